This is an optimization exercise on Yosys and OpenROAD, whose aim is small area, a short achievable clock period and few clock cycles per item, not a production implementation.
At most, simulation tests tie the RTL to the original design; equivalence was not proved.
Order is by start time. A run may have started before the one above it ended, and the first run may already hold edits.
The series may have gaps, and a smaller design here may also do less where the tests do not look.
For runs 4, 5, 7 to 11, 13, 14, 17, 20, 21, 27, 28, 31, 32, 40 and 41, only the layout was checked, not whether the RTL still works.

<file path="design/flow/design.v">
`timescale 1ns/100ps
package pipe_pkg;
  typedef logic [32-1:0] word_t;
  typedef logic [3-1:0]  reg_t;
  typedef logic [16-1:0]  imm_t;
  typedef enum logic [3:0] {
    OP_AND  = 4'd0,
    OP_NOT  = 4'd1,
    OP_OR   = 4'd2,
    OP_XOR  = 4'd3,
    OP_ADD  = 4'd4,
    OP_SUB  = 4'd5,
    OP_MOV0 = 4'd6,
    OP_MOV1 = 4'd7,
    OP_MOVI = 4'd8
  } opcode_t;
  typedef enum logic {
    FWD_RF = 1'b0,
    FWD_S3 = 1'b1
  } fwd_sel_t;
endpackage
`timescale 1ns/100ps
module inst_queue #(
  parameter int DEPTH = 16
) (
  input  logic    clk,
  input  logic    rst,
  input  logic    in_pass,
  input  pipe_pkg::opcode_t in_op,
  input  pipe_pkg::reg_t    in_ra0,
  input  pipe_pkg::reg_t    in_ra1,
  input  pipe_pkg::reg_t    in_wa,
  input  pipe_pkg::imm_t    in_imm,
  input  logic    pop,
  output logic    in_accept,
  output logic    q_vld,
  output pipe_pkg::opcode_t q_op,
  output pipe_pkg::reg_t    q_ra0,
  output pipe_pkg::reg_t    q_ra1,
  output pipe_pkg::reg_t    q_wa,
  output pipe_pkg::imm_t    q_imm
);
  localparam int AW = $clog2(DEPTH);
  pipe_pkg::opcode_t op_mem [DEPTH];
  pipe_pkg::reg_t    ra0_mem [DEPTH];
  pipe_pkg::reg_t    ra1_mem [DEPTH];
  pipe_pkg::reg_t    wa_mem [DEPTH];
  pipe_pkg::imm_t    imm_mem [DEPTH];
  logic [AW:0] wr_ptr;
  logic [AW:0] rd_ptr;
  logic [AW:0] wr_ptr_nxt;
  logic [AW:0] rd_ptr_nxt;
  logic        push;
  logic        full_r;
  logic        empty_r;
  assign push = in_pass & in_accept;
  assign wr_ptr_nxt = wr_ptr + {{AW{1'b0}}, push};
  assign rd_ptr_nxt = rd_ptr + {{AW{1'b0}}, pop};
  always_ff @(posedge clk) begin
    if (rst) begin
      wr_ptr  <= '0;
      rd_ptr  <= '0;
      full_r  <= 1'b0;
      empty_r <= 1'b1;
    end else begin
      wr_ptr  <= wr_ptr_nxt;
      rd_ptr  <= rd_ptr_nxt;
      empty_r <= (rd_ptr_nxt == wr_ptr_nxt);
      full_r  <= (rd_ptr_nxt[AW] != wr_ptr_nxt[AW]) &&
                 (rd_ptr_nxt[AW-1:0] == wr_ptr_nxt[AW-1:0]);
    end
  end
  always_ff @(posedge clk) begin
    if (push) begin
      op_mem[wr_ptr[AW-1:0]]  <= in_op;
      ra0_mem[wr_ptr[AW-1:0]] <= in_ra0;
      ra1_mem[wr_ptr[AW-1:0]] <= in_ra1;
      wa_mem[wr_ptr[AW-1:0]]  <= in_wa;
      imm_mem[wr_ptr[AW-1:0]] <= in_imm;
    end
  end
  assign in_accept = ~full_r;
  assign q_vld = ~empty_r;
  assign q_op  = op_mem[rd_ptr[AW-1:0]];
  assign q_ra0 = ra0_mem[rd_ptr[AW-1:0]];
  assign q_ra1 = ra1_mem[rd_ptr[AW-1:0]];
  assign q_wa  = wa_mem[rd_ptr[AW-1:0]];
  assign q_imm = imm_mem[rd_ptr[AW-1:0]];
endmodule
`timescale 1ns/100ps
module reg_file (
  input  logic  clk,
  input  logic  ren,
  input  pipe_pkg::reg_t  ra0,
  input  pipe_pkg::reg_t  ra1,
  input  logic  wen,
  input  pipe_pkg::reg_t  wa,
  input  pipe_pkg::word_t wdata,
  output pipe_pkg::word_t rdata0,
  output pipe_pkg::word_t rdata1
);
  localparam int N_REGS = 1 << 3;
  pipe_pkg::word_t mem [N_REGS];
  always_ff @(posedge clk) begin
    if (wen) begin
      mem[wa] <= wdata;
    end
  end
  always_ff @(posedge clk) begin
    if (ren) begin
      rdata0 <= (wen && (wa == ra0)) ? wdata : mem[ra0];
      rdata1 <= (wen && (wa == ra1)) ? wdata : mem[ra1];
    end
  end
endmodule
`timescale 1ns/100ps
module issue_stage (
  input  logic     clk,
  input  logic     rst,
  input  logic     hold,
  input  logic     q_vld,
  input  pipe_pkg::opcode_t  q_op,
  input  pipe_pkg::reg_t     q_ra0,
  input  pipe_pkg::reg_t     q_ra1,
  input  pipe_pkg::reg_t     q_wa,
  input  pipe_pkg::imm_t     q_imm,
  output logic     pop,
  output logic     ren,
  output pipe_pkg::reg_t     rf_ra0,
  output pipe_pkg::reg_t     rf_ra1,
  output logic     s2_vld,
  output pipe_pkg::opcode_t  s2_op,
  output pipe_pkg::reg_t     s2_wa,
  output pipe_pkg::imm_t     s2_imm,
  output pipe_pkg::fwd_sel_t s2_fwd0,
  output pipe_pkg::fwd_sel_t s2_fwd1
);
  logic     s1_vld;
  pipe_pkg::opcode_t  s1_op;
  pipe_pkg::reg_t     s1_ra0;
  pipe_pkg::reg_t     s1_ra1;
  pipe_pkg::reg_t     s1_wa;
  pipe_pkg::imm_t     s1_imm;
  pipe_pkg::fwd_sel_t s1_fwd0;
  pipe_pkg::fwd_sel_t s1_fwd1;
  assign pop = q_vld & ~hold;
  assign ren    = s1_vld & ~hold;
  assign rf_ra0 = s1_ra0;
  assign rf_ra1 = s1_ra1;
  always_comb begin
    s1_fwd0 = (s2_vld && (s2_wa == s1_ra0)) ? pipe_pkg::FWD_S3 : pipe_pkg::FWD_RF;
    s1_fwd1 = (s2_vld && (s2_wa == s1_ra1)) ? pipe_pkg::FWD_S3 : pipe_pkg::FWD_RF;
  end
  always_ff @(posedge clk) begin
    if (rst) begin
      s1_vld <= 1'b0;
      s2_vld <= 1'b0;
    end else if (!hold) begin
      s1_vld <= pop;
      s2_vld <= s1_vld;
    end
  end
  always_ff @(posedge clk) begin
    if (!hold) begin
      s1_op   <= q_op;
      s1_ra0  <= q_ra0;
      s1_ra1  <= q_ra1;
      s1_wa   <= q_wa;
      s1_imm  <= q_imm;
      s2_op   <= s1_op;
      s2_wa   <= s1_wa;
      s2_imm  <= s1_imm;
      s2_fwd0 <= s1_fwd0;
      s2_fwd1 <= s1_fwd1;
    end
  end
endmodule
`timescale 1ns/100ps
module exec_unit (
  input  logic     clk,
  input  logic     rst,
  input  logic     hold,
  input  logic     s2_vld,
  input  pipe_pkg::opcode_t  s2_op,
  input  pipe_pkg::reg_t     s2_wa,
  input  pipe_pkg::imm_t     s2_imm,
  input  pipe_pkg::fwd_sel_t s2_fwd0,
  input  pipe_pkg::fwd_sel_t s2_fwd1,
  input  pipe_pkg::word_t    rdata0,
  input  pipe_pkg::word_t    rdata1,
  output logic     wen,
  output pipe_pkg::reg_t     wa,
  output pipe_pkg::word_t    wdata,
  output logic     out_vld,
  output pipe_pkg::reg_t     out_wa,
  output pipe_pkg::word_t    out_wdata
);
  pipe_pkg::word_t opa;
  pipe_pkg::word_t opb;
  pipe_pkg::word_t alu_res;
  logic  s3_vld;
  pipe_pkg::reg_t  s3_wa;
  pipe_pkg::word_t s3_wdata;
  assign opa = (s2_fwd0 == pipe_pkg::FWD_S3) ? s3_wdata : rdata0;
  assign opb = (s2_fwd1 == pipe_pkg::FWD_S3) ? s3_wdata : rdata1;
  always_comb begin
    case (s2_op)
      pipe_pkg::OP_AND:  alu_res = opa & opb;
      pipe_pkg::OP_NOT:  alu_res = ~opa;
      pipe_pkg::OP_OR:   alu_res = opa | opb;
      pipe_pkg::OP_XOR:  alu_res = opa ^ opb;
      pipe_pkg::OP_ADD:  alu_res = opa + opb;
      pipe_pkg::OP_SUB:  alu_res = opa - opb;
      pipe_pkg::OP_MOV0: alu_res = opa;
      pipe_pkg::OP_MOV1: alu_res = opb;
      pipe_pkg::OP_MOVI: alu_res = pipe_pkg::word_t'(s2_imm);
      default: alu_res = opa;
    endcase
  end
  always_ff @(posedge clk) begin
    if (rst) begin
      s3_vld <= 1'b0;
    end else if (!hold) begin
      s3_vld <= s2_vld;
    end
  end
  always_ff @(posedge clk) begin
    if (!hold) begin
      s3_wa    <= s2_wa;
      s3_wdata <= alu_res;
    end
  end
  assign wen   = s3_vld & ~hold;
  assign wa    = s3_wa;
  assign wdata = s3_wdata;
  always_ff @(posedge clk) begin
    if (rst) begin
      out_vld <= 1'b0;
    end else begin
      out_vld <= wen;
    end
  end
  always_ff @(posedge clk) begin
    if (wen) begin
      out_wa    <= s3_wa;
      out_wdata <= s3_wdata;
    end
  end
endmodule
`timescale 1ns/100ps
module precompute_pipe (
  input  logic    clk,
  input  logic    rst,
  input  logic    in_pass,
  input  logic [3:0]  in_op,
  input  logic [2:0]  in_ra0,
  input  logic [2:0]  in_ra1,
  input  logic [2:0]  in_wa,
  input  logic [15:0] in_imm,
  input  logic    hold,
  output logic    in_accept,
  output logic    out_vld,
  output logic [2:0]  out_wa,
  output logic [31:0] out_wdata
);
  logic     q_vld;
  pipe_pkg::opcode_t  q_op;
  pipe_pkg::reg_t     q_ra0;
  pipe_pkg::reg_t     q_ra1;
  pipe_pkg::reg_t     q_wa;
  pipe_pkg::imm_t     q_imm;
  logic     pop;
  logic     ren;
  pipe_pkg::reg_t     rf_ra0;
  pipe_pkg::reg_t     rf_ra1;
  pipe_pkg::word_t    rdata0;
  pipe_pkg::word_t    rdata1;
  logic     s2_vld;
  pipe_pkg::opcode_t  s2_op;
  pipe_pkg::reg_t     s2_wa;
  pipe_pkg::imm_t     s2_imm;
  pipe_pkg::fwd_sel_t s2_fwd0;
  pipe_pkg::fwd_sel_t s2_fwd1;
  logic     wen;
  pipe_pkg::reg_t     wa;
  pipe_pkg::word_t    wdata;
  inst_queue i_inst_queue (
    .clk       (clk),
    .rst       (rst),
    .in_pass   (in_pass),
    .in_op     (pipe_pkg::opcode_t'(in_op)),
    .in_ra0    (in_ra0),
    .in_ra1    (in_ra1),
    .in_wa     (in_wa),
    .in_imm    (in_imm),
    .pop       (pop),
    .in_accept (in_accept),
    .q_vld     (q_vld),
    .q_op      (q_op),
    .q_ra0     (q_ra0),
    .q_ra1     (q_ra1),
    .q_wa      (q_wa),
    .q_imm     (q_imm)
  );
  issue_stage i_issue_stage (
    .clk     (clk),
    .rst     (rst),
    .hold    (hold),
    .q_vld   (q_vld),
    .q_op    (q_op),
    .q_ra0   (q_ra0),
    .q_ra1   (q_ra1),
    .q_wa    (q_wa),
    .q_imm   (q_imm),
    .pop     (pop),
    .ren     (ren),
    .rf_ra0  (rf_ra0),
    .rf_ra1  (rf_ra1),
    .s2_vld  (s2_vld),
    .s2_op   (s2_op),
    .s2_wa   (s2_wa),
    .s2_imm  (s2_imm),
    .s2_fwd0 (s2_fwd0),
    .s2_fwd1 (s2_fwd1)
  );
  reg_file i_reg_file (
    .clk    (clk),
    .ren    (ren),
    .ra0    (rf_ra0),
    .ra1    (rf_ra1),
    .wen    (wen),
    .wa     (wa),
    .wdata  (wdata),
    .rdata0 (rdata0),
    .rdata1 (rdata1)
  );
  exec_unit i_exec_unit (
    .clk       (clk),
    .rst       (rst),
    .hold      (hold),
    .s2_vld    (s2_vld),
    .s2_op     (s2_op),
    .s2_wa     (s2_wa),
    .s2_imm    (s2_imm),
    .s2_fwd0   (s2_fwd0),
    .s2_fwd1   (s2_fwd1),
    .rdata0    (rdata0),
    .rdata1    (rdata1),
    .wen       (wen),
    .wa        (wa),
    .wdata     (wdata),
    .out_vld   (out_vld),
    .out_wa    (out_wa),
    .out_wdata (out_wdata)
  );
endmodule
</file>
<file path="design/flow/run.sh">
#!/bin/bash
# synth_recipe.tcl (not shown) runs the flow's synth.tcl, then flattens the netlist and writes it again
# the make line also repeats each setting of config.mk as NAME=value (left out here)
make -C /OpenROAD-flow-scripts/flow DESIGN_CONFIG=/design/flow/config.mk WORK_HOME=/design/flow/orfs CLKGATE_MAP_FILE= SYNTH_SCRIPT=/design/flow/synth_recipe.tcl finish
</file>
<file path="design/flow/config.mk">
export PLATFORM = sky130hd
export DESIGN_NAME = precompute_pipe
export DESIGN_NICKNAME = precompute_pipe
export VERILOG_FILES = /design/flow/design.v
export SDC_FILE = /design/flow/constraint.sdc
export NUM_CORES = 4
export LEC_CHECK = 0
export CAP_MARGIN = 20
export CORE_MARGIN = 2
export CORE_UTILIZATION = 40
export PLACE_DENSITY = 0.6
export SLEW_MARGIN = 20
</file>
<file path="design/flow/constraint.sdc">
create_clock -name core_clock -period 4.5 [get_ports {clk}]
set_input_delay 0.9000 -clock core_clock [delete_from_list [all_inputs] [get_ports {clk}]]
set_output_delay 0.9000 -clock core_clock [all_outputs]
set_load 0.01 [all_outputs]
</file>
==> results.ini, run 1 <==
[clocking]
clkTransAtPathRegs_ps=60
cts_buffer_depth=3
cts_tree=done
hold_buffers=0
numCtsBuffers=99
htreeDepth=3
root_buffer=clkbuf_16
clock_sinks=924
clock_latency_ps=680

[global_route]
antenna_found_initial=7
grt_usage=0.187
grt_max_degree=97
grt_pass1_wl_mm=150
grt_overflow=0
grt_pass1_vias=23845

[layout]
fillers=8645
drive_above_1_share=0.253
fin_util=0.473
num_antenna_cells=0
stdcell_area_um2=48300
nNetsFinal=2671
area_delta_synth_final_pct=16.7

[drt]
drc_errors=0
via_per_inst=5.64
vias=22487
detail-route-antenna-nets=0
wl_per_cell_um=25.0
routed_wl_mm=99.6
drtIter0Drc=1806
drtPass1Iterations=7

[setup_path]
worstRegToRegCells=20
start_kind=flop
critPathArrivalTime_ps=4740
crit_chain=buf_6 > buf_12 > buf_12 > nor4_1 > a21oi_2 > nor4_4 > buf_4 > nor2b_4 > nor2_2 > xnor2_1 > ha_1 > a21o_1 > a21oi_2 > o21bai_1 > a221o_1 > a21oi_1 > o21ai_1 > a21oi_1 > mux2i_1 > o211ai_1
critical_path_class=flop to flop
reg2reg_from=i_issue_stage.s2_fwd1$_DFFE_PN_
rr_endpoint=i_exec_unit.s3_wdata[30]$_DFFE_PN_
crit_slowest_cell=edfxtp_1
crit_fanout=10
required_ps=4880
regToRegSetupSlack_ps=140
slowest_delay_ps=510
end_kind=flop

[timing]
fin_crit_sh=0.970
skew_ps=39.4
tightestPinTransition_ps=1200
rsz0062_at_grt=true
period_needed_ps=4360
fmax_mhz=229
maxSlewViolCount=0
slew_headroom=0.200
finalSetupViolCount=0
hold_viol=0

[hold_path]
hold_end=i_issue_stage.s2_imm[9]$_DFFE_PN_
min_from=i_issue_stage.s1_imm[9]$_DFFE_PN_
worst_hold_path_type=flop to flop
holdPathStages=0

[floorplanning]
die_area_um2=106000
core-area_um2=102000
num_rows=117
die_w_um=326
initial_core_util=0.405
die_y_um=326
ioPinCount=70

[logic_synthesis]
synth_warnings=4
ys.flop_type=edfxtp_1
synth_fp_nets=2477
ys_seq_elements=924
yosysSeqAreaShare=0.667
postSynthAreaPerCell_um2=17.7
synth.cell_area_um2=41400
async_flop_share=0
synth-edff-count=908
netlist_instances=2343
ys_types=71

[place]
place.gp.congestion=0.899
io_buffer_count=69
hpwl_mm=59.9
post_dp_cell_area_um2=44700

[status]
status=timing/DRC/antenna clean

[flow_run]
drv_cap=0

stage by stage:
stage	worst slack [ps]	hold WS, ps	cells	setup TNS [ps]
global route	-59.4	436	3984	-133
global placement	-103	404	3786	-103
floorplan	-68.3	400	2343	-6550
finish	137	423	3984	0
CTS	7.08	424	3969	0
detailed placement	-174	407	3786	-625
cells in the mapped netlist (all sizes together) (41+ instances only):
cell    instances  area share
ha            100       0.030
mux2i         128       0.032
nor2           84      0.0076
xnor2          51       0.011
buf            41      0.0050
nand2         125       0.011
mux4          273        0.15
o21ai         100       0.012
clkbuf         88      0.0080
a21oi          69      0.0083
inv            77      0.0070
edfxtp        908        0.66
critical path: cells and delay by family, from the launching register on:
kind | cells | cell delay [ps]
AOI/OAI and AO/OA | 9 | 1440
xor gates and xnor gates | 1 | 170
adders and majority gates | 1 | 260
buffers and inverters | 4 | 650
DFF | 1 | 510
muxes | 1 | 210
and+or+nand+nor | 4 | 840
flip-flops by register name, summed over array words and instances, names as in the netlist, 32 cells and up:
register / cells
i_exec_unit.s3_wdata: 32
i_inst_queue.ra0_mem: 48
i_inst_queue.imm_mem: 256
i_reg_file.mem: 256
i_inst_queue.op_mem: 64
i_inst_queue.wa_mem: 48
i_exec_unit.out_wdata: 32
i_reg_file.rdata0: 32
i_reg_file.rdata1: 32
i_inst_queue.ra1_mem: 48
layer usage:
metal  GRT usage  part of all wire
met5           0           0.00059
met4      0.0553             0.026
met3      0.0278             0.042
met2       0.327              0.51
met1       0.242              0.42
logic make-up (layout without fill, tap and decap cells):
logic type	count (synthesis)	count (layout)	synth area share
XOR/XNOR	77	77	0.0163
AO/OA/AOI/OAI	309	309	0.0478
multiplexers	409	409	0.183
buffers and inverters	206	479	0.0199
flip-flops	924	924	0.667
adder cells (fa/ha/maj)	101	101	0.0307
AND/OR/NAND/NOR	317	317	0.0355
repair_timing:
item,in CTS,in global routing
pin swaps,2,21
gates resized for setup,11,39
hold endpoints to repair,0,0
gates cloned,0,0
setup buffers,3,15
endpoints found under the setup margin,7,11
how the worst max path moves through the flow:
stage | from | endpoint | slack [ps]
2_1_floorplan | hold | i_reg_file.mem[2][0]$_DFFE_PP_ | -70
3_3_place_gp | i_issue_stage.s2_fwd1$_DFFE_PN_ | i_exec_unit.s3_wdata[30]$_DFFE_PN_ | -100
3_5_place_dp | i_issue_stage.s2_fwd1$_DFFE_PN_ | i_exec_unit.s3_wdata[30]$_DFFE_PN_ | -170
4_1_cts | i_issue_stage.s2_fwd1$_DFFE_PN_ | i_exec_unit.s3_wdata[30]$_DFFE_PN_ | 7
5_1_grt | i_issue_stage.s2_fwd1$_DFFE_PN_ | i_exec_unit.s3_wdata[30]$_DFFE_PN_ | -60
6_report | i_issue_stage.s2_fwd1$_DFFE_PN_ | i_exec_unit.s3_wdata[30]$_DFFE_PN_ | 140
placed cells by master, fill, tap and decap left out, types with 12 or more instances in the layout:
cell and instances:
xnor2_1 50, xor2_1 26, clkinv_2 15, a21oi_1 62, edfxtp_1 908, nand2_1 123, ha_1 99, clkbuf_1 20
buf_4 131, o221ai_1 15, buf_12 17, clkbuf_16 101, nand2b_1 15, nand3_1 16, nor2_4 17, o21ai_0 94
a31oi_1 12, a221oi_1 29, clkdlybuf4s50_1 69, nor2_1 64, mux4_2 273, o22ai_1 13, nor3_1 12, inv_1 71
mux2i_1 117, clkinv_1 21, dfxtp_1 12
cell type report:
cell class	instances	area, um^2	share of cell area
timing repair buffer	222	2070	0.0430
multi-input combinational	1213	13400	0.277
inverter	77	292	0.00604
clock inverter	59	626	0.0130
tap	1368	1710	0.0354
clock buffer	121	2600	0.0539
sequential	924	27600	0.572
Testbench counts, summed over its fixed seeds: cycles 12,040, items 12,000.
Power of run 1 is not shown: the default activity estimate is doubtful for this run.
==> run 2, diff against run 1 <==
==> design/flow/design.v (replaced) <==
`timescale 1ns/100ps
package pipe_pkg;
  typedef logic [32-1:0] word_t;
  typedef logic [3-1:0]  reg_t;
  typedef logic [16-1:0]  imm_t;
  typedef enum logic [3:0] {
    OP_AND  = 4'd0,
    OP_NOT  = 4'd1,
    OP_OR   = 4'd2,
    OP_XOR  = 4'd3,
    OP_ADD  = 4'd4,
    OP_SUB  = 4'd5,
    OP_MOV0 = 4'd6,
    OP_MOV1 = 4'd7,
    OP_MOVI = 4'd8
  } opcode_t;
  typedef enum logic {
    FWD_RF = 1'b0,
    FWD_S3 = 1'b1
  } fwd_sel_t;
endpackage
`timescale 1ns/100ps
module inst_queue (
  input  logic        clk,
  input  logic        rst,
  input  logic        in_pass,
  input  logic [19:0] in_enc,
  input  logic        hold,
  output logic        in_accept,
  output logic        h_vld,
  output logic [19:0] h_enc
);
  localparam int DEPTH = 15;
  logic [19:0] mem [DEPTH];
  logic [3:0]  wr_ptr;
  logic [3:0]  rd_ptr;
  logic [3:0]  cnt;
  logic        full_r;
  logic        empty_r;
  logic push;
  logic h_free;
  logic buf_wr;
  logic buf_rd;
  logic [3:0] cnt_nxt;
  assign push   = in_pass & ~full_r;
  assign h_free = ~h_vld | ~hold;
  assign buf_rd = h_free & ~empty_r;
  assign buf_wr = push & ~(h_free & empty_r);
  always_comb begin
    cnt_nxt = cnt;
    if (buf_wr & ~buf_rd) cnt_nxt = cnt + 4'd1;
    else if (buf_rd & ~buf_wr) cnt_nxt = cnt - 4'd1;
  end
  always_ff @(posedge clk) begin
    if (rst) begin
      wr_ptr  <= '0;
      rd_ptr  <= '0;
      cnt     <= '0;
      full_r  <= 1'b0;
      empty_r <= 1'b1;
      h_vld   <= 1'b0;
    end else begin
      if (buf_wr) wr_ptr <= (wr_ptr == 4'(DEPTH - 1)) ? 4'd0 : wr_ptr + 4'd1;
      if (buf_rd) rd_ptr <= (rd_ptr == 4'(DEPTH - 1)) ? 4'd0 : rd_ptr + 4'd1;
      cnt     <= cnt_nxt;
      full_r  <= (cnt_nxt == 4'(DEPTH));
      empty_r <= (cnt_nxt == 4'd0);
      if (h_free) h_vld <= ~empty_r | push;
    end
  end
  always_ff @(posedge clk) begin
    if (!full_r) mem[wr_ptr] <= in_enc;
  end
  always_ff @(posedge clk) begin
    if (h_free) h_enc <= empty_r ? in_enc : mem[rd_ptr];
  end
  assign in_accept = ~full_r;
endmodule
`timescale 1ns/100ps
module reg_file (
  input  logic  clk,
  input  pipe_pkg::reg_t  ra0,
  input  pipe_pkg::reg_t  ra1,
  input  logic  wen,
  input  pipe_pkg::reg_t  wa,
  input  pipe_pkg::word_t wdata,
  output pipe_pkg::word_t rdata0,
  output pipe_pkg::word_t rdata1
);
  localparam int N_REGS = 1 << 3;
  pipe_pkg::word_t mem [N_REGS];
  always_ff @(posedge clk) begin
    if (wen) begin
      mem[wa] <= wdata;
    end
  end
  assign rdata0 = mem[ra0];
  assign rdata1 = mem[ra1];
endmodule
`timescale 1ns/100ps
module issue_stage (
  input  pipe_pkg::opcode_t in_op,
  input  pipe_pkg::reg_t    in_ra0,
  input  pipe_pkg::reg_t    in_ra1,
  input  pipe_pkg::reg_t    in_wa,
  input  pipe_pkg::imm_t    in_imm,
  output logic [19:0]       enc
);
  logic       movi;
  logic       arith;
  logic       sub;
  logic [3:0] lut;
  always_comb begin
    movi  = 1'b0;
    arith = 1'b0;
    sub   = 1'b0;
    case (in_op)
      pipe_pkg::OP_AND:  lut = 4'b1000;
      pipe_pkg::OP_NOT:  lut = 4'b0011;
      pipe_pkg::OP_OR:   lut = 4'b1110;
      pipe_pkg::OP_XOR:  lut = 4'b0110;
      pipe_pkg::OP_ADD:  begin lut = 4'b0000; arith = 1'b1; end
      pipe_pkg::OP_SUB:  begin lut = 4'b0000; arith = 1'b1; sub = 1'b1; end
      pipe_pkg::OP_MOV0: lut = 4'b1100;
      pipe_pkg::OP_MOV1: lut = 4'b1010;
      pipe_pkg::OP_MOVI: begin lut = 4'b0000; movi = 1'b1; end
      default:           lut = 4'b1100;
    endcase
  end
  assign enc = {in_wa, movi,
                movi ? in_imm : {4'b0000, lut, arith, sub, in_ra1, in_ra0}};
endmodule
`timescale 1ns/100ps
module exec_unit (
  input  logic            clk,
  input  logic            rst,
  input  logic            exec,
  input  logic [19:0]     h_enc,
  input  pipe_pkg::word_t opa,
  input  pipe_pkg::word_t opb,
  output pipe_pkg::word_t res,
  output logic            out_vld,
  output pipe_pkg::reg_t  out_wa,
  output pipe_pkg::word_t out_wdata
);
  logic        movi;
  logic [15:0] pl;
  logic [3:0]  lut;
  logic        arith;
  logic        sub;
  logic [32:0] sum;
  pipe_pkg::word_t other;
  assign movi  = h_enc[16];
  assign pl    = h_enc[15:0];
  assign lut   = pl[11:8];
  assign arith = pl[7] & ~movi;
  assign sub   = pl[6];
  assign sum = {opa, 1'b1} + {opb ^ {32{sub}}, sub};
  always_comb begin
    for (int i = 0; i < 32; i++) begin
      other[i] = lut[{opa[i], opb[i]}];
    end
    if (movi) other = {16'd0, pl};
  end
  assign res = arith ? sum[32:1] : other;
  always_ff @(posedge clk) begin
    if (rst) out_vld <= 1'b0;
    else     out_vld <= exec;
  end
  always_ff @(posedge clk) begin
    out_wa    <= h_enc[19:17];
    out_wdata <= res;
  end
endmodule
`timescale 1ns/100ps
module precompute_pipe (
  input  logic    clk,
  input  logic    rst,
  input  logic    in_pass,
  input  logic [3:0]  in_op,
  input  logic [2:0]  in_ra0,
  input  logic [2:0]  in_ra1,
  input  logic [2:0]  in_wa,
  input  logic [15:0] in_imm,
  input  logic    hold,
  output logic    in_accept,
  output logic    out_vld,
  output logic [2:0]  out_wa,
  output logic [31:0] out_wdata
);
  logic [19:0] in_enc;
  logic        h_vld;
  logic [19:0] h_enc;
  logic        exec;
  pipe_pkg::word_t opa;
  pipe_pkg::word_t opb;
  pipe_pkg::word_t res;
  issue_stage i_issue_stage (
    .in_op  (pipe_pkg::opcode_t'(in_op)),
    .in_ra0 (in_ra0),
    .in_ra1 (in_ra1),
    .in_wa  (in_wa),
    .in_imm (in_imm),
    .enc    (in_enc)
  );
  inst_queue i_inst_queue (
    .clk       (clk),
    .rst       (rst),
    .in_pass   (in_pass),
    .in_enc    (in_enc),
    .hold      (hold),
    .in_accept (in_accept),
    .h_vld     (h_vld),
    .h_enc     (h_enc)
  );
  assign exec = h_vld & ~hold;
  reg_file i_reg_file (
    .clk    (clk),
    .ra0    (h_enc[2:0]),
    .ra1    (h_enc[5:3]),
    .wen    (exec),
    .wa     (h_enc[19:17]),
    .wdata  (res),
    .rdata0 (opa),
    .rdata1 (opb)
  );
  exec_unit i_exec_unit (
    .clk       (clk),
    .rst       (rst),
    .exec      (exec),
    .h_enc     (h_enc),
    .opa       (opa),
    .opb       (opb),
    .res       (res),
    .out_vld   (out_vld),
    .out_wa    (out_wa),
    .out_wdata (out_wdata)
  );
endmodule
==> run 2 against run 1 <==
  * Routed wire length down 29%
  * Setup slack worse by 19 ps
  * Flip-flop and latch count down 287
  * Synthesized cell count down 27%
  * Non-clock buffer count down 25
  * Utilization up 0.34 points
  * Critical path depth down 4
  * Cell count down 28%
  * Still clean
  * Synthesized area down 30%
  * Sequential share of layout area down 2.9 points
==> results.ini, run 2 <==
[hold_path]
holdPathStages=0  ; unchanged
hold_end=i_exec_unit.out_wa[1]$_DFF_P_
worst_hold_path_type=flop to flop
min_from=i_inst_queue.h_enc[18]$_DFFE_PN_

[clocking]
clkTransAtPathRegs_ps=60  ; about the same
clock_sinks=637  ; -31%
htreeDepth=3  ; unchanged
hold_buffers=0  ; unchanged
numCtsBuffers=67  ; -32%
clock_latency_ps=630  ; -50 ps
cts_buffer_depth=3  ; unchanged
root_buffer=clkbuf_16
cts_tree=done

[place]
io_buffer_count=69  ; unchanged
dp.cells=2746  ; -27%
hpwl_mm=43.7  ; -27%
post_dp_cell_area_um2=31800  ; -29%
place.gp.congestion=0.935  ; +4.0%

[logic_synthesis]
synth_area_leaders=edfxtp_1 59%, mux4_2 16%, dfxtp_1 4.2%
ys_seq_elements=637  ; -31%
ys_types=64  ; -9.9%
synth_most_common_cell=edfxtp_1
synthTopCellsByCount=576 x edfxtp_1, 208 x mux4_2, 99 x mux2i_1
synth_fp_nets=1775  ; -28%
synth-edff-count=576  ; -37%
netlist_instances=1709  ; -27%
async_flop_share=0  ; unchanged
synth_warnings=4  ; unchanged
postSynthAreaPerCell_um2=17.0  ; -3.5%
yosysSeqAreaShare=0.636  ; -0.0306
yosys.area.top_type=edfxtp_1
synth.cell_area_um2=29100  ; -30%
ys.flop_type=edfxtp_1
yosysTopAreaCellShare=0.594  ; -0.0648

[drt]
drtPass1Iterations=5  ; -2
drtIter0Drc=1314  ; -27%
detail-route-antenna-nets=0  ; unchanged
routed_wl_mm=70.9  ; -29%
vias=16277  ; -28%
via_per_inst=5.66  ; +0.20%
wl_per_cell_um=24.7  ; -1.4%
drc_errors=0  ; unchanged

[timing]
fin_crit_sh=0.974  ; +0.00411
fmax_mhz=228  ; -0.42%
skew_ps=24.1  ; -15.3 ps
period_needed_ps=4380  ; +18.5 ps
fin_tns_setup_ps=0  ; unchanged
hold_viol=0  ; unchanged
maxSlewViolCount=0  ; unchanged
holdWs_ps=414  ; -8.56 ps
slew_headroom=0.272  ; +0.0712
finalSetupViolCount=0  ; unchanged
tightestPinTransition_ps=1090  ; -106 ps

[floorplanning]
core-area_um2=71700  ; -30%
ioPinCount=70  ; unchanged
die_y_um=274  ; -16%
die_w_um=274  ; -16%
initial_core_util=0.406  ; +0.000896
die_area_um2=75000  ; -29%
num_rows=98  ; -16%

[layout]
regMostFlops=i_inst_queue.mem
regArea_um2=18500  ; -33%
drive_above_1_share=0.286  ; +0.0336
nNetsFinal=1942  ; -27%
final_cell_mix=576 x edfxtp_1, 208 x mux4_2, 112 x buf_4, 93 x mux2i_1, 71 x nand2_1
final_common_cell=edfxtp_1
largest_reg_flops=300
area_delta_synth_final_pct=17.3
fillers=6033  ; -30%
layout.cells.non_filler=2878  ; -28%
multi_input_area_um2=10300  ; -23%
num_antenna_cells=0  ; unchanged
stdcell_area_um2=34100  ; -29%

[setup_path]
start_kind=flop
rr_endpoint=i_reg_file.mem[2][30]$_DFFE_PP_
critPathArrivalTime_ps=4750  ; about the same
regToRegSetupSlack_ps=120  ; -20 ps
critical_path_class=flop to flop
end_kind=flop
required_ps=4870  ; about the same
worstRegToRegCells=16  ; -20%
crit_fanout=17  ; +7

[global_route]
antenna_found_initial=0  ; -7
grt_max_degree=50  ; -48%
grt_pass1_wl_mm=108  ; -28%
grt_pass1_vias=17185  ; -28%
grt_overflow=0  ; unchanged
grt_usage=0.193  ; +0.00545

[flow_run]
drv_cap=0  ; unchanged

[status]
status=timing/DRC/antenna clean

run 2: changes by cell type after synthesis, moves of 20 or more:
| cell | before | now |
|---|---|---|
| a221oi_1 | 30 | 2 |
| a211oi_1 | 2 | 45 |
| nand2_1 | 124 | 71 |
| edfxtp_1 | 908 | 576 |
| clkbuf_1 | 88 | 62 |
| mux2_2 | 8 | 56 |
| ha_1 | 100 | 33 |
| nor2b_1 | 7 | 34 |
| mux4_2 | 273 | 208 |
| inv_1 | 72 | 28 |
| mux2i_1 | 119 | 99 |
| dfxtp_1 | 16 | 61 |
| o21ai_0 | 96 | 56 |
run 2: timing repair:
| item | CTS | global route |
|---|---|---|
| endpoints found under the setup margin | 32 | 116 |
| gates cloned | 0 | 0 |
| setup buffers | 1 | 9 |
| gates resized for setup | 4 | 26 |
| hold endpoints to repair | 0 | 0 |
| pin swaps | 1 | 3 |
run 2: cell families (layout without fill, tap and decap cells):
kind of cell	count (synthesis)	after routing	share of synthesized area
compound gates	238	238	0.0535
xor+xnor	64	64	0.0193
fa+ha+maj	34	34	0.0145
buf+inv	127	346	0.0179
flops	637	637	0.636
mux	365	365	0.218
simple gates	244	244	0.0405
run 2: per-stage QoR:
stage / worst slack (ps) / utilization
2_1_floorplan: 42.8 / -
3_3_place_gp: -31.0 / 0.443
3_5_place_dp: -37.5 / 0.443
4_1_cts: 8.25 / 0.474
5_1_grt: -1.88 / 0.476
6_report: 118 / 0.476
run 2: routing by layer:
| metal | track usage | part of all wire |
|---|---|---|
| met5 | 0 | 0 |
| met4 | 0.0500 | 0.020 |
| met3 | 0.0268 | 0.040 |
| met2 | 0.331 | 0.51 |
| met1 | 0.258 | 0.43 |
run 2: how the worst max path moves through the flow:
| stage | slack, ps | cells past startpoint | to | startpoint |
|---|---|---|---|---|
| final | 120 | 16 | i_reg_file.mem[2][30]$_DFFE_PP_ | flop |
| after global routing | -2 | 16 | i_reg_file.mem[6][31]$_DFFE_PP_ | flop |
| after CTS | 8 | 14 | i_reg_file.mem[2][12]$_DFFE_PP_ | flop |
| after detailed placement | -40 | 14 | i_reg_file.mem[0][22]$_DFFE_PP_ | flop |
| after global placement | -30 | 16 | i_reg_file.mem[4][30]$_DFFE_PP_ | flop |
| after floorplan | 40 | 16 | i_reg_file.mem[0][22]$_DFFE_PP_ | flop |
run 2: final cells by class:
type                    count  area share
inverters                  28     0.00308
clock buffers              92      0.0536
clock inverters            29      0.0108
flip-flops and latches    637       0.543
repair buffers            197      0.0534
well taps                 950      0.0348
multi-input cells         945       0.301
run 2: worst max-delay path, stage by stage, from the launching register on:
cell	delay, ps
dfxtp_4	460
buf_12	230
buf_4	210
mux4_2	510
mux2_2	340
ha_2	420
and3_1	210
nand3_1	140
nor3_2	280
o21ai_0	180
buf_4	180
nand3_1	100
a41oi_1	150
a21oi_1	210
xnor2_1	160
o22ai_2	140
buf_4	200
Testbench counts for the RTL of run 2, summed over its fixed seeds: cycles 12,016, items 12,000.
Power of run 2 is not shown: the default activity estimate is doubtful for this run.
==> run 3, diff against run 2 <==
--- a/design/flow/config.mk
+++ b/design/flow/config.mk
@@ -9,4 +9,5 @@
 export CORE_MARGIN = 2
 export CORE_UTILIZATION = 40
 export PLACE_DENSITY = 0.6
+export SETUP_SLACK_MARGIN = 1.5
 export SLEW_MARGIN = 20
==> run 3 against run 2 <==
  * Clock-buffer cell count down 1
  * Synthesized cell count unchanged
  * Die area unchanged
  * Flip-flop and latch count unchanged
  * Hold slack worse by 9.0 ps
  * Clock skew down 7.6 ps
  * Cell count up 3.7%
  * Critical endpoint is now i_reg_file.mem[0][23]$_DFFE_PP_
==> results.ini, run 3 <==
[drt]
vias=17066  ; +4.8%
drtIter0Drc=1478  ; +12%
detail-route-antenna-nets=0  ; unchanged
via_per_inst=5.72  ; +1.1%
drc_errors=0  ; unchanged
routed_wl_mm=74.8  ; +5.4%
wl_per_cell_um=25.1  ; +1.7%
drtPass1Iterations=5  ; unchanged

[timing]
skew_ps=16.5  ; -7.57 ps
fin_tns_setup_ps=0  ; unchanged
fin_crit_sh=0.896  ; -0.0776
slew_headroom=0.252  ; -0.0199
hold_viol=0  ; unchanged
fmax_mhz=248  ; +8.7%
maxSlewViolCount=0  ; unchanged
rsz0062_at_grt=true
finalSetupViolCount=0  ; unchanged
tightestPinTransition_ps=1120  ; +27.6 ps
period_needed_ps=4030  ; -349 ps

[global_route]
grt_usage=0.196  ; +0.00362
antenna_found_initial=0  ; unchanged
grt_overflow=0  ; unchanged
grt_pass1_wl_mm=109  ; +1.3%
grt_max_degree=37  ; -26%
grt_pass1_vias=17590  ; +2.4%

[setup_path]
crit_fanout=8  ; -9
required_ps=4870  ; about the same
critical_path_class=flop to flop
end_kind=flop
slowest_delay_ps=520  ; about the same
path_buf_inv=3  ; -1
crit_chain=buf_12 > buf_6 > mux4_2 > mux2i_4 > xnor2_1 > ha_2 > a21o_4 > or3_1 > nor4_2 > nor2_2 > a311oi_4 > o221ai_2 > xnor2_2 > o22ai_2 > buf_6
timing.critical_path.mode_cell=buf_6
crit_slowest_cell=mux4_2
start_kind=flop
critPathArrivalTime_ps=4400  ; -350 ps
crit_family=compound AO/OA/AOI/OAI gates

[floorplanning]
die_y_um=274  ; unchanged
initial_core_util=0.406  ; unchanged
num_rows=98  ; unchanged
die_area_um2=75000  ; unchanged
die_w_um=274  ; unchanged
core-area_um2=71700  ; unchanged
ioPinCount=70  ; unchanged

[logic_synthesis]
synth_comb_area_leader=multiplexers
synth_area_leaders=edfxtp_1 59%, mux4_2 16%, dfxtp_1 4.2%
synth_simple_gate_area_frac=0.0405  ; unchanged
synth_compound_area_frac=0.0535  ; unchanged
netlist_instances=1709  ; unchanged
synth_fp_nets=1775  ; unchanged
synthTopCellsByCount=576 x edfxtp_1, 208 x mux4_2, 99 x mux2i_1
synth.cell_area_um2=29100  ; unchanged
synth-xor-area-share=0.0193  ; unchanged
yosysSeqAreaShare=0.636  ; unchanged
yosys.area.top_type=edfxtp_1
synth-edff-count=576  ; unchanged
ys_types=64  ; unchanged
postSynthAreaPerCell_um2=17.0  ; unchanged
yosysTopAreaCellShare=0.594  ; unchanged
synth_fa_ha_area_frac=0.0145  ; unchanged
synth_most_common_cell=edfxtp_1
synth_mux_area_frac=0.218  ; unchanged
ys.flop_type=edfxtp_1
async_flop_share=0  ; unchanged
ys_seq_elements=637  ; unchanged
synth_warnings=4  ; unchanged

[place]
io_buffer_count=69  ; unchanged
hpwl_mm=42.7  ; -2.4%
place.gp.congestion=0.873  ; -6.7%
post_dp_cell_area_um2=31900  ; +0.37%

[layout]
largest_reg_flops=300  ; unchanged
num_antenna_cells=0  ; unchanged
fillers=5798  ; -3.9%
drive_above_1_share=0.395  ; +0.108
final_common_cell=edfxtp_1
multi_input_area_um2=11600  ; +13%
stdcell_area_um2=36500  ; +6.9%
regArea_um2=18500  ; about the same
area_delta_synth_final_pct=25.4
nNetsFinal=2044  ; +5.3%
regMostFlops=i_inst_queue.mem
final_cell_mix=576 x edfxtp_1, 208 x mux4_2, 154 x buf_4, 72 x clkbuf_16, 71 x mux2i_1

[hold_path]
worst_hold_path_type=flop to flop

[clocking]
htreeDepth=3  ; unchanged
clkTransAtPathRegs_ps=60  ; about the same
cts_tree=done
clock_sinks=637  ; unchanged
root_buffer=clkbuf_16
numCtsBuffers=71  ; +6.0%
clock_latency_ps=620  ; about the same
cts_buffer_depth=3  ; unchanged

[flow_run]
drv_cap=0  ; unchanged

[status]
status=timing/DRC/antenna clean

-- run 3: cell counts after synthesis --
No cell type changed its count.
-- run 3: final timing paths --
check	cells after the start	start	slack, ps	to
worst max-delay path	15	flop	470	i_reg_file.mem[0][23]$_DFFE_PP_
worst min-delay path	0	i_inst_queue.h_enc[18]$_DFFE_PN_	400	i_exec_unit.out_wa[1]$_DFF_P_
worst max register to register	15	flop	470	i_reg_file.mem[0][23]$_DFFE_PP_
worst min register to register	0	i_inst_queue.h_enc[18]$_DFFE_PN_	400	i_exec_unit.out_wa[1]$_DFF_P_
-- run 3: through the flow --
step	util	hold slack, ps	instances	setup WS, ps
2_1_floorplan	-	363	1709	531
3_5_place_dp	0.444	402	2736	97.9
3_3_place_gp	0.444	417	2736	202
4_1_cts	0.498	408	2947	518
6_report	0.509	405	2984	468
5_1_grt	0.509	421	2984	285
-- run 3: area by class of cell --
| type | count | area share |
|---|---|---|
| multi-input combinational | 961 | 0.319 |
| clock buffer | 91 | 0.0521 |
| tap | 950 | 0.0326 |
| clock inverter | 38 | 0.0123 |
| sequential | 637 | 0.508 |
| inverter | 28 | 0.00288 |
| timing repair buffer | 279 | 0.0733 |
-- run 3: cells by family (layout without fill, tap and decap cells) --
family / count (synthesis) / after routing
mux: 365 / 366
fa+ha+maj: 34 / 34
buf+inv: 127 / 436
simple gates: 244 / 247
xor+xnor: 64 / 64
flops: 637 / 637
compound gates: 238 / 250
-- run 3: repair_timing --
action | in CTS | in global routing
setup buffers | 68 | 28
endpoints found under the setup margin | 287 | 284
pin swaps | 55 | 49
hold endpoints to repair | 0 | 0
hold buffers | 0 | 0
cloned | 14 | 9
resized for setup | 152 | 95
-- run 3: metal layers --
layer | GRT usage | vias to the layer above | part of all wire
li1 | - | 7521 | -
met1 | 0.251 | 8959 | 0.42
met2 | 0.348 | 451 | 0.52
met3 | 0.0284 | 135 | 0.040
met4 | 0.0531 | 0 | 0.024
met5 | 0 | - | 0
-- run 3: worst reg2reg max path: stages (launching register included) --
cell,delay (ps)
dfxtp_4,430
buf_12,170
buf_6,120
mux4_2,520
mux2i_4,170
xnor2_1,140
ha_2,330
a21o_4,240
or3_1,320
nor4_2,270
nor2_2,120
a311oi_4,340
o221ai_2,160
xnor2_2,150
o22ai_2,120
buf_6,190
Power of run 3 is not shown: default switching activity piles up to over one toggle a cycle in this logic, so the estimate is an artifact.
==> run 4, diff against run 3 <==
--- a/design/flow/design.v
+++ b/design/flow/design.v
@@ -20,17 +20,18 @@
   } fwd_sel_t;
 endpackage
 `timescale 1ns/100ps
-module inst_queue (
+module inst_queue #(
+  parameter int DEPTH = 14
+) (
   input  logic        clk,
   input  logic        rst,
   input  logic        in_pass,
   input  logic [19:0] in_enc,
-  input  logic        hold,
+  input  logic        h_adv,
   output logic        in_accept,
   output logic        h_vld,
   output logic [19:0] h_enc
 );
-  localparam int DEPTH = 15;
   logic [19:0] mem [DEPTH];
   logic [3:0]  wr_ptr;
   logic [3:0]  rd_ptr;
@@ -43,7 +44,7 @@
   logic buf_rd;
   logic [3:0] cnt_nxt;
   assign push   = in_pass & ~full_r;
-  assign h_free = ~h_vld | ~hold;
+  assign h_free = ~h_vld | h_adv;
   assign buf_rd = h_free & ~empty_r;
   assign buf_wr = push & ~(h_free & empty_r);
   always_comb begin
@@ -134,42 +135,81 @@
 module exec_unit (
   input  logic            clk,
   input  logic            rst,
-  input  logic            exec,
+  input  logic            hold,
+  input  logic            h_vld,
   input  logic [19:0]     h_enc,
-  input  pipe_pkg::word_t opa,
-  input  pipe_pkg::word_t opb,
-  output pipe_pkg::word_t res,
+  input  pipe_pkg::word_t rdata0,
+  input  pipe_pkg::word_t rdata1,
+  output logic            h_adv,
+  output logic            wen,
+  output pipe_pkg::reg_t  wa,
+  output pipe_pkg::word_t wdata,
   output logic            out_vld,
   output pipe_pkg::reg_t  out_wa,
   output pipe_pkg::word_t out_wdata
 );
-  logic        movi;
-  logic [15:0] pl;
-  logic [3:0]  lut;
-  logic        arith;
-  logic        sub;
+  logic        h_movi;
+  logic [15:0] h_pl;
+  pipe_pkg::reg_t h_ra0;
+  pipe_pkg::reg_t h_ra1;
+  logic        e_vld;
+  pipe_pkg::reg_t e_wa;
+  logic [3:0]  e_lut;
+  logic        e_arith;
+  logic        e_sub;
+  logic        e_fwd0;
+  logic        e_fwd1;
+  pipe_pkg::word_t e_opa;
+  pipe_pkg::word_t e_opb;
+  logic        exec;
+  pipe_pkg::word_t opa;
+  pipe_pkg::word_t opb;
   logic [32:0] sum;
-  pipe_pkg::word_t other;
-  assign movi  = h_enc[16];
-  assign pl    = h_enc[15:0];
-  assign lut   = pl[11:8];
-  assign arith = pl[7] & ~movi;
-  assign sub   = pl[6];
-  assign sum = {opa, 1'b1} + {opb ^ {32{sub}}, sub};
+  pipe_pkg::word_t lres;
+  pipe_pkg::word_t res;
+  assign h_movi = h_enc[16];
+  assign h_pl   = h_enc[15:0];
+  assign h_ra0  = h_pl[2:0];
+  assign h_ra1  = h_pl[5:3];
+  assign exec   = e_vld & ~hold;
+  assign h_adv  = ~e_vld | ~hold;
+  always_ff @(posedge clk) begin
+    if (rst) e_vld <= 1'b0;
+    else if (h_adv) e_vld <= h_vld;
+  end
+  always_ff @(posedge clk) begin
+    if (h_adv) begin
+      e_wa    <= h_enc[19:17];
+      e_lut   <= h_movi ? 4'b1010 : h_pl[11:8];
+      e_arith <= ~h_movi & h_pl[7];
+      e_sub   <= h_pl[6];
+      e_fwd0  <= exec && (e_wa == h_ra0);
+      e_fwd1  <= exec && (e_wa == h_ra1) && !h_movi;
+      e_opa   <= rdata0;
+      e_opb   <= h_movi ? pipe_pkg::word_t'(h_pl) : rdata1;
+    end
+  end
+  assign opa = e_fwd0 ? out_wdata : e_opa;
+  assign opb = e_fwd1 ? out_wdata : e_opb;
+  assign sum = {opa, 1'b1} + {opb ^ {32{e_sub}}, e_sub};
   always_comb begin
     for (int i = 0; i < 32; i++) begin
-      other[i] = lut[{opa[i], opb[i]}];
-    end
-    if (movi) other = {16'd0, pl};
-  end
-  assign res = arith ? sum[32:1] : other;
+      lres[i] = e_lut[{opa[i], opb[i]}];
+    end
+  end
+  assign res = e_arith ? sum[32:1] : lres;
+  assign wen   = exec;
+  assign wa    = e_wa;
+  assign wdata = res;
   always_ff @(posedge clk) begin
     if (rst) out_vld <= 1'b0;
     else     out_vld <= exec;
   end
   always_ff @(posedge clk) begin
-    out_wa    <= h_enc[19:17];
-    out_wdata <= res;
+    if (exec) begin
+      out_wa    <= e_wa;
+      out_wdata <= res;
+    end
   end
 endmodule
 `timescale 1ns/100ps
@@ -191,10 +231,12 @@
   logic [19:0] in_enc;
   logic        h_vld;
   logic [19:0] h_enc;
-  logic        exec;
-  pipe_pkg::word_t opa;
-  pipe_pkg::word_t opb;
-  pipe_pkg::word_t res;
+  logic        h_adv;
+  logic        wen;
+  pipe_pkg::reg_t  wa;
+  pipe_pkg::word_t wdata;
+  pipe_pkg::word_t rdata0;
+  pipe_pkg::word_t rdata1;
   issue_stage i_issue_stage (
     .in_op  (pipe_pkg::opcode_t'(in_op)),
     .in_ra0 (in_ra0),
@@ -208,30 +250,33 @@
     .rst       (rst),
     .in_pass   (in_pass),
     .in_enc    (in_enc),
-    .hold      (hold),
+    .h_adv    (h_adv),
     .in_accept (in_accept),
     .h_vld     (h_vld),
     .h_enc     (h_enc)
   );
-  assign exec = h_vld & ~hold;
   reg_file i_reg_file (
     .clk    (clk),
     .ra0    (h_enc[2:0]),
     .ra1    (h_enc[5:3]),
-    .wen    (exec),
-    .wa     (h_enc[19:17]),
-    .wdata  (res),
-    .rdata0 (opa),
-    .rdata1 (opb)
+    .wen    (wen),
+    .wa     (wa),
+    .wdata  (wdata),
+    .rdata0 (rdata0),
+    .rdata1 (rdata1)
   );
   exec_unit i_exec_unit (
     .clk       (clk),
     .rst       (rst),
-    .exec      (exec),
+    .hold      (hold),
+    .h_vld     (h_vld),
     .h_enc     (h_enc),
-    .opa       (opa),
-    .opb       (opb),
-    .res       (res),
+    .rdata0    (rdata0),
+    .rdata1    (rdata1),
+    .h_adv    (h_adv),
+    .wen       (wen),
+    .wa        (wa),
+    .wdata     (wdata),
     .out_vld   (out_vld),
     .out_wa    (out_wa),
     .out_wdata (out_wdata)
--- a/design/flow/config.mk
+++ b/design/flow/config.mk
@@ -9,5 +9,5 @@
 export CORE_MARGIN = 2
 export CORE_UTILIZATION = 40
 export PLACE_DENSITY = 0.6
-export SETUP_SLACK_MARGIN = 1.5
+export SETUP_SLACK_MARGIN = 2.0
 export SLEW_MARGIN = 20
==> run 4 against run 3 <==
  * Clock-buffer cell count increased by 2
  * First-iteration DRC count increased by 8.3%
  * Global-route usage up 0.18 points
  * Die area rose by 9.5%
  * Hold slack better by 10 ps
  * Routed wire length up 9.4%
  * Still clean
  * Synthesized cell count rose by 9.6%
  * Highest routed layer is now met5
  * Register-to-register slack gained 410 ps
  * Flip-flop and latch count rose by 53
  * Critical path depth is 2 lower
  * Non-clock buffer count fell by 17
  * Clock skew rose by 10 ps
==> results.ini, run 4 <==
[status]
status=timing/DRC/antenna clean

[global_route]
grt_overflow=0  ; unchanged
grt_pass1_vias=18948  ; +7.7%
grt_usage=0.198  ; +0.00177
grt_pass1_wl_mm=121  ; +11%
grt_max_degree=74  ; +100%
antenna_found_initial=4  ; +4

[layout]
area_delta_synth_final_pct=24.8
fin_util=0.504  ; -0.00480
stdcell_area_um2=39800  ; +9.1%
nNetsFinal=2174  ; +6.4%
regMostFlops=i_inst_queue.mem
regArea_um2=20500  ; +11%
multi_input_area_um2=12800  ; +9.9%
largest_reg_flops=280  ; -6.7%
fillers=6370  ; +9.9%
final_cell_mix=666 x edfxtp_1, 206 x mux4_2, 126 x buf_4, 114 x mux2_2, 80 x mux2i_1
drive_above_1_share=0.406  ; +0.0108
final_common_cell=edfxtp_1

[timing]
fmax_mhz=276  ; +11%
skew_ps=26.6  ; +10.0 ps
hold_viol=0  ; unchanged
fin_crit_sh=0.806  ; -0.0905
setup_slack_ps=875  ; +407 ps
fin_tns_setup_ps=0  ; unchanged
maxSlewViolCount=0  ; unchanged
period_needed_ps=3620  ; -407 ps
tightestPinTransition_ps=942  ; -178 ps
finalSetupViolCount=0  ; unchanged
slew_headroom=0.372  ; +0.120
rsz0062_at_grt=true

[logic_synthesis]
synth_area_leaders=edfxtp_1 63%, mux4_2 15%, mux2_2 4.2%
synth_most_common_cell=edfxtp_1
synthTopCellsByCount=666 x edfxtp_1, 206 x mux4_2, 121 x mux2i_1
synth_fp_nets=1939  ; +9.2%
yosysSeqAreaShare=0.642  ; +0.00564
synth_warnings=4  ; unchanged
synth.cell_area_um2=31900  ; +9.6%
synth-edff-count=666  ; +16%
netlist_instances=1873  ; +9.6%
ys.flop_type=edfxtp_1
ys_types=67  ; +4.7%
ys_seq_elements=690  ; +8.3%
yosysTopAreaCellShare=0.627  ; +0.0325
async_flop_share=0  ; unchanged
postSynthAreaPerCell_um2=17.0  ; about the same
yosys.area.top_type=edfxtp_1

[floorplanning]
ioPinCount=70  ; unchanged
die_y_um=286  ; +4.6%
initial_core_util=0.404  ; -0.00188
num_rows=103  ; +5.1%
core-area_um2=79000  ; +10%
die_w_um=286  ; +4.6%
die_area_um2=82100  ; +9.5%

[drt]
drtIter0Drc=1601  ; +8.3%
via_per_inst=5.73  ; +0.14%
drtPass1Iterations=5  ; unchanged
routed_wl_mm=81.8  ; +9.4%
vias=18430  ; +8.0%
wl_per_cell_um=25.4  ; +1.4%
detail-route-antenna-nets=0  ; unchanged
drc_errors=0  ; unchanged

[setup_path]
critPathArrivalTime_ps=4120  ; -280 ps
crit_fanout=9  ; +1
end_kind=flop
regToRegSetupSlack_ps=880  ; +410 ps
start_kind=flop
critical_path_class=flop to flop
required_ps=5000  ; +130 ps

[place]
hpwl_mm=43.9  ; +2.8%
pre_cts_ws_ps=522  ; +425 ps
io_buffer_count=69  ; unchanged
post_dp_cell_area_um2=34500  ; +8.1%
place.gp.congestion=0.903  ; +3.5%

[clocking]
clkTransAtPathRegs_ps=60  ; about the same
numCtsBuffers=76  ; +7.0%
cts_tree=done
htreeDepth=3  ; unchanged
cts_buffer_depth=3  ; unchanged
clock_latency_ps=640  ; +20 ps
clock_sinks=690  ; +8.3%
root_buffer=clkbuf_16

[flow_run]
drv_cap=0  ; unchanged

[hold_path]
worst_hold_path_type=flop to flop

[run 4: cells by family after synthesis]
logic type,after synthesis,synth area share
flip-flops,690,0.642
adder cells (fa/ha/maj),34,0.0133
AND/OR/NAND/NOR,274,0.0390
multiplexers,446,0.226
XOR/XNOR,68,0.0187
buffers and inverters,145,0.0176
AO/OA/AOI/OAI,216,0.0440
[run 4: what timing repair did]
action                                  in CTS  in global routing
setup buffers                               99                 28
pin swaps                                   53                 39
cloned                                      21                  5
hold buffers                                 0                  0
gates resized for setup                    224                114
endpoints found under the setup margin     356                303
[run 4: path summary, 6_finish.rpt]
path	startpoint	endpoint	cells after the start
max reg2reg	i_exec_unit.e_fwd0$_DFFE_PP_	i_reg_file.mem[3][31]$_DFFE_PP_	13
max	i_exec_unit.e_fwd0$_DFFE_PP_	i_reg_file.mem[3][31]$_DFFE_PP_	13
min	i_inst_queue.h_enc[18]$_DFFE_PN_	i_exec_unit.e_wa[1]$_DFFE_PP_	0
min reg2reg	i_inst_queue.h_enc[18]$_DFFE_PN_	i_exec_unit.e_wa[1]$_DFFE_PP_	0
[run 4: cell type report]
cell class | instances | area share
multi-input cells | 1050 | 0.321
inverters | 28 | 0.00283
repair buffers | 262 | 0.0641
well taps | 1050 | 0.0330
flip-flops and latches | 690 | 0.515
clock buffers | 93 | 0.0504
diodes | 1 | 0.0000628
clock inverters | 44 | 0.0138
[run 4: worst max-delay path, cell delays in order, from the launching register on]
cell and delay (ps):
edfxtp_1 440, buf_12 180, buf_4 150, mux2_2 360
ha_2 250, a211o_1 300, a21oi_1 200, o21ai_1 150
o31ai_4 370, o21ba_4 260, a2111oi_4 90, or2_1 270
o311ai_4 300, buf_12 160
[run 4: through the flow]
stage	hold slack [ps]	instances
global placement	404	2926
finish	415	3218
global route	425	3218
detailed placement	405	2926
CTS	416	3183
floorplan	400	1873
[run 4: layer usage]
layer,share of wire,vias to the layer above,GRT usage
li1,-,8064,-
met1,0.42,9588,0.267
met2,0.49,600,0.330
met3,0.055,176,0.0304
met4,0.030,2,0.0635
met5,0.00016,-,0
Power of run 4 is not shown: the default activity estimate is doubtful for this run.
==> run 5, diff against run 4 <==
--- a/design/flow/config.mk
+++ b/design/flow/config.mk
@@ -5,9 +5,10 @@
 export SDC_FILE = /design/flow/constraint.sdc
 export NUM_CORES = 4
 export LEC_CHECK = 0
+export ABC_CLOCK_PERIOD_IN_PS = 2000
 export CAP_MARGIN = 20
 export CORE_MARGIN = 2
 export CORE_UTILIZATION = 40
 export PLACE_DENSITY = 0.6
-export SETUP_SLACK_MARGIN = 2.0
+export SETUP_SLACK_MARGIN = 2.5
 export SLEW_MARGIN = 20
==> run 5 against run 4 <==
  * Still clean on timing, DRC and antenna
  * Register-to-register slack better by 30 ps
  * Cell count is 3.6% higher
  * Routed wire length is 8.7% higher
  * Synthesized area unchanged
  * Critical endpoint unchanged
  * Largest cell class unchanged
==> results.ini, run 5 <==
[clocking]
clock_latency_ps=650  ; about the same
htreeDepth=3  ; unchanged
numCtsBuffers=74  ; -2.6%
clkTransAtPathRegs_ps=60  ; about the same
root_buffer=clkbuf_16
hold_buffers=0  ; unchanged
cts_tree=done
cts_buffer_depth=3  ; unchanged
clock_sinks=690  ; unchanged

[floorplanning]
initial_core_util=0.404  ; unchanged
core-area_um2=79000  ; unchanged
ioPinCount=70  ; unchanged
die_y_um=286  ; unchanged
die_w_um=286  ; unchanged
num_rows=103  ; unchanged
die_area_um2=82100  ; unchanged

[layout]
layout.cells.non_filler=3334  ; +3.6%
multi_input_area_um2=13000  ; +1.7%
final_common_cell=edfxtp_1
fillers=6165  ; -3.2%
regMostFlops=i_inst_queue.mem
nNetsFinal=2297  ; +5.7%
final_cell_mix=666 x edfxtp_1, 206 x mux4_2, 153 x buf_4, 114 x buf_6, 100 x mux2_2
area_delta_synth_final_pct=30.5
largest_reg_flops=280  ; unchanged
num_antenna_cells=0  ; -1
drive_above_1_share=0.451  ; +0.0453
regArea_um2=20500  ; about the same

[logic_synthesis]
ys.flop_type=edfxtp_1
postSynthAreaPerCell_um2=17.0  ; unchanged
synth_fp_nets=1939  ; unchanged
synth_warnings=4  ; unchanged
async_flop_share=0  ; unchanged
synth_area_leaders=edfxtp_1 63%, mux4_2 15%, mux2_2 4.2%
ys_types=67  ; unchanged
synth_most_common_cell=edfxtp_1
synth-edff-count=666  ; unchanged
netlist_instances=1873  ; unchanged
ys_seq_elements=690  ; unchanged
yosysSeqAreaShare=0.642  ; unchanged
yosys.area.top_type=edfxtp_1
synth.cell_area_um2=31900  ; unchanged
synthTopCellsByCount=666 x edfxtp_1, 206 x mux4_2, 121 x mux2i_1
yosysTopAreaCellShare=0.627  ; unchanged

[drt]
routed_wl_mm=88.9  ; +8.7%
via_per_inst=5.78  ; +1.0%
wl_per_cell_um=26.7  ; +4.9%
drc_errors=0  ; unchanged
drtPass1Iterations=5  ; unchanged
vias=19287  ; +4.7%
detail-route-antenna-nets=0  ; unchanged
drtIter0Drc=1776  ; +11%

[timing]
rsz0062_at_grt=true
tightestPinTransition_ps=872  ; -70.8 ps
skew_ps=54.4  ; +27.8 ps
slew_headroom=0.413  ; +0.0410
hold_viol=0  ; unchanged
finalSetupViolCount=0  ; unchanged
period_needed_ps=3590  ; -30.2 ps
maxSlewViolCount=0  ; unchanged
fmax_mhz=278  ; +0.84%
fin_tns_setup_ps=0  ; unchanged
fin_crit_sh=0.799  ; -0.00671

[setup_path]
start_kind=flop
timing.critical_path.mode_cell=buf_12
crit_fanout=8  ; -1
required_ps=4860  ; -140 ps
end_kind=flop
setup.worst_path.start=i_exec_unit.e_fwd1$_DFFE_PP_
worstRegToRegCells=16  ; +3
critical_path_class=flop to flop
crit_slowest_cell=edfxtp_1
slowest_delay_ps=370  ; -70 ps
crit_chain=buf_6 > buf_12 > buf_12 > mux2i_4 > xnor2_2 > ha_4 > o21a_1 > o21a_1 > o21ai_2 > or3_1 > o21ba_4 > a2111oi_4 > or2_1 > o311ai_4 > buf_4 > buf_12
critPathArrivalTime_ps=3960  ; -160 ps
reg2reg_from=i_exec_unit.e_fwd1$_DFFE_PP_

[status]
status=timing/DRC/antenna clean

[place]
dp.cells=2924  ; -0.068%
io_buffer_count=69  ; unchanged
hpwl_mm=45.7  ; +4.1%
place.gp.congestion=0.903  ; about the same

[global_route]
grt_overflow=0  ; unchanged
grt_pass1_wl_mm=129  ; +6.2%
antenna_found_initial=0  ; -4
grt_pass1_vias=19785  ; +4.4%
grt_usage=0.212  ; +0.0135
grt_max_degree=59  ; -20%

[hold_path]
holdPathStages=0  ; unchanged
min_from=i_inst_queue.h_enc[19]$_DFFE_PN_
worst_hold_path_type=flop to flop

[flow_run]
drv_cap=0  ; unchanged

==> run 5: cell counts after synthesis <==
No cell type changed its count.
==> run 5: stage by stage <==
step	worst slack, ps	utilization	hold slack (ps)	cell area, um^2
2_1_floorplan	1190	-	400	32600
5_1_grt	769	0.527	424	41600
4_1_cts	907	0.510	421	40300
6_report	905	0.527	419	41600
3_3_place_gp	729	0.436	407	34500
3_5_place_dp	642	0.436	408	34500
==> run 5: logic make-up after synthesis <==
| kind of cell | after synthesis | synth area share |
|---|---|---|
| simple gates | 274 | 0.0390 |
| flops | 690 | 0.642 |
| xor+xnor | 68 | 0.0187 |
| fa+ha+maj | 34 | 0.0133 |
| mux | 446 | 0.226 |
| buf+inv | 145 | 0.0176 |
| compound gates | 216 | 0.0440 |
==> run 5: metal layers <==
layer | global-route usage | vias to the layer above | part of all wire
met1 | 0.281 | 10147 | 0.41
li1 | - | 8334 | -
met4 | 0.0586 | 0 | 0.023
met3 | 0.0270 | 125 | 0.056
met5 | 0 | - | 0
met2 | 0.366 | 681 | 0.51
==> run 5: cell type report <==
class	count	share of cell area
Clock buffer	95	0.0464
Sequential cell	690	0.493
Inverter	28	0.00273
Multi-Input combinational cell	1061	0.312
Timing Repair Buffer	376	0.103
Tap cell	1050	0.0316
Clock inverter	34	0.0112
==> run 5: final timing paths <==
kind / endpoint / slack, ps
setup / recovery: i_reg_file.mem[3][31]$_DFFE_PP_ / 910
hold / removal: i_exec_unit.e_wa[2]$_DFFE_PP_ / 420
setup reg to reg: i_reg_file.mem[3][31]$_DFFE_PP_ / 910
hold reg to reg: i_exec_unit.e_wa[2]$_DFFE_PP_ / 420
==> run 5: repair_timing <==
action	CTS	global route
pin swaps	68	74
endpoints found under the setup margin	1043	564
setup buffers	183	55
gates resized for setup	438	154
cloned	35	8
==> run 5: critical path: cells and delay by family (launching register included) <==
family / cells / cell delay [ps]
AOI/OAI and AO/OA: 6 / 1030
xor gates and xnor gates: 1 / 160
buffers and inverters: 5 / 760
adders and majority gates: 1 / 290
DFF: 1 / 370
muxes: 1 / 190
and+or+nand+nor: 2 / 510
Power of run 5 is not shown: the default activity estimate is doubtful for this run.
==> run 6, diff against run 5 <==
==> design/flow/design.v: back to that of run 2 <==
==> design/flow/config.mk (replaced) <==
export PLATFORM = sky130hd
export DESIGN_NAME = precompute_pipe
export DESIGN_NICKNAME = precompute_pipe
export VERILOG_FILES = /design/flow/design.v
export SDC_FILE = /design/flow/constraint.sdc
export NUM_CORES = 4
export LEC_CHECK = 0
export ABC_CLOCK_PERIOD_IN_PS = 2500
export CAP_MARGIN = 20
export CORE_MARGIN = 2
export CORE_UTILIZATION = 40
export PLACE_DENSITY = 0.6
export SETUP_SLACK_MARGIN = 2.0
export SLEW_MARGIN = 20
==> run 6 against run 5 <==
  * Setup slack worse by 490 ps
  * Global-route usage is 1.0 points lower
  * Critical path type unchanged
  * Design area is 11% lower
  * Utilization is 1.3 points lower
  * Non-clock buffer count is 64 lower
  * Register-to-register slack worse by 490 ps
  * Still clean
  * Cell count is 9.7% lower
  * Via count is 10% lower
  * Clock-buffer cell count is 3 lower
  * Clock skew is 16 ps lower
  * Routed wire length is 14% lower
  * Die area is 8.7% lower
==> results.ini, run 6 <==
[logic_synthesis]
synth_area_leaders=edfxtp_1 59%, mux4_2 16%, dfxtp_1 4.2%
yosys.area.top_type=edfxtp_1
synth_fa_ha_area_frac=0.0145  ; +0.00128
ys.flop_type=edfxtp_1
netlist_instances=1709  ; -8.8%
ys_seq_elements=637  ; -7.7%
synth_simple_gate_area_frac=0.0405  ; +0.00152
synth-edff-count=576  ; -14%
yosysSeqAreaShare=0.636  ; -0.00564
synth_most_common_cell=edfxtp_1
synth_fp_nets=1775  ; -8.5%
yosysTopAreaCellShare=0.594  ; -0.0325
postSynthAreaPerCell_um2=17.0  ; about the same
synth-xor-area-share=0.0193  ; +0.000593
async_flop_share=0  ; unchanged
synth.cell_area_um2=29100  ; -8.8%
synth_compound_area_frac=0.0535  ; +0.00948
synth_warnings=4  ; unchanged
synthTopCellsByCount=576 x edfxtp_1, 208 x mux4_2, 99 x mux2i_1
synth_mux_area_frac=0.218  ; -0.00751
ys_types=64  ; -4.5%
synth_comb_area_leader=multiplexers

[layout]
num_antenna_cells=0  ; unchanged
area_delta_synth_final_pct=26.8
stdcell_area_um2=36900  ; -11%
largest_reg_flops=300  ; +7.1%
drive_above_1_share=0.402  ; -0.0485
final_cell_mix=576 x edfxtp_1, 208 x mux4_2, 160 x buf_4, 73 x mux2i_1, 73 x clkbuf_16
nNetsFinal=2070  ; -9.9%
regMostFlops=i_inst_queue.mem
final_common_cell=edfxtp_1

[timing]
skew_ps=38.6  ; -15.8 ps
setup_slack_ps=413  ; -493 ps
holdWs_ps=420  ; +1.16 ps
rsz0062_at_grt=true
slew_headroom=0.302  ; -0.111
maxSlewViolCount=0  ; unchanged
finalSetupViolCount=0  ; unchanged
period_needed_ps=4090  ; +493 ps
fin_tns_setup_ps=0  ; unchanged
fin_crit_sh=0.908  ; +0.110
tightestPinTransition_ps=1050  ; +174 ps
hold_viol=0  ; unchanged
fmax_mhz=245  ; -12%

[clocking]
clock_sinks=637  ; -7.7%
root_buffer=clkbuf_16
numCtsBuffers=70  ; -5.4%
cts_buffer_depth=3  ; unchanged
clock_latency_ps=630  ; -20 ps
htreeDepth=3  ; unchanged
clkTransAtPathRegs_ps=60  ; about the same
cts_tree=done

[flow_run]
drv_cap=0  ; unchanged

[floorplanning]
die_area_um2=75000  ; -8.7%
die_y_um=274  ; -4.4%
core-area_um2=71700  ; -9.2%
num_rows=98  ; -4.9%
initial_core_util=0.406  ; +0.00188
ioPinCount=70  ; unchanged
die_w_um=274  ; -4.4%

[drt]
wl_per_cell_um=25.4  ; -4.6%
drc_errors=0  ; unchanged
vias=17322  ; -10%
detail-route-antenna-nets=0  ; unchanged
drtIter0Drc=1625  ; -8.5%
routed_wl_mm=76.6  ; -14%
via_per_inst=5.75  ; -0.52%
drtPass1Iterations=7  ; +2

[setup_path]
required_ps=4850  ; about the same
end_kind=flop
worstRegToRegCells=18  ; +2
regToRegSetupSlack_ps=410  ; -490 ps
critPathArrivalTime_ps=4440  ; +480 ps
start_kind=flop
rr_endpoint=i_reg_file.mem[7][10]$_DFFE_PP_
critical_path_class=flop to flop
crit_fanout=5  ; -3

[hold_path]
min_from=i_inst_queue.h_enc[18]$_DFFE_PN_
hold_end=i_exec_unit.out_wa[1]$_DFF_P_
holdPathStages=0  ; unchanged
worst_hold_path_type=flop to flop

[global_route]
grt_max_degree=42  ; -29%
antenna_found_initial=1  ; +1
grt_overflow=0  ; unchanged
grt_pass1_vias=17723  ; -10%
grt_usage=0.201  ; -0.0104
grt_pass1_wl_mm=112  ; -13%

[place]
io_buffer_count=69  ; unchanged
pre_cts_ws_ps=142  ; -500 ps
hpwl_mm=42.8  ; -6.2%
post_dp_cell_area_um2=31800  ; -7.9%
place.gp.congestion=0.877  ; -2.8%

[status]
status=timing/DRC/antenna clean

## run 6: cell families after synthesis
group | after synthesis
DFF | 637
muxes | 365
xor gates and xnor gates | 64
and+or+nand+nor | 244
AOI/OAI and AO/OA | 238
buffers and inverters | 127
adders and majority gates | 34
## run 6: area by class of cell
type,instances,area (um^2)
fill,5784,34800
clock inverter,36,435
timing repair buffer,312,3260
inverter,28,105
multi-input combinational,955,11500
sequential,637,18600
tap,950,1190
clock buffer,92,1900
## run 6: critical path: stages (launching register included)
cell and delay [ps]:
dfxtp_4 430, buf_12 130, mux4_2 500, mux2i_2 200
xnor2_1 110, ha_1 350, buf_4 150, and3_1 170
a221o_1 340, buf_4 140, buf_4 140, a21oi_4 150
o21ai_2 80, a21oi_2 170, o21bai_1 110, xor2_1 190
a21oi_1 190, o21ai_2 100, buf_2 150
## run 6: metrics by stage
step	utilization	instances
finish	0.514	3010
global route	0.514	3010
CTS	0.497	2935
detailed placement	0.443	2716
global placement	0.443	2716
floorplan	-	1709
## run 6: how the worst max path moves through the flow
stage                     start                              end  slack (ps)
after floorplan            flop  i_reg_file.mem[0][22]$_DFFE_PP_         530
after global placement     flop  i_reg_file.mem[1][30]$_DFFE_PP_         260
after detailed placement   flop  i_reg_file.mem[0][30]$_DFFE_PP_         140
after CTS                  flop  i_reg_file.mem[5][31]$_DFFE_PP_         500
after global routing       flop  i_reg_file.mem[5][23]$_DFFE_PP_         240
final                      flop  i_reg_file.mem[7][10]$_DFFE_PP_         410
## run 6: timing repair
action                                  CTS  global route
pin swaps                                45            69
resized for setup                       130           119
hold buffers                              0             0
cloned                                   11            16
setup buffers                            80            58
endpoints found under the setup margin  351           303
## run 6: metal layers
| metal | vias to the layer above | share of wire | global-route usage |
|---|---|---|---|
| li1 | 7558 | - | - |
| met1 | 9126 | 0.42 | 0.265 |
| met2 | 512 | 0.51 | 0.343 |
| met3 | 124 | 0.051 | 0.0361 |
| met4 | 2 | 0.023 | 0.0535 |
| met5 | - | 0.00017 | 0 |
Testbench counts for the RTL of run 6, summed over its fixed seeds: cycles 12,016, items 12,000.
Power of run 6 is not shown: the default activity estimate is doubtful for this run.
==> run 7, diff against run 6 <==
==> design/flow/design.v: back to that of run 4 <==
--- a/design/flow/config.mk
+++ b/design/flow/config.mk
@@ -5,10 +5,10 @@
 export SDC_FILE = /design/flow/constraint.sdc
 export NUM_CORES = 4
 export LEC_CHECK = 0
-export ABC_CLOCK_PERIOD_IN_PS = 2500
 export CAP_MARGIN = 20
 export CORE_MARGIN = 2
 export CORE_UTILIZATION = 40
+export CTS_BUF_LIST = sky130_fd_sc_hd__clkbuf_4 sky130_fd_sc_hd__clkbuf_8
 export PLACE_DENSITY = 0.6
 export SETUP_SLACK_MARGIN = 2.0
 export SLEW_MARGIN = 20
==> run 7 against run 6 <==
  * Still clean on timing, DRC and antenna
  * Fmax increased by 14%
  * Critical path depth decreased by 4
  * Routed wire length increased by 6.8%
  * First-iteration DRC count decreased by 4.1%
  * Cell count increased by 9.7%
  * Sequential share of layout area increased by 1.7 points
  * Hold slack about the same
  * Largest cell class unchanged
  * Highest routed layer is now met4
==> results.ini, run 7 <==
[place]
hpwl_mm=43.9  ; +2.5%
place.gp.congestion=0.903  ; +3.0%
io_buffer_count=69  ; unchanged

[timing]
period_needed_ps=3570  ; -513 ps
hold_viol=0  ; unchanged
maxSlewViolCount=0  ; unchanged
finalSetupViolCount=0  ; unchanged
tightestPinTransition_ps=1220  ; +170 ps
rsz0062_at_grt=true
fin_tns_setup_ps=0  ; unchanged
fmax_mhz=280  ; +14%
slew_headroom=0.190  ; -0.112
skew_ps=44.9  ; +6.36 ps
fin_crit_sh=0.794  ; -0.114

[floorplanning]
die_area_um2=82100  ; +9.5%
initial_core_util=0.404  ; -0.00188
core-area_um2=79000  ; +10%
ioPinCount=70  ; unchanged
num_rows=103  ; +5.1%
die_w_um=286  ; +4.6%
die_y_um=286  ; +4.6%

[drt]
via_per_inst=5.62  ; -2.4%
drc_errors=0  ; unchanged
drtIter0Drc=1559  ; -4.1%
wl_per_cell_um=24.8  ; -2.7%
vias=18536  ; +7.0%
drtPass1Iterations=5  ; -2
routed_wl_mm=81.7  ; +6.8%
detail-route-antenna-nets=0  ; unchanged

[logic_synthesis]
synthTopCellsByCount=666 x edfxtp_1, 206 x mux4_2, 121 x mux2i_1
synth_area_leaders=edfxtp_1 63%, mux4_2 15%, mux2_2 4.2%
postSynthAreaPerCell_um2=17.0  ; about the same
yosysTopAreaCellShare=0.627  ; +0.0325
ys_types=67  ; +4.7%
synth-edff-count=666  ; +16%
async_flop_share=0  ; unchanged
synth_fp_nets=1939  ; +9.2%
ys_seq_elements=690  ; +8.3%
yosysSeqAreaShare=0.642  ; +0.00564
ys.flop_type=edfxtp_1
synth_warnings=4  ; unchanged
yosys.area.top_type=edfxtp_1
synth_most_common_cell=edfxtp_1
netlist_instances=1873  ; +9.6%
synth.cell_area_um2=31900  ; +9.6%

[setup_path]
worstRegToRegCells=14  ; -4
crit_fanout=9  ; +4
worst-path-stages=14  ; -4
start_kind=flop
regToRegSetupSlack_ps=930  ; +510 ps
slowest_delay_ps=420  ; -80 ps
crit_chain=buf_6 > bufbuf_16 > mux2i_4 > xnor2_1 > ha_2 > nand3_1 > o211ai_1 > a21oi_1 > a21oi_1 > o21ba_4 > a2111oi_4 > or2_1 > o311ai_4 > buf_12
end_kind=flop
critical_path_class=flop to flop
crit_family=compound AO/OA/AOI/OAI gates
timing.critical_path.mode_cell=a21oi_1
required_ps=4970  ; +120 ps
critPathArrivalTime_ps=4050  ; -390 ps
crit_slowest_cell=ha_2
path_buf_inv=3  ; -2

[hold_path]
holdPathStages=0  ; unchanged
worst_hold_path_type=flop to flop

[global_route]
grt_max_degree=74  ; +76%
antenna_found_initial=2  ; +1
grt_pass1_vias=19387  ; +9.4%
grt_overflow=0  ; unchanged
grt_usage=0.198  ; -0.00349
grt_pass1_wl_mm=122  ; +8.9%

[layout]
final_common_cell=edfxtp_1
largest_reg_flops=280  ; -6.7%
drive_above_1_share=0.422  ; +0.0197
regArea_um2=20500  ; +10%
fillers=6459  ; +12%
final_cell_mix=666 x edfxtp_1, 206 x mux4_2, 127 x buf_4, 116 x mux2_2, 115 x clkbuf_8
area_delta_synth_final_pct=23.6
nNetsFinal=2222  ; +7.3%
regMostFlops=i_inst_queue.mem
fin_util=0.499  ; -0.0150
multi_input_area_um2=12500  ; +9.5%

[clocking]
hold_buffers=0  ; unchanged
numCtsBuffers=112  ; +60%
clock_sinks=690  ; +8.3%
cts_buffer_depth=3  ; unchanged
htreeDepth=3  ; unchanged
cts_tree=done
root_buffer=clkbuf_8
clkTransAtPathRegs_ps=60  ; about the same
clock_latency_ps=750  ; +120 ps

[flow_run]
drv_cap=0  ; unchanged

[status]
status=timing/DRC/antenna clean

[run 7: worst paths after layout]
kind	startpoint	endpoint
setup / recovery	i_exec_unit.e_fwd1$_DFFE_PP_	i_reg_file.mem[2][31]$_DFFE_PP_
hold / removal	i_inst_queue.h_enc[19]$_DFFE_PN_	i_exec_unit.e_wa[2]$_DFFE_PP_
setup reg to reg	i_exec_unit.e_fwd1$_DFFE_PP_	i_reg_file.mem[2][31]$_DFFE_PP_
hold reg to reg	i_inst_queue.h_enc[19]$_DFFE_PN_	i_exec_unit.e_wa[2]$_DFFE_PP_
[run 7: cells by family (layout without fill, tap and decap cells)]
family,after synthesis,in the layout,share of synthesized area
flops,690,690,0.642
mux,446,446,0.226
compound gates,216,229,0.0440
xor+xnor,68,68,0.0187
fa+ha+maj,34,34,0.0133
other cells,0,3,0
simple gates,274,274,0.0390
buf+inv,145,507,0.0176
[run 7: metrics by stage]
step,hold WS (ps),area [um^2],setup slack (ps),cells
floorplan,400,32400,1190,1873
global placement,404,34500,675,2926
detailed placement,405,34500,522,2926
CTS,421,38800,1020,3273
global route,425,39400,760,3300
finish,420,39400,926,3301
[run 7: repair_timing]
item                       4_1_cts  5_1_grt
setup buffers                  128       17
gates cloned                    13        8
setup endpoints to repair      358      333
gates resized for setup        290       87
pin swaps                       55       19
hold endpoints to repair         0        0
[run 7: layout make-up]
cell class	count	share of cell area
Inverter	28	0.00285
Clock buffer	150	0.0468
Antenna cell	3	0.000190
Timing Repair Buffer	273	0.0680
Multi-Input combinational cell	1051	0.318
Tap cell	1050	0.0333
Clock inverter	56	0.0113
Sequential cell	690	0.520
[run 7: routing by layer]
| metal | global-route usage | routed length (um) | vias up |
|---|---|---|---|
| met5 | 0 | 0 | - |
| met4 | 0.0531 | 1710 | 0 |
| met3 | 0.0315 | 4240 | 135 |
| met2 | 0.337 | 40900 | 548 |
| met1 | 0.264 | 34900 | 9674 |
| li1 | - | - | 8179 |
Power of run 7 is not shown: the default activity estimate is doubtful for this run.
==> run 8, diff against run 7 <==
--- a/design/flow/config.mk
+++ b/design/flow/config.mk
@@ -7,8 +7,7 @@
 export LEC_CHECK = 0
 export CAP_MARGIN = 20
 export CORE_MARGIN = 2
-export CORE_UTILIZATION = 40
-export CTS_BUF_LIST = sky130_fd_sc_hd__clkbuf_4 sky130_fd_sc_hd__clkbuf_8
-export PLACE_DENSITY = 0.6
+export CORE_UTILIZATION = 60
+export PLACE_DENSITY = 0.75
 export SETUP_SLACK_MARGIN = 2.0
 export SLEW_MARGIN = 20
==> run 8 against run 7 <==
  * Non-clock buffer count decreased by 25
  * Synthesized area unchanged
  * Via count increased by 2.6%
  * Design area decreased by 1.1%
  * Setup slack got worse by 14 ps
  * Die area decreased by 33%
  * Clock skew decreased by 29 ps
  * Critical path depth increased by 3
  * Utilization increased by 24 points
  * Flip-flop and latch count unchanged
  * First-iteration DRC count increased by 9.6%
==> results.ini, run 8 <==
[logic_synthesis]
synthTopCellsByCount=666 x edfxtp_1, 206 x mux4_2, 121 x mux2i_1
ys.flop_type=edfxtp_1
synth_most_common_cell=edfxtp_1
yosysTopAreaCellShare=0.627  ; unchanged
yosys.area.top_type=edfxtp_1
netlist_instances=1873  ; unchanged
ys_types=67  ; unchanged
synth-edff-count=666  ; unchanged
synth_fp_nets=1939  ; unchanged
synth_area_leaders=edfxtp_1 63%, mux4_2 15%, mux2_2 4.2%
yosysSeqAreaShare=0.642  ; unchanged
synth.cell_area_um2=31900  ; unchanged
async_flop_share=0  ; unchanged
postSynthAreaPerCell_um2=17.0  ; unchanged
synth_warnings=4  ; unchanged
ys_seq_elements=690  ; unchanged

[clocking]
cts_buffer_depth=3  ; unchanged
numCtsBuffers=70  ; -38%
clock_latency_ps=620  ; -130 ps
cts_tree=done
htreeDepth=3  ; unchanged
clkTransAtPathRegs_ps=60  ; about the same
clock_sinks=690  ; unchanged
root_buffer=clkbuf_16
hold_buffers=0  ; unchanged

[floorplanning]
die_area_um2=55000  ; -33%
die_y_um=235  ; -18%
core-area_um2=52600  ; -33%
die_w_um=235  ; -18%
num_rows=84  ; -18%
initial_core_util=0.607  ; +0.203
ioPinCount=70  ; unchanged

[timing]
slew_headroom=0.267  ; +0.0771
tightestPinTransition_ps=1100  ; -116 ps
hold_viol=0  ; unchanged
rsz0062_at_grt=true
skew_ps=15.8  ; -29.1 ps
period_needed_ps=3590  ; +13.8 ps
maxSlewViolCount=0  ; unchanged
finalSetupViolCount=0  ; unchanged
fin_crit_sh=0.797  ; +0.00307
fmax_mhz=279  ; -0.38%
fin_tns_setup_ps=0  ; unchanged

[layout]
area_delta_synth_final_pct=22.2
nNetsFinal=2160  ; -2.8%
final_common_cell=edfxtp_1
num_antenna_cells=0  ; -3
regMostFlops=i_inst_queue.mem
fin_util=0.742  ; +0.243
largest_reg_flops=280  ; unchanged
final_cell_mix=666 x edfxtp_1, 206 x mux4_2, 136 x buf_4, 109 x mux2_2, 80 x mux2i_1
drive_above_1_share=0.393  ; -0.0289

[setup_path]
crit_fanout=7  ; -2
crit_slowest_cell=edfxtp_1
required_ps=4980  ; about the same
crit_chain=buf_6 > buf_12 > mux2i_4 > xnor2_2 > ha_4 > buf_4 > buf_4 > o21a_1 > o21ai_1 > o21bai_4 > nand2_4 > a311oi_4 > buf_4 > o21ai_4 > a211o_1 > o211ai_1 > buf_4
slowest_delay_ps=380  ; -40 ps
end_kind=flop
critPathArrivalTime_ps=4070  ; +20 ps
critical_path_class=flop to flop
timing.critical_path.mode_cell=buf_4
start_kind=flop

[drt]
wl_per_cell_um=28.5  ; +15%
drc_errors=0  ; unchanged
drtIter0Drc=1708  ; +9.6%
routed_wl_mm=80.9  ; -1.0%
via_per_inst=6.71  ; +20%
detail-route-antenna-nets=0  ; unchanged
drtPass1Iterations=5  ; unchanged
vias=19023  ; +2.6%

[global_route]
grt_max_degree=67  ; -9.5%
grt_pass1_wl_mm=120  ; -1.4%
grt_pass1_vias=19483  ; +0.50%
antenna_found_initial=2  ; unchanged
grt_usage=0.290  ; +0.0924
grt_overflow=0  ; unchanged

[status]
status=timing/DRC/antenna clean

[hold_path]
worst_hold_path_type=flop to flop

[place]
place.gp.congestion=0.970  ; +7.4%
hpwl_mm=43.3  ; -1.3%
io_buffer_count=69  ; unchanged

[flow_run]
drv_cap=0  ; unchanged

[run 8: changes by cell type in the layout (fill, tap and decap cells not counted), sizes merged, moves of 2 or more]
cell           previous run  this run
dlygate4sd2              12        28
clkinv                   46        26
diode                     3         0
dlymetal6s2s              0         7
clkdlybuf4s15             3         0
inv                      31        27
bufinv                    4         2
o21ai                    86        90
clkbuf                  151        97
buf                     224       176
[run 8: area by class of cell]
| cell class | count | area [um^2] |
|---|---|---|
| clock buffer | 94 | 1920 |
| inverter | 28 | 113 |
| fill | 2958 | 13600 |
| clock inverter | 30 | 253 |
| sequential | 690 | 20500 |
| multi-input combinational | 1056 | 13000 |
| tap | 688 | 861 |
| timing repair buffer | 248 | 2390 |
[run 8: worst max-delay path, delay by kind of cell, from the launching register on]
| kind | cells | cell delay [ps] |
|---|---|---|
| buffers and inverters | 6 | 920 |
| multiplexers | 1 | 200 |
| AO/OA/AOI/OAI | 7 | 1390 |
| AND/OR/NAND/NOR | 1 | 110 |
| adder cells (fa/ha/maj) | 1 | 240 |
| XOR/XNOR | 1 | 200 |
| flip-flops | 1 | 380 |
[run 8: cell families after synthesis]
kind of cell               count (synthesis)  synth area share
muxes                                    446             0.226
AOI/OAI and AO/OA                        216            0.0440
adders and majority gates                 34            0.0133
xor gates and xnor gates                  68            0.0187
and+or+nand+nor                          274            0.0390
buffers and inverters                    145            0.0176
DFF                                      690             0.642
[run 8: path summary, 6_finish.rpt]
kind | from | end | slack [ps] | cells after the start
max | i_exec_unit.e_fwd1$_DFFE_PP_ | i_reg_file.mem[2][28]$_DFFE_PP_ | 910 | 17
min | i_inst_queue.h_enc[19]$_DFFE_PN_ | i_exec_unit.e_wa[2]$_DFFE_PP_ | 420 | 0
max reg2reg | i_exec_unit.e_fwd1$_DFFE_PP_ | i_reg_file.mem[2][28]$_DFFE_PP_ | 910 | 17
min reg2reg | i_inst_queue.h_enc[19]$_DFFE_PN_ | i_exec_unit.e_wa[2]$_DFFE_PP_ | 420 | 0
[run 8: per-layer routing]
metal  vias to the layer above  track usage  wire (um)
li1                       8043            -          -
met1                      9846        0.389      30700
met2                       926        0.499      41500
met3                       206       0.0406       5810
met4                         2       0.0876       2830
met5                         -            0         13
[run 8: per-stage QoR]
stage          hold WS [ps]  instance area (um^2)  setup WS, ps  std cells
2_1_floorplan           400                 32400          1190       1873
3_3_place_gp            402                 34000           866       2563
3_5_place_dp            405                 34000           689       2563
4_1_cts                 419                 38100          1000       2795
5_1_grt                 426                 39000           811       2834
6_report                417                 39000           912       2834
[run 8: what timing repair did]
item                                    in CTS  in global routing
gates resized for setup                    208                116
endpoints found under the setup margin     372                317
cloned                                      17                  7
setup buffers                               91                 32
pin swaps                                   42                 46
Power of run 8 is not shown: the default activity estimate is doubtful for this run.
==> run 9, diff against run 8 <==
--- a/design/flow/design.v
+++ b/design/flow/design.v
@@ -21,7 +21,7 @@
 endpackage
 `timescale 1ns/100ps
 module inst_queue #(
-  parameter int DEPTH = 14
+  parameter int DEPTH = 13
 ) (
   input  logic        clk,
   input  logic        rst,
@@ -80,23 +80,34 @@
 `timescale 1ns/100ps
 module reg_file (
   input  logic  clk,
-  input  pipe_pkg::reg_t  ra0,
-  input  pipe_pkg::reg_t  ra1,
-  input  logic  wen,
-  input  pipe_pkg::reg_t  wa,
-  input  pipe_pkg::word_t wdata,
-  output pipe_pkg::word_t rdata0,
-  output pipe_pkg::word_t rdata1
+  input  pipe_pkg::reg_t  lo_ra0,
+  input  pipe_pkg::reg_t  lo_ra1,
+  input  logic            lo_wen,
+  input  pipe_pkg::reg_t  lo_wa,
+  input  logic [15:0]     lo_wdata,
+  output logic [15:0]     lo_rdata0,
+  output logic [15:0]     lo_rdata1,
+  input  pipe_pkg::reg_t  hi_ra0,
+  input  pipe_pkg::reg_t  hi_ra1,
+  input  logic            hi_wen,
+  input  pipe_pkg::reg_t  hi_wa,
+  input  logic [15:0]     hi_wdata,
+  output logic [15:0]     hi_rdata0,
+  output logic [15:0]     hi_rdata1
 );
   localparam int N_REGS = 1 << 3;
-  pipe_pkg::word_t mem [N_REGS];
+  logic [15:0] mem_lo [N_REGS];
+  logic [15:0] mem_hi [N_REGS];
   always_ff @(posedge clk) begin
-    if (wen) begin
-      mem[wa] <= wdata;
-    end
+    if (lo_wen) mem_lo[lo_wa] <= lo_wdata;
+  end
+  always_ff @(posedge clk) begin
+    if (hi_wen) mem_hi[hi_wa] <= hi_wdata;
   end
-  assign rdata0 = mem[ra0];
-  assign rdata1 = mem[ra1];
+  assign lo_rdata0 = mem_lo[lo_ra0];
+  assign lo_rdata1 = mem_lo[lo_ra1];
+  assign hi_rdata0 = mem_hi[hi_ra0];
+  assign hi_rdata1 = mem_hi[hi_ra1];
 endmodule
 `timescale 1ns/100ps
 module issue_stage (
@@ -138,12 +149,21 @@
   input  logic            hold,
   input  logic            h_vld,
   input  logic [19:0]     h_enc,
-  input  pipe_pkg::word_t rdata0,
-  input  pipe_pkg::word_t rdata1,
+  output pipe_pkg::reg_t  lo_ra0,
+  output pipe_pkg::reg_t  lo_ra1,
+  input  logic [15:0]     lo_rdata0,
+  input  logic [15:0]     lo_rdata1,
+  output logic            lo_wen,
+  output pipe_pkg::reg_t  lo_wa,
+  output logic [15:0]     lo_wdata,
+  output pipe_pkg::reg_t  hi_ra0,
+  output pipe_pkg::reg_t  hi_ra1,
+  input  logic [15:0]     hi_rdata0,
+  input  logic [15:0]     hi_rdata1,
+  output logic            hi_wen,
+  output pipe_pkg::reg_t  hi_wa,
+  output logic [15:0]     hi_wdata,
   output logic            h_adv,
-  output logic            wen,
-  output pipe_pkg::reg_t  wa,
-  output pipe_pkg::word_t wdata,
   output logic            out_vld,
   output pipe_pkg::reg_t  out_wa,
   output pipe_pkg::word_t out_wdata
@@ -152,65 +172,133 @@
   logic [15:0] h_pl;
   pipe_pkg::reg_t h_ra0;
   pipe_pkg::reg_t h_ra1;
-  logic        e_vld;
-  pipe_pkg::reg_t e_wa;
-  logic [3:0]  e_lut;
-  logic        e_arith;
-  logic        e_sub;
-  logic        e_fwd0;
-  logic        e_fwd1;
-  pipe_pkg::word_t e_opa;
-  pipe_pkg::word_t e_opb;
-  logic        exec;
-  pipe_pkg::word_t opa;
-  pipe_pkg::word_t opb;
-  logic [32:0] sum;
-  pipe_pkg::word_t lres;
-  pipe_pkg::word_t res;
+  logic        e1_vld;
+  pipe_pkg::reg_t e1_wa;
+  pipe_pkg::reg_t e1_ra0;
+  pipe_pkg::reg_t e1_ra1;
+  logic        e1_movi;
+  logic [3:0]  e1_lut;
+  logic        e1_arith;
+  logic        e1_sub;
+  logic        e1_fwd0;
+  logic        e1_fwd1;
+  logic [15:0] e1_opa;
+  logic [15:0] e1_opb;
+  logic        e2_vld;
+  pipe_pkg::reg_t e2_wa;
+  logic [3:0]  e2_lut;
+  logic        e2_arith;
+  logic        e2_sub;
+  logic        e2_cin;
+  logic        e2_fwd0;
+  logic        e2_fwd1;
+  logic [15:0] e2_opa;
+  logic [15:0] e2_opb;
+  logic [15:0] r_lo;
+  logic [15:0] r_hi;
+  logic [15:0] out_lo;
+  logic        e2_exec;
+  logic        e2_free;
+  logic        e1_exec;
+  logic        e1_free;
+  logic [15:0] a_lo;
+  logic [15:0] b_lo;
+  logic [15:0] a_hi;
+  logic [15:0] b_hi;
+  logic [17:0] sum_lo;
+  logic [16:0] sum_hi;
+  logic [15:0] l_lo;
+  logic [15:0] l_hi;
+  logic [15:0] res_lo;
+  logic [15:0] res_hi;
   assign h_movi = h_enc[16];
   assign h_pl   = h_enc[15:0];
   assign h_ra0  = h_pl[2:0];
   assign h_ra1  = h_pl[5:3];
-  assign exec   = e_vld & ~hold;
-  assign h_adv  = ~e_vld | ~hold;
+  assign e2_exec = e2_vld & ~hold;
+  assign e2_free = ~e2_vld | ~hold;
+  assign e1_exec = e1_vld & e2_free;
+  assign e1_free = ~e1_vld | e2_free;
+  assign h_adv   = e1_free;
   always_ff @(posedge clk) begin
-    if (rst) e_vld <= 1'b0;
-    else if (h_adv) e_vld <= h_vld;
+    if (rst) e1_vld <= 1'b0;
+    else if (e1_free) e1_vld <= h_vld;
   end
   always_ff @(posedge clk) begin
-    if (h_adv) begin
-      e_wa    <= h_enc[19:17];
-      e_lut   <= h_movi ? 4'b1010 : h_pl[11:8];
-      e_arith <= ~h_movi & h_pl[7];
-      e_sub   <= h_pl[6];
-      e_fwd0  <= exec && (e_wa == h_ra0);
-      e_fwd1  <= exec && (e_wa == h_ra1) && !h_movi;
-      e_opa   <= rdata0;
-      e_opb   <= h_movi ? pipe_pkg::word_t'(h_pl) : rdata1;
+    if (e1_free) begin
+      e1_wa    <= h_enc[19:17];
+      e1_ra0   <= h_ra0;
+      e1_ra1   <= h_ra1;
+      e1_movi  <= h_movi;
+      e1_lut   <= h_movi ? 4'b1010 : h_pl[11:8];
+      e1_arith <= ~h_movi & h_pl[7];
+      e1_sub   <= h_pl[6];
+      e1_fwd0  <= e1_exec && (e1_wa == h_ra0);
+      e1_fwd1  <= e1_exec && (e1_wa == h_ra1) && !h_movi;
+      e1_opa   <= lo_rdata0;
+      e1_opb   <= h_movi ? h_pl : lo_rdata1;
     end
   end
-  assign opa = e_fwd0 ? out_wdata : e_opa;
-  assign opb = e_fwd1 ? out_wdata : e_opb;
-  assign sum = {opa, 1'b1} + {opb ^ {32{e_sub}}, e_sub};
+  assign lo_ra0 = h_ra0;
+  assign lo_ra1 = h_ra1;
+  assign a_lo = e1_fwd0 ? r_lo : e1_opa;
+  assign b_lo = e1_fwd1 ? r_lo : e1_opb;
+  assign sum_lo = {1'b0, a_lo, 1'b1} + {1'b0, b_lo ^ {16{e1_sub}}, e1_sub};
   always_comb begin
-    for (int i = 0; i < 32; i++) begin
-      lres[i] = e_lut[{opa[i], opb[i]}];
+    for (int i = 0; i < 16; i++) begin
+      l_lo[i] = e1_lut[{a_lo[i], b_lo[i]}];
     end
   end
-  assign res = e_arith ? sum[32:1] : lres;
-  assign wen   = exec;
-  assign wa    = e_wa;
-  assign wdata = res;
+  assign res_lo = e1_arith ? sum_lo[16:1] : l_lo;
   always_ff @(posedge clk) begin
-    if (rst) out_vld <= 1'b0;
-    else     out_vld <= exec;
+    if (e1_exec) r_lo <= res_lo;
   end
   always_ff @(posedge clk) begin
-    if (exec) begin
-      out_wa    <= e_wa;
-      out_wdata <= res;
+    if (rst) e2_vld <= 1'b0;
+    else if (e2_free) e2_vld <= e1_vld;
+  end
+  always_ff @(posedge clk) begin
+    if (e2_free) begin
+      e2_wa    <= e1_wa;
+      e2_lut   <= e1_lut;
+      e2_arith <= e1_arith;
+      e2_sub   <= e1_sub;
+      e2_cin   <= sum_lo[17];
+      e2_fwd0  <= e2_exec && (e2_wa == e1_ra0);
+      e2_fwd1  <= e2_exec && (e2_wa == e1_ra1) && !e1_movi;
+      e2_opa   <= hi_rdata0;
+      e2_opb   <= e1_movi ? 16'd0 : hi_rdata1;
+    end
+  end
+  assign hi_ra0 = e1_ra0;
+  assign hi_ra1 = e1_ra1;
+  assign a_hi = e2_fwd0 ? r_hi : e2_opa;
+  assign b_hi = e2_fwd1 ? r_hi : e2_opb;
+  assign sum_hi = {a_hi, 1'b1} + {b_hi ^ {16{e2_sub}}, e2_cin};
+  always_comb begin
+    for (int i = 0; i < 16; i++) begin
+      l_hi[i] = e2_lut[{a_hi[i], b_hi[i]}];
     end
   end
+  assign res_hi = e2_arith ? sum_hi[16:1] : l_hi;
+  always_ff @(posedge clk) begin
+    if (e2_exec) r_hi <= res_hi;
+  end
+  assign lo_wen   = e1_vld;
+  assign lo_wa    = e1_wa;
+  assign lo_wdata = res_lo;
+  assign hi_wen   = e2_vld;
+  assign hi_wa    = e2_wa;
+  assign hi_wdata = res_hi;
+  always_ff @(posedge clk) begin
+    if (rst) out_vld <= 1'b0;
+    else     out_vld <= e2_exec;
+  end
+  always_ff @(posedge clk) begin
+    out_wa <= e2_wa;
+    out_lo <= r_lo;
+  end
+  assign out_wdata = {r_hi, out_lo};
 endmodule
 `timescale 1ns/100ps
 module precompute_pipe (
@@ -232,11 +320,20 @@
   logic        h_vld;
   logic [19:0] h_enc;
   logic        h_adv;
-  logic        wen;
-  pipe_pkg::reg_t  wa;
-  pipe_pkg::word_t wdata;
-  pipe_pkg::word_t rdata0;
-  pipe_pkg::word_t rdata1;
+  pipe_pkg::reg_t lo_ra0;
+  pipe_pkg::reg_t lo_ra1;
+  logic [15:0]    lo_rdata0;
+  logic [15:0]    lo_rdata1;
+  logic           lo_wen;
+  pipe_pkg::reg_t lo_wa;
+  logic [15:0]    lo_wdata;
+  pipe_pkg::reg_t hi_ra0;
+  pipe_pkg::reg_t hi_ra1;
+  logic [15:0]    hi_rdata0;
+  logic [15:0]    hi_rdata1;
+  logic           hi_wen;
+  pipe_pkg::reg_t hi_wa;
+  logic [15:0]    hi_wdata;
   issue_stage i_issue_stage (
     .in_op  (pipe_pkg::opcode_t'(in_op)),
     .in_ra0 (in_ra0),
@@ -250,20 +347,27 @@
     .rst       (rst),
     .in_pass   (in_pass),
     .in_enc    (in_enc),
-    .h_adv    (h_adv),
+    .h_adv     (h_adv),
     .in_accept (in_accept),
     .h_vld     (h_vld),
     .h_enc     (h_enc)
   );
   reg_file i_reg_file (
-    .clk    (clk),
-    .ra0    (h_enc[2:0]),
-    .ra1    (h_enc[5:3]),
-    .wen    (wen),
-    .wa     (wa),
-    .wdata  (wdata),
-    .rdata0 (rdata0),
-    .rdata1 (rdata1)
+    .clk       (clk),
+    .lo_ra0    (lo_ra0),
+    .lo_ra1    (lo_ra1),
+    .lo_wen    (lo_wen),
+    .lo_wa     (lo_wa),
+    .lo_wdata  (lo_wdata),
+    .lo_rdata0 (lo_rdata0),
+    .lo_rdata1 (lo_rdata1),
+    .hi_ra0    (hi_ra0),
+    .hi_ra1    (hi_ra1),
+    .hi_wen    (hi_wen),
+    .hi_wa     (hi_wa),
+    .hi_wdata  (hi_wdata),
+    .hi_rdata0 (hi_rdata0),
+    .hi_rdata1 (hi_rdata1)
   );
   exec_unit i_exec_unit (
     .clk       (clk),
@@ -271,12 +375,21 @@
     .hold      (hold),
     .h_vld     (h_vld),
     .h_enc     (h_enc),
-    .rdata0    (rdata0),
-    .rdata1    (rdata1),
-    .h_adv    (h_adv),
-    .wen       (wen),
-    .wa        (wa),
-    .wdata     (wdata),
+    .lo_ra0    (lo_ra0),
+    .lo_ra1    (lo_ra1),
+    .lo_rdata0 (lo_rdata0),
+    .lo_rdata1 (lo_rdata1),
+    .lo_wen    (lo_wen),
+    .lo_wa     (lo_wa),
+    .lo_wdata  (lo_wdata),
+    .hi_ra0    (hi_ra0),
+    .hi_ra1    (hi_ra1),
+    .hi_rdata0 (hi_rdata0),
+    .hi_rdata1 (hi_rdata1),
+    .hi_wen    (hi_wen),
+    .hi_wa     (hi_wa),
+    .hi_wdata  (hi_wdata),
+    .h_adv     (h_adv),
     .out_vld   (out_vld),
     .out_wa    (out_wa),
     .out_wdata (out_wdata)
==> run 9 against run 8 <==
  * Register-to-register slack gained 310 ps
  * Die area down 0.42%
  * Synthesized area down 0.43%
==> results.ini, run 9 <==
[status]
status=timing/DRC/antenna clean

[setup_path]
crit_fanout=5  ; -2
critPathArrivalTime_ps=3690  ; -380 ps
required_ps=4910  ; -70 ps
end_kind=flop
regToRegSetupSlack_ps=1220  ; +310 ps
crit_chain=buf_12 > buf_6 > mux2i_4 > xnor2_2 > ha_1 > buf_4 > buf_4 > nand2_1 > nor2_1 > a311oi_4 > xor2_2 > buf_6 > mux2i_4
start_kind=flop
slowest_delay_ps=470  ; +90 ps
crit_slowest_cell=nor2_1
setup.worst_path.start=i_exec_unit.e2_fwd1$_DFFE_PP_
worstRegToRegCells=13  ; -4
rr_endpoint=i_reg_file.mem_hi[5][13]$_DFFE_PP_
critical_path_class=flop to flop
reg2reg_from=i_exec_unit.e2_fwd1$_DFFE_PP_

[floorplanning]
ioPinCount=70  ; unchanged
core-area_um2=52400  ; -0.20%
num_rows=84  ; unchanged
die_y_um=234  ; -0.21%
die_w_um=234  ; -0.21%
initial_core_util=0.606  ; -0.00141
die_area_um2=54800  ; -0.42%

[logic_synthesis]
netlist_instances=1806  ; -3.6%
ys_seq_elements=706  ; +2.3%
ys.flop_type=edfxtp_1
synth_warnings=4  ; unchanged
yosysTopAreaCellShare=0.626  ; -0.00107
synth_most_common_cell=edfxtp_1
synthTopCellsByCount=662 x edfxtp_1, 211 x mux4_2, 114 x mux2i_1
synth_area_leaders=edfxtp_1 63%, mux4_2 15%, mux2_2 3.7%
synth-edff-count=662  ; -0.60%
synth.cell_area_um2=31800  ; -0.43%
synth_fp_nets=1879  ; -3.1%
ys_types=65  ; -3.0%
postSynthAreaPerCell_um2=17.6  ; +3.3%
yosysSeqAreaShare=0.653  ; +0.0116
async_flop_share=0  ; unchanged
yosys.area.top_type=edfxtp_1

[hold_path]
min_from=i_exec_unit.r_lo[10]$_DFFE_PP_
hold_end=i_exec_unit.out_lo[10]$_DFF_P_
worst_hold_path_type=flop to flop
holdPathStages=0  ; unchanged

[layout]
final_common_cell=edfxtp_1
nNetsFinal=2134  ; -1.2%
drive_above_1_share=0.396  ; +0.00255
final_cell_mix=662 x edfxtp_1, 211 x mux4_2, 150 x buf_4, 99 x mux2_2, 75 x clkbuf_16
area_delta_synth_final_pct=22.4
largest_reg_flops=260  ; -7.1%
num_antenna_cells=0  ; unchanged
fin_util=0.742  ; about the same
regMostFlops=i_inst_queue.mem

[clocking]
numCtsBuffers=72  ; +2.9%
cts_buffer_depth=3  ; unchanged
clock_sinks=706  ; +2.3%
clkTransAtPathRegs_ps=60  ; about the same
htreeDepth=3  ; unchanged
cts_tree=done
root_buffer=clkbuf_16
hold_buffers=0  ; unchanged
clock_latency_ps=610  ; about the same

[drt]
drtIter0Drc=2019  ; +18%
via_per_inst=6.60  ; -1.6%
routed_wl_mm=79.8  ; -1.4%
detail-route-antenna-nets=0  ; unchanged
drtPass1Iterations=6  ; +1
wl_per_cell_um=28.4  ; -0.36%
drc_errors=0  ; unchanged
vias=18522  ; -2.6%

[timing]
tightestPinTransition_ps=1070  ; -28.1 ps
skew_ps=21.5  ; +5.64 ps
rsz0062_at_grt=true
slew_headroom=0.278  ; +0.0112
maxSlewViolCount=0  ; unchanged
fin_crit_sh=0.729  ; -0.0683
hold_viol=0  ; unchanged
period_needed_ps=3280  ; -307 ps
holdWs_ps=421  ; +4.63 ps
finalSetupViolCount=0  ; unchanged
setup_slack_ps=1220  ; +307 ps
fmax_mhz=305  ; +9.4%
fin_tns_setup_ps=0  ; unchanged

[global_route]
grt_pass1_vias=18248  ; -6.3%
grt_max_degree=45  ; -33%
antenna_found_initial=0  ; -2
grt_overflow=0  ; unchanged
grt_pass1_wl_mm=112  ; -7.0%
grt_usage=0.280  ; -0.0105

[place]
io_buffer_count=69  ; unchanged
place.gp.congestion=0.869  ; -10%
pre_cts_ws_ps=843  ; +154 ps
hpwl_mm=42.9  ; -0.93%

[flow_run]
drv_cap=0  ; unchanged

run 9: worst max path at each step:
stage | end | depth (start not counted) | slack [ps]
2_1_floorplan | i_exec_unit.r_hi[9]$_DFFE_PP_ | 12 | 1490
3_3_place_gp | i_reg_file.mem_lo[4][14]$_DFFE_PP_ | 10 | 910
3_5_place_dp | i_reg_file.mem_hi[2][13]$_DFFE_PP_ | 11 | 840
4_1_cts | i_reg_file.mem_lo[2][15]$_DFFE_PP_ | 13 | 1310
5_1_grt | i_exec_unit.r_lo[14]$_DFFE_PP_ | 15 | 1130
6_report | i_reg_file.mem_hi[5][13]$_DFFE_PP_ | 13 | 1220
run 9: cell families after synthesis:
kind of cell / synth area share
and+or+nand+nor: 0.0337
xor gates and xnor gates: 0.0196
buffers and inverters: 0.0175
adders and majority gates: 0.0163
AOI/OAI and AO/OA: 0.0367
muxes: 0.223
DFF: 0.653
run 9: layout make-up:
class / instances / area (um^2)
flip-flops and latches: 706 / 20800
fillers: 2893 / 13500
multi-input cells: 980 / 12300
repair buffers: 264 / 2510
clock buffers: 90 / 1940
well taps: 688 / 861
clock inverters: 40 / 367
inverters: 37 / 139
run 9: worst max-delay path: cells and delay by family (launching register included):
family | cells | cell delay [ps]
AO/OA/AOI/OAI | 1 | 220
multiplexers | 2 | 410
flip-flops | 1 | 440
AND/OR/NAND/NOR | 2 | 570
adder cells (fa/ha/maj) | 1 | 350
XOR/XNOR | 2 | 340
buffers and inverters | 5 | 750
run 9: repair_timing:
item | CTS | global route
pin swaps | 35 | 69
resized for setup | 152 | 137
endpoints found under the setup margin | 315 | 325
gates cloned | 8 | 10
setup buffers | 67 | 63
run 9: stage by stage:
stage / cell area [um^2] / instances
after CTS: 37600 / 2730
after detailed placement: 33800 / 2525
after floorplan: 32200 / 1806
after global placement: 33800 / 2525
final: 38900 / 2805
after global routing: 38900 / 2805
run 9: per-layer routing:
| layer | share of wire | global-route usage | vias to the layer above |
|---|---|---|---|
| met5 | 0 | 0 | - |
| met4 | 0.023 | 0.0750 | 0 |
| met3 | 0.090 | 0.0576 | 147 |
| met2 | 0.48 | 0.453 | 939 |
| met1 | 0.40 | 0.392 | 9619 |
| li1 | - | - | 7817 |
Power of run 9 is not shown: the default activity estimate is doubtful for this run.
==> run 10, diff against run 9 <==
==> design/flow/design.v (replaced) <==
`timescale 1ns/100ps
package pipe_pkg;
  typedef logic [32-1:0] word_t;
  typedef logic [3-1:0]  reg_t;
  typedef logic [16-1:0]  imm_t;
  typedef enum logic [3:0] {
    OP_AND  = 4'd0,
    OP_NOT  = 4'd1,
    OP_OR   = 4'd2,
    OP_XOR  = 4'd3,
    OP_ADD  = 4'd4,
    OP_SUB  = 4'd5,
    OP_MOV0 = 4'd6,
    OP_MOV1 = 4'd7,
    OP_MOVI = 4'd8
  } opcode_t;
  typedef enum logic {
    FWD_RF = 1'b0,
    FWD_S3 = 1'b1
  } fwd_sel_t;
endpackage
`timescale 1ns/100ps
module inst_queue #(
  parameter int DEPTH = 13
) (
  input  logic        clk,
  input  logic        rst,
  input  logic        in_pass,
  input  logic [19:0] in_enc,
  input  logic        h_adv,
  output logic        in_accept,
  output logic        h_vld,
  output logic [19:0] h_enc
);
  logic [19:0] mem [DEPTH];
  logic [3:0]  wr_ptr;
  logic [3:0]  rd_ptr;
  logic [3:0]  cnt;
  logic        full_r;
  logic        empty_r;
  logic push;
  logic h_free;
  logic buf_wr;
  logic buf_rd;
  logic [3:0] cnt_nxt;
  assign push   = in_pass & ~full_r;
  assign h_free = ~h_vld | h_adv;
  assign buf_rd = h_free & ~empty_r;
  assign buf_wr = push & ~(h_free & empty_r);
  always_comb begin
    cnt_nxt = cnt;
    if (buf_wr & ~buf_rd) cnt_nxt = cnt + 4'd1;
    else if (buf_rd & ~buf_wr) cnt_nxt = cnt - 4'd1;
  end
  always_ff @(posedge clk) begin
    if (rst) begin
      wr_ptr  <= '0;
      rd_ptr  <= '0;
      cnt     <= '0;
      full_r  <= 1'b0;
      empty_r <= 1'b1;
      h_vld   <= 1'b0;
    end else begin
      if (buf_wr) wr_ptr <= (wr_ptr == 4'(DEPTH - 1)) ? 4'd0 : wr_ptr + 4'd1;
      if (buf_rd) rd_ptr <= (rd_ptr == 4'(DEPTH - 1)) ? 4'd0 : rd_ptr + 4'd1;
      cnt     <= cnt_nxt;
      full_r  <= (cnt_nxt == 4'(DEPTH));
      empty_r <= (cnt_nxt == 4'd0);
      if (h_free) h_vld <= ~empty_r | push;
    end
  end
  always_ff @(posedge clk) begin
    if (!full_r) mem[wr_ptr] <= in_enc;
  end
  always_ff @(posedge clk) begin
    if (h_free) h_enc <= empty_r ? in_enc : mem[rd_ptr];
  end
  assign in_accept = ~full_r;
endmodule
`timescale 1ns/100ps
module reg_file #(
  parameter int W = 8
) (
  input  logic  clk,
  input  pipe_pkg::reg_t ra0,
  input  pipe_pkg::reg_t ra1,
  input  logic           wen,
  input  pipe_pkg::reg_t wa,
  input  logic [W-1:0]   wdata,
  output logic [W-1:0]   rdata0,
  output logic [W-1:0]   rdata1
);
  localparam int N_REGS = 1 << 3;
  logic [W-1:0] mem [N_REGS];
  always_ff @(posedge clk) begin
    if (wen) mem[wa] <= wdata;
  end
  assign rdata0 = mem[ra0];
  assign rdata1 = mem[ra1];
endmodule
`timescale 1ns/100ps
module issue_stage (
  input  pipe_pkg::opcode_t in_op,
  input  pipe_pkg::reg_t    in_ra0,
  input  pipe_pkg::reg_t    in_ra1,
  input  pipe_pkg::reg_t    in_wa,
  input  pipe_pkg::imm_t    in_imm,
  output logic [19:0]       enc
);
  logic       movi;
  logic       arith;
  logic       sub;
  logic [3:0] lut;
  always_comb begin
    movi  = 1'b0;
    arith = 1'b0;
    sub   = 1'b0;
    case (in_op)
      pipe_pkg::OP_AND:  lut = 4'b1000;
      pipe_pkg::OP_NOT:  lut = 4'b0011;
      pipe_pkg::OP_OR:   lut = 4'b1110;
      pipe_pkg::OP_XOR:  lut = 4'b0110;
      pipe_pkg::OP_ADD:  begin lut = 4'b0000; arith = 1'b1; end
      pipe_pkg::OP_SUB:  begin lut = 4'b0000; arith = 1'b1; sub = 1'b1; end
      pipe_pkg::OP_MOV0: lut = 4'b1100;
      pipe_pkg::OP_MOV1: lut = 4'b1010;
      pipe_pkg::OP_MOVI: begin lut = 4'b0000; movi = 1'b1; end
      default:           lut = 4'b1100;
    endcase
  end
  assign enc = {in_wa, movi,
                movi ? in_imm : {4'b0000, lut, arith, sub, in_ra1, in_ra0}};
endmodule
`timescale 1ns/100ps
module exec_unit #(
  parameter int N = 4
) (
  input  logic            clk,
  input  logic            rst,
  input  logic            hold,
  input  logic            h_vld,
  input  logic [19:0]     h_enc,
  output logic            h_adv,
  output logic            out_vld,
  output pipe_pkg::reg_t  out_wa,
  output pipe_pkg::word_t out_wdata
);
  localparam int W = 32 / N;
  logic [N-1:0]          v;
  logic [N-1:0][2:0]     wa;
  logic [N-1:0][2:0]     ra0;
  logic [N-1:0][2:0]     ra1;
  logic [N-1:0]          movi;
  logic [N-1:0][3:0]     lut;
  logic [N-1:0]          arith;
  logic [N-1:0]          sub;
  logic [N-1:0]          cin;
  logic [N-1:0]          fwd0;
  logic [N-1:0]          fwd1;
  logic [N-1:0][15:0]    imm;
  logic [N-1:0][W-1:0]   opa;
  logic [N-1:0][W-1:0]   opb;
  logic [N-1:0][W-1:0]   r;
  logic [N-1:0][31:0]    cr;
  logic [31:0]           out_lo;
  logic [N-1:0]          in_v;
  logic [N-1:0][2:0]     in_wa;
  logic [N-1:0][2:0]     in_ra0;
  logic [N-1:0][2:0]     in_ra1;
  logic [N-1:0]          in_movi;
  logic [N-1:0][3:0]     in_lut;
  logic [N-1:0]          in_arith;
  logic [N-1:0]          in_sub;
  logic [N-1:0][15:0]    in_imm;
  logic [N-1:0][W-1:0]   rd0;
  logic [N-1:0][W-1:0]   rd1;
  logic [N-1:0]          ex;
  logic [N-1:0]          fr;
  logic [N-1:0][W-1:0]   a;
  logic [N-1:0][W-1:0]   b;
  logic [N-1:0][W-1:0]   res;
  logic [N-1:0]          cout;
  assign fr[N-1] = ~v[N-1] | ~hold;
  assign ex[N-1] = v[N-1] & ~hold;
  for (genvar k = 0; k < N - 1; k++) begin : g_adv
    assign fr[k] = ~v[k] | fr[k+1];
    assign ex[k] = v[k] & fr[k+1];
  end
  assign h_adv = fr[0];
  assign in_v[0]     = h_vld;
  assign in_wa[0]    = h_enc[19:17];
  assign in_ra0[0]   = h_enc[2:0];
  assign in_ra1[0]   = h_enc[5:3];
  assign in_movi[0]  = h_enc[16];
  assign in_lut[0]   = h_enc[16] ? 4'b1010 : h_enc[11:8];
  assign in_arith[0] = ~h_enc[16] & h_enc[7];
  assign in_sub[0]   = h_enc[6];
  assign in_imm[0]   = h_enc[15:0];
  for (genvar k = 1; k < N; k++) begin : g_in
    assign in_v[k]     = v[k-1];
    assign in_wa[k]    = wa[k-1];
    assign in_ra0[k]   = ra0[k-1];
    assign in_ra1[k]   = ra1[k-1];
    assign in_movi[k]  = movi[k-1];
    assign in_lut[k]   = lut[k-1];
    assign in_arith[k] = arith[k-1];
    assign in_sub[k]   = sub[k-1];
    assign in_imm[k]   = imm[k-1];
  end
  for (genvar k = 0; k < N; k++) begin : g_slice
    reg_file #(.W(W)) i_rf (
      .clk    (clk),
      .ra0    (in_ra0[k]),
      .ra1    (in_ra1[k]),
      .wen    (v[k]),
      .wa     (wa[k]),
      .wdata  (res[k]),
      .rdata0 (rd0[k]),
      .rdata1 (rd1[k])
    );
    always_ff @(posedge clk) begin
      if (rst) v[k] <= 1'b0;
      else if (fr[k]) v[k] <= in_v[k];
    end
    always_ff @(posedge clk) begin
      if (fr[k]) begin
        wa[k]    <= in_wa[k];
        ra0[k]   <= in_ra0[k];
        ra1[k]   <= in_ra1[k];
        movi[k]  <= in_movi[k];
        lut[k]   <= in_lut[k];
        arith[k] <= in_arith[k];
        sub[k]   <= in_sub[k];
        imm[k]   <= in_imm[k];
        fwd0[k]  <= ex[k] && (wa[k] == in_ra0[k]);
        fwd1[k]  <= ex[k] && (wa[k] == in_ra1[k]) && !in_movi[k];
        opa[k]   <= rd0[k];
        opb[k]   <= in_movi[k] ? ((k * W < 16) ? W'(in_imm[k] >> (k * W)) : '0) : rd1[k];
      end
    end
    assign a[k] = fwd0[k] ? r[k] : opa[k];
    assign b[k] = fwd1[k] ? r[k] : opb[k];
    logic [W+1:0] s;
    logic [W-1:0] l;
    logic         c;
    if (k == 0) begin : g_c0
      assign c = sub[k];
    end else begin : g_cn
      assign c = cin[k];
    end
    assign s = {1'b0, a[k], 1'b1} + {1'b0, b[k] ^ {W{sub[k]}}, c};
    always_comb begin
      for (int i = 0; i < W; i++) begin
        l[i] = lut[k][{a[k][i], b[k][i]}];
      end
    end
    assign res[k]  = arith[k] ? s[W:1] : l;
    assign cout[k] = s[W+1];
    always_ff @(posedge clk) begin
      if (ex[k]) r[k] <= res[k];
    end
    if (k > 0) begin : g_cin
      always_ff @(posedge clk) begin
        if (fr[k]) cin[k] <= cout[k-1];
      end
    end else begin : g_cin0
      assign cin[k] = 1'b0;
    end
    always_ff @(posedge clk) begin
      if (k < 2) cr[k] <= '0;
      else if (fr[k]) cr[k] <= cr[(k < 2) ? 0 : k-1] | (32'(r[(k < 2) ? 0 : k-2]) << ((k < 2) ? 0 : (k-2) * W));
    end
  end
  always_ff @(posedge clk) begin
    if (rst) out_vld <= 1'b0;
    else     out_vld <= ex[N-1];
  end
  always_ff @(posedge clk) begin
    out_wa <= wa[N-1];
    out_lo <= cr[N-1] | (32'(r[N-2]) << ((N-2) * W));
  end
  assign out_wdata = {r[N-1], out_lo[(N-1)*W-1:0]};
endmodule
`timescale 1ns/100ps
module precompute_pipe (
  input  logic    clk,
  input  logic    rst,
  input  logic    in_pass,
  input  logic [3:0]  in_op,
  input  logic [2:0]  in_ra0,
  input  logic [2:0]  in_ra1,
  input  logic [2:0]  in_wa,
  input  logic [15:0] in_imm,
  input  logic    hold,
  output logic    in_accept,
  output logic    out_vld,
  output logic [2:0]  out_wa,
  output logic [31:0] out_wdata
);
  logic [19:0] in_enc;
  logic        h_vld;
  logic [19:0] h_enc;
  logic        h_adv;
  issue_stage i_issue_stage (
    .in_op  (pipe_pkg::opcode_t'(in_op)),
    .in_ra0 (in_ra0),
    .in_ra1 (in_ra1),
    .in_wa  (in_wa),
    .in_imm (in_imm),
    .enc    (in_enc)
  );
  inst_queue #(.DEPTH(15 - 4)) i_inst_queue (
    .clk       (clk),
    .rst       (rst),
    .in_pass   (in_pass),
    .in_enc    (in_enc),
    .h_adv     (h_adv),
    .in_accept (in_accept),
    .h_vld     (h_vld),
    .h_enc     (h_enc)
  );
  exec_unit i_exec_unit (
    .clk       (clk),
    .rst       (rst),
    .hold      (hold),
    .h_vld     (h_vld),
    .h_enc     (h_enc),
    .h_adv     (h_adv),
    .out_vld   (out_vld),
    .out_wa    (out_wa),
    .out_wdata (out_wdata)
  );
endmodule
==> run 10 against run 9 <==
  * Cell count up 8.5%
  * Sequential share of layout area up 1.8 points
  * Non-clock buffer count down 44
  * Via count up 5.3%
  * Critical path type unchanged
  * Highest routed layer unchanged
==> results.ini, run 10 <==
[layout]
regMostFlops=i_exec_unit.g_slice.i_rf.mem
largest_reg_flops=256  ; -1.5%
final_cell_mix=692 x edfxtp_1, 168 x mux4_2, 126 x nand2_1, 112 x mux2i_1, 112 x buf_4
regArea_um2=21900  ; +5.6%
drive_above_1_share=0.310  ; -0.0858
nNetsFinal=2303  ; +7.9%
final_common_cell=edfxtp_1
multi_input_area_um2=12100  ; -1.7%
fillers=3241  ; +12%
area_delta_synth_final_pct=19.3

[timing]
slew_headroom=0.299  ; +0.0210
fmax_mhz=338  ; +11%
hold_viol=0  ; unchanged
maxSlewViolCount=0  ; unchanged
tightestPinTransition_ps=1050  ; -24.0 ps
skew_ps=17.0  ; -4.51 ps
period_needed_ps=2960  ; -320 ps
rsz0062_at_grt=true
fin_crit_sh=0.658  ; -0.0711
finalSetupViolCount=0  ; unchanged
fin_tns_setup_ps=0  ; unchanged

[setup_path]
timing.critical_path.mode_cell=buf_6
crit_chain=buf_12 > mux2i_4 > xnor2_2 > inv_2 > fa_2 > nor2b_2 > o21a_1 > buf_6 > buf_6 > o21ai_4 > a2111o_1 > o211ai_1 > buf_4
critical_path_class=flop to flop
crit_slowest_cell=edfxtp_1
start_kind=flop
end_kind=flop
required_ps=4980  ; +70 ps
critPathArrivalTime_ps=3440  ; -250 ps
crit_fanout=5  ; unchanged
slowest_delay_ps=420  ; -50 ps

[drt]
drtIter0Drc=1656  ; -18%
routed_wl_mm=76.9  ; -3.6%
detail-route-antenna-nets=0  ; unchanged
drc_errors=0  ; unchanged
wl_per_cell_um=25.3  ; -11%
vias=19501  ; +5.3%
via_per_inst=6.41  ; -2.9%
drtPass1Iterations=8  ; +2

[logic_synthesis]
synth_most_common_cell=edfxtp_1
synth_area_leaders=edfxtp_1 62%, mux4_2 11%, mux2i_1 4.4%
yosysTopAreaCellShare=0.624  ; -0.00202
async_flop_share=0  ; unchanged
synth_fp_nets=2114  ; +13%
ys_types=71  ; +9.2%
synth.cell_area_um2=33300  ; +4.9%
ys_seq_elements=749  ; +6.1%
yosysSeqAreaShare=0.658  ; +0.00450
yosys.area.top_type=edfxtp_1
synth_warnings=4  ; unchanged
netlist_instances=2045  ; +13%
synth-edff-count=692  ; +4.5%
synthTopCellsByCount=692 x edfxtp_1, 168 x mux4_2, 148 x mux2i_1
ys.flop_type=edfxtp_1
postSynthAreaPerCell_um2=16.3  ; -7.4%

[clocking]
cts_buffer_depth=3  ; unchanged
hold_buffers=0  ; unchanged
clock_sinks=749  ; +6.1%
clock_latency_ps=620  ; about the same
clkTransAtPathRegs_ps=60  ; about the same
htreeDepth=3  ; unchanged
numCtsBuffers=76  ; +5.6%
root_buffer=clkbuf_16
cts_tree=done

[status]
status=timing/DRC/antenna clean

[hold_path]
worst_hold_path_type=flop to flop

[global_route]
grt_pass1_wl_mm=115  ; +2.7%
grt_usage=0.266  ; -0.0138
grt_max_degree=46  ; +2.2%
grt_pass1_vias=19887  ; +9.0%
antenna_found_initial=2  ; +2
grt_overflow=0  ; unchanged

[floorplanning]
ioPinCount=70  ; unchanged
die_area_um2=57400  ; +4.8%
core-area_um2=55000  ; +4.8%
die_y_um=240  ; +2.4%
num_rows=86  ; +2.4%
die_w_um=240  ; +2.4%
initial_core_util=0.606  ; about the same

[place]
place.gp.congestion=0.866  ; -0.28%
hpwl_mm=45.4  ; +5.7%
io_buffer_count=69  ; unchanged

[flow_run]
drv_cap=0  ; unchanged

-- run 10: changes by cell type after synthesis, moves of 14 or more --
cell      previous run  this run
o211ai_1            11        25
mux2_2             104        81
nor3_1              13        33
nand2_1             80       131
nor2_1              72        93
mux4_2             211       168
edfxtp_1           662       692
mux2i_1            114       148
o21ai_0             68       101
-- run 10: final cells by class --
cell class                      instances  area share
Sequential cell                       749       0.552
Clock inverter                         41      0.0104
Multi-Input combinational cell       1135       0.304
Timing Repair Buffer                  220      0.0534
Antenna cell                            2    0.000126
Inverter                               52     0.00557
Tap cell                              748      0.0235
Clock buffer                           96      0.0508
-- run 10: final timing paths --
path	from	endpoint	slack, ps	depth (start not counted)
worst min register to register	i_exec_unit.cr[97]$_DFFE_PP_	i_exec_unit.out_lo[1]$_DFF_P_	340	0
worst min-delay path	i_exec_unit.cr[97]$_DFFE_PP_	i_exec_unit.out_lo[1]$_DFF_P_	340	0
worst max-delay path	i_exec_unit.fwd1[1]$_DFFE_PP_	i_exec_unit.g_slice[1].i_rf.mem[1][7]$_DFFE_PP_	1540	13
worst max register to register	i_exec_unit.fwd1[1]$_DFFE_PP_	i_exec_unit.g_slice[1].i_rf.mem[1][7]$_DFFE_PP_	1540	13
-- run 10: kinds of logic after synthesis --
logic type / share of synthesized area
flip-flops: 0.658
multiplexers: 0.189
AND/OR/NAND/NOR: 0.0485
AO/OA/AOI/OAI: 0.0488
buffers and inverters: 0.0222
XOR/XNOR: 0.0192
adder cells (fa/ha/maj): 0.0145
-- run 10: routing by layer --
layer / share of wire / vias up / global-route usage
met5: 0 / - / 0
met4: 0.036 / 0 / 0.0991
met3: 0.063 / 226 / 0.0417
li1: - / 8444 / -
met2: 0.52 / 876 / 0.470
met1: 0.38 / 9955 / 0.331
-- run 10: what timing repair did --
action                                  CTS  global route
endpoints found under the setup margin  326           259
cloned                                    8             4
pin swaps                                48            56
gates resized for setup                 139           121
setup buffers                            87            30
hold endpoints to repair                  0             0
-- run 10: critical path: cells and delay by family (launching register included) --
kind,cells,cell delay [ps]
buffers and inverters,5,660
XOR/XNOR,1,170
AND/OR/NAND/NOR,1,140
AO/OA/AOI/OAI,4,830
multiplexers,1,190
flip-flops,1,420
adder cells (fa/ha/maj),1,420
-- run 10: per-stage QoR --
stage	hold slack, ps	std cells	utilization	setup slack (ps)	area [um^2]
2_1_floorplan	323	2045	-	1950	33600
3_3_place_gp	328	2774	0.636	1100	35000
3_5_place_dp	329	2775	0.636	997	35000
4_1_cts	343	3007	0.708	1790	38900
5_1_grt	347	3041	0.723	1470	39700
6_report	336	3043	0.723	1540	39700
Power of run 10 is not shown: the default activity estimate is doubtful for this run.
==> run 11, diff against run 10 <==
--- a/design/flow/config.mk
+++ b/design/flow/config.mk
@@ -9,5 +9,5 @@
 export CORE_MARGIN = 2
 export CORE_UTILIZATION = 60
 export PLACE_DENSITY = 0.75
-export SETUP_SLACK_MARGIN = 2.0
+export SETUP_SLACK_MARGIN = 2.7
 export SLEW_MARGIN = 20
==> run 11 against run 10 <==
  * Routed wire length grew 11%
  * Utilization grew 4.1 points
  * Synthesized cell count stayed put
  * Design area is 5.6% higher
  * Clock skew up 2.0 ps
  * Non-clock buffer count rose by 118
  * Synthesized area unchanged
  * Fmax rose by 6.7%
  * Largest cell class unchanged
  * Highest routed layer unchanged
==> results.ini, run 11 <==
[status]
status=timing/DRC/antenna clean

[logic_synthesis]
synthTopCellsByCount=692 x edfxtp_1, 168 x mux4_2, 148 x mux2i_1
async_flop_share=0  ; unchanged
synth_fp_nets=2114  ; unchanged
postSynthAreaPerCell_um2=16.3  ; unchanged
synth_warnings=4  ; unchanged
ys_seq_elements=749  ; unchanged
yosysTopAreaCellShare=0.624  ; unchanged
yosys.area.top_type=edfxtp_1
ys.flop_type=edfxtp_1
synth_most_common_cell=edfxtp_1
synth.cell_area_um2=33300  ; unchanged
netlist_instances=2045  ; unchanged
yosysSeqAreaShare=0.658  ; unchanged
synth-edff-count=692  ; unchanged
synth_area_leaders=edfxtp_1 62%, mux4_2 11%, mux2i_1 4.4%
ys_types=71  ; unchanged

[global_route]
grt_max_degree=47  ; +2.2%
grt_pass1_vias=20656  ; +3.9%
grt_overflow=0  ; unchanged
grt_usage=0.289  ; +0.0237
antenna_found_initial=0  ; -2
grt_pass1_wl_mm=122  ; +6.7%

[layout]
nNetsFinal=2434  ; +5.7%
area_delta_synth_final_pct=26.0
layout.cells.non_filler=3177  ; +4.4%
regMostFlops=i_exec_unit.g_slice.i_rf.mem
drive_above_1_share=0.409  ; +0.0985
final_cell_mix=692 x edfxtp_1, 171 x mux4_2, 168 x buf_4, 122 x nand2_1, 108 x mux2i_1
final_common_cell=edfxtp_1
largest_reg_flops=256  ; unchanged

[drt]
wl_per_cell_um=26.9  ; +6.4%
via_per_inst=6.40  ; -0.17%
drtPass1Iterations=5  ; -3
routed_wl_mm=85.4  ; +11%
detail-route-antenna-nets=0  ; unchanged
drc_errors=0  ; unchanged
vias=20326  ; +4.2%
drtIter0Drc=2020  ; +22%

[floorplanning]
core-area_um2=55000  ; unchanged
die_area_um2=57400  ; unchanged
die_y_um=240  ; unchanged
initial_core_util=0.606  ; unchanged
ioPinCount=70  ; unchanged
die_w_um=240  ; unchanged
num_rows=86  ; unchanged

[timing]
hold_viol=0  ; unchanged
fmax_mhz=360  ; +6.7%
fin_tns_setup_ps=0  ; unchanged
slew_headroom=0.417  ; +0.118
finalSetupViolCount=0  ; unchanged
fin_crit_sh=0.617  ; -0.0411
tightestPinTransition_ps=865  ; -183 ps
period_needed_ps=2780  ; -185 ps
maxSlewViolCount=0  ; unchanged
rsz0062_at_grt=true
skew_ps=19.0  ; +2.04 ps

[place]
io_buffer_count=69  ; unchanged
hpwl_mm=45.2  ; -0.32%
place.gp.congestion=0.877  ; +1.2%
dp.cells=2774  ; -0.036%

[clocking]
cts_tree=done
cts_buffer_depth=3  ; unchanged
clock_latency_ps=640  ; +20 ps
numCtsBuffers=77  ; +1.3%
clock_sinks=749  ; unchanged
clkTransAtPathRegs_ps=60  ; about the same
htreeDepth=3  ; unchanged
root_buffer=clkbuf_16

[setup_path]
start_kind=flop
required_ps=4880  ; -100 ps
critical_path_class=flop to flop
end_kind=flop
crit_fanout=6  ; +1
crit_slowest_cell=a2111o_1
crit_family=compound AO/OA/AOI/OAI gates
crit_chain=buf_12 > mux2i_2 > xnor2_1 > ha_1 > nor2_1 > nor2_2 > a2111o_1 > o311ai_4
slowest_delay_ps=530  ; +110 ps
critPathArrivalTime_ps=3160  ; -280 ps
path_buf_inv=1  ; -4

[hold_path]
worst_hold_path_type=flop to flop

[flow_run]
drv_cap=0  ; unchanged

## run 11: cell counts after synthesis
Identical to the previous run, type by type.
## run 11: area by class of cell
type                       count  area (um^2)
timing repair inverter         2         17.5
tap                          748          936
fill                        2956        13000
antenna                        1         2.50
timing repair buffer         338         3460
multi-input combinational   1145        12900
sequential                   749        22000
clock inverter                46          449
clock buffer                  96         2030
inverter                      52          231
## run 11: through the flow
step | hold WS [ps] | setup slack [ps] | utilization | cell area, um^2
2_1_floorplan | 323 | 1950 | - | 34100
3_3_place_gp | 326 | 1040 | 0.642 | 35300
3_5_place_dp | 329 | 925 | 0.642 | 35300
4_1_cts | 342 | 1880 | 0.740 | 40700
5_1_grt | 344 | 1620 | 0.763 | 42000
6_report | 341 | 1720 | 0.763 | 42000
## run 11: path summary, 6_finish.rpt
path	from	endpoint	slack, ps	cells after the start
max	i_exec_unit.fwd1[2]$_DFFE_PP_	i_exec_unit.r[22]$_DFFE_PP_	1720	8
min reg2reg	i_exec_unit.cr[103]$_DFFE_PP_	i_exec_unit.out_lo[7]$_DFF_P_	340	0
min	i_exec_unit.cr[103]$_DFFE_PP_	i_exec_unit.out_lo[7]$_DFF_P_	340	0
max reg2reg	i_exec_unit.fwd1[2]$_DFFE_PP_	i_exec_unit.r[22]$_DFFE_PP_	1720	8
## run 11: timing repair
item,in CTS,in global routing
gates resized for setup,433,137
gates cloned,20,8
setup endpoints to repair,1190,467
pin swaps,79,52
hold buffers,0,0
setup buffers,171,61
## run 11: per-layer routing
layer | GRT usage | vias to the layer above | wire length, um
met3 | 0.0478 | 222 | 6940
met5 | 0 | - | 0
met4 | 0.105 | 0 | 3080
met2 | 0.497 | 1084 | 43600
li1 | - | 8727 | -
met1 | 0.375 | 10293 | 31800
## run 11: cell families (layout without fill, tap and decap cells)
family | count (synthesis) | count (layout) | synth area share
AO/OA/AOI/OAI | 264 | 276 | 0.0488
XOR/XNOR | 73 | 73 | 0.0192
adder cells (fa/ha/maj) | 37 | 37 | 0.0145
buffers and inverters | 169 | 534 | 0.0222
flip-flops | 749 | 749 | 0.658
multiplexers | 403 | 403 | 0.189
other | 0 | 1 | 0
AND/OR/NAND/NOR | 350 | 356 | 0.0485
## run 11: worst reg2reg max path, stage by stage (launching register included)
cell      delay, ps
edfxtp_1        420
buf_12          170
mux2i_2         300
xnor2_1         110
ha_1            420
nor2_1          260
nor2_2          120
a2111o_1        530
o311ai_4        200
Power of run 11 is not shown: the default activity estimate is doubtful for this run.
==> run 12, diff against run 11 <==
--- a/design/flow/design.v
+++ b/design/flow/design.v
@@ -133,7 +133,7 @@
 endmodule
 `timescale 1ns/100ps
 module exec_unit #(
-  parameter int N = 4
+  parameter int N = 8
 ) (
   input  logic            clk,
   input  logic            rst,
@@ -309,7 +309,7 @@
     .in_imm (in_imm),
     .enc    (in_enc)
   );
-  inst_queue #(.DEPTH(15 - 4)) i_inst_queue (
+  inst_queue #(.DEPTH(15 - 8)) i_inst_queue (
     .clk       (clk),
     .rst       (rst),
     .in_pass   (in_pass),
==> run 12 against run 11 <==
  * Critical endpoint is now i_exec_unit.r[19]$_DFFE_PP_
  * Clock skew rose by 7.5 ps
  * Non-clock buffer count shrank 74
  * First-iteration DRC count shrank 4.6%
  * Register-to-register slack better by 420 ps
==> results.ini, run 12 <==
[status]
status=timing/DRC/antenna clean

[logic_synthesis]
yosysSeqAreaShare=0.689  ; +0.0312
netlist_instances=2088  ; +2.1%
synth_fp_nets=2161  ; +2.2%
synth-edff-count=761  ; +10%
synth_area_leaders=edfxtp_1 65%, mux4_2 9.5%, mux2i_1 4.6%
yosys.area.top_type=edfxtp_1
ys_types=61  ; -14%
ys_seq_elements=831  ; +11%
synth_most_common_cell=edfxtp_1
postSynthAreaPerCell_um2=16.9  ; +3.5%
synth.cell_area_um2=35200  ; +5.6%
ys.flop_type=edfxtp_1
async_flop_share=0  ; unchanged
synth_warnings=4  ; unchanged
synthTopCellsByCount=761 x edfxtp_1, 161 x mux2i_1, 149 x mux4_2
yosysTopAreaCellShare=0.649  ; +0.0256

[floorplanning]
die_y_um=246  ; +2.7%
num_rows=88  ; +2.3%
die_w_um=246  ; +2.7%
core-area_um2=57800  ; +5.1%
die_area_um2=60600  ; +5.5%
ioPinCount=70  ; unchanged
initial_core_util=0.609  ; +0.00292

[setup_path]
critical_path_class=flop to flop
rr_endpoint=i_exec_unit.r[19]$_DFFE_PP_
regToRegSetupSlack_ps=2140  ; +420 ps
crit_family=compound AO/OA/AOI/OAI gates
critPathArrivalTime_ps=2780  ; -380 ps
end_kind=flop
crit_fanout=5  ; -1
start_kind=flop
required_ps=4920  ; +40 ps
worstRegToRegCells=8  ; unchanged
crit_chain=mux2i_2 > xnor2_1 > ha_1 > a21o_1 > a21oi_2 > xnor2_1 > nand2_2 > o21ai_4
timing.critical_path.mode_cell=xnor2_1
path_buf_inv=0  ; -1
crit_slowest_cell=edfxtp_1
reg2reg_from=i_exec_unit.fwd1[4]$_DFFE_PP_
slowest_delay_ps=510  ; -20 ps

[timing]
skew_ps=26.5  ; +7.48 ps
fin_tns_setup_ps=0  ; unchanged
fin_crit_sh=0.524  ; -0.0930
slew_headroom=0.159  ; -0.258
rsz0062_at_grt=true
maxSlewViolCount=0  ; unchanged
hold_viol=0  ; unchanged
tightestPinTransition_ps=1260  ; +396 ps
finalSetupViolCount=0  ; unchanged
holdWs_ps=341  ; +0.394 ps
fmax_mhz=424  ; +18%
period_needed_ps=2360  ; -418 ps

[flow_run]
drv_cap=0  ; unchanged

[clocking]
clkTransAtPathRegs_ps=60  ; about the same
hold_buffers=0  ; unchanged
numCtsBuffers=81  ; +5.2%
cts_buffer_depth=3  ; unchanged
clock_latency_ps=630  ; about the same
cts_tree=done
htreeDepth=3  ; unchanged
root_buffer=clkbuf_16
clock_sinks=831  ; +11%

[drt]
vias=19635  ; -3.4%
wl_per_cell_um=25.0  ; -7.0%
drtPass1Iterations=5  ; unchanged
detail-route-antenna-nets=0  ; unchanged
via_per_inst=6.16  ; -3.8%
drtIter0Drc=1928  ; -4.6%
routed_wl_mm=79.7  ; -6.7%
drc_errors=0  ; unchanged

[layout]
regMostFlops=i_exec_unit.g_slice.i_rf.mem
nNetsFinal=2431  ; -0.12%
area_delta_synth_final_pct=21.9
final_common_cell=edfxtp_1
largest_reg_flops=256  ; unchanged
drive_above_1_share=0.362  ; -0.0462
stdcell_area_um2=42900  ; +2.3%
final_cell_mix=761 x edfxtp_1, 149 x mux4_2, 142 x buf_4, 122 x mux2i_1, 115 x nand2_1

[hold_path]
holdPathStages=0  ; unchanged
worst_hold_path_type=flop to flop
min_from=i_exec_unit.cr[244]$_DFFE_PP_
hold_end=i_exec_unit.out_lo[20]$_DFF_P_

[global_route]
grt_usage=0.264  ; -0.0254
antenna_found_initial=1  ; +1
grt_pass1_vias=20397  ; -1.3%
grt_pass1_wl_mm=120  ; -2.0%
grt_overflow=0  ; unchanged
met1_usage=0.339  ; -0.0358
met3_usage=0.0341  ; -0.0137
grt_max_degree=50  ; +6.4%
grt.busiest_layer=met2
grt.met2_usage=0.464  ; -0.0323

[place]
hpwl_mm=48.8  ; +7.8%
place.gp.congestion=0.844  ; -3.8%
io_buffer_count=69  ; unchanged
post_dp_cell_area_um2=37200  ; +5.3%

run 12: cell count changes after synthesis, sizes merged, moves of 22 or more:
cell | previous run | this run
xnor2 | 45 | 76
o211ai | 25 | 0
mux4 | 171 | 149
edfxtp | 692 | 761
clkbuf | 53 | 79
buf | 64 | 29
run 12: per-layer routing:
| layer | vias to the layer above | wire length [um] |
|---|---|---|
| met3 | 150 | 4920 |
| li1 | 8692 | - |
| met1 | 10025 | 30800 |
| met5 | - | 0 |
| met2 | 768 | 41600 |
| met4 | 0 | 2340 |
run 12: through the flow:
step	setup slack (ps)	cells	util
floorplan	1430	2088	-
global placement	956	2831	0.644
detailed placement	891	2831	0.644
CTS	2180	3128	0.725
global route	2050	3189	0.743
finish	2140	3189	0.743
run 12: cell families (layout without fill, tap and decap cells):
| family | Yosys count | count (layout) | share of synthesized area |
|---|---|---|---|
| xor gates and xnor gates | 110 | 110 | 0.0274 |
| DFF | 831 | 831 | 0.689 |
| AOI/OAI and AO/OA | 194 | 218 | 0.0316 |
| adders and majority gates | 41 | 41 | 0.0160 |
| muxes | 406 | 407 | 0.172 |
| other | 0 | 1 | 0 |
| buffers and inverters | 150 | 458 | 0.0171 |
| and+or+nand+nor | 356 | 358 | 0.0471 |
run 12: area by class of cell:
class	count	area, um^2
Sequential cell	831	24300
Fill cell	3201	14900
Multi-Input combinational cell	1134	12300
Timing Repair Buffer	264	2520
Clock buffer	112	2220
Tap cell	765	957
Clock inverter	36	319
Inverter	42	204
Timing Repair inverter	4	32.5
Antenna cell	1	2.50
run 12: worst max-delay path by stage:
stage | startpoint | to | cells after the start
2_1_floorplan | hold | i_exec_unit.fwd1[1]$_DFFE_PP_ | 7
3_3_place_gp | in_op[3] | flop | 6
3_5_place_dp | in_op[3] | flop | 6
4_1_cts | i_exec_unit.fwd1[1]$_DFFE_PP_ | i_exec_unit.g_slice[1].i_rf.mem[5][3]$_DFFE_PP_ | 9
5_1_grt | i_exec_unit.fwd1[4]$_DFFE_PP_ | i_exec_unit.r[19]$_DFFE_PP_ | 8
6_report | i_exec_unit.fwd1[4]$_DFFE_PP_ | i_exec_unit.r[19]$_DFFE_PP_ | 8
run 12: timing repair:
item,CTS,global route
gates resized for setup,396,123
pin swaps,30,49
setup buffers,123,52
gates cloned,26,7
setup endpoints to repair,924,448
Testbench counts for the RTL of run 12, summed over its fixed seeds: cycles 12,080, items 12,000.
Power of run 12 is not shown: the default activity estimate is doubtful for this run.
==> run 13, diff against run 12 <==
--- a/design/flow/design.v
+++ b/design/flow/design.v
@@ -108,28 +108,10 @@
   output logic [19:0]       enc
 );
   logic       movi;
-  logic       arith;
-  logic       sub;
-  logic [3:0] lut;
-  always_comb begin
-    movi  = 1'b0;
-    arith = 1'b0;
-    sub   = 1'b0;
-    case (in_op)
-      pipe_pkg::OP_AND:  lut = 4'b1000;
-      pipe_pkg::OP_NOT:  lut = 4'b0011;
-      pipe_pkg::OP_OR:   lut = 4'b1110;
-      pipe_pkg::OP_XOR:  lut = 4'b0110;
-      pipe_pkg::OP_ADD:  begin lut = 4'b0000; arith = 1'b1; end
-      pipe_pkg::OP_SUB:  begin lut = 4'b0000; arith = 1'b1; sub = 1'b1; end
-      pipe_pkg::OP_MOV0: lut = 4'b1100;
-      pipe_pkg::OP_MOV1: lut = 4'b1010;
-      pipe_pkg::OP_MOVI: begin lut = 4'b0000; movi = 1'b1; end
-      default:           lut = 4'b1100;
-    endcase
-  end
-  assign enc = {in_wa, movi,
-                movi ? in_imm : {4'b0000, lut, arith, sub, in_ra1, in_ra0}};
+  logic [2:0] op3;
+  assign movi = (in_op == pipe_pkg::OP_MOVI);
+  assign op3  = in_op[3] ? 3'd6 : in_op[2:0];
+  assign enc = {in_wa, movi, movi ? in_imm : {7'b0, op3, in_ra1, in_ra0}};
 endmodule
 `timescale 1ns/100ps
 module exec_unit #(
@@ -151,7 +133,7 @@
   logic [N-1:0][2:0]     ra0;
   logic [N-1:0][2:0]     ra1;
   logic [N-1:0]          movi;
-  logic [N-1:0][3:0]     lut;
+  logic [N-1:0][2:0]     op;
   logic [N-1:0]          arith;
   logic [N-1:0]          sub;
   logic [N-1:0]          cin;
@@ -168,9 +150,7 @@
   logic [N-1:0][2:0]     in_ra0;
   logic [N-1:0][2:0]     in_ra1;
   logic [N-1:0]          in_movi;
-  logic [N-1:0][3:0]     in_lut;
-  logic [N-1:0]          in_arith;
-  logic [N-1:0]          in_sub;
+  logic [N-1:0][2:0]     in_op;
   logic [N-1:0][15:0]    in_imm;
   logic [N-1:0][W-1:0]   rd0;
   logic [N-1:0][W-1:0]   rd1;
@@ -192,9 +172,7 @@
   assign in_ra0[0]   = h_enc[2:0];
   assign in_ra1[0]   = h_enc[5:3];
   assign in_movi[0]  = h_enc[16];
-  assign in_lut[0]   = h_enc[16] ? 4'b1010 : h_enc[11:8];
-  assign in_arith[0] = ~h_enc[16] & h_enc[7];
-  assign in_sub[0]   = h_enc[6];
+  assign in_op[0]    = h_enc[16] ? 3'd7 : h_enc[8:6];
   assign in_imm[0]   = h_enc[15:0];
   for (genvar k = 1; k < N; k++) begin : g_in
     assign in_v[k]     = v[k-1];
@@ -202,9 +180,7 @@
     assign in_ra0[k]   = ra0[k-1];
     assign in_ra1[k]   = ra1[k-1];
     assign in_movi[k]  = movi[k-1];
-    assign in_lut[k]   = lut[k-1];
-    assign in_arith[k] = arith[k-1];
-    assign in_sub[k]   = sub[k-1];
+    assign in_op[k]    = op[k-1];
     assign in_imm[k]   = imm[k-1];
   end
   for (genvar k = 0; k < N; k++) begin : g_slice
@@ -228,18 +204,36 @@
         ra0[k]   <= in_ra0[k];
         ra1[k]   <= in_ra1[k];
         movi[k]  <= in_movi[k];
-        lut[k]   <= in_lut[k];
-        arith[k] <= in_arith[k];
-        sub[k]   <= in_sub[k];
+        op[k]    <= in_op[k];
         imm[k]   <= in_imm[k];
-        fwd0[k]  <= ex[k] && (wa[k] == in_ra0[k]);
-        fwd1[k]  <= ex[k] && (wa[k] == in_ra1[k]) && !in_movi[k];
-        opa[k]   <= rd0[k];
-        opb[k]   <= in_movi[k] ? ((k * W < 16) ? W'(in_imm[k] >> (k * W)) : '0) : rd1[k];
       end
     end
+    always_ff @(posedge clk) begin
+      fwd0[k] <= ex[k] && (wa[k] == in_ra0[k]);
+      fwd1[k] <= ex[k] && (wa[k] == in_ra1[k]) && !in_movi[k];
+    end
+    always_ff @(posedge clk) begin
+      if (fr[k])        opa[k] <= rd0[k];
+      else if (fwd0[k]) opa[k] <= r[k];
+      if (fr[k])        opb[k] <= in_movi[k] ? ((k * W < 16) ? W'(in_imm[k] >> (k * W)) : '0)
+                                             : (rd1[k] ^ {W{in_op[k] == 3'd5}});
+      else if (fwd1[k]) opb[k] <= r[k] ^ {W{sub[k]}};
+    end
+    logic [3:0] lut;
+    always_comb begin
+      case (op[k])
+        3'd0:    lut = 4'b1000;
+        3'd1:    lut = 4'b0011;
+        3'd2:    lut = 4'b1110;
+        3'd3:    lut = 4'b0110;
+        3'd6:    lut = 4'b1100;
+        default: lut = 4'b1010;
+      endcase
+    end
+    assign arith[k] = (op[k][2:1] == 2'b10);
+    assign sub[k]   = (op[k] == 3'd5);
     assign a[k] = fwd0[k] ? r[k] : opa[k];
-    assign b[k] = fwd1[k] ? r[k] : opb[k];
+    assign b[k] = fwd1[k] ? (r[k] ^ {W{sub[k]}}) : opb[k];
     logic [W+1:0] s;
     logic [W-1:0] l;
     logic         c;
@@ -248,10 +242,10 @@
     end else begin : g_cn
       assign c = cin[k];
     end
-    assign s = {1'b0, a[k], 1'b1} + {1'b0, b[k] ^ {W{sub[k]}}, c};
+    assign s = {1'b0, a[k], 1'b1} + {1'b0, b[k], c};
     always_comb begin
       for (int i = 0; i < W; i++) begin
-        l[i] = lut[k][{a[k][i], b[k][i]}];
+        l[i] = lut[{a[k][i], b[k][i]}];
       end
     end
     assign res[k]  = arith[k] ? s[W:1] : l;
--- a/design/flow/config.mk
+++ b/design/flow/config.mk
@@ -9,5 +9,5 @@
 export CORE_MARGIN = 2
 export CORE_UTILIZATION = 60
 export PLACE_DENSITY = 0.75
-export SETUP_SLACK_MARGIN = 2.7
+export SETUP_SLACK_MARGIN = 2.0
 export SLEW_MARGIN = 20
==> run 13 against run 12 <==
  * Critical path depth rose by 3
  * Non-clock buffer count down 50
  * Critical endpoint is now i_exec_unit.g_slice[7].i_rf.mem[5][3]$_DFFE_PP_
  * Clock-buffer cell count up 12
  * Via count is 12% higher
  * First-iteration DRC count decreased by 4.2%
  * Utilization is 3.3 points lower
  * Cell count rose by 12%
  * Still clean on timing, DRC and antenna
==> results.ini, run 13 <==
[global_route]
grt_usage=0.253  ; -0.0105
grt_pass1_wl_mm=124  ; +3.2%
grt_max_degree=46  ; -8.0%
antenna_found_initial=1  ; unchanged
grt_pass1_vias=22084  ; +8.3%
grt_overflow=0  ; unchanged

[timing]
fmax_mhz=356  ; -16%
period_needed_ps=2810  ; +448 ps
slew_headroom=0.256  ; +0.0967
finalSetupViolCount=0  ; unchanged
rsz0062_at_grt=true
skew_ps=22.2  ; -4.32 ps
fin_crit_sh=0.623  ; +0.0995
maxSlewViolCount=0  ; unchanged
hold_viol=0  ; unchanged
tightestPinTransition_ps=1110  ; -148 ps
fin_tns_setup_ps=0  ; unchanged

[logic_synthesis]
synth_most_common_cell=edfxtp_1
synth_fp_nets=2645  ; +22%
postSynthAreaPerCell_um2=14.3  ; -15%
synth-edff-count=658  ; -14%
yosysSeqAreaShare=0.638  ; -0.0507
ys_seq_elements=844  ; +1.6%
netlist_instances=2571  ; +23%
ys_types=71  ; +16%
yosysTopAreaCellShare=0.537  ; -0.112
ys.flop_type=edfxtp_1
synth_warnings=3  ; -1
async_flop_share=0  ; unchanged
synth.cell_area_um2=36800  ; +4.5%
synthTopCellsByCount=658 x edfxtp_1, 220 x nand2_1, 186 x dfxtp_1
synth_area_leaders=edfxtp_1 54%, dfxtp_1 10%, mux4_2 9.1%
yosys.area.top_type=edfxtp_1

[status]
status=timing/DRC/antenna clean

[setup_path]
rr_endpoint=i_exec_unit.g_slice[7].i_rf.mem[5][3]$_DFFE_PP_
critical_path_class=flop to flop
end_kind=flop
required_ps=4860  ; -60 ps
crit_fanout=4  ; -1
regToRegSetupSlack_ps=1690  ; -450 ps
crit_path_end=i_exec_unit.g_slice[7].i_rf.mem[5][3]$_DFFE_PP_
start_kind=flop
critPathArrivalTime_ps=3170  ; +390 ps
setup.worst_path.start=i_exec_unit.op[22]$_DFFE_PP_
reg2reg_from=i_exec_unit.op[22]$_DFFE_PP_
worstRegToRegCells=11  ; +3

[place]
io_buffer_count=69  ; unchanged
place.gp.congestion=0.858  ; +1.7%
hpwl_mm=52.0  ; +6.6%

[layout]
num_antenna_cells=0  ; -1
nNetsFinal=2791  ; +15%
regMostFlops=i_exec_unit.g_slice.i_rf.mem
area_delta_synth_final_pct=16.6
drive_above_1_share=0.231  ; -0.132
fillers=3723  ; +16%
final_cell_mix=658 x edfxtp_1, 215 x nand2_1, 176 x dfxtp_1, 162 x nor2_1, 148 x mux4_2
largest_reg_flops=256  ; unchanged
final_common_cell=edfxtp_1

[drt]
drc_errors=0  ; unchanged
routed_wl_mm=80.3  ; +0.80%
vias=21977  ; +12%
drtPass1Iterations=5  ; unchanged
drtIter0Drc=1847  ; -4.2%
via_per_inst=6.16  ; about the same
wl_per_cell_um=22.5  ; -10%
detail-route-antenna-nets=0  ; unchanged

[floorplanning]
die_area_um2=63300  ; +4.4%
die_w_um=252  ; +2.2%
initial_core_util=0.608  ; about the same
ioPinCount=70  ; unchanged
num_rows=90  ; +2.3%
core-area_um2=60500  ; +4.6%
die_y_um=252  ; +2.2%

[clocking]
htreeDepth=3  ; unchanged
hold_buffers=0  ; unchanged
cts_tree=done
numCtsBuffers=85  ; +4.9%
clock_latency_ps=640  ; about the same
clkTransAtPathRegs_ps=60  ; about the same
cts_buffer_depth=3  ; unchanged
clock_sinks=844  ; +1.6%
root_buffer=clkbuf_16

[hold_path]
worst_hold_path_type=flop to flop

[flow_run]
drv_cap=0  ; unchanged

==> run 13: worst min-delay path by stage <==
stage                                   from                       endpoint  cells past startpoint
5_1_grt        i_exec_unit.cr[233]$_DFFE_PP_  i_exec_unit.out_lo[9]$_DFF_P_                      0
3_3_place_gp   i_exec_unit.cr[228]$_DFFE_PP_  i_exec_unit.out_lo[4]$_DFF_P_                      0
2_1_floorplan  i_exec_unit.cr[224]$_DFFE_PP_  i_exec_unit.out_lo[0]$_DFF_P_                      0
3_5_place_dp   i_exec_unit.cr[233]$_DFFE_PP_  i_exec_unit.out_lo[9]$_DFF_P_                      0
6_report       i_exec_unit.cr[233]$_DFFE_PP_  i_exec_unit.out_lo[9]$_DFF_P_                      0
4_1_cts        i_exec_unit.cr[233]$_DFFE_PP_  i_exec_unit.out_lo[9]$_DFF_P_                      0
==> run 13: layout make-up <==
type / count / area [um^2] / area share
Multi-Input combinational cell: 1510 / 13400 / 0.313
Sequential cell: 844 / 23500 / 0.548
Inverter: 62 / 250 / 0.00583
Tap cell: 782 / 978 / 0.0228
Timing Repair Buffer: 214 / 1990 / 0.0464
Clock inverter: 34 / 338 / 0.00788
Clock buffer: 124 / 2420 / 0.0563
==> run 13: logic make-up (layout without fill, tap and decap cells) <==
logic type,after synthesis,count (layout),synth area share
flip-flops,844,844,0.638
AND/OR/NAND/NOR,576,581,0.0727
AO/OA/AOI/OAI,387,393,0.0659
multiplexers,354,354,0.149
buffers and inverters,228,434,0.0251
XOR/XNOR,141,141,0.0336
adder cells (fa/ha/maj),41,41,0.0156
==> run 13: per-layer routing <==
layer | routed length (um) | vias to the layer above | share of wire | track usage
met2 | 40400 | 870 | 0.50 | 0.432
met1 | 32600 | 10952 | 0.41 | 0.339
li1 | - | 10001 | - | -
met5 | 11 | - | 0.00014 | 0
met3 | 5240 | 152 | 0.065 | 0.0385
met4 | 2080 | 2 | 0.026 | 0.0791
==> run 13: critical path, stage by stage, from the launching register on <==
cell	delay, ps
edfxtp_1	420
nand3b_1	250
xor2_1	160
nor2_1	60
a21oi_2	160
inv_1	100
ha_4	260
a21o_1	210
a21oi_2	220
xor2_1	200
a31oi_2	170
o211a_1	320
==> run 13: repair_timing <==
item,CTS,global route
endpoints found under the setup margin,505,313
gates cloned,11,2
resized for setup,104,58
setup buffers,91,24
pin swaps,57,50
==> run 13: through the flow <==
step,hold WS [ps],instances,worst slack (ps),util,instance area (um^2)
after detailed placement,327,3284,749,0.632,38200
final,338,3570,1690,0.709,42900
after CTS,340,3544,1730,0.701,42400
after floorplan,323,2571,1870,-,37100
after global placement,326,3284,840,0.632,38200
after global routing,346,3570,1560,0.709,42900
Power of run 13 is not shown: the default activity estimate is doubtful for this run.
==> run 14, diff against run 13 <==
--- a/design/flow/design.v
+++ b/design/flow/design.v
@@ -115,7 +115,7 @@
 endmodule
 `timescale 1ns/100ps
 module exec_unit #(
-  parameter int N = 8
+  parameter int N = 4
 ) (
   input  logic            clk,
   input  logic            rst,
@@ -303,7 +303,7 @@
     .in_imm (in_imm),
     .enc    (in_enc)
   );
-  inst_queue #(.DEPTH(15 - 8)) i_inst_queue (
+  inst_queue #(.DEPTH(15 - 4)) i_inst_queue (
     .clk       (clk),
     .rst       (rst),
     .in_pass   (in_pass),
==> run 14 against run 13 <==
  * Still clean
  * Design area decreased by 4.7%
  * Synthesized cell count decreased by 6.5%
  * Cell count decreased by 5.0%
  * Critical endpoint is now i_exec_unit.g_slice[0].i_rf.mem[2][6]$_DFFE_PP_
  * Largest cell class unchanged
==> results.ini, run 14 <==
[logic_synthesis]
synth.cell_area_um2=34200  ; -7.1%
synth_fp_nets=2475  ; -6.4%
async_flop_share=0  ; unchanged
synth_most_common_cell=edfxtp_1
netlist_instances=2405  ; -6.5%
yosys.area.top_type=edfxtp_1
synth_warnings=3  ; unchanged
synthTopCellsByCount=608 x edfxtp_1, 195 x nor2_1, 168 x mux4_2
synth_comb_area_leader=multiplexers
postSynthAreaPerCell_um2=14.2  ; -0.73%
synth-edff-count=608  ; -7.6%
synth_area_leaders=edfxtp_1 53%, mux4_2 11%, dfxtp_1 8.6%
synth_compound_area_frac=0.0798  ; +0.0139
synth-xor-area-share=0.0310  ; -0.00255
ys_seq_elements=755  ; -11%
synth_simple_gate_area_frac=0.0624  ; -0.0103
ys.flop_type=edfxtp_1
ys_types=73  ; +2.8%
yosysTopAreaCellShare=0.534  ; -0.00266
synth_fa_ha_area_frac=0.0144  ; -0.00115
synth_mux_area_frac=0.163  ; +0.0144
yosysSeqAreaShare=0.621  ; -0.0177

[drt]
drtIter0Drc=1878  ; +1.7%
detail-route-antenna-nets=0  ; unchanged
via_per_inst=6.42  ; +4.4%
routed_wl_mm=85.4  ; +6.4%
vias=21792  ; -0.84%
drtPass1Iterations=6  ; +1
drc_errors=0  ; unchanged
wl_per_cell_um=25.2  ; +12%

[setup_path]
crit_fanout=6  ; +2
rr_endpoint=i_exec_unit.g_slice[0].i_rf.mem[2][6]$_DFFE_PP_
required_ps=4870  ; about the same
end_kind=flop
slowest_delay_ps=440  ; +20 ps
crit_slowest_cell=edfxtp_1
regToRegSetupSlack_ps=1250  ; -450 ps
critical_path_class=flop to flop
reg2reg_from=i_exec_unit.op[2]$_DFFE_PP_
crit_chain=buf_12 > nand3b_1 > buf_12 > clkinv_16 > buf_4 > xnor2_1 > a21oi_2 > ha_2 > o21ai_0 > nand2b_1 > o31ai_4 > xor2_1 > o211ai_1 > buf_4
critPathArrivalTime_ps=3620  ; +450 ps
start_kind=flop
worstRegToRegCells=14  ; +3

[layout]
multi_input_area_um2=13500  ; +0.79%
nNetsFinal=2641  ; -5.4%
area_delta_synth_final_pct=19.6
final_cell_mix=608 x edfxtp_1, 185 x nor2_1, 168 x mux4_2, 153 x nand2_1, 133 x mux2i_1
fin_util=0.725  ; +0.0153
largest_reg_flops=256  ; unchanged
final_common_cell=edfxtp_1
drive_above_1_share=0.263  ; +0.0320
regMostFlops=i_exec_unit.g_slice.i_rf.mem
fillers=3426  ; -8.0%
regArea_um2=21200  ; -9.7%

[floorplanning]
ioPinCount=70  ; unchanged
initial_core_util=0.606  ; -0.00252
die_w_um=243  ; -3.6%
num_rows=87  ; -3.3%
core-area_um2=56400  ; -6.8%
die_area_um2=58900  ; -7.0%
die_y_um=243  ; -3.6%

[place]
place.gp.congestion=0.900  ; +5.0%
io_buffer_count=69  ; unchanged
hpwl_mm=49.5  ; -4.7%

[clocking]
hold_buffers=0  ; unchanged
root_buffer=clkbuf_16
clock_sinks=755  ; -11%
cts_tree=done
cts_buffer_depth=3  ; unchanged
numCtsBuffers=78  ; -8.2%
clkTransAtPathRegs_ps=60  ; about the same
clock_latency_ps=630  ; about the same
htreeDepth=3  ; unchanged

[timing]
period_needed_ps=3250  ; +446 ps
slew_headroom=0.253  ; -0.00277
tightestPinTransition_ps=1120  ; +3.52 ps
skew_ps=20.0  ; -2.18 ps
fin_tns_setup_ps=0  ; unchanged
fmax_mhz=308  ; -14%
fin_crit_sh=0.723  ; +0.0992
finalSetupViolCount=0  ; unchanged
rsz0062_at_grt=true
maxSlewViolCount=0  ; unchanged
hold_viol=0  ; unchanged

[global_route]
grt_overflow=0  ; unchanged
grt_pass1_wl_mm=129  ; +3.9%
grt_pass1_vias=22134  ; +0.23%
grt_usage=0.286  ; +0.0324
grt_max_degree=40  ; -13%
antenna_found_initial=1  ; unchanged

[hold_path]
holdPathStages=0  ; unchanged
hold_end=i_exec_unit.out_lo[9]$_DFF_P_
worst_hold_path_type=flop to flop
min_from=i_exec_unit.cr[105]$_DFFE_PP_

[status]
status=timing/DRC/antenna clean

[flow_run]
drv_cap=0  ; unchanged

==> run 14: cell count changes after synthesis, sizes merged, moves of 35 or more <==
cell	previous run	this run
clkbuf	125	90
a21oi	120	156
edfxtp	658	608
nand2	220	158
dfxtp	186	147
==> run 14: kinds of logic after synthesis <==
group | after synthesis
xor+xnor | 121
flops | 755
mux | 342
fa+ha+maj | 37
simple gates | 483
compound gates | 446
buf+inv | 221
==> run 14: worst max-delay path by stage <==
| stage | slack [ps] | start | end |
|---|---|---|---|
| after floorplan | 1510 | i_exec_unit.op[10]$_DFFE_PP_ | i_exec_unit.g_slice[3].i_rf.mem[0][7]$_DFFE_PP_ |
| after global placement | 930 | i_exec_unit.op[4]$_DFFE_PP_ | i_exec_unit.g_slice[1].i_rf.mem[2][7]$_DFFE_PP_ |
| after detailed placement | 780 | i_exec_unit.op[4]$_DFFE_PP_ | i_exec_unit.g_slice[1].i_rf.mem[2][7]$_DFFE_PP_ |
| after CTS | 1400 | i_exec_unit.op[1]$_DFFE_PP_ | i_exec_unit.g_slice[0].i_rf.mem[6][7]$_DFFE_PP_ |
| after global routing | 1140 | i_exec_unit.op[1]$_DFFE_PP_ | i_exec_unit.g_slice[0].i_rf.mem[2][6]$_DFFE_PP_ |
| final | 1250 | i_exec_unit.op[2]$_DFFE_PP_ | i_exec_unit.g_slice[0].i_rf.mem[2][6]$_DFFE_PP_ |
==> run 14: final cells by class <==
class / count / area share
Tap cell: 756 / 0.0231
Clock buffer: 113 / 0.0560
Timing Repair Buffer: 230 / 0.0562
Multi-Input combinational cell: 1444 / 0.331
Antenna cell: 1 / 0.0000612
Inverter: 62 / 0.00649
Clock inverter: 31 / 0.00741
Sequential cell: 755 / 0.520
==> run 14: layer usage <==
| metal | track usage | routed length (um) |
|---|---|---|
| met3 | 0.0386 | 5830 |
| met4 | 0.118 | 3370 |
| met1 | 0.362 | 32300 |
| met2 | 0.500 | 43900 |
| met5 | 0 | 0 |
==> run 14: critical path, delay by kind of cell (launching register included) <==
kind | cells | cell delay [ps]
flip-flops | 1 | 440
XOR/XNOR | 2 | 300
AND/OR/NAND/NOR | 2 | 300
buffers and inverters | 5 | 720
adder cells (fa/ha/maj) | 1 | 370
AO/OA/AOI/OAI | 4 | 860
==> run 14: repair_timing <==
action	in CTS	in global routing
gates resized for setup	155	65
gates cloned	19	7
pin swaps	75	51
setup endpoints to repair	386	297
setup buffers	79	24
==> run 14: stage by stage <==
stage,hold slack (ps),area (um^2),instances,setup WS [ps]
2_1_floorplan,323,34500,2405,1510
3_3_place_gp,324,35900,3118,933
3_5_place_dp,328,35900,3118,777
4_1_cts,340,40300,3360,1400
5_1_grt,346,40900,3392,1140
6_report,341,40900,3392,1250
Power of run 14 is not shown: the default activity estimate is doubtful for this run.
==> run 15, diff against run 14 <==
==> design/flow/design.v: back to that of run 12 <==
==> run 15 against run 14 <==
  * Non-clock buffer count decreased by 114
  * Fmax increased by 32%
  * Flip-flop and latch count increased by 76
  * Synthesized area increased by 3.0%
  * Die area increased by 3.0%
  * Register-to-register slack improved by 840 ps
  * Synthesized cell count decreased by 13%
  * Sequential share of layout area increased by 8.4 points
  * First-iteration DRC count decreased by 20%
  * Design area decreased by 1.7%
  * Critical path type is now input pin to flop
  * Highest routed layer is now met5
==> results.ini, run 15 <==
[drt]
met1_length_mm=27.4  ; -15%
routed_wl_mm=70.0  ; -18%
met2WireLength_mm=36.0  ; -18%
detail-route-antenna-nets=0  ; unchanged
drtPass1Iterations=5  ; -1
wl_met3_mm=3.85  ; -34%
vias=18226  ; -16%
top_layer=met5
drc_errors=0  ; unchanged
wl_per_cell_um=23.2  ; -7.9%
drtIter0Drc=1508  ; -20%
via_per_inst=6.04  ; -6.0%

[setup_path]
critical_path_class=input pin to flop
critPathArrivalTime_ps=2960  ; -660 ps
required_ps=5000  ; +130 ps
end_kind=flop
start_kind=input pin
crit_fanout=9  ; +3

[floorplanning]
ioPinCount=70  ; unchanged
die_w_um=246  ; +1.5%
die_area_um2=60600  ; +3.0%
core-area_um2=57800  ; +2.5%
num_rows=88  ; +1.1%
initial_core_util=0.609  ; +0.00312
die_y_um=246  ; +1.5%

[layout]
final_cell_mix=761 x edfxtp_1, 149 x mux4_2, 141 x mux2i_1, 135 x nand2_1, 94 x nor2_1
num_antenna_cells=0  ; -1
final_common_cell=edfxtp_1
area_delta_synth_final_pct=14.1
regMostFlops=i_exec_unit.g_slice.i_rf.mem
nNetsFinal=2256  ; -15%
largest_reg_flops=256  ; unchanged
layout.cells.non_filler=3018  ; -11%
drive_above_1_share=0.226  ; -0.0363

[logic_synthesis]
ys_types=61  ; -16%
yosysSeqAreaShare=0.689  ; +0.0684
synth_compound_area_frac=0.0316  ; -0.0483
synth_area_leaders=edfxtp_1 65%, mux4_2 9.5%, mux2i_1 4.6%
postSynthAreaPerCell_um2=16.9  ; +19%
synth_warnings=4  ; +1
synthTopCellsByCount=761 x edfxtp_1, 161 x mux2i_1, 149 x mux4_2
ys.flop_type=edfxtp_1
synth_comb_area_leader=multiplexers
synth-xor-area-share=0.0274  ; -0.00365
async_flop_share=0  ; unchanged
synth.cell_area_um2=35200  ; +3.0%
synth_fa_ha_area_frac=0.0160  ; +0.00156
synth-edff-count=761  ; +25%
synth_simple_gate_area_frac=0.0471  ; -0.0153
ys_seq_elements=831  ; +10%
synth_mux_area_frac=0.172  ; +0.00865
yosys.area.top_type=edfxtp_1
yosysTopAreaCellShare=0.649  ; +0.115
netlist_instances=2088  ; -13%
synth_most_common_cell=edfxtp_1
synth_fp_nets=2161  ; -13%

[global_route]
grt_max_degree=50  ; +25%
grt_overflow=0  ; unchanged
grt_pass1_vias=19200  ; -13%
grt_pass1_wl_mm=109  ; -15%
antenna_found_initial=1  ; unchanged
grt_usage=0.238  ; -0.0481

[clocking]
clock_latency_ps=630  ; about the same
numCtsBuffers=84  ; +7.7%
cts_buffer_depth=3  ; unchanged
root_buffer=clkbuf_16
clock_sinks=831  ; +10%
cts_tree=done
clkTransAtPathRegs_ps=60  ; about the same
htreeDepth=3  ; unchanged

[timing]
finalSetupViolCount=0  ; unchanged
fin_tns_setup_ps=0  ; unchanged
tightestPinTransition_ps=1030  ; -83.4 ps
fin_crit_sh=0.546  ; -0.176
skew_ps=18.0  ; -1.94 ps
hold_viol=0  ; unchanged
rsz0062_at_grt=true
fmax_mhz=407  ; +32%
period_needed_ps=2460  ; -793 ps
holdWs_ps=340  ; -1.83 ps
slew_headroom=0.304  ; +0.0511
maxSlewViolCount=0  ; unchanged

[flow_run]
drv_cap=0  ; unchanged

[place]
dp.cells=2833  ; -9.1%
place.gp.congestion=0.841  ; -6.6%
hpwl_mm=47.0  ; -5.2%
io_buffer_count=69  ; unchanged

[hold_path]
worst_hold_path_type=flop to flop

[status]
status=timing/DRC/antenna clean

[run 15: changes by cell type after synthesis, sizes merged, moves of 16 or more]
cell,delta
nand2,-18
a21oi,-113
mux4,-19
buf,-40
dfxtp,-77
nor2,-97
mux2,+57
o21ai,-16
inv,-16
edfxtp,+153
xor2,-20
a211oi,-26
mux2i,+26
[run 15: repair_timing]
| action | CTS | global route |
|---|---|---|
| resized for setup | 61 | 38 |
| setup buffers | 9 | 19 |
| cloned | 0 | 1 |
| setup endpoints to repair | 281 | 171 |
| hold buffers | 0 | 0 |
| pin swaps | 1 | 2 |
[run 15: path summary, 6_finish.rpt]
| kind | start | endpoint | slack (ps) | depth (start not counted) |
|---|---|---|---|---|
| hold reg to reg | i_exec_unit.cr[246]$_DFFE_PP_ | i_exec_unit.out_lo[22]$_DFF_P_ | 340 | 0 |
| setup reg to reg | i_exec_unit.r[1]$_DFFE_PP_ | i_exec_unit.g_slice[0].i_rf.mem[6][3]$_DFFE_PP_ | 2090 | 8 |
| hold / removal | i_exec_unit.cr[246]$_DFFE_PP_ | i_exec_unit.out_lo[22]$_DFF_P_ | 340 | 0 |
| setup / recovery | in_op[2] | flop | 2040 | 6 |
[run 15: cell type report]
cell class / count / area (um^2)
Fill cell: 3611 / 17600
Sequential cell: 831 / 24300
Clock inverter: 51 / 599
Tap cell: 765 / 957
Multi-Input combinational cell: 1108 / 10800
Timing Repair Buffer: 116 / 1050
Clock buffer: 105 / 2280
Inverter: 42 / 203
[run 15: critical path: stages]
cell and delay [ps]:
clkdlybuf4s50_1 550, nor3b_4 260, and2_4 270, mux2_2 420
mux2_2 290, mux2_2 260
[run 15: per-stage QoR]
step / util / worst slack (ps) / area [um^2]
after floorplan: - / 1430 / 35300
after global placement: 0.635 / 1050 / 36700
after detailed placement: 0.635 / 940 / 36700
after CTS: 0.689 / 1960 / 39800
after global routing: 0.695 / 1930 / 40200
final: 0.695 / 2040 / 40200
[run 15: cell families (layout without fill, tap and decap cells)]
kind of cell | count (synthesis) | after routing
flip-flops | 831 | 831
multiplexers | 406 | 406
AND/OR/NAND/NOR | 356 | 356
AO/OA/AOI/OAI | 194 | 195
buffers and inverters | 150 | 314
XOR/XNOR | 110 | 110
adder cells (fa/ha/maj) | 41 | 41
[run 15: layer usage]
layer  vias to the layer above  track usage
li1                       8255            -
met1                      9191        0.302
met2                       603        0.408
met3                       175       0.0398
met4                         2       0.0986
met5                         -            0
Testbench counts for the RTL of run 15, summed over its fixed seeds: cycles 12,080, items 12,000.
Power of run 15 is not shown: the default activity estimate is doubtful for this run.
==> run 16, diff against run 15 <==
--- a/design/flow/config.mk
+++ b/design/flow/config.mk
@@ -8,6 +8,8 @@
 export CAP_MARGIN = 20
 export CORE_MARGIN = 2
 export CORE_UTILIZATION = 60
+export CTS_CLUSTER_DIAMETER = 100
+export CTS_CLUSTER_SIZE = 30
 export PLACE_DENSITY = 0.75
 export SETUP_SLACK_MARGIN = 2.0
 export SLEW_MARGIN = 20
==> run 16 against run 15 <==
  * Critical path type is now flop to flop
  * Flip-flop and latch count stayed put
  * Hold slack better by 10 ps
  * Die area is the same
  * Cell count down 2.9%
  * Via count down 2.7%
==> results.ini, run 16 <==
[drt]
via_per_inst=6.05  ; +0.17%
routed_wl_mm=68.0  ; -2.9%
vias=17730  ; -2.7%
drtPass1Iterations=5  ; unchanged
drc_errors=0  ; unchanged
drtIter0Drc=1493  ; -0.99%
detail-route-antenna-nets=0  ; unchanged
wl_per_cell_um=23.2  ; about the same

[logic_synthesis]
synth-xor-area-share=0.0274  ; unchanged
ys_types=61  ; unchanged
synthTopCellsByCount=761 x edfxtp_1, 161 x mux2i_1, 149 x mux4_2
netlist_instances=2088  ; unchanged
synth.cell_area_um2=35200  ; unchanged
yosysSeqAreaShare=0.689  ; unchanged
yosysTopAreaCellShare=0.649  ; unchanged
synth-edff-count=761  ; unchanged
synth_area_leaders=edfxtp_1 65%, mux4_2 9.5%, mux2i_1 4.6%
synth_compound_area_frac=0.0316  ; unchanged
synth_most_common_cell=edfxtp_1
postSynthAreaPerCell_um2=16.9  ; unchanged
async_flop_share=0  ; unchanged
synth_comb_area_leader=multiplexers
ys.flop_type=edfxtp_1
ys_seq_elements=831  ; unchanged
synth_fa_ha_area_frac=0.0160  ; unchanged
synth_warnings=4  ; unchanged
synth_simple_gate_area_frac=0.0471  ; unchanged
synth_fp_nets=2161  ; unchanged
synth_mux_area_frac=0.172  ; unchanged
yosys.area.top_type=edfxtp_1

[layout]
regMostFlops=i_exec_unit.g_slice.i_rf.mem
stdcell_area_um2=38400  ; -4.3%
largest_reg_flops=256  ; unchanged
drive_above_1_share=0.198  ; -0.0288
area_delta_synth_final_pct=9.18
nNetsFinal=2214  ; -1.9%
final_cell_mix=761 x edfxtp_1, 149 x mux4_2, 141 x mux2i_1, 136 x nand2_1, 94 x nor2_1
final_common_cell=edfxtp_1
num_antenna_cells=0  ; unchanged

[timing]
fin_crit_sh=0.557  ; +0.0106
skew_ps=27.8  ; +9.72 ps
tightestPinTransition_ps=1060  ; +25.1 ps
fmax_mhz=399  ; -1.9%
hold_viol=0  ; unchanged
finalSetupViolCount=0  ; unchanged
fin_tns_setup_ps=0  ; unchanged
slew_headroom=0.293  ; -0.0116
rsz0062_at_grt=true
maxSlewViolCount=0  ; unchanged
period_needed_ps=2510  ; +47.7 ps

[global_route]
grt_pass1_vias=18572  ; -3.3%
grt_pass1_wl_mm=106  ; -2.5%
grt_overflow=0  ; unchanged
grt_usage=0.229  ; -0.00834
grt_max_degree=50  ; unchanged
antenna_found_initial=1  ; unchanged

[clocking]
clock_sinks=831  ; unchanged
numCtsBuffers=34  ; -60%
root_buffer=clkbuf_16
cts_tree=done
clock_latency_ps=600  ; -30 ps
hold_buffers=0  ; unchanged
clkTransAtPathRegs_ps=110  ; +50 ps
htreeDepth=2  ; -1
cts_buffer_depth=3  ; unchanged

[setup_path]
crit_fanout=5  ; -4
critical_path_class=flop to flop
end_kind=flop
slowest_delay_ps=520  ; -30 ps
timing.critical_path.mode_cell=mux2i_4
reg2reg_from=i_exec_unit.fwd1[0]$_DFFE_PP_
crit_slowest_cell=edfxtp_1
start_kind=flop
setup.worst_path.start=i_exec_unit.fwd1[0]$_DFFE_PP_
crit_family=flip-flops
path_buf_inv=1  ; unchanged
critPathArrivalTime_ps=2800  ; -160 ps
required_ps=4800  ; -200 ps
crit_chain=mux2i_4 > xnor2_1 > ha_1 > nor3_2 > nor2_1 > o41ai_2 > xor2_1 > buf_4 > mux2i_4

[place]
place.gp.congestion=0.841  ; unchanged
hpwl_mm=47.0  ; unchanged
post_dp_cell_area_um2=36700  ; unchanged
io_buffer_count=69  ; unchanged

[floorplanning]
core-area_um2=57800  ; unchanged
initial_core_util=0.609  ; unchanged
num_rows=88  ; unchanged
die_w_um=246  ; unchanged
die_y_um=246  ; unchanged
die_area_um2=60600  ; unchanged
ioPinCount=70  ; unchanged

[hold_path]
worst_hold_path_type=flop to flop
min_from=i_exec_unit.cr[246]$_DFFE_PP_

[status]
status=timing/DRC/antenna clean

[flow_run]
drv_cap=0  ; unchanged

[run 16: cell counts after synthesis]
Identical to the previous run, type by type.
[run 16: through the flow]
step                instances   util  hold slack, ps  setup WS, ps
detailed placement       2833  0.635             328           940
global route             2931  0.665             358          1910
CTS                      2900  0.657             349          1800
global placement         2833  0.635             326          1050
floorplan                2088      -             323          1430
finish                   2931  0.665             350          1990
[run 16: logic make-up (layout without fill, tap and decap cells)]
kind of cell | Yosys count | in the layout
flops | 831 | 831
mux | 406 | 407
simple gates | 356 | 356
compound gates | 194 | 194
buf+inv | 150 | 227
xor+xnor | 110 | 110
fa+ha+maj | 41 | 41
[run 16: area by class of cell]
class                      count  area (um^2)
sequential                   831        24300
fill                        3837        19400
multi-input combinational   1108        10800
timing repair buffer         124         1110
clock buffer                  59         1030
tap                          765          957
inverter                      42          203
clock inverter                 2         38.8
[run 16: worst paths after layout]
kind | endpoint | slack [ps] | cells past startpoint
worst max-delay path | i_exec_unit.g_slice[0].i_rf.mem[0][3]$_DFFE_PP_ | 1990 | 9
worst min register to register | i_exec_unit.out_lo[22]$_DFF_P_ | 350 | 0
worst min-delay path | i_exec_unit.out_lo[22]$_DFF_P_ | 350 | 0
worst max register to register | i_exec_unit.g_slice[0].i_rf.mem[0][3]$_DFFE_PP_ | 1990 | 9
[run 16: worst register-to-register path, stage by stage (launching register included)]
cell	delay, ps
edfxtp_1	520
mux2i_4	330
xnor2_1	110
ha_1	390
nor3_2	210
nor2_1	80
o41ai_2	60
xor2_1	210
buf_4	180
mux2i_4	110
[run 16: metal layers]
layer,up-vias,wire (um),GRT usage
li1,8108,-,-
met1,9079,27400,0.300
met2,441,36000,0.408
met3,100,2910,0.0242
met4,2,1600,0.0677
met5,-,13,0
[run 16: repair_timing]
action,4_1_cts,5_1_grt
setup endpoints to repair,287,200
setup buffers,6,30
resized for setup,56,43
gates cloned,0,1
pin swaps,1,3
Power of run 16 is not shown: the default activity estimate is doubtful for this run.
==> run 17, diff against run 16 <==
--- a/design/flow/design.v
+++ b/design/flow/design.v
@@ -194,7 +194,7 @@
   assign in_movi[0]  = h_enc[16];
   assign in_lut[0]   = h_enc[16] ? 4'b1010 : h_enc[11:8];
   assign in_arith[0] = ~h_enc[16] & h_enc[7];
-  assign in_sub[0]   = h_enc[6];
+  assign in_sub[0]   = ~h_enc[16] & h_enc[6];
   assign in_imm[0]   = h_enc[15:0];
   for (genvar k = 1; k < N; k++) begin : g_in
     assign in_v[k]     = v[k-1];
@@ -235,11 +235,12 @@
         fwd0[k]  <= ex[k] && (wa[k] == in_ra0[k]);
         fwd1[k]  <= ex[k] && (wa[k] == in_ra1[k]) && !in_movi[k];
         opa[k]   <= rd0[k];
-        opb[k]   <= in_movi[k] ? ((k * W < 16) ? W'(in_imm[k] >> (k * W)) : '0) : rd1[k];
+        opb[k]   <= in_movi[k] ? ((k * W < 16) ? W'(in_imm[k] >> (k * W)) : '0)
+                               : (rd1[k] ^ {W{in_sub[k]}});
       end
     end
     assign a[k] = fwd0[k] ? r[k] : opa[k];
-    assign b[k] = fwd1[k] ? r[k] : opb[k];
+    assign b[k] = fwd1[k] ? (r[k] ^ {W{sub[k]}}) : opb[k];
     logic [W+1:0] s;
     logic [W-1:0] l;
     logic         c;
@@ -248,7 +249,7 @@
     end else begin : g_cn
       assign c = cin[k];
     end
-    assign s = {1'b0, a[k], 1'b1} + {1'b0, b[k] ^ {W{sub[k]}}, c};
+    assign s = {1'b0, a[k], 1'b1} + {1'b0, b[k], c};
     always_comb begin
       for (int i = 0; i < W; i++) begin
         l[i] = lut[k][{a[k][i], b[k][i]}];
==> run 17 against run 16 <==
  * Still clean
  * Sequential share of layout area decreased by 0.71 points
  * Clock skew fell by 6.5 ps
  * Via count grew 5.7%
  * Synthesized cell count grew 4.3%
  * Cell count is 3.9% higher
  * Non-clock buffer count increased by 16
  * Design area increased by 2.3%
  * Critical path type unchanged
==> results.ini, run 17 <==
[setup_path]
end_kind=flop
crit_chain=buf_4 > xor2_1 > mux2i_2 > inv_1 > ha_1 > a21o_1 > a21oi_2 > xor2_1 > xnor2_1 > mux2_4
path_buf_inv=2  ; +1
required_ps=4850  ; +50 ps
crit_slowest_cell=edfxtp_1
crit_fanout=5  ; unchanged
crit_family=multiplexers
critPathArrivalTime_ps=2950  ; +150 ps
start_kind=flop
slowest_delay_ps=410  ; -110 ps
regToRegSetupSlack_ps=1900  ; -100 ps
reg2reg_from=i_exec_unit.r[29]$_DFFE_PP_
worstRegToRegCells=10  ; +1
critical_path_class=flop to flop
timing.critical_path.mode_cell=xor2_1
rr_endpoint=i_exec_unit.g_slice[7].i_rf.mem[7][3]$_DFFE_PP_

[timing]
skew_ps=21.3  ; -6.47 ps
hold_viol=0  ; unchanged
tightestPinTransition_ps=1030  ; -23.0 ps
finalSetupViolCount=0  ; unchanged
fin_crit_sh=0.579  ; +0.0220
period_needed_ps=2600  ; +98.9 ps
rsz0062_at_grt=true
maxSlewViolCount=0  ; unchanged
fin_tns_setup_ps=0  ; unchanged
fmax_mhz=384  ; -3.8%
slew_headroom=0.308  ; +0.0154

[logic_synthesis]
synth_warnings=4  ; unchanged
synth_fp_nets=2252  ; +4.2%
ys_types=54  ; -11%
ys_seq_elements=844  ; +1.6%
postSynthAreaPerCell_um2=16.5  ; -1.9%
synth.cell_area_um2=36000  ; +2.3%
ys.flop_type=edfxtp_1
synthTopCellsByCount=762 x edfxtp_1, 153 x nand2_1, 149 x mux4_2
yosysSeqAreaShare=0.681  ; -0.00824
synth_most_common_cell=edfxtp_1
yosysTopAreaCellShare=0.635  ; -0.0140
synth-edff-count=762  ; +0.13%
synth_area_leaders=edfxtp_1 64%, mux4_2 9.3%, dfxtp_1 4.6%
yosys.area.top_type=edfxtp_1
async_flop_share=0  ; unchanged
netlist_instances=2178  ; +4.3%

[layout]
num_antenna_cells=0  ; unchanged
nNetsFinal=2322  ; +4.9%
multi_input_area_um2=11300  ; +4.5%
final_cell_mix=762 x edfxtp_1, 149 x mux4_2, 145 x nand2_1, 118 x mux2i_1, 117 x nor2_1
fillers=3968  ; +3.4%
regArea_um2=24500  ; +1.1%
drive_above_1_share=0.205  ; +0.00786
final_common_cell=edfxtp_1
largest_reg_flops=256  ; unchanged
regMostFlops=i_exec_unit.g_slice.i_rf.mem
area_delta_synth_final_pct=9.10  ; about the same

[global_route]
met3_usage=0.0236  ; -0.000568
grt_pass1_wl_mm=111  ; +4.0%
grt.busiest_layer=met2
grt_usage=0.233  ; +0.00312
grt_overflow=0  ; unchanged
grt_pass1_vias=19243  ; +3.6%
grt_max_degree=52  ; +4.0%
met1_usage=0.320  ; +0.0205
grt.met2_usage=0.397  ; -0.0110
antenna_found_initial=1  ; unchanged

[clocking]
root_buffer=clkbuf_16
clock_latency_ps=590  ; about the same
clock_sinks=844  ; +1.6%
cts_tree=done
clkTransAtPathRegs_ps=110  ; about the same
htreeDepth=2  ; unchanged
cts_buffer_depth=3  ; unchanged
hold_buffers=0  ; unchanged
numCtsBuffers=34  ; unchanged

[floorplanning]
die_y_um=249  ; +1.1%
die_w_um=249  ; +1.1%
initial_core_util=0.608  ; -0.000867
die_area_um2=62000  ; +2.3%
num_rows=89  ; +1.1%
ioPinCount=70  ; unchanged
core-area_um2=59200  ; +2.5%

[hold_path]
holdPathStages=0  ; unchanged
min_from=i_exec_unit.cr[241]$_DFFE_PP_
worst_hold_path_type=flop to flop
hold_end=i_exec_unit.out_lo[17]$_DFF_P_

[drt]
vias=18737  ; +5.7%
via_per_inst=6.15  ; +1.7%
detail-route-antenna-nets=0  ; unchanged
drc_errors=0  ; unchanged
wl_per_cell_um=23.5  ; +1.4%
drtPass1Iterations=5  ; unchanged
routed_wl_mm=71.6  ; +5.3%
drtIter0Drc=1871  ; +25%

[place]
hpwl_mm=49.0  ; +4.3%
io_buffer_count=69  ; unchanged
place.gp.congestion=0.860  ; +2.3%

[status]
status=timing/DRC/antenna clean

[flow_run]
drv_cap=0  ; unchanged

run 17: layer usage:
layer  wire (um)  vias to the layer above
li1            -                     8445
met1       29500                     9525
met2       36000                      634
met3        3950                      131
met4        2120                        2
met5          17                        -
run 17: kinds of logic after synthesis:
kind of cell             share of synthesized area
multiplexers                                 0.166
flip-flops                                   0.681
buffers and inverters                       0.0189
XOR/XNOR                                    0.0345
AO/OA/AOI/OAI                               0.0322
AND/OR/NAND/NOR                             0.0517
adder cells (fa/ha/maj)                     0.0162
run 17: worst max-delay path by stage:
stage / from / endpoint / cells past startpoint
after global routing: i_exec_unit.r[29]$_DFFE_PP_ / i_exec_unit.g_slice[7].i_rf.mem[7][3]$_DFFE_PP_ / 10
after global placement: hold / i_inst_queue.empty_r$_SDFF_PP1_ / 7
final: i_exec_unit.r[29]$_DFFE_PP_ / i_exec_unit.g_slice[7].i_rf.mem[7][3]$_DFFE_PP_ / 10
after detailed placement: hold / i_inst_queue.empty_r$_SDFF_PP1_ / 7
after floorplan: hold / i_exec_unit.r[10]$_DFFE_PP_ / 5
after CTS: i_exec_unit.r[29]$_DFFE_PP_ / i_exec_unit.g_slice[7].i_rf.mem[1][3]$_DFFE_PP_ / 10
run 17: metrics by stage:
step | cell area [um^2] | hold slack [ps] | setup WS, ps | instances | utilization
final | 39300 | 349 | 1900 | 3046 | 0.663
after global routing | 39300 | 360 | 1800 | 3046 | 0.663
after CTS | 38900 | 352 | 1930 | 3026 | 0.657
after global placement | 37400 | 327 | 1140 | 2929 | 0.632
after detailed placement | 37400 | 327 | 1090 | 2929 | 0.632
after floorplan | 36100 | 323 | 1380 | 2178 | -
run 17: timing repair:
item | in CTS | in global routing
endpoints found under the setup margin | 418 | 270
setup buffers | 32 | 19
gates cloned | 4 | 1
pin swaps | 1 | 2
gates resized for setup | 56 | 46
run 17: final cells by class:
type / count / share of cell area
flip-flops and latches: 844 / 0.624
multi-input cells: 1180 / 0.288
repair buffers: 140 / 0.0316
clock buffers: 58 / 0.0256
well taps: 773 / 0.0246
inverters: 47 / 0.00497
clock inverters: 3 / 0.000860
repair inverters: 1 / 0.000127
Power of run 17 is not shown: the default activity estimate is doubtful for this run.
==> run 18, diff against run 17 <==
--- a/design/flow/design.v
+++ b/design/flow/design.v
@@ -194,7 +194,7 @@
   assign in_movi[0]  = h_enc[16];
   assign in_lut[0]   = h_enc[16] ? 4'b1010 : h_enc[11:8];
   assign in_arith[0] = ~h_enc[16] & h_enc[7];
-  assign in_sub[0]   = ~h_enc[16] & h_enc[6];
+  assign in_sub[0]   = h_enc[6];
   assign in_imm[0]   = h_enc[15:0];
   for (genvar k = 1; k < N; k++) begin : g_in
     assign in_v[k]     = v[k-1];
@@ -235,12 +235,11 @@
         fwd0[k]  <= ex[k] && (wa[k] == in_ra0[k]);
         fwd1[k]  <= ex[k] && (wa[k] == in_ra1[k]) && !in_movi[k];
         opa[k]   <= rd0[k];
-        opb[k]   <= in_movi[k] ? ((k * W < 16) ? W'(in_imm[k] >> (k * W)) : '0)
-                               : (rd1[k] ^ {W{in_sub[k]}});
+        opb[k]   <= in_movi[k] ? ((k * W < 16) ? W'(in_imm[k] >> (k * W)) : '0) : rd1[k];
       end
     end
     assign a[k] = fwd0[k] ? r[k] : opa[k];
-    assign b[k] = fwd1[k] ? (r[k] ^ {W{sub[k]}}) : opb[k];
+    assign b[k] = fwd1[k] ? r[k] : opb[k];
     logic [W+1:0] s;
     logic [W-1:0] l;
     logic         c;
@@ -249,7 +248,7 @@
     end else begin : g_cn
       assign c = cin[k];
     end
-    assign s = {1'b0, a[k], 1'b1} + {1'b0, b[k], c};
+    assign s = {1'b0, a[k], 1'b1} + {1'b0, b[k] ^ {W{sub[k]}}, c};
     always_comb begin
       for (int i = 0; i < W; i++) begin
         l[i] = lut[k][{a[k][i], b[k][i]}];
--- a/design/flow/config.mk
+++ b/design/flow/config.mk
@@ -11,5 +11,5 @@
 export CTS_CLUSTER_DIAMETER = 100
 export CTS_CLUSTER_SIZE = 30
 export PLACE_DENSITY = 0.75
-export SETUP_SLACK_MARGIN = 2.0
+export SETUP_SLACK_MARGIN = 2.2
 export SLEW_MARGIN = 20
==> run 18 against run 17 <==
  * Still clean
  * Fmax rose by 6.6%
  * Register-to-register slack improved by 160 ps
  * Die area fell by 2.3%
  * Global-route usage rose by 0.081 points
  * Flip-flop and latch count fell by 13
  * Synthesized cell count fell by 4.1%
  * Cell count fell by 2.3%
  * Non-clock buffer count rose by 18
  * Clock skew rose by 15 ps
  * First-iteration DRC count fell by 18%
  * Via count fell by 2.7%
  * Synthesized area fell by 2.3%
==> results.ini, run 18 <==
[setup_path]
crit_chain=mux2i_2 > xnor2_1 > ha_2 > nor3_4 > nor2_2 > o41ai_4 > xor2_1 > buf_4 > mux2i_4
required_ps=4950  ; +100 ps
start_kind=flop
path_buf_inv=1  ; -1
slowest_delay_ps=510  ; +100 ps
crit_slowest_cell=edfxtp_1
crit_family=multiplexers
critPathArrivalTime_ps=2900  ; -50 ps
end_kind=flop
crit_fanout=5  ; unchanged
critical_path_class=flop to flop

[clocking]
numCtsBuffers=31  ; -8.8%
cts_tree=done
hold_buffers=0  ; unchanged
clock_latency_ps=650  ; +60 ps
root_buffer=clkbuf_16
clock_sinks=831  ; -1.5%
clkTransAtPathRegs_ps=110  ; about the same
htreeDepth=1  ; -1
cts_buffer_depth=3  ; unchanged

[logic_synthesis]
postSynthAreaPerCell_um2=16.9  ; +1.9%
synth_compound_area_frac=0.0316  ; -0.000633
yosysSeqAreaShare=0.689  ; +0.00824
yosys.area.top_type=edfxtp_1
synthTopCellsByCount=761 x edfxtp_1, 161 x mux2i_1, 149 x mux4_2
ys_types=61  ; +13%
ys.flop_type=edfxtp_1
yosysTopAreaCellShare=0.649  ; +0.0140
synth_simple_gate_area_frac=0.0471  ; -0.00458
ys_seq_elements=831  ; -1.5%
synth.cell_area_um2=35200  ; -2.3%
synth-edff-count=761  ; -0.13%
synth_mux_area_frac=0.172  ; +0.00608
async_flop_share=0  ; unchanged
netlist_instances=2088  ; -4.1%
synth_fp_nets=2161  ; -4.0%
synth-xor-area-share=0.0274  ; -0.00715
synth_fa_ha_area_frac=0.0160  ; -0.000190
synth_area_leaders=edfxtp_1 65%, mux4_2 9.5%, mux2i_1 4.6%
synth_most_common_cell=edfxtp_1
synth_comb_area_leader=multiplexers
synth_warnings=4  ; unchanged

[place]
hpwl_mm=46.5  ; -5.0%
io_buffer_count=69  ; unchanged
place.gp.congestion=0.862  ; +0.19%

[drt]
drtPass1Iterations=6  ; +1
drc_errors=0  ; unchanged
detail-route-antenna-nets=0  ; unchanged
drtIter0Drc=1541  ; -18%
vias=18237  ; -2.7%
via_per_inst=6.13  ; -0.35%
wl_per_cell_um=24.0  ; +2.1%
routed_wl_mm=71.4  ; -0.27%

[flow_run]
drv_cap=0  ; unchanged

[layout]
regArea_um2=24300  ; -1.1%
area_delta_synth_final_pct=11.3
nNetsFinal=2258  ; -2.8%
final_cell_mix=761 x edfxtp_1, 149 x mux4_2, 126 x mux2i_1, 124 x nand2_1, 92 x nor2_1
num_antenna_cells=0  ; unchanged
drive_above_1_share=0.246  ; +0.0407
fillers=3818  ; -3.8%
multi_input_area_um2=11500  ; +1.4%
largest_reg_flops=256  ; unchanged
final_common_cell=edfxtp_1
regMostFlops=i_exec_unit.g_slice.i_rf.mem

[global_route]
grt_overflow=0  ; unchanged
grt_usage=0.233  ; +0.000808
antenna_found_initial=0  ; -1
grt_pass1_vias=18719  ; -2.7%
grt_pass1_wl_mm=108  ; -2.5%
grt_max_degree=50  ; -3.8%

[timing]
fin_crit_sh=0.543  ; -0.0356
hold_viol=0  ; unchanged
slew_headroom=0.260  ; -0.0478
maxSlewViolCount=0  ; unchanged
fin_tns_setup_ps=0  ; unchanged
period_needed_ps=2440  ; -160 ps
finalSetupViolCount=0  ; unchanged
fmax_mhz=409  ; +6.6%
tightestPinTransition_ps=1110  ; +71.4 ps
skew_ps=36.2  ; +14.9 ps
rsz0062_at_grt=true

[hold_path]
worst_hold_path_type=flop to flop

[floorplanning]
die_y_um=246  ; -1.1%
ioPinCount=70  ; unchanged
num_rows=88  ; -1.1%
die_w_um=246  ; -1.1%
initial_core_util=0.609  ; +0.000867
die_area_um2=60600  ; -2.3%
core-area_um2=57800  ; -2.4%

[status]
status=timing/DRC/antenna clean

-- run 18: layout make-up --
cell class | count | share of cell area
flip-flops and latches | 831 | 0.619
repair buffers | 158 | 0.0354
clock buffers | 56 | 0.0225
clock inverters | 2 | 0.000447
well taps | 765 | 0.0244
multi-input cells | 1121 | 0.293
inverters | 42 | 0.00463
-- run 18: kinds of logic after synthesis --
logic type      Yosys count
flops                   831
mux                     406
simple gates            356
compound gates          194
buf+inv                 150
xor+xnor                110
fa+ha+maj                41
-- run 18: metal layers --
metal | track usage | wire [um] | up-vias
met1 | 0.307 | 28500 | 9397
met2 | 0.415 | 37400 | 494
met3 | 0.0259 | 3500 | 121
met5 | 0 | 0 | -
met4 | 0.0636 | 2000 | 0
li1 | - | - | 8225
-- run 18: per-stage QoR --
step	cell area [um^2]	setup slack, ps	std cells	util	hold slack (ps)
detailed placement	36700	914	2833	0.636	330
CTS	38400	2110	2938	0.664	351
finish	39200	2060	2975	0.678	351
global placement	36700	1040	2833	0.636	326
global route	39200	1990	2975	0.678	363
floorplan	35400	1430	2088	-	323
-- run 18: what timing repair did --
action	CTS	global route
cloned	7	7
endpoints found under the setup margin	533	253
pin swaps	10	38
resized for setup	151	103
setup buffers	40	30
-- run 18: path summary, 6_finish.rpt --
path	endpoint	slack (ps)	start	depth (start not counted)
worst min-delay path	i_exec_unit.out_lo[0]$_DFF_P_	350	i_exec_unit.cr[224]$_DFFE_PP_	0
worst max-delay path	i_exec_unit.g_slice[0].i_rf.mem[6][3]$_DFFE_PP_	2060	i_exec_unit.fwd1[0]$_DFFE_PP_	9
worst min register to register	i_exec_unit.out_lo[0]$_DFF_P_	350	i_exec_unit.cr[224]$_DFFE_PP_	0
worst max register to register	i_exec_unit.g_slice[0].i_rf.mem[6][3]$_DFFE_PP_	2060	i_exec_unit.fwd1[0]$_DFFE_PP_	9
Testbench counts for the RTL of run 18, summed over its fixed seeds: cycles 12,080, items 12,000.
Power of run 18 is not shown: the default activity estimate is doubtful for this run.
==> run 19, diff against run 18 <==
--- a/design/flow/config.mk
+++ b/design/flow/config.mk
@@ -11,5 +11,5 @@
 export CTS_CLUSTER_DIAMETER = 100
 export CTS_CLUSTER_SIZE = 30
 export PLACE_DENSITY = 0.75
-export SETUP_SLACK_MARGIN = 2.2
+export SETUP_SLACK_MARGIN = 1.8
 export SLEW_MARGIN = 20
==> run 19 against run 18 <==
  * Die area unchanged
  * Routed wire length decreased by 6.7%
  * Critical path depth decreased by 7
  * Global-route usage fell by 0.96 points
  * Synthesized area unchanged
  * Non-clock buffer count shrank 59
==> results.ini, run 19 <==
[floorplanning]
core-area_um2=57800  ; unchanged
die_area_um2=60600  ; unchanged
die_y_um=246  ; unchanged
ioPinCount=70  ; unchanged
num_rows=88  ; unchanged
die_w_um=246  ; unchanged
initial_core_util=0.609  ; unchanged

[logic_synthesis]
synthTopCellsByCount=761 x edfxtp_1, 161 x mux2i_1, 149 x mux4_2
synth_fp_nets=2161  ; unchanged
netlist_instances=2088  ; unchanged
yosys.area.top_type=edfxtp_1
synth.cell_area_um2=35200  ; unchanged
yosysTopAreaCellShare=0.649  ; unchanged
ys_types=61  ; unchanged
ys.flop_type=edfxtp_1
synth_warnings=4  ; unchanged
yosysSeqAreaShare=0.689  ; unchanged
synth-edff-count=761  ; unchanged
postSynthAreaPerCell_um2=16.9  ; unchanged
synth_area_leaders=edfxtp_1 65%, mux4_2 9.5%, mux2i_1 4.6%
async_flop_share=0  ; unchanged
ys_seq_elements=831  ; unchanged
synth_most_common_cell=edfxtp_1

[timing]
period_needed_ps=2620  ; +173 ps
finalSetupViolCount=0  ; unchanged
fmax_mhz=382  ; -6.6%
rsz0062_at_grt=false
slew_headroom=0.309  ; +0.0487
fin_tns_setup_ps=0  ; unchanged
setup_slack_ps=1880  ; -173 ps
fin_crit_sh=0.582  ; +0.0385
hold_viol=0  ; unchanged
tightestPinTransition_ps=1030  ; -72.8 ps
maxSlewViolCount=0  ; unchanged
skew_ps=25.3  ; -10.9 ps

[drt]
vias=17551  ; -3.8%
routed_wl_mm=66.6  ; -6.7%
drc_errors=0  ; unchanged
wl_per_cell_um=23.0  ; -4.4%
drtPass1Iterations=5  ; -1
detail-route-antenna-nets=0  ; unchanged
via_per_inst=6.05  ; -1.3%
drtIter0Drc=1322  ; -14%

[setup_path]
end_kind=output pin
crit_chain=inv_1 > clkdlybuf4s50_1
critical_path_class=flop to output pin
start_kind=flop
crit_fanout=8  ; +3
slowest_delay_ps=560  ; +50 ps
required_ps=3600  ; -1350 ps
crit_slowest_cell=clkdlybuf4s50_1
critPathArrivalTime_ps=1720  ; -1180 ps

[clocking]
clock_sinks=831  ; unchanged
cts_buffer_depth=3  ; unchanged
cts_tree=done
numCtsBuffers=31  ; unchanged
clock_latency_ps=640  ; about the same
htreeDepth=1  ; unchanged
root_buffer=clkbuf_16
hold_buffers=0  ; unchanged
clkTransAtPathRegs_ps=110  ; about the same

[place]
pre_cts_ws_ps=772  ; -142 ps
hpwl_mm=46.8  ; +0.58%
place.gp.congestion=0.877  ; +1.8%
io_buffer_count=69  ; unchanged

[global_route]
grt_usage=0.224  ; -0.00957
grt_pass1_vias=18262  ; -2.4%
antenna_found_initial=0  ; unchanged
grt_overflow=0  ; unchanged
grt_pass1_wl_mm=104  ; -3.2%
grt_max_degree=50  ; unchanged

[status]
status=timing/DRC/antenna clean

[layout]
largest_reg_flops=256  ; unchanged
fillers=3877  ; +1.5%
area_delta_synth_final_pct=7.15
final_common_cell=edfxtp_1
final_cell_mix=761 x edfxtp_1, 155 x mux2i_1, 149 x mux4_2, 137 x nand2_1, 94 x nor2_1
num_antenna_cells=0  ; unchanged
nNetsFinal=2185  ; -3.2%
regMostFlops=i_exec_unit.g_slice.i_rf.mem
drive_above_1_share=0.168  ; -0.0786

[hold_path]
worst_hold_path_type=flop to flop

[flow_run]
drv_cap=0  ; unchanged

[run 19: cell counts after synthesis]
No cell type changed its count.
[run 19: worst max-delay path: cells and delay by family, from the launching register on]
family | cells | cell delay, ps
buffers and inverters | 2 | 690
flip-flops | 1 | 390
[run 19: logic make-up (layout without fill, tap and decap cells)]
logic type,count (synthesis),in the layout,share of synthesized area
flip-flops,831,831,0.689
multiplexers,406,406,0.172
AND/OR/NAND/NOR,356,356,0.0471
AO/OA/AOI/OAI,194,194,0.0316
buffers and inverters,150,198,0.0171
XOR/XNOR,110,110,0.0274
adder cells (fa/ha/maj),41,41,0.0160
[run 19: what timing repair did]
item                       4_1_cts  5_1_grt
setup endpoints to repair      164      178
pin swaps                        0        2
gates resized for setup         29       19
setup buffers                    0       10
[run 19: cell type report]
cell class                      instances  area (um^2)  share of cell area
Sequential cell                       831        24300               0.643
Multi-Input combinational cell       1107        10500               0.279
Tap cell                              765          957              0.0254
Timing Repair Buffer                   99          920              0.0244
Clock buffer                           55          870              0.0231
Inverter                               42          185             0.00491
Clock inverter                          2         10.0            0.000265
[run 19: per-stage QoR]
stage	cell area [um^2]	std cells	util	hold slack, ps
CTS	37600	2891	0.650	349
detailed placement	36600	2834	0.634	327
floorplan	35200	2088	-	323
finish	37700	2901	0.652	349
global route	37700	2901	0.652	361
global placement	36600	2834	0.634	327
[run 19: path summary, 6_finish.rpt]
kind / slack, ps / end / cells past startpoint / start
min reg2reg: 350 / i_exec_unit.out_lo[13]$_DFF_P_ / 0 / i_exec_unit.cr[237]$_DFFE_PP_
max: 1880 / in_accept / 2 / i_inst_queue.full_r$_SDFF_PP0_
min: 350 / i_exec_unit.out_lo[13]$_DFF_P_ / 0 / i_exec_unit.cr[237]$_DFFE_PP_
max reg2reg: 1970 / i_exec_unit.g_slice[5].i_rf.mem[1][3]$_DFFE_PP_ / 8 / i_exec_unit.fwd1[5]$_DFFE_PP_
[run 19: metal layers]
metal | routed length (um) | share of wire | GRT usage
met5 | 0 | 0 | 0
met2 | 35400 | 0.53 | 0.407
met4 | 1550 | 0.023 | 0.0515
met1 | 26800 | 0.40 | 0.290
met3 | 2890 | 0.043 | 0.0246
Power of run 19 is not shown: the default activity estimate is doubtful for this run.
==> run 20, diff against run 19 <==
--- a/design/flow/design.v
+++ b/design/flow/design.v
@@ -172,6 +172,11 @@
   logic [N-1:0]          in_arith;
   logic [N-1:0]          in_sub;
   logic [N-1:0][15:0]    in_imm;
+  logic [N-1:0][31:0]    in_cr;
+  logic [N-1:0][2:0]     rda0;
+  logic [N-1:0][2:0]     rda1;
+  logic [N-1:0]          rdmovi;
+  logic [N-1:0][15:0]    rdimm;
   logic [N-1:0][W-1:0]   rd0;
   logic [N-1:0][W-1:0]   rd1;
   logic [N-1:0]          ex;
@@ -196,6 +201,7 @@
   assign in_arith[0] = ~h_enc[16] & h_enc[7];
   assign in_sub[0]   = h_enc[6];
   assign in_imm[0]   = h_enc[15:0];
+  assign in_cr[0]    = '0;
   for (genvar k = 1; k < N; k++) begin : g_in
     assign in_v[k]     = v[k-1];
     assign in_wa[k]    = wa[k-1];
@@ -206,13 +212,18 @@
     assign in_arith[k] = arith[k-1];
     assign in_sub[k]   = sub[k-1];
     assign in_imm[k]   = imm[k-1];
+    assign in_cr[k]    = cr[k-1] | (32'(res[k-1]) << ((k-1) * W));
   end
   for (genvar k = 0; k < N; k++) begin : g_slice
+    assign rda0[k]   = fr[k] ? in_ra0[k] : ra0[k];
+    assign rda1[k]   = fr[k] ? in_ra1[k] : ra1[k];
+    assign rdmovi[k] = fr[k] ? in_movi[k] : movi[k];
+    assign rdimm[k]  = fr[k] ? in_imm[k] : imm[k];
     reg_file #(.W(W)) i_rf (
       .clk    (clk),
-      .ra0    (in_ra0[k]),
-      .ra1    (in_ra1[k]),
-      .wen    (v[k]),
+      .ra0    (rda0[k]),
+      .ra1    (rda1[k]),
+      .wen    (ex[k]),
       .wa     (wa[k]),
       .wdata  (res[k]),
       .rdata0 (rd0[k]),
@@ -232,12 +243,15 @@
         arith[k] <= in_arith[k];
         sub[k]   <= in_sub[k];
         imm[k]   <= in_imm[k];
-        fwd0[k]  <= ex[k] && (wa[k] == in_ra0[k]);
-        fwd1[k]  <= ex[k] && (wa[k] == in_ra1[k]) && !in_movi[k];
-        opa[k]   <= rd0[k];
-        opb[k]   <= in_movi[k] ? ((k * W < 16) ? W'(in_imm[k] >> (k * W)) : '0) : rd1[k];
+        cr[k]    <= in_cr[k];
       end
     end
+    always_ff @(posedge clk) begin
+      fwd0[k] <= ex[k] && (wa[k] == in_ra0[k]);
+      fwd1[k] <= ex[k] && (wa[k] == in_ra1[k]) && !in_movi[k];
+      opa[k]  <= rd0[k];
+      opb[k]  <= rdmovi[k] ? ((k * W < 16) ? W'(rdimm[k] >> (k * W)) : '0) : rd1[k];
+    end
     assign a[k] = fwd0[k] ? r[k] : opa[k];
     assign b[k] = fwd1[k] ? r[k] : opb[k];
     logic [W+1:0] s;
@@ -257,7 +271,7 @@
     assign res[k]  = arith[k] ? s[W:1] : l;
     assign cout[k] = s[W+1];
     always_ff @(posedge clk) begin
-      if (ex[k]) r[k] <= res[k];
+      r[k] <= res[k];
     end
     if (k > 0) begin : g_cin
       always_ff @(posedge clk) begin
@@ -266,10 +280,6 @@
     end else begin : g_cin0
       assign cin[k] = 1'b0;
     end
-    always_ff @(posedge clk) begin
-      if (k < 2) cr[k] <= '0;
-      else if (fr[k]) cr[k] <= cr[(k < 2) ? 0 : k-1] | (32'(r[(k < 2) ? 0 : k-2]) << ((k < 2) ? 0 : (k-2) * W));
-    end
   end
   always_ff @(posedge clk) begin
     if (rst) out_vld <= 1'b0;
@@ -277,7 +287,7 @@
   end
   always_ff @(posedge clk) begin
     out_wa <= wa[N-1];
-    out_lo <= cr[N-1] | (32'(r[N-2]) << ((N-2) * W));
+    out_lo <= cr[N-1];
   end
   assign out_wdata = {r[N-1], out_lo[(N-1)*W-1:0]};
 endmodule
--- a/design/flow/config.mk
+++ b/design/flow/config.mk
@@ -11,5 +11,5 @@
 export CTS_CLUSTER_DIAMETER = 100
 export CTS_CLUSTER_SIZE = 30
 export PLACE_DENSITY = 0.75
-export SETUP_SLACK_MARGIN = 1.8
+export SETUP_SLACK_MARGIN = 2.0
 export SLEW_MARGIN = 20
==> run 20 against run 19 <==
  * Sequential share of layout area decreased by 6.3 points
  * Routed wire length rose by 24%
  * Via count rose by 27%
  * Critical path depth is 8 higher
  * Synthesized area increased by 4.7%
  * Synthesized cell count rose by 32%
  * Design area is 8.8% higher
  * Setup slack better by 120 ps
  * Critical path type is now input pin to flop
  * Non-clock buffer count up 78
  * Fmax grew 4.9%
  * Flip-flop and latch count increased by 41
  * First-iteration DRC count is 56% higher
==> results.ini, run 20 <==
[timing]
slew_headroom=0.263  ; -0.0457
tightestPinTransition_ps=1090  ; +60.2 ps
finalSetupViolCount=0  ; unchanged
fin_tns_setup_ps=0  ; unchanged
fin_crit_sh=0.555  ; -0.0273
skew_ps=24.1  ; -1.14 ps
rsz0062_at_grt=true
maxSlewViolCount=0  ; unchanged
setup_slack_ps=2000  ; +123 ps
period_needed_ps=2500  ; -123 ps
hold_viol=0  ; unchanged
fmax_mhz=401  ; +4.9%

[layout]
drive_above_1_share=0.157  ; -0.0110
multi_input_area_um2=13000  ; +24%
regArea_um2=23800  ; -1.8%
num_antenna_cells=0  ; unchanged
regMostFlops=i_exec_unit.g_slice.i_rf.mem
area_delta_synth_final_pct=11.4
nNetsFinal=2919  ; +34%
fillers=4164  ; +7.4%
largest_reg_flops=256  ; unchanged
final_common_cell=edfxtp_1
final_cell_mix=630 x edfxtp_1, 386 x nand2_1, 280 x mux2i_1, 221 x dfxtp_1, 106 x o21ai_0

[logic_synthesis]
synth_compound_area_frac=0.0649  ; +0.0334
netlist_instances=2754  ; +32%
synth_simple_gate_area_frac=0.0869  ; +0.0398
yosysSeqAreaShare=0.645  ; -0.0440
synth-edff-count=630  ; -17%
ys.flop_type=edfxtp_1
postSynthAreaPerCell_um2=13.4  ; -21%
synth_fa_ha_area_frac=0.0153  ; -0.000712
synth_comb_area_leader=multiplexers
synth_area_leaders=edfxtp_1 51%, dfxtp_1 13%, mux2i_1 8.4%
yosys.area.top_type=edfxtp_1
synth_mux_area_frac=0.138  ; -0.0342
synth_fp_nets=2827  ; +31%
yosysTopAreaCellShare=0.514  ; -0.136
synth.cell_area_um2=36800  ; +4.7%
ys_types=74  ; +21%
synth_most_common_cell=edfxtp_1
synth_warnings=4  ; unchanged
async_flop_share=0  ; unchanged
synth-xor-area-share=0.0262  ; -0.00122
ys_seq_elements=872  ; +4.9%
synthTopCellsByCount=630 x edfxtp_1, 390 x nand2_1, 309 x mux2i_1

[setup_path]
crit_fanout=8  ; unchanged
path_buf_inv=4  ; +2
regToRegSetupSlack_ps=2050  ; +80 ps
start_kind=input pin
critPathArrivalTime_ps=2990  ; +1270 ps
end_kind=flop
required_ps=5000  ; +1400 ps
critical_path_class=input pin to flop
crit_slowest_cell=and4_4
crit_chain=clkdlybuf4s15_2 > and4_4 > buf_6 > and3_4 > mux2i_4 > buf_6 > clkbuf_16 > mux2i_1 > mux2i_1 > mux2_2
slowest_delay_ps=340  ; -220 ps
crit_family=multiplexers

[drt]
drtPass1Iterations=6  ; +1
via_per_inst=6.09  ; +0.72%
vias=22271  ; +27%
routed_wl_mm=82.8  ; +24%
detail-route-antenna-nets=0  ; unchanged
drc_errors=0  ; unchanged
wl_per_cell_um=22.7  ; -1.3%
drtIter0Drc=2059  ; +56%

[global_route]
grt_usage=0.261  ; +0.0368
grt_pass1_wl_mm=128  ; +23%
grt_overflow=0  ; unchanged
grt_pass1_vias=22448  ; +23%
grt_max_degree=44  ; -12%
antenna_found_initial=0  ; unchanged

[clocking]
clock_sinks=872  ; +4.9%
clkTransAtPathRegs_ps=110  ; about the same
htreeDepth=2  ; +1
clock_latency_ps=610  ; -30 ps
root_buffer=clkbuf_16
cts_tree=done
numCtsBuffers=35  ; +13%
cts_buffer_depth=3  ; unchanged

[floorplanning]
die_area_um2=63400  ; +4.6%
die_y_um=252  ; +2.3%
die_w_um=252  ; +2.3%
core-area_um2=60600  ; +4.8%
num_rows=90  ; +2.3%
initial_core_util=0.608  ; -0.000844
ioPinCount=70  ; unchanged

[place]
hpwl_mm=56.9  ; +22%
io_buffer_count=69  ; unchanged
place.gp.congestion=0.899  ; +2.5%
pre_cts_ws_ps=462  ; -310 ps

[status]
status=timing/DRC/antenna clean

[hold_path]
worst_hold_path_type=flop to flop

[flow_run]
drv_cap=0  ; unchanged

## run 20: final cells by class
class / count / share of cell area
Sequential cell: 872 / 0.580
Multi-Input combinational cell: 1677 / 0.317
Timing Repair Buffer: 177 / 0.0428
Clock buffer: 59 / 0.0246
Tap cell: 782 / 0.0239
Inverter: 82 / 0.00952
Clock inverter: 5 / 0.00128
Timing Repair inverter: 1 / 0.000274
## run 20: worst paths after layout
check / to / cells past startpoint / from
worst min-delay path: i_exec_unit.out_lo[3]$_DFF_P_ / 0 / i_exec_unit.cr[227]$_DFFE_PP_
worst max register to register: i_exec_unit.opa[11]$_DFF_P_ / 8 / i_exec_unit.v[3]$_SDFFE_PP0P_
worst min register to register: i_exec_unit.out_lo[3]$_DFF_P_ / 0 / i_exec_unit.cr[227]$_DFFE_PP_
worst max-delay path: i_exec_unit.opa[11]$_DFF_P_ / 10 / hold
## run 20: per-layer routing
layer | vias to the layer above | track usage | wire length, um
met5 | - | 0 | 0
met4 | 0 | 0.0735 | 2250
met3 | 137 | 0.0269 | 3800
met2 | 637 | 0.459 | 42300
met1 | 11183 | 0.346 | 34400
li1 | 10314 | - | -
## run 20: cell families after synthesis
group,count (synthesis)
DFF,872
AOI/OAI and AO/OA,382
xor gates and xnor gates,110
buffers and inverters,207
muxes,433
and+or+nand+nor,709
adders and majority gates,41
## run 20: metrics by stage
stage	util	cell area [um^2]	hold slack (ps)	instances
4_1_cts	0.668	40500	343	3629
3_3_place_gp	0.640	38800	325	3528
3_5_place_dp	0.640	38800	327	3528
5_1_grt	0.677	41000	351	3655
2_1_floorplan	-	37400	323	2754
6_report	0.677	41000	339	3655
## run 20: repair_timing
item                                    in CTS  in global routing
pin swaps                                    7                  5
hold buffers                                 0                  0
setup buffers                               33                 22
cloned                                       4                  4
endpoints found under the setup margin     667                207
gates resized for setup                     78                 74
Power of run 20 is not shown: the default activity estimate is doubtful for this run.
==> run 21, diff against run 20 <==
--- a/design/flow/config.mk
+++ b/design/flow/config.mk
@@ -11,5 +11,5 @@
 export CTS_CLUSTER_DIAMETER = 100
 export CTS_CLUSTER_SIZE = 30
 export PLACE_DENSITY = 0.75
-export SETUP_SLACK_MARGIN = 2.0
+export SETUP_SLACK_MARGIN = 2.5
 export SLEW_MARGIN = 20
==> run 21 against run 20 <==
  * Still clean on timing, DRC and antenna
  * Critical path depth increased by 1
  * Synthesized area did not move
  * Global-route usage rose by 1.9 points
  * Design area is 10% higher
  * Fmax rose by 6.3%
  * Sequential share of layout area decreased by 5.3 points
  * Register-to-register slack improved by 100 ps
  * Clock skew about the same
  * Cell count up 5.4%
  * Critical endpoint is now i_exec_unit.opb[13]$_DFF_P_
==> results.ini, run 21 <==
[status]
status=timing/DRC/antenna clean

[floorplanning]
die_y_um=252  ; unchanged
die_w_um=252  ; unchanged
num_rows=90  ; unchanged
initial_core_util=0.608  ; unchanged
die_area_um2=63400  ; unchanged
ioPinCount=70  ; unchanged
core-area_um2=60600  ; unchanged

[timing]
fmax_mhz=426  ; +6.3%
skew_ps=24.5  ; +0.398 ps
fin_tns_setup_ps=0  ; unchanged
maxSlewViolCount=0  ; unchanged
finalSetupViolCount=0  ; unchanged
fin_crit_sh=0.522  ; -0.0329
rsz0062_at_grt=true
tightestPinTransition_ps=994  ; -99.3 ps
hold_viol=0  ; unchanged
period_needed_ps=2350  ; -148 ps
slew_headroom=0.335  ; +0.0718

[layout]
fin_util=0.747  ; +0.0698
final_common_cell=edfxtp_1
drive_above_1_share=0.312  ; +0.155
num_antenna_cells=0  ; unchanged
fillers=3679  ; -12%
regMostFlops=i_exec_unit.g_slice.i_rf.mem
final_cell_mix=630 x edfxtp_1, 352 x nand2_1, 253 x mux2i_1, 199 x dfxtp_1, 198 x buf_4
largest_reg_flops=256  ; unchanged
area_delta_synth_final_pct=22.8
nNetsFinal=3119  ; +6.9%

[clocking]
htreeDepth=2  ; unchanged
cts_tree=done
numCtsBuffers=36  ; +2.9%
clock_sinks=872  ; unchanged
root_buffer=clkbuf_16
hold_buffers=0  ; unchanged
cts_buffer_depth=3  ; unchanged
clock_latency_ps=610  ; about the same
clkTransAtPathRegs_ps=110  ; about the same

[logic_synthesis]
postSynthAreaPerCell_um2=13.4  ; unchanged
ys_types=74  ; unchanged
synth_warnings=4  ; unchanged
yosysTopAreaCellShare=0.514  ; unchanged
synth_mux_area_frac=0.138  ; unchanged
yosysSeqAreaShare=0.645  ; unchanged
synth_area_leaders=edfxtp_1 51%, dfxtp_1 13%, mux2i_1 8.4%
synth_fa_ha_area_frac=0.0153  ; unchanged
async_flop_share=0  ; unchanged
synth-edff-count=630  ; unchanged
ys.flop_type=edfxtp_1
synth_compound_area_frac=0.0649  ; unchanged
synth.cell_area_um2=36800  ; unchanged
synth_fp_nets=2827  ; unchanged
ys_seq_elements=872  ; unchanged
netlist_instances=2754  ; unchanged
synth_simple_gate_area_frac=0.0869  ; unchanged
synthTopCellsByCount=630 x edfxtp_1, 390 x nand2_1, 309 x mux2i_1
yosys.area.top_type=edfxtp_1
synth-xor-area-share=0.0262  ; unchanged
synth_comb_area_leader=multiplexers
synth_most_common_cell=edfxtp_1

[setup_path]
timing.critical_path.mode_cell=buf_12
slowest_delay_ps=380  ; +40 ps
crit_fanout=8  ; unchanged
worstRegToRegCells=11  ; +3
end_kind=flop
critical_path_class=flop to flop
crit_chain=and4_4 > buf_12 > inv_16 > nor2_8 > buf_6 > mux2i_4 > buf_12 > buf_8 > a21oi_1 > a32oi_1 > o221a_2
required_ps=5050  ; +50 ps
critPathArrivalTime_ps=2900  ; -90 ps
start_kind=flop
crit_slowest_cell=dfxtp_4

[place]
hpwl_mm=56.6  ; -0.51%
place.gp.congestion=0.947  ; +5.4%
io_buffer_count=69  ; unchanged

[hold_path]
holdPathStages=0  ; unchanged
worst_hold_path_type=flop to flop

[drt]
drc_errors=0  ; unchanged
routed_wl_mm=93.4  ; +13%
via_per_inst=6.20  ; +1.8%
wl_per_cell_um=24.2  ; +6.9%
drtIter0Drc=2114  ; +2.7%
detail-route-antenna-nets=0  ; unchanged
drtPass1Iterations=6  ; unchanged
vias=23905  ; +7.3%

[flow_run]
drv_cap=0  ; unchanged

[global_route]
grt_overflow=0  ; unchanged
antenna_found_initial=0  ; unchanged
grt_pass1_wl_mm=136  ; +6.3%
grt_max_degree=50  ; +14%
grt_usage=0.279  ; +0.0188
grt_pass1_vias=23314  ; +3.9%

run 21: per-stage QoR:
step                      instances  hold WS, ps  setup WS, ps  area, um^2
after floorplan                2754          323          1740       38200
after global placement         3522          324           673       39400
after detailed placement       3522          327           579       39400
after CTS                      3755          351          2270       43300
after global routing           3854          358          2090       45300
final                          3854          350          2150       45300
run 21: cell families after synthesis:
logic type      Yosys count
mux                     433
fa+ha+maj                41
compound gates          382
buf+inv                 207
xor+xnor                110
simple gates            709
flops                   872
run 21: area by class of cell:
type / count / area [um^2] / area share
clock buffer: 56 / 997 / 0.0220
clock inverter: 8 / 77.6 / 0.00171
sequential: 872 / 23900 / 0.528
inverter: 82 / 460 / 0.0102
multi-input combinational: 1694 / 15300 / 0.338
tap: 782 / 978 / 0.0216
timing repair inverter: 7 / 58.8 / 0.00130
timing repair buffer: 353 / 3500 / 0.0773
run 21: timing repair:
action                                  4_1_cts  5_1_grt
setup buffers                               144       84
resized for setup                           539      233
endpoints found under the setup margin     1058      425
cloned                                       25       15
pin swaps                                   108       92
run 21: worst max-delay path, delay by kind of cell, from the launching register on:
kind,cells,cell delay [ps]
buffers and inverters,5,630
AO/OA/AOI/OAI,3,600
AND/OR/NAND/NOR,2,450
flip-flops,1,380
multiplexers,1,230
run 21: worst paths after layout:
path | start | to | slack [ps]
max | i_exec_unit.v[5]$_SDFFE_PP0P_ | i_exec_unit.opb[13]$_DFF_P_ | 2150
min | i_exec_unit.cr[233]$_DFFE_PP_ | i_exec_unit.out_lo[9]$_DFF_P_ | 350
max reg2reg | i_exec_unit.v[5]$_SDFFE_PP0P_ | i_exec_unit.opb[13]$_DFF_P_ | 2150
min reg2reg | i_exec_unit.cr[233]$_DFFE_PP_ | i_exec_unit.out_lo[9]$_DFF_P_ | 350
run 21: metal layers:
metal | part of all wire | global-route usage | routed length, um | vias up
met4 | 0.034 | 0.0752 | 3190 | 0
li1 | - | - | - | 10766
met2 | 0.50 | 0.480 | 46500 | 963
met1 | 0.41 | 0.378 | 37900 | 11956
met3 | 0.062 | 0.0362 | 5800 | 220
met5 | 0 | 0 | 0 | -
Power of run 21 is not shown: the default activity estimate is doubtful for this run.
==> run 22, diff against run 21 <==
==> design/flow/design.v: back to that of run 12 <==
--- a/design/flow/config.mk
+++ b/design/flow/config.mk
@@ -7,9 +7,9 @@
 export LEC_CHECK = 0
 export CAP_MARGIN = 20
 export CORE_MARGIN = 2
-export CORE_UTILIZATION = 60
+export CORE_UTILIZATION = 75
 export CTS_CLUSTER_DIAMETER = 100
 export CTS_CLUSTER_SIZE = 30
-export PLACE_DENSITY = 0.75
-export SETUP_SLACK_MARGIN = 2.5
+export PLACE_DENSITY = 0.85
+export SETUP_SLACK_MARGIN = 2.0
 export SLEW_MARGIN = 20
==> run 22 against run 21 <==
  * Via count decreased by 23%
  * Synthesized cell count down 24%
  * Synthesized area is 4.5% lower
  * Hold slack is essentially flat
  * Highest routed layer unchanged
  * Critical path type unchanged
  * Largest cell class unchanged
  * Critical endpoint is now i_exec_unit.g_slice[0].i_rf.mem[5][3]$_DFFE_PP_
  * Routed wire length decreased by 26%
  * Global-route usage increased by 0.75 points
  * Flip-flop and latch count is 41 lower
  * Setup slack got worse by 260 ps
  * Clock skew decreased by 8.3 ps
==> results.ini, run 22 <==
[drt]
detail-route-antenna-nets=0  ; unchanged
routed_wl_mm=69.3  ; -26%
drtPass1Iterations=6  ; unchanged
vias=18295  ; -23%
drc_errors=0  ; unchanged
wl_per_cell_um=25.1  ; +3.4%
via_per_inst=6.62  ; +6.7%
drtIter0Drc=1706  ; -19%

[logic_synthesis]
synth-edff-count=761  ; +21%
synth_compound_area_frac=0.0316  ; -0.0334
synth_mux_area_frac=0.172  ; +0.0342
synth_simple_gate_area_frac=0.0471  ; -0.0398
synth.cell_area_um2=35200  ; -4.5%
yosys.area.top_type=edfxtp_1
synth-xor-area-share=0.0274  ; +0.00122
yosysTopAreaCellShare=0.649  ; +0.136
synth_comb_area_leader=multiplexers
ys_seq_elements=831  ; -4.7%
async_flop_share=0  ; unchanged
synth_warnings=4  ; unchanged
netlist_instances=2088  ; -24%
postSynthAreaPerCell_um2=16.9  ; +26%
synth_area_leaders=edfxtp_1 65%, mux4_2 9.5%, mux2i_1 4.6%
ys_types=61  ; -18%
synthTopCellsByCount=761 x edfxtp_1, 161 x mux2i_1, 149 x mux4_2
synth_fp_nets=2161  ; -24%
synth_most_common_cell=edfxtp_1
yosysSeqAreaShare=0.689  ; +0.0440
ys.flop_type=edfxtp_1
synth_fa_ha_area_frac=0.0160  ; +0.000712

[timing]
fin_crit_sh=0.579  ; +0.0572
hold_viol=0  ; unchanged
skew_ps=16.3  ; -8.27 ps
fin_tns_setup_ps=0  ; unchanged
rsz0062_at_grt=true
setup_slack_ps=1900  ; -257 ps
finalSetupViolCount=0  ; unchanged
maxSlewViolCount=0  ; unchanged
fmax_mhz=384  ; -9.9%
slew_headroom=0.267  ; -0.0684
tightestPinTransition_ps=1100  ; +102 ps
period_needed_ps=2600  ; +257 ps

[clocking]
hold_buffers=0  ; unchanged
root_buffer=clkbuf_16
cts_tree=done
clock_latency_ps=640  ; +30 ps
clock_sinks=831  ; -4.7%
cts_buffer_depth=3  ; unchanged
htreeDepth=1  ; -1
clkTransAtPathRegs_ps=110  ; about the same
numCtsBuffers=31  ; -14%

[layout]
final_cell_mix=761 x edfxtp_1, 149 x mux4_2, 139 x mux2i_1, 136 x nand2_1, 94 x nor2_1
layout.cells.non_filler=2765  ; -28%
final_common_cell=edfxtp_1
largest_reg_flops=256  ; unchanged
regMostFlops=i_exec_unit.g_slice.i_rf.mem
area_delta_synth_final_pct=8.13
nNetsFinal=2207  ; -29%
drive_above_1_share=0.192  ; -0.120
num_antenna_cells=0  ; unchanged

[setup_path]
crit_fanout=9  ; +1
required_ps=4890  ; -160 ps
path_buf_inv=2  ; -3
critPathArrivalTime_ps=3000  ; +100 ps
slowest_delay_ps=560  ; +180 ps
critical_path_class=flop to flop
crit_slowest_cell=edfxtp_1
start_kind=flop
crit_family=flip-flops
crit_chain=buf_4 > mux2i_4 > xnor2_1 > ha_2 > o41ai_2 > xor2_1 > mux2i_4 > buf_12
end_kind=flop
timing.critical_path.mode_cell=mux2i_4

[hold_path]
worst_hold_path_type=flop to flop

[place]
hpwl_mm=47.2  ; -17%
place.gp.congestion=0.869  ; -8.2%
dp.cells=2673  ; -24%
io_buffer_count=69  ; unchanged
pre_cts_ws_ps=869  ; +290 ps

[floorplanning]
die_w_um=221  ; -12%
die_area_um2=48700  ; -23%
initial_core_util=0.758  ; +0.150
num_rows=79  ; -12%
ioPinCount=70  ; unchanged
core-area_um2=46500  ; -23%
die_y_um=221  ; -12%

[global_route]
grt_overflow=0  ; unchanged
antenna_found_initial=0  ; unchanged
grt_pass1_vias=18773  ; -19%
grt_max_degree=50  ; unchanged
grt_usage=0.287  ; +0.00748
grt_pass1_wl_mm=105  ; -23%

[status]
status=timing/DRC/antenna clean

[flow_run]
drv_cap=0  ; unchanged

## run 22: path summary, 6_finish.rpt
path | slack (ps) | from | end | cells after the start
min | 350 | i_exec_unit.cr[226]$_DFFE_PP_ | i_exec_unit.out_lo[2]$_DFF_P_ | 0
min reg2reg | 350 | i_exec_unit.cr[226]$_DFFE_PP_ | i_exec_unit.out_lo[2]$_DFF_P_ | 0
max reg2reg | 1900 | i_exec_unit.fwd1[0]$_DFFE_PP_ | i_exec_unit.g_slice[0].i_rf.mem[5][3]$_DFFE_PP_ | 8
max | 1900 | i_exec_unit.fwd1[0]$_DFFE_PP_ | i_exec_unit.g_slice[0].i_rf.mem[5][3]$_DFFE_PP_ | 8
## run 22: worst register-to-register path, delay by kind of cell (launching register included)
family          cells  cell delay, ps
xor+xnor            2             410
mux                 2             380
flops               1             560
compound gates      1             390
buf+inv             2             380
fa+ha+maj           1             230
## run 22: layout make-up
class	count	area, um^2
flip-flops and latches	831	24300
clock buffers	56	870
inverters	42	206
well taps	607	759
fillers	2241	8400
clock inverters	1	11.3
multi-input cells	1107	10800
repair buffers	121	1120
## run 22: kinds of logic (layout without fill, tap and decap cells)
group / count (synthesis) / count (layout)
mux: 406 / 406
compound gates: 194 / 194
flops: 831 / 831
fa+ha+maj: 41 / 41
xor+xnor: 110 / 110
buf+inv: 150 / 220
simple gates: 356 / 356
## run 22: metal layers
layer	wire (um)	part of all wire	global-route usage
met1	25400	0.37	0.365
met5	0	0	0
met4	2240	0.032	0.0889
met3	3760	0.054	0.0238
met2	37900	0.55	0.529
## run 22: per-stage QoR
stage | hold slack [ps] | area [um^2] | util
after floorplan | 323 | 35300 | -
after global placement | 325 | 36500 | 0.785
after detailed placement | 328 | 36500 | 0.785
after CTS | 351 | 37600 | 0.809
after global routing | 358 | 38100 | 0.819
final | 351 | 38100 | 0.819
## run 22: repair_timing
item,CTS,global route
setup endpoints to repair,323,232
pin swaps,3,4
setup buffers,9,26
resized for setup,55,52
hold endpoints to repair,0,0
Testbench counts for the RTL of run 22, summed over its fixed seeds: cycles 12,080, items 12,000.
Power of run 22 is not shown: the default activity estimate is doubtful for this run.
==> run 23, diff against run 22 <==
==> design/flow/config.mk (replaced) <==
export PLATFORM = sky130hd
export DESIGN_NAME = precompute_pipe
export DESIGN_NICKNAME = precompute_pipe
export VERILOG_FILES = /design/flow/design.v
export SDC_FILE = /design/flow/constraint.sdc
export NUM_CORES = 4
export LEC_CHECK = 0
export CAP_MARGIN = 20
export CORE_MARGIN = 2
export CORE_UTILIZATION = 60
export CTS_CLUSTER_DIAMETER = 80
export CTS_CLUSTER_SIZE = 25
export PLACE_DENSITY = 0.75
export SETUP_SLACK_MARGIN = 2.1
export SLEW_MARGIN = 20
==> run 23 against run 22 <==
  * Still clean on timing, DRC and antenna
  * Flip-flop and latch count stayed put
  * Via count is 1.7% lower
  * Routed wire length hardly changed
  * Synthesized area stayed put
  * First-iteration DRC count is 24% lower
  * Fmax is 4.3% higher
  * Cell count is 6.9% higher
  * Utilization is 14 points lower
  * Die area is 25% higher
  * Non-clock buffer count is 11 higher
  * Hold slack worse by 5.0 ps
==> results.ini, run 23 <==
[status]
status=timing/DRC/antenna clean

[setup_path]
crit_slowest_cell=edfxtp_1
start_kind=flop
crit_fanout=9  ; unchanged
path_buf_inv=3  ; +1
end_kind=flop
slowest_delay_ps=450  ; -110 ps
setup.worst_path.start=i_exec_unit.fwd1[0]$_DFFE_PP_
crit_family=buffers and inverters
crit_chain=buf_6 > buf_6 > mux2i_4 > xnor2_2 > ha_2 > nor3_2 > nor2_2 > o41ai_4 > xor2_1 > mux2i_4 > buf_12
critPathArrivalTime_ps=2850  ; -150 ps
critical_path_class=flop to flop
required_ps=4850  ; -40 ps
reg2reg_from=i_exec_unit.fwd1[0]$_DFFE_PP_

[timing]
finalSetupViolCount=0  ; unchanged
skew_ps=15.1  ; -1.15 ps
fin_crit_sh=0.555  ; -0.0238
hold_viol=0  ; unchanged
holdWs_ps=346  ; -4.97 ps
tightestPinTransition_ps=919  ; -177 ps
fmax_mhz=400  ; +4.3%
slew_headroom=0.381  ; +0.114
fin_tns_setup_ps=0  ; unchanged
setup_slack_ps=2000  ; +107 ps
period_needed_ps=2500  ; -107 ps
rsz0062_at_grt=true
maxSlewViolCount=0  ; unchanged

[clocking]
clkTransAtPathRegs_ps=90  ; -20 ps
cts_buffer_depth=3  ; unchanged
clock_sinks=831  ; unchanged
hold_buffers=0  ; unchanged
htreeDepth=2  ; +1
root_buffer=clkbuf_16
numCtsBuffers=40  ; +29%
clock_latency_ps=590  ; -50 ps
cts_tree=done

[logic_synthesis]
synth_fa_ha_area_frac=0.0160  ; unchanged
synth_area_leaders=edfxtp_1 65%, mux4_2 9.5%, mux2i_1 4.6%
synthTopCellsByCount=761 x edfxtp_1, 161 x mux2i_1, 149 x mux4_2
synth_warnings=4  ; unchanged
synth_mux_area_frac=0.172  ; unchanged
yosysSeqAreaShare=0.689  ; unchanged
synth_comb_area_leader=multiplexers
synth-xor-area-share=0.0274  ; unchanged
netlist_instances=2088  ; unchanged
ys_types=61  ; unchanged
synth_simple_gate_area_frac=0.0471  ; unchanged
synth.cell_area_um2=35200  ; unchanged
ys.flop_type=edfxtp_1
postSynthAreaPerCell_um2=16.9  ; unchanged
synth_fp_nets=2161  ; unchanged
synth_most_common_cell=edfxtp_1
synth-edff-count=761  ; unchanged
yosys.area.top_type=edfxtp_1
ys_seq_elements=831  ; unchanged
yosysTopAreaCellShare=0.649  ; unchanged
synth_compound_area_frac=0.0316  ; unchanged
async_flop_share=0  ; unchanged

[place]
pre_cts_ws_ps=907  ; +37.7 ps
dp.cells=2832  ; +5.9%
hpwl_mm=46.7  ; -1.0%
io_buffer_count=69  ; unchanged
place.gp.congestion=0.842  ; -3.2%

[layout]
regMostFlops=i_exec_unit.g_slice.i_rf.mem
area_delta_synth_final_pct=10.8
largest_reg_flops=256  ; unchanged
num_antenna_cells=0  ; unchanged
fillers=3765  ; +68%
layout.cells.non_filler=2955  ; +6.9%
final_cell_mix=761 x edfxtp_1, 149 x mux4_2, 130 x mux2i_1, 130 x nand2_1, 92 x nor2_1
nNetsFinal=2233  ; +1.2%
final_common_cell=edfxtp_1
drive_above_1_share=0.224  ; +0.0324

[floorplanning]
num_rows=88  ; +11%
initial_core_util=0.609  ; -0.149
core-area_um2=57800  ; +24%
ioPinCount=70  ; unchanged
die_y_um=246  ; +12%
die_area_um2=60600  ; +25%
die_w_um=246  ; +12%

[hold_path]
worst_hold_path_type=flop to flop
min_from=i_exec_unit.cr[227]$_DFFE_PP_

[global_route]
grt_pass1_wl_mm=106  ; +1.1%
grt_overflow=0  ; unchanged
grt_usage=0.229  ; -0.0575
antenna_found_initial=0  ; unchanged
grt_max_degree=50  ; unchanged
grt_pass1_vias=18666  ; -0.57%

[drt]
via_per_inst=6.09  ; -8.0%
drtPass1Iterations=8  ; +2
detail-route-antenna-nets=0  ; unchanged
drc_errors=0  ; unchanged
wl_per_cell_um=23.4  ; -6.5%
vias=17986  ; -1.7%
routed_wl_mm=69.2  ; about the same
drtIter0Drc=1303  ; -24%

[flow_run]
drv_cap=0  ; unchanged

-- run 23: cell counts after synthesis --
No cell type changed its count.
-- run 23: kinds of logic (layout without fill, tap and decap cells) --
logic type	after synthesis	after routing
flops	831	831
mux	406	406
compound gates	194	200
simple gates	356	356
buf+inv	150	246
fa+ha+maj	41	41
xor+xnor	110	110
-- run 23: routing by layer --
layer  part of all wire  GRT usage
met5                  0          0
met4              0.021     0.0542
met3              0.049     0.0301
met2               0.53      0.415
met1               0.40      0.295
-- run 23: timing repair --
item | in CTS | in global routing
resized for setup | 75 | 101
endpoints found under the setup margin | 406 | 217
cloned | 0 | 6
setup buffers | 31 | 14
pin swaps | 6 | 9
-- run 23: final timing paths --
check | end | slack, ps | cells after the start
worst max-delay path | i_exec_unit.g_slice[0].i_rf.mem[7][3]$_DFFE_PP_ | 2000 | 11
worst min-delay path | i_exec_unit.out_lo[3]$_DFF_P_ | 350 | 0
worst max register to register | i_exec_unit.g_slice[0].i_rf.mem[7][3]$_DFFE_PP_ | 2000 | 11
worst min register to register | i_exec_unit.out_lo[3]$_DFF_P_ | 350 | 0
-- run 23: layout make-up --
class	instances	area [um^2]	area share
Sequential cell	831	24300	0.622
Multi-Input combinational cell	1113	11200	0.286
Timing Repair Buffer	132	1230	0.0316
Clock buffer	64	1130	0.0291
Tap cell	765	957	0.0245
Inverter	42	206	0.00529
Clock inverter	8	51.3	0.00131
-- run 23: stage by stage --
step / util / instance area [um^2]
finish: 0.675 / 39000
global route: 0.675 / 39000
CTS: 0.664 / 38400
detailed placement: 0.635 / 36700
global placement: 0.635 / 36700
floorplan: - / 35400
Power of run 23 is not shown: the default activity estimate is doubtful for this run.
==> run 24, diff against run 23 <==
--- a/design/flow/design.v
+++ b/design/flow/design.v
@@ -161,6 +161,10 @@
   logic [N-1:0][W-1:0]   opa;
   logic [N-1:0][W-1:0]   opb;
   logic [N-1:0][W-1:0]   r;
+  logic [N-1:0]          wbv;
+  logic [N-1:0][2:0]     wbwa;
+  logic [N-1:0][W-1:0]   sk;
+  logic [N-1:0][W-1:0]   sl;
   logic [N-1:0][31:0]    cr;
   logic [31:0]           out_lo;
   logic [N-1:0]          in_v;
@@ -174,6 +178,8 @@
   logic [N-1:0][15:0]    in_imm;
   logic [N-1:0][W-1:0]   rd0;
   logic [N-1:0][W-1:0]   rd1;
+  logic [N-1:0]          byp0;
+  logic [N-1:0]          byp1;
   logic [N-1:0]          ex;
   logic [N-1:0]          fr;
   logic [N-1:0][W-1:0]   a;
@@ -212,9 +218,9 @@
       .clk    (clk),
       .ra0    (in_ra0[k]),
       .ra1    (in_ra1[k]),
-      .wen    (v[k]),
-      .wa     (wa[k]),
-      .wdata  (res[k]),
+      .wen    (wbv[k]),
+      .wa     (wbwa[k]),
+      .wdata  (r[k]),
       .rdata0 (rd0[k]),
       .rdata1 (rd1[k])
     );
@@ -232,12 +238,21 @@
         arith[k] <= in_arith[k];
         sub[k]   <= in_sub[k];
         imm[k]   <= in_imm[k];
-        fwd0[k]  <= ex[k] && (wa[k] == in_ra0[k]);
-        fwd1[k]  <= ex[k] && (wa[k] == in_ra1[k]) && !in_movi[k];
-        opa[k]   <= rd0[k];
-        opb[k]   <= in_movi[k] ? ((k * W < 16) ? W'(in_imm[k] >> (k * W)) : '0) : rd1[k];
       end
     end
+    assign byp0[k] = wbv[k] && (wbwa[k] == in_ra0[k]);
+    assign byp1[k] = wbv[k] && (wbwa[k] == in_ra1[k]);
+    always_ff @(posedge clk) begin
+      fwd0[k] <= ex[k] && (wa[k] == in_ra0[k]);
+      fwd1[k] <= ex[k] && (wa[k] == in_ra1[k]) && !in_movi[k];
+    end
+    always_ff @(posedge clk) begin
+      if (fr[k] && !byp0[k])                opa[k] <= rd0[k];
+      else if (fr[k] || fwd0[k])            opa[k] <= r[k];
+      if (fr[k] && in_movi[k])              opb[k] <= (k * W < 16) ? W'(in_imm[k] >> (k * W)) : '0;
+      else if (fr[k] && !byp1[k])           opb[k] <= rd1[k];
+      else if (fr[k] || fwd1[k])            opb[k] <= r[k];
+    end
     assign a[k] = fwd0[k] ? r[k] : opa[k];
     assign b[k] = fwd1[k] ? r[k] : opb[k];
     logic [W+1:0] s;
@@ -257,8 +272,17 @@
     assign res[k]  = arith[k] ? s[W:1] : l;
     assign cout[k] = s[W+1];
     always_ff @(posedge clk) begin
-      if (ex[k]) r[k] <= res[k];
+      r[k]    <= res[k];
+      wbwa[k] <= wa[k];
+    end
+    always_ff @(posedge clk) begin
+      if (rst) wbv[k] <= 1'b0;
+      else     wbv[k] <= ex[k];
+    end
+    always_ff @(posedge clk) begin
+      if (wbv[k]) sk[k] <= r[k];
     end
+    assign sl[k] = wbv[k] ? r[k] : sk[k];
     if (k > 0) begin : g_cin
       always_ff @(posedge clk) begin
         if (fr[k]) cin[k] <= cout[k-1];
@@ -268,7 +292,7 @@
     end
     always_ff @(posedge clk) begin
       if (k < 2) cr[k] <= '0;
-      else if (fr[k]) cr[k] <= cr[(k < 2) ? 0 : k-1] | (32'(r[(k < 2) ? 0 : k-2]) << ((k < 2) ? 0 : (k-2) * W));
+      else if (fr[k]) cr[k] <= cr[(k < 2) ? 0 : k-1] | (32'(sl[(k < 2) ? 0 : k-2]) << ((k < 2) ? 0 : (k-2) * W));
     end
   end
   always_ff @(posedge clk) begin
@@ -277,7 +301,7 @@
   end
   always_ff @(posedge clk) begin
     out_wa <= wa[N-1];
-    out_lo <= cr[N-1] | (32'(r[N-2]) << ((N-2) * W));
+    out_lo <= cr[N-1] | (32'(sl[N-2]) << ((N-2) * W));
   end
   assign out_wdata = {r[N-1], out_lo[(N-1)*W-1:0]};
 endmodule
--- a/design/flow/config.mk
+++ b/design/flow/config.mk
@@ -8,8 +8,8 @@
 export CAP_MARGIN = 20
 export CORE_MARGIN = 2
 export CORE_UTILIZATION = 60
-export CTS_CLUSTER_DIAMETER = 80
-export CTS_CLUSTER_SIZE = 25
+export CTS_CLUSTER_DIAMETER = 100
+export CTS_CLUSTER_SIZE = 30
 export PLACE_DENSITY = 0.75
-export SETUP_SLACK_MARGIN = 2.1
+export SETUP_SLACK_MARGIN = 2.0
 export SLEW_MARGIN = 20
==> run 24 against run 23 <==
  * Clock skew is 9.8 ps higher
  * Cell count is 16% higher
  * Critical path type is now input pin to flop
  * Utilization is 2.5 points lower
  * Global-route usage is 0.75 points higher
  * Critical endpoint is now i_exec_unit.opb[2]$_DFFE_PP_
  * Register-to-register slack better by 140 ps
  * Die area is 9.6% higher
  * Setup slack better by 36 ps
  * Synthesized cell count is 20% higher
  * Synthesized area is 9.7% higher
==> results.ini, run 24 <==
[clocking]
cts_tree=done
clock_latency_ps=620  ; +30 ps
htreeDepth=2  ; unchanged
root_buffer=clkbuf_16
clkTransAtPathRegs_ps=110  ; +20 ps
numCtsBuffers=37  ; -7.5%
cts_buffer_depth=3  ; unchanged
clock_sinks=919  ; +11%

[hold_path]
worst_hold_path_type=flop to flop

[setup_path]
crit_family=buffers and inverters
slowest_delay_ps=540  ; +90 ps
path_buf_inv=4  ; +1
crit_fanout=8  ; -1
crit_slowest_cell=clkdlybuf4s50_1
critical_path_class=input pin to flop
crit_chain=clkdlybuf4s50_1 > and2_4 > buf_6 > nand4_1 > buf_4 > buf_12 > nand2_1 > mux2_2
start_kind=input pin
required_ps=4880  ; +30 ps
critPathArrivalTime_ps=2840  ; about the same
end_kind=flop

[layout]
layout.cells.non_filler=3416  ; +16%
fin_util=0.650  ; -0.0245
multi_input_area_um2=12600  ; +13%
nNetsFinal=2606  ; +17%
drive_above_1_share=0.169  ; -0.0555
final_cell_mix=701 x edfxtp_1, 207 x nand2_1, 197 x dfxtp_1, 189 x mux2i_1, 147 x mux4_2
num_antenna_cells=0  ; unchanged
largest_reg_flops=256  ; unchanged
area_delta_synth_final_pct=7.79
regMostFlops=i_exec_unit.g_slice.i_rf.mem
fillers=4500  ; +20%
final_common_cell=edfxtp_1
regArea_um2=25500  ; +5.0%

[global_route]
grt_max_degree=47  ; -6.0%
grt_pass1_wl_mm=123  ; +16%
grt_usage=0.237  ; +0.00748
antenna_found_initial=0  ; unchanged
grt_overflow=0  ; unchanged
grt_pass1_vias=21353  ; +14%

[floorplanning]
core-area_um2=64000  ; +11%
die_w_um=258  ; +4.7%
die_y_um=258  ; +4.7%
ioPinCount=70  ; unchanged
initial_core_util=0.603  ; -0.00548
num_rows=93  ; +5.7%
die_area_um2=66400  ; +9.6%

[logic_synthesis]
netlist_instances=2507  ; +20%
synth_area_leaders=edfxtp_1 55%, dfxtp_1 11%, mux4_2 8.6%
yosys.area.top_type=edfxtp_1
async_flop_share=0  ; unchanged
ys.flop_type=edfxtp_1
synth.cell_area_um2=38600  ; +9.7%
synth_fp_nets=2580  ; +19%
yosysSeqAreaShare=0.658  ; -0.0310
synth_warnings=4  ; unchanged
postSynthAreaPerCell_um2=15.4  ; -8.6%
synth_most_common_cell=edfxtp_1
ys_types=67  ; +9.8%
synthTopCellsByCount=701 x edfxtp_1, 218 x dfxtp_1, 207 x nand2_1
synth-edff-count=701  ; -7.9%
ys_seq_elements=919  ; +11%
yosysTopAreaCellShare=0.545  ; -0.104

[status]
status=timing/DRC/antenna clean

[timing]
setup_slack_ps=2040  ; +36.2 ps
slew_headroom=0.524  ; +0.143
maxSlewViolCount=0  ; unchanged
fmax_mhz=406  ; +1.5%
fin_tns_setup_ps=0  ; unchanged
rsz0062_at_grt=true
skew_ps=24.9  ; +9.79 ps
finalSetupViolCount=0  ; unchanged
period_needed_ps=2460  ; -36.2 ps
tightestPinTransition_ps=709  ; -210 ps
hold_viol=0  ; unchanged
fin_crit_sh=0.547  ; -0.00804

[drt]
drc_errors=0  ; unchanged
vias=20690  ; +15%
drtIter0Drc=1799  ; +38%
detail-route-antenna-nets=0  ; unchanged
drtPass1Iterations=5  ; -3
routed_wl_mm=78.2  ; +13%
wl_per_cell_um=22.9  ; -2.2%
via_per_inst=6.06  ; -0.49%

[place]
dp.cells=3324  ; +17%
hpwl_mm=54.0  ; +16%
io_buffer_count=69  ; unchanged
pre_cts_ws_ps=830  ; -76.6 ps
place.gp.congestion=0.868  ; +3.2%

[flow_run]
drv_cap=0  ; unchanged

-- run 24: cell count changes in the layout (fill, tap and decap cells not counted), sizes merged, moves of 12 or more --
cell           previous run  this run
mux2i                   161       194
xnor2                    76       127
nand2                   140       207
a31oi                     3        15
dfxtp                    70       218
mux2                     96       130
dlymetal6s2s             13         0
edfxtp                  761       701
buf                      63        46
clkdlybuf4s50            46        65
a21oi                    43        77
nand4                     3        17
-- run 24: what timing repair did --
action,CTS,global route
setup endpoints to repair,231,48
gates cloned,3,2
hold buffers,0,0
gates resized for setup,38,26
pin swaps,1,0
setup buffers,11,9
-- run 24: path summary, 6_finish.rpt --
kind	startpoint	end	slack, ps	cells after the start
setup / recovery	hold	i_exec_unit.opb[2]$_DFFE_PP_	2040	8
setup reg to reg	i_exec_unit.fwd1[0]$_DFF_P_	i_exec_unit.cin[1]$_DFFE_PP_	2140	8
hold / removal	i_exec_unit.cr[224]$_DFFE_PP_	i_exec_unit.out_lo[0]$_DFF_P_	350	0
hold reg to reg	i_exec_unit.cr[224]$_DFFE_PP_	i_exec_unit.out_lo[0]$_DFF_P_	350	0
-- run 24: kinds of logic after synthesis --
| kind of cell | after synthesis | synth area share |
|---|---|---|
| buffers and inverters | 174 | 0.0188 |
| AOI/OAI and AO/OA | 270 | 0.0405 |
| muxes | 474 | 0.176 |
| DFF | 919 | 0.658 |
| adders and majority gates | 41 | 0.0146 |
| xor gates and xnor gates | 157 | 0.0356 |
| and+or+nand+nor | 472 | 0.0562 |
-- run 24: per-layer routing --
layer	part of all wire	track usage	wire (um)	vias to the layer above
li1	-	-	-	9494
met1	0.41	0.312	31900	10487
met2	0.52	0.420	40700	561
met3	0.043	0.0220	3330	148
met4	0.029	0.0732	2260	0
met5	0	0	0	-
-- run 24: area by class of cell --
type / count / area share
clock inverter: 7 / 0.00228
multi-input combinational: 1415 / 0.304
timing repair inverter: 1 / 0.000120
clock buffer: 60 / 0.0246
sequential: 919 / 0.612
tap: 855 / 0.0257
inverter: 41 / 0.00409
timing repair buffer: 118 / 0.0278
-- run 24: through the flow --
step | cell area (um^2) | hold WS [ps]
CTS | 41400 | 350
global route | 41600 | 355
floorplan | 38700 | 323
detailed placement | 40100 | 327
finish | 41600 | 347
global placement | 40100 | 327
Testbench counts for the RTL of run 24, summed over its fixed seeds: cycles 12,080, items 12,000.
Power of run 24 is not shown: the default activity estimate is doubtful for this run.
==> run 25, diff against run 24 <==
--- a/design/flow/config.mk
+++ b/design/flow/config.mk
@@ -11,5 +11,5 @@
 export CTS_CLUSTER_DIAMETER = 100
 export CTS_CLUSTER_SIZE = 30
 export PLACE_DENSITY = 0.75
-export SETUP_SLACK_MARGIN = 2.0
+export SETUP_SLACK_MARGIN = 2.7
 export SLEW_MARGIN = 20
==> run 25 against run 24 <==
  * Clock skew up 8.3 ps
  * Die area stayed put
  * Cell count grew 5.6%
  * Via count up 6.4%
  * First-iteration DRC count grew 4.3%
  * Register-to-register slack improved by 290 ps
  * Synthesized area did not move
  * Routed wire length up 9.0%
  * Synthesized cell count stayed put
  * Critical path type is now flop to flop
  * Clock-buffer cell count increased by 1
  * Still clean on timing, DRC and antenna
  * Setup slack improved by 390 ps
==> results.ini, run 25 <==
[logic_synthesis]
synth-edff-count=701  ; unchanged
yosysSeqAreaShare=0.658  ; unchanged
ys_seq_elements=919  ; unchanged
yosys.area.top_type=edfxtp_1
synthTopCellsByCount=701 x edfxtp_1, 218 x dfxtp_1, 207 x nand2_1
netlist_instances=2507  ; unchanged
synth_most_common_cell=edfxtp_1
ys_types=67  ; unchanged
async_flop_share=0  ; unchanged
synth.cell_area_um2=38600  ; unchanged
ys.flop_type=edfxtp_1
postSynthAreaPerCell_um2=15.4  ; unchanged
yosysTopAreaCellShare=0.545  ; unchanged
synth_area_leaders=edfxtp_1 55%, dfxtp_1 11%, mux4_2 8.6%
synth_warnings=4  ; unchanged
synth_fp_nets=2580  ; unchanged

[drt]
detail-route-antenna-nets=0  ; unchanged
drtPass1Iterations=5  ; unchanged
drtIter0Drc=1877  ; +4.3%
vias=22007  ; +6.4%
drc_errors=0  ; unchanged
routed_wl_mm=85.3  ; +9.0%
via_per_inst=6.10  ; +0.73%
wl_per_cell_um=23.6  ; +3.2%

[clocking]
cts_tree=done
clock_sinks=919  ; unchanged
root_buffer=clkbuf_16
numCtsBuffers=37  ; unchanged
clock_latency_ps=620  ; about the same
htreeDepth=2  ; unchanged
clkTransAtPathRegs_ps=110  ; about the same
cts_buffer_depth=3  ; unchanged

[timing]
tightestPinTransition_ps=794  ; +85.4 ps
rsz0062_at_grt=true
slew_headroom=0.466  ; -0.0573
fin_tns_setup_ps=0  ; unchanged
fmax_mhz=483  ; +19%
period_needed_ps=2070  ; -391 ps
maxSlewViolCount=0  ; unchanged
finalSetupViolCount=0  ; unchanged
fin_crit_sh=0.460  ; -0.0869
skew_ps=33.2  ; +8.31 ps
hold_viol=0  ; unchanged

[setup_path]
crit_family=multiplexers
worst-path-stages=6  ; -2
crit_fanout=6  ; -2
worstRegToRegCells=6  ; -2
crit_slowest_cell=mux4_2
critical_path_class=flop to flop
critPathArrivalTime_ps=2580  ; -260 ps
regToRegSetupSlack_ps=2430  ; +290 ps
timing.critical_path.mode_cell=mux2_4
crit_chain=buf_8 > buf_12 > mux4_2 > mux2_4 > mux2_4 > mux2_4
slowest_delay_ps=500  ; -40 ps
required_ps=5010  ; +130 ps
end_kind=flop
start_kind=flop
path_buf_inv=2  ; -2

[floorplanning]
initial_core_util=0.603  ; unchanged
die_area_um2=66400  ; unchanged
die_y_um=258  ; unchanged
ioPinCount=70  ; unchanged
die_w_um=258  ; unchanged
num_rows=93  ; unchanged
core-area_um2=64000  ; unchanged

[layout]
multi_input_area_um2=14200  ; +12%
num_antenna_cells=0  ; unchanged
area_delta_synth_final_pct=17.3
regMostFlops=i_exec_unit.g_slice.i_rf.mem
largest_reg_flops=256  ; unchanged
nNetsFinal=2796  ; +7.3%
drive_above_1_share=0.333  ; +0.165
fillers=3972  ; -12%
final_cell_mix=701 x edfxtp_1, 186 x nand2_1, 161 x buf_4, 152 x mux2i_1, 150 x mux4_2
regArea_um2=25700  ; +0.74%
final_common_cell=edfxtp_1

[place]
io_buffer_count=69  ; unchanged
place.gp.congestion=0.826  ; -4.8%
hpwl_mm=53.8  ; -0.23%

[global_route]
grt_pass1_vias=22070  ; +3.4%
grt_max_degree=47  ; unchanged
antenna_found_initial=0  ; unchanged
grt_usage=0.252  ; +0.0153
grt_overflow=0  ; unchanged
grt_pass1_wl_mm=129  ; +5.3%

[hold_path]
holdPathStages=0  ; unchanged
worst_hold_path_type=flop to flop
min_from=i_exec_unit.cr[227]$_DFFE_PP_

[status]
status=timing/DRC/antenna clean

[flow_run]
drv_cap=0  ; unchanged

[run 25: worst min-delay path by stage]
stage / end / slack [ps]
after global placement: i_exec_unit.out_lo[8]$_DFF_P_ / 320
after floorplan: i_exec_unit.out_lo[0]$_DFF_P_ / 320
after CTS: i_exec_unit.out_lo[3]$_DFF_P_ / 350
after global routing: i_exec_unit.out_lo[3]$_DFF_P_ / 360
final: i_exec_unit.out_lo[3]$_DFF_P_ / 350
after detailed placement: i_exec_unit.out_lo[2]$_DFF_P_ / 330
[run 25: timing repair]
action | in CTS | in global routing
setup endpoints to repair | 644 | 301
pin swaps | 86 | 68
gates resized for setup | 477 | 120
setup buffers | 147 | 58
gates cloned | 12 | 8
hold buffers | 0 | 0
[run 25: cell families after synthesis]
logic type               count (synthesis)  synth area share
buffers and inverters                  174            0.0188
flip-flops                             919             0.658
AO/OA/AOI/OAI                          270            0.0405
multiplexers                           474             0.176
adder cells (fa/ha/maj)                 41            0.0146
AND/OR/NAND/NOR                        472            0.0562
XOR/XNOR                               157            0.0356
[run 25: cell type report]
type,count,share of cell area
Clock buffer,61,0.0238
Clock inverter,7,0.00127
Inverter,41,0.00530
Multi-Input combinational cell,1418,0.313
Sequential cell,919,0.566
Tap cell,855,0.0236
Timing Repair Buffer,302,0.0660
Timing Repair inverter,4,0.000829
[run 25: per-layer routing]
layer,track usage,wire (um),up-vias
li1,-,-,9903
met1,0.346,34600,11145
met2,0.437,43600,805
met3,0.0262,4890,154
met4,0.0626,2240,0
met5,0,0,-
[run 25: metrics by stage]
step / setup slack [ps] / util / cell area (um^2) / instances / hold slack [ps]
2_1_floorplan: 2030 / - / 39900 / 2507 / 323
3_5_place_dp: 990 / 0.639 / 40900 / 3314 / 329
6_report: 2430 / 0.708 / 45300 / 3607 / 346
5_1_grt: 2390 / 0.708 / 45300 / 3607 / 357
3_3_place_gp: 1110 / 0.639 / 40900 / 3314 / 324
4_1_cts: 2400 / 0.691 / 44200 / 3541 / 347
[run 25: worst register-to-register path, cell delays in order (launching register included)]
cell and delay [ps]:
dfxtp_4 370, buf_8 130, buf_12 140, mux4_2 510, mux2_4 290, mux2_4 270, mux2_4 270
Power of run 25 is not shown: the default activity estimate is doubtful for this run.
==> run 26, diff against run 25 <==
--- a/design/flow/config.mk
+++ b/design/flow/config.mk
@@ -11,5 +11,5 @@
 export CTS_CLUSTER_DIAMETER = 100
 export CTS_CLUSTER_SIZE = 30
 export PLACE_DENSITY = 0.75
-export SETUP_SLACK_MARGIN = 2.7
+export SETUP_SLACK_MARGIN = 3.0
 export SLEW_MARGIN = 20
==> run 26 against run 25 <==
  * Clock-buffer cell count increased by 2
  * Sequential share of layout area shrank 3.5 points
  * Via count is 6.8% higher
  * Cell count increased by 3.5%
  * Utilization up 4.8 points
  * Synthesized cell count unchanged
==> results.ini, run 26 <==
[logic_synthesis]
synth_fp_nets=2580  ; unchanged
synth_area_leaders=edfxtp_1 55%, dfxtp_1 11%, mux4_2 8.6%
async_flop_share=0  ; unchanged
synth-edff-count=701  ; unchanged
synth_most_common_cell=edfxtp_1
synthTopCellsByCount=701 x edfxtp_1, 218 x dfxtp_1, 207 x nand2_1
postSynthAreaPerCell_um2=15.4  ; unchanged
ys_types=67  ; unchanged
yosysTopAreaCellShare=0.545  ; unchanged
yosys.area.top_type=edfxtp_1
yosysSeqAreaShare=0.658  ; unchanged
synth.cell_area_um2=38600  ; unchanged
ys.flop_type=edfxtp_1
ys_seq_elements=919  ; unchanged
netlist_instances=2507  ; unchanged
synth_warnings=4  ; unchanged

[timing]
finalSetupViolCount=0  ; unchanged
slew_headroom=0.290  ; -0.176
hold_viol=0  ; unchanged
fmax_mhz=475  ; -1.7%
rsz0062_at_grt=true
maxSlewViolCount=0  ; unchanged
skew_ps=38.4  ; +5.21 ps
tightestPinTransition_ps=1060  ; +270 ps
fin_tns_setup_ps=0  ; unchanged
fin_crit_sh=0.468  ; +0.00772
period_needed_ps=2110  ; +34.7 ps

[status]
status=timing/DRC/antenna clean

[floorplanning]
core-area_um2=64000  ; unchanged
ioPinCount=70  ; unchanged
die_area_um2=66400  ; unchanged
num_rows=93  ; unchanged
initial_core_util=0.603  ; unchanged
die_y_um=258  ; unchanged
die_w_um=258  ; unchanged

[drt]
via_per_inst=6.30  ; +3.2%
drc_errors=0  ; unchanged
drtIter0Drc=2398  ; +28%
drtPass1Iterations=6  ; +1
vias=23500  ; +6.8%
detail-route-antenna-nets=0  ; unchanged
wl_per_cell_um=26.3  ; +11%
routed_wl_mm=98.3  ; +15%

[setup_path]
end_kind=flop
critical_path_class=flop to flop
path_buf_inv=1  ; -1
crit_chain=mux2i_4 > xnor2_2 > buf_4 > fa_2 > a21o_1 > a21oi_2 > xnor2_1 > nand2_1 > o21ai_1
slowest_delay_ps=400  ; -100 ps
start_kind=flop
critPathArrivalTime_ps=2650  ; +70 ps
crit_family=compound AO/OA/AOI/OAI gates
crit_slowest_cell=dfxtp_4
crit_fanout=2  ; -4
required_ps=5040  ; +30 ps

[flow_run]
drv_cap=0  ; unchanged

[layout]
nNetsFinal=2921  ; +4.5%
final_cell_mix=701 x edfxtp_1, 156 x buf_4, 150 x mux4_2, 146 x mux2i_1, 135 x nand2_1
fillers=3470  ; -13%
final_common_cell=edfxtp_1
drive_above_1_share=0.420  ; +0.0870
fin_util=0.755  ; +0.0477
regMostFlops=i_exec_unit.g_slice.i_rf.mem
area_delta_synth_final_pct=25.2
largest_reg_flops=256  ; unchanged

[global_route]
grt_overflow=0  ; unchanged
grt_pass1_vias=23584  ; +6.9%
grt_max_degree=43  ; -8.5%
grt_pass1_wl_mm=141  ; +9.1%
grt_usage=0.277  ; +0.0247
antenna_found_initial=1  ; +1

[place]
place.gp.congestion=0.855  ; +3.4%
io_buffer_count=69  ; unchanged
hpwl_mm=54.8  ; +1.8%

[clocking]
cts_tree=done
numCtsBuffers=37  ; unchanged
clock_sinks=919  ; unchanged
cts_buffer_depth=3  ; unchanged
root_buffer=clkbuf_16
clock_latency_ps=620  ; about the same
hold_buffers=0  ; unchanged
clkTransAtPathRegs_ps=120  ; about the same
htreeDepth=2  ; unchanged

[hold_path]
worst_hold_path_type=flop to flop

==> run 26: final cells by class <==
class                           count  area [um^2]  share of cell area
Clock inverter                      5         52.6             0.00109
Multi-Input combinational cell   1418        15200               0.314
Tap cell                          855         1070              0.0221
Clock buffer                       63         1110              0.0229
Timing Repair inverter             21          328             0.00678
Sequential cell                   919        25700               0.531
Antenna cell                        1         2.50           0.0000518
Inverter                           41          256             0.00531
Timing Repair Buffer              410         4660              0.0964
==> run 26: layer usage <==
layer  vias up  global-route usage  part of all wire
met5         -                   0           0.00013
met4         2               0.106             0.052
met3       289              0.0333             0.068
met2      1095               0.475              0.51
met1     11939               0.365              0.37
li1      10175                   -                 -
==> run 26: timing repair <==
item | CTS | global route
resized for setup | 705 | 288
pin swaps | 132 | 130
hold endpoints to repair | 0 | 0
setup buffers | 213 | 95
gates cloned | 36 | 5
setup endpoints to repair | 959 | 775
==> run 26: metrics by stage <==
step           hold slack (ps)  cells  instance area (um^2)  setup WS (ps)
5_1_grt                    358   3732                 48300           2340
6_report                   351   3733                 48300           2390
3_3_place_gp               326   3315                 41100            866
4_1_cts                    354   3632                 46400           2420
2_1_floorplan              323   2507                 40100           2030
3_5_place_dp               328   3315                 41100            738
==> run 26: kinds of logic after synthesis <==
group           Yosys count  share of synthesized area
flops                   919                      0.658
mux                     474                      0.176
simple gates            472                     0.0562
compound gates          270                     0.0405
buf+inv                 174                     0.0188
xor+xnor                157                     0.0356
fa+ha+maj                41                     0.0146
==> run 26: path summary, 6_finish.rpt <==
check / start / to / slack [ps] / cells past startpoint
setup / recovery: i_exec_unit.fwd1[2]$_DFF_P_ / i_exec_unit.r[11]$_DFF_P_ / 2390 / 9
hold reg to reg: i_exec_unit.cr[227]$_DFFE_PP_ / i_exec_unit.out_lo[3]$_DFF_P_ / 350 / 0
hold / removal: i_exec_unit.cr[227]$_DFFE_PP_ / i_exec_unit.out_lo[3]$_DFF_P_ / 350 / 0
setup reg to reg: i_exec_unit.fwd1[2]$_DFF_P_ / i_exec_unit.r[11]$_DFF_P_ / 2390 / 9
==> run 26: worst reg2reg max path: stages, from the launching register on <==
cell and delay, ps:
dfxtp_4 400, mux2i_4 270, xnor2_2 130, buf_4 150
fa_2 360, a21o_1 190, a21oi_2 210, xnor2_1 150
nand2_1 80, o21ai_1 120
Power of run 26 is not shown: the default activity estimate is doubtful for this run.
==> run 27, diff against run 26 <==
--- a/design/flow/design.v
+++ b/design/flow/design.v
@@ -133,7 +133,7 @@
 endmodule
 `timescale 1ns/100ps
 module exec_unit #(
-  parameter int N = 8
+  parameter int N = 4
 ) (
   input  logic            clk,
   input  logic            rst,
@@ -333,7 +333,7 @@
     .in_imm (in_imm),
     .enc    (in_enc)
   );
-  inst_queue #(.DEPTH(15 - 8)) i_inst_queue (
+  inst_queue #(.DEPTH(15 - 4)) i_inst_queue (
     .clk       (clk),
     .rst       (rst),
     .in_pass   (in_pass),
--- a/design/flow/config.mk
+++ b/design/flow/config.mk
@@ -11,5 +11,5 @@
 export CTS_CLUSTER_DIAMETER = 100
 export CTS_CLUSTER_SIZE = 30
 export PLACE_DENSITY = 0.75
-export SETUP_SLACK_MARGIN = 3.0
+export SETUP_SLACK_MARGIN = 2.2
 export SLEW_MARGIN = 20
==> run 27 against run 26 <==
  * Synthesized area decreased by 8.7%
  * Clock-buffer cell count decreased by 12
  * Clock skew decreased by 10 ps
  * Critical path depth decreased by 1
  * Highest routed layer is now met4
==> results.ini, run 27 <==
[floorplanning]
initial_core_util=0.609  ; +0.00544
core-area_um2=57900  ; -9.5%
num_rows=88  ; -5.4%
die_area_um2=60700  ; -8.6%
ioPinCount=70  ; unchanged
die_y_um=246  ; -4.4%
die_w_um=246  ; -4.4%

[clocking]
htreeDepth=1  ; -1
clock_latency_ps=650  ; +30 ps
clkTransAtPathRegs_ps=120  ; about the same
root_buffer=clkbuf_16
cts_tree=done
clock_sinks=795  ; -13%
numCtsBuffers=31  ; -16%
cts_buffer_depth=3  ; unchanged
hold_buffers=0  ; unchanged

[logic_synthesis]
ys_types=71  ; +6.0%
synthTopCellsByCount=644 x edfxtp_1, 188 x mux2i_1, 178 x nand2_1
yosys.area.top_type=edfxtp_1
postSynthAreaPerCell_um2=15.2  ; -1.6%
synth_fp_nets=2396  ; -7.1%
synth_most_common_cell=edfxtp_1
synth-edff-count=644  ; -8.1%
synth_warnings=4  ; unchanged
synth.cell_area_um2=35300  ; -8.7%
netlist_instances=2327  ; -7.2%
synth_area_leaders=edfxtp_1 55%, mux4_2 11%, dfxtp_1 8.6%
yosysSeqAreaShare=0.634  ; -0.0240
ys.flop_type=edfxtp_1
ys_seq_elements=795  ; -13%
yosysTopAreaCellShare=0.548  ; +0.00333
async_flop_share=0  ; unchanged

[global_route]
grt_max_degree=45  ; +4.7%
grt.busiest_layer=met2
grt_pass1_vias=20512  ; -13%
grt_pass1_wl_mm=116  ; -17%
grt_overflow=0  ; unchanged
met3_usage=0.0210  ; -0.0123
grt.met2_usage=0.452  ; -0.0232
grt_usage=0.250  ; -0.0272
antenna_found_initial=1  ; unchanged
met1_usage=0.318  ; -0.0471

[setup_path]
start_kind=flop
end_kind=flop
path_buf_inv=1  ; unchanged
crit_fanout=8  ; +6
required_ps=5030  ; about the same
crit_family=compound AO/OA/AOI/OAI gates
crit_chain=mux2i_4 > inv_1 > ha_1 > a21oi_2 > o21ai_4 > a2111oi_4 > nor3_1 > or3b_4
critical_path_class=flop to flop
crit_slowest_cell=dfxtp_4
slowest_delay_ps=470  ; +70 ps
critPathArrivalTime_ps=2890  ; +240 ps

[layout]
largest_reg_flops=256  ; unchanged
regMostFlops=i_exec_unit.g_slice.i_rf.mem
final_cell_mix=644 x edfxtp_1, 177 x nand2_1, 172 x mux4_2, 156 x mux2i_1, 114 x buf_4
drive_above_1_share=0.241  ; -0.179
layout.cells.non_filler=3211  ; -14%
nNetsFinal=2490  ; -15%
area_delta_synth_final_pct=11.2
fin_util=0.677  ; -0.0785
fillers=3839  ; +11%
num_antenna_cells=0  ; -1
final_common_cell=edfxtp_1
stdcell_area_um2=39200  ; -19%

[timing]
slew_headroom=0.342  ; +0.0523
period_needed_ps=2370  ; +262 ps
fin_tns_setup_ps=0  ; unchanged
maxSlewViolCount=0  ; unchanged
fmax_mhz=423  ; -11%
rsz0062_at_grt=true
finalSetupViolCount=0  ; unchanged
fin_crit_sh=0.526  ; +0.0582
tightestPinTransition_ps=983  ; -82.1 ps
skew_ps=28.0  ; -10.4 ps
hold_viol=0  ; unchanged

[drt]
detail-route-antenna-nets=0  ; unchanged
wl_per_cell_um=23.6  ; -10%
drtPass1Iterations=6  ; unchanged
drc_errors=0  ; unchanged
routed_wl_mm=75.9  ; -23%
drtIter0Drc=1729  ; -28%
vias=20158  ; -14%
via_per_inst=6.28  ; -0.28%

[place]
post_dp_cell_area_um2=36800  ; -10%
dp.cells=3055  ; -7.8%
place.gp.congestion=0.841  ; -1.5%
hpwl_mm=48.4  ; -12%
io_buffer_count=69  ; unchanged

[status]
status=timing/DRC/antenna clean

[flow_run]
drv_cap=0  ; unchanged

[hold_path]
worst_hold_path_type=flop to flop

-- run 27: cell types whose count changed in the layout (fill, tap and decap cells not counted), sizes merged, moves of 32 or more --
cell / before / now
buf: 384 / 127
dfxtp: 218 / 151
edfxtp: 701 / 644
xnor2: 127 / 71
mux2: 130 / 81
dlygate4sd2: 1 / 36
a211oi: 4 / 36
-- run 27: timing repair --
action                                  in CTS  in global routing
endpoints found under the setup margin     229                 92
gates resized for setup                    157                 77
cloned                                       1                  0
pin swaps                                    9                 33
setup buffers                               46                 51
-- run 27: final cells by class --
type | count | area (um^2) | area share
Inverter | 48 | 194 | 0.00495
Timing Repair inverter | 1 | 7.51 | 0.000192
Timing Repair Buffer | 196 | 1720 | 0.0439
Sequential cell | 795 | 22500 | 0.574
Clock buffer | 51 | 851 | 0.0217
Clock inverter | 7 | 90.1 | 0.00230
Multi-Input combinational cell | 1348 | 12900 | 0.329
Tap cell | 765 | 957 | 0.0244
-- run 27: routing by layer --
layer | share of wire | vias up | routed length (um)
li1 | - | 9125 | -
met1 | 0.40 | 10225 | 30000
met2 | 0.52 | 647 | 39700
met3 | 0.048 | 161 | 3620
met4 | 0.034 | 0 | 2540
met5 | 0 | - | 0
-- run 27: final timing paths --
path,depth (start not counted),slack [ps],startpoint,endpoint
worst min register to register,0,350,i_exec_unit.cr[100]$_DFFE_PP_,i_exec_unit.out_lo[4]$_DFF_P_
worst max-delay path,8,2130,i_exec_unit.fwd0[3]$_DFF_P_,i_exec_unit.r[30]$_DFF_P_
worst max register to register,8,2130,i_exec_unit.fwd0[3]$_DFF_P_,i_exec_unit.r[30]$_DFF_P_
worst min-delay path,0,350,i_exec_unit.cr[100]$_DFFE_PP_,i_exec_unit.out_lo[4]$_DFF_P_
-- run 27: cells by family after synthesis --
kind of cell	after synthesis	share of synthesized area
xor+xnor	98	0.0243
simple gates	442	0.0578
flops	795	0.634
buf+inv	184	0.0227
compound gates	330	0.0583
fa+ha+maj	37	0.0137
mux	441	0.189
-- run 27: metrics by stage --
stage | hold WS, ps | worst slack, ps
floorplan | 323 | 2200
global placement | 326 | 1110
detailed placement | 327 | 1110
CTS | 353 | 2050
global route | 364 | 2040
finish | 351 | 2130
Power of run 27 is not shown: the default activity estimate is doubtful for this run.
==> run 28, diff against run 27 <==
--- a/design/flow/config.mk
+++ b/design/flow/config.mk
@@ -11,5 +11,5 @@
 export CTS_CLUSTER_DIAMETER = 100
 export CTS_CLUSTER_SIZE = 30
 export PLACE_DENSITY = 0.75
-export SETUP_SLACK_MARGIN = 2.2
+export SETUP_SLACK_MARGIN = 2.4
 export SLEW_MARGIN = 20
==> run 28 against run 27 <==
  * Clock-buffer cell count rose by 2
  * Synthesized cell count unchanged
  * Utilization up 1.9 points
  * Flip-flop and latch count unchanged
  * Largest cell class unchanged
  * Via count grew 3.0%
  * Cell count increased by 1.7%
  * Global-route usage up 1.3 points
  * Synthesized area is the same
  * Still clean on timing, DRC and antenna
==> results.ini, run 28 <==
[status]
status=timing/DRC/antenna clean

[logic_synthesis]
synth.cell_area_um2=35300  ; unchanged
yosysTopAreaCellShare=0.548  ; unchanged
postSynthAreaPerCell_um2=15.2  ; unchanged
ys_types=71  ; unchanged
netlist_instances=2327  ; unchanged
ys_seq_elements=795  ; unchanged
synth_fp_nets=2396  ; unchanged
synth_warnings=4  ; unchanged
synthTopCellsByCount=644 x edfxtp_1, 188 x mux2i_1, 178 x nand2_1
yosysSeqAreaShare=0.634  ; unchanged
synth-edff-count=644  ; unchanged
synth_area_leaders=edfxtp_1 55%, mux4_2 11%, dfxtp_1 8.6%
yosys.area.top_type=edfxtp_1
synth_most_common_cell=edfxtp_1
ys.flop_type=edfxtp_1
async_flop_share=0  ; unchanged

[layout]
regMostFlops=i_exec_unit.g_slice.i_rf.mem
area_delta_synth_final_pct=14.3
final_common_cell=edfxtp_1
nNetsFinal=2543  ; +2.1%
fillers=3656  ; -4.8%
regArea_um2=22500  ; about the same
fin_util=0.696  ; +0.0189
drive_above_1_share=0.301  ; +0.0605
final_cell_mix=644 x edfxtp_1, 174 x nand2_1, 172 x mux4_2, 146 x mux2i_1, 126 x buf_4
largest_reg_flops=256  ; unchanged
multi_input_area_um2=13300  ; +3.5%

[floorplanning]
initial_core_util=0.609  ; unchanged
die_area_um2=60700  ; unchanged
num_rows=88  ; unchanged
core-area_um2=57900  ; unchanged
ioPinCount=70  ; unchanged
die_y_um=246  ; unchanged
die_w_um=246  ; unchanged

[timing]
fin_crit_sh=0.528  ; +0.00240
period_needed_ps=2380  ; +10.8 ps
hold_viol=0  ; unchanged
finalSetupViolCount=0  ; unchanged
slew_headroom=0.374  ; +0.0314
holdWs_ps=352  ; +1.06 ps
fin_tns_setup_ps=0  ; unchanged
skew_ps=35.1  ; +7.13 ps
rsz0062_at_grt=true
tightestPinTransition_ps=936  ; -47.0 ps
maxSlewViolCount=0  ; unchanged
fmax_mhz=421  ; -0.45%

[drt]
via_per_inst=6.36  ; +1.3%
drtIter0Drc=1838  ; +6.3%
drtPass1Iterations=5  ; -1
vias=20767  ; +3.0%
drc_errors=0  ; unchanged
detail-route-antenna-nets=0  ; unchanged
routed_wl_mm=81.3  ; +7.2%
wl_per_cell_um=24.9  ; +5.4%

[setup_path]
slowest_delay_ps=440  ; -30 ps
end_kind=flop
required_ps=5050  ; +20 ps
crit_slowest_cell=dfxtp_4
critical_path_class=flop to flop
crit_fanout=5  ; -3
critPathArrivalTime_ps=2930  ; +40 ps
crit_chain=buf_6 > mux2i_4 > xnor2_1 > ha_1 > or3_1 > a2111oi_4 > o21ai_0 > a31oi_1
start_kind=flop

[place]
io_buffer_count=69  ; unchanged
hpwl_mm=49.2  ; +1.6%
place.gp.congestion=0.830  ; -1.4%

[clocking]
numCtsBuffers=31  ; unchanged
clock_sinks=795  ; unchanged
cts_buffer_depth=3  ; unchanged
clkTransAtPathRegs_ps=110  ; about the same
htreeDepth=1  ; unchanged
clock_latency_ps=660  ; about the same
cts_tree=done
root_buffer=clkbuf_16
hold_buffers=0  ; unchanged

[global_route]
antenna_found_initial=0  ; -1
grt_usage=0.262  ; +0.0126
grt_pass1_vias=20866  ; +1.7%
grt_max_degree=47  ; +4.4%
grt_overflow=0  ; unchanged
grt_pass1_wl_mm=121  ; +4.3%

[hold_path]
worst_hold_path_type=flop to flop

[flow_run]
drv_cap=0  ; unchanged

==> run 28: cell count changes in the layout (fill, tap and decap cells not counted), moves of 8 or more <==
cell,before,now
dfxtp_2,19,32
buf_6,4,23
dfxtp_1,103,90
buf_4,114,126
dlygate4sd2_1,36,1
buf_2,0,28
mux2i_1,156,146
nor2_4,6,14
o21ai_1,19,33
nor2_1,99,88
buf_12,7,25
o21ai_0,102,82
nor2_2,3,12
==> run 28: metal layers <==
layer	routed length [um]	share of wire	track usage
met2	42800	0.53	0.473
met5	0	0	0
met4	2560	0.031	0.0773
met3	4600	0.057	0.0246
met1	31400	0.39	0.338
==> run 28: cell type report <==
type,instances,share of cell area
antenna,1,0.0000621
timing repair buffer,244,0.0578
inverter,48,0.00500
clock inverter,5,0.00168
clock buffer,53,0.0221
tap,765,0.0238
multi-input combinational,1354,0.331
sequential,795,0.559
==> run 28: stage by stage <==
step	setup WS [ps]	instances	area, um^2
after floorplan	2180	2327	35800
after global placement	1250	3055	37000
after detailed placement	1200	3055	37000
after CTS	2050	3199	39300
after global routing	2000	3264	40300
final	2120	3265	40300
==> run 28: path summary, 6_finish.rpt <==
path	to	cells past startpoint	slack, ps	startpoint
setup reg to reg	i_exec_unit.r[31]$_DFF_P_	8	2120	i_exec_unit.fwd1[3]$_DFF_P_
hold reg to reg	i_exec_unit.out_lo[9]$_DFF_P_	0	350	i_exec_unit.cr[105]$_DFFE_PP_
hold / removal	i_exec_unit.out_lo[9]$_DFF_P_	0	350	i_exec_unit.cr[105]$_DFFE_PP_
setup / recovery	i_exec_unit.r[31]$_DFF_P_	8	2120	i_exec_unit.fwd1[3]$_DFF_P_
==> run 28: kinds of logic (layout without fill, tap and decap cells) <==
logic type                 after synthesis  count (layout)  synth area share
and+or+nand+nor                        442             448            0.0578
adders and majority gates               37              37            0.0137
xor gates and xnor gates                98              98            0.0243
AOI/OAI and AO/OA                      330             330            0.0583
DFF                                    795             795             0.634
other                                    0               1                 0
buffers and inverters                  184             350            0.0227
muxes                                  441             441             0.189
==> run 28: worst max-delay path: cells and delay by family (launching register included) <==
kind	cells	cell delay [ps]
fa+ha+maj	1	210
simple gates	1	410
compound gates	3	680
xor+xnor	1	100
buf+inv	1	160
mux	1	290
flops	1	440
==> run 28: timing repair <==
item                                   in CTS  in global routing
pin swaps                                  45                 53
cloned                                      4                  4
setup endpoints to repair                 547                279
resized for setup                         331                104
endpoints found under the hold margin       0                  0
setup buffers                              82                 61
Power of run 28 is not shown: the default activity estimate is doubtful for this run.
==> run 29, diff against run 28 <==
--- a/design/flow/design.v
+++ b/design/flow/design.v
@@ -133,7 +133,7 @@
 endmodule
 `timescale 1ns/100ps
 module exec_unit #(
-  parameter int N = 4
+  parameter int N = 8
 ) (
   input  logic            clk,
   input  logic            rst,
@@ -333,7 +333,7 @@
     .in_imm (in_imm),
     .enc    (in_enc)
   );
-  inst_queue #(.DEPTH(15 - 4)) i_inst_queue (
+  inst_queue #(.DEPTH(15 - 8)) i_inst_queue (
     .clk       (clk),
     .rst       (rst),
     .in_pass   (in_pass),
==> run 29 against run 28 <==
  * Sequential share of layout area rose by 4.7 points
  * Non-clock buffer count decreased by 89
  * Utilization decreased by 3.6 points
  * Critical path depth down 6
  * Setup slack improved by 310 ps
  * Clock skew shrank 11 ps
  * Global-route usage shrank 2.2 points
  * Still clean on timing, DRC and antenna
  * Synthesized cell count up 7.7%
  * Synthesized area rose by 9.5%
  * Cell count up 5.8%
==> results.ini, run 29 <==
[status]
status=timing/DRC/antenna clean

[hold_path]
worst_hold_path_type=flop to flop
holdPathStages=0  ; unchanged

[drt]
drtPass1Iterations=5  ; unchanged
detail-route-antenna-nets=0  ; unchanged
via_per_inst=6.07  ; -4.5%
routed_wl_mm=79.7  ; -2.0%
vias=20973  ; +0.99%
wl_per_cell_um=23.1  ; -7.4%
drc_errors=0  ; unchanged
drtIter0Drc=1555  ; -15%

[logic_synthesis]
yosysSeqAreaShare=0.658  ; +0.0240
yosys.area.top_type=edfxtp_1
synth_most_common_cell=edfxtp_1
postSynthAreaPerCell_um2=15.4  ; +1.7%
synth_area_leaders=edfxtp_1 55%, dfxtp_1 11%, mux4_2 8.6%
synth_warnings=4  ; unchanged
ys.flop_type=edfxtp_1
ys_seq_elements=919  ; +16%
synth_compound_area_frac=0.0405  ; -0.0178
synth-xor-area-share=0.0356  ; +0.0113
synth_fa_ha_area_frac=0.0146  ; +0.000883
synth-edff-count=701  ; +8.9%
synth_mux_area_frac=0.176  ; -0.0128
ys_types=67  ; -5.6%
async_flop_share=0  ; unchanged
synth_comb_area_leader=multiplexers
yosysTopAreaCellShare=0.545  ; -0.00333
synth.cell_area_um2=38600  ; +9.5%
synth_fp_nets=2580  ; +7.7%
synthTopCellsByCount=701 x edfxtp_1, 218 x dfxtp_1, 207 x nand2_1
netlist_instances=2507  ; +7.7%
synth_simple_gate_area_frac=0.0562  ; -0.00158

[layout]
drive_above_1_share=0.236  ; -0.0650
fillers=4430  ; +21%
regMostFlops=i_exec_unit.g_slice.i_rf.mem
area_delta_synth_final_pct=9.40
layout.cells.non_filler=3453  ; +5.8%
final_common_cell=edfxtp_1
nNetsFinal=2643  ; +3.9%
final_cell_mix=701 x edfxtp_1, 204 x nand2_1, 173 x mux2i_1, 149 x dfxtp_1, 147 x mux4_2
largest_reg_flops=256  ; unchanged
num_antenna_cells=0  ; -1

[setup_path]
end_kind=output pin
rr_endpoint=i_exec_unit.cin[5]$_DFFE_PP_
start_kind=flop
regToRegSetupSlack_ps=2460  ; +340 ps
required_ps=3600  ; -1450 ps
setup.worst_path.start=i_inst_queue.full_r$_SDFF_PP0_
slowest_delay_ps=390  ; -50 ps
worst-path-stages=2  ; -6
worstRegToRegCells=8  ; unchanged
critPathArrivalTime_ps=1160  ; -1770 ps
crit_chain=inv_4 > buf_6
critical_path_class=flop to output pin
crit_family=flip-flops
path_buf_inv=2  ; +1
reg2reg_from=i_exec_unit.fwd1[4]$_DFF_P_
crit_fanout=2  ; -3
crit_slowest_cell=dfxtp_4
crit_path_end=in_accept

[global_route]
grt_overflow=0  ; unchanged
grt_usage=0.241  ; -0.0215
grt_max_degree=47  ; unchanged
antenna_found_initial=0  ; unchanged
grt_pass1_vias=21594  ; +3.5%
grt_pass1_wl_mm=124  ; +2.0%

[clocking]
numCtsBuffers=36  ; +16%
clock_sinks=919  ; +16%
clkTransAtPathRegs_ps=110  ; about the same
cts_buffer_depth=3  ; unchanged
root_buffer=clkbuf_16
cts_tree=done
hold_buffers=0  ; unchanged
clock_latency_ps=620  ; -40 ps
htreeDepth=2  ; +1

[floorplanning]
num_rows=93  ; +5.7%
initial_core_util=0.603  ; -0.00544
die_y_um=258  ; +4.6%
ioPinCount=70  ; unchanged
core-area_um2=64000  ; +11%
die_area_um2=66400  ; +9.4%
die_w_um=258  ; +4.6%

[timing]
maxSlewViolCount=0  ; unchanged
skew_ps=24.5  ; -10.6 ps
hold_viol=0  ; unchanged
finalSetupViolCount=0  ; unchanged
fin_crit_sh=0.459  ; -0.0695
rsz0062_at_grt=true
fmax_mhz=484  ; +15%
tightestPinTransition_ps=796  ; -140 ps
fin_tns_setup_ps=0  ; unchanged
setup_slack_ps=2440  ; +313 ps
slew_headroom=0.465  ; +0.0914
period_needed_ps=2060  ; -313 ps

[flow_run]
drv_cap=0  ; unchanged

[place]
pre_cts_ws_ps=820  ; -379 ps
place.gp.congestion=0.869  ; +4.7%
io_buffer_count=69  ; unchanged
dp.cells=3318  ; +8.6%
hpwl_mm=53.9  ; +9.5%

[run 29: how the worst min path moves through the flow]
stage,from,end,slack (ps)
2_1_floorplan,i_exec_unit.cr[224]$_DFFE_PP_,i_exec_unit.out_lo[0]$_DFF_P_,320
3_3_place_gp,i_exec_unit.cr[235]$_DFFE_PP_,i_exec_unit.out_lo[11]$_DFF_P_,330
3_5_place_dp,i_exec_unit.cr[241]$_DFFE_PP_,i_exec_unit.out_lo[17]$_DFF_P_,330
4_1_cts,i_exec_unit.cr[241]$_DFFE_PP_,i_exec_unit.out_lo[17]$_DFF_P_,350
5_1_grt,i_exec_unit.cr[224]$_DFFE_PP_,i_exec_unit.out_lo[0]$_DFF_P_,360
6_report,i_exec_unit.cr[241]$_DFFE_PP_,i_exec_unit.out_lo[17]$_DFF_P_,350
[run 29: cell type report]
class | count | area, um^2 | share of cell area
Sequential cell | 919 | 25600 | 0.606
Clock inverter | 4 | 32.5 | 0.000770
Tap cell | 855 | 1070 | 0.0253
Timing Repair inverter | 1 | 8.76 | 0.000207
Inverter | 41 | 191 | 0.00453
Clock buffer | 62 | 1020 | 0.0241
Multi-Input combinational cell | 1416 | 13100 | 0.310
Timing Repair Buffer | 155 | 1220 | 0.0289
[run 29: cells by family (layout without fill, tap and decap cells)]
| family | count (synthesis) | after routing |
|---|---|---|
| flip-flops | 919 | 919 |
| adder cells (fa/ha/maj) | 41 | 41 |
| AO/OA/AOI/OAI | 270 | 270 |
| multiplexers | 474 | 474 |
| AND/OR/NAND/NOR | 472 | 474 |
| buffers and inverters | 174 | 263 |
| XOR/XNOR | 157 | 157 |
[run 29: metal layers]
metal  up-vias  track usage  wire length, um
li1       9560            -                -
met1     10691        0.316            32700
met2       582        0.426            41400
met3       140       0.0264             3400
met4         0       0.0719             2210
met5         -            0                0
[run 29: timing repair]
item,in CTS,in global routing
setup endpoints to repair,396,81
gates cloned,3,0
setup buffers,42,24
pin swaps,6,13
resized for setup,265,87
[run 29: per-stage QoR]
| stage | hold slack (ps) | instance area, um^2 | utilization |
|---|---|---|---|
| after floorplan | 323 | 39000 | - |
| after global placement | 329 | 40200 | 0.629 |
| after detailed placement | 327 | 40200 | 0.629 |
| after CTS | 353 | 42000 | 0.656 |
| after global routing | 358 | 42300 | 0.660 |
| final | 351 | 42300 | 0.660 |
Testbench counts for the RTL of run 29, summed over its fixed seeds: cycles 12,080, items 12,000.
Power of run 29 is not shown: the default activity estimate is doubtful for this run.
==> run 30, diff against run 29 <==
--- a/design/flow/config.mk
+++ b/design/flow/config.mk
@@ -13,3 +13,4 @@
 export PLACE_DENSITY = 0.75
 export SETUP_SLACK_MARGIN = 2.4
 export SLEW_MARGIN = 20
+export TNS_END_PERCENT = 20
==> run 30 against run 29 <==
  * Still clean on timing, DRC and antenna
  * Flip-flop and latch count unchanged
  * Via count decreased by 0.46%
  * Design area about the same
  * Fmax decreased by 6.8%
  * Largest cell class unchanged
==> results.ini, run 30 <==
[logic_synthesis]
synth_warnings=4  ; unchanged
ys.flop_type=edfxtp_1
yosysTopAreaCellShare=0.545  ; unchanged
synth_most_common_cell=edfxtp_1
ys_types=67  ; unchanged
synth_area_leaders=edfxtp_1 55%, dfxtp_1 11%, mux4_2 8.6%
yosys.area.top_type=edfxtp_1
netlist_instances=2507  ; unchanged
synth-edff-count=701  ; unchanged
ys_seq_elements=919  ; unchanged
async_flop_share=0  ; unchanged
synth_fp_nets=2580  ; unchanged
yosysSeqAreaShare=0.658  ; unchanged
synthTopCellsByCount=701 x edfxtp_1, 218 x dfxtp_1, 207 x nand2_1
postSynthAreaPerCell_um2=15.4  ; unchanged
synth.cell_area_um2=38600  ; unchanged

[clocking]
root_buffer=clkbuf_16
numCtsBuffers=36  ; unchanged
clkTransAtPathRegs_ps=110  ; about the same
clock_latency_ps=610  ; about the same
cts_tree=done
hold_buffers=0  ; unchanged
clock_sinks=919  ; unchanged
cts_buffer_depth=3  ; unchanged
htreeDepth=2  ; unchanged

[drt]
routed_wl_mm=78.5  ; -1.5%
detail-route-antenna-nets=0  ; unchanged
vias=20876  ; -0.46%
drtIter0Drc=1710  ; +10%
drtPass1Iterations=5  ; unchanged
via_per_inst=6.05  ; -0.32%
wl_per_cell_um=22.8  ; -1.4%
drc_errors=0  ; unchanged

[global_route]
grt_pass1_wl_mm=122  ; -1.7%
grt_usage=0.235  ; -0.00528
grt_pass1_vias=21407  ; -0.87%
grt_max_degree=43  ; -8.5%
grt_overflow=0  ; unchanged
antenna_found_initial=0  ; unchanged

[layout]
regMostFlops=i_exec_unit.g_slice.i_rf.mem
nNetsFinal=2638  ; -0.19%
area_delta_synth_final_pct=9.30  ; about the same
final_common_cell=edfxtp_1
drive_above_1_share=0.213  ; -0.0235
num_antenna_cells=0  ; unchanged
final_cell_mix=701 x edfxtp_1, 206 x nand2_1, 174 x mux2i_1, 161 x dfxtp_1, 147 x mux4_2
largest_reg_flops=256  ; unchanged

[floorplanning]
num_rows=93  ; unchanged
core-area_um2=64000  ; unchanged
die_y_um=258  ; unchanged
die_w_um=258  ; unchanged
ioPinCount=70  ; unchanged
die_area_um2=66400  ; unchanged
initial_core_util=0.603  ; unchanged

[setup_path]
crit_fanout=34  ; +32
required_ps=4820  ; +1220 ps
critPathArrivalTime_ps=2530  ; +1370 ps
end_kind=flop
critical_path_class=flop to flop
start_kind=flop

[timing]
maxSlewViolCount=0  ; unchanged
fin_crit_sh=0.492  ; +0.0333
holdWs_ps=342  ; -8.64 ps
fmax_mhz=452  ; -6.8%
period_needed_ps=2210  ; +150 ps
finalSetupViolCount=0  ; unchanged
slew_headroom=0.407  ; -0.0581
tightestPinTransition_ps=878  ; +81.7 ps
hold_viol=0  ; unchanged
skew_ps=22.9  ; -1.57 ps
fin_tns_setup_ps=0  ; unchanged
setup_slack_ps=2290  ; -150 ps
rsz0062_at_grt=true

[place]
io_buffer_count=69  ; unchanged
hpwl_mm=53.5  ; -0.72%
pre_cts_ws_ps=851  ; +31.1 ps
place.gp.congestion=0.861  ; -0.89%

[hold_path]
worst_hold_path_type=flop to flop

[flow_run]
drv_cap=0  ; unchanged

[status]
status=timing/DRC/antenna clean

## run 30: cell counts after synthesis
No cell type changed its count.
## run 30: final timing paths
check,startpoint,to,slack (ps),depth (start not counted)
hold reg to reg,i_exec_unit.cr[239]$_DFFE_PP_,i_exec_unit.out_lo[15]$_DFF_P_,340,0
setup reg to reg,flop,i_inst_queue.h_enc[17]$_DFFE_PN_,2290,4
setup / recovery,flop,i_inst_queue.h_enc[17]$_DFFE_PN_,2290,4
hold / removal,i_exec_unit.cr[239]$_DFFE_PP_,i_exec_unit.out_lo[15]$_DFF_P_,340,0
## run 30: critical path, cell delays in order (launching register included)
cell	delay, ps
dfxtp_4	620
buf_4	380
mux4_2	240
mux2i_1	60
o21ai_0	580
## run 30: what timing repair did
| action | 4_1_cts | 5_1_grt |
|---|---|---|
| cloned | 5 | 0 |
| setup buffers | 31 | 22 |
| endpoints found under the setup margin | 525 | 144 |
| pin swaps | 4 | 11 |
| resized for setup | 153 | 113 |
## run 30: final cells by class
type	instances	area, um^2
fillers	4370	21800
multi-input cells	1416	13000
repair buffers	151	1350
inverters	41	168
clock buffers	62	1030
well taps	855	1070
flip-flops and latches	919	25600
clock inverters	4	30.0
## run 30: cell families (layout without fill, tap and decap cells)
kind of cell,Yosys count,in the layout,synth area share
xor gates and xnor gates,157,157,0.0356
and+or+nand+nor,472,474,0.0562
buffers and inverters,174,258,0.0188
AOI/OAI and AO/OA,270,270,0.0405
DFF,919,919,0.658
adders and majority gates,41,41,0.0146
muxes,474,474,0.176
## run 30: per-layer routing
metal / share of wire / GRT usage
met1: 0.40 / 0.299
met3: 0.043 / 0.0248
met2: 0.53 / 0.427
met4: 0.028 / 0.0723
met5: 0 / 0
## run 30: metrics by stage
step                area (um^2)  instances   util
finish                    42200       3448  0.660
global route              42200       3448  0.660
CTS                       41700       3426  0.652
detailed placement        40100       3324  0.627
global placement          40100       3324  0.627
floorplan                 38800       2507      -
Power of run 30 is not shown: the default activity estimate is doubtful for this run.
==> run 31, diff against run 30 <==
--- a/design/flow/design.v
+++ b/design/flow/design.v
@@ -272,8 +272,12 @@
     assign res[k]  = arith[k] ? s[W:1] : l;
     assign cout[k] = s[W+1];
     always_ff @(posedge clk) begin
-      r[k]    <= res[k];
-      wbwa[k] <= wa[k];
+      r[k] <= res[k];
+    end
+    if (k < N - 1) begin : g_wbwa
+      assign wbwa[k] = wa[k+1];
+    end else begin : g_wbwa_last
+      assign wbwa[k] = out_wa;
     end
     always_ff @(posedge clk) begin
       if (rst) wbv[k] <= 1'b0;
--- a/design/flow/config.mk
+++ b/design/flow/config.mk
@@ -11,6 +11,5 @@
 export CTS_CLUSTER_DIAMETER = 100
 export CTS_CLUSTER_SIZE = 30
 export PLACE_DENSITY = 0.75
-export SETUP_SLACK_MARGIN = 2.4
+export SETUP_SLACK_MARGIN = 2.3
 export SLEW_MARGIN = 20
-export TNS_END_PERCENT = 20
==> run 31 against run 30 <==
  * Still clean
  * Clock skew is 5.0 ps lower
  * Design area shrank 1.7%
  * Fmax grew 1.2%
  * Largest cell class unchanged
==> results.ini, run 31 <==
[timing]
skew_ps=17.9  ; -5.03 ps
finalSetupViolCount=0  ; unchanged
maxSlewViolCount=0  ; unchanged
slew_headroom=0.446  ; +0.0388
period_needed_ps=2190  ; -27.2 ps
fin_tns_setup_ps=0  ; unchanged
fin_crit_sh=0.486  ; -0.00604
rsz0062_at_grt=true
fmax_mhz=457  ; +1.2%
tightestPinTransition_ps=831  ; -46.7 ps
hold_viol=0  ; unchanged

[setup_path]
rr_endpoint=i_exec_unit.opb[6]$_DFFE_PP_
start_kind=input pin
regToRegSetupSlack_ps=2330  ; +40 ps
critical_path_class=input pin to flop
end_kind=flop
reg2reg_from=i_exec_unit.v[1]$_SDFFE_PP0P_
critPathArrivalTime_ps=2680  ; +150 ps
crit_fanout=8  ; -76%
worstRegToRegCells=6  ; +2
setup.worst_path.start=in_op[2]
required_ps=4990  ; +170 ps

[drt]
wl_per_cell_um=23.1  ; +1.6%
detail-route-antenna-nets=0  ; unchanged
via_per_inst=6.08  ; +0.50%
vias=20774  ; -0.49%
drtIter0Drc=1821  ; +6.5%
drc_errors=0  ; unchanged
drtPass1Iterations=7  ; +2
routed_wl_mm=79.0  ; +0.62%

[hold_path]
worst_hold_path_type=flop to flop
min_from=i_exec_unit.cr[246]$_DFFE_PP_
hold_end=i_exec_unit.out_lo[22]$_DFF_P_
holdPathStages=0  ; unchanged

[logic_synthesis]
synth-xor-area-share=0.0357  ; +0.0000877
synth.cell_area_um2=38300  ; -0.88%
synth_compound_area_frac=0.0402  ; -0.000326
synth-edff-count=701  ; unchanged
synth_comb_area_leader=multiplexers
synth_fp_nets=2583  ; +0.12%
synth_mux_area_frac=0.176  ; -0.000590
synth_area_leaders=edfxtp_1 55%, dfxtp_1 10%, mux4_2 8.6%
yosysTopAreaCellShare=0.550  ; +0.00485
ys_types=66  ; -1.5%
synth_most_common_cell=edfxtp_1
async_flop_share=0  ; unchanged
synth_fa_ha_area_frac=0.0147  ; +0.000130
synth_simple_gate_area_frac=0.0612  ; +0.00504
synth_warnings=4  ; unchanged
netlist_instances=2510  ; +0.12%
ys.flop_type=edfxtp_1
yosys.area.top_type=edfxtp_1
synthTopCellsByCount=701 x edfxtp_1, 229 x nand2_1, 197 x dfxtp_1
postSynthAreaPerCell_um2=15.3  ; -1.0%
ys_seq_elements=898  ; -2.3%
yosysSeqAreaShare=0.653  ; -0.00513

[layout]
nNetsFinal=2615  ; -0.87%
area_delta_synth_final_pct=8.43
regArea_um2=25100  ; -1.7%
largest_reg_flops=256  ; unchanged
drive_above_1_share=0.198  ; -0.0151
regMostFlops=i_exec_unit.g_slice.i_rf.mem
final_cell_mix=701 x edfxtp_1, 227 x nand2_1, 168 x mux2i_1, 147 x mux4_2, 142 x dfxtp_1
fillers=4403  ; +0.76%
final_common_cell=edfxtp_1
num_antenna_cells=0  ; unchanged
multi_input_area_um2=12900  ; -0.82%

[global_route]
grt_overflow=0  ; unchanged
antenna_found_initial=1  ; +1
grt_pass1_wl_mm=122  ; +0.30%
grt_pass1_vias=21111  ; -1.4%
grt_max_degree=61  ; +42%
grt_usage=0.240  ; +0.00462

[place]
io_buffer_count=69  ; unchanged
place.gp.congestion=0.873  ; +1.3%
hpwl_mm=54.6  ; +2.0%

[flow_run]
drv_cap=0  ; unchanged

[floorplanning]
num_rows=92  ; -1.1%
ioPinCount=70  ; unchanged
die_area_um2=65800  ; -0.87%
core-area_um2=63100  ; -1.4%
initial_core_util=0.607  ; +0.00339
die_y_um=257  ; -0.43%
die_w_um=257  ; -0.43%

[status]
status=timing/DRC/antenna clean

[clocking]
root_buffer=clkbuf_16
numCtsBuffers=36  ; unchanged
hold_buffers=0  ; unchanged
cts_buffer_depth=3  ; unchanged
clkTransAtPathRegs_ps=110  ; about the same
clock_sinks=898  ; -2.3%
clock_latency_ps=600  ; about the same
cts_tree=done
htreeDepth=2  ; unchanged

==> run 31: worst max-delay path, stage by stage <==
cell and delay, ps:
dlygate4sd2_1 320, nor3b_4 240, and2_4 300, mux2_4 360
mux2_2 280, mux2_2 270
==> run 31: area by class of cell <==
cell class              count  share of cell area
clock buffers              61              0.0250
clock inverters             3            0.000814
inverters                  45             0.00555
multi-input cells        1433               0.311
flip-flops and latches    898               0.606
well taps                 846              0.0255
repair buffers            128              0.0270
==> run 31: worst max path at each step <==
| stage | to | slack [ps] | cells after the start |
|---|---|---|---|
| finish | flop | 2310 | 6 |
| global route | i_exec_unit.cin[4]$_DFFE_PP_ | 2250 | 6 |
| CTS | i_inst_queue.full_r$_SDFF_PP0_ | 2300 | 7 |
| detailed placement | i_exec_unit.opb[11]$_DFFE_PP_ | 750 | 5 |
| global placement | i_exec_unit.opb[9]$_DFFE_PP_ | 890 | 5 |
| floorplan | flop | 1990 | 6 |
==> run 31: what timing repair did <==
action | CTS | global route
endpoints found under the setup margin | 518 | 47
pin swaps | 6 | 7
gates resized for setup | 148 | 59
setup buffers | 24 | 17
==> run 31: cells by family after synthesis <==
group,count (synthesis)
AOI/OAI and AO/OA,263
xor gates and xnor gates,156
adders and majority gates,41
buffers and inverters,179
DFF,898
muxes,466
and+or+nand+nor,507
==> run 31: routing by layer <==
metal | part of all wire | global-route usage
met5 | 0.00016 | 0
met2 | 0.50 | 0.411
met4 | 0.025 | 0.0706
met3 | 0.056 | 0.0267
met1 | 0.41 | 0.327
==> run 31: stage by stage <==
step / area [um^2] / hold WS, ps / setup WS, ps / utilization / instances
final: 41500 / 351 / 2310 / 0.658 / 3414
after global routing: 41500 / 361 / 2250 / 0.658 / 3414
after CTS: 41200 / 355 / 2300 / 0.653 / 3397
after detailed placement: 39700 / 330 / 747 / 0.629 / 3309
after global placement: 39700 / 329 / 891 / 0.629 / 3309
after floorplan: 38400 / 323 / 1990 / - / 2510
Power of run 31 is not shown: the default activity estimate is doubtful for this run.
==> run 32, diff against run 31 <==
--- a/design/flow/config.mk
+++ b/design/flow/config.mk
@@ -11,5 +11,5 @@
 export CTS_CLUSTER_DIAMETER = 100
 export CTS_CLUSTER_SIZE = 30
 export PLACE_DENSITY = 0.75
-export SETUP_SLACK_MARGIN = 2.3
+export SETUP_SLACK_MARGIN = 2.4
 export SLEW_MARGIN = 20
==> run 32 against run 31 <==
  * Flip-flop and latch count unchanged
  * Via count down 0.24%
  * Synthesized area unchanged
  * Still clean
  * Fmax up 4.2%
  * Hold slack worse by 6.8 ps
  * Global-route usage down 0.20 points
  * Cell count up 0.91%
  * Setup slack better by 87 ps
  * Synthesized cell count unchanged
==> results.ini, run 32 <==
[clocking]
cts_buffer_depth=3  ; unchanged
numCtsBuffers=36  ; unchanged
clock_sinks=898  ; unchanged
hold_buffers=0  ; unchanged
htreeDepth=2  ; unchanged
clkTransAtPathRegs_ps=110  ; about the same
clock_latency_ps=610  ; about the same
cts_tree=done
root_buffer=clkbuf_16

[logic_synthesis]
synth_mux_area_frac=0.176  ; unchanged
synth_fp_nets=2583  ; unchanged
synth_comb_area_leader=multiplexers
synth.cell_area_um2=38300  ; unchanged
yosys.area.top_type=edfxtp_1
synth_compound_area_frac=0.0402  ; unchanged
synth_simple_gate_area_frac=0.0612  ; unchanged
netlist_instances=2510  ; unchanged
async_flop_share=0  ; unchanged
synth_area_leaders=edfxtp_1 55%, dfxtp_1 10%, mux4_2 8.6%
synth_warnings=4  ; unchanged
postSynthAreaPerCell_um2=15.3  ; unchanged
ys_seq_elements=898  ; unchanged
synthTopCellsByCount=701 x edfxtp_1, 229 x nand2_1, 197 x dfxtp_1
synth_fa_ha_area_frac=0.0147  ; unchanged
synth-edff-count=701  ; unchanged
yosysSeqAreaShare=0.653  ; unchanged
synth_most_common_cell=edfxtp_1
ys_types=66  ; unchanged
ys.flop_type=edfxtp_1
synth-xor-area-share=0.0357  ; unchanged
yosysTopAreaCellShare=0.550  ; unchanged

[timing]
tightestPinTransition_ps=791  ; -40.1 ps
slew_headroom=0.469  ; +0.0226
rsz0062_at_grt=true
skew_ps=24.9  ; +7.03 ps
finalSetupViolCount=0  ; unchanged
fin_crit_sh=0.467  ; -0.0194
hold_viol=0  ; unchanged
maxSlewViolCount=0  ; unchanged
period_needed_ps=2100  ; -87.5 ps
fmax_mhz=476  ; +4.2%
setup_slack_ps=2400  ; +87.5 ps
fin_tns_setup_ps=0  ; unchanged

[setup_path]
crit_fanout=8  ; unchanged
rr_endpoint=i_exec_unit.opb[4]$_DFFE_PP_
start_kind=input pin
setup.worst_path.start=in_op[0]
required_ps=5010  ; +20 ps
timing.critical_path.mode_cell=mux2_2
crit_slowest_cell=mux2_4
crit_chain=dlygate4sd2_1 > nor3b_4 > and2_4 > mux2_4 > mux2_2 > mux2_2
slowest_delay_ps=360  ; about the same
regToRegSetupSlack_ps=2450  ; +120 ps
end_kind=flop
critical_path_class=input pin to flop
critPathArrivalTime_ps=2610  ; -70 ps
worstRegToRegCells=4  ; -2

[floorplanning]
num_rows=92  ; unchanged
die_w_um=257  ; unchanged
core-area_um2=63100  ; unchanged
die_area_um2=65800  ; unchanged
initial_core_util=0.607  ; unchanged
ioPinCount=70  ; unchanged
die_y_um=257  ; unchanged

[place]
io_buffer_count=69  ; unchanged
hpwl_mm=53.6  ; -1.8%
pre_cts_ws_ps=849  ; +103 ps
place.gp.congestion=0.858  ; -1.7%

[layout]
regMostFlops=i_exec_unit.g_slice.i_rf.mem
largest_reg_flops=256  ; unchanged
area_delta_synth_final_pct=9.64
drive_above_1_share=0.234  ; +0.0357
final_cell_mix=701 x edfxtp_1, 225 x nand2_1, 164 x mux2i_1, 147 x mux4_2, 129 x dfxtp_1
num_antenna_cells=0  ; unchanged
final_common_cell=edfxtp_1
nNetsFinal=2645  ; +1.1%

[global_route]
antenna_found_initial=1  ; unchanged
grt.busiest_layer=met2
grt_pass1_wl_mm=122  ; -0.34%
met1_usage=0.304  ; -0.0232
grt_usage=0.238  ; -0.00202
grt_overflow=0  ; unchanged
grt_pass1_vias=21100  ; -0.052%
grt_max_degree=46  ; -25%
grt.met2_usage=0.432  ; +0.0207
met3_usage=0.0295  ; +0.00277

[drt]
drtPass1Iterations=5  ; -2
via_per_inst=6.02  ; -1.1%
wl_per_cell_um=22.8  ; -1.5%
detail-route-antenna-nets=0  ; unchanged
drtIter0Drc=1935  ; +6.3%
vias=20725  ; -0.24%
routed_wl_mm=78.5  ; -0.63%
drc_errors=0  ; unchanged

[hold_path]
worst_hold_path_type=flop to flop
holdPathStages=0  ; unchanged

[status]
status=timing/DRC/antenna clean

[flow_run]
drv_cap=0  ; unchanged

==> run 32: how the worst min path moves through the flow <==
stage / start / slack (ps) / to
2_1_floorplan: i_exec_unit.cr[224]$_DFFE_PP_ / 320 / i_exec_unit.out_lo[0]$_DFF_P_
3_3_place_gp: i_exec_unit.cr[243]$_DFFE_PP_ / 330 / i_exec_unit.out_lo[19]$_DFF_P_
6_report: i_exec_unit.cr[230]$_DFFE_PP_ / 340 / i_exec_unit.out_lo[6]$_DFF_P_
4_1_cts: i_exec_unit.cr[230]$_DFFE_PP_ / 350 / i_exec_unit.out_lo[6]$_DFF_P_
5_1_grt: i_exec_unit.cr[243]$_DFFE_PP_ / 360 / i_exec_unit.out_lo[19]$_DFF_P_
3_5_place_dp: i_exec_unit.cr[243]$_DFFE_PP_ / 330 / i_exec_unit.out_lo[19]$_DFF_P_
==> run 32: area by class of cell <==
class	count	area, um^2
Multi-Input combinational cell	1433	13100
Tap cell	846	1060
Inverter	45	251
Fill cell	4384	21100
Sequential cell	898	25200
Timing Repair Buffer	156	1300
Clock buffer	60	1010
Clock inverter	5	51.3
Timing Repair inverter	2	13.8
==> run 32: cells by family after synthesis <==
group | count (synthesis)
flip-flops | 898
adder cells (fa/ha/maj) | 41
XOR/XNOR | 156
AND/OR/NAND/NOR | 507
buffers and inverters | 179
AO/OA/AOI/OAI | 263
multiplexers | 466
==> run 32: worst max-delay path: cells and delay by family <==
| kind | cells | cell delay [ps] |
|---|---|---|
| multiplexers | 3 | 900 |
| AND/OR/NAND/NOR | 2 | 490 |
| buffers and inverters | 1 | 310 |
==> run 32: what timing repair did <==
action | in CTS | in global routing
pin swaps | 8 | 9
endpoints found under the setup margin | 456 | 107
gates resized for setup | 251 | 78
gates cloned | 0 | 2
setup buffers | 31 | 37
==> run 32: metal layers <==
layer  up-vias  share of wire
met1     10486           0.40
li1       9572              -
met5         -        0.00020
met3       108          0.048
met4         2          0.022
met2       557           0.53
==> run 32: metrics by stage <==
| step | cells | hold slack [ps] | cell area (um^2) | utilization |
|---|---|---|---|---|
| after floorplan | 2510 | 323 | 38600 | - |
| after global placement | 3310 | 330 | 39900 | 0.632 |
| after detailed placement | 3310 | 327 | 39900 | 0.632 |
| after CTS | 3406 | 345 | 41600 | 0.659 |
| after global routing | 3445 | 358 | 42000 | 0.665 |
| final | 3445 | 344 | 42000 | 0.665 |
Power of run 32 is not shown: the default activity estimate is doubtful for this run.
==> run 33, diff against run 32 <==
--- a/design/flow/design.v
+++ b/design/flow/design.v
@@ -272,12 +272,8 @@
     assign res[k]  = arith[k] ? s[W:1] : l;
     assign cout[k] = s[W+1];
     always_ff @(posedge clk) begin
-      r[k] <= res[k];
-    end
-    if (k < N - 1) begin : g_wbwa
-      assign wbwa[k] = wa[k+1];
-    end else begin : g_wbwa_last
-      assign wbwa[k] = out_wa;
+      r[k]    <= res[k];
+      wbwa[k] <= wa[k];
     end
     always_ff @(posedge clk) begin
       if (rst) wbv[k] <= 1'b0;
--- a/design/flow/config.mk
+++ b/design/flow/config.mk
@@ -7,9 +7,9 @@
 export LEC_CHECK = 0
 export CAP_MARGIN = 20
 export CORE_MARGIN = 2
-export CORE_UTILIZATION = 60
+export CORE_UTILIZATION = 70
 export CTS_CLUSTER_DIAMETER = 100
 export CTS_CLUSTER_SIZE = 30
-export PLACE_DENSITY = 0.75
+export PLACE_DENSITY = 0.8
 export SETUP_SLACK_MARGIN = 2.4
 export SLEW_MARGIN = 20
==> run 33 against run 32 <==
  * Still clean
  * Synthesized cell count down 0.12%
  * Register-to-register slack lost 98 ps
  * Flip-flop and latch count rose by 21
  * Via count is 2.7% higher
  * Fmax fell by 2.2%
  * Synthesized area is 0.89% higher
  * Clock-buffer cell count rose by 2
  * First-iteration DRC count shrank 11%
  * Setup slack got worse by 48 ps
  * Highest routed layer unchanged
==> results.ini, run 33 <==
[drt]
drtPass1Iterations=7  ; +2
routed_wl_mm=80.9  ; +3.1%
vias=21279  ; +2.7%
wl_per_cell_um=24.4  ; +7.3%
drc_errors=0  ; unchanged
via_per_inst=6.43  ; +6.9%
drtIter0Drc=1715  ; -11%
detail-route-antenna-nets=0  ; unchanged

[global_route]
grt.met2_usage=0.505  ; +0.0733
grt_max_degree=49  ; +6.5%
grt_overflow=0  ; unchanged
grt_pass1_wl_mm=125  ; +2.4%
grt.busiest_layer=met2
met1_usage=0.379  ; +0.0751
grt_pass1_vias=21733  ; +3.0%
met3_usage=0.0358  ; +0.00634
grt_usage=0.288  ; +0.0499
antenna_found_initial=1  ; unchanged

[logic_synthesis]
yosysSeqAreaShare=0.658  ; +0.00513
yosys.area.top_type=edfxtp_1
synth_area_leaders=edfxtp_1 55%, dfxtp_1 11%, mux4_2 8.6%
synth_fp_nets=2580  ; -0.12%
async_flop_share=0  ; unchanged
netlist_instances=2507  ; -0.12%
synth_warnings=4  ; unchanged
synth_most_common_cell=edfxtp_1
yosysTopAreaCellShare=0.545  ; -0.00485
synthTopCellsByCount=701 x edfxtp_1, 218 x dfxtp_1, 207 x nand2_1
ys_seq_elements=919  ; +2.3%
postSynthAreaPerCell_um2=15.4  ; +1.0%
ys.flop_type=edfxtp_1
ys_types=67  ; +1.5%
synth.cell_area_um2=38600  ; +0.89%
synth-edff-count=701  ; unchanged

[layout]
nNetsFinal=2652  ; +0.26%
drive_above_1_share=0.229  ; -0.00408
largest_reg_flops=256  ; unchanged
num_antenna_cells=0  ; unchanged
regMostFlops=i_exec_unit.g_slice.i_rf.mem
final_common_cell=edfxtp_1
area_delta_synth_final_pct=9.08
final_cell_mix=701 x edfxtp_1, 204 x nand2_1, 176 x mux2i_1, 157 x dfxtp_1, 147 x mux4_2

[timing]
tightestPinTransition_ps=729  ; -61.6 ps
finalSetupViolCount=0  ; unchanged
fin_crit_sh=0.477  ; +0.0106
skew_ps=19.2  ; -5.76 ps
rsz0062_at_grt=true
hold_viol=0  ; unchanged
fmax_mhz=466  ; -2.2%
period_needed_ps=2150  ; +47.6 ps
fin_tns_setup_ps=0  ; unchanged
maxSlewViolCount=0  ; unchanged
slew_headroom=0.507  ; +0.0388

[clocking]
cts_buffer_depth=3  ; unchanged
clock_sinks=919  ; +2.3%
clock_latency_ps=610  ; about the same
htreeDepth=2  ; unchanged
clkTransAtPathRegs_ps=110  ; about the same
cts_tree=done
numCtsBuffers=36  ; unchanged
root_buffer=clkbuf_16

[setup_path]
slowest_delay_ps=410  ; +50 ps
crit_chain=mux2i_4 > xnor2_1 > ha_1 > a21o_1 > a21oi_1 > nor2b_1 > o21ai_0 > nand2b_1
critPathArrivalTime_ps=2510  ; -100 ps
worst-path-stages=8  ; +2
worstRegToRegCells=8  ; +4
crit_family=compound AO/OA/AOI/OAI gates
crit_fanout=5  ; -3
end_kind=flop
critical_path_class=flop to flop
path_buf_inv=0  ; -1
crit_slowest_cell=dfxtp_4
required_ps=4860  ; -150 ps
start_kind=flop

[place]
hpwl_mm=54.1  ; +0.82%
place.gp.congestion=0.865  ; +0.82%
io_buffer_count=69  ; unchanged

[hold_path]
worst_hold_path_type=flop to flop
holdPathStages=0  ; unchanged

[status]
status=timing/DRC/antenna clean

[floorplanning]
initial_core_util=0.705  ; +0.0983
die_area_um2=57100  ; -13%
die_y_um=239  ; -6.9%
core-area_um2=54800  ; -13%
die_w_um=239  ; -6.9%
num_rows=86  ; -6.5%
ioPinCount=70  ; unchanged

[flow_run]
drv_cap=0  ; unchanged

==> run 33: cell types whose count changed in the layout (fill, tap and decap cells not counted), moves of 4 or more <==
cell             delta
a21oi_1             +4
buf_4               +8
clkbuf_2            -4
clkdlybuf4s15_1     +4
dfxtp_1            +28
dfxtp_4            -10
mux2_2              +7
mux2_4             -10
mux2i_1            +12
nand2_1            -21
nand3_1             -6
o21ai_0             +7
==> run 33: cell type report <==
class | instances | area, um^2
clock inverter | 3 | 26.3
multi-input combinational | 1416 | 13000
fill | 3129 | 12600
tap | 704 | 881
sequential | 919 | 25600
clock buffer | 62 | 1040
timing repair inverter | 2 | 17.5
timing repair buffer | 163 | 1350
inverter | 41 | 195
==> run 33: cells by family after synthesis <==
group,synth area share
flip-flops,0.658
multiplexers,0.176
AND/OR/NAND/NOR,0.0562
AO/OA/AOI/OAI,0.0405
buffers and inverters,0.0188
XOR/XNOR,0.0356
adder cells (fa/ha/maj),0.0146
==> run 33: per-stage QoR <==
step	hold WS, ps	std cells	cell area, um^2	util	worst slack (ps)
6_report	350	3310	42100	0.769	2350
5_1_grt	355	3310	42100	0.769	2230
4_1_cts	352	3283	41900	0.764	2310
3_5_place_dp	327	3166	40000	0.731	876
3_3_place_gp	325	3166	40000	0.731	996
2_1_floorplan	323	2507	39000	-	2010
==> run 33: path summary, 6_finish.rpt <==
kind | slack (ps) | end | startpoint
min | 350 | i_exec_unit.out_lo[17]$_DFF_P_ | i_exec_unit.cr[241]$_DFFE_PP_
max reg2reg | 2350 | i_exec_unit.cin[3]$_DFFE_PP_ | i_exec_unit.fwd1[2]$_DFF_P_
min reg2reg | 350 | i_exec_unit.out_lo[17]$_DFF_P_ | i_exec_unit.cr[241]$_DFFE_PP_
max | 2350 | i_exec_unit.cin[3]$_DFFE_PP_ | i_exec_unit.fwd1[2]$_DFF_P_
==> run 33: layer usage <==
metal,vias to the layer above,part of all wire
met2,745,0.52
met5,-,0.00014
met3,161,0.057
met4,2,0.033
li1,9592,-
met1,10779,0.39
==> run 33: timing repair <==
action	4_1_cts	5_1_grt
gates cloned	5	0
setup buffers	47	27
pin swaps	3	19
endpoints found under the hold margin	0	0
gates resized for setup	251	57
hold buffers	0	0
endpoints found under the setup margin	397	75
Testbench counts for the RTL of run 33, summed over its fixed seeds: cycles 12,080, items 12,000.
Power of run 33 is not shown: the default activity estimate is doubtful for this run.
==> run 34, diff against run 33 <==
--- a/design/flow/config.mk
+++ b/design/flow/config.mk
@@ -7,9 +7,9 @@
 export LEC_CHECK = 0
 export CAP_MARGIN = 20
 export CORE_MARGIN = 2
-export CORE_UTILIZATION = 70
+export CORE_UTILIZATION = 50
 export CTS_CLUSTER_DIAMETER = 100
 export CTS_CLUSTER_SIZE = 30
-export PLACE_DENSITY = 0.8
+export PLACE_DENSITY = 0.65
 export SETUP_SLACK_MARGIN = 2.4
 export SLEW_MARGIN = 20
==> run 34 against run 33 <==
  * Critical path depth fell by 6
  * Synthesized area unchanged
  * Die area rose by 39%
  * Utilization down 21 points
  * First-iteration DRC count decreased by 7.6%
  * Routed wire length fell by 0.29%
  * Register-to-register slack better by 98 ps
  * Clock skew is 4.2 ps higher
  * Cell count increased by 10%
  * Design area up 1.7%
  * Hold slack better by 0.80 ps
  * Critical endpoint is now out_wdata[28]
==> results.ini, run 34 <==
[setup_path]
critPathArrivalTime_ps=1200  ; -1310 ps
worstRegToRegCells=8  ; unchanged
end_kind=output pin
required_ps=3600  ; -1260 ps
regToRegSetupSlack_ps=2450  ; +100 ps
start_kind=flop
critical_path_class=flop to output pin
crit_fanout=2  ; -3

[logic_synthesis]
synth_warnings=4  ; unchanged
ys_seq_elements=919  ; unchanged
synth_area_leaders=edfxtp_1 55%, dfxtp_1 11%, mux4_2 8.6%
yosysTopAreaCellShare=0.545  ; unchanged
synth_compound_area_frac=0.0405  ; unchanged
synth_comb_area_leader=multiplexers
synth-xor-area-share=0.0356  ; unchanged
postSynthAreaPerCell_um2=15.4  ; unchanged
synth_fa_ha_area_frac=0.0146  ; unchanged
netlist_instances=2507  ; unchanged
ys_types=67  ; unchanged
synthTopCellsByCount=701 x edfxtp_1, 218 x dfxtp_1, 207 x nand2_1
synth_simple_gate_area_frac=0.0562  ; unchanged
synth_most_common_cell=edfxtp_1
synth-edff-count=701  ; unchanged
async_flop_share=0  ; unchanged
ys.flop_type=edfxtp_1
synth_mux_area_frac=0.176  ; unchanged
synth.cell_area_um2=38600  ; unchanged
synth_fp_nets=2580  ; unchanged
yosysSeqAreaShare=0.658  ; unchanged
yosys.area.top_type=edfxtp_1

[layout]
regArea_um2=25600  ; about the same
num_antenna_cells=0  ; unchanged
final_common_cell=edfxtp_1
nNetsFinal=2666  ; +0.53%
multi_input_area_um2=13100  ; +0.58%
drive_above_1_share=0.243  ; +0.0139
largest_reg_flops=256  ; unchanged
regMostFlops=i_exec_unit.g_slice.i_rf.mem
final_cell_mix=701 x edfxtp_1, 202 x nand2_1, 174 x mux2i_1, 154 x dfxtp_1, 147 x mux4_2
fillers=5879  ; +88%
area_delta_synth_final_pct=10.9

[hold_path]
holdPathStages=0  ; unchanged
worst_hold_path_type=flop to flop

[drt]
drtIter0Drc=1585  ; -7.6%
routed_wl_mm=80.7  ; -0.29%
via_per_inst=5.67  ; -12%
drc_errors=0  ; unchanged
wl_per_cell_um=22.1  ; -9.6%
detail-route-antenna-nets=0  ; unchanged
vias=20690  ; -2.8%
drtPass1Iterations=5  ; -2

[floorplanning]
num_rows=101  ; +17%
die_y_um=282  ; +18%
die_area_um2=79500  ; +39%
ioPinCount=70  ; unchanged
initial_core_util=0.507  ; -0.198
die_w_um=282  ; +18%
core-area_um2=76200  ; +39%

[timing]
skew_ps=23.4  ; +4.25 ps
hold_viol=0  ; unchanged
finalSetupViolCount=0  ; unchanged
fin_crit_sh=0.466  ; -0.0111
slew_headroom=0.476  ; -0.0313
rsz0062_at_grt=true
period_needed_ps=2100  ; -50.0 ps
fin_tns_setup_ps=0  ; unchanged
fmax_mhz=477  ; +2.4%
maxSlewViolCount=0  ; unchanged
tightestPinTransition_ps=780  ; +50.5 ps

[global_route]
antenna_found_initial=0  ; -1
grt_max_degree=47  ; -4.1%
grt_pass1_vias=21062  ; -3.1%
grt_overflow=0  ; unchanged
grt_pass1_wl_mm=124  ; -0.83%
grt_usage=0.203  ; -0.0849

[clocking]
root_buffer=clkbuf_16
cts_buffer_depth=3  ; unchanged
clock_latency_ps=610  ; about the same
numCtsBuffers=37  ; +2.8%
htreeDepth=2  ; unchanged
hold_buffers=0  ; unchanged
clock_sinks=919  ; unchanged
cts_tree=done
clkTransAtPathRegs_ps=110  ; about the same

[place]
place.gp.congestion=0.850  ; -1.8%
io_buffer_count=69  ; unchanged
hpwl_mm=55.0  ; +1.8%

[flow_run]
drv_cap=0  ; unchanged

[status]
status=timing/DRC/antenna clean

==> run 34: cell counts after synthesis <==
Identical to the previous run, type by type.
==> run 34: logic make-up (layout without fill, tap and decap cells) <==
group | Yosys count | count (layout)
adder cells (fa/ha/maj) | 41 | 41
flip-flops | 919 | 919
multiplexers | 474 | 474
buffers and inverters | 174 | 287
AND/OR/NAND/NOR | 472 | 474
AO/OA/AOI/OAI | 270 | 270
XOR/XNOR | 157 | 157
==> run 34: metrics by stage <==
step / setup slack, ps / instances / hold WS, ps / instance area [um^2] / util
detailed placement: 914 / 3490 / 328 / 40400 / 0.530
floorplan: 2010 / 2507 / 323 / 39000 / -
global route: 2350 / 3652 / 362 / 42800 / 0.562
global placement: 1040 / 3490 / 326 / 40400 / 0.530
finish: 2400 / 3652 / 351 / 42800 / 0.562
CTS: 2370 / 3605 / 353 / 42300 / 0.556
==> run 34: path summary, 6_finish.rpt <==
kind | from | end
max | i_exec_unit.r[28]$_DFF_P_ | out_wdata[28]
max reg2reg | i_exec_unit.fwd0[4]$_DFF_P_ | i_exec_unit.r[19]$_DFF_P_
min reg2reg | i_exec_unit.cr[246]$_DFFE_PP_ | i_exec_unit.out_lo[22]$_DFF_P_
min | i_exec_unit.cr[246]$_DFFE_PP_ | i_exec_unit.out_lo[22]$_DFF_P_
==> run 34: what timing repair did <==
item	in CTS	in global routing
setup buffers	43	47
gates cloned	4	0
endpoints found under the setup margin	442	103
pin swaps	5	15
gates resized for setup	265	78
==> run 34: layout make-up <==
class                   count  area share
clock buffers              62      0.0255
clock inverters             6     0.00129
inverters                  41     0.00467
multi-input cells        1416       0.306
flip-flops and latches    919       0.597
well taps                1030      0.0301
repair buffers            176      0.0344
repair inverters            2    0.000409
==> run 34: routing by layer <==
layer | part of all wire | vias up | track usage
met5 | 0 | - | 0
met4 | 0.027 | 0 | 0.0603
met3 | 0.030 | 114 | 0.0182
met2 | 0.53 | 416 | 0.370
met1 | 0.42 | 10537 | 0.257
li1 | - | 9623 | -
==> run 34: worst max-delay path: stages, from the launching register on <==
cell	delay [ps]
dfxtp_4	370
buf_12	120
buf_6	110
Power of run 34 is not shown: the default activity estimate is doubtful for this run.
==> run 35, diff against run 34 <==
--- a/design/flow/config.mk
+++ b/design/flow/config.mk
@@ -5,11 +5,12 @@
 export SDC_FILE = /design/flow/constraint.sdc
 export NUM_CORES = 4
 export LEC_CHECK = 0
+export ABC_AREA = 1
 export CAP_MARGIN = 20
 export CORE_MARGIN = 2
-export CORE_UTILIZATION = 50
+export CORE_UTILIZATION = 60
 export CTS_CLUSTER_DIAMETER = 100
 export CTS_CLUSTER_SIZE = 30
-export PLACE_DENSITY = 0.65
+export PLACE_DENSITY = 0.75
 export SETUP_SLACK_MARGIN = 2.4
 export SLEW_MARGIN = 20
==> run 35 against run 34 <==
  * Fmax fell by 2.2%
  * Hold slack got worse by 2.8 ps
  * Critical path type is now flop to flop
  * Synthesized cell count rose by 47%
  * First-iteration DRC count rose by 81%
  * Critical endpoint is now i_exec_unit.r[7]$_DFF_P_
  * Register-to-register slack got worse by 90 ps
  * Cell count rose by 29%
  * Synthesized area rose by 0.81%
  * Sequential share of layout area fell by 0.64 points
  * Design area rose by 1.1%
  * Die area fell by 16%
  * Critical path depth rose by 9
==> results.ini, run 35 <==
[layout]
nNetsFinal=3883  ; +46%
fillers=4774  ; -19%
drive_above_1_share=0.108  ; -0.135
multi_input_area_um2=12500  ; -4.5%
regMostFlops=i_exec_unit.g_slice.i_rf.mem
area_delta_synth_final_pct=11.2
regArea_um2=25600  ; about the same
fin_util=0.673  ; +0.111
final_cell_mix=701 x edfxtp_1, 570 x o21ai_0, 559 x nand2_1, 368 x nor2_1, 315 x inv_1
final_common_cell=edfxtp_1
largest_reg_flops=256  ; unchanged
num_antenna_cells=0  ; unchanged

[logic_synthesis]
yosysTopAreaCellShare=0.541  ; -0.00436
yosysSeqAreaShare=0.653  ; -0.00527
synth_fp_nets=3763  ; +46%
synth.cell_area_um2=38900  ; +0.81%
ys.flop_type=edfxtp_1
synthTopCellsByCount=701 x edfxtp_1, 640 x o21ai_0, 582 x nand2_1
postSynthAreaPerCell_um2=10.6  ; -32%
synth_warnings=4  ; unchanged
synth_most_common_cell=edfxtp_1
ys_seq_elements=919  ; unchanged
yosys.area.top_type=edfxtp_1
netlist_instances=3690  ; +47%
ys_types=54  ; -19%
async_flop_share=0  ; unchanged
synth-edff-count=701  ; unchanged
synth_area_leaders=edfxtp_1 54%, dfxtp_1 11%, o21ai_0 8.2%

[global_route]
grt_overflow=0  ; unchanged
antenna_found_initial=0  ; unchanged
grt_pass1_wl_mm=140  ; +13%
grt_pass1_vias=25772  ; +22%
grt_max_degree=52  ; +11%
grt_usage=0.264  ; +0.0610

[timing]
rsz0062_at_grt=true
maxSlewViolCount=0  ; unchanged
setup_slack_ps=2360  ; -46.5 ps
hold_viol=0  ; unchanged
fin_tns_setup_ps=0  ; unchanged
fmax_mhz=466  ; -2.2%
finalSetupViolCount=0  ; unchanged
fin_crit_sh=0.476  ; +0.0103
tightestPinTransition_ps=831  ; +51.0 ps
slew_headroom=0.445  ; -0.0307
period_needed_ps=2140  ; +46.5 ps
skew_ps=26.6  ; +3.21 ps

[setup_path]
critical_path_class=flop to flop
required_ps=4970  ; +1370 ps
end_kind=flop
crit_chain=clkinvlp_4 > buf_4 > nand2_1 > o21ai_0 > inv_1 > fa_1 > a21oi_1 > o21ai_0 > xor2_1 > nand2_1 > o21ai_0
timing.critical_path.mode_cell=o21ai_0
start_kind=flop
crit_slowest_cell=fa_1
regToRegSetupSlack_ps=2360  ; -90 ps
crit_fanout=3  ; +1
slowest_delay_ps=420  ; +50 ps
critPathArrivalTime_ps=2610  ; +1410 ps

[floorplanning]
core-area_um2=64300  ; -16%
num_rows=93  ; -7.9%
ioPinCount=70  ; unchanged
die_w_um=259  ; -8.2%
die_y_um=259  ; -8.2%
initial_core_util=0.605  ; +0.0982
die_area_um2=66900  ; -16%

[clocking]
cts_buffer_depth=3  ; unchanged
cts_tree=done
clock_sinks=919  ; unchanged
clock_latency_ps=620  ; about the same
hold_buffers=0  ; unchanged
htreeDepth=2  ; unchanged
root_buffer=clkbuf_16
clkTransAtPathRegs_ps=110  ; about the same
numCtsBuffers=37  ; unchanged

[drt]
drtIter0Drc=2868  ; +81%
routed_wl_mm=91.0  ; +13%
vias=27528  ; +33%
wl_per_cell_um=19.4  ; -12%
via_per_inst=5.87  ; +3.5%
detail-route-antenna-nets=0  ; unchanged
drc_errors=0  ; unchanged
drtPass1Iterations=8  ; +3

[place]
place.gp.congestion=0.905  ; +6.5%
pre_cts_ws_ps=878  ; -36.4 ps
io_buffer_count=69  ; unchanged
hpwl_mm=60.3  ; +9.5%

[flow_run]
drv_cap=0  ; unchanged

[status]
status=timing/DRC/antenna clean

[hold_path]
worst_hold_path_type=flop to flop

==> run 35: changes by cell type after synthesis, sizes merged, moves of 40 or more <==
cell	previous run	this run
a21oi	77	245
mux4	150	0
mux2	130	0
nor2	104	380
o22ai	5	45
nand3	5	50
inv	41	348
o211ai	0	50
o21ai	116	642
xnor2	127	42
mux2i	194	5
nand2b	43	0
nand2	207	586
==> run 35: metal layers <==
layer,wire length (um),track usage
met1,36400,0.344
met5,0,0
met2,46000,0.464
met3,5630,0.0262
met4,3020,0.0910
==> run 35: final timing paths <==
| kind | from | endpoint | cells after the start |
|---|---|---|---|
| setup reg to reg | i_exec_unit.r[4]$_DFF_P_ | i_exec_unit.r[7]$_DFF_P_ | 11 |
| hold / removal | i_exec_unit.cr[236]$_DFFE_PP_ | i_exec_unit.out_lo[12]$_DFF_P_ | 0 |
| hold reg to reg | i_exec_unit.cr[236]$_DFFE_PP_ | i_exec_unit.out_lo[12]$_DFF_P_ | 0 |
| setup / recovery | i_exec_unit.r[4]$_DFF_P_ | i_exec_unit.r[7]$_DFF_P_ | 11 |
==> run 35: cells by family after synthesis <==
group	synth area share
XOR/XNOR	0.0218
multiplexers	0.00129
AND/OR/NAND/NOR	0.109
AO/OA/AOI/OAI	0.156
flip-flops	0.653
adder cells (fa/ha/maj)	0.0142
buffers and inverters	0.0449
==> run 35: metrics by stage <==
step | area (um^2) | instances | hold slack, ps
final | 43300 | 4693 | 348
after global placement | 40700 | 4528 | 324
after detailed placement | 40700 | 4528 | 327
after global routing | 43300 | 4693 | 359
after CTS | 42600 | 4643 | 351
after floorplan | 39200 | 3690 | 323
==> run 35: repair_timing <==
action	in CTS	in global routing
gates cloned	6	3
gates resized for setup	260	143
setup endpoints to repair	448	129
pin swaps	12	33
setup buffers	42	47
==> run 35: area by class of cell <==
cell class / count / share of cell area
inverter: 355 / 0.0327
clock buffer: 61 / 0.0242
tap: 855 / 0.0247
timing repair inverter: 4 / 0.000751
timing repair buffer: 178 / 0.0354
sequential: 919 / 0.591
multi-input combinational: 2315 / 0.289
clock inverter: 6 / 0.00202
==> run 35: critical path: cells and delay by family (launching register included) <==
| kind | cells | cell delay [ps] |
|---|---|---|
| DFF | 1 | 370 |
| adders and majority gates | 1 | 420 |
| AOI/OAI and AO/OA | 4 | 580 |
| xor gates and xnor gates | 1 | 150 |
| and+or+nand+nor | 2 | 100 |
| buffers and inverters | 3 | 380 |
Power of run 35 is not shown: the default activity estimate is doubtful for this run.
==> run 36, diff against run 35 <==
--- a/design/flow/config.mk
+++ b/design/flow/config.mk
@@ -5,12 +5,11 @@
 export SDC_FILE = /design/flow/constraint.sdc
 export NUM_CORES = 4
 export LEC_CHECK = 0
-export ABC_AREA = 1
 export CAP_MARGIN = 20
 export CORE_MARGIN = 2
 export CORE_UTILIZATION = 60
 export CTS_CLUSTER_DIAMETER = 100
 export CTS_CLUSTER_SIZE = 30
 export PLACE_DENSITY = 0.75
-export SETUP_SLACK_MARGIN = 2.4
+export SETUP_SLACK_MARGIN = 2.5
 export SLEW_MARGIN = 20
==> run 36 against run 35 <==
  * First-iteration DRC count is 43% lower
  * Sequential share of layout area is 0.56 points higher
  * Die area is 0.79% lower
  * Still clean
  * Non-clock buffer count is 18 higher
==> results.ini, run 36 <==
[status]
status=timing/DRC/antenna clean

[floorplanning]
num_rows=93  ; unchanged
ioPinCount=70  ; unchanged
initial_core_util=0.603  ; -0.00157
die_w_um=258  ; -0.39%
core-area_um2=64000  ; -0.54%
die_y_um=258  ; -0.39%
die_area_um2=66400  ; -0.79%

[logic_synthesis]
ys_types=67  ; +24%
yosysSeqAreaShare=0.658  ; +0.00527
synth_mux_area_frac=0.176  ; +0.175
ys_seq_elements=919  ; unchanged
synth_most_common_cell=edfxtp_1
netlist_instances=2507  ; -32%
async_flop_share=0  ; unchanged
synth_fp_nets=2580  ; -31%
synth_area_leaders=edfxtp_1 55%, dfxtp_1 11%, mux4_2 8.6%
ys.flop_type=edfxtp_1
synth_comb_area_leader=multiplexers
yosys.area.top_type=edfxtp_1
synth_warnings=4  ; unchanged
synth_simple_gate_area_frac=0.0562  ; -0.0531
synth-edff-count=701  ; unchanged
synth_fa_ha_area_frac=0.0146  ; +0.000374
synth.cell_area_um2=38600  ; -0.80%
postSynthAreaPerCell_um2=15.4  ; +46%
synthTopCellsByCount=701 x edfxtp_1, 218 x dfxtp_1, 207 x nand2_1
synth-xor-area-share=0.0356  ; +0.0138
yosysTopAreaCellShare=0.545  ; +0.00436
synth_compound_area_frac=0.0405  ; -0.115

[place]
place.gp.congestion=0.848  ; -6.3%
hpwl_mm=53.4  ; -11%
io_buffer_count=69  ; unchanged

[setup_path]
crit_fanout=2  ; -1
end_kind=output pin
start_kind=flop
critical_path_class=flop to output pin
critPathArrivalTime_ps=1160  ; -1450 ps
required_ps=3600  ; -1370 ps

[clocking]
htreeDepth=2  ; unchanged
numCtsBuffers=36  ; -2.7%
cts_buffer_depth=3  ; unchanged
clock_latency_ps=620  ; about the same
clock_sinks=919  ; unchanged
cts_tree=done
root_buffer=clkbuf_16
hold_buffers=0  ; unchanged
clkTransAtPathRegs_ps=110  ; about the same

[drt]
routed_wl_mm=79.3  ; -13%
drtIter0Drc=1647  ; -43%
wl_per_cell_um=22.7  ; +17%
drc_errors=0  ; unchanged
via_per_inst=6.02  ; +2.6%
vias=21015  ; -24%
drtPass1Iterations=5  ; -3
detail-route-antenna-nets=0  ; unchanged

[global_route]
grt_max_degree=47  ; -9.6%
antenna_found_initial=1  ; +1
grt_usage=0.240  ; -0.0243
grt_pass1_vias=21427  ; -17%
grt_pass1_wl_mm=123  ; -12%
grt_overflow=0  ; unchanged

[layout]
final_cell_mix=701 x edfxtp_1, 201 x nand2_1, 168 x mux2i_1, 151 x dfxtp_1, 147 x mux4_2
num_antenna_cells=0  ; unchanged
nNetsFinal=2683  ; -31%
regMostFlops=i_exec_unit.g_slice.i_rf.mem
final_common_cell=edfxtp_1
fillers=4286  ; -10%
largest_reg_flops=256  ; unchanged
area_delta_synth_final_pct=11.2  ; about the same
drive_above_1_share=0.260  ; +0.151

[timing]
tightestPinTransition_ps=747  ; -83.3 ps
period_needed_ps=2060  ; -83.6 ps
slew_headroom=0.498  ; +0.0525
fin_tns_setup_ps=0  ; unchanged
fin_crit_sh=0.458  ; -0.0186
fmax_mhz=485  ; +4.1%
rsz0062_at_grt=true
hold_viol=0  ; unchanged
maxSlewViolCount=0  ; unchanged
finalSetupViolCount=0  ; unchanged
skew_ps=27.9  ; +1.25 ps

[flow_run]
drv_cap=0  ; unchanged

[hold_path]
worst_hold_path_type=flop to flop

run 36: cell types whose count changed after synthesis, sizes merged, moves of 37 or more:
cell,change
mux4,+150
mux2,+130
o211ai,-50
xnor2,+85
nor2,-276
inv,-307
a21oi,-168
buf,+37
nand2,-379
o21ai,-526
o22ai,-40
mux2i,+189
nand2b,+43
nand3,-45
run 36: final cells by class:
cell class / instances / area (um^2) / area share
multi-input cells: 1416 / 13300 / 0.311
inverters: 41 / 215 / 0.00501
well taps: 855 / 1070 / 0.0249
clock inverters: 5 / 35.0 / 0.000816
clock buffers: 60 / 1010 / 0.0236
repair buffers: 196 / 1660 / 0.0387
flip-flops and latches: 919 / 25600 / 0.596
run 36: what timing repair did:
item,in CTS,in global routing
setup endpoints to repair,487,137
pin swaps,12,29
setup buffers,68,41
resized for setup,324,66
cloned,2,0
run 36: cells by family (layout without fill, tap and decap cells):
kind of cell,Yosys count,after routing
DFF,919,919
adders and majority gates,41,41
xor gates and xnor gates,157,157
muxes,474,474
and+or+nand+nor,472,474
buffers and inverters,174,302
AOI/OAI and AO/OA,270,270
run 36: path summary, 6_finish.rpt:
check | from | slack [ps] | cells past startpoint | end
worst max register to register | i_exec_unit.fwd1[4]$_DFF_P_ | 2500 | 8 | i_exec_unit.cin[5]$_DFFE_PP_
worst min-delay path | i_exec_unit.cr[242]$_DFFE_PP_ | 350 | 0 | i_exec_unit.out_lo[18]$_DFF_P_
worst min register to register | i_exec_unit.cr[242]$_DFFE_PP_ | 350 | 0 | i_exec_unit.out_lo[18]$_DFF_P_
worst max-delay path | i_inst_queue.full_r$_SDFF_PP0_ | 2440 | 2 | in_accept
run 36: worst max-delay path, cell delays in order, from the launching register on:
cell,delay (ps)
dfxtp_4,370
inv_4,70
buf_6,100
run 36: metrics by stage:
step	setup slack (ps)	utilization	area, um^2	cells	hold slack [ps]
after global routing	2390	0.671	42900	3492	361
final	2440	0.671	42900	3492	351
after detailed placement	833	0.633	40500	3316	328
after CTS	2410	0.662	42400	3451	353
after global placement	953	0.633	40500	3316	327
after floorplan	2010	-	39300	2507	323
run 36: metal layers:
metal | vias up | GRT usage | wire length (um)
met5 | - | 0 | 15
met4 | 2 | 0.0678 | 2170
met3 | 119 | 0.0283 | 3640
met2 | 592 | 0.432 | 41900
met1 | 10648 | 0.307 | 31500
li1 | 9654 | - | -
Power of run 36 is not shown: the default activity estimate is doubtful for this run.
==> run 37, diff against run 36 <==
--- a/design/flow/design.v
+++ b/design/flow/design.v
@@ -36,14 +36,14 @@
   logic [3:0]  wr_ptr;
   logic [3:0]  rd_ptr;
   logic [3:0]  cnt;
-  logic        full_r;
+  logic        nfull_r;
   logic        empty_r;
   logic push;
   logic h_free;
   logic buf_wr;
   logic buf_rd;
   logic [3:0] cnt_nxt;
-  assign push   = in_pass & ~full_r;
+  assign push   = in_pass & nfull_r;
   assign h_free = ~h_vld | h_adv;
   assign buf_rd = h_free & ~empty_r;
   assign buf_wr = push & ~(h_free & empty_r);
@@ -57,25 +57,25 @@
       wr_ptr  <= '0;
       rd_ptr  <= '0;
       cnt     <= '0;
-      full_r  <= 1'b0;
+      nfull_r <= 1'b1;
       empty_r <= 1'b1;
       h_vld   <= 1'b0;
     end else begin
       if (buf_wr) wr_ptr <= (wr_ptr == 4'(DEPTH - 1)) ? 4'd0 : wr_ptr + 4'd1;
       if (buf_rd) rd_ptr <= (rd_ptr == 4'(DEPTH - 1)) ? 4'd0 : rd_ptr + 4'd1;
       cnt     <= cnt_nxt;
-      full_r  <= (cnt_nxt == 4'(DEPTH));
+      nfull_r <= (cnt_nxt != 4'(DEPTH));
       empty_r <= (cnt_nxt == 4'd0);
       if (h_free) h_vld <= ~empty_r | push;
     end
   end
   always_ff @(posedge clk) begin
-    if (!full_r) mem[wr_ptr] <= in_enc;
+    if (nfull_r) mem[wr_ptr] <= in_enc;
   end
   always_ff @(posedge clk) begin
     if (h_free) h_enc <= empty_r ? in_enc : mem[rd_ptr];
   end
-  assign in_accept = ~full_r;
+  assign in_accept = nfull_r;
 endmodule
 `timescale 1ns/100ps
 module reg_file #(
@@ -272,8 +272,12 @@
     assign res[k]  = arith[k] ? s[W:1] : l;
     assign cout[k] = s[W+1];
     always_ff @(posedge clk) begin
-      r[k]    <= res[k];
-      wbwa[k] <= wa[k];
+      r[k] <= res[k];
+    end
+    if (k < N - 1) begin : g_wbwa
+      assign wbwa[k] = wa[k+1];
+    end else begin : g_wbwa_last
+      assign wbwa[k] = out_wa;
     end
     always_ff @(posedge clk) begin
       if (rst) wbv[k] <= 1'b0;
==> run 37 against run 36 <==
  * Critical endpoint is now i_exec_unit.cin[2]$_DFFE_PP_
  * Clock-buffer cell count shrank 2
  * Critical path depth up 6
  * Register-to-register slack got worse by 90 ps
  * Still clean
  * Critical path type is now flop to flop
  * Largest cell class unchanged
==> results.ini, run 37 <==
[drt]
vias=21062  ; +0.22%
detail-route-antenna-nets=0  ; unchanged
via_per_inst=6.07  ; +0.83%
routed_wl_mm=81.6  ; +2.9%
drtIter0Drc=1748  ; +6.1%
drtPass1Iterations=5  ; unchanged
wl_per_cell_um=23.5  ; +3.5%
drc_errors=0  ; unchanged

[layout]
final_cell_mix=701 x edfxtp_1, 210 x nand2_1, 148 x mux2i_1, 148 x mux4_2, 118 x buf_4
final_common_cell=edfxtp_1
largest_reg_flops=256  ; unchanged
area_delta_synth_final_pct=11.7
nNetsFinal=2669  ; -0.52%
drive_above_1_share=0.277  ; +0.0177
regMostFlops=i_exec_unit.g_slice.i_rf.mem
fillers=4182  ; -2.4%

[logic_synthesis]
yosysTopAreaCellShare=0.551  ; +0.00578
synth_warnings=4  ; unchanged
async_flop_share=0  ; unchanged
ys_seq_elements=898  ; -2.3%
yosys.area.top_type=edfxtp_1
synth_comb_area_leader=multiplexers
synth.cell_area_um2=38200  ; -1.0%
synth_simple_gate_area_frac=0.0580  ; +0.00187
synth_fp_nets=2560  ; -0.78%
synth_fa_ha_area_frac=0.0147  ; +0.000155
synthTopCellsByCount=701 x edfxtp_1, 219 x nand2_1, 197 x dfxtp_1
synth_area_leaders=edfxtp_1 55%, dfxtp_1 10%, mux4_2 8.7%
synth_mux_area_frac=0.177  ; +0.00115
netlist_instances=2487  ; -0.80%
synth-edff-count=701  ; unchanged
ys_types=69  ; +3.0%
postSynthAreaPerCell_um2=15.4  ; -0.25%
yosysSeqAreaShare=0.654  ; -0.00402
ys.flop_type=edfxtp_1
synth_compound_area_frac=0.0407  ; +0.000135
synth_most_common_cell=edfxtp_1
synth-xor-area-share=0.0362  ; +0.000607

[timing]
fin_tns_setup_ps=0  ; unchanged
period_needed_ps=2090  ; +34.3 ps
rsz0062_at_grt=true
finalSetupViolCount=0  ; unchanged
maxSlewViolCount=0  ; unchanged
slew_headroom=0.446  ; -0.0520
skew_ps=28.7  ; +0.795 ps
tightestPinTransition_ps=831  ; +83.7 ps
fin_crit_sh=0.466  ; +0.00762
hold_viol=0  ; unchanged
fmax_mhz=477  ; -1.6%

[clocking]
clkTransAtPathRegs_ps=110  ; about the same
root_buffer=clkbuf_16
clock_sinks=898  ; -2.3%
cts_tree=done
clock_latency_ps=610  ; about the same
cts_buffer_depth=3  ; unchanged
htreeDepth=2  ; unchanged
hold_buffers=0  ; unchanged
numCtsBuffers=37  ; +2.8%

[setup_path]
crit_path_end=i_exec_unit.cin[2]$_DFFE_PP_
critical_path_class=flop to flop
setup.worst_path.start=i_exec_unit.fwd1[1]$_DFF_P_
regToRegSetupSlack_ps=2410  ; -90 ps
worstRegToRegCells=8  ; unchanged
end_kind=flop
rr_endpoint=i_exec_unit.cin[2]$_DFFE_PP_
required_ps=4830  ; +1230 ps
start_kind=flop
crit_fanout=4  ; +2
critPathArrivalTime_ps=2420  ; +1260 ps
reg2reg_from=i_exec_unit.fwd1[1]$_DFF_P_

[global_route]
grt_pass1_vias=21924  ; +2.3%
grt.met2_usage=0.446  ; +0.0134
grt_overflow=0  ; unchanged
grt.busiest_layer=met2
grt_usage=0.248  ; +0.00802
met1_usage=0.307  ; -0.000366
met3_usage=0.0299  ; +0.00159
grt_max_degree=49  ; +4.3%
grt_pass1_wl_mm=126  ; +1.9%
antenna_found_initial=2  ; +1

[floorplanning]
ioPinCount=70  ; unchanged
die_y_um=256  ; -0.52%
die_w_um=256  ; -0.52%
num_rows=92  ; -1.1%
initial_core_util=0.607  ; +0.00347
die_area_um2=65700  ; -1.0%
core-area_um2=63000  ; -1.6%

[place]
hpwl_mm=55.1  ; +3.3%
place.gp.congestion=0.863  ; +1.7%
io_buffer_count=69  ; unchanged

[flow_run]
drv_cap=0  ; unchanged

[status]
status=timing/DRC/antenna clean

[hold_path]
worst_hold_path_type=flop to flop

## run 37: cell types whose count changed after synthesis, sizes merged, moves of 5 or more
cell and change:
dfxtp -21, inv -6, nor3 -5, mux2 +12, nand2 +13, a21oi -5, nor4 +5, mux2i -17
## run 37: critical path: stages (launching register included)
cell and delay, ps:
dfxtp_4 400, buf_4 120, mux2i_2 320, xnor2_1 110, ha_1 350, a21oi_2 160, nor2b_1 70, o21ai_1 150
nand2b_1 130
## run 37: logic make-up after synthesis
group / Yosys count
fa+ha+maj: 41
flops: 898
simple gates: 485
buf+inv: 170
mux: 469
compound gates: 266
xor+xnor: 158
## run 37: stage by stage
| stage | instances | util | worst slack, ps | instance area, um^2 | hold WS [ps] |
|---|---|---|---|---|---|
| CTS | 3423 | 0.665 | 2390 | 41900 | 355 |
| global placement | 3286 | 0.635 | 874 | 40000 | 332 |
| global route | 3471 | 0.678 | 2340 | 42700 | 364 |
| floorplan | 2487 | - | 2010 | 38800 | 323 |
| finish | 3471 | 0.678 | 2410 | 42700 | 352 |
| detailed placement | 3286 | 0.635 | 736 | 40000 | 331 |
## run 37: repair_timing
action | in CTS | in global routing
endpoints found under the setup margin | 481 | 109
gates cloned | 4 | 1
setup buffers | 66 | 46
gates resized for setup | 333 | 98
pin swaps | 23 | 45
## run 37: layout make-up
| cell class | count | area, um^2 | area share |
|---|---|---|---|
| Clock inverter | 9 | 113 | 0.00264 |
| Timing Repair Buffer | 201 | 1700 | 0.0398 |
| Antenna cell | 1 | 2.50 | 0.0000586 |
| Clock buffer | 58 | 1050 | 0.0245 |
| Multi-Input combinational cell | 1419 | 13400 | 0.313 |
| Timing Repair inverter | 4 | 32.5 | 0.000762 |
| Tap cell | 846 | 1060 | 0.0248 |
| Inverter | 35 | 161 | 0.00378 |
| Sequential cell | 898 | 25200 | 0.590 |
## run 37: routing by layer
| layer | part of all wire | up-vias |
|---|---|---|
| met4 | 0.040 | 2 |
| met3 | 0.047 | 184 |
| met2 | 0.53 | 662 |
| met1 | 0.39 | 10638 |
| met5 | 0.00013 | - |
| li1 | - | 9576 |
## run 37: worst min-delay path by stage
| stage | end | slack, ps | start | cells past startpoint |
|---|---|---|---|---|
| after floorplan | i_exec_unit.out_lo[0]$_DFF_P_ | 320 | i_exec_unit.cr[224]$_DFFE_PP_ | 0 |
| after global placement | i_exec_unit.out_lo[19]$_DFF_P_ | 330 | i_exec_unit.cr[243]$_DFFE_PP_ | 0 |
| after detailed placement | i_exec_unit.out_lo[17]$_DFF_P_ | 330 | i_exec_unit.cr[241]$_DFFE_PP_ | 0 |
| after CTS | i_exec_unit.out_lo[17]$_DFF_P_ | 350 | i_exec_unit.cr[241]$_DFFE_PP_ | 0 |
| after global routing | i_exec_unit.out_lo[17]$_DFF_P_ | 360 | i_exec_unit.cr[241]$_DFFE_PP_ | 0 |
| final | i_exec_unit.out_lo[17]$_DFF_P_ | 350 | i_exec_unit.cr[241]$_DFFE_PP_ | 0 |
Testbench counts for the RTL of run 37, summed over its fixed seeds: cycles 12,080, items 12,000.
Power of run 37 is not shown: the default activity estimate is doubtful for this run.
==> run 38, diff against run 37 <==
==> design/flow/config.mk (replaced) <==
export PLATFORM = sky130hd
export DESIGN_NAME = precompute_pipe
export DESIGN_NICKNAME = precompute_pipe
export VERILOG_FILES = /design/flow/design.v
export SDC_FILE = /design/flow/constraint.sdc
export NUM_CORES = 4
export LEC_CHECK = 0
export CAP_MARGIN = 0
export CORE_MARGIN = 2
export CORE_UTILIZATION = 60
export CTS_CLUSTER_DIAMETER = 100
export CTS_CLUSTER_SIZE = 30
export PLACE_DENSITY = 0.75
export SETUP_SLACK_MARGIN = 2.4
export SLEW_MARGIN = 0
==> run 38 against run 37 <==
  * Still clean on timing, DRC and antenna
  * Critical path type unchanged
  * Register-to-register slack improved by 20 ps
  * Setup slack improved by 23 ps
  * Utilization shrank 1.2 points
==> results.ini, run 38 <==
[floorplanning]
die_area_um2=65700  ; unchanged
die_w_um=256  ; unchanged
num_rows=92  ; unchanged
core-area_um2=63000  ; unchanged
ioPinCount=70  ; unchanged
die_y_um=256  ; unchanged
initial_core_util=0.607  ; unchanged

[clocking]
clock_latency_ps=600  ; about the same
cts_buffer_depth=3  ; unchanged
cts_tree=done
clock_sinks=898  ; unchanged
numCtsBuffers=36  ; -2.7%
htreeDepth=2  ; unchanged
clkTransAtPathRegs_ps=120  ; about the same
root_buffer=clkbuf_16
hold_buffers=0  ; unchanged

[drt]
drc_errors=0  ; unchanged
drtPass1Iterations=6  ; +1
wl_per_cell_um=23.7  ; +0.85%
drtIter0Drc=1658  ; -5.1%
via_per_inst=6.12  ; +0.88%
detail-route-antenna-nets=0  ; unchanged
routed_wl_mm=81.5  ; -0.11%
vias=21046  ; -0.076%

[timing]
holdWs_ps=342  ; -10.1 ps
maxSlewViolCount=0  ; unchanged
skew_ps=17.7  ; -11.0 ps
slew_headroom=0.485  ; +0.0389
fin_crit_sh=0.460  ; -0.00519
fin_tns_setup_ps=0  ; unchanged
period_needed_ps=2070  ; -23.3 ps
tightestPinTransition_ps=773  ; -58.3 ps
finalSetupViolCount=0  ; unchanged
rsz0062_at_grt=true
hold_viol=0  ; unchanged
fmax_mhz=483  ; +1.1%

[setup_path]
critPathArrivalTime_ps=2410  ; about the same
regToRegSetupSlack_ps=2430  ; +20 ps
start_kind=flop
reg2reg_from=i_exec_unit.fwd1[1]$_DFF_P_
end_kind=flop
crit_fanout=5  ; +1
rr_endpoint=i_exec_unit.cin[2]$_DFFE_PP_
worstRegToRegCells=8  ; unchanged
crit_slowest_cell=dfxtp_4
setup.worst_path.start=i_exec_unit.fwd1[1]$_DFF_P_
slowest_delay_ps=420  ; +20 ps
required_ps=4840  ; about the same
critical_path_class=flop to flop
crit_chain=mux2i_4 > xnor2_2 > ha_1 > a21o_1 > a21oi_2 > nor2b_1 > o21ai_1 > nand2b_1

[layout]
drive_above_1_share=0.238  ; -0.0394
num_antenna_cells=0  ; -1
regMostFlops=i_exec_unit.g_slice.i_rf.mem
regArea_um2=25200  ; -0.18%
final_common_cell=edfxtp_1
multi_input_area_um2=13000  ; -2.8%
fillers=4277  ; +2.3%
area_delta_synth_final_pct=9.80
final_cell_mix=701 x edfxtp_1, 213 x nand2_1, 157 x mux2i_1, 148 x mux4_2, 136 x dfxtp_1
nNetsFinal=2639  ; -1.1%
largest_reg_flops=256  ; unchanged

[hold_path]
holdPathStages=0  ; unchanged
hold_end=i_exec_unit.out_lo[11]$_DFF_P_
min_from=i_exec_unit.cr[235]$_DFFE_PP_
worst_hold_path_type=flop to flop

[place]
io_buffer_count=69  ; unchanged
place.gp.congestion=0.857  ; -0.65%
hpwl_mm=55.2  ; +0.10%

[logic_synthesis]
synth_most_common_cell=edfxtp_1
ys_seq_elements=898  ; unchanged
synthTopCellsByCount=701 x edfxtp_1, 219 x nand2_1, 197 x dfxtp_1
synth-edff-count=701  ; unchanged
yosys.area.top_type=edfxtp_1
synth.cell_area_um2=38200  ; unchanged
synth_area_leaders=edfxtp_1 55%, dfxtp_1 10%, mux4_2 8.7%
async_flop_share=0  ; unchanged
yosysTopAreaCellShare=0.551  ; unchanged
ys_types=69  ; unchanged
synth_warnings=4  ; unchanged
postSynthAreaPerCell_um2=15.4  ; unchanged
ys.flop_type=edfxtp_1
synth_fp_nets=2560  ; unchanged
yosysSeqAreaShare=0.654  ; unchanged
netlist_instances=2487  ; unchanged

[global_route]
grt_usage=0.248  ; about the same
grt_overflow=0  ; unchanged
grt_max_degree=49  ; unchanged
grt_pass1_vias=21777  ; -0.67%
grt_pass1_wl_mm=126  ; about the same
antenna_found_initial=2  ; unchanged

[flow_run]
drv_cap=0  ; unchanged

[status]
status=timing/DRC/antenna clean

-- run 38: cell counts after synthesis --
Identical to the previous run, type by type.
-- run 38: worst max-delay path by stage --
stage                                               end
after floorplan           i_exec_unit.opb[13]$_DFFE_PP_
after global placement                             flop
after detailed placement                           flop
after CTS                  i_exec_unit.cin[6]$_DFFE_PP_
after global routing       i_exec_unit.cin[2]$_DFFE_PP_
final                      i_exec_unit.cin[2]$_DFFE_PP_
-- run 38: critical path: cells and delay by family (launching register included) --
kind	cells	cell delay [ps]
muxes	1	280
adders and majority gates	1	270
AOI/OAI and AO/OA	3	480
xor gates and xnor gates	1	170
and+or+nand+nor	2	200
DFF	1	420
-- run 38: through the flow --
stage                     cells  setup WS, ps  cell area, um^2   util
final                      3438          2430            42000  0.666
after global routing       3438          2320            42000  0.666
after CTS                  3394          2300            41500  0.659
after detailed placement   3286           904            39700  0.631
after global placement     3286          1060            39700  0.631
after floorplan            2487          2010            38600      -
-- run 38: cell families after synthesis --
logic type,synth area share
flops,0.654
fa+ha+maj,0.0147
xor+xnor,0.0362
compound gates,0.0407
buf+inv,0.0189
mux,0.177
simple gates,0.0580
-- run 38: repair_timing --
item                                    in CTS  in global routing
setup buffers                               38                 44
pin swaps                                    9                 18
endpoints found under the setup margin     458                119
cloned                                       6                  0
resized for setup                          234                 68
-- run 38: cell type report --
class,instances,share of cell area
well taps,846,0.0252
multi-input cells,1419,0.310
repair buffers,173,0.0355
clock buffers,60,0.0246
repair inverters,3,0.000596
clock inverters,4,0.000895
inverters,35,0.00391
flip-flops and latches,898,0.599
-- run 38: layer usage --
layer,vias to the layer above,track usage,wire length (um)
li1,9530,-,-
met1,10648,0.309,31200
met2,694,0.448,43200
met3,170,0.0270,4390
met4,4,0.0882,2740
met5,-,0,25
Power of run 38 is not shown: the default activity estimate is doubtful for this run.
==> run 39, diff against run 38 <==
--- a/design/flow/config.mk
+++ b/design/flow/config.mk
@@ -5,11 +5,11 @@
 export SDC_FILE = /design/flow/constraint.sdc
 export NUM_CORES = 4
 export LEC_CHECK = 0
-export CAP_MARGIN = 0
+export CAP_MARGIN = 20
 export CORE_MARGIN = 2
 export CORE_UTILIZATION = 60
 export CTS_CLUSTER_DIAMETER = 100
 export CTS_CLUSTER_SIZE = 30
 export PLACE_DENSITY = 0.75
 export SETUP_SLACK_MARGIN = 2.4
-export SLEW_MARGIN = 0
+export SLEW_MARGIN = 20
==> run 39 against run 38 <==
  * Still clean
  * Clock skew unchanged
  * Clock-buffer cell count unchanged
  * Register-to-register slack about the same
  * Critical path depth unchanged
  * Utilization unchanged
  * Hold slack unchanged
  * Synthesized cell count unchanged
  * Fmax unchanged
  * Via count unchanged
==> results.ini, run 39 <==
[logic_synthesis]
synth.cell_area_um2=38200  ; unchanged
yosys.area.top_type=edfxtp_1
ys_types=69  ; unchanged
ys.flop_type=edfxtp_1
synth_fp_nets=2560  ; unchanged
synth_area_leaders=edfxtp_1 55%, dfxtp_1 10%, mux4_2 8.7%
yosysTopAreaCellShare=0.551  ; unchanged
synth-edff-count=701  ; unchanged
synth_warnings=4  ; unchanged
ys_seq_elements=898  ; unchanged
async_flop_share=0  ; unchanged
synth_most_common_cell=edfxtp_1
yosysSeqAreaShare=0.654  ; unchanged
synthTopCellsByCount=701 x edfxtp_1, 219 x nand2_1, 197 x dfxtp_1
netlist_instances=2487  ; unchanged
postSynthAreaPerCell_um2=15.4  ; unchanged

[timing]
skew_ps=17.7  ; unchanged
finalSetupViolCount=0  ; unchanged
fmax_mhz=483  ; unchanged
slew_headroom=0.485  ; unchanged
hold_viol=0  ; unchanged
rsz0062_at_grt=true
fin_tns_setup_ps=0  ; unchanged
setup_slack_ps=2430  ; unchanged
maxSlewViolCount=0  ; unchanged
tightestPinTransition_ps=773  ; unchanged
fin_crit_sh=0.460  ; unchanged
period_needed_ps=2070  ; unchanged

[global_route]
grt_max_degree=49  ; unchanged
grt_pass1_vias=21777  ; unchanged
grt_pass1_wl_mm=126  ; unchanged
antenna_found_initial=2  ; unchanged
grt_overflow=0  ; unchanged
grt_usage=0.248  ; unchanged

[place]
post_dp_cell_area_um2=39700  ; unchanged
place.gp.congestion=0.857  ; unchanged
hpwl_mm=55.2  ; unchanged
io_buffer_count=69  ; unchanged
pre_cts_ws_ps=904  ; unchanged

[layout]
drive_above_1_share=0.238  ; unchanged
regMostFlops=i_exec_unit.g_slice.i_rf.mem
nNetsFinal=2639  ; unchanged
stdcell_area_um2=42000  ; unchanged
largest_reg_flops=256  ; unchanged
area_delta_synth_final_pct=9.80  ; unchanged
fillers=4277  ; unchanged
final_common_cell=edfxtp_1
regArea_um2=25200  ; unchanged
final_cell_mix=701 x edfxtp_1, 213 x nand2_1, 157 x mux2i_1, 148 x mux4_2, 136 x dfxtp_1
num_antenna_cells=0  ; unchanged
multi_input_area_um2=13000  ; unchanged

[setup_path]
end_kind=flop
crit_chain=mux2i_4 > xnor2_2 > ha_1 > a21o_1 > a21oi_2 > nor2b_1 > o21ai_1 > nand2b_1
crit_fanout=5  ; unchanged
crit_slowest_cell=dfxtp_4
critical_path_class=flop to flop
critPathArrivalTime_ps=2410  ; about the same
slowest_delay_ps=420  ; about the same
start_kind=flop
required_ps=4840  ; about the same

[drt]
routed_wl_mm=81.5  ; unchanged
drtIter0Drc=1658  ; unchanged
drtPass1Iterations=6  ; unchanged
vias=21046  ; unchanged
wl_per_cell_um=23.7  ; unchanged
via_per_inst=6.12  ; unchanged
drc_errors=0  ; unchanged
detail-route-antenna-nets=0  ; unchanged

[flow_run]
drv_cap=0  ; unchanged

[clocking]
hold_buffers=0  ; unchanged
cts_buffer_depth=3  ; unchanged
numCtsBuffers=36  ; unchanged
root_buffer=clkbuf_16
cts_tree=done
clkTransAtPathRegs_ps=120  ; about the same
htreeDepth=2  ; unchanged
clock_latency_ps=600  ; about the same
clock_sinks=898  ; unchanged

[hold_path]
worst_hold_path_type=flop to flop

[floorplanning]
die_area_um2=65700  ; unchanged
initial_core_util=0.607  ; unchanged
core-area_um2=63000  ; unchanged
ioPinCount=70  ; unchanged
die_y_um=256  ; unchanged
num_rows=92  ; unchanged
die_w_um=256  ; unchanged

[status]
status=timing/DRC/antenna clean

==> run 39: final cells by class <==
| class | count | area share |
|---|---|---|
| flip-flops and latches | 898 | 0.599 |
| multi-input cells | 1419 | 0.310 |
| repair buffers | 173 | 0.0355 |
| well taps | 846 | 0.0252 |
| clock buffers | 60 | 0.0246 |
| inverters | 35 | 0.00391 |
| clock inverters | 4 | 0.000895 |
| repair inverters | 3 | 0.000596 |
==> run 39: cell families after synthesis <==
logic type | count (synthesis) | share of synthesized area
AO/OA/AOI/OAI | 266 | 0.0407
AND/OR/NAND/NOR | 485 | 0.0580
multiplexers | 469 | 0.177
XOR/XNOR | 158 | 0.0362
adder cells (fa/ha/maj) | 41 | 0.0147
flip-flops | 898 | 0.654
buffers and inverters | 170 | 0.0189
==> run 39: per-layer routing <==
layer	global-route usage	share of wire
met2	0.448	0.53
met4	0.0882	0.034
met1	0.309	0.38
met3	0.0270	0.054
met5	0	0.00031
==> run 39: repair_timing <==
| action | CTS | global route |
|---|---|---|
| endpoints found under the setup margin | 458 | 119 |
| cloned | 6 | 0 |
| pin swaps | 9 | 18 |
| setup buffers | 38 | 44 |
| resized for setup | 234 | 68 |
==> run 39: stage by stage <==
| stage | hold slack [ps] | utilization | cells |
|---|---|---|---|
| after global placement | 333 | 0.631 | 3286 |
| after global routing | 356 | 0.666 | 3438 |
| final | 342 | 0.666 | 3438 |
| after CTS | 348 | 0.659 | 3394 |
| after detailed placement | 328 | 0.631 | 3286 |
| after floorplan | 323 | - | 2487 |
==> run 39: path summary, 6_finish.rpt <==
path | from | to | slack [ps] | cells past startpoint
worst min-delay path | i_exec_unit.cr[235]$_DFFE_PP_ | i_exec_unit.out_lo[11]$_DFF_P_ | 340 | 0
worst max register to register | i_exec_unit.fwd1[1]$_DFF_P_ | i_exec_unit.cin[2]$_DFFE_PP_ | 2430 | 8
worst min register to register | i_exec_unit.cr[235]$_DFFE_PP_ | i_exec_unit.out_lo[11]$_DFF_P_ | 340 | 0
worst max-delay path | i_exec_unit.fwd1[1]$_DFF_P_ | i_exec_unit.cin[2]$_DFFE_PP_ | 2430 | 8
==> run 39: worst max-delay path: cells and delay by family (launching register included) <==
kind	cells	cell delay, ps
DFF	1	420
xor gates and xnor gates	1	170
adders and majority gates	1	270
muxes	1	280
and+or+nand+nor	2	200
AOI/OAI and AO/OA	3	480
Power of run 39 is not shown: the default activity estimate is doubtful for this run.
==> run 40, diff against run 39 <==
--- a/design/flow/design.v
+++ b/design/flow/design.v
@@ -154,6 +154,9 @@
   logic [N-1:0][3:0]     lut;
   logic [N-1:0]          arith;
   logic [N-1:0]          sub;
+  logic [N-1:0]          cg;
+  logic [N-1:0]          cp;
+  logic [N-1:0]          cc;
   logic [N-1:0]          cin;
   logic [N-1:0]          fwd0;
   logic [N-1:0]          fwd1;
@@ -186,6 +189,8 @@
   logic [N-1:0][W-1:0]   b;
   logic [N-1:0][W-1:0]   res;
   logic [N-1:0]          cout;
+  logic [N-1:0]          gg;
+  logic [N-1:0]          gp;
   assign fr[N-1] = ~v[N-1] | ~hold;
   assign ex[N-1] = v[N-1] & ~hold;
   for (genvar k = 0; k < N - 1; k++) begin : g_adv
@@ -261,8 +266,9 @@
     if (k == 0) begin : g_c0
       assign c = sub[k];
     end else begin : g_cn
-      assign c = cin[k];
+      assign c = cg[k] | (cp[k] & cc[k]);
     end
+    assign cin[k] = c;
     assign s = {1'b0, a[k], 1'b1} + {1'b0, b[k] ^ {W{sub[k]}}, c};
     always_comb begin
       for (int i = 0; i < W; i++) begin
@@ -271,6 +277,17 @@
     end
     assign res[k]  = arith[k] ? s[W:1] : l;
     assign cout[k] = s[W+1];
+    logic [W-1:0] bx;
+    logic [W:0]   gc;
+    assign bx = b[k] ^ {W{sub[k]}};
+    always_comb begin
+      gc[0] = 1'b0;
+      for (int i = 0; i < W; i++) begin
+        gc[i+1] = (a[k][i] & bx[i]) | ((a[k][i] | bx[i]) & gc[i]);
+      end
+    end
+    assign gg[k] = gc[W];
+    assign gp[k] = &(a[k] ^ bx);
     always_ff @(posedge clk) begin
       r[k] <= res[k];
     end
@@ -289,10 +306,16 @@
     assign sl[k] = wbv[k] ? r[k] : sk[k];
     if (k > 0) begin : g_cin
       always_ff @(posedge clk) begin
-        if (fr[k]) cin[k] <= cout[k-1];
+        if (fr[k]) begin
+          cg[k] <= gg[k-1];
+          cp[k] <= gp[k-1];
+          cc[k] <= cin[k-1];
+        end
       end
     end else begin : g_cin0
-      assign cin[k] = 1'b0;
+      assign cg[k] = 1'b0;
+      assign cp[k] = 1'b0;
+      assign cc[k] = 1'b0;
     end
     always_ff @(posedge clk) begin
       if (k < 2) cr[k] <= '0;
==> run 40 against run 39 <==
  * Still clean
  * Synthesized cell count up 5.0%
  * Setup slack got worse by 24 ps
  * Routed wire length down 4.1%
  * Via count increased by 1.0%
  * Design area grew 1.5%
  * Critical path type unchanged
==> results.ini, run 40 <==
[timing]
slew_headroom=0.234  ; -0.251
finalSetupViolCount=0  ; unchanged
fin_tns_setup_ps=0  ; unchanged
tightestPinTransition_ps=1150  ; +375 ps
period_needed_ps=2100  ; +23.6 ps
rsz0062_at_grt=true
skew_ps=18.6  ; +0.882 ps
fin_crit_sh=0.466  ; +0.00526
fmax_mhz=477  ; -1.1%
maxSlewViolCount=0  ; unchanged
hold_viol=0  ; unchanged

[drt]
drtIter0Drc=1902  ; +15%
routed_wl_mm=78.1  ; -4.1%
drtPass1Iterations=5  ; -1
detail-route-antenna-nets=0  ; unchanged
vias=21257  ; +1.0%
drc_errors=0  ; unchanged
via_per_inst=6.02  ; -1.6%
wl_per_cell_um=22.1  ; -6.6%

[global_route]
grt_usage=0.235  ; -0.0127
grt_pass1_vias=21700  ; -0.35%
grt_pass1_wl_mm=122  ; -2.7%
grt_max_degree=55  ; +12%
antenna_found_initial=1  ; -1
grt_overflow=0  ; unchanged

[setup_path]
critical_path_class=flop to flop
start_kind=flop
required_ps=4990  ; +150 ps
critPathArrivalTime_ps=2590  ; +180 ps
crit_fanout=13  ; +8
end_kind=flop

[clocking]
numCtsBuffers=36  ; unchanged
htreeDepth=2  ; unchanged
cts_buffer_depth=3  ; unchanged
clock_latency_ps=600  ; about the same
root_buffer=clkbuf_16
cts_tree=done
clock_sinks=911  ; +1.4%
clkTransAtPathRegs_ps=110  ; about the same

[logic_synthesis]
yosys.area.top_type=edfxtp_1
synth_fp_nets=2705  ; +5.7%
netlist_instances=2611  ; +5.0%
synth_most_common_cell=edfxtp_1
synthTopCellsByCount=714 x edfxtp_1, 235 x nand2_1, 206 x mux2i_1
synth.cell_area_um2=39100  ; +2.3%
ys.flop_type=edfxtp_1
async_flop_share=0  ; unchanged
yosysSeqAreaShare=0.649  ; -0.00502
synth-edff-count=714  ; +1.9%
ys_seq_elements=911  ; +1.4%
yosysTopAreaCellShare=0.548  ; -0.00265
synth_area_leaders=edfxtp_1 55%, dfxtp_1 10%, mux4_2 8.8%
postSynthAreaPerCell_um2=15.0  ; -2.5%
ys_types=63  ; -8.7%
synth_warnings=4  ; unchanged

[floorplanning]
initial_core_util=0.607  ; about the same
core-area_um2=64500  ; +2.4%
die_w_um=259  ; +1.1%
die_area_um2=67200  ; +2.3%
ioPinCount=70  ; unchanged
die_y_um=259  ; +1.1%
num_rows=93  ; +1.1%

[layout]
final_cell_mix=714 x edfxtp_1, 230 x nand2_1, 181 x mux2i_1, 152 x mux4_2, 140 x dfxtp_1
regMostFlops=i_exec_unit.g_slice.i_rf.mem
nNetsFinal=2741  ; +3.9%
final_common_cell=edfxtp_1
fin_util=0.661  ; -0.00573
drive_above_1_share=0.207  ; -0.0309
num_antenna_cells=0  ; unchanged
largest_reg_flops=256  ; unchanged
area_delta_synth_final_pct=8.89

[place]
io_buffer_count=69  ; unchanged
hpwl_mm=53.4  ; -3.3%
place.gp.congestion=0.836  ; -2.5%

[hold_path]
worst_hold_path_type=flop to flop

[status]
status=timing/DRC/antenna clean

[flow_run]
drv_cap=0  ; unchanged

==> run 40: cell types whose count changed after synthesis, moves of 10 or more <==
cell      before  now
inv_1         34   77
nand2_1      219  235
edfxtp_1     701  714
buf_2         16   26
nor2b_1       18    8
and4_1         0   10
nor2_1       101  125
a21oi_1       72   84
mux2_2       135   99
mux2i_1      177  206
ha_1          33   54
xnor2_1      124  114
==> run 40: kinds of logic (layout without fill, tap and decap cells) <==
family / after synthesis / count (layout) / synth area share
flops: 911 / 911 / 0.649
simple gates: 516 / 516 / 0.0604
mux: 461 / 461 / 0.170
compound gates: 279 / 279 / 0.0409
buf+inv: 227 / 290 / 0.0239
xor+xnor: 156 / 156 / 0.0349
fa+ha+maj: 61 / 61 / 0.0209
==> run 40: final cells by class <==
type,count,area (um^2)
clock buffer,59,1010
clock inverter,6,91.3
fill,4458,21900
inverter,80,350
multi-input combinational,1473,13300
sequential,911,25500
tap,855,1070
timing repair buffer,142,1170
timing repair inverter,3,22.5
==> run 40: metal layers <==
layer,wire [um],part of all wire,up-vias,global-route usage
li1,-,-,9771,-
met1,32500,0.42,10661,0.319
met2,39500,0.51,695,0.402
met3,3860,0.049,130,0.0227
met4,2300,0.029,0,0.0777
met5,0,0,-,0
==> run 40: worst paths after layout <==
path	from	to	slack (ps)	depth (start not counted)
hold reg to reg	i_exec_unit.cr[227]$_DFFE_PP_	i_exec_unit.out_lo[3]$_DFF_P_	350	0
setup / recovery	i_exec_unit.r[3]$_DFF_P_	i_exec_unit.r[3]$_DFF_P_	2400	6
hold / removal	i_exec_unit.cr[227]$_DFFE_PP_	i_exec_unit.out_lo[3]$_DFF_P_	350	0
setup reg to reg	i_exec_unit.r[3]$_DFF_P_	i_exec_unit.r[3]$_DFF_P_	2400	6
==> run 40: timing repair <==
action / CTS / global route
hold buffers: 0 / 0
resized for setup: 204 / 109
pin swaps: 6 / 5
endpoints found under the setup margin: 596 / 99
gates cloned: 3 / 0
setup buffers: 33 / 19
==> run 40: critical path, cell delays in order (launching register included) <==
cell and delay [ps]:
dfxtp_1 660, mux2i_1 310, xnor2_1 220, ha_1 370, nand2_1 70, a211o_1 270, o311ai_1 90
==> run 40: per-stage QoR <==
step / hold WS [ps] / std cells / instance area, um^2 / setup slack [ps]
3_3_place_gp: 324 / 3409 / 40600 / 964
5_1_grt: 360 / 3529 / 42600 / 2270
6_report: 350 / 3529 / 42600 / 2400
3_5_place_dp: 327 / 3409 / 40600 / 913
4_1_cts: 353 / 3510 / 42200 / 2390
2_1_floorplan: 323 / 2611 / 39400 / 2040
Power of run 40 is not shown: the default activity estimate is doubtful for this run.
==> run 41, diff against run 40 <==
--- a/design/flow/config.mk
+++ b/design/flow/config.mk
@@ -11,5 +11,5 @@
 export CTS_CLUSTER_DIAMETER = 100
 export CTS_CLUSTER_SIZE = 30
 export PLACE_DENSITY = 0.75
-export SETUP_SLACK_MARGIN = 2.4
+export SETUP_SLACK_MARGIN = 2.5
 export SLEW_MARGIN = 20
==> run 41 against run 40 <==
  * Routed wire length rose by 2.9%
  * Utilization rose by 0.88 points
  * Cell count rose by 0.57%
  * Fmax rose by 2.4%
  * Setup slack improved by 49 ps
==> results.ini, run 41 <==
[global_route]
grt_max_degree=45  ; -18%
grt_pass1_wl_mm=124  ; +1.7%
grt_usage=0.239  ; +0.00453
antenna_found_initial=1  ; unchanged
grt_overflow=0  ; unchanged
grt_pass1_vias=21640  ; -0.28%

[drt]
vias=21397  ; +0.66%
wl_per_cell_um=22.6  ; +2.3%
routed_wl_mm=80.4  ; +2.9%
drtPass1Iterations=5  ; unchanged
drtIter0Drc=1818  ; -4.4%
detail-route-antenna-nets=0  ; unchanged
drc_errors=0  ; unchanged
via_per_inst=6.03  ; about the same

[flow_run]
drv_cap=0  ; unchanged

[status]
status=timing/DRC/antenna clean

[place]
place.gp.congestion=0.840  ; +0.48%
io_buffer_count=69  ; unchanged
hpwl_mm=53.7  ; +0.53%

[floorplanning]
die_w_um=259  ; unchanged
core-area_um2=64500  ; unchanged
die_y_um=259  ; unchanged
ioPinCount=70  ; unchanged
initial_core_util=0.607  ; unchanged
die_area_um2=67200  ; unchanged
num_rows=93  ; unchanged

[clocking]
clock_latency_ps=610  ; about the same
cts_tree=done
htreeDepth=2  ; unchanged
cts_buffer_depth=3  ; unchanged
clock_sinks=911  ; unchanged
hold_buffers=0  ; unchanged
clkTransAtPathRegs_ps=120  ; about the same
numCtsBuffers=37  ; +2.8%
root_buffer=clkbuf_16

[timing]
rsz0062_at_grt=true
fin_tns_setup_ps=0  ; unchanged
period_needed_ps=2050  ; -48.9 ps
holdWs_ps=351  ; +0.323 ps
fmax_mhz=489  ; +2.4%
skew_ps=24.7  ; +6.12 ps
tightestPinTransition_ps=986  ; -162 ps
slew_headroom=0.343  ; +0.109
fin_crit_sh=0.455  ; -0.0109
maxSlewViolCount=0  ; unchanged
hold_viol=0  ; unchanged
finalSetupViolCount=0  ; unchanged

[logic_synthesis]
synth_fp_nets=2705  ; unchanged
ys.flop_type=edfxtp_1
synth-edff-count=714  ; unchanged
synth_warnings=4  ; unchanged
async_flop_share=0  ; unchanged
synth.cell_area_um2=39100  ; unchanged
yosysSeqAreaShare=0.649  ; unchanged
yosysTopAreaCellShare=0.548  ; unchanged
synthTopCellsByCount=714 x edfxtp_1, 235 x nand2_1, 206 x mux2i_1
postSynthAreaPerCell_um2=15.0  ; unchanged
ys_types=63  ; unchanged
ys_seq_elements=911  ; unchanged
synth_area_leaders=edfxtp_1 55%, dfxtp_1 10%, mux4_2 8.8%
synth_most_common_cell=edfxtp_1
yosys.area.top_type=edfxtp_1
netlist_instances=2611  ; unchanged

[layout]
final_common_cell=edfxtp_1
final_cell_mix=714 x edfxtp_1, 225 x nand2_1, 173 x mux2i_1, 152 x mux4_2
area_delta_synth_final_pct=10.3
fillers=4383  ; -1.7%
drive_above_1_share=0.236  ; +0.0285
num_antenna_cells=0  ; unchanged
nNetsFinal=2759  ; +0.66%
regMostFlops=i_exec_unit.g_slice.i_rf.mem
largest_reg_flops=256  ; unchanged

[setup_path]
crit_chain=buf_6
crit_family=flip-flops
crit_slowest_cell=dfxtp_4
crit_fanout=3  ; -10
slowest_delay_ps=420  ; -240 ps
end_kind=output pin
critical_path_class=flop to output pin
start_kind=flop
required_ps=3600  ; -1390 ps
path_buf_inv=1  ; +1
critPathArrivalTime_ps=1150  ; -1440 ps

[hold_path]
worst_hold_path_type=flop to flop

-- run 41: through the flow --
step / setup WS, ps / cell area, um^2 / cells / utilization
floorplan: 2040 / 39600 / 2611 / -
global placement: 927 / 40700 / 3404 / 0.632
detailed placement: 885 / 40700 / 3404 / 0.632
CTS: 2430 / 42500 / 3515 / 0.660
global route: 2410 / 43200 / 3549 / 0.669
finish: 2450 / 43200 / 3549 / 0.669
-- run 41: area by class of cell --
type	count	area, um^2	area share
Clock buffer	63	1070	0.0247
Clock inverter	5	67.6	0.00157
Inverter	80	364	0.00844
Multi-Input combinational cell	1473	13700	0.317
Sequential cell	911	25600	0.593
Tap cell	855	1070	0.0248
Timing Repair Buffer	158	1310	0.0303
Timing Repair inverter	4	33.8	0.000783
-- run 41: path summary, 6_finish.rpt --
check / depth (start not counted) / slack (ps) / from / to
max reg2reg: 6 / 2470 / i_exec_unit.sub[5]$_DFFE_PP_ / i_exec_unit.r[23]$_DFF_P_
min reg2reg: 0 / 350 / i_exec_unit.cr[244]$_DFFE_PP_ / i_exec_unit.out_lo[20]$_DFF_P_
max: 1 / 2450 / i_exec_unit.r[28]$_DFF_P_ / out_wdata[28]
min: 0 / 350 / i_exec_unit.cr[244]$_DFFE_PP_ / i_exec_unit.out_lo[20]$_DFF_P_
-- run 41: timing repair --
action                                  CTS  global route
gates resized for setup                 323           102
pin swaps                                14            25
cloned                                    4             0
setup buffers                            39            34
endpoints found under the setup margin  462           165
-- run 41: cell families after synthesis --
family                   synth area share
flip-flops                          0.649
AND/OR/NAND/NOR                    0.0604
multiplexers                        0.170
AO/OA/AOI/OAI                      0.0409
buffers and inverters              0.0239
XOR/XNOR                           0.0349
adder cells (fa/ha/maj)            0.0209
-- run 41: routing by layer --
metal	GRT usage	up-vias	routed length, um
li1	-	9818	-
met1	0.323	10859	32900
met2	0.415	600	41500
met3	0.0261	120	3720
met4	0.0691	0	2210
met5	0	-	0
Power of run 41 is not shown: the default activity estimate is doubtful for this run.
==> run 42, diff against run 41 <==
--- a/design/flow/design.v
+++ b/design/flow/design.v
@@ -154,9 +154,6 @@
   logic [N-1:0][3:0]     lut;
   logic [N-1:0]          arith;
   logic [N-1:0]          sub;
-  logic [N-1:0]          cg;
-  logic [N-1:0]          cp;
-  logic [N-1:0]          cc;
   logic [N-1:0]          cin;
   logic [N-1:0]          fwd0;
   logic [N-1:0]          fwd1;
@@ -189,8 +186,6 @@
   logic [N-1:0][W-1:0]   b;
   logic [N-1:0][W-1:0]   res;
   logic [N-1:0]          cout;
-  logic [N-1:0]          gg;
-  logic [N-1:0]          gp;
   assign fr[N-1] = ~v[N-1] | ~hold;
   assign ex[N-1] = v[N-1] & ~hold;
   for (genvar k = 0; k < N - 1; k++) begin : g_adv
@@ -266,9 +261,8 @@
     if (k == 0) begin : g_c0
       assign c = sub[k];
     end else begin : g_cn
-      assign c = cg[k] | (cp[k] & cc[k]);
+      assign c = cin[k];
     end
-    assign cin[k] = c;
     assign s = {1'b0, a[k], 1'b1} + {1'b0, b[k] ^ {W{sub[k]}}, c};
     always_comb begin
       for (int i = 0; i < W; i++) begin
@@ -277,17 +271,6 @@
     end
     assign res[k]  = arith[k] ? s[W:1] : l;
     assign cout[k] = s[W+1];
-    logic [W-1:0] bx;
-    logic [W:0]   gc;
-    assign bx = b[k] ^ {W{sub[k]}};
-    always_comb begin
-      gc[0] = 1'b0;
-      for (int i = 0; i < W; i++) begin
-        gc[i+1] = (a[k][i] & bx[i]) | ((a[k][i] | bx[i]) & gc[i]);
-      end
-    end
-    assign gg[k] = gc[W];
-    assign gp[k] = &(a[k] ^ bx);
     always_ff @(posedge clk) begin
       r[k] <= res[k];
     end
@@ -306,16 +289,10 @@
     assign sl[k] = wbv[k] ? r[k] : sk[k];
     if (k > 0) begin : g_cin
       always_ff @(posedge clk) begin
-        if (fr[k]) begin
-          cg[k] <= gg[k-1];
-          cp[k] <= gp[k-1];
-          cc[k] <= cin[k-1];
-        end
+        if (fr[k]) cin[k] <= cout[k-1];
       end
     end else begin : g_cin0
-      assign cg[k] = 1'b0;
-      assign cp[k] = 1'b0;
-      assign cc[k] = 1'b0;
+      assign cin[k] = 1'b0;
     end
     always_ff @(posedge clk) begin
       if (k < 2) cr[k] <= '0;
--- a/design/flow/config.mk
+++ b/design/flow/config.mk
@@ -10,6 +10,6 @@
 export CORE_UTILIZATION = 60
 export CTS_CLUSTER_DIAMETER = 100
 export CTS_CLUSTER_SIZE = 30
-export PLACE_DENSITY = 0.75
-export SETUP_SLACK_MARGIN = 2.5
+export PLACE_DENSITY = 0.8
+export SETUP_SLACK_MARGIN = 2.45
 export SLEW_MARGIN = 20
==> run 42 against run 41 <==
  * Cell count is 3.3% lower
  * Die area down 2.3%
  * Design area decreased by 2.9%
  * Clock skew shrank 4.5 ps
  * Utilization down 0.40 points
  * Setup slack lost 18 ps
  * Fmax is 0.87% lower
==> results.ini, run 42 <==
[drt]
vias=21069  ; -1.5%
drtIter0Drc=1682  ; -7.5%
drc_errors=0  ; unchanged
routed_wl_mm=79.1  ; -1.5%
detail-route-antenna-nets=0  ; unchanged
wl_per_cell_um=23.1  ; +1.8%
drtPass1Iterations=5  ; unchanged
via_per_inst=6.14  ; +1.8%

[logic_synthesis]
async_flop_share=0  ; unchanged
synth_warnings=4  ; unchanged
yosysSeqAreaShare=0.654  ; +0.00502
yosysTopAreaCellShare=0.551  ; +0.00265
ys_types=69  ; +9.5%
postSynthAreaPerCell_um2=15.4  ; +2.6%
synth_fp_nets=2560  ; -5.4%
synth_most_common_cell=edfxtp_1
ys.flop_type=edfxtp_1
synth.cell_area_um2=38200  ; -2.3%
synth-edff-count=701  ; -1.8%
synth_area_leaders=edfxtp_1 55%, dfxtp_1 10%, mux4_2 8.7%
synthTopCellsByCount=701 x edfxtp_1, 219 x nand2_1, 197 x dfxtp_1
ys_seq_elements=898  ; -1.4%
yosys.area.top_type=edfxtp_1
netlist_instances=2487  ; -4.7%

[floorplanning]
core-area_um2=63000  ; -2.3%
ioPinCount=70  ; unchanged
initial_core_util=0.607  ; about the same
num_rows=92  ; -1.1%
die_y_um=256  ; -1.1%
die_area_um2=65700  ; -2.3%
die_w_um=256  ; -1.1%

[global_route]
grt_usage=0.241  ; +0.00136
grt_max_degree=49  ; +8.9%
grt_pass1_vias=21902  ; +1.2%
grt_pass1_wl_mm=123  ; -0.88%
antenna_found_initial=2  ; +1
grt_overflow=0  ; unchanged

[clocking]
root_buffer=clkbuf_16
cts_tree=done
htreeDepth=2  ; unchanged
clkTransAtPathRegs_ps=110  ; about the same
clock_latency_ps=610  ; about the same
clock_sinks=898  ; -1.4%
numCtsBuffers=35  ; -5.4%
hold_buffers=0  ; unchanged
cts_buffer_depth=3  ; unchanged

[setup_path]
critical_path_class=flop to flop
crit_fanout=8  ; +5
critPathArrivalTime_ps=2440  ; +1290 ps
required_ps=4880  ; +1280 ps
start_kind=flop
end_kind=flop

[layout]
regArea_um2=25200  ; -1.6%
fin_util=0.666  ; -0.00395
area_delta_synth_final_pct=9.65
nNetsFinal=2633  ; -4.6%
drive_above_1_share=0.249  ; +0.0137
fillers=4181  ; -4.6%
final_common_cell=edfxtp_1
final_cell_mix=701 x edfxtp_1, 212 x nand2_1, 154 x mux2i_1, 150 x mux4_2, 127 x dfxtp_1
regMostFlops=i_exec_unit.g_slice.i_rf.mem
multi_input_area_um2=13200  ; -3.8%
largest_reg_flops=256  ; unchanged
num_antenna_cells=0  ; unchanged

[timing]
finalSetupViolCount=0  ; unchanged
fmax_mhz=484  ; -0.87%
fin_crit_sh=0.459  ; +0.00398
rsz0062_at_grt=true
period_needed_ps=2060  ; +17.9 ps
slew_headroom=0.414  ; +0.0717
skew_ps=20.2  ; -4.55 ps
fin_tns_setup_ps=0  ; unchanged
maxSlewViolCount=0  ; unchanged
tightestPinTransition_ps=878  ; -107 ps
hold_viol=0  ; unchanged

[status]
status=timing/DRC/antenna clean

[place]
place.gp.congestion=0.865  ; +3.0%
io_buffer_count=69  ; unchanged
hpwl_mm=53.8  ; +0.30%

[hold_path]
worst_hold_path_type=flop to flop

[flow_run]
drv_cap=0  ; unchanged

-- run 42: cell count changes after synthesis, sizes merged, moves of 9 or more --
cell	delta
a21oi	-13
and4	-10
buf	-9
edfxtp	-13
ha	-21
inv	-44
mux2	+40
mux2i	-30
nand2	-15
nor2	-23
nor2b	+10
xnor2	+10
-- run 42: path summary, 6_finish.rpt --
kind,start,endpoint,slack [ps],cells after the start
worst min-delay path,i_exec_unit.cr[233]$_DFFE_PP_,i_exec_unit.out_lo[9]$_DFF_P_,350,0
worst max register to register,flop,i_exec_unit.opb[12]$_DFFE_PP_,2440,4
worst max-delay path,flop,i_exec_unit.opb[12]$_DFFE_PP_,2440,4
worst min register to register,i_exec_unit.cr[233]$_DFFE_PP_,i_exec_unit.out_lo[9]$_DFF_P_,350,0
-- run 42: layer usage --
metal	global-route usage	vias up	share of wire
met1	0.296	10708	0.38
met3	0.0279	156	0.048
met2	0.439	684	0.53
met4	0.0874	4	0.034
met5	0	-	0.00032
li1	-	9517	-
-- run 42: timing repair --
action / 4_1_cts / 5_1_grt
endpoints found under the hold margin: 0 / 0
resized for setup: 322 / 56
setup endpoints to repair: 462 / 88
cloned: 1 / 0
pin swaps: 14 / 29
setup buffers: 47 / 35
-- run 42: cell families (layout without fill, tap and decap cells) --
logic type	Yosys count	in the layout	share of synthesized area
multiplexers	469	469	0.177
AO/OA/AOI/OAI	266	266	0.0407
flip-flops	898	898	0.654
XOR/XNOR	158	158	0.0362
adder cells (fa/ha/maj)	41	41	0.0147
AND/OR/NAND/NOR	485	485	0.0580
buffers and inverters	170	269	0.0189
-- run 42: per-stage QoR --
step                setup WS (ps)  cells  instance area, um^2  hold slack [ps]
global route                 2350   3432                41900              362
detailed placement            885   3286                39800              328
global placement             1000   3286                39800              331
floorplan                    2010   2487                38700              323
CTS                          2420   3397                41500              354
finish                       2440   3432                41900              352
-- run 42: critical path, stage by stage, from the launching register on --
cell	delay (ps)
dfxtp_4	460
mux4_2	570
mux2_4	280
mux2_4	260
mux2_4	260
-- run 42: layout make-up --
| cell class | instances | share of cell area |
|---|---|---|
| multi-input cells | 1419 | 0.314 |
| clock buffers | 62 | 0.0243 |
| repair inverters | 1 | 0.000179 |
| well taps | 846 | 0.0253 |
| inverters | 35 | 0.00376 |
| repair buffers | 170 | 0.0316 |
| flip-flops and latches | 898 | 0.601 |
| clock inverters | 1 | 0.0000896 |
Testbench counts for the RTL of run 42, summed over its fixed seeds: cycles 12,080, items 12,000.
Power of run 42 is not shown: the default activity estimate is doubtful for this run.
==> run 43, diff against run 42 <==
--- a/design/flow/config.mk
+++ b/design/flow/config.mk
@@ -10,6 +10,6 @@
 export CORE_UTILIZATION = 60
 export CTS_CLUSTER_DIAMETER = 100
 export CTS_CLUSTER_SIZE = 30
-export PLACE_DENSITY = 0.8
+export PLACE_DENSITY = 0.7
 export SETUP_SLACK_MARGIN = 2.45
 export SLEW_MARGIN = 20
==> run 43 against run 42 <==
  * Clock-buffer cell count did not move
  * Design area rose by 0.36%
  * First-iteration DRC count rose by 0.36%
  * Cell count rose by 0.47%
  * Synthesized area did not move
  * Setup slack got worse by 4.7 ps
  * Clock skew barely moved
  * Utilization rose by 0.24 points
  * Critical path type unchanged
  * Critical endpoint is now i_exec_unit.opb[13]$_DFFE_PP_
  * Largest cell class unchanged
==> results.ini, run 43 <==
[layout]
area_delta_synth_final_pct=10.0
nNetsFinal=2648  ; +0.57%
num_antenna_cells=0  ; unchanged
regMostFlops=i_exec_unit.g_slice.i_rf.mem
largest_reg_flops=256  ; unchanged
drive_above_1_share=0.254  ; +0.00462
final_cell_mix=701 x edfxtp_1, 211 x nand2_1, 158 x mux2i_1, 148 x mux4_2, 126 x dfxtp_1
final_common_cell=edfxtp_1

[global_route]
grt_pass1_vias=21534  ; -1.7%
grt_overflow=0  ; unchanged
antenna_found_initial=1  ; -1
grt_pass1_wl_mm=125  ; +1.1%
grt_max_degree=48  ; -2.0%
grt_usage=0.245  ; +0.00449

[clocking]
root_buffer=clkbuf_16
clock_sinks=898  ; unchanged
hold_buffers=0  ; unchanged
clkTransAtPathRegs_ps=120  ; about the same
cts_buffer_depth=3  ; unchanged
cts_tree=done
clock_latency_ps=600  ; about the same
numCtsBuffers=35  ; unchanged
htreeDepth=2  ; unchanged

[setup_path]
required_ps=4870  ; about the same
end_kind=flop
slowest_delay_ps=560  ; about the same
start_kind=flop
timing.critical_path.mode_cell=mux2_4
critical_path_class=flop to flop
critPathArrivalTime_ps=2440  ; about the same
crit_chain=mux4_2 > mux2_4 > mux2_4 > mux2_2
crit_fanout=8  ; unchanged
crit_slowest_cell=mux4_2

[timing]
skew_ps=20.5  ; +0.326 ps
rsz0062_at_grt=true
fin_crit_sh=0.460  ; +0.00104
period_needed_ps=2070  ; +4.67 ps
fmax_mhz=483  ; -0.23%
tightestPinTransition_ps=891  ; +12.5 ps
finalSetupViolCount=0  ; unchanged
maxSlewViolCount=0  ; unchanged
fin_tns_setup_ps=0  ; unchanged
slew_headroom=0.405  ; -0.00916
hold_viol=0  ; unchanged

[logic_synthesis]
synth_fp_nets=2560  ; unchanged
ys_seq_elements=898  ; unchanged
netlist_instances=2487  ; unchanged
ys.flop_type=edfxtp_1
yosysSeqAreaShare=0.654  ; unchanged
yosysTopAreaCellShare=0.551  ; unchanged
synth.cell_area_um2=38200  ; unchanged
ys_types=69  ; unchanged
async_flop_share=0  ; unchanged
synthTopCellsByCount=701 x edfxtp_1, 219 x nand2_1, 197 x dfxtp_1
synth_warnings=4  ; unchanged
synth_area_leaders=edfxtp_1 55%, dfxtp_1 10%, mux4_2 8.7%
synth_most_common_cell=edfxtp_1
yosys.area.top_type=edfxtp_1
postSynthAreaPerCell_um2=15.4  ; unchanged
synth-edff-count=701  ; unchanged

[hold_path]
worst_hold_path_type=flop to flop
min_from=i_exec_unit.cr[240]$_DFFE_PP_

[floorplanning]
core-area_um2=63000  ; unchanged
die_w_um=256  ; unchanged
die_area_um2=65700  ; unchanged
ioPinCount=70  ; unchanged
initial_core_util=0.607  ; unchanged
num_rows=92  ; unchanged
die_y_um=256  ; unchanged

[drt]
drtPass1Iterations=5  ; unchanged
wl_met3_mm=3.44  ; -9.4%
top_layer=met5
vias=20754  ; -1.5%
via_per_inst=6.02  ; -2.0%
detail-route-antenna-nets=0  ; unchanged
drc_errors=0  ; unchanged
met2WireLength_mm=43.3  ; +2.4%
drtIter0Drc=1688  ; +0.36%
met1_length_mm=31.0  ; +2.1%
routed_wl_mm=80.0  ; +1.1%
wl_per_cell_um=23.2  ; +0.59%

[place]
hpwl_mm=54.5  ; +1.2%
place.gp.congestion=0.856  ; -1.1%
io_buffer_count=69  ; unchanged

[status]
status=timing/DRC/antenna clean

[flow_run]
drv_cap=0  ; unchanged

[run 43: cell counts after synthesis]
Identical to the previous run, type by type.
[run 43: cell type report]
| cell class | count | area [um^2] |
|---|---|---|
| clock inverters | 2 | 25.0 |
| well taps | 846 | 1060 |
| fillers | 4323 | 20900 |
| repair buffers | 185 | 1470 |
| inverters | 35 | 150 |
| clock buffers | 62 | 1010 |
| flip-flops and latches | 898 | 25200 |
| repair inverters | 1 | 7.51 |
| multi-input cells | 1419 | 13100 |
[run 43: critical path, delay by kind of cell (launching register included)]
kind / cells / cell delay, ps
muxes: 4 / 1370
DFF: 1 / 460
[run 43: per-layer routing]
| layer | vias up | global-route usage |
|---|---|---|
| li1 | 9538 | - |
| met4 | 2 | 0.0756 |
| met1 | 10527 | 0.303 |
| met3 | 139 | 0.0266 |
| met5 | - | 0 |
| met2 | 548 | 0.454 |
[run 43: kinds of logic (layout without fill, tap and decap cells)]
logic type,after synthesis,count (layout),synth area share
AO/OA/AOI/OAI,266,266,0.0407
XOR/XNOR,158,158,0.0362
adder cells (fa/ha/maj),41,41,0.0147
buffers and inverters,170,285,0.0189
flip-flops,898,898,0.654
multiplexers,469,469,0.177
AND/OR/NAND/NOR,485,485,0.0580
[run 43: worst paths after layout]
path	depth (start not counted)	end	slack, ps
worst max-delay path	4	i_exec_unit.opb[13]$_DFFE_PP_	2430
worst min-delay path	0	i_exec_unit.out_lo[16]$_DFF_P_	340
worst max register to register	4	i_exec_unit.opb[13]$_DFFE_PP_	2430
worst min register to register	0	i_exec_unit.out_lo[16]$_DFF_P_	340
[run 43: repair_timing]
item / CTS / global route
endpoints found under the setup margin: 479 / 101
setup buffers: 58 / 37
cloned: 1 / 0
pin swaps: 10 / 23
gates resized for setup: 301 / 73
[run 43: stage by stage]
step | utilization | setup slack (ps) | cell area (um^2) | hold slack (ps) | instances
floorplan | - | 2010 | 38700 | 323 | 2487
global placement | 0.633 | 1040 | 39900 | 326 | 3288
detailed placement | 0.633 | 965 | 39900 | 327 | 3288
CTS | 0.660 | 2370 | 41600 | 347 | 3411
global route | 0.668 | 2360 | 42100 | 359 | 3448
finish | 0.668 | 2430 | 42100 | 343 | 3448
Power of run 43 is not shown: the default activity estimate is doubtful for this run.
==> run 44, diff against run 43 <==
--- a/design/flow/config.mk
+++ b/design/flow/config.mk
@@ -7,7 +7,7 @@
 export LEC_CHECK = 0
 export CAP_MARGIN = 20
 export CORE_MARGIN = 2
-export CORE_UTILIZATION = 60
+export CORE_UTILIZATION = 65
 export CTS_CLUSTER_DIAMETER = 100
 export CTS_CLUSTER_SIZE = 30
 export PLACE_DENSITY = 0.7
==> run 44 against run 43 <==
  * Utilization up 5.6 points
  * Cell count down 2.5%
  * Critical path depth unchanged
  * Synthesized area did not move
  * Highest routed layer is now met4
  * Critical endpoint is now i_inst_queue.nfull_r$_SDFF_PP1_
  * Still clean on timing, DRC and antenna
==> results.ini, run 44 <==
[status]
status=timing/DRC/antenna clean

[timing]
slew_headroom=0.251  ; -0.154
fin_crit_sh=0.467  ; +0.00772
skew_ps=25.2  ; +4.76 ps
maxSlewViolCount=0  ; unchanged
rsz0062_at_grt=true
finalSetupViolCount=0  ; unchanged
setup_slack_ps=2400  ; -34.7 ps
fin_tns_setup_ps=0  ; unchanged
fmax_mhz=475  ; -1.7%
tightestPinTransition_ps=1120  ; +233 ps
period_needed_ps=2100  ; +34.7 ps
hold_viol=0  ; unchanged

[logic_synthesis]
synth_warnings=4  ; unchanged
yosys.area.top_type=edfxtp_1
ys.flop_type=edfxtp_1
yosysSeqAreaShare=0.654  ; unchanged
synth.cell_area_um2=38200  ; unchanged
synth-edff-count=701  ; unchanged
synth_fp_nets=2560  ; unchanged
synthTopCellsByCount=701 x edfxtp_1, 219 x nand2_1, 197 x dfxtp_1
synth_area_leaders=edfxtp_1 55%, dfxtp_1 10%, mux4_2 8.7%
netlist_instances=2487  ; unchanged
async_flop_share=0  ; unchanged
yosysTopAreaCellShare=0.551  ; unchanged
ys_types=69  ; unchanged
ys_seq_elements=898  ; unchanged
synth_most_common_cell=edfxtp_1
postSynthAreaPerCell_um2=15.4  ; unchanged

[drt]
drc_errors=0  ; unchanged
wl_per_cell_um=24.1  ; +3.9%
routed_wl_mm=81.0  ; +1.3%
vias=21086  ; +1.6%
drtPass1Iterations=6  ; +1
detail-route-antenna-nets=0  ; unchanged
drtIter0Drc=1467  ; -13%
via_per_inst=6.27  ; +4.2%

[floorplanning]
num_rows=88  ; -4.3%
initial_core_util=0.660  ; +0.0529
die_w_um=246  ; -3.9%
die_y_um=246  ; -3.9%
die_area_um2=60700  ; -7.6%
ioPinCount=70  ; unchanged
core-area_um2=57900  ; -8.0%

[setup_path]
end_kind=flop
required_ps=5030  ; +160 ps
start_kind=input pin
critPathArrivalTime_ps=2630  ; +190 ps
slowest_delay_ps=940  ; +380 ps
critical_path_class=input pin to flop
crit_fanout=20  ; +12
crit_slowest_cell=dlygate4sd2_1
crit_chain=dlygate4sd2_1 > inv_1 > a311o_1 > nand4b_1

[global_route]
grt_max_degree=49  ; +2.1%
grt_pass1_vias=21430  ; -0.48%
antenna_found_initial=0  ; -1
grt_overflow=0  ; unchanged
grt_pass1_wl_mm=124  ; -0.45%
grt_usage=0.269  ; +0.0236

[layout]
nNetsFinal=2644  ; -0.15%
final_common_cell=edfxtp_1
drive_above_1_share=0.257  ; +0.00318
fin_util=0.724  ; +0.0564
largest_reg_flops=256  ; unchanged
regMostFlops=i_exec_unit.g_slice.i_rf.mem
layout.cells.non_filler=3363  ; -2.5%
final_cell_mix=701 x edfxtp_1, 211 x nand2_1, 153 x mux2i_1, 148 x mux4_2, 121 x dfxtp_1
area_delta_synth_final_pct=9.76

[clocking]
cts_tree=done
clock_latency_ps=600  ; about the same
numCtsBuffers=35  ; unchanged
cts_buffer_depth=3  ; unchanged
htreeDepth=2  ; unchanged
clkTransAtPathRegs_ps=110  ; about the same
clock_sinks=898  ; unchanged
root_buffer=clkbuf_16

[hold_path]
worst_hold_path_type=flop to flop

[flow_run]
drv_cap=0  ; unchanged

[place]
io_buffer_count=69  ; unchanged
place.gp.congestion=0.855  ; -0.13%
pre_cts_ws_ps=928  ; -36.6 ps
hpwl_mm=54.4  ; -0.11%
dp.cells=3203  ; -2.6%

-- run 44: cell counts after synthesis --
No cell type changed its count.
-- run 44: logic make-up (layout without fill, tap and decap cells) --
logic type | after synthesis | count (layout) | share of synthesized area
XOR/XNOR | 158 | 158 | 0.0362
AO/OA/AOI/OAI | 266 | 266 | 0.0407
flip-flops | 898 | 898 | 0.654
AND/OR/NAND/NOR | 485 | 485 | 0.0580
other | 0 | 1 | 0
adder cells (fa/ha/maj) | 41 | 41 | 0.0147
buffers and inverters | 170 | 280 | 0.0189
multiplexers | 469 | 469 | 0.177
-- run 44: final cells by class --
| cell class | instances | area [um^2] |
|---|---|---|
| flip-flops and latches | 898 | 25200 |
| diodes | 1 | 2.50 |
| well taps | 765 | 957 |
| multi-input cells | 1419 | 13200 |
| inverters | 35 | 150 |
| clock buffers | 63 | 1030 |
| repair buffers | 182 | 1430 |
| fillers | 3680 | 16000 |
-- run 44: metrics by stage --
stage               hold slack [ps]  area [um^2]
global route                    355        41900
CTS                             349        41500
floorplan                       323        38700
global placement                327        39700
finish                          335        41900
detailed placement              329        39700
-- run 44: final timing paths --
check                                                        to                     startpoint  depth (start not counted)  slack [ps]
worst max-delay path            i_inst_queue.nfull_r$_SDFF_PP1_                            rst                          4        2400
worst min-delay path              i_exec_unit.out_lo[9]$_DFF_P_  i_exec_unit.cr[233]$_DFFE_PP_                          0         340
worst max register to register    i_exec_unit.opb[15]$_DFFE_PP_                           flop                          4        2420
worst min register to register    i_exec_unit.out_lo[9]$_DFF_P_  i_exec_unit.cr[233]$_DFFE_PP_                          0         340
-- run 44: repair_timing --
action / in CTS / in global routing
setup endpoints to repair: 490 / 80
setup buffers: 62 / 34
resized for setup: 310 / 67
hold buffers: 0 / 0
pin swaps: 11 / 26
-- run 44: routing by layer --
layer  wire length (um)  part of all wire  global-route usage  up-vias
met5                  0                 0                   0        -
met2              42800              0.53               0.483      643
met1              31800              0.39               0.342    10737
met3               3750             0.046              0.0280      171
li1                   -                 -                   -     9535
met4               2730             0.034              0.0920        0
-- run 44: worst max-delay path: cells and delay by family --
kind            cells  cell delay (ps)
buf+inv             2             1190
compound gates      1              430
simple gates        1              110
Power of run 44 is not shown: the default activity estimate is doubtful for this run.
==> run 45, diff against run 44 <==
--- a/design/flow/config.mk
+++ b/design/flow/config.mk
@@ -7,7 +7,7 @@
 export LEC_CHECK = 0
 export CAP_MARGIN = 20
 export CORE_MARGIN = 2
-export CORE_UTILIZATION = 65
+export CORE_UTILIZATION = 55
 export CTS_CLUSTER_DIAMETER = 100
 export CTS_CLUSTER_SIZE = 30
 export PLACE_DENSITY = 0.7
==> run 45 against run 44 <==
  * Flip-flop and latch count stayed put
  * Setup slack gained 40 ps
  * Synthesized area unchanged
  * Design area up 0.51%
  * Clock skew rose by 3.0 ps
  * Non-clock buffer count shrank 6
  * Clock-buffer cell count fell by 5
  * Critical endpoint is now i_exec_unit.opb[12]$_DFFE_PP_
==> results.ini, run 45 <==
[status]
status=timing/DRC/antenna clean

[timing]
maxSlewViolCount=0  ; unchanged
rsz0062_at_grt=true
skew_ps=28.2  ; +2.95 ps
fin_crit_sh=0.459  ; -0.00888
fmax_mhz=485  ; +1.9%
slew_headroom=0.303  ; +0.0520
fin_tns_setup_ps=0  ; unchanged
period_needed_ps=2060  ; -40.0 ps
tightestPinTransition_ps=1050  ; -78.1 ps
hold_viol=0  ; unchanged
finalSetupViolCount=0  ; unchanged

[logic_synthesis]
async_flop_share=0  ; unchanged
synth_most_common_cell=edfxtp_1
synth-edff-count=701  ; unchanged
ys.flop_type=edfxtp_1
synthTopCellsByCount=701 x edfxtp_1, 219 x nand2_1, 197 x dfxtp_1
synth_warnings=4  ; unchanged
ys_seq_elements=898  ; unchanged
postSynthAreaPerCell_um2=15.4  ; unchanged
ys_types=69  ; unchanged
synth_fp_nets=2560  ; unchanged
synth_area_leaders=edfxtp_1 55%, dfxtp_1 10%, mux4_2 8.7%
netlist_instances=2487  ; unchanged
synth.cell_area_um2=38200  ; unchanged
yosys.area.top_type=edfxtp_1
yosysTopAreaCellShare=0.551  ; unchanged
yosysSeqAreaShare=0.654  ; unchanged

[setup_path]
end_kind=flop
critPathArrivalTime_ps=2420  ; -210 ps
required_ps=4860  ; -170 ps
crit_fanout=8  ; -60%
critical_path_class=flop to flop
start_kind=flop

[layout]
num_antenna_cells=0  ; -1
final_cell_mix=701 x edfxtp_1, 212 x nand2_1, 152 x mux2i_1, 148 x mux4_2, 125 x dfxtp_1
fillers=5048  ; +37%
regMostFlops=i_exec_unit.g_slice.i_rf.mem
drive_above_1_share=0.259  ; +0.00135
largest_reg_flops=256  ; unchanged
final_common_cell=edfxtp_1
nNetsFinal=2642  ; -0.076%
area_delta_synth_final_pct=10.3

[global_route]
grt_pass1_wl_mm=124  ; about the same
grt_overflow=0  ; unchanged
antenna_found_initial=2  ; +2
grt_pass1_vias=21538  ; +0.50%
grt_usage=0.227  ; -0.0420
grt_max_degree=49  ; unchanged

[floorplanning]
initial_core_util=0.556  ; -0.104
die_w_um=268  ; +8.6%
die_y_um=268  ; +8.6%
die_area_um2=71600  ; +18%
core-area_um2=68700  ; +19%
num_rows=96  ; +9.1%
ioPinCount=70  ; unchanged

[flow_run]
drv_cap=0  ; unchanged

[clocking]
clock_sinks=898  ; unchanged
cts_tree=done
clock_latency_ps=610  ; about the same
root_buffer=clkbuf_16
numCtsBuffers=36  ; +2.9%
clkTransAtPathRegs_ps=110  ; about the same
htreeDepth=2  ; unchanged
cts_buffer_depth=3  ; unchanged
hold_buffers=0  ; unchanged

[place]
hpwl_mm=55.0  ; +1.2%
io_buffer_count=69  ; unchanged
place.gp.congestion=0.870  ; +1.7%

[hold_path]
worst_hold_path_type=flop to flop

[drt]
drtIter0Drc=1760  ; +20%
drc_errors=0  ; unchanged
detail-route-antenna-nets=0  ; unchanged
vias=20776  ; -1.5%
via_per_inst=5.89  ; -6.0%
wl_per_cell_um=22.8  ; -5.5%
drtPass1Iterations=7  ; +1
routed_wl_mm=80.3  ; -0.92%

run 45: cell counts after synthesis:
No cell type changed its count.
run 45: critical path, cell delays in order, from the launching register on:
cell and delay (ps):
dfxtp_4 460, mux4_2 570, mux2_4 280, mux2_4 270
mux2_4 250
run 45: repair_timing:
| item | in CTS | in global routing |
|---|---|---|
| gates resized for setup | 318 | 66 |
| gates cloned | 3 | 0 |
| endpoints found under the setup margin | 499 | 83 |
| pin swaps | 12 | 26 |
| setup buffers | 57 | 29 |
run 45: cell families after synthesis:
logic type / Yosys count / share of synthesized area
XOR/XNOR: 158 / 0.0362
AND/OR/NAND/NOR: 485 / 0.0580
AO/OA/AOI/OAI: 266 / 0.0407
adder cells (fa/ha/maj): 41 / 0.0147
buffers and inverters: 170 / 0.0189
multiplexers: 469 / 0.177
flip-flops: 898 / 0.654
run 45: layer usage:
metal | vias to the layer above | track usage | share of wire | wire (um)
li1 | 9550 | - | - | -
met1 | 10416 | 0.277 | 0.39 | 31300
met2 | 646 | 0.414 | 0.53 | 42600
met3 | 160 | 0.0280 | 0.046 | 3670
met4 | 4 | 0.0806 | 0.034 | 2700
met5 | - | 0 | 0.00035 | 28
run 45: through the flow:
step                cell area (um^2)  cells  utilization  worst slack [ps]  hold slack (ps)
floorplan                      38700   2487            -              2010              323
finish                         42200   3526        0.614              2440              353
global placement               40000   3373        0.581               992              333
CTS                            41700   3497        0.607              2420              354
global route                   42200   3526        0.614              2370              362
detailed placement             40000   3373        0.581               889              327
run 45: final timing paths:
kind	endpoint	slack, ps	cells past startpoint	from
worst max-delay path	i_exec_unit.opb[12]$_DFFE_PP_	2440	4	flop
worst min-delay path	i_exec_unit.out_lo[17]$_DFF_P_	350	0	i_exec_unit.cr[241]$_DFFE_PP_
worst max register to register	i_exec_unit.opb[12]$_DFFE_PP_	2440	4	flop
worst min register to register	i_exec_unit.out_lo[17]$_DFF_P_	350	0	i_exec_unit.cr[241]$_DFFE_PP_
run 45: cell type report:
class / count / area [um^2] / share of cell area
repair buffers: 176 / 1370 / 0.0324
clock buffers: 58 / 1000 / 0.0238
clock inverters: 6 / 60.1 / 0.00142
flip-flops and latches: 898 / 25200 / 0.597
repair inverters: 2 / 12.5 / 0.000297
multi-input cells: 1420 / 13200 / 0.314
well taps: 931 / 1160 / 0.0276
inverters: 35 / 150 / 0.00356
Power of run 45 is not shown: the default activity estimate is doubtful for this run.
==> run 46, diff against run 45 <==
--- a/design/flow/config.mk
+++ b/design/flow/config.mk
@@ -10,6 +10,6 @@
 export CORE_UTILIZATION = 55
 export CTS_CLUSTER_DIAMETER = 100
 export CTS_CLUSTER_SIZE = 30
-export PLACE_DENSITY = 0.7
+export PLACE_DENSITY = 0.65
 export SETUP_SLACK_MARGIN = 2.45
 export SLEW_MARGIN = 20
==> run 46 against run 45 <==
  * Sequential share of layout area down 0.40 points
  * Via count is 0.17% lower
  * Hold slack got worse by 1.6 ps
  * Fmax fell by 1.0%
==> results.ini, run 46 <==
[logic_synthesis]
ys_seq_elements=898  ; unchanged
yosysTopAreaCellShare=0.551  ; unchanged
synthTopCellsByCount=701 x edfxtp_1, 219 x nand2_1, 197 x dfxtp_1
synth_area_leaders=edfxtp_1 55%, dfxtp_1 10%, mux4_2 8.7%
synth_warnings=4  ; unchanged
yosysSeqAreaShare=0.654  ; unchanged
postSynthAreaPerCell_um2=15.4  ; unchanged
synth_most_common_cell=edfxtp_1
ys.flop_type=edfxtp_1
synth.cell_area_um2=38200  ; unchanged
async_flop_share=0  ; unchanged
netlist_instances=2487  ; unchanged
synth_fp_nets=2560  ; unchanged
yosys.area.top_type=edfxtp_1
synth-edff-count=701  ; unchanged
ys_types=69  ; unchanged

[floorplanning]
num_rows=96  ; unchanged
core-area_um2=68700  ; unchanged
die_y_um=268  ; unchanged
initial_core_util=0.556  ; unchanged
die_area_um2=71600  ; unchanged
die_w_um=268  ; unchanged
ioPinCount=70  ; unchanged

[clocking]
cts_buffer_depth=3  ; unchanged
cts_tree=done
clock_sinks=898  ; unchanged
htreeDepth=2  ; unchanged
numCtsBuffers=36  ; unchanged
clkTransAtPathRegs_ps=110  ; about the same
root_buffer=clkbuf_16
hold_buffers=0  ; unchanged
clock_latency_ps=590  ; -20 ps

[timing]
fmax_mhz=480  ; -1.0%
maxSlewViolCount=0  ; unchanged
slew_headroom=0.407  ; +0.104
hold_viol=0  ; unchanged
period_needed_ps=2090  ; +21.6 ps
finalSetupViolCount=0  ; unchanged
fin_tns_setup_ps=0  ; unchanged
tightestPinTransition_ps=889  ; -156 ps
fin_crit_sh=0.463  ; +0.00480
skew_ps=24.5  ; -3.75 ps
rsz0062_at_grt=true

[global_route]
grt_usage=0.230  ; +0.00318
grt_max_degree=49  ; unchanged
grt_pass1_vias=21537  ; -0.0046%
grt_pass1_wl_mm=124  ; +0.24%
grt_overflow=0  ; unchanged
antenna_found_initial=1  ; -1

[hold_path]
worst_hold_path_type=flop to flop
min_from=i_exec_unit.cr[247]$_DFFE_PP_

[status]
status=timing/DRC/antenna clean

[setup_path]
critPathArrivalTime_ps=2430  ; about the same
critical_path_class=flop to flop
crit_fanout=8  ; unchanged
end_kind=flop
slowest_delay_ps=560  ; about the same
crit_chain=mux4_2 > mux2_4 > mux2_4 > mux2_4
path_buf_inv=0  ; unchanged
start_kind=flop
timing.critical_path.mode_cell=mux2_4
crit_family=multiplexers
required_ps=4850  ; about the same
crit_slowest_cell=mux4_2

[drt]
detail-route-antenna-nets=0  ; unchanged
drc_errors=0  ; unchanged
drtIter0Drc=1508  ; -14%
wl_per_cell_um=23.1  ; +1.5%
routed_wl_mm=82.2  ; +2.3%
via_per_inst=5.83  ; -0.98%
drtPass1Iterations=5  ; -2
vias=20741  ; -0.17%

[layout]
final_common_cell=edfxtp_1
final_cell_mix=701 x edfxtp_1, 210 x nand2_1, 154 x mux2i_1, 150 x mux4_2, 122 x buf_4
regMostFlops=i_exec_unit.g_slice.i_rf.mem
area_delta_synth_final_pct=11.1
largest_reg_flops=256  ; unchanged
num_antenna_cells=0  ; unchanged
nNetsFinal=2671  ; +1.1%
drive_above_1_share=0.268  ; +0.00934

[place]
place.gp.congestion=0.836  ; -3.8%
io_buffer_count=69  ; unchanged
hpwl_mm=55.0  ; about the same

[flow_run]
drv_cap=0  ; unchanged

[run 46: metal layers]
metal / GRT usage / routed length [um] / share of wire
met4: 0.106 / 3770 / 0.046
met5: 0 / 13 / 0.00016
met2: 0.414 / 42900 / 0.52
met3: 0.0254 / 3200 / 0.039
met1: 0.278 / 32300 / 0.39
[run 46: per-stage QoR]
step	worst slack (ps)	instance area [um^2]	util	std cells	hold slack (ps)
after floorplan	2010	38700	-	2487	323
after global placement	973	39900	0.581	3369	331
final	2410	42500	0.618	3555	351
after detailed placement	863	39900	0.581	3369	327
after global routing	2360	42500	0.618	3555	359
after CTS	2420	41700	0.607	3493	353
[run 46: worst paths after layout]
path	to	slack, ps	depth (start not counted)
worst max-delay path	i_exec_unit.opb[15]$_DFFE_PP_	2410	4
worst min-delay path	i_exec_unit.out_lo[23]$_DFF_P_	350	0
worst max register to register	i_exec_unit.opb[15]$_DFFE_PP_	2410	4
worst min register to register	i_exec_unit.out_lo[23]$_DFF_P_	350	0
[run 46: worst reg2reg max path, cell delays in order, from the launching register on]
cell	delay (ps)
dfxtp_4	460
mux4_2	560
mux2_4	290
mux2_4	270
mux2_4	250
[run 46: cell families after synthesis]
family,Yosys count,synth area share
DFF,898,0.654
adders and majority gates,41,0.0147
muxes,469,0.177
AOI/OAI and AO/OA,266,0.0407
and+or+nand+nor,485,0.0580
buffers and inverters,170,0.0189
xor gates and xnor gates,158,0.0362
[run 46: final cells by class]
| cell class | instances | area (um^2) |
|---|---|---|
| clock inverter | 4 | 41.3 |
| fill | 5043 | 26200 |
| sequential | 898 | 25200 |
| clock buffer | 60 | 1010 |
| timing repair inverter | 3 | 22.5 |
| tap | 931 | 1160 |
| multi-input combinational | 1419 | 13200 |
| inverter | 35 | 159 |
| timing repair buffer | 205 | 1660 |
[run 46: what timing repair did]
item | 4_1_cts | 5_1_grt
pin swaps | 14 | 15
setup endpoints to repair | 474 | 78
cloned | 4 | 3
setup buffers | 56 | 59
resized for setup | 328 | 70
Power of run 46 is not shown: the default activity estimate is doubtful for this run.
==> run 47, diff against run 46 <==
--- a/design/flow/config.mk
+++ b/design/flow/config.mk
@@ -10,6 +10,6 @@
 export CORE_UTILIZATION = 55
 export CTS_CLUSTER_DIAMETER = 100
 export CTS_CLUSTER_SIZE = 30
-export PLACE_DENSITY = 0.65
-export SETUP_SLACK_MARGIN = 2.45
+export PLACE_DENSITY = 0.7
+export SETUP_SLACK_MARGIN = 2.5
 export SLEW_MARGIN = 20
==> run 47 against run 46 <==
  * Routed wire length decreased by 2.2%
  * Synthesized cell count unchanged
  * Cell count decreased by 0.37%
  * Utilization increased by 0.13 points
  * Clock-buffer cell count unchanged
  * First-iteration DRC count increased by 6.2%
  * Synthesized area unchanged
  * Die area unchanged
  * Critical endpoint is now i_exec_unit.cin[5]$_DFFE_PP_
  * Highest routed layer unchanged
==> results.ini, run 47 <==
[status]
status=timing/DRC/antenna clean

[clocking]
hold_buffers=0  ; unchanged
cts_tree=done
clkTransAtPathRegs_ps=120  ; about the same
htreeDepth=2  ; unchanged
clock_sinks=898  ; unchanged
cts_buffer_depth=3  ; unchanged
root_buffer=clkbuf_16
numCtsBuffers=36  ; unchanged
clock_latency_ps=620  ; +30 ps

[place]
io_buffer_count=69  ; unchanged
hpwl_mm=54.6  ; -0.74%
place.gp.congestion=0.842  ; +0.63%
pre_cts_ws_ps=1000  ; +142 ps

[timing]
fin_tns_setup_ps=0  ; unchanged
fin_crit_sh=0.456  ; -0.00753
finalSetupViolCount=0  ; unchanged
setup_slack_ps=2450  ; +33.9 ps
tightestPinTransition_ps=855  ; -34.2 ps
skew_ps=24.0  ; -0.434 ps
fmax_mhz=488  ; +1.7%
slew_headroom=0.430  ; +0.0228
hold_viol=0  ; unchanged
period_needed_ps=2050  ; -33.9 ps
rsz0062_at_grt=true
maxSlewViolCount=0  ; unchanged

[drt]
wl_per_cell_um=22.7  ; -1.8%
met2WireLength_mm=43.6  ; +1.7%
wl_met3_mm=2.80  ; -12%
vias=20856  ; +0.55%
top_layer=met5
drc_errors=0  ; unchanged
detail-route-antenna-nets=0  ; unchanged
drtIter0Drc=1601  ; +6.2%
met1_length_mm=31.9  ; -1.3%
routed_wl_mm=80.4  ; -2.2%
drtPass1Iterations=6  ; +1
via_per_inst=5.89  ; +0.92%

[logic_synthesis]
synth_most_common_cell=edfxtp_1
yosysSeqAreaShare=0.654  ; unchanged
synth_fp_nets=2560  ; unchanged
synth_mux_area_frac=0.177  ; unchanged
synthTopCellsByCount=701 x edfxtp_1, 219 x nand2_1, 197 x dfxtp_1
synth-xor-area-share=0.0362  ; unchanged
synth_compound_area_frac=0.0407  ; unchanged
postSynthAreaPerCell_um2=15.4  ; unchanged
synth_area_leaders=edfxtp_1 55%, dfxtp_1 10%, mux4_2 8.7%
synth.cell_area_um2=38200  ; unchanged
synth-edff-count=701  ; unchanged
yosysTopAreaCellShare=0.551  ; unchanged
synth_warnings=4  ; unchanged
ys_seq_elements=898  ; unchanged
netlist_instances=2487  ; unchanged
yosys.area.top_type=edfxtp_1
ys.flop_type=edfxtp_1
synth_comb_area_leader=multiplexers
synth_simple_gate_area_frac=0.0580  ; unchanged
synth_fa_ha_area_frac=0.0147  ; unchanged
async_flop_share=0  ; unchanged
ys_types=69  ; unchanged

[floorplanning]
num_rows=96  ; unchanged
die_y_um=268  ; unchanged
die_w_um=268  ; unchanged
die_area_um2=71600  ; unchanged
core-area_um2=68700  ; unchanged
ioPinCount=70  ; unchanged
initial_core_util=0.556  ; unchanged

[setup_path]
end_kind=flop
start_kind=flop
crit_slowest_cell=dfxtp_4
path_buf_inv=0  ; unchanged
crit_fanout=5  ; -3
critical_path_class=flop to flop
worstRegToRegCells=8  ; +4
critPathArrivalTime_ps=2430  ; about the same
slowest_delay_ps=430  ; -130 ps
crit_family=compound AO/OA/AOI/OAI gates
required_ps=4880  ; +30 ps
worst-path-stages=8  ; +4
crit_chain=mux2i_4 > xnor2_2 > ha_1 > a21o_1 > a21oi_2 > nor2b_1 > o21ai_1 > nand2b_1
regToRegSetupSlack_ps=2450  ; +30 ps

[layout]
num_antenna_cells=0  ; unchanged
area_delta_synth_final_pct=11.3
final_cell_mix=701 x edfxtp_1, 209 x nand2_1, 153 x mux2i_1, 150 x mux4_2, 119 x dfxtp_1
drive_above_1_share=0.268  ; about the same
final_common_cell=edfxtp_1
regMostFlops=i_exec_unit.g_slice.i_rf.mem
largest_reg_flops=256  ; unchanged
nNetsFinal=2657  ; -0.52%

[global_route]
grt_max_degree=49  ; unchanged
grt_pass1_vias=21617  ; +0.37%
grt_overflow=0  ; unchanged
grt_pass1_wl_mm=124  ; -0.31%
grt_usage=0.226  ; -0.00384
antenna_found_initial=2  ; +1

[hold_path]
holdPathStages=0  ; unchanged
worst_hold_path_type=flop to flop

[flow_run]
drv_cap=0  ; unchanged

[run 47: layout make-up]
type | count | area, um^2
multi-input combinational | 1419 | 13300
timing repair inverter | 1 | 7.51
inverter | 35 | 148
clock buffer | 60 | 1010
tap | 931 | 1160
fill | 5014 | 26200
sequential | 898 | 25200
timing repair buffer | 193 | 1700
clock inverter | 5 | 52.6
[run 47: kinds of logic after synthesis]
group | after synthesis
AOI/OAI and AO/OA | 266
buffers and inverters | 170
muxes | 469
DFF | 898
and+or+nand+nor | 485
xor gates and xnor gates | 158
adders and majority gates | 41
[run 47: worst paths after layout]
path | to | startpoint
min | i_exec_unit.out_lo[2]$_DFF_P_ | i_exec_unit.cr[226]$_DFFE_PP_
max | i_exec_unit.cin[5]$_DFFE_PP_ | i_exec_unit.fwd1[4]$_DFF_P_
min reg2reg | i_exec_unit.out_lo[2]$_DFF_P_ | i_exec_unit.cr[226]$_DFFE_PP_
max reg2reg | i_exec_unit.cin[5]$_DFFE_PP_ | i_exec_unit.fwd1[4]$_DFF_P_
[run 47: worst register-to-register path, delay by kind of cell (launching register included)]
kind | cells | cell delay [ps]
AO/OA/AOI/OAI | 3 | 520
multiplexers | 1 | 310
adder cells (fa/ha/maj) | 1 | 270
AND/OR/NAND/NOR | 2 | 140
flip-flops | 1 | 430
XOR/XNOR | 1 | 170
[run 47: routing by layer]
layer	up-vias	GRT usage
met5	-	0
met4	4	0.0646
met3	133	0.0229
met2	473	0.423
met1	10674	0.277
li1	9572	-
[run 47: what timing repair did]
action,in CTS,in global routing
resized for setup,318,86
setup buffers,73,28
cloned,3,0
endpoints found under the setup margin,514,135
pin swaps,16,27
[run 47: through the flow]
stage          area, um^2   util  std cells  hold WS, ps
2_1_floorplan       38800      -       2487          323
3_3_place_gp        40100  0.584       3373          332
3_5_place_dp        40100  0.584       3373          327
4_1_cts             42100  0.612       3514          354
5_1_grt             42600  0.619       3542          361
6_report            42600  0.619       3542          354
Power of run 47 is not shown: the default activity estimate is doubtful for this run.

==> afterwards: timing with drivers on the ports <==
In the flow no input, the clock included, has a driving cell. The finished layouts below were timed again as built, in two steps. Step 1 (the two cells are an assumption about what drives the block):
set clk [get_ports {clk}]
set_driving_cell -lib_cell sky130_fd_sc_hd__clkbuf_16 $clk
set_driving_cell -lib_cell sky130_fd_sc_hd__buf_2 [delete_from_list [all_inputs] $clk]
Step 2 moves the port delays by t, midway between the first and last clock arrival at a register: inputs arrive t later, outputs are due t later. That takes back most of the time a late clock gives input paths. Three values: no drivers, after step 1, after step 2; two values: the first two.
run | shift t [ns] | setup WS [ns] | worst hold slack (ns) | worst setup path at the end
run 1 | 0.728 | 0.137 / 0.137 / 0.137 | 0.423 / 0.423 / 0.423 | register to register
run 2 | 0.677 | 0.118 / 0.118 / 0.118 | 0.414 / 0.414 / 0.414 | register to register
run 3 | 0.674 | 0.468 / 0.468 / 0.468 | 0.405 / 0.405 / 0.405 | register to register
run 4 | 0.695 | 0.875 / 0.875 / 0.875 | 0.415 / 0.415 / 0.415 | register to register
run 5 | 0.692 | 0.905 / 0.905 / 0.905 | 0.419 / 0.419 / 0.419 | register to register
run 6 | 0.685 | 0.413 / 0.413 / 0.413 | 0.420 / 0.420 / 0.420 | register to register
run 7 | 0.788 | 0.926 / 0.926 / 0.926 | 0.420 / 0.420 / 0.420 | register to register
run 8 | 0.671 | 0.912 / 0.912 / 0.912 | 0.417 / 0.417 / 0.417 | register to register
run 9 | 0.657 | 1.219 / 1.219 / 1.219 | 0.421 / 0.421 / 0.421 | register to register
run 10 | 0.674 | 1.539 / 1.539 / 1.508 | 0.336 / 0.336 / 0.336 | input to register
run 11 | 0.681 | 1.724 / 1.724 / 1.724 | 0.341 / 0.341 / 0.341 | register to register
run 12 | 0.675 | 2.142 / 2.142 / 1.937 | 0.341 / 0.341 / 0.341 | input to register
run 13 | 0.689 | 1.695 / 1.695 / 1.454 | 0.338 / 0.338 / 0.338 | input to register
run 14 | 0.683 | 1.249 / 1.249 / 1.249 | 0.341 / 0.341 / 0.341 | register to register
run 15 | 0.675 | 2.042 / 1.999 / 1.395 | 0.340 / 0.340 / 0.340 | input to register
run 16 | 0.645 | 1.994 / 1.994 / 1.461 | 0.350 / 0.350 / 0.350 | input to register
run 17 | 0.637 | 1.895 / 1.895 / 1.464 | 0.349 / 0.349 / 0.349 | input to register
run 18 | 0.690 | 2.055 / 2.055 / 1.611 | 0.351 / 0.351 / 0.351 | input to register
run 19 | 0.690 | 1.882 / 1.822 / 1.218 | 0.349 / 0.349 / 0.349 | input to register
run 20 | 0.661 | 2.005 / 1.992 / 1.384 | 0.339 / 0.339 / 0.339 | input to register
run 21 | 0.657 | 2.153 / 2.153 / 1.508 | 0.350 / 0.350 / 0.350 | input to register
run 22 | 0.689 | 1.895 / 1.895 / 1.286 | 0.351 / 0.351 / 0.351 | input to register
run 23 | 0.647 | 2.003 / 2.003 / 1.603 | 0.346 / 0.346 / 0.346 | input to register
run 24 | 0.664 | 2.039 / 1.990 / 1.407 | 0.347 / 0.347 / 0.347 | input to register
run 25 | 0.663 | 2.430 / 2.376 / 1.853 | 0.346 / 0.346 / 0.346 | input to register
run 26 | 0.663 | 2.395 / 2.351 / 1.829 | 0.351 / 0.351 / 0.351 | input to register
run 27 | 0.694 | 2.133 / 2.133 / 1.616 | 0.351 / 0.351 / 0.351 | input to register
run 28 | 0.710 | 2.122 / 2.122 / 1.815 | 0.352 / 0.352 / 0.352 | input to register
run 29 | 0.659 | 2.435 / 2.375 / 1.790 | 0.351 / 0.351 / 0.351 | input to register
run 30 | 0.663 | 2.285 / 2.265 / 1.811 | 0.342 / 0.342 / 0.342 | input to register
run 31 | 0.641 | 2.313 / 2.288 / 1.711 | 0.351 / 0.351 / 0.351 | input to register
run 32 | 0.657 | 2.400 / 2.375 / 1.772 | 0.344 / 0.344 / 0.344 | input to register
run 33 | 0.659 | 2.352 / 2.352 / 1.815 | 0.350 / 0.350 / 0.350 | input to register
run 34 | 0.667 | 2.402 / 2.339 / 1.801 | 0.351 / 0.351 / 0.351 | input to register
run 35 | 0.662 | 2.356 / 2.356 / 1.828 | 0.348 / 0.348 / 0.348 | input to register
run 36 | 0.662 | 2.439 / 2.382 / 1.886 | 0.351 / 0.351 / 0.351 | input to register
run 37 | 0.657 | 2.405 / 2.391 / 1.869 | 0.352 / 0.352 / 0.352 | input to register
run 38 | 0.657 | 2.429 / 2.376 / 1.772 | 0.342 / 0.342 / 0.342 | input to register
run 39 | 0.657 | 2.429 / 2.376 / 1.772 | 0.342 / 0.342 / 0.342 | input to register
run 40 | 0.653 | 2.405 / 2.352 / 1.887 | 0.350 / 0.350 / 0.350 | input to register
run 41 | 0.659 | 2.454 / 2.392 / 1.882 | 0.351 / 0.351 / 0.351 | input to register
run 42 | 0.660 | 2.436 / 2.388 / 1.821 | 0.352 / 0.352 / 0.352 | input to register
run 43 | 0.661 | 2.431 / 2.410 / 1.858 | 0.343 / 0.343 / 0.343 | input to register
run 44 | 0.653 | 2.397 / 2.399 / 1.746 | 0.335 / 0.335 / 0.335 | input to register
run 45 | 0.660 | 2.436 / 2.412 / 1.801 | 0.353 / 0.353 / 0.353 | input to register
run 46 | 0.648 | 2.415 / 2.411 / 1.784 | 0.351 / 0.351 / 0.351 | input to register
run 47 | 0.663 | 2.449 / 2.406 / 1.851 | 0.354 / 0.354 / 0.354 | input to register
After both steps setup and hold are still met in every run listed. For run 19, which loses most, drivers alone change the setup slack by -0.060 ns; drivers and shift together by -0.664 ns.
